Source: an optimization exercise on an open RTL-to-GDS flow (aim: small area, a short achievable clock period and few clock cycles per item). Production flows keep margins and buffers that such runs may drop. Where RTL was checked, it was by simulation tests only, not by an equivalence proof against the original. Runs are listed by start time; runs that overlapped did not see each other's results, and the first one shown may already differ from the original design. Not every run is shown, and edits may drop behaviour that the tests do not exercise. For runs 2 to 8, 15, 18, 22, 24 and 29, only the layout was checked, not whether the RTL still works. No activity file was given, so power comes from the tool's default toggle rates.

[flow/constraint.sdc]
create_clock -name core_clock -period 7.5 [get_ports {clk}]
set_input_delay 1.5000 -clock core_clock [delete_from_list [all_inputs] [get_ports {clk}]]
set_output_delay 1.5000 -clock core_clock [all_outputs]
set_load 0.01 [all_outputs]
[flow/design.v]
package mac_pkg;
  localparam int unsigned DEF_DATA_SIZE     = 8;
  localparam int unsigned DEF_KERNEL_WIDTH  = 3;
  localparam int unsigned DEF_KERNEL_LENGTH = 3;
  localparam int unsigned DEF_ACC_SIZE      = 32;
  localparam int unsigned DEF_SHIFT_W       = 5;
  function automatic int unsigned clog2(input int unsigned v);
    int unsigned r;
    int unsigned x;
    r = 0;
    x = 1;
    while (x < v) begin
      x = x << 1;
      r = r + 1;
    end
    clog2 = r;
  endfunction
  localparam int unsigned K      = DEF_KERNEL_WIDTH * DEF_KERNEL_LENGTH;
  localparam int unsigned PROD_W = 2 * DEF_DATA_SIZE;
  localparam int unsigned TREE_W = PROD_W + clog2(K);
  function automatic longint round_shift_sat(input longint      total,
                                             input int unsigned acc_w,
                                             input int unsigned shift,
                                             input int unsigned data_w);
    int unsigned s;
    longint      v;
    longint      hi;
    longint      lo;
    s = (shift > acc_w - 1) ? acc_w - 1 : shift;
    v = total;
    if (s > 0) begin
      v = v + (64'sd1 <<< (s - 1));
    end
    v  = v >>> s;
    hi = (64'sd1 <<< (data_w - 1)) - 64'sd1;
    lo = -(64'sd1 <<< (data_w - 1));
    if (v > hi) begin
      v = hi;
    end else if (v < lo) begin
      v = lo;
    end
    round_shift_sat = v;
  endfunction
endpackage
module mac_adder_tree
#(
  parameter int unsigned N     = mac_pkg::K,
  parameter int unsigned IN_W  = mac_pkg::PROD_W,
  parameter int unsigned OUT_W = mac_pkg::TREE_W
) (
  input  logic [N*IN_W-1:0]       terms,
  output logic signed [OUT_W-1:0] sum_c
);
  localparam int unsigned LVL   = mac_pkg::clog2(N);
  localparam int unsigned LEAVES = 32'd1 << LVL;
  localparam int unsigned NODES  = 2 * LEAVES - 1;
  logic signed [OUT_W-1:0] node [NODES];
  always_comb begin
    for (int i = 0; i < int'(NODES); i++) begin
      node[i] = '0;
    end
    for (int i = 0; i < int'(N); i++) begin
      node[int'(LEAVES) - 1 + i] = OUT_W'($signed(terms[i*IN_W +: IN_W]));
    end
    for (int i = int'(LEAVES) - 2; i >= 0; i--) begin
      node[i] = node[2*i + 1] + node[2*i + 2];
    end
  end
  assign sum_c = node[0];
endmodule
module mac_pipe
#(
  parameter int unsigned DATA_SIZE     = mac_pkg::DEF_DATA_SIZE,
  parameter int unsigned KERNEL_WIDTH  = mac_pkg::DEF_KERNEL_WIDTH,
  parameter int unsigned KERNEL_LENGTH = mac_pkg::DEF_KERNEL_LENGTH,
  parameter int unsigned ACC_SIZE      = mac_pkg::DEF_ACC_SIZE,
  parameter int unsigned SHIFT_W       = mac_pkg::DEF_SHIFT_W
) (
  input  logic                                           clk,
  input  logic                                           rst,
  input  logic                                           in_valid,
  output logic                                           in_ready,
  input  logic                                           in_first,
  input  logic                                           in_last,
  input  logic [DATA_SIZE*KERNEL_WIDTH*KERNEL_LENGTH-1:0] kernel_in,
  input  logic [DATA_SIZE*KERNEL_WIDTH*KERNEL_LENGTH-1:0] map_in,
  input  logic signed [ACC_SIZE-1:0]                     bias,
  input  logic [SHIFT_W-1:0]                             shift,
  output logic                                           out_valid,
  input  logic                                           out_ready,
  output logic signed [DATA_SIZE-1:0]                    mac_out
);
  localparam int unsigned KN = KERNEL_WIDTH * KERNEL_LENGTH;
  localparam int unsigned PW = 2 * DATA_SIZE;
  localparam int unsigned TW = PW + mac_pkg::clog2(KN);
  logic en_c;
  logic [KN*PW-1:0]        prod_c;
  logic signed [TW-1:0]    tree_sum_c;
  logic signed [ACC_SIZE-1:0] base_c;
  logic signed [ACC_SIZE-1:0] total_c;
  logic signed [DATA_SIZE-1:0] rq_c;
  logic                       s1_valid;
  logic                       s1_first;
  logic                       s1_last;
  logic signed [ACC_SIZE-1:0] s1_bias;
  logic [SHIFT_W-1:0]         s1_shift;
  logic [KN*PW-1:0]           s1_prod;
  logic                       s2_valid;
  logic                       s2_first;
  logic                       s2_last;
  logic signed [ACC_SIZE-1:0] s2_bias;
  logic [SHIFT_W-1:0]         s2_shift;
  logic signed [ACC_SIZE-1:0] s2_sum;
  logic signed [ACC_SIZE-1:0] acc;
  assign en_c     = !out_valid || out_ready;
  assign in_ready = en_c;
  always_comb begin
    prod_c = '0;
    for (int i = 0; i < int'(KN); i++) begin
      prod_c[i*PW +: PW] = PW'($signed(kernel_in[i*DATA_SIZE +: DATA_SIZE]))
                         * PW'($signed(map_in[i*DATA_SIZE +: DATA_SIZE]));
    end
  end
  mac_adder_tree #(
    .N     (KN),
    .IN_W  (PW),
    .OUT_W (TW)
  ) u_tree (
    .terms (s1_prod),
    .sum_c (tree_sum_c)
  );
  always_comb begin
    base_c  = s2_first ? s2_bias : acc;
    total_c = base_c + s2_sum;
    rq_c    = DATA_SIZE'(mac_pkg::round_shift_sat(64'(total_c), ACC_SIZE,
                                         32'(s2_shift), DATA_SIZE));
  end
  always_ff @(posedge clk or posedge rst) begin
    if (rst) begin
      s1_valid  <= 1'b0;
      s1_first  <= 1'b0;
      s1_last   <= 1'b0;
      s1_bias   <= '0;
      s1_shift  <= '0;
      s1_prod   <= '0;
      s2_valid  <= 1'b0;
      s2_first  <= 1'b0;
      s2_last   <= 1'b0;
      s2_bias   <= '0;
      s2_shift  <= '0;
      s2_sum    <= '0;
      acc       <= '0;
      out_valid <= 1'b0;
      mac_out   <= '0;
    end else if (en_c) begin
      s1_valid <= in_valid;
      s1_first <= in_first;
      s1_last  <= in_last;
      s1_bias  <= bias;
      s1_shift <= shift;
      s1_prod  <= prod_c;
      s2_valid <= s1_valid;
      s2_first <= s1_first;
      s2_last  <= s1_last;
      s2_bias  <= s1_bias;
      s2_shift <= s1_shift;
      s2_sum   <= ACC_SIZE'(tree_sum_c);
      if (s2_valid) begin
        acc <= total_c;
      end
      if (s2_valid && s2_last) begin
        out_valid <= 1'b1;
        mac_out   <= rq_c;
      end else begin
        out_valid <= 1'b0;
      end
    end
  end
endmodule
[flow/config.mk]
export PLATFORM = sky130hd
export DESIGN_NAME = mac_pipe
export DESIGN_NICKNAME = mac_pipe
export VERILOG_FILES = /design/flow/design.v
export SDC_FILE = /design/flow/constraint.sdc
export NUM_CORES = 4
export LEC_CHECK = 0
export CAP_MARGIN = 20
export CORE_MARGIN = 2
export CORE_UTILIZATION = 40
export SLEW_MARGIN = 20
[flow/run.sh]
#!/bin/bash
# synth_recipe.tcl (not shown) runs the flow's synth.tcl, then flattens the netlist and writes it again
# the make line also repeats each setting of config.mk as NAME=value (left out here)
make -C /OpenROAD-flow-scripts/flow DESIGN_CONFIG=/design/flow/config.mk WORK_HOME=/design/flow/orfs CLKGATE_MAP_FILE= SYNTH_SCRIPT=/design/flow/synth_recipe.tcl finish
==> summary.txt, run 1 <==
max_cap viols: 0
Rows: 121
nets: 6,255
dpl cells: 6,473
Worst Tran Pin Value: 1143 ps
fraction of layout cells with a size suffix above 1: 5.981%
initial antenna violation count: 1
Crit Path Class: flop to flop
Worst R2R Start: s2_first
HP Start: s1_bias[31]
required time of the critical path: 7980 ps
Main synth FF type: dfrtp_1
async set-reset flop share out of synthesis: 100.0%
EDFF count, synth: 0
fillers: 10.73k
Core ar.: 108,700 um2
skew final: 25.79 ps
via count: 34.07k
Max Slew Vio Count: 0
Worst EP arrival: 7720 ps
Vias/cell: 5.203
fmax: 138.0 MHz
cells on worst reg2reg path: 25
PnR worst setup slack: 255.5 ps
Avg Cell Area, Syn: 8.833 um2
DRT iter0 DRCs: 2,124
Non-Filler Instances: 6,547
R2R Setup Slk: 260 ps
die footprint: 112,100 um2
Simple-Gate Fraction of Synth Area: 18.04%
vias in the first global route: 35.61k
all-layer global routing usage: 21.29%
Residual DRC: 0
post-synthesis cell count: 4,955
CTS tree: done
Mapped Area: 43,770 um2
post-route ant nets: 0
final hold vios: 0
TritonCTS Sinks: 285
Place WS: 206.0 ps
most common cell after layout, fill and taps aside: nand2_1
Synth cell types: 119
xor and xnor area share after synthesis: 4.722%
Max FO, Critical Path: 7
most frequent cells in the layout: nand2_1, inv_1, fa_1, ha_1, and2_1
Pre-antenna DRT Iters: 5
gr ovfl total: 0
sink of the worst hold path: s2_bias[31]
Diodes inserted: 0
clk slew on worst S/H paths: 60 ps
P&R area growth vs syn: 11.22%
largest family of logic cells by synthesized area: adder cells
fin crit share: 96.59%
critical path startpoint category: flop
synthesized flop and latch total: 285
DP HPWL: 94,900 um
drt total wl: 116,200 um
Routed wire per std cell: 17.75 um
Die Wd: 334.8 um
H-Tree Depth: 2
largest net degree at the start of global routing: 147
IO Port Bufs: 196
Tmin final: 7245 ps
clock latency at the later pin of the worst-skew pair: 570 ps
Seq/Total Area, Yosys: 16.29%
final setup vio count: 0
Worst Hold Class: flop to flop
fraction of the mapped netlist area in adder cells: 37.06%
Starting Density: 40.27%
first-pass GRT wire length: 192,400 um
Worst Hold Path Cells: 2
crit path capture type: flop
Inserted Clock Buffers: 38
setup tns final: 0 ps
compound-gate portion of the synthesized area: 13.13%
Bufs on Longest Clock Path: 3
gpl congestion: 0.9914
io pins: 197
hold_buf cts: 0
mux contribution to synthesized area: 3.027%
CTS root buf: clkbuf_16
die height: 334.8 um
Yosys Warn Count: 3
Worst slew margin: 22.98%
R2R Path End: mac_out[6]
outcome: complete, no violations
[worst max path at each step]
| stage | from | end | slack, ps |
|---|---|---|---|
| 6_report | s2_first | mac_out[6] | 260 |
| 2_1_floorplan | s2_first | mac_out[1] | 700 |
| 3_3_place_gp | s2_first | mac_out[4] | 310 |
| 4_1_cts | s2_first | mac_out[6] | 170 |
| 5_1_grt | s2_first | mac_out[0] | -20 |
| 3_5_place_dp | s2_first | mac_out[6] | 210 |
[layout make-up]
cell class | instances | area, um2 | area share [%]
Clock inverter | 18 | 181.4 | 0.3727
Tap cell | 1414 | 1769 | 3.634
Clock buffer | 51 | 1081 | 2.221
Inverter | 690 | 2601 | 5.343
Sequential cell | 285 | 7134 | 14.66
Timing Repair Buffer | 264 | 2540 | 5.217
Multi-Input combinational cell | 3825 | 33370 | 68.56
[timing repair]
action	4_1_cts	5_1_grt
gates resized for setup	0	23
endpoints found under the setup margin	0	7
setup buffers	0	4
[synthesized netlist by cell type, drive strengths merged (21+ instances only)]
cell type | n | area (um2)
o211ai | 21 | 162.6
nand2 | 721 | 2706
ha | 410 | 5130
a21o | 64 | 489.2
and2 | 357 | 2236
o21ai | 181 | 913.4
or3 | 23 | 153.9
o21bai | 50 | 386.6
o21a | 25 | 188.9
mux2i | 40 | 412.9
clkbuf | 93 | 350.3
inv | 690 | 2590
a21oi | 286 | 1476
xor2 | 63 | 570.6
buf | 63 | 434.2
nand3 | 36 | 180.2
mux2 | 71 | 799.5
o31ai | 40 | 342.8
nand4 | 32 | 200.2
nor3 | 47 | 250.2
nand2b | 103 | 644.4
fa | 554 | 11090
xnor2 | 170 | 1496
dfrtp | 285 | 7132
nor2 | 252 | 958.4
[logic make-up (layout without fill, tap and decap cells)]
logic type                 Yosys count  in the layout
adders and majority gates          964            964
DFF                                285            285
other                                2              3
buffers and inverters              846           1023
AOI/OAI and AO/OA                  859            859
and+or+nand+nor                   1650           1650
xor gates and xnor gates           233            233
muxes                              116            116
[flip-flops by register name, indices dropped and copies added, names as in the netlist, 5 cells and up]
signal    cells
s2_sum       20
s1_prod     144
s2_shift      5
mac_out       8
s1_shift      5
s1_bias      32
s2_bias      32
acc          32
[per-stage QoR]
stage | instance area [um2] | hold WS [ps] | util (%)
floorplan | 43780 | 433.1 | -
global placement | 47260 | 451.4 | 43.48
detailed placement | 47260 | 455.7 | 43.48
CTS | 48530 | 467.5 | 44.64
global route | 48680 | 479.9 | 44.78
finish | 48680 | 462.7 | 44.78
[worst max-delay path: stages (launching register included)]
cell	delay [ps]
dfrtp_2	520
mux2_2	370
ha_1	220
fa_1	470
a211oi_2	260
o211ai_1	250
buf_4	230
a31oi_2	200
o21a_1	160
xor2_1	260
inv_1	80
ha_1	310
buf_4	170
a21o_1	240
a211o_1	300
a211oi_4	400
a21oi_2	130
xnor2_1	140
a221o_1	350
o211ai_1	400
mux2i_1	150
mux4_2	530
a211o_1	300
nor4b_4	340
a31oi_4	170
o22ai_1	190
[routing by layer]
metal,vias up,global-route usage [%],share of wire (%)
li1,16438,-,-
met1,16763,28.29,44
met2,708,37.22,49
met3,157,1.712,3.5
met4,0,5.782,2.7
met5,-,0,0
Testbench counts, summed over its fixed seeds: cycles 7,036, items 7,012.
Power of run 1 is left out: the tool's default activity adds up to more than one toggle a clock period on the data nets, which glitch-free logic cannot reach.
--- run 2: outline of the changes from run 1 ---
flow/design.v: 179 -> 3770 lines; modules unchanged: 1
  mac_pipe: edited, 109 -> 3700 lines, shown in part
==> module mac_pipe, changes in run 2, first 37 of 3797 lines <==
@@ -1,109 +1,3700 @@
-module mac_pipe
-#(
-  parameter int unsigned DATA_SIZE     = mac_pkg::DEF_DATA_SIZE,
-  parameter int unsigned KERNEL_WIDTH  = mac_pkg::DEF_KERNEL_WIDTH,
-  parameter int unsigned KERNEL_LENGTH = mac_pkg::DEF_KERNEL_LENGTH,
-  parameter int unsigned ACC_SIZE      = mac_pkg::DEF_ACC_SIZE,
-  parameter int unsigned SHIFT_W       = mac_pkg::DEF_SHIFT_W
-) (
-  input  logic                                           clk,
-  input  logic                                           rst,
-  input  logic                                           in_valid,
-  output logic                                           in_ready,
-  input  logic                                           in_first,
-  input  logic                                           in_last,
-  input  logic [DATA_SIZE*KERNEL_WIDTH*KERNEL_LENGTH-1:0] kernel_in,
-  input  logic [DATA_SIZE*KERNEL_WIDTH*KERNEL_LENGTH-1:0] map_in,
-  input  logic signed [ACC_SIZE-1:0]                     bias,
-  input  logic [SHIFT_W-1:0]                             shift,
-  output logic                                           out_valid,
-  input  logic                                           out_ready,
-  output logic signed [DATA_SIZE-1:0]                    mac_out
+module mac_pipe (
+  input  logic               clk,
+  input  logic               rst,
+  input  logic               in_valid,
+  output logic               in_ready,
+  input  logic               in_first,
+  input  logic               in_last,
+  input  logic [71:0]        kernel_in,
+  input  logic [71:0]        map_in,
+  input  logic signed [31:0] bias,
+  input  logic [4:0]         shift,
+  output logic               out_valid,
+  input  logic               out_ready,
+  output logic signed [7:0]  mac_out
 );
==> run 2 against run 1 <==
  * Highest routed layer is now met5
  * Clock-buffer cell count shrank 33
  * Critical path type is now primary input to flop
  * First-iteration DRC count shrank 41%
  * Non-clock buffer count rose by 73
  * Still clean
==> summary.txt, run 2 <==
outcome: complete, no violations
Yosys Warn Count: 1 (-2)
largest net degree at the start of global routing: 71 (-52%)
fmax: 138.7 MHz (+0.46%)
EDFF count, synth: 84 (+84)
Global Route met3 Usage: 5.053% (+3.3 points)
clk slew on worst S/H paths: 60 ps (about the same)
initial antenna violation count: 10 (+9)
synthesized flop and latch total: 119 (-58%)
Seq/Total Area, Yosys: 13.28% (-3.0 points)
clock latency at the later pin of the worst-skew pair: 440 ps (-130 ps)
Worst R2R Start: s2_shift[0]
Routed wire per std cell: 23.13 um (+30%)
Tmin final: 7211 ps (-33.30 ps)
dpl cells: 3,695 (-43%)
Pre-antenna DRT Iters: 6 (+1)
Worst Hold Path Cells: 0 (-2)
Main synth FF type: edfxtp_1
Synth cell types: 75 (-37%)
Rows: 92 (-24%)
most frequent CP cell: fa_1
R2R Path End: mac_out[6]
cell family with most CP delay: adder cells
Inserted Clock Buffers: 17 (-55%)
most crowded layer after global routing: met2
Die Wd: 256.9 um (-23%)
Largest regs: acc: 32 flops, s1_a: 32 flops, s1_b: 32 flops
met2 Use GR: 46.37% (+9.2 points)
nets: 3,707 (-41%)
Avg Cell Area, Syn: 9.939 um2 (+13%)
fillers: 5,859 (-45%)
Post-CTS Resized: 0 (unchanged)
async set-reset flop share out of synthesis: 29.41% (-71 points)
DP HPWL: 77,060 um (-19%)
CP max-delay cell: fa_1
CTS root buf: clkbuf_16
IO Port Bufs: 196 (unchanged)
GR Util met1: 32.39% (+4.1 points)
skew final: 8.973 ps (-16.81 ps)
Vias/cell: 5.099 (-2.0%)
max_cap viols: 0 (unchanged)
Core ar.: 63,200 um2 (-42%)
vias in the first global route: 21.37k (-40%)
die footprint: 66,000 um2 (-41%)
Place WS: -164.5 ps (-370.5 ps)
critical path startpoint category: primary input
cell with the most instances after synthesis: fa_1
CTS tree: done
sink of the worst hold path: s2_shift[2]
Starting Density: 40.48% (+0.22 points)
Worst Hold Class: flop to flop
Worst Tran Pin Value: 879.3 ps (-263.9 ps)
first-pass GRT wire length: 130,600 um (-32%)
max incr delay on CP: 550 ps (+20 ps)
drt total wl: 86,270 um (-26%)
most frequent cells in the layout: fa_1, inv_1, and2_1, nand2_1, clkdlybuf4s50_1
final hold vios: 0 (unchanged)
Cell Chain, Critical Path: clkdlybuf4s50_1 > and2_1 > fa_1 > inv_1 > fa_1 > fa_1 > fa_1 > fa_1 > fa_1 > inv_1 > fa_1 > fa_1 > inv_1 > fa_1 > inv_1 > fa_1
gpl congestion: 1.056 (+6.5%)
R2R Setup Slk: 2990 ps (+2730 ps)
HP Start: s1_shift[2]
H-Tree Depth: 4 (+2)
Non-Filler Instances: 3,730 (-43%)
Worst EP arrival: 7400 ps (-320 ps)
Max FO, Critical Path: 5 (-2)
hold_buf cts: 0 (unchanged)
Mapped Area: 25,580 um2 (-42%)
fin util: 47.56% (+2.8 points)
most common cell after layout, fill and taps aside: fa_1
Crit Path Class: primary input to flop
crit path buf inv count: 5 (+2)
die height: 256.9 um (-23%)
synth top area cells: fa_1, edfxtp_1, and2_1
fraction of layout cells with a size suffix above 1: 7.740% (+1.8 points)
Max Slew Vio Count: 0 (unchanged)
io pins: 197 (unchanged)
post-synthesis cell count: 2,574 (-48%)
Residual DRC: 0 (unchanged)
crit path capture type: flop
RSZ-0062 raised after global routing: no
P&R area growth vs syn: 17.49%
Bufs on Longest Clock Path: 2 (-1)
area share of the largest cell type after synthesis: 46.17% (+21 points)
required time of the critical path: 7680 ps (-300 ps)
Synth area leader: fa_1
final setup vio count: 0 (unchanged)
Post-synth top cells: fa_1, inv_1, and2_1
post-route ant nets: 0 (unchanged)
TritonCTS Sinks: 119 (-58%)
Worst slew margin: 39.86% (+17 points)
post-CTS setup buffer count: 0 (unchanged)
DRT iter0 DRCs: 1,258 (-41%)
cells on worst reg2reg path: 12 (-52%)
gr ovfl total: 0 (unchanged)
PnR worst setup slack: 288.8 ps (+33.30 ps)
fin crit share: 96.15% (-0.44 points)
all-layer global routing usage: 26.91% (+5.6 points)
via count: 19.02k (-44%)
run 2: cell types whose count changed in the layout (fill, tap and decap cells not counted), moves of 47 or more:
cell      delta
ha_1       -341
nand2_1    -391
mux2_2      -54
nor2_1     -213
o21ai_0    -104
nand2b_1    -90
a21oi_1    -237
xor2_1      -47
edfxtp_1    +84
xnor2_1    -145
buf_4       +73
inv_1      -112
dfrtp_1    -248
a21o_1      -48
run 2: through the flow:
stage	hold WS, ps	setup TNS [ps]	instance area [um2]
5_1_grt	424.0	0	30050
3_3_place_gp	409.4	-596.4	29420
2_1_floorplan	400.3	0	25580
6_report	417.4	0	30060
4_1_cts	420.7	0	30050
3_5_place_dp	407.5	-1257	29420
run 2: worst max path at each step:
stage	from	depth (start not counted)	end
after floorplan	map_in[13]	17	s1_a[9]
after global placement	map_in[13]	17	s1_a[9]
after detailed placement	map_in[13]	17	s1_a[9]
after CTS	map_in[13]	17	s1_a[9]
after global routing	kernel_in[5]	16	s1_a[9]
final	kernel_in[5]	16	s1_a[9]
run 2: cell families after synthesis:
| family | count (synthesis) | synth area share, % |
|---|---|---|
| simple gates | 854 | 17.34 |
| fa+ha+maj | 653 | 49.24 |
| buf+inv | 637 | 9.635 |
| compound gates | 215 | 5.546 |
| flops | 119 | 13.28 |
| mux | 58 | 3.654 |
| xor+xnor | 38 | 1.301 |
run 2: metal layers:
| layer | part of all wire (%) | wire (um) | vias to the layer above |
|---|---|---|---|
| met4 | 5.6 | 4804 | 14 |
| met2 | 49 | 42660 | 654 |
| met5 | 0.11 | 93 | - |
| met1 | 39 | 33750 | 9750 |
| met3 | 5.7 | 4952 | 210 |
| li1 | - | - | 8390 |
run 2: layout make-up:
type / count / area [um2] / share of cell area [%]
Antenna cell: 3 / 7.507 / 0.02498
Clock inverter: 14 / 196.4 / 0.6536
Clock buffer: 18 / 429.2 / 1.428
Timing Repair Buffer: 337 / 3078 / 10.24
Multi-Input combinational cell: 1818 / 19730 / 65.64
Sequential cell: 119 / 3398 / 11.31
Tap cell: 846 / 1059 / 3.522
Inverter: 575 / 2158 / 7.181
run 2: worst reg2reg max path, stage by stage, from the launching register on:
cell and delay, ps:
edfxtp_1 350, buf_4 280, inv_1 520, ha_1 330, inv_1 110, ha_1 550
inv_1 280, a211oi_1 310, o221ai_1 170, o31ai_1 320, a41oi_1 260, or3_1 550
o21a_1 230
Power of run 2 is not shown: the default activity estimate is doubtful for this run.
--- run 3: outline of the changes from run 2 ---
flow/design.v: 3770 -> 3231 lines; modules unchanged: 1
  mac_pipe: edited, 3700 -> 3161 lines, shown in part
==> module mac_pipe, changes in run 3, first 53 of 3203 lines <==
@@ -13,6 +13,11 @@
   input  logic               out_ready,
   output logic signed [7:0]  mac_out
 );
+  logic take;
+  assign take = in_valid && in_ready;
+  logic [71:0] r_k;
+  logic [71:0] r_m;
+  logic [31:0] r_bias;
   logic pp1;
   logic pp2;
   logic pp3;
@@ -1439,6 +1444,7 @@
   logic fc1424;
   logic fs1425;
   logic fc1426;
+  logic [214:0] t5;
   logic hs1427;
   logic hc1428;
   logic fs1429;
@@ -1819,1859 +1825,1274 @@
   logic hc1804;
   logic hs1805;
   logic hc1806;
-  assign pp1 = (kernel_in[0] & map_in[0]);
-  assign pp2 = (kernel_in[0] & map_in[1]);
-  assign pp3 = (kernel_in[0] & map_in[2]);
-  assign pp4 = (kernel_in[0] & map_in[3]);
-  assign pp5 = (kernel_in[0] & map_in[4]);
-  assign pp6 = (kernel_in[0] & map_in[5]);
-  assign pp7 = (kernel_in[0] & map_in[6]);
-  assign pp8 = ~(kernel_in[0] & map_in[7]);
-  assign pp9 = (kernel_in[1] & map_in[0]);
-  assign pp10 = (kernel_in[1] & map_in[1]);
-  assign pp11 = (kernel_in[1] & map_in[2]);
-  assign pp12 = (kernel_in[1] & map_in[3]);
-  assign pp13 = (kernel_in[1] & map_in[4]);
-  assign pp14 = (kernel_in[1] & map_in[5]);
-  assign pp15 = (kernel_in[1] & map_in[6]);
-  assign pp16 = ~(kernel_in[1] & map_in[7]);
-  assign pp17 = (kernel_in[2] & map_in[0]);
-  assign pp18 = (kernel_in[2] & map_in[1]);
-  assign pp19 = (kernel_in[2] & map_in[2]);
-  assign pp20 = (kernel_in[2] & map_in[3]);
-  assign pp21 = (kernel_in[2] & map_in[4]);
-  assign pp22 = (kernel_in[2] & map_in[5]);
-  assign pp23 = (kernel_in[2] & map_in[6]);
-  assign pp24 = ~(kernel_in[2] & map_in[7]);
-  assign pp25 = (kernel_in[3] & map_in[0]);
-  assign pp26 = (kernel_in[3] & map_in[1]);
-  assign pp27 = (kernel_in[3] & map_in[2]);
-  assign pp28 = (kernel_in[3] & map_in[3]);
-  assign pp29 = (kernel_in[3] & map_in[4]);
==> run 3 against run 2 <==
  * Hold slack worse by 94 ps
  * Via count is 13% higher
  * Routed wire length is 8.6% higher
  * Synthesized cell count is 19% higher
  * Highest routed layer is now met4
  * Sequential cell count is 466 higher
  * Area after synthesis is 37% higher
  * Setup slack better by 3000 ps
  * Core utilization is 0.97 points lower
  * Cell area is 35% higher
==> summary.txt, run 3 <==
Main synth FF type: dfxtp_1
max_cap viols: 0 (unchanged)
hold_buf cts: 0 (unchanged)
placed instance area: 38,250 um2 (+30%)
Worst Hold Class: flop to flop
DRT iter0 DRCs: 1,330 (+5.7%)
CTS root buf: clkbuf_16
Peak VDD IR: 0.4959 mV
Yosys Warn Count: 2 (+1)
synthesized flop and latch total: 585 (+390%)
area of the multi-input gates: 20,000 um2 (+1.4%)
post-CTS setup buffer count: 0 (unchanged)
fin crit share: 56.66% (-39 points)
die footprint: 90,100 um2 (+37%)
mux contribution to synthesized area: 3.716% (+0.062 points)
gr ovfl total: 0 (unchanged)
final hold vios: 0 (unchanged)
HP Start: c5_last
Vias/cell: 4.804 (-5.8%)
outcome: complete, no violations
Simple-Gate Fraction of Synth Area: 12.04% (-5.3 points)
most frequent CP cell: fa_1
required time of the critical path: 7990 ps (+310 ps)
largest net degree at the start of global routing: 57 (-20%)
Layout Cell Area excl Fill: 40,480 um2 (+35%)
TritonCTS Sinks: 585 (+390%)
clk slew on worst S/H paths: 60 ps (about the same)
Net Switching: 7.907 mW
final setup vio count: 0 (unchanged)
nets: 4,121 (+11%)
largest family of logic cells by synthesized area: adder cells
area share of the largest cell type after synthesis: 33.78% (-12 points)
post-synthesis cell count: 3,063 (+19%)
fraction of the mapped netlist area in adder cells: 36.16% (-13 points)
Post-synth top cells: inv_1, fa_1, dfxtp_1
post-route ant nets: 0 (unchanged)
Residual DRC: 0 (unchanged)
Worst EP arrival: 4730 ps (-2670 ps)
Post-CTS Resized: 0 (unchanged)
Avg Cell Area, Syn: 11.45 um2 (+15%)
CP max-delay cell: fa_1
Max FO, Critical Path: 32 (+27)
critical path startpoint category: flop
Internal: 10.77 mW
Worst Tran Pin Value: 889.1 ps (+9.753 ps)
setup tns final: 0 ps (unchanged)
CTS tree: done
RSZ-0062 raised after global routing: no
via count: 21.54k (+13%)
Max Slew Vio Count: 0 (unchanged)
Mapped Area: 35,080 um2 (+37%)
Core ar.: 86,890 um2 (+37%)
R2R Setup Slk: 3250 ps (+260 ps)
Seq/Total Area, Yosys: 35.56% (+22 points)
cell with the most instances after synthesis: inv_1
clock latency at the later pin of the worst-skew pair: 620 ps (+180 ps)
async set-reset flop share out of synthesis: 9.573% (-20 points)
compound-gate portion of the synthesized area: 4.101% (-1.4 points)
switching share of power: 42.34%
Starting Density: 40.38% (-0.10 points)
Reg area: 12,480 um2 (+270%)
vias in the first global route: 23.78k (+11%)
skew final: 26.68 ps (+17.71 ps)
Bufs on Longest Clock Path: 3 (+1)
io pins: 197 (unchanged)
Synth cell types: 80 (+6.7%)
H-Tree Depth: 3 (-1)
Cell Chain, Critical Path: buf_4 > nor2b_1 > fa_1 > ha_1 > fa_1 > a21o_1 > a221oi_1 > o211ai_1 > a2bb2oi_1 > o21bai_1 > o21a_1 > o21ai_0 > a311oi_1 > o2bb2ai_1
Worst R2R Start: w_first
initial antenna violation count: 2 (-8)
Die Wd: 300.2 um (+17%)
Crit Path Class: flop to flop
fmax: 235.3 MHz (+70%)
share of total power in combinational logic: 56.6%
all-layer global routing usage: 21.67% (-5.2 points)
drt total wl: 93,700 um (+8.6%)
EDFF count, synth: 48 (-43%)
die height: 300.2 um (+17%)
IO Port Bufs: 196 (unchanged)
max incr delay on CP: 440 ps (-110 ps)
Rows: 108 (+17%)
Worst slew margin: 40.51% (+0.65 points)
power density cells: 461.3 nW/um2
xor and xnor area share after synthesis: 0.9736% (-0.33 points)
Critical Path Start: w_first
synth top area cells: fa_1, dfxtp_1, and2_1
most flop-heavy register: t5
gpl congestion: 0.9326 (-12%)
Leakage: 18.06 nW
Inserted Clock Buffers: 68 (+51)
Pre-antenna DRT Iters: 5 (-1)
Synth area leader: fa_1
Tmin final: 4249 ps (-2962 ps)
fillers: 7,943 (+36%)
part of the power in the clock network: 17.8%
Power Total: 18.68 mW
most common cell after layout, fill and taps aside: inv_1
sequential share of power: 25.7%
most frequent cells in the layout: inv_1, fa_1, dfxtp_1, and2_1, nand2_1
Largest regs: t5: 215 flops, r_k: 72 flops, r_m: 72 flops
DP HPWL: 77,060 um (about the same)
fraction of layout cells with a size suffix above 1: 6.344% (-1.4 points)
crit path capture type: flop
P&R area growth vs syn: 15.38%
Routed wire per std cell: 20.90 um (-9.6%)
first-pass GRT wire length: 144,700 um (+11%)
Largest register FFs: 215
==> run 3: through the flow <==
stage	util [%]	cells	hold slack [ps]	setup slack, ps
floorplan	-	3063	309.6	3795
global route	46.58	4481	330.7	2865
global placement	44.02	4361	310.0	3407
detailed placement	44.02	4361	312.1	3345
CTS	46.58	4481	325.9	3293
finish	46.59	4484	323.3	3251
==> run 3: metal layers <==
layer,vias up,share of wire [%],global-route usage [%]
met4,0,3.0,6.988
li1,9713,-,-
met5,-,0,0
met3,193,6.1,3.996
met1,10903,42,27.99
met2,734,49,36.86
==> run 3: critical path: cells and delay by family (launching register included) <==
family                   cells  cell delay [ps]
AO/OA/AOI/OAI                9             2260
adder cells (fa/ha/maj)      3             1090
buffers and inverters        1              330
flip-flops                   1              300
AND/OR/NAND/NOR              1              110
==> run 3: area by class of cell <==
cell class | count | share of cell area, %
diodes | 3 | 0.01855
inverters | 617 | 5.721
multi-input cells | 1801 | 49.40
well taps | 1155 | 3.570
clock buffers | 89 | 4.701
repair buffers | 203 | 4.976
clock inverters | 31 | 0.7913
flip-flops and latches | 585 | 30.83
==> run 3: power by group through the flow <==
stage | clock network (mW) | logic (mW) | registers [mW]
after detailed placement | 0 | 10.8 | 4.86
after CTS | 3.41 | 10.8 | 4.80
after global placement | 0 | 10.5 | 4.86
after global routing | 3.52 | 12.3 | 4.86
final | 3.31 | 10.6 | 4.79
after floorplan | 0 | 7.61 | 4.48
==> run 3: cells by family after synthesis <==
group | count (synthesis)
xor+xnor | 39
simple gates | 818
buf+inv | 677
mux | 81
fa+ha+maj | 659
compound gates | 204
flops | 585
==> run 3: path summary, 6_finish.rpt <==
| kind | to | cells after the start |
|---|---|---|
| worst max-delay path | acc[29] | 14 |
| worst max register to register | acc[29] | 14 |
| worst min register to register | w_last | 0 |
| max in group asynchronous | acc[29] | 3 |
| worst min-delay path | w_last | 0 |
| min in group asynchronous | q_cnt[1] | 3 |
==> run 4: changes to the inputs <==
--- a/flow/config.mk
+++ b/flow/config.mk
@@ -5,6 +5,7 @@
 export SDC_FILE = /design/flow/constraint.sdc
 export NUM_CORES = 4
 export LEC_CHECK = 0
+export ABC_CLOCK_PERIOD_IN_PS = 3000
 export CAP_MARGIN = 20
 export CORE_MARGIN = 2
 export CORE_UTILIZATION = 40
==> run 4 against run 3 <==
  * Sequential power is essentially flat
  * Sequential share of layout area unchanged
  * Combinational power hardly changed
  * Largest cell class unchanged
  * Fmax stayed put
  * Cell area did not move
  * Area after synthesis did not move
  * Largest power group unchanged
  * Sequential cell count unchanged
  * Highest routed layer unchanged
==> summary.txt, run 4 <==
synthesized flop and latch total: 585 (unchanged)
max incr delay on CP: 440 ps (about the same)
most common cell after layout, fill and taps aside: inv_1
hold_buf cts: 0 (unchanged)
critical path startpoint category: flop
fin crit share: 56.66% (unchanged)
Max Slew Vio Count: 0 (unchanged)
most flop-heavy register: t5
final setup vio count: 0 (unchanged)
Critical Path Start: w_first
skew final: 26.68 ps (unchanged)
Largest register FFs: 215 (unchanged)
TritonCTS Sinks: 585 (unchanged)
Power Total: 18.68 mW (unchanged)
CTS root buf: clkbuf_16
CP Depth: 14 (unchanged)
required time of the critical path: 7990 ps (about the same)
die height: 300.2 um (unchanged)
synth top area cells: fa_1, dfxtp_1, and2_1
power density cells: 461.3 nW/um2 (unchanged)
Worst Tran Pin Value: 889.1 ps (unchanged)
max_cap viols: 0 (unchanged)
CP max-delay cell: fa_1
Core ar.: 86,890 um2 (unchanged)
Worst EP arrival: 4730 ps (about the same)
largest net degree at the start of global routing: 57 (unchanged)
all-layer global routing usage: 21.67% (unchanged)
Main synth FF type: dfxtp_1
area of the multi-input gates: 20,000 um2 (unchanged)
Vias/cell: 4.804 (unchanged)
Worst Hold Class: flop to flop
post-route ant nets: 0 (unchanged)
post-synthesis cell count: 3,063 (unchanged)
dpl cells: 4,361 (unchanged)
Pre-antenna DRT Iters: 5 (unchanged)
async set-reset flop share out of synthesis: 9.573% (unchanged)
Die Wd: 300.2 um (unchanged)
Mapped Area: 35,080 um2 (unchanged)
fillers: 7,943 (unchanged)
Residual DRC: 0 (unchanged)
most frequent cells in the layout: inv_1, fa_1, dfxtp_1, and2_1, nand2_1
RSZ-0062 raised after global routing: no
Seq/Total Area, Yosys: 35.56% (unchanged)
Cell Chain, Critical Path: buf_4 > nor2b_1 > fa_1 > ha_1 > fa_1 > a21o_1 > a221oi_1 > o211ai_1 > a2bb2oi_1 > o21bai_1 > o21a_1 > o21ai_0 > a311oi_1 > o2bb2ai_1
Leakage: 18.06 nW (unchanged)
Worst R2R Start: w_first
Simple-Gate Fraction of Synth Area: 12.04% (unchanged)
IO Port Bufs: 196 (unchanged)
Avg Cell Area, Syn: 11.45 um2 (unchanged)
compound-gate portion of the synthesized area: 4.101% (unchanged)
area share of the largest cell type after synthesis: 33.78% (unchanged)
Peak VDD IR: 0.4959 mV (unchanged)
via count: 21.54k (unchanged)
outcome: complete, no violations
io pins: 197 (unchanged)
cell family with most CP delay: compound AO/OA/AOI/OAI gates
final hold vios: 0 (unchanged)
Max FO, Critical Path: 32 (unchanged)
Post-synth top cells: inv_1, fa_1, dfxtp_1
Synth cell types: 80 (unchanged)
HP Start: c5_last
CTS tree: done
Reg area: 12,480 um2 (unchanged)
DRT iter0 DRCs: 1,330 (unchanged)
nets: 4,121 (unchanged)
Hold Slack: 323.3 ps (unchanged)
Worst slew margin: 40.51% (unchanged)
Bufs on Longest Clock Path: 3 (unchanged)
Largest regs: t5: 215 flops, r_k: 72 flops, r_m: 72 flops
Routed wire per std cell: 20.90 um (unchanged)
fraction of the mapped netlist area in adder cells: 36.16% (unchanged)
placed instance area: 38,250 um2 (unchanged)
most frequent CP cell: fa_1
Inserted Clock Buffers: 68 (unchanged)
cells on worst reg2reg path: 14 (unchanged)
drt total wl: 93,700 um (unchanged)
H-Tree Depth: 3 (unchanged)
first-pass GRT wire length: 144,700 um (unchanged)
largest family of logic cells by synthesized area: adder cells
clock latency at the later pin of the worst-skew pair: 620 ps (about the same)
gpl congestion: 0.9326 (unchanged)
Synth area leader: fa_1
DP HPWL: 77,060 um (unchanged)
xor and xnor area share after synthesis: 0.9736% (unchanged)
fraction of layout cells with a size suffix above 1: 6.344% (unchanged)
Starting Density: 40.38% (unchanged)
gr ovfl total: 0 (unchanged)
P&R area growth vs syn: 15.38% (unchanged)
Layout Cell Area excl Fill: 40,480 um2 (unchanged)
EDFF count, synth: 48 (unchanged)
die footprint: 90,100 um2 (unchanged)
crit path capture type: flop
initial antenna violation count: 2 (unchanged)
Tmin final: 4249 ps (unchanged)
Yosys Warn Count: 2 (unchanged)
vias in the first global route: 23.78k (unchanged)
Crit Path Class: flop to flop
mux contribution to synthesized area: 3.716% (unchanged)
Non-Filler Instances: 4,484 (unchanged)
crit path buf inv count: 1 (unchanged)
cell with the most instances after synthesis: inv_1
fmax: 235.3 MHz (unchanged)
Worst Hold Path Cells: 0 (unchanged)
Rows: 108 (unchanged)
setup tns final: 0 ps (unchanged)
clk slew on worst S/H paths: 60 ps (about the same)
Post-CTS Resized: 0 (unchanged)
post-CTS setup buffer count: 0 (unchanged)
## run 4: cell counts after synthesis
No cell type changed its count.
## run 4: area by class of cell
cell class / count / share of cell area, %
multi-input cells: 1801 / 49.40
clock buffers: 89 / 4.701
well taps: 1155 / 3.570
clock inverters: 31 / 0.7913
diodes: 3 / 0.01855
flip-flops and latches: 585 / 30.83
repair buffers: 203 / 4.976
inverters: 617 / 5.721
## run 4: where the power goes
group	internal [mW]	switching, mW
clock network	1.94	1.37
logic	4.73	5.84
registers	4.09	0.700
## run 4: layer usage
| layer | wire (um) | vias up | global-route usage (%) |
|---|---|---|---|
| met5 | 0 | - | 0 |
| li1 | - | 9713 | - |
| met3 | 5705 | 193 | 3.996 |
| met4 | 2848 | 0 | 6.988 |
| met1 | 39270 | 10903 | 27.99 |
| met2 | 45870 | 734 | 36.86 |
## run 4: cell families after synthesis
logic type / count (synthesis)
compound gates: 204
buf+inv: 677
xor+xnor: 39
mux: 81
flops: 585
simple gates: 818
fa+ha+maj: 659
## run 4: per-stage QoR
stage          util [%]  setup WS (ps)
6_report          46.59           3251
5_1_grt           46.58           2865
4_1_cts           46.58           3293
3_5_place_dp      44.02           3345
3_3_place_gp      44.02           3407
2_1_floorplan         -           3795
## run 4: final timing paths
check | to | slack [ps]
min in group asynchronous | q_cnt[1] | 1420
max | acc[29] | 3250
max in group asynchronous | acc[29] | 5540
min | w_last | 320
min reg2reg | w_last | 320
max reg2reg | acc[29] | 3250
## run 4: worst reg2reg max path, cell delays in order, from the launching register on
cell       delay, ps
dfxtp_1          300
buf_4            330
nor2b_1          120
fa_1             440
ha_1             240
fa_1             410
a21o_1           190
a221oi_1         440
o211ai_1         240
a2bb2oi_1        190
o21bai_1         400
o21a_1           250
o21ai_0          160
a311oi_1         300
o2bb2ai_1        100
==> run 5: changes to the inputs <==
--- a/flow/config.mk
+++ b/flow/config.mk
@@ -9,4 +9,5 @@
 export CAP_MARGIN = 20
 export CORE_MARGIN = 2
 export CORE_UTILIZATION = 40
+export SETUP_SLACK_MARGIN = 4.0
 export SLEW_MARGIN = 20
==> run 5 against run 4 <==
  * Routed wire length is 2.0% higher
  * Core utilization rose by 0.74 points
  * Critical endpoint is now acc[17]
  * Still clean
  * Clock-buffer cell count is 3 lower
  * Critical path type unchanged
  * Largest cell class unchanged
==> summary.txt, run 5 <==
outcome: complete, no violations
Mapped Area: 35,080 um2 (unchanged)
Worst Hold Path Cells: 0 (unchanged)
Worst Tran Pin Value: 765.8 ps (-123.3 ps)
IO Port Bufs: 196 (unchanged)
Non-Filler Instances: 4,516 (+0.71%)
max incr delay on CP: 420 ps (-20 ps)
drt total wl: 95,600 um (+2.0%)
most frequent cells in the layout: inv_1, fa_1, dfxtp_1, and2_1, nand2_1
critical path startpoint category: flop
Routed wire per std cell: 21.17 um (+1.3%)
Core ar.: 86,890 um2 (unchanged)
gr ovfl total: 0 (unchanged)
CTS tree: done
Avg Cell Area, Syn: 11.45 um2 (unchanged)
synth top area cells: fa_1, dfxtp_1, and2_1
required time of the critical path: 7990 ps (about the same)
fmax: 279.3 MHz (+19%)
Largest regs: t5: 215 flops, r_k: 72 flops, r_m: 72 flops
sequential share of power: 25.2% (-0.5 points)
power density cells: 464.6 nW/um2 (+0.71%)
Rows: 108 (unchanged)
H-Tree Depth: 3 (unchanged)
Place WS: 3182 ps (-163.0 ps)
synthesized flop and latch total: 585 (unchanged)
Bufs on Longest Clock Path: 3 (unchanged)
CTS root buf: clkbuf_16
Starting Density: 40.38% (unchanged)
final hold vios: 0 (unchanged)
final setup vio count: 0 (unchanged)
fraction of layout cells with a size suffix above 1: 9.759% (+3.4 points)
async set-reset flop share out of synthesis: 9.573% (unchanged)
Seq/Total Area, Yosys: 35.56% (unchanged)
Inserted Clock Buffers: 68 (unchanged)
Vias/cell: 4.870 (+1.4%)
EDFF count, synth: 48 (unchanged)
Synth area leader: fa_1
nets: 4,156 (+0.85%)
CP max-delay cell: fa_1
CP Depth: 15 (+1)
io pins: 197 (unchanged)
post-route ant nets: 0 (unchanged)
Worst EP arrival: 4070 ps (-660 ps)
Main synth FF type: dfxtp_1
largest net degree at the start of global routing: 57 (unchanged)
area share of the largest cell type after synthesis: 33.78% (unchanged)
post-synthesis cell count: 3,063 (unchanged)
switching share of power: 42.33% (about the same)
Post-synth top cells: inv_1, fa_1, dfxtp_1
RSZ-0062 raised after global routing: yes
max_cap viols: 0 (unchanged)
PnR worst setup slack: 3920 ps (+669.1 ps)
die footprint: 90,100 um2 (unchanged)
R2R Setup Slk: 3920 ps (+670 ps)
clock latency at the later pin of the worst-skew pair: 620 ps (about the same)
initial antenna violation count: 1 (-1)
P&R area growth vs syn: 17.21%
die height: 300.2 um (unchanged)
Crit Path Class: flop to flop
most flop-heavy register: t5
via count: 21.99k (+2.1%)
Die Wd: 300.2 um (unchanged)
DRT iter0 DRCs: 1,396 (+5.0%)
share of total power in combinational logic: 57.6% (+1.0 points)
first-pass GRT wire length: 145,000 um (+0.21%)
Synth cell types: 80 (unchanged)
vias in the first global route: 23.68k (-0.43%)
part of the power in the clock network: 17.2% (-0.6 points)
setup tns final: 0 ps (unchanged)
TritonCTS Sinks: 585 (unchanged)
gpl congestion: 0.9206 (-1.3%)
Max Slew Vio Count: 0 (unchanged)
hold_buf cts: 0 (unchanged)
Yosys Warn Count: 2 (unchanged)
all-layer global routing usage: 21.72% (+0.052 points)
Net Switching: 8.087 mW (+2.3%)
Peak VDD IR: 0.4332 mV (-13%)
Diodes inserted: 0 (-3)
dpl cells: 4,362 (+0.023%)
Tmin final: 3580 ps (-669.1 ps)
crit path buf inv count: 2 (+1)
DP HPWL: 77,650 um (+0.76%)
Worst Hold Class: flop to flop
crit path capture type: flop
Internal: 11.02 mW (+2.3%)
Pre-antenna DRT Iters: 6 (+1)
Cell Chain, Critical Path: buf_12 > nor2b_4 > fa_1 > ha_2 > fa_2 > a21o_1 > a221oi_4 > o211ai_1 > buf_4 > a21oi_2 > o31ai_1 > a21o_1 > a21oi_2 > xnor2_1 > mux2_2
Max FO, Critical Path: 5 (-84%)
Worst slew margin: 48.95% (+8.4 points)
Leakage: 18.28 nW (+1.2%)
cell with the most instances after synthesis: inv_1
clk slew on worst S/H paths: 60 ps (about the same)
skew final: 23.96 ps (-2.723 ps)
most common cell after layout, fill and taps aside: inv_1
cells on worst reg2reg path: 15 (+1)
cell family with most CP delay: compound AO/OA/AOI/OAI gates
fin crit share: 47.74% (-8.9 points)
Largest register FFs: 215 (unchanged)
Residual DRC: 0 (unchanged)
-- run 5: cell counts after synthesis --
No cell type changed its count.
-- run 5: stage by stage --
stage / power, mW / cell area [um2] / hold slack (ps) / utilization, %
CTS: 19.14 / 40750 / 325.4 / 46.90
finish: 19.11 / 41120 / 325.3 / 47.33
floorplan: 12.10 / 35090 / 309.6 / -
detailed placement: 15.64 / 38260 / 314.6 / 44.04
global placement: 15.34 / 38260 / 312.1 / 44.04
global route: 21.16 / 41120 / 331.8 / 47.33
-- run 5: cell families (layout without fill, tap and decap cells) --
kind of cell,after synthesis,count (layout),share of synthesized area (%)
and+or+nand+nor,818,818,12.04
buffers and inverters,677,975,7.450
adders and majority gates,659,659,36.16
DFF,585,585,35.56
AOI/OAI and AO/OA,204,204,4.101
muxes,81,81,3.716
xor gates and xnor gates,39,39,0.9736
-- run 5: power by group through the flow --
stage	Sequential, mW	Combinational [mW]	Clock [mW]
after floorplan	4.48	7.62	0
after global placement	4.87	10.5	0
after detailed placement	4.87	10.8	0
after CTS	4.81	11.0	3.38
after global routing	4.88	12.8	3.50
final	4.81	11.0	3.29
-- run 5: layout make-up --
class	count	area, um2
clock buffers	86	1862
clock inverters	34	340.3
fillers	7928	45770
inverters	617	2326
multi-input cells	1801	20190
flip-flops and latches	585	12550
well taps	1155	1445
repair buffers	238	2404
-- run 5: metal layers --
metal	GRT usage [%]	share of wire (%)	up-vias
met5	0	0	-
met3	3.613	5.8	219
met4	7.119	3.3	0
met1	28.60	43	11220
met2	36.56	48	760
li1	-	-	9792
-- run 5: worst paths after layout --
path / startpoint / to
hold reg to reg: w_shift[2] / a_shift[2]
setup reg to reg: w_first / acc[17]
max in group asynchronous: rst / acc[1]
setup / recovery: w_first / acc[17]
min in group asynchronous: rst / out_valid
hold / removal: w_shift[2] / a_shift[2]
-- run 5: worst reg2reg max path, stage by stage, from the launching register on --
cell and delay, ps:
dfxtp_4 380, buf_12 140, nor2b_4 110, fa_1 420, ha_2 210, fa_2 360
a21o_1 200, a221oi_4 260, o211ai_1 190, buf_4 180, a21oi_2 180, o31ai_1 120
a21o_1 200, a21oi_2 160, xnor2_1 80, mux2_2 260
-- run 5: timing repair --
| action | 4_1_cts | 5_1_grt |
|---|---|---|
| endpoints found under the hold margin | 0 | 0 |
| setup buffers | 17 | 13 |
| pin swaps | 17 | 30 |
| setup endpoints to repair | 78 | 63 |
| cloned | 0 | 4 |
| gates resized for setup | 68 | 53 |
==> run 6: changes to the inputs <==
==> flow/config.mk (replaced) <==
export PLATFORM = sky130hd
export DESIGN_NAME = mac_pipe
export DESIGN_NICKNAME = mac_pipe
export VERILOG_FILES = /design/flow/design.v
export SDC_FILE = /design/flow/constraint.sdc
export NUM_CORES = 4
export LEC_CHECK = 0
export CAP_MARGIN = 20
export CORE_MARGIN = 2
export CORE_UTILIZATION = 40
export SETUP_SLACK_MARGIN = 4.5
export SLEW_MARGIN = 20
==> run 6 against run 5 <==
  * Via count rose by 2.0%
  * Core utilization grew 2.7 points
  * Register-to-register slack improved by 200 ps
  * Non-clock buffer count increased by 91
  * Setup slack improved by 200 ps
  * Routed wire length grew 3.3%
  * Highest routed layer unchanged
==> summary.txt, run 6 <==
Worst Tran Pin Value: 774.8 ps (+9.021 ps)
required time of the critical path: 7990 ps (about the same)
PnR worst setup slack: 4124 ps (+204.8 ps)
Worst Hold Class: flop to flop
fmax: 296.2 MHz (+6.1%)
area share of the largest cell type after synthesis: 33.78% (unchanged)
cells on worst reg2reg path: 13 (-2)
Max Slew Vio Count: 0 (unchanged)
Largest regs: t5: 215 flops, r_k: 72 flops, r_m: 72 flops
DRT iter0 DRCs: 1,438 (+3.0%)
Vias/cell: 4.854 (-0.33%)
largest net degree at the start of global routing: 57 (unchanged)
dpl cells: 4,362 (unchanged)
Main synth FF type: dfxtp_1
fin crit share: 45.01% (-2.7 points)
cell with the most instances after synthesis: inv_1
IO Port Bufs: 196 (unchanged)
Routed wire per std cell: 21.36 um (+0.91%)
HP Start: w_shift[2]
Non-Filler Instances: 4,621 (+2.3%)
Worst slew margin: 48.35% (-0.60 points)
Starting Density: 40.38% (unchanged)
Pre-antenna DRT Iters: 5 (-1)
Yosys Warn Count: 2 (unchanged)
async set-reset flop share out of synthesis: 9.573% (unchanged)
clk slew on worst S/H paths: 60 ps (about the same)
critical path startpoint category: flop
H-Tree Depth: 3 (unchanged)
post-synthesis cell count: 3,063 (unchanged)
io pins: 197 (unchanged)
Seq/Total Area, Yosys: 35.56% (unchanged)
die footprint: 90,100 um2 (unchanged)
via count: 22.43k (+2.0%)
final hold vios: 0 (unchanged)
R2R Setup Slk: 4120 ps (+200 ps)
crit path capture type: flop
EDFF count, synth: 48 (unchanged)
Tmin final: 3376 ps (-204.8 ps)
nets: 4,251 (+2.3%)
fraction of layout cells with a size suffix above 1: 21.62% (+12 points)
Mapped Area: 35,080 um2 (unchanged)
clock latency at the later pin of the worst-skew pair: 640 ps (+20 ps)
Largest register FFs: 215 (unchanged)
most flop-heavy register: t5
drt total wl: 98,710 um (+3.3%)
P&R area growth vs syn: 23.88%
die height: 300.2 um (unchanged)
RSZ-0062 raised after global routing: yes
Worst EP arrival: 3870 ps (-200 ps)
initial antenna violation count: 4 (+3)
Synth area leader: fa_1
DP HPWL: 77,020 um (-0.82%)
Synth cell types: 80 (unchanged)
Place WS: 3556 ps (+373.9 ps)
first-pass GRT wire length: 149,300 um (+2.9%)
final setup vio count: 0 (unchanged)
most frequent cells in the layout: inv_1, fa_1, dfxtp_1, and2_1, nand2_1
Die Wd: 300.2 um (unchanged)
setup tns final: 0 ps (unchanged)
Residual DRC: 0 (unchanged)
outcome: complete, no violations
Crit Path Class: flop to flop
Post-synth top cells: inv_1, fa_1, dfxtp_1
Avg Cell Area, Syn: 11.45 um2 (unchanged)
gpl congestion: 0.9059 (-1.6%)
synth top area cells: fa_1, dfxtp_1, and2_1
max_cap viols: 0 (unchanged)
gr ovfl total: 0 (unchanged)
Worst R2R Start: w_first
Worst Hold Path Cells: 0 (unchanged)
CTS root buf: clkbuf_16
Rows: 108 (unchanged)
TritonCTS Sinks: 585 (unchanged)
R2R Path End: acc[26]
sink of the worst hold path: a_shift[2]
Bufs on Longest Clock Path: 3 (unchanged)
all-layer global routing usage: 22.48% (+0.76 points)
Max FO, Critical Path: 6 (+1)
most common cell after layout, fill and taps aside: inv_1
Core ar.: 86,890 um2 (unchanged)
CTS tree: done
post-route ant nets: 0 (unchanged)
vias in the first global route: 24.51k (+3.5%)
Inserted Clock Buffers: 71 (+4.4%)
skew final: 30.55 ps (+6.593 ps)
synthesized flop and latch total: 585 (unchanged)
## run 6: cell types whose count changed in the layout (fill, tap and decap cells not counted), sizes merged
cell | previous run | this run
clkinv | 18 | 21
inv | 622 | 621
buf | 38 | 141
diode | 0 | 2
clkdlybuf4s50 | 188 | 185
dlygate4sd2 | 8 | 3
clkinvlp | 7 | 8
clkbuf | 90 | 92
or2 | 5 | 6
bufinv | 4 | 6
## run 6: cell type report
cell class	instances	area (um2)
clock buffer	92	2031
antenna	2	5.005
tap	1155	1445
timing repair buffer	329	3234
inverter	617	2346
multi-input combinational	1802	21220
clock inverter	39	447.9
sequential	585	12730
fill	7702	43430
## run 6: stage by stage
| stage | hold WS (ps) | cell area, um2 | utilization (%) |
|---|---|---|---|
| after floorplan | 309.5 | 35350 | - |
| after global placement | 310.1 | 38470 | 44.28 |
| after detailed placement | 312.1 | 38470 | 44.28 |
| after CTS | 322.0 | 42620 | 49.05 |
| after global routing | 330.4 | 43460 | 50.01 |
| final | 316.9 | 43460 | 50.02 |
## run 6: worst max path at each step
stage,start,to
3_5_place_dp,a_shift[1],q_mem[4][5]
4_1_cts,w_first,acc[26]
2_1_floorplan,w_first,acc[17]
3_3_place_gp,a_shift[1],q_mem[3][5]
6_report,w_first,acc[26]
5_1_grt,w_first,acc[26]
## run 6: logic make-up after synthesis
| family | synth area share (%) |
|---|---|
| xor+xnor | 0.9736 |
| mux | 3.716 |
| fa+ha+maj | 36.16 |
| simple gates | 12.04 |
| flops | 35.56 |
| buf+inv | 7.450 |
| compound gates | 4.101 |
## run 6: per-layer routing
metal / share of wire, % / track usage [%]
met2: 49 / 38.97
met3: 5.4 / 3.468
met5: 0 / 0
met1: 42 / 28.73
met4: 3.4 / 7.607
## run 6: critical path, stage by stage (launching register included)
cell and delay [ps]:
dfxtp_4 430, buf_6 160, nor2b_4 40, fa_1 490, ha_4 290, a21o_1 120, a21oi_2 60, o21ai_2 170
o311ai_2 140, a311o_1 430, a211o_4 380, o21bai_1 190, xor2_1 90, mux2_4 260
## run 6: repair_timing
| item | CTS | global route |
|---|---|---|
| cloned | 4 | 1 |
| hold buffers | 0 | 0 |
| setup buffers | 86 | 35 |
| endpoints found under the setup margin | 155 | 140 |
| pin swaps | 140 | 91 |
| resized for setup | 336 | 176 |
Power of run 6 is not shown: the default activity estimate is doubtful for this run.
==> run 7: changes to the inputs <==
--- a/flow/config.mk
+++ b/flow/config.mk
@@ -5,8 +5,9 @@
 export SDC_FILE = /design/flow/constraint.sdc
 export NUM_CORES = 4
 export LEC_CHECK = 0
+export ABC_AREA = 1
 export CAP_MARGIN = 20
 export CORE_MARGIN = 2
 export CORE_UTILIZATION = 40
-export SETUP_SLACK_MARGIN = 4.5
+export SETUP_SLACK_MARGIN = 4.0
 export SLEW_MARGIN = 20
==> run 7 against run 6 <==
  * Still clean
  * Core utilization is 3.8 points lower
  * Via count rose by 10%
  * Setup slack got worse by 25 ps
  * Cell count up 15%
  * Hold slack improved by 6.9 ps
  * Fmax shrank 0.73%
  * Clock skew decreased by 10 ps
  * Critical path type is now flop to primary output
  * Critical endpoint is now mac_out[0]
==> summary.txt, run 7 <==
clock latency at the later pin of the worst-skew pair: 640 ps (about the same)
Main synth FF type: dfxtp_1
cell with the most instances after synthesis: inv_1
Routed wire per std cell: 19.15 um (-10%)
Worst EP arrival: 1900 ps (-1970 ps)
fmax: 294.1 MHz (-0.73%)
Leakage: 21.66 nW
die height: 306.0 um (+1.9%)
via count: 24.77k (+10%)
most common cell after layout, fill and taps aside: inv_1
final hold vios: 0 (unchanged)
fin crit share: 45.34% (+0.33 points)
largest family of logic cells by synthesized area: adder cells
Largest regs: t5: 215 flops, r_k: 72 flops, r_m: 72 flops
power density cells: 456.4 nW/um2
Worst slew margin: 31.59% (-17 points)
TritonCTS Sinks: 585 (unchanged)
synth top area cells: fa_1, dfxtp_1, inv_1
Vias/cell: 4.653 (-4.1%)
Max FO, Critical Path: 4 (-2)
clk slew on worst S/H paths: 60 ps (about the same)
outcome: complete, no violations
Mapped Area: 36,480 um2 (+4.0%)
IO Port Bufs: 196 (unchanged)
Residual DRC: 0 (unchanged)
Pre-antenna DRT Iters: 5 (unchanged)
compound-gate portion of the synthesized area: 2.288% (-1.8 points)
first-pass GRT wire length: 156,700 um (+5.0%)
Peak VDD IR: 0.4271 mV
crit path capture: mac_out[0]
Die Wd: 306.0 um (+1.9%)
Rows: 110 (+1.9%)
Seq/Total Area, Yosys: 34.20% (-1.4 points)
Worst Hold Class: flop to flop
post-route ant nets: 0 (unchanged)
R2R Path End: t5[114]
Worst Tran Pin Value: 1026 ps (+251.4 ps)
Synth cell types: 42 (-48%)
required time of the critical path: 6000 ps (-1990 ps)
Crit Path Class: flop to primary output
all-layer global routing usage: 22.43% (-0.056 points)
final setup vio count: 0 (unchanged)
hold_buf cts: 0 (unchanged)
Yosys Warn Count: 2 (unchanged)
most frequent cells in the layout: inv_1, nand2_1, fa_1, dfxtp_1, clkdlybuf4s50_1
synthesized flop and latch total: 585 (unchanged)
mux contribution to synthesized area: 0% (-3.7 points)
fraction of the mapped netlist area in adder cells: 34.75% (-1.4 points)
Bufs on Longest Clock Path: 3 (unchanged)
Post-synth top cells: inv_1, nand2_1, fa_1
setup tns final: 0 ps (unchanged)
CTS tree: done
gpl congestion: 0.9471 (+4.5%)
async set-reset flop share out of synthesis: 9.573% (unchanged)
gr ovfl total: 0 (unchanged)
H-Tree Depth: 3 (unchanged)
R2R Setup Slk: 4120 ps (about the same)
Starting Density: 40.46% (+0.084 points)
cells on worst reg2reg path: 9 (-4)
Critical Path Start: q_rd[0]
most flop-heavy register: t5
vias in the first global route: 26.30k (+7.3%)
Tmin final: 3400 ps (+24.75 ps)
Worst R2R Start: r_m[14]
area share of the largest cell type after synthesis: 32.49% (-1.3 points)
Place WS: 3490 ps (-65.87 ps)
xor and xnor area share after synthesis: 1.369% (+0.40 points)
io pins: 197 (unchanged)
drt total wl: 101,900 um (+3.2%)
Simple-Gate Fraction of Synth Area: 14.22% (+2.2 points)
largest net degree at the start of global routing: 57 (unchanged)
crit path capture type: primary output
max_cap viols: 0 (unchanged)
DRT iter0 DRCs: 1,699 (+18%)
EDFF count, synth: 48 (unchanged)
DP HPWL: 83,460 um (+8.4%)
Avg Cell Area, Syn: 9.119 um2 (-20%)
P&R area growth vs syn: 14.17%
Diodes inserted: 0 (-2)
Core ar.: 90,150 um2 (+3.8%)
skew final: 20.08 ps (-10.47 ps)
Synth area leader: fa_1
Inserted Clock Buffers: 69 (-2.8%)
PnR worst setup slack: 4100 ps (-24.75 ps)
Max Slew Vio Count: 0 (unchanged)
fraction of layout cells with a size suffix above 1: 4.823% (-17 points)
nets: 4,938 (+16%)
Largest register FFs: 215 (unchanged)
CTS root buf: clkbuf_16
die footprint: 93,620 um2 (+3.9%)
post-synthesis cell count: 4,000 (+31%)
critical path startpoint category: flop
fillers: 8,597 (+12%)
RSZ-0062 raised after global routing: no
initial antenna violation count: 0 (-4)
[run 7: cell count changes after synthesis, sizes merged, moves of 26 or more]
cell / change
mux4: -35
nand3: +149
a22oi: -26
inv: +436
nor2: +49
mux2: -35
and2: -371
o21ai: +43
nand2: +697
clkbuf: +125
xor2: +32
[run 7: worst max-delay path: stages, from the launching register on]
cell             delay (ps)
dfstp_2                 570
buf_2                   190
nand2_1                  60
nand2_1                  80
a221oi_2                 40
nand3_1                  80
clkdlybuf4s15_1         250
[run 7: routing by layer]
layer  vias up  global-route usage, %  wire (um)
met2       767                  37.80      49180
met3       268                  3.505       5069
li1      11551                      -          -
met5         -                      0          0
met1     12182                  28.49      42760
met4         0                  10.14       4903
[run 7: layout make-up]
cell class / count / area (um2) / share of cell area [%]
Sequential cell: 585 / 12520 / 30.07
Timing Repair inverter: 3 / 17.52 / 0.04206
Clock buffer: 98 / 1988 / 4.774
Multi-Input combinational cell: 2165 / 19250 / 46.22
Clock inverter: 27 / 324.1 / 0.7782
Inverter: 1053 / 3970 / 9.533
Tap cell: 1176 / 1471 / 3.533
Timing Repair Buffer: 216 / 2106 / 5.056
[run 7: stage by stage]
| step | util (%) | hold slack [ps] | std cells | power, mW | cell area [um2] |
|---|---|---|---|---|---|
| after floorplan | - | 309.6 | 4000 | 12.14 | 36480 |
| after global placement | 43.41 | 310.0 | 5184 | 15.51 | 39140 |
| after detailed placement | 43.42 | 312.1 | 5184 | 15.79 | 39140 |
| after CTS | 46.06 | 325.4 | 5317 | 19.27 | 41520 |
| after global routing | 46.20 | 332.2 | 5323 | 21.11 | 41640 |
| final | 46.20 | 323.7 | 5323 | 19.01 | 41640 |
[run 7: what timing repair did]
item                                    4_1_cts  5_1_grt
endpoints found under the setup margin       60       74
pin swaps                                     0        5
setup buffers                                 6        4
cloned                                        2        1
gates resized for setup                      26       49
[run 7: report_power, final]
group          leakage, nW  internal (mW)  switching, mW  total, mW
Sequential            5.15           4.11          0.796       4.90
Combinational         15.4           4.53           6.14       10.7
Clock                 1.13           2.04           1.40       3.44
[run 7: cells by family after synthesis]
kind of cell / after synthesis
compound gates: 151
xor+xnor: 57
fa+ha+maj: 658
buf+inv: 1250
flops: 585
simple gates: 1299
[run 7: worst min-delay path by stage]
stage                startpoint    endpoint  slack (ps)  depth (start not counted)
floorplan            w_shift[0]  a_shift[0]         310                          0
global placement       c5_first     w_first         310                          0
detailed placement  c5_shift[4]  w_shift[4]         310                          0
CTS                     c5_last      w_last         330                          0
global route        c5_shift[4]  w_shift[4]         330                          0
finish              c5_shift[4]  w_shift[4]         320                          0
--- run 8: outline of the changes from run 7 ---
flow/design.v: 3231 -> 3204 lines; modules unchanged: 1
  mac_pipe: edited, 3161 -> 3134 lines, shown in part
==> module mac_pipe, changes in run 8, first 109 of 1646 lines <==
@@ -626,8 +626,8 @@
   logic bb606;
   logic bb607;
   logic bb608;
-  logic hs609;
-  logic hc610;
+  logic fs609;
+  logic fc610;
   logic fs611;
   logic fc612;
   logic fs613;
@@ -638,8 +638,8 @@
   logic fc618;
   logic fs619;
   logic fc620;
-  logic hs621;
-  logic hc622;
+  logic fs621;
+  logic fc622;
   logic fs623;
   logic fc624;
   logic fs625;
@@ -666,8 +666,8 @@
   logic fc646;
   logic fs647;
   logic fc648;
-  logic hs649;
-  logic hc650;
+  logic fs649;
+  logic fc650;
   logic fs651;
   logic fc652;
   logic fs653;
@@ -696,8 +696,8 @@
   logic fc676;
   logic fs677;
   logic fc678;
-  logic hs679;
-  logic hc680;
+  logic fs679;
+  logic fc680;
   logic fs681;
   logic fc682;
   logic fs683;
@@ -772,8 +772,8 @@
   logic fc752;
   logic fs753;
   logic fc754;
-  logic hs755;
-  logic hc756;
+  logic fs755;
+  logic fc756;
   logic fs757;
   logic fc758;
   logic fs759;
@@ -810,8 +810,8 @@
   logic fc790;
   logic fs791;
   logic fc792;
-  logic hs793;
-  logic hc794;
+  logic fs793;
+  logic fc794;
   logic fs795;
   logic fc796;
   logic fs797;
@@ -834,8 +834,8 @@
   logic fc814;
   logic fs815;
   logic fc816;
-  logic hs817;
-  logic hc818;
+  logic fs817;
+  logic fc818;
   logic fs819;
   logic fc820;
   logic fs821;
@@ -852,8 +852,8 @@
   logic fc832;
   logic fs833;
   logic fc834;
-  logic hs835;
-  logic hc836;
+  logic fs835;
+  logic fc836;
   logic fs837;
   logic fc838;
   logic fs839;
@@ -872,8 +872,8 @@
   logic fc852;
   logic fs853;
   logic fc854;
-  logic hs855;
-  logic hc856;
+  logic fs855;
+  logic fc856;
   logic fs857;
   logic fc858;
   logic fs859;
@@ -950,8 +950,8 @@
   logic fc930;
   logic fs931;
   logic fc932;
-  logic hs933;
-  logic hc934;
+  logic fs933;
+  logic fc934;
   logic fs935;
   logic fc936;
==> run 8 against run 7 <==
  * Via count fell by 4.4%
  * Routed wire length shrank 0.97%
  * Sequential share of layout area down 2.5 points
  * Non-clock buffer count shrank 9
  * Power shrank 17%
  * Clock skew is 14 ps higher
  * Clock-buffer cell count is 27 lower
  * First-iteration DRC count up 13%
  * Hold slack gained 1.2 ps
  * Cell count shrank 7.5%
  * Critical path type is now flop to flop
  * Critical endpoint is now t5[49]
==> summary.txt, run 8 <==
final setup vio count: 0 (unchanged)
Residual DRC: 0 (unchanged)
dpl cells: 4,813 (-7.2%)
RSZ-0062 raised after global routing: yes
initial antenna violation count: 2 (+2)
largest net degree at the start of global routing: 57 (unchanged)
share of total power in combinational logic: 56.0% (about the same)
Vias/cell: 4.810 (+3.4%)
Inserted Clock Buffers: 55 (-20%)
EDFF count, synth: 48 (unchanged)
Max FO, Critical Path: 8 (+4)
critical path startpoint category: flop
mux contribution to synthesized area: 0% (unchanged)
Worst slew margin: 32.51% (+0.92 points)
synth top area cells: fa_1, dfxtp_1, nand2_1
Yosys Warn Count: 2 (unchanged)
async set-reset flop share out of synthesis: 11.69% (+2.1 points)
H-Tree Depth: 2 (-1)
Largest regs: t5: 111 flops, r_k: 72 flops, r_m: 72 flops
Bufs on Longest Clock Path: 3 (unchanged)
max_cap viols: 0 (unchanged)
crit path capture type: flop
Post-synth top cells: nand2_1, inv_1, fa_1
Worst Hold Path Cells: 0 (unchanged)
xor and xnor area share after synthesis: 1.273% (-0.096 points)
post-synthesis cell count: 3,727 (-6.8%)
hold_buf cts: 0 (unchanged)
Pre-antenna DRT Iters: 6 (+1)
max incr delay on CP: 550 ps (-20 ps)
fraction of layout cells with a size suffix above 1: 8.405% (+3.6 points)
Place WS: 3536 ps (+46.04 ps)
drt total wl: 100,900 um (-0.97%)
Cell Chain, Critical Path: nand2_1 > fa_1 > inv_1 > fa_1 > inv_2 > fa_1 > fa_1 > fa_1
fraction of the mapped netlist area in adder cells: 37.18% (+2.4 points)
placed instance area: 36,230 um2 (-7.4%)
fin crit share: 45.95% (+0.62 points)
cell family with most CP delay: adder cells
clk slew on worst S/H paths: 60 ps (about the same)
CTS root buf: clkbuf_16
compound-gate portion of the synthesized area: 2.393% (+0.11 points)
post-route ant nets: 0 (unchanged)
Internal: 8.748 mW (-18%)
Tmin final: 3447 ps (+46.28 ps)
TritonCTS Sinks: 479 (-18%)
Routed wire per std cell: 20.50 um (+7.1%)
Worst Hold Class: flop to flop
Starting Density: 40.35% (-0.11 points)
Net Switching: 6.949 mW (-17%)
Layout Cell Area excl Fill: 38,670 um2 (-7.1%)
CP Depth: 8 (+2)
sequential share of power: 25.4% (-0.4 points)
Non-Filler Instances: 4,924 (-7.5%)
DP HPWL: 82,620 um (-1.0%)
nets: 4,632 (-6.2%)
PnR worst setup slack: 4053 ps (-46.28 ps)
die footprint: 86,640 um2 (-7.5%)
io pins: 197 (unchanged)
cells on worst reg2reg path: 8 (-1)
most flop-heavy register: t5
Avg Cell Area, Syn: 9.047 um2 (-0.79%)
Crit Path Class: flop to flop
skew final: 33.97 ps (+13.89 ps)
most common cell after layout, fill and taps aside: nand2_1
Mapped Area: 33,720 um2 (-7.6%)
power density cells: 405.9 nW/um2 (-11%)
Synth area leader: fa_1
Die Wd: 294.3 um (-3.8%)
Largest register FFs: 111 (-48%)
fillers: 8,018 (-6.7%)
Seq/Total Area, Yosys: 30.71% (-3.5 points)
DRT iter0 DRCs: 1,917 (+13%)
Leakage: 19.24 nW (-11%)
CP max-delay cell: fa_1
gr ovfl total: 0 (unchanged)
Peak VDD IR: 0.2287 mV (-46%)
die height: 294.3 um (-3.8%)
outcome: complete, no violations
Main synth FF type: dfxtp_1
all-layer global routing usage: 24.11% (+1.7 points)
Core ar.: 83,560 um2 (-7.3%)
P&R area growth vs syn: 14.68%
gpl congestion: 0.9772 (+3.2%)
Worst EP arrival: 3970 ps (+2070 ps)
crit path buf inv count: 2 (unchanged)
IO Port Bufs: 196 (unchanged)
Rows: 106 (-3.6%)
fin util: 46.28% (+0.085 points)
switching share of power: 44.27% (+0.44 points)
most frequent cells in the layout: nand2_1, inv_1, fa_1, dfxtp_1, clkdlybuf4s50_1
Simple-Gate Fraction of Synth Area: 16.10% (+1.9 points)
fmax: 290.1 MHz (-1.3%)
via count: 23.69k (-4.4%)
cell with the most instances after synthesis: nand2_1
Synth cell types: 51 (+21%)
largest family of logic cells by synthesized area: adder cells
first-pass GRT wire length: 154,200 um (-1.6%)
final hold vios: 0 (unchanged)
CTS tree: done
part of the power in the clock network: 18.6% (+0.5 points)
setup tns final: 0 ps (unchanged)
Worst Tran Pin Value: 1012 ps (-13.80 ps)
most frequent CP cell: fa_1
Max Slew Vio Count: 0 (unchanged)
area share of the largest cell type after synthesis: 35.03% (+2.5 points)
vias in the first global route: 24.94k (-5.2%)
synthesized flop and latch total: 479 (-18%)
required time of the critical path: 8020 ps (+2020 ps)
clock latency at the later pin of the worst-skew pair: 660 ps (+20 ps)
## run 8: cell count changes after synthesis, sizes merged, moves of 7 or more
cell and delta:
clkbuf -7, nor2 -7, o21ai -14, nand2 +28, nand3 +9, dfxtp -106, ha -8, inv -172
## run 8: kinds of logic (layout without fill, tap and decap cells)
logic type,Yosys count,in the layout
DFF,479,479
buffers and inverters,1077,1193
other,0,1
adders and majority gates,648,648
xor gates and xnor gates,49,49
AOI/OAI and AO/OA,140,140
and+or+nand+nor,1334,1334
## run 8: final timing paths
kind | endpoint | slack [ps] | start
min | w_last | 320 | c5_last
max in group asynchronous | acc[31] | 5520 | rst
max | t5[49] | 4050 | r_k[3]
min in group asynchronous | q_cnt[2] | 1390 | rst
min reg2reg | w_last | 320 | c5_last
max reg2reg | t5[49] | 4050 | r_k[3]
## run 8: repair_timing
item,in CTS,in global routing
resized for setup,152,102
pin swaps,1,10
endpoints found under the setup margin,98,103
gates cloned,0,1
setup buffers,6,0
## run 8: final cells by class
class | instances | area [um2] | area share [%]
inverters | 882 | 3334 | 8.623
multi-input cells | 2171 | 19290 | 49.88
clock inverters | 32 | 432.9 | 1.120
repair inverters | 1 | 5.005 | 0.01294
flip-flops and latches | 479 | 10680 | 27.61
clock buffers | 71 | 1539 | 3.980
well taps | 1080 | 1351 | 3.494
repair buffers | 207 | 2038 | 5.271
diodes | 1 | 2.502 | 0.006471
## run 8: layer usage
| layer | part of all wire [%] | GRT usage [%] | vias to the layer above |
|---|---|---|---|
| li1 | - | - | 10844 |
| met1 | 41 | 31.33 | 11723 |
| met2 | 47 | 39.21 | 905 |
| met3 | 6.4 | 3.733 | 211 |
| met4 | 5.7 | 12.11 | 2 |
| met5 | 0.018 | 0 | - |
## run 8: power by group through the flow
stage                     registers, mW  clock network [mW]  logic [mW]
after floorplan                    3.65                   0        6.07
after global placement             4.04                   0        8.54
after detailed placement           4.05                   0        8.75
after CTS                          4.00                2.99        8.82
after global routing               4.05                3.10        10.1
final                              3.99                2.92        8.79
## run 8: stage by stage
step                      total power [mW]  hold WS (ps)
after floorplan                      9.717         309.6
after global placement               12.58         310.8
after detailed placement             12.80         314.3
after CTS                            15.81         328.4
after global routing                 17.28         332.7
final                                15.70         324.9
==> run 9: changes to the inputs <==
--- a/flow/design.v
+++ b/flow/design.v
@@ -3085,9 +3085,9 @@
     r_m    <= map_in;
     r_bias <= bias;
     t5 <= {bb608, bb607, bb606, bb605, bb604, bb603, bb602, bb601, bb600, bb599, bb598, bb597, bb596, fc1538, bb595, fc1536, fs1537, fc1612, fc1534, fs1535, fc1610, fc1608, fc1532, fc1530, fs1611, fc1606, fc1604, fs1609, fs1607, fc1602, fc1600, fc1598, fc1522, fc1520, fs1605, fs1603, fc1596, fc1594, fc1592, fc1590, fc1514, fc1512, fs1601, fs1599, fs1597, fc1588, fc1586, fc1584, fc1582, fs1595, fs1593, fs1591, fs1589, fc1580, fc1578, fc1576, fc1574, fc1492, fs1587, fs1585, fs1583, fs1581, fc1572, fc1570, fc1568, fc1566, fc1478, fc1476, fs1579, fs1577, fs1575, fs1573, fc1564, fc1562, fc1560, fc1558, fc1464, fs1571, fs1569, fs1567, fs1565, fc1556, fc1554, fc1552, fs1563, fs1561, fs1559, fs1557, fc1550, fc1548, fc1442, fs1555, fs1553, fs1551, fc1546, fc1544, fc1434, fs1549, fs1547, fc1542, fc1428, fs1545, fs1543, fc1540, fc1424, fc1256, fs1541, fs1539, fs1421, bb577, fs993};
-    w_a <= {hs1781, hs1779, hs1777, hs1775, hs1773, hs1771, hs1769, hs1767, hs1765, hs1763, hs1761, hs1759, hs1757, fs1755, fs1753, fs1751, fs1749, fs1747, fs1745, fs1743, fs1741, fs1739, fs1737, fs1735, fs1733, fs1731, fs1729, fs1727, hs1725, t5[3], t5[2], t5[0]};
-    w_b <= {hc1780, hc1778, hc1776, hc1774, hc1772, hc1770, hc1768, hc1766, hc1764, hc1762, hc1760, hc1758, fc1756, fc1754, fc1752, fc1750, fc1748, fc1746, fc1744, fc1742, fc1740, fc1738, fc1736, fc1734, fc1732, fc1730, fc1728, hc1726, t5[7], 1'b0, 1'b0, t5[1]};
-    r_first <= in_first;
+    w_a <= {hs1781, hs1779, hs1777, hs1775, hs1773, hs1771, hs1769, hs1767, hs1765, hs1763, hs1761, hs1759, hs1757, fs1755, fs1753, fs1751, fs1749, fs1747, fs1745, fs1743, fs1741, fs1739, fs1737, fs1735, fs1733, fs1731, fs1729, fs1727, hs1725, t5[3], t5[2], t5[0]} & {32{c5_valid}};
+    w_b <= {hc1780, hc1778, hc1776, hc1774, hc1772, hc1770, hc1768, hc1766, hc1764, hc1762, hc1760, hc1758, fc1756, fc1754, fc1752, fc1750, fc1748, fc1746, fc1744, fc1742, fc1740, fc1738, fc1736, fc1734, fc1732, fc1730, fc1728, hc1726, t5[7], 1'b0, 1'b0, t5[1]} & {32{c5_valid}};
+    r_first <= in_first && take;
     r_last <= in_last;
     r_shift <= shift;
     c5_first <= r_first;
@@ -3127,9 +3127,7 @@
       acc   <= 32'd0;
       a_res <= 1'b0;
     end else begin
-      if (w_valid) begin
-        acc <= acc_next;
-      end
+      acc <= acc_next;
       a_res <= w_valid && w_last;
     end
   end
@@ -3146,7 +3144,10 @@
     xs      = $signed({acc, 1'b0}) >>> a_shift;
     q8      = xs[8:1];
     rb      = xs[0];
-    hi_mask = 32'hffffffff << ({1'b0, a_shift} + 6'd7);
+    hi_mask = '0;
+    for (int i = 7; i < 32; i++) begin
+      hi_mask[i] = a_shift <= 5'(i - 7);
+    end
     ovf     = |((acc ^ {32{acc[31]}}) & hi_mask);
     if (ovf) begin
       rq = acc[31] ? 8'h80 : 8'h7f;
@@ -3163,10 +3164,12 @@
   logic [2:0]      q_cnt_n;
   logic [2:0]      n_out;
   logic [2:0]      n_out_n;
+  logic            ask;
   logic            pop;
   assign pop     = out_valid && out_ready;
+  assign ask     = take && in_last;
   assign q_cnt_n = q_cnt + 3'(a_res) - 3'(pop);
-  assign n_out_n = n_out + 3'(take && in_last) - 3'(pop);
+  assign n_out_n = n_out + 3'(ask) - 3'(pop);
   always_ff @(posedge clk) begin
     for (int i = 0; i < 6; i++) begin
       if (a_res && q_wr[i]) begin
@@ -3191,8 +3194,9 @@
       end
       q_cnt     <= q_cnt_n;
       n_out     <= n_out_n;
-      out_valid <= q_cnt_n != '0;
-      in_ready  <= n_out_n < 3'd6;
+      out_valid <= a_res || q_cnt > 3'd1 || (q_cnt == 3'd1 && !pop);
+      in_ready  <= n_out < 3'd5 || (n_out == 3'd5 && (!ask || pop))
+                   || (n_out == 3'd6 && pop);
     end
   end
   always_comb begin
==> run 9 against run 8 <==
  * Core utilization about the same
  * Clock power shrank 5%
  * Non-clock buffer count increased by 2
  * Routed wire length decreased by 4.2%
  * Hold slack worse by 3.3 ps
  * Power decreased by 5.2%
  * Cell count shrank 1.9%
  * Largest power group unchanged
  * Sequential share of layout area is 0.27 points higher
  * Clock-buffer cell count shrank 1
  * Still clean
  * First-iteration DRC count down 14%
  * Critical endpoint is now mac_out[3]
  * Global-route usage decreased by 0.64 points
==> summary.txt, run 9 <==
RSZ-0062 raised after global routing: yes
Cell Chain, Critical Path: buf_4 > buf_4 > nand2_1 > nand2_1 > a221oi_2 > nand3_1 > dlygate4sd2_1
Worst slew margin: 49.23% (+17 points)
Peak VDD IR: 0.2866 mV (+25%)
Worst Hold Path Cells: 0 (unchanged)
clock latency at the later pin of the worst-skew pair: 640 ps (-20 ps)
Internal: 8.404 mW (-3.9%)
synth top area cells: fa_1, dfxtp_1, nand2_1
crit path capture type: primary output
nets: 4,551 (-1.7%)
power density cells: 390.6 nW/um2 (-3.8%)
most common cell after layout, fill and taps aside: nand2_1
Post-synth top cells: nand2_1, inv_1, fa_1
part of the power in the clock network: 18.6% (about the same)
Starting Density: 40.43% (+0.074 points)
Worst EP arrival: 2010 ps (-1960 ps)
cell with the most instances after synthesis: nand2_1
Vias/cell: 4.820 (+0.21%)
H-Tree Depth: 2 (unchanged)
switching share of power: 43.53% (-0.74 points)
area share of the largest cell type after synthesis: 35.52% (+0.49 points)
Mapped Area: 33,250 um2 (-1.4%)
Rows: 105 (-0.94%)
sink of the worst hold path: c5_shift[0]
gr ovfl total: 0 (unchanged)
all-layer global routing usage: 23.46% (-0.64 points)
final setup vio count: 0 (unchanged)
Crit Path Class: flop to primary output
largest net degree at the start of global routing: 57 (unchanged)
HP Start: r_shift[0]
required time of the critical path: 6000 ps (-2020 ps)
TritonCTS Sinks: 479 (unchanged)
Max Slew Vio Count: 0 (unchanged)
EDFF count, synth: 48 (unchanged)
Core ar.: 82,240 um2 (-1.6%)
R2R Path End: t5[3]
post-route ant nets: 0 (unchanged)
Main synth FF type: dfxtp_1
CTS tree: done
clk slew on worst S/H paths: 80 ps (+20 ps)
die height: 292.3 um (-0.69%)
Leakage: 19.15 nW (-0.49%)
skew final: 33.09 ps (-0.8841 ps)
CTS root buf: clkbuf_16
DP HPWL: 80,480 um (-2.6%)
drt total wl: 96,680 um (-4.2%)
Tmin final: 3506 ps (+59.44 ps)
outcome: complete, no violations
IO Port Bufs: 196 (unchanged)
synthesized flop and latch total: 479 (unchanged)
Yosys Warn Count: 2 (unchanged)
async set-reset flop share out of synthesis: 11.69% (unchanged)
Residual DRC: 0 (unchanged)
die footprint: 85,450 um2 (-1.4%)
cell family with most CP delay: buffers and inverters
max_cap viols: 0 (unchanged)
Largest register FFs: 111 (unchanged)
fmax: 285.2 MHz (-1.7%)
Seq/Total Area, Yosys: 31.14% (+0.43 points)
Synth area leader: fa_1
Net Switching: 6.478 mW (-6.8%)
via count: 23.28k (-1.7%)
hold_buf cts: 0 (unchanged)
max incr delay on CP: 410 ps (-140 ps)
Routed wire per std cell: 20.02 um (-2.3%)
crit path buf inv count: 3 (+1)
Non-Filler Instances: 4,829 (-1.9%)
fin crit share: 46.75% (+0.79 points)
Synth cell types: 46 (-9.8%)
post-synthesis cell count: 3,640 (-2.3%)
DRT iter0 DRCs: 1,651 (-14%)
Diodes inserted: 0 (-1)
cells on worst reg2reg path: 7 (-1)
critical path startpoint category: flop
share of total power in combinational logic: 55.7% (-0.3 points)
Pre-antenna DRT Iters: 6 (unchanged)
setup tns final: 0 ps (unchanged)
first-pass GRT wire length: 148,300 um (-3.8%)
most flop-heavy register: t5
final hold vios: 0 (unchanged)
Max FO, Critical Path: 5 (-3)
gpl congestion: 0.9390 (-3.9%)
most frequent cells in the layout: nand2_1, inv_1, fa_1, dfxtp_1, clkdlybuf4s50_1
Avg Cell Area, Syn: 9.134 um2 (+0.97%)
Bufs on Longest Clock Path: 3 (unchanged)
Worst Tran Pin Value: 761.6 ps (-250.8 ps)
Worst Hold Class: flop to flop
io pins: 197 (unchanged)
Largest regs: t5: 111 flops, r_k: 72 flops, r_m: 72 flops
P&R area growth vs syn: 14.58% (about the same)
vias in the first global route: 24.64k (-1.2%)
dpl cells: 4,725 (-1.8%)
Inserted Clock Buffers: 52 (-5.5%)
fraction of layout cells with a size suffix above 1: 8.460% (+0.055 points)
sequential share of power: 25.7% (+0.3 points)
R2R Setup Slk: 4060 ps (about the same)
Die Wd: 292.3 um (-0.69%)
CP max-delay cell: dfstp_2
Worst R2R Start: r_m[18]
initial antenna violation count: 3 (+1)
## run 9: final cells by class
class,count,area [um2]
clock buffers,70,1485
well taps,1070,1339
inverters,884,3323
repair buffers,209,2053
multi-input cells,2090,18880
fillers,7899,44140
clock inverters,27,392.9
flip-flops and latches,479,10620
## run 9: worst max-delay path by stage
| stage | to | cells after the start | from | slack (ps) |
|---|---|---|---|---|
| 2_1_floorplan | t5[49] | 9 | r_m[7] | 4140 |
| 3_3_place_gp | acc[20] | 15 | w_first | 3760 |
| 3_5_place_dp | acc[20] | 15 | w_first | 3710 |
| 4_1_cts | mac_out[1] | 5 | q_rd[1] | 3800 |
| 5_1_grt | mac_out[3] | 7 | q_rd[0] | 3890 |
| 6_report | mac_out[3] | 7 | q_rd[0] | 3990 |
## run 9: logic make-up after synthesis
family	synth area share, %
adder cells (fa/ha/maj)	37.71
buffers and inverters	12.34
AND/OR/NAND/NOR	15.46
flip-flops	31.14
XOR/XNOR	1.317
AO/OA/AOI/OAI	2.032
## run 9: what timing repair did
item                                   in CTS  in global routing
setup endpoints to repair                  62                 67
pin swaps                                   0                  8
setup buffers                               5                  2
cloned                                      0                  0
endpoints found under the hold margin       0                  0
gates resized for setup                   124                104
## run 9: power groups by stage
stage	clock network [mW]	registers (mW)	logic, mW
after floorplan	0	3.58	5.72
after global placement	0	3.87	8.24
after detailed placement	0	3.87	8.35
after CTS	2.84	3.82	8.40
after global routing	2.94	3.88	9.51
final	2.77	3.82	8.29
## run 9: stage by stage
stage	instance area, um2	setup slack (ps)	util (%)	total power, mW	hold slack (ps)
3_3_place_gp	35810	3758	43.55	12.10	310.7
6_report	38100	3994	46.32	14.88	321.7
5_1_grt	38100	3892	46.32	16.33	328.1
2_1_floorplan	33250	4139	-	9.295	309.6
3_5_place_dp	35810	3708	43.55	12.22	312.1
4_1_cts	37890	3800	46.08	15.06	319.7
## run 9: per-layer routing
| metal | track usage, % | vias to the layer above | wire length [um] |
|---|---|---|---|
| met2 | 36.87 | 942 | 43490 |
| met1 | 31.30 | 11594 | 40650 |
| met3 | 5.349 | 198 | 7877 |
| li1 | - | 10541 | - |
| met5 | 0 | - | 13 |
| met4 | 9.969 | 2 | 4647 |
Testbench counts for the RTL of run 9, summed over its fixed seeds: cycles 7,052, items 7,012.
==> run 10: changes to the inputs <==
--- a/flow/design.v
+++ b/flow/design.v
@@ -85,9 +85,6 @@
 );
   logic take;
   assign take = in_valid && in_ready;
-  logic [71:0] r_k;
-  logic [71:0] r_m;
-  logic [31:0] r_bias;
   logic pp1;
   logic pp2;
   logic pp3;
@@ -1626,12 +1623,13 @@
   logic fc1536;
   logic fs1537;
   logic fc1538;
-  logic fs1539;
-  logic fc1540;
-  logic fs1541;
-  logic fc1542;
-  logic fs1543;
-  logic fc1544;
+  logic [147:0] t4;
+  logic hs1539;
+  logic hc1540;
+  logic hs1541;
+  logic hc1542;
+  logic hs1543;
+  logic hc1544;
   logic fs1545;
   logic fc1546;
   logic fs1547;
@@ -1648,8 +1646,8 @@
   logic fc1558;
   logic fs1559;
   logic fc1560;
-  logic fs1561;
-  logic fc1562;
+  logic hs1561;
+  logic hc1562;
   logic fs1563;
   logic fc1564;
   logic fs1565;
@@ -1674,8 +1672,8 @@
   logic fc1584;
   logic fs1585;
   logic fc1586;
-  logic fs1587;
-  logic fc1588;
+  logic hs1587;
+  logic hc1588;
   logic fs1589;
   logic fc1590;
   logic fs1591;
@@ -1686,8 +1684,8 @@
   logic fc1596;
   logic fs1597;
   logic fc1598;
-  logic fs1599;
-  logic fc1600;
+  logic hs1599;
+  logic hc1600;
   logic fs1601;
   logic fc1602;
   logic fs1603;
@@ -1700,13 +1698,12 @@
   logic fc1610;
   logic fs1611;
   logic fc1612;
-  logic [110:0] t5;
-  logic hs1613;
-  logic hc1614;
-  logic hs1615;
-  logic hc1616;
-  logic hs1617;
-  logic hc1618;
+  logic fs1613;
+  logic fc1614;
+  logic fs1615;
+  logic fc1616;
+  logic fs1617;
+  logic fc1618;
   logic fs1619;
   logic fc1620;
   logic fs1621;
@@ -1715,8 +1712,8 @@
   logic fc1624;
   logic fs1625;
   logic fc1626;
-  logic hs1627;
-  logic hc1628;
+  logic fs1627;
+  logic fc1628;
   logic fs1629;
   logic fc1630;
   logic fs1631;
@@ -1729,22 +1726,22 @@
   logic fc1638;
   logic fs1639;
   logic fc1640;
-  logic fs1641;
-  logic fc1642;
-  logic fs1643;
-  logic fc1644;
+  logic hs1641;
+  logic hc1642;
+  logic hs1643;
+  logic hc1644;
   logic fs1645;
   logic fc1646;
-  logic fs1647;
-  logic fc1648;
+  logic hs1647;
+  logic hc1648;
   logic fs1649;
   logic fc1650;
-  logic hs1651;
-  logic hc1652;
+  logic fs1651;
+  logic fc1652;
   logic fs1653;
   logic fc1654;
-  logic hs1655;
-  logic hc1656;
+  logic fs1655;
+  logic fc1656;
   logic fs1657;
   logic fc1658;
   logic fs1659;
@@ -1779,8 +1776,8 @@
   logic fc1688;
   logic fs1689;
   logic fc1690;
-  logic hs1691;
-  logic hc1692;
+  logic fs1691;
+  logic fc1692;
   logic hs1693;
   logic hc1694;
   logic hs1695;
@@ -1845,8 +1842,8 @@
   logic fc1754;
   logic fs1755;
   logic fc1756;
-  logic hs1757;
-  logic hc1758;
+  logic fs1757;
+  logic fc1758;
   logic hs1759;
   logic hc1760;
   logic hs1761;
@@ -1871,614 +1868,616 @@
   logic hc1780;
   logic hs1781;
   logic hc1782;
-  assign pp1 = r_k[0] & r_m[0];
-  assign pp2 = r_k[0] & r_m[1];
-  assign pp3 = r_k[0] & r_m[2];
-  assign pp4 = r_k[0] & r_m[3];
-  assign pp5 = r_k[0] & r_m[4];
-  assign pp6 = r_k[0] & r_m[5];
-  assign pp7 = r_k[0] & r_m[6];
-  assign pp8 = ~(r_k[0] & r_m[7]);
-  assign pp9 = r_k[1] & r_m[0];
-  assign pp10 = r_k[1] & r_m[1];
-  assign pp11 = r_k[1] & r_m[2];
-  assign pp12 = r_k[1] & r_m[3];
-  assign pp13 = r_k[1] & r_m[4];
-  assign pp14 = r_k[1] & r_m[5];
-  assign pp15 = r_k[1] & r_m[6];
-  assign pp16 = ~(r_k[1] & r_m[7]);
-  assign pp17 = r_k[2] & r_m[0];
-  assign pp18 = r_k[2] & r_m[1];
-  assign pp19 = r_k[2] & r_m[2];
-  assign pp20 = r_k[2] & r_m[3];
-  assign pp21 = r_k[2] & r_m[4];
-  assign pp22 = r_k[2] & r_m[5];
-  assign pp23 = r_k[2] & r_m[6];
-  assign pp24 = ~(r_k[2] & r_m[7]);
-  assign pp25 = r_k[3] & r_m[0];
-  assign pp26 = r_k[3] & r_m[1];
-  assign pp27 = r_k[3] & r_m[2];
-  assign pp28 = r_k[3] & r_m[3];
-  assign pp29 = r_k[3] & r_m[4];
-  assign pp30 = r_k[3] & r_m[5];
-  assign pp31 = r_k[3] & r_m[6];
-  assign pp32 = ~(r_k[3] & r_m[7]);
-  assign pp33 = r_k[4] & r_m[0];
-  assign pp34 = r_k[4] & r_m[1];
-  assign pp35 = r_k[4] & r_m[2];
-  assign pp36 = r_k[4] & r_m[3];
-  assign pp37 = r_k[4] & r_m[4];
-  assign pp38 = r_k[4] & r_m[5];
-  assign pp39 = r_k[4] & r_m[6];
-  assign pp40 = ~(r_k[4] & r_m[7]);
-  assign pp41 = r_k[5] & r_m[0];
-  assign pp42 = r_k[5] & r_m[1];
-  assign pp43 = r_k[5] & r_m[2];
-  assign pp44 = r_k[5] & r_m[3];
-  assign pp45 = r_k[5] & r_m[4];
-  assign pp46 = r_k[5] & r_m[5];
-  assign pp47 = r_k[5] & r_m[6];
-  assign pp48 = ~(r_k[5] & r_m[7]);
-  assign pp49 = r_k[6] & r_m[0];
-  assign pp50 = r_k[6] & r_m[1];
-  assign pp51 = r_k[6] & r_m[2];
-  assign pp52 = r_k[6] & r_m[3];
-  assign pp53 = r_k[6] & r_m[4];
-  assign pp54 = r_k[6] & r_m[5];
-  assign pp55 = r_k[6] & r_m[6];
-  assign pp56 = ~(r_k[6] & r_m[7]);
-  assign pp57 = ~(r_k[7] & r_m[0]);
-  assign pp58 = ~(r_k[7] & r_m[1]);
-  assign pp59 = ~(r_k[7] & r_m[2]);
-  assign pp60 = ~(r_k[7] & r_m[3]);
-  assign pp61 = ~(r_k[7] & r_m[4]);
-  assign pp62 = ~(r_k[7] & r_m[5]);
-  assign pp63 = ~(r_k[7] & r_m[6]);
-  assign pp64 = r_k[7] & r_m[7];
-  assign pp65 = r_k[8] & r_m[8];
-  assign pp66 = r_k[8] & r_m[9];
-  assign pp67 = r_k[8] & r_m[10];
-  assign pp68 = r_k[8] & r_m[11];
-  assign pp69 = r_k[8] & r_m[12];
-  assign pp70 = r_k[8] & r_m[13];
-  assign pp71 = r_k[8] & r_m[14];
-  assign pp72 = ~(r_k[8] & r_m[15]);
-  assign pp73 = r_k[9] & r_m[8];
-  assign pp74 = r_k[9] & r_m[9];
-  assign pp75 = r_k[9] & r_m[10];
-  assign pp76 = r_k[9] & r_m[11];
-  assign pp77 = r_k[9] & r_m[12];
-  assign pp78 = r_k[9] & r_m[13];
-  assign pp79 = r_k[9] & r_m[14];
-  assign pp80 = ~(r_k[9] & r_m[15]);
-  assign pp81 = r_k[10] & r_m[8];
-  assign pp82 = r_k[10] & r_m[9];
-  assign pp83 = r_k[10] & r_m[10];
-  assign pp84 = r_k[10] & r_m[11];
-  assign pp85 = r_k[10] & r_m[12];
-  assign pp86 = r_k[10] & r_m[13];
-  assign pp87 = r_k[10] & r_m[14];
-  assign pp88 = ~(r_k[10] & r_m[15]);
-  assign pp89 = r_k[11] & r_m[8];
-  assign pp90 = r_k[11] & r_m[9];
-  assign pp91 = r_k[11] & r_m[10];
-  assign pp92 = r_k[11] & r_m[11];
-  assign pp93 = r_k[11] & r_m[12];
-  assign pp94 = r_k[11] & r_m[13];
-  assign pp95 = r_k[11] & r_m[14];
-  assign pp96 = ~(r_k[11] & r_m[15]);
-  assign pp97 = r_k[12] & r_m[8];
-  assign pp98 = r_k[12] & r_m[9];
-  assign pp99 = r_k[12] & r_m[10];
-  assign pp100 = r_k[12] & r_m[11];
-  assign pp101 = r_k[12] & r_m[12];
-  assign pp102 = r_k[12] & r_m[13];
-  assign pp103 = r_k[12] & r_m[14];
-  assign pp104 = ~(r_k[12] & r_m[15]);
-  assign pp105 = r_k[13] & r_m[8];
-  assign pp106 = r_k[13] & r_m[9];
-  assign pp107 = r_k[13] & r_m[10];
-  assign pp108 = r_k[13] & r_m[11];
-  assign pp109 = r_k[13] & r_m[12];
-  assign pp110 = r_k[13] & r_m[13];
-  assign pp111 = r_k[13] & r_m[14];
-  assign pp112 = ~(r_k[13] & r_m[15]);
-  assign pp113 = r_k[14] & r_m[8];
-  assign pp114 = r_k[14] & r_m[9];
-  assign pp115 = r_k[14] & r_m[10];
-  assign pp116 = r_k[14] & r_m[11];
-  assign pp117 = r_k[14] & r_m[12];
-  assign pp118 = r_k[14] & r_m[13];
-  assign pp119 = r_k[14] & r_m[14];
-  assign pp120 = ~(r_k[14] & r_m[15]);
-  assign pp121 = ~(r_k[15] & r_m[8]);
-  assign pp122 = ~(r_k[15] & r_m[9]);
-  assign pp123 = ~(r_k[15] & r_m[10]);
-  assign pp124 = ~(r_k[15] & r_m[11]);
-  assign pp125 = ~(r_k[15] & r_m[12]);
-  assign pp126 = ~(r_k[15] & r_m[13]);
-  assign pp127 = ~(r_k[15] & r_m[14]);
-  assign pp128 = r_k[15] & r_m[15];
-  assign pp129 = r_k[16] & r_m[16];
-  assign pp130 = r_k[16] & r_m[17];
-  assign pp131 = r_k[16] & r_m[18];
-  assign pp132 = r_k[16] & r_m[19];
-  assign pp133 = r_k[16] & r_m[20];
-  assign pp134 = r_k[16] & r_m[21];
-  assign pp135 = r_k[16] & r_m[22];
-  assign pp136 = ~(r_k[16] & r_m[23]);
-  assign pp137 = r_k[17] & r_m[16];
-  assign pp138 = r_k[17] & r_m[17];
-  assign pp139 = r_k[17] & r_m[18];
-  assign pp140 = r_k[17] & r_m[19];
-  assign pp141 = r_k[17] & r_m[20];
-  assign pp142 = r_k[17] & r_m[21];
-  assign pp143 = r_k[17] & r_m[22];
-  assign pp144 = ~(r_k[17] & r_m[23]);
-  assign pp145 = r_k[18] & r_m[16];
-  assign pp146 = r_k[18] & r_m[17];
-  assign pp147 = r_k[18] & r_m[18];
-  assign pp148 = r_k[18] & r_m[19];
-  assign pp149 = r_k[18] & r_m[20];
-  assign pp150 = r_k[18] & r_m[21];
-  assign pp151 = r_k[18] & r_m[22];
-  assign pp152 = ~(r_k[18] & r_m[23]);
-  assign pp153 = r_k[19] & r_m[16];
-  assign pp154 = r_k[19] & r_m[17];
-  assign pp155 = r_k[19] & r_m[18];
-  assign pp156 = r_k[19] & r_m[19];
-  assign pp157 = r_k[19] & r_m[20];
-  assign pp158 = r_k[19] & r_m[21];
-  assign pp159 = r_k[19] & r_m[22];
-  assign pp160 = ~(r_k[19] & r_m[23]);
-  assign pp161 = r_k[20] & r_m[16];
-  assign pp162 = r_k[20] & r_m[17];
-  assign pp163 = r_k[20] & r_m[18];
-  assign pp164 = r_k[20] & r_m[19];
-  assign pp165 = r_k[20] & r_m[20];
-  assign pp166 = r_k[20] & r_m[21];
-  assign pp167 = r_k[20] & r_m[22];
-  assign pp168 = ~(r_k[20] & r_m[23]);
-  assign pp169 = r_k[21] & r_m[16];
-  assign pp170 = r_k[21] & r_m[17];
-  assign pp171 = r_k[21] & r_m[18];
-  assign pp172 = r_k[21] & r_m[19];
-  assign pp173 = r_k[21] & r_m[20];
-  assign pp174 = r_k[21] & r_m[21];
-  assign pp175 = r_k[21] & r_m[22];
-  assign pp176 = ~(r_k[21] & r_m[23]);
-  assign pp177 = r_k[22] & r_m[16];
-  assign pp178 = r_k[22] & r_m[17];
-  assign pp179 = r_k[22] & r_m[18];
-  assign pp180 = r_k[22] & r_m[19];
-  assign pp181 = r_k[22] & r_m[20];
-  assign pp182 = r_k[22] & r_m[21];
-  assign pp183 = r_k[22] & r_m[22];
-  assign pp184 = ~(r_k[22] & r_m[23]);
-  assign pp185 = ~(r_k[23] & r_m[16]);
-  assign pp186 = ~(r_k[23] & r_m[17]);
-  assign pp187 = ~(r_k[23] & r_m[18]);
-  assign pp188 = ~(r_k[23] & r_m[19]);
-  assign pp189 = ~(r_k[23] & r_m[20]);
-  assign pp190 = ~(r_k[23] & r_m[21]);
-  assign pp191 = ~(r_k[23] & r_m[22]);
-  assign pp192 = r_k[23] & r_m[23];
-  assign pp193 = r_k[24] & r_m[24];
-  assign pp194 = r_k[24] & r_m[25];
-  assign pp195 = r_k[24] & r_m[26];
-  assign pp196 = r_k[24] & r_m[27];
-  assign pp197 = r_k[24] & r_m[28];
-  assign pp198 = r_k[24] & r_m[29];
-  assign pp199 = r_k[24] & r_m[30];
-  assign pp200 = ~(r_k[24] & r_m[31]);
-  assign pp201 = r_k[25] & r_m[24];
-  assign pp202 = r_k[25] & r_m[25];
-  assign pp203 = r_k[25] & r_m[26];
-  assign pp204 = r_k[25] & r_m[27];
-  assign pp205 = r_k[25] & r_m[28];
-  assign pp206 = r_k[25] & r_m[29];
-  assign pp207 = r_k[25] & r_m[30];
-  assign pp208 = ~(r_k[25] & r_m[31]);
-  assign pp209 = r_k[26] & r_m[24];
-  assign pp210 = r_k[26] & r_m[25];
-  assign pp211 = r_k[26] & r_m[26];
-  assign pp212 = r_k[26] & r_m[27];
-  assign pp213 = r_k[26] & r_m[28];
-  assign pp214 = r_k[26] & r_m[29];
-  assign pp215 = r_k[26] & r_m[30];
-  assign pp216 = ~(r_k[26] & r_m[31]);
-  assign pp217 = r_k[27] & r_m[24];
-  assign pp218 = r_k[27] & r_m[25];
-  assign pp219 = r_k[27] & r_m[26];
-  assign pp220 = r_k[27] & r_m[27];
-  assign pp221 = r_k[27] & r_m[28];
-  assign pp222 = r_k[27] & r_m[29];
-  assign pp223 = r_k[27] & r_m[30];
-  assign pp224 = ~(r_k[27] & r_m[31]);
-  assign pp225 = r_k[28] & r_m[24];
-  assign pp226 = r_k[28] & r_m[25];
-  assign pp227 = r_k[28] & r_m[26];
-  assign pp228 = r_k[28] & r_m[27];
-  assign pp229 = r_k[28] & r_m[28];
-  assign pp230 = r_k[28] & r_m[29];
-  assign pp231 = r_k[28] & r_m[30];
-  assign pp232 = ~(r_k[28] & r_m[31]);
-  assign pp233 = r_k[29] & r_m[24];
-  assign pp234 = r_k[29] & r_m[25];
-  assign pp235 = r_k[29] & r_m[26];
-  assign pp236 = r_k[29] & r_m[27];
-  assign pp237 = r_k[29] & r_m[28];
-  assign pp238 = r_k[29] & r_m[29];
-  assign pp239 = r_k[29] & r_m[30];
-  assign pp240 = ~(r_k[29] & r_m[31]);
-  assign pp241 = r_k[30] & r_m[24];
-  assign pp242 = r_k[30] & r_m[25];
-  assign pp243 = r_k[30] & r_m[26];
-  assign pp244 = r_k[30] & r_m[27];
-  assign pp245 = r_k[30] & r_m[28];
-  assign pp246 = r_k[30] & r_m[29];
-  assign pp247 = r_k[30] & r_m[30];
-  assign pp248 = ~(r_k[30] & r_m[31]);
-  assign pp249 = ~(r_k[31] & r_m[24]);
-  assign pp250 = ~(r_k[31] & r_m[25]);
-  assign pp251 = ~(r_k[31] & r_m[26]);
-  assign pp252 = ~(r_k[31] & r_m[27]);
-  assign pp253 = ~(r_k[31] & r_m[28]);
-  assign pp254 = ~(r_k[31] & r_m[29]);
-  assign pp255 = ~(r_k[31] & r_m[30]);
-  assign pp256 = r_k[31] & r_m[31];
-  assign pp257 = r_k[32] & r_m[32];
-  assign pp258 = r_k[32] & r_m[33];
-  assign pp259 = r_k[32] & r_m[34];
-  assign pp260 = r_k[32] & r_m[35];
-  assign pp261 = r_k[32] & r_m[36];
-  assign pp262 = r_k[32] & r_m[37];
-  assign pp263 = r_k[32] & r_m[38];
-  assign pp264 = ~(r_k[32] & r_m[39]);
-  assign pp265 = r_k[33] & r_m[32];
-  assign pp266 = r_k[33] & r_m[33];
-  assign pp267 = r_k[33] & r_m[34];
-  assign pp268 = r_k[33] & r_m[35];
-  assign pp269 = r_k[33] & r_m[36];
-  assign pp270 = r_k[33] & r_m[37];
-  assign pp271 = r_k[33] & r_m[38];
-  assign pp272 = ~(r_k[33] & r_m[39]);
-  assign pp273 = r_k[34] & r_m[32];
-  assign pp274 = r_k[34] & r_m[33];
-  assign pp275 = r_k[34] & r_m[34];
-  assign pp276 = r_k[34] & r_m[35];
-  assign pp277 = r_k[34] & r_m[36];
-  assign pp278 = r_k[34] & r_m[37];
-  assign pp279 = r_k[34] & r_m[38];
-  assign pp280 = ~(r_k[34] & r_m[39]);
-  assign pp281 = r_k[35] & r_m[32];
-  assign pp282 = r_k[35] & r_m[33];
-  assign pp283 = r_k[35] & r_m[34];
-  assign pp284 = r_k[35] & r_m[35];
-  assign pp285 = r_k[35] & r_m[36];
-  assign pp286 = r_k[35] & r_m[37];
-  assign pp287 = r_k[35] & r_m[38];
-  assign pp288 = ~(r_k[35] & r_m[39]);
-  assign pp289 = r_k[36] & r_m[32];
-  assign pp290 = r_k[36] & r_m[33];
-  assign pp291 = r_k[36] & r_m[34];
-  assign pp292 = r_k[36] & r_m[35];
-  assign pp293 = r_k[36] & r_m[36];
-  assign pp294 = r_k[36] & r_m[37];
-  assign pp295 = r_k[36] & r_m[38];
-  assign pp296 = ~(r_k[36] & r_m[39]);
-  assign pp297 = r_k[37] & r_m[32];
-  assign pp298 = r_k[37] & r_m[33];
-  assign pp299 = r_k[37] & r_m[34];
-  assign pp300 = r_k[37] & r_m[35];
-  assign pp301 = r_k[37] & r_m[36];
-  assign pp302 = r_k[37] & r_m[37];
-  assign pp303 = r_k[37] & r_m[38];
-  assign pp304 = ~(r_k[37] & r_m[39]);
-  assign pp305 = r_k[38] & r_m[32];
-  assign pp306 = r_k[38] & r_m[33];
-  assign pp307 = r_k[38] & r_m[34];
-  assign pp308 = r_k[38] & r_m[35];
-  assign pp309 = r_k[38] & r_m[36];
-  assign pp310 = r_k[38] & r_m[37];
-  assign pp311 = r_k[38] & r_m[38];
-  assign pp312 = ~(r_k[38] & r_m[39]);
-  assign pp313 = ~(r_k[39] & r_m[32]);
-  assign pp314 = ~(r_k[39] & r_m[33]);
-  assign pp315 = ~(r_k[39] & r_m[34]);
-  assign pp316 = ~(r_k[39] & r_m[35]);
-  assign pp317 = ~(r_k[39] & r_m[36]);
-  assign pp318 = ~(r_k[39] & r_m[37]);
-  assign pp319 = ~(r_k[39] & r_m[38]);
-  assign pp320 = r_k[39] & r_m[39];
-  assign pp321 = r_k[40] & r_m[40];
-  assign pp322 = r_k[40] & r_m[41];
-  assign pp323 = r_k[40] & r_m[42];
-  assign pp324 = r_k[40] & r_m[43];
-  assign pp325 = r_k[40] & r_m[44];
-  assign pp326 = r_k[40] & r_m[45];
-  assign pp327 = r_k[40] & r_m[46];
-  assign pp328 = ~(r_k[40] & r_m[47]);
-  assign pp329 = r_k[41] & r_m[40];
-  assign pp330 = r_k[41] & r_m[41];
-  assign pp331 = r_k[41] & r_m[42];
-  assign pp332 = r_k[41] & r_m[43];
-  assign pp333 = r_k[41] & r_m[44];
-  assign pp334 = r_k[41] & r_m[45];
-  assign pp335 = r_k[41] & r_m[46];
-  assign pp336 = ~(r_k[41] & r_m[47]);
-  assign pp337 = r_k[42] & r_m[40];
-  assign pp338 = r_k[42] & r_m[41];
-  assign pp339 = r_k[42] & r_m[42];
-  assign pp340 = r_k[42] & r_m[43];
-  assign pp341 = r_k[42] & r_m[44];
-  assign pp342 = r_k[42] & r_m[45];
-  assign pp343 = r_k[42] & r_m[46];
-  assign pp344 = ~(r_k[42] & r_m[47]);
-  assign pp345 = r_k[43] & r_m[40];
-  assign pp346 = r_k[43] & r_m[41];
-  assign pp347 = r_k[43] & r_m[42];
-  assign pp348 = r_k[43] & r_m[43];
-  assign pp349 = r_k[43] & r_m[44];
-  assign pp350 = r_k[43] & r_m[45];
-  assign pp351 = r_k[43] & r_m[46];
-  assign pp352 = ~(r_k[43] & r_m[47]);
-  assign pp353 = r_k[44] & r_m[40];
-  assign pp354 = r_k[44] & r_m[41];
-  assign pp355 = r_k[44] & r_m[42];
-  assign pp356 = r_k[44] & r_m[43];
-  assign pp357 = r_k[44] & r_m[44];
-  assign pp358 = r_k[44] & r_m[45];
-  assign pp359 = r_k[44] & r_m[46];
-  assign pp360 = ~(r_k[44] & r_m[47]);
-  assign pp361 = r_k[45] & r_m[40];
-  assign pp362 = r_k[45] & r_m[41];
-  assign pp363 = r_k[45] & r_m[42];
-  assign pp364 = r_k[45] & r_m[43];
-  assign pp365 = r_k[45] & r_m[44];
-  assign pp366 = r_k[45] & r_m[45];
-  assign pp367 = r_k[45] & r_m[46];
-  assign pp368 = ~(r_k[45] & r_m[47]);
-  assign pp369 = r_k[46] & r_m[40];
-  assign pp370 = r_k[46] & r_m[41];
-  assign pp371 = r_k[46] & r_m[42];
-  assign pp372 = r_k[46] & r_m[43];
-  assign pp373 = r_k[46] & r_m[44];
-  assign pp374 = r_k[46] & r_m[45];
-  assign pp375 = r_k[46] & r_m[46];
-  assign pp376 = ~(r_k[46] & r_m[47]);
-  assign pp377 = ~(r_k[47] & r_m[40]);
-  assign pp378 = ~(r_k[47] & r_m[41]);
-  assign pp379 = ~(r_k[47] & r_m[42]);
-  assign pp380 = ~(r_k[47] & r_m[43]);
-  assign pp381 = ~(r_k[47] & r_m[44]);
-  assign pp382 = ~(r_k[47] & r_m[45]);
-  assign pp383 = ~(r_k[47] & r_m[46]);
-  assign pp384 = r_k[47] & r_m[47];
-  assign pp385 = r_k[48] & r_m[48];
-  assign pp386 = r_k[48] & r_m[49];
-  assign pp387 = r_k[48] & r_m[50];
-  assign pp388 = r_k[48] & r_m[51];
-  assign pp389 = r_k[48] & r_m[52];
-  assign pp390 = r_k[48] & r_m[53];
-  assign pp391 = r_k[48] & r_m[54];
-  assign pp392 = ~(r_k[48] & r_m[55]);
-  assign pp393 = r_k[49] & r_m[48];
-  assign pp394 = r_k[49] & r_m[49];
-  assign pp395 = r_k[49] & r_m[50];
-  assign pp396 = r_k[49] & r_m[51];
-  assign pp397 = r_k[49] & r_m[52];
-  assign pp398 = r_k[49] & r_m[53];
-  assign pp399 = r_k[49] & r_m[54];
-  assign pp400 = ~(r_k[49] & r_m[55]);
-  assign pp401 = r_k[50] & r_m[48];
-  assign pp402 = r_k[50] & r_m[49];
-  assign pp403 = r_k[50] & r_m[50];
-  assign pp404 = r_k[50] & r_m[51];
-  assign pp405 = r_k[50] & r_m[52];
-  assign pp406 = r_k[50] & r_m[53];
-  assign pp407 = r_k[50] & r_m[54];
-  assign pp408 = ~(r_k[50] & r_m[55]);
-  assign pp409 = r_k[51] & r_m[48];
-  assign pp410 = r_k[51] & r_m[49];
-  assign pp411 = r_k[51] & r_m[50];
-  assign pp412 = r_k[51] & r_m[51];
-  assign pp413 = r_k[51] & r_m[52];
-  assign pp414 = r_k[51] & r_m[53];
-  assign pp415 = r_k[51] & r_m[54];
-  assign pp416 = ~(r_k[51] & r_m[55]);
-  assign pp417 = r_k[52] & r_m[48];
-  assign pp418 = r_k[52] & r_m[49];
-  assign pp419 = r_k[52] & r_m[50];
-  assign pp420 = r_k[52] & r_m[51];
-  assign pp421 = r_k[52] & r_m[52];
-  assign pp422 = r_k[52] & r_m[53];
-  assign pp423 = r_k[52] & r_m[54];
-  assign pp424 = ~(r_k[52] & r_m[55]);
-  assign pp425 = r_k[53] & r_m[48];
-  assign pp426 = r_k[53] & r_m[49];
-  assign pp427 = r_k[53] & r_m[50];
-  assign pp428 = r_k[53] & r_m[51];
-  assign pp429 = r_k[53] & r_m[52];
-  assign pp430 = r_k[53] & r_m[53];
-  assign pp431 = r_k[53] & r_m[54];
-  assign pp432 = ~(r_k[53] & r_m[55]);
-  assign pp433 = r_k[54] & r_m[48];
-  assign pp434 = r_k[54] & r_m[49];
-  assign pp435 = r_k[54] & r_m[50];
-  assign pp436 = r_k[54] & r_m[51];
-  assign pp437 = r_k[54] & r_m[52];
-  assign pp438 = r_k[54] & r_m[53];
-  assign pp439 = r_k[54] & r_m[54];
-  assign pp440 = ~(r_k[54] & r_m[55]);
-  assign pp441 = ~(r_k[55] & r_m[48]);
-  assign pp442 = ~(r_k[55] & r_m[49]);
-  assign pp443 = ~(r_k[55] & r_m[50]);
-  assign pp444 = ~(r_k[55] & r_m[51]);
-  assign pp445 = ~(r_k[55] & r_m[52]);
-  assign pp446 = ~(r_k[55] & r_m[53]);
-  assign pp447 = ~(r_k[55] & r_m[54]);
-  assign pp448 = r_k[55] & r_m[55];
-  assign pp449 = r_k[56] & r_m[56];
-  assign pp450 = r_k[56] & r_m[57];
-  assign pp451 = r_k[56] & r_m[58];
-  assign pp452 = r_k[56] & r_m[59];
-  assign pp453 = r_k[56] & r_m[60];
-  assign pp454 = r_k[56] & r_m[61];
-  assign pp455 = r_k[56] & r_m[62];
-  assign pp456 = ~(r_k[56] & r_m[63]);
-  assign pp457 = r_k[57] & r_m[56];
-  assign pp458 = r_k[57] & r_m[57];
-  assign pp459 = r_k[57] & r_m[58];
-  assign pp460 = r_k[57] & r_m[59];
-  assign pp461 = r_k[57] & r_m[60];
-  assign pp462 = r_k[57] & r_m[61];
-  assign pp463 = r_k[57] & r_m[62];
-  assign pp464 = ~(r_k[57] & r_m[63]);
-  assign pp465 = r_k[58] & r_m[56];
-  assign pp466 = r_k[58] & r_m[57];
-  assign pp467 = r_k[58] & r_m[58];
-  assign pp468 = r_k[58] & r_m[59];
-  assign pp469 = r_k[58] & r_m[60];
-  assign pp470 = r_k[58] & r_m[61];
-  assign pp471 = r_k[58] & r_m[62];
-  assign pp472 = ~(r_k[58] & r_m[63]);
-  assign pp473 = r_k[59] & r_m[56];
-  assign pp474 = r_k[59] & r_m[57];
-  assign pp475 = r_k[59] & r_m[58];
-  assign pp476 = r_k[59] & r_m[59];
-  assign pp477 = r_k[59] & r_m[60];
-  assign pp478 = r_k[59] & r_m[61];
-  assign pp479 = r_k[59] & r_m[62];
-  assign pp480 = ~(r_k[59] & r_m[63]);
-  assign pp481 = r_k[60] & r_m[56];
-  assign pp482 = r_k[60] & r_m[57];
-  assign pp483 = r_k[60] & r_m[58];
-  assign pp484 = r_k[60] & r_m[59];
-  assign pp485 = r_k[60] & r_m[60];
-  assign pp486 = r_k[60] & r_m[61];
-  assign pp487 = r_k[60] & r_m[62];
-  assign pp488 = ~(r_k[60] & r_m[63]);
-  assign pp489 = r_k[61] & r_m[56];
-  assign pp490 = r_k[61] & r_m[57];
-  assign pp491 = r_k[61] & r_m[58];
-  assign pp492 = r_k[61] & r_m[59];
-  assign pp493 = r_k[61] & r_m[60];
-  assign pp494 = r_k[61] & r_m[61];
-  assign pp495 = r_k[61] & r_m[62];
-  assign pp496 = ~(r_k[61] & r_m[63]);
-  assign pp497 = r_k[62] & r_m[56];
-  assign pp498 = r_k[62] & r_m[57];
-  assign pp499 = r_k[62] & r_m[58];
-  assign pp500 = r_k[62] & r_m[59];
-  assign pp501 = r_k[62] & r_m[60];
-  assign pp502 = r_k[62] & r_m[61];
-  assign pp503 = r_k[62] & r_m[62];
-  assign pp504 = ~(r_k[62] & r_m[63]);
-  assign pp505 = ~(r_k[63] & r_m[56]);
-  assign pp506 = ~(r_k[63] & r_m[57]);
-  assign pp507 = ~(r_k[63] & r_m[58]);
-  assign pp508 = ~(r_k[63] & r_m[59]);
-  assign pp509 = ~(r_k[63] & r_m[60]);
-  assign pp510 = ~(r_k[63] & r_m[61]);
-  assign pp511 = ~(r_k[63] & r_m[62]);
-  assign pp512 = r_k[63] & r_m[63];
-  assign pp513 = r_k[64] & r_m[64];
-  assign pp514 = r_k[64] & r_m[65];
-  assign pp515 = r_k[64] & r_m[66];
-  assign pp516 = r_k[64] & r_m[67];
-  assign pp517 = r_k[64] & r_m[68];
-  assign pp518 = r_k[64] & r_m[69];
-  assign pp519 = r_k[64] & r_m[70];
-  assign pp520 = ~(r_k[64] & r_m[71]);
-  assign pp521 = r_k[65] & r_m[64];
-  assign pp522 = r_k[65] & r_m[65];
-  assign pp523 = r_k[65] & r_m[66];
-  assign pp524 = r_k[65] & r_m[67];
-  assign pp525 = r_k[65] & r_m[68];
-  assign pp526 = r_k[65] & r_m[69];
-  assign pp527 = r_k[65] & r_m[70];
-  assign pp528 = ~(r_k[65] & r_m[71]);
-  assign pp529 = r_k[66] & r_m[64];
-  assign pp530 = r_k[66] & r_m[65];
-  assign pp531 = r_k[66] & r_m[66];
-  assign pp532 = r_k[66] & r_m[67];
-  assign pp533 = r_k[66] & r_m[68];
-  assign pp534 = r_k[66] & r_m[69];
-  assign pp535 = r_k[66] & r_m[70];
-  assign pp536 = ~(r_k[66] & r_m[71]);
-  assign pp537 = r_k[67] & r_m[64];
-  assign pp538 = r_k[67] & r_m[65];
-  assign pp539 = r_k[67] & r_m[66];
-  assign pp540 = r_k[67] & r_m[67];
-  assign pp541 = r_k[67] & r_m[68];
-  assign pp542 = r_k[67] & r_m[69];
-  assign pp543 = r_k[67] & r_m[70];
-  assign pp544 = ~(r_k[67] & r_m[71]);
-  assign pp545 = r_k[68] & r_m[64];
-  assign pp546 = r_k[68] & r_m[65];
-  assign pp547 = r_k[68] & r_m[66];
-  assign pp548 = r_k[68] & r_m[67];
-  assign pp549 = r_k[68] & r_m[68];
-  assign pp550 = r_k[68] & r_m[69];
-  assign pp551 = r_k[68] & r_m[70];
-  assign pp552 = ~(r_k[68] & r_m[71]);
-  assign pp553 = r_k[69] & r_m[64];
-  assign pp554 = r_k[69] & r_m[65];
-  assign pp555 = r_k[69] & r_m[66];
-  assign pp556 = r_k[69] & r_m[67];
-  assign pp557 = r_k[69] & r_m[68];
-  assign pp558 = r_k[69] & r_m[69];
-  assign pp559 = r_k[69] & r_m[70];
-  assign pp560 = ~(r_k[69] & r_m[71]);
-  assign pp561 = r_k[70] & r_m[64];
-  assign pp562 = r_k[70] & r_m[65];
-  assign pp563 = r_k[70] & r_m[66];
-  assign pp564 = r_k[70] & r_m[67];
-  assign pp565 = r_k[70] & r_m[68];
-  assign pp566 = r_k[70] & r_m[69];
-  assign pp567 = r_k[70] & r_m[70];
-  assign pp568 = ~(r_k[70] & r_m[71]);
-  assign pp569 = ~(r_k[71] & r_m[64]);
-  assign pp570 = ~(r_k[71] & r_m[65]);
-  assign pp571 = ~(r_k[71] & r_m[66]);
-  assign pp572 = ~(r_k[71] & r_m[67]);
-  assign pp573 = ~(r_k[71] & r_m[68]);
-  assign pp574 = ~(r_k[71] & r_m[69]);
-  assign pp575 = ~(r_k[71] & r_m[70]);
-  assign pp576 = r_k[71] & r_m[71];
-  assign bb577 = r_first & r_bias[0];
-  assign bb578 = r_first & r_bias[1];
-  assign bb579 = r_first & r_bias[2];
-  assign bb580 = r_first & r_bias[3];
-  assign bb581 = r_first & r_bias[4];
-  assign bb582 = r_first & r_bias[5];
-  assign bb583 = r_first & r_bias[6];
-  assign bb584 = r_first & r_bias[7];
-  assign bb585 = r_first & r_bias[8];
-  assign bb586 = r_first & r_bias[9];
-  assign bb587 = r_first & r_bias[10];
-  assign bb588 = r_first & r_bias[11];
-  assign bb589 = r_first & r_bias[12];
-  assign bb590 = r_first & r_bias[13];
-  assign bb591 = r_first & r_bias[14];
-  assign bb592 = r_first & r_bias[15];
-  assign bb593 = r_first & r_bias[16];
-  assign bb594 = r_first & r_bias[17];
-  assign bb595 = r_first & r_bias[18];
-  assign bb596 = r_first & r_bias[19];
-  assign bb597 = r_first & r_bias[20];
-  assign bb598 = r_first & r_bias[21];
-  assign bb599 = r_first & r_bias[22];
-  assign bb600 = r_first & r_bias[23];
-  assign bb601 = r_first & r_bias[24];
-  assign bb602 = r_first & r_bias[25];
-  assign bb603 = r_first & r_bias[26];
-  assign bb604 = r_first & r_bias[27];
-  assign bb605 = r_first & r_bias[28];
-  assign bb606 = r_first & r_bias[29];
-  assign bb607 = r_first & r_bias[30];
-  assign bb608 = r_first & r_bias[31];
+  logic hs1783;
+  logic hc1784;
+  assign pp1 = kernel_in[0] & map_in[0];
+  assign pp2 = kernel_in[0] & map_in[1];
+  assign pp3 = kernel_in[0] & map_in[2];
+  assign pp4 = kernel_in[0] & map_in[3];
+  assign pp5 = kernel_in[0] & map_in[4];
+  assign pp6 = kernel_in[0] & map_in[5];
+  assign pp7 = kernel_in[0] & map_in[6];
+  assign pp8 = ~(kernel_in[0] & map_in[7]);
+  assign pp9 = kernel_in[1] & map_in[0];
+  assign pp10 = kernel_in[1] & map_in[1];
+  assign pp11 = kernel_in[1] & map_in[2];
+  assign pp12 = kernel_in[1] & map_in[3];
+  assign pp13 = kernel_in[1] & map_in[4];
+  assign pp14 = kernel_in[1] & map_in[5];
+  assign pp15 = kernel_in[1] & map_in[6];
+  assign pp16 = ~(kernel_in[1] & map_in[7]);
+  assign pp17 = kernel_in[2] & map_in[0];
+  assign pp18 = kernel_in[2] & map_in[1];
+  assign pp19 = kernel_in[2] & map_in[2];
+  assign pp20 = kernel_in[2] & map_in[3];
+  assign pp21 = kernel_in[2] & map_in[4];
+  assign pp22 = kernel_in[2] & map_in[5];
+  assign pp23 = kernel_in[2] & map_in[6];
+  assign pp24 = ~(kernel_in[2] & map_in[7]);
+  assign pp25 = kernel_in[3] & map_in[0];
+  assign pp26 = kernel_in[3] & map_in[1];
+  assign pp27 = kernel_in[3] & map_in[2];
+  assign pp28 = kernel_in[3] & map_in[3];
+  assign pp29 = kernel_in[3] & map_in[4];
+  assign pp30 = kernel_in[3] & map_in[5];
+  assign pp31 = kernel_in[3] & map_in[6];
+  assign pp32 = ~(kernel_in[3] & map_in[7]);
+  assign pp33 = kernel_in[4] & map_in[0];
+  assign pp34 = kernel_in[4] & map_in[1];
+  assign pp35 = kernel_in[4] & map_in[2];
+  assign pp36 = kernel_in[4] & map_in[3];
+  assign pp37 = kernel_in[4] & map_in[4];
+  assign pp38 = kernel_in[4] & map_in[5];
+  assign pp39 = kernel_in[4] & map_in[6];
+  assign pp40 = ~(kernel_in[4] & map_in[7]);
+  assign pp41 = kernel_in[5] & map_in[0];
+  assign pp42 = kernel_in[5] & map_in[1];
+  assign pp43 = kernel_in[5] & map_in[2];
+  assign pp44 = kernel_in[5] & map_in[3];
+  assign pp45 = kernel_in[5] & map_in[4];
+  assign pp46 = kernel_in[5] & map_in[5];
+  assign pp47 = kernel_in[5] & map_in[6];
+  assign pp48 = ~(kernel_in[5] & map_in[7]);
+  assign pp49 = kernel_in[6] & map_in[0];
+  assign pp50 = kernel_in[6] & map_in[1];
+  assign pp51 = kernel_in[6] & map_in[2];
+  assign pp52 = kernel_in[6] & map_in[3];
+  assign pp53 = kernel_in[6] & map_in[4];
+  assign pp54 = kernel_in[6] & map_in[5];
+  assign pp55 = kernel_in[6] & map_in[6];
+  assign pp56 = ~(kernel_in[6] & map_in[7]);
+  assign pp57 = ~(kernel_in[7] & map_in[0]);
+  assign pp58 = ~(kernel_in[7] & map_in[1]);
+  assign pp59 = ~(kernel_in[7] & map_in[2]);
+  assign pp60 = ~(kernel_in[7] & map_in[3]);
+  assign pp61 = ~(kernel_in[7] & map_in[4]);
+  assign pp62 = ~(kernel_in[7] & map_in[5]);
+  assign pp63 = ~(kernel_in[7] & map_in[6]);
+  assign pp64 = kernel_in[7] & map_in[7];
+  assign pp65 = kernel_in[8] & map_in[8];
+  assign pp66 = kernel_in[8] & map_in[9];
+  assign pp67 = kernel_in[8] & map_in[10];
+  assign pp68 = kernel_in[8] & map_in[11];
+  assign pp69 = kernel_in[8] & map_in[12];
+  assign pp70 = kernel_in[8] & map_in[13];
+  assign pp71 = kernel_in[8] & map_in[14];
+  assign pp72 = ~(kernel_in[8] & map_in[15]);
+  assign pp73 = kernel_in[9] & map_in[8];
+  assign pp74 = kernel_in[9] & map_in[9];
+  assign pp75 = kernel_in[9] & map_in[10];
+  assign pp76 = kernel_in[9] & map_in[11];
+  assign pp77 = kernel_in[9] & map_in[12];
+  assign pp78 = kernel_in[9] & map_in[13];
+  assign pp79 = kernel_in[9] & map_in[14];
+  assign pp80 = ~(kernel_in[9] & map_in[15]);
+  assign pp81 = kernel_in[10] & map_in[8];
+  assign pp82 = kernel_in[10] & map_in[9];
+  assign pp83 = kernel_in[10] & map_in[10];
+  assign pp84 = kernel_in[10] & map_in[11];
+  assign pp85 = kernel_in[10] & map_in[12];
+  assign pp86 = kernel_in[10] & map_in[13];
+  assign pp87 = kernel_in[10] & map_in[14];
+  assign pp88 = ~(kernel_in[10] & map_in[15]);
+  assign pp89 = kernel_in[11] & map_in[8];
+  assign pp90 = kernel_in[11] & map_in[9];
+  assign pp91 = kernel_in[11] & map_in[10];
+  assign pp92 = kernel_in[11] & map_in[11];
+  assign pp93 = kernel_in[11] & map_in[12];
+  assign pp94 = kernel_in[11] & map_in[13];
+  assign pp95 = kernel_in[11] & map_in[14];
+  assign pp96 = ~(kernel_in[11] & map_in[15]);
+  assign pp97 = kernel_in[12] & map_in[8];
+  assign pp98 = kernel_in[12] & map_in[9];
+  assign pp99 = kernel_in[12] & map_in[10];
+  assign pp100 = kernel_in[12] & map_in[11];
+  assign pp101 = kernel_in[12] & map_in[12];
+  assign pp102 = kernel_in[12] & map_in[13];
+  assign pp103 = kernel_in[12] & map_in[14];
+  assign pp104 = ~(kernel_in[12] & map_in[15]);
+  assign pp105 = kernel_in[13] & map_in[8];
+  assign pp106 = kernel_in[13] & map_in[9];
+  assign pp107 = kernel_in[13] & map_in[10];
+  assign pp108 = kernel_in[13] & map_in[11];
+  assign pp109 = kernel_in[13] & map_in[12];
+  assign pp110 = kernel_in[13] & map_in[13];
+  assign pp111 = kernel_in[13] & map_in[14];
+  assign pp112 = ~(kernel_in[13] & map_in[15]);
+  assign pp113 = kernel_in[14] & map_in[8];
+  assign pp114 = kernel_in[14] & map_in[9];
+  assign pp115 = kernel_in[14] & map_in[10];
+  assign pp116 = kernel_in[14] & map_in[11];
+  assign pp117 = kernel_in[14] & map_in[12];
+  assign pp118 = kernel_in[14] & map_in[13];
+  assign pp119 = kernel_in[14] & map_in[14];
+  assign pp120 = ~(kernel_in[14] & map_in[15]);
+  assign pp121 = ~(kernel_in[15] & map_in[8]);
+  assign pp122 = ~(kernel_in[15] & map_in[9]);
+  assign pp123 = ~(kernel_in[15] & map_in[10]);
+  assign pp124 = ~(kernel_in[15] & map_in[11]);
+  assign pp125 = ~(kernel_in[15] & map_in[12]);
+  assign pp126 = ~(kernel_in[15] & map_in[13]);
+  assign pp127 = ~(kernel_in[15] & map_in[14]);
+  assign pp128 = kernel_in[15] & map_in[15];
+  assign pp129 = kernel_in[16] & map_in[16];
+  assign pp130 = kernel_in[16] & map_in[17];
+  assign pp131 = kernel_in[16] & map_in[18];
+  assign pp132 = kernel_in[16] & map_in[19];
+  assign pp133 = kernel_in[16] & map_in[20];
+  assign pp134 = kernel_in[16] & map_in[21];
+  assign pp135 = kernel_in[16] & map_in[22];
+  assign pp136 = ~(kernel_in[16] & map_in[23]);
+  assign pp137 = kernel_in[17] & map_in[16];
+  assign pp138 = kernel_in[17] & map_in[17];
+  assign pp139 = kernel_in[17] & map_in[18];
+  assign pp140 = kernel_in[17] & map_in[19];
+  assign pp141 = kernel_in[17] & map_in[20];
+  assign pp142 = kernel_in[17] & map_in[21];
+  assign pp143 = kernel_in[17] & map_in[22];
+  assign pp144 = ~(kernel_in[17] & map_in[23]);
+  assign pp145 = kernel_in[18] & map_in[16];
+  assign pp146 = kernel_in[18] & map_in[17];
+  assign pp147 = kernel_in[18] & map_in[18];
+  assign pp148 = kernel_in[18] & map_in[19];
+  assign pp149 = kernel_in[18] & map_in[20];
+  assign pp150 = kernel_in[18] & map_in[21];
+  assign pp151 = kernel_in[18] & map_in[22];
+  assign pp152 = ~(kernel_in[18] & map_in[23]);
+  assign pp153 = kernel_in[19] & map_in[16];
+  assign pp154 = kernel_in[19] & map_in[17];
+  assign pp155 = kernel_in[19] & map_in[18];
+  assign pp156 = kernel_in[19] & map_in[19];
+  assign pp157 = kernel_in[19] & map_in[20];
+  assign pp158 = kernel_in[19] & map_in[21];
+  assign pp159 = kernel_in[19] & map_in[22];
+  assign pp160 = ~(kernel_in[19] & map_in[23]);
+  assign pp161 = kernel_in[20] & map_in[16];
+  assign pp162 = kernel_in[20] & map_in[17];
+  assign pp163 = kernel_in[20] & map_in[18];
+  assign pp164 = kernel_in[20] & map_in[19];
+  assign pp165 = kernel_in[20] & map_in[20];
+  assign pp166 = kernel_in[20] & map_in[21];
+  assign pp167 = kernel_in[20] & map_in[22];
+  assign pp168 = ~(kernel_in[20] & map_in[23]);
+  assign pp169 = kernel_in[21] & map_in[16];
+  assign pp170 = kernel_in[21] & map_in[17];
+  assign pp171 = kernel_in[21] & map_in[18];
+  assign pp172 = kernel_in[21] & map_in[19];
+  assign pp173 = kernel_in[21] & map_in[20];
+  assign pp174 = kernel_in[21] & map_in[21];
+  assign pp175 = kernel_in[21] & map_in[22];
+  assign pp176 = ~(kernel_in[21] & map_in[23]);
+  assign pp177 = kernel_in[22] & map_in[16];
+  assign pp178 = kernel_in[22] & map_in[17];
+  assign pp179 = kernel_in[22] & map_in[18];
+  assign pp180 = kernel_in[22] & map_in[19];
+  assign pp181 = kernel_in[22] & map_in[20];
+  assign pp182 = kernel_in[22] & map_in[21];
+  assign pp183 = kernel_in[22] & map_in[22];
+  assign pp184 = ~(kernel_in[22] & map_in[23]);
+  assign pp185 = ~(kernel_in[23] & map_in[16]);
+  assign pp186 = ~(kernel_in[23] & map_in[17]);
+  assign pp187 = ~(kernel_in[23] & map_in[18]);
+  assign pp188 = ~(kernel_in[23] & map_in[19]);
+  assign pp189 = ~(kernel_in[23] & map_in[20]);
+  assign pp190 = ~(kernel_in[23] & map_in[21]);
+  assign pp191 = ~(kernel_in[23] & map_in[22]);
+  assign pp192 = kernel_in[23] & map_in[23];
+  assign pp193 = kernel_in[24] & map_in[24];
+  assign pp194 = kernel_in[24] & map_in[25];
+  assign pp195 = kernel_in[24] & map_in[26];
+  assign pp196 = kernel_in[24] & map_in[27];
+  assign pp197 = kernel_in[24] & map_in[28];
+  assign pp198 = kernel_in[24] & map_in[29];
+  assign pp199 = kernel_in[24] & map_in[30];
+  assign pp200 = ~(kernel_in[24] & map_in[31]);
+  assign pp201 = kernel_in[25] & map_in[24];
+  assign pp202 = kernel_in[25] & map_in[25];
+  assign pp203 = kernel_in[25] & map_in[26];
+  assign pp204 = kernel_in[25] & map_in[27];
+  assign pp205 = kernel_in[25] & map_in[28];
+  assign pp206 = kernel_in[25] & map_in[29];
+  assign pp207 = kernel_in[25] & map_in[30];
+  assign pp208 = ~(kernel_in[25] & map_in[31]);
+  assign pp209 = kernel_in[26] & map_in[24];
+  assign pp210 = kernel_in[26] & map_in[25];
+  assign pp211 = kernel_in[26] & map_in[26];
+  assign pp212 = kernel_in[26] & map_in[27];
+  assign pp213 = kernel_in[26] & map_in[28];
+  assign pp214 = kernel_in[26] & map_in[29];
+  assign pp215 = kernel_in[26] & map_in[30];
+  assign pp216 = ~(kernel_in[26] & map_in[31]);
+  assign pp217 = kernel_in[27] & map_in[24];
+  assign pp218 = kernel_in[27] & map_in[25];
+  assign pp219 = kernel_in[27] & map_in[26];
+  assign pp220 = kernel_in[27] & map_in[27];
+  assign pp221 = kernel_in[27] & map_in[28];
+  assign pp222 = kernel_in[27] & map_in[29];
+  assign pp223 = kernel_in[27] & map_in[30];
+  assign pp224 = ~(kernel_in[27] & map_in[31]);
+  assign pp225 = kernel_in[28] & map_in[24];
+  assign pp226 = kernel_in[28] & map_in[25];
+  assign pp227 = kernel_in[28] & map_in[26];
+  assign pp228 = kernel_in[28] & map_in[27];
+  assign pp229 = kernel_in[28] & map_in[28];
+  assign pp230 = kernel_in[28] & map_in[29];
+  assign pp231 = kernel_in[28] & map_in[30];
+  assign pp232 = ~(kernel_in[28] & map_in[31]);
+  assign pp233 = kernel_in[29] & map_in[24];
+  assign pp234 = kernel_in[29] & map_in[25];
+  assign pp235 = kernel_in[29] & map_in[26];
+  assign pp236 = kernel_in[29] & map_in[27];
+  assign pp237 = kernel_in[29] & map_in[28];
+  assign pp238 = kernel_in[29] & map_in[29];
+  assign pp239 = kernel_in[29] & map_in[30];
+  assign pp240 = ~(kernel_in[29] & map_in[31]);
+  assign pp241 = kernel_in[30] & map_in[24];
+  assign pp242 = kernel_in[30] & map_in[25];
+  assign pp243 = kernel_in[30] & map_in[26];
+  assign pp244 = kernel_in[30] & map_in[27];
+  assign pp245 = kernel_in[30] & map_in[28];
+  assign pp246 = kernel_in[30] & map_in[29];
+  assign pp247 = kernel_in[30] & map_in[30];
+  assign pp248 = ~(kernel_in[30] & map_in[31]);
+  assign pp249 = ~(kernel_in[31] & map_in[24]);
+  assign pp250 = ~(kernel_in[31] & map_in[25]);
+  assign pp251 = ~(kernel_in[31] & map_in[26]);
+  assign pp252 = ~(kernel_in[31] & map_in[27]);
+  assign pp253 = ~(kernel_in[31] & map_in[28]);
+  assign pp254 = ~(kernel_in[31] & map_in[29]);
+  assign pp255 = ~(kernel_in[31] & map_in[30]);
+  assign pp256 = kernel_in[31] & map_in[31];
+  assign pp257 = kernel_in[32] & map_in[32];
+  assign pp258 = kernel_in[32] & map_in[33];
+  assign pp259 = kernel_in[32] & map_in[34];
+  assign pp260 = kernel_in[32] & map_in[35];
+  assign pp261 = kernel_in[32] & map_in[36];
+  assign pp262 = kernel_in[32] & map_in[37];
+  assign pp263 = kernel_in[32] & map_in[38];
+  assign pp264 = ~(kernel_in[32] & map_in[39]);
+  assign pp265 = kernel_in[33] & map_in[32];
+  assign pp266 = kernel_in[33] & map_in[33];
+  assign pp267 = kernel_in[33] & map_in[34];
+  assign pp268 = kernel_in[33] & map_in[35];
+  assign pp269 = kernel_in[33] & map_in[36];
+  assign pp270 = kernel_in[33] & map_in[37];
+  assign pp271 = kernel_in[33] & map_in[38];
+  assign pp272 = ~(kernel_in[33] & map_in[39]);
+  assign pp273 = kernel_in[34] & map_in[32];
+  assign pp274 = kernel_in[34] & map_in[33];
+  assign pp275 = kernel_in[34] & map_in[34];
+  assign pp276 = kernel_in[34] & map_in[35];
+  assign pp277 = kernel_in[34] & map_in[36];
+  assign pp278 = kernel_in[34] & map_in[37];
+  assign pp279 = kernel_in[34] & map_in[38];
+  assign pp280 = ~(kernel_in[34] & map_in[39]);
+  assign pp281 = kernel_in[35] & map_in[32];
+  assign pp282 = kernel_in[35] & map_in[33];
+  assign pp283 = kernel_in[35] & map_in[34];
+  assign pp284 = kernel_in[35] & map_in[35];
+  assign pp285 = kernel_in[35] & map_in[36];
+  assign pp286 = kernel_in[35] & map_in[37];
+  assign pp287 = kernel_in[35] & map_in[38];
+  assign pp288 = ~(kernel_in[35] & map_in[39]);
+  assign pp289 = kernel_in[36] & map_in[32];
+  assign pp290 = kernel_in[36] & map_in[33];
+  assign pp291 = kernel_in[36] & map_in[34];
+  assign pp292 = kernel_in[36] & map_in[35];
+  assign pp293 = kernel_in[36] & map_in[36];
+  assign pp294 = kernel_in[36] & map_in[37];
+  assign pp295 = kernel_in[36] & map_in[38];
+  assign pp296 = ~(kernel_in[36] & map_in[39]);
+  assign pp297 = kernel_in[37] & map_in[32];
+  assign pp298 = kernel_in[37] & map_in[33];
+  assign pp299 = kernel_in[37] & map_in[34];
+  assign pp300 = kernel_in[37] & map_in[35];
+  assign pp301 = kernel_in[37] & map_in[36];
+  assign pp302 = kernel_in[37] & map_in[37];
+  assign pp303 = kernel_in[37] & map_in[38];
+  assign pp304 = ~(kernel_in[37] & map_in[39]);
+  assign pp305 = kernel_in[38] & map_in[32];
+  assign pp306 = kernel_in[38] & map_in[33];
+  assign pp307 = kernel_in[38] & map_in[34];
+  assign pp308 = kernel_in[38] & map_in[35];
+  assign pp309 = kernel_in[38] & map_in[36];
+  assign pp310 = kernel_in[38] & map_in[37];
+  assign pp311 = kernel_in[38] & map_in[38];
+  assign pp312 = ~(kernel_in[38] & map_in[39]);
+  assign pp313 = ~(kernel_in[39] & map_in[32]);
+  assign pp314 = ~(kernel_in[39] & map_in[33]);
+  assign pp315 = ~(kernel_in[39] & map_in[34]);
+  assign pp316 = ~(kernel_in[39] & map_in[35]);
+  assign pp317 = ~(kernel_in[39] & map_in[36]);
+  assign pp318 = ~(kernel_in[39] & map_in[37]);
+  assign pp319 = ~(kernel_in[39] & map_in[38]);
+  assign pp320 = kernel_in[39] & map_in[39];
+  assign pp321 = kernel_in[40] & map_in[40];
+  assign pp322 = kernel_in[40] & map_in[41];
+  assign pp323 = kernel_in[40] & map_in[42];
+  assign pp324 = kernel_in[40] & map_in[43];
+  assign pp325 = kernel_in[40] & map_in[44];
+  assign pp326 = kernel_in[40] & map_in[45];
+  assign pp327 = kernel_in[40] & map_in[46];
+  assign pp328 = ~(kernel_in[40] & map_in[47]);
+  assign pp329 = kernel_in[41] & map_in[40];
+  assign pp330 = kernel_in[41] & map_in[41];
+  assign pp331 = kernel_in[41] & map_in[42];
+  assign pp332 = kernel_in[41] & map_in[43];
+  assign pp333 = kernel_in[41] & map_in[44];
+  assign pp334 = kernel_in[41] & map_in[45];
+  assign pp335 = kernel_in[41] & map_in[46];
+  assign pp336 = ~(kernel_in[41] & map_in[47]);
+  assign pp337 = kernel_in[42] & map_in[40];
+  assign pp338 = kernel_in[42] & map_in[41];
+  assign pp339 = kernel_in[42] & map_in[42];
+  assign pp340 = kernel_in[42] & map_in[43];
+  assign pp341 = kernel_in[42] & map_in[44];
+  assign pp342 = kernel_in[42] & map_in[45];
+  assign pp343 = kernel_in[42] & map_in[46];
+  assign pp344 = ~(kernel_in[42] & map_in[47]);
+  assign pp345 = kernel_in[43] & map_in[40];
+  assign pp346 = kernel_in[43] & map_in[41];
+  assign pp347 = kernel_in[43] & map_in[42];
+  assign pp348 = kernel_in[43] & map_in[43];
+  assign pp349 = kernel_in[43] & map_in[44];
+  assign pp350 = kernel_in[43] & map_in[45];
+  assign pp351 = kernel_in[43] & map_in[46];
+  assign pp352 = ~(kernel_in[43] & map_in[47]);
+  assign pp353 = kernel_in[44] & map_in[40];
+  assign pp354 = kernel_in[44] & map_in[41];
+  assign pp355 = kernel_in[44] & map_in[42];
+  assign pp356 = kernel_in[44] & map_in[43];
+  assign pp357 = kernel_in[44] & map_in[44];
+  assign pp358 = kernel_in[44] & map_in[45];
+  assign pp359 = kernel_in[44] & map_in[46];
+  assign pp360 = ~(kernel_in[44] & map_in[47]);
+  assign pp361 = kernel_in[45] & map_in[40];
+  assign pp362 = kernel_in[45] & map_in[41];
+  assign pp363 = kernel_in[45] & map_in[42];
+  assign pp364 = kernel_in[45] & map_in[43];
+  assign pp365 = kernel_in[45] & map_in[44];
+  assign pp366 = kernel_in[45] & map_in[45];
+  assign pp367 = kernel_in[45] & map_in[46];
+  assign pp368 = ~(kernel_in[45] & map_in[47]);
+  assign pp369 = kernel_in[46] & map_in[40];
+  assign pp370 = kernel_in[46] & map_in[41];
+  assign pp371 = kernel_in[46] & map_in[42];
+  assign pp372 = kernel_in[46] & map_in[43];
+  assign pp373 = kernel_in[46] & map_in[44];
+  assign pp374 = kernel_in[46] & map_in[45];
+  assign pp375 = kernel_in[46] & map_in[46];
+  assign pp376 = ~(kernel_in[46] & map_in[47]);
+  assign pp377 = ~(kernel_in[47] & map_in[40]);
+  assign pp378 = ~(kernel_in[47] & map_in[41]);
+  assign pp379 = ~(kernel_in[47] & map_in[42]);
+  assign pp380 = ~(kernel_in[47] & map_in[43]);
+  assign pp381 = ~(kernel_in[47] & map_in[44]);
+  assign pp382 = ~(kernel_in[47] & map_in[45]);
+  assign pp383 = ~(kernel_in[47] & map_in[46]);
+  assign pp384 = kernel_in[47] & map_in[47];
+  assign pp385 = kernel_in[48] & map_in[48];
+  assign pp386 = kernel_in[48] & map_in[49];
+  assign pp387 = kernel_in[48] & map_in[50];
+  assign pp388 = kernel_in[48] & map_in[51];
+  assign pp389 = kernel_in[48] & map_in[52];
+  assign pp390 = kernel_in[48] & map_in[53];
+  assign pp391 = kernel_in[48] & map_in[54];
+  assign pp392 = ~(kernel_in[48] & map_in[55]);
+  assign pp393 = kernel_in[49] & map_in[48];
+  assign pp394 = kernel_in[49] & map_in[49];
+  assign pp395 = kernel_in[49] & map_in[50];
+  assign pp396 = kernel_in[49] & map_in[51];
+  assign pp397 = kernel_in[49] & map_in[52];
+  assign pp398 = kernel_in[49] & map_in[53];
+  assign pp399 = kernel_in[49] & map_in[54];
+  assign pp400 = ~(kernel_in[49] & map_in[55]);
+  assign pp401 = kernel_in[50] & map_in[48];
+  assign pp402 = kernel_in[50] & map_in[49];
+  assign pp403 = kernel_in[50] & map_in[50];
+  assign pp404 = kernel_in[50] & map_in[51];
+  assign pp405 = kernel_in[50] & map_in[52];
+  assign pp406 = kernel_in[50] & map_in[53];
+  assign pp407 = kernel_in[50] & map_in[54];
+  assign pp408 = ~(kernel_in[50] & map_in[55]);
+  assign pp409 = kernel_in[51] & map_in[48];
+  assign pp410 = kernel_in[51] & map_in[49];
+  assign pp411 = kernel_in[51] & map_in[50];
+  assign pp412 = kernel_in[51] & map_in[51];
+  assign pp413 = kernel_in[51] & map_in[52];
+  assign pp414 = kernel_in[51] & map_in[53];
+  assign pp415 = kernel_in[51] & map_in[54];
+  assign pp416 = ~(kernel_in[51] & map_in[55]);
+  assign pp417 = kernel_in[52] & map_in[48];
+  assign pp418 = kernel_in[52] & map_in[49];
+  assign pp419 = kernel_in[52] & map_in[50];
+  assign pp420 = kernel_in[52] & map_in[51];
+  assign pp421 = kernel_in[52] & map_in[52];
+  assign pp422 = kernel_in[52] & map_in[53];
+  assign pp423 = kernel_in[52] & map_in[54];
+  assign pp424 = ~(kernel_in[52] & map_in[55]);
+  assign pp425 = kernel_in[53] & map_in[48];
+  assign pp426 = kernel_in[53] & map_in[49];
+  assign pp427 = kernel_in[53] & map_in[50];
+  assign pp428 = kernel_in[53] & map_in[51];
+  assign pp429 = kernel_in[53] & map_in[52];
+  assign pp430 = kernel_in[53] & map_in[53];
+  assign pp431 = kernel_in[53] & map_in[54];
+  assign pp432 = ~(kernel_in[53] & map_in[55]);
+  assign pp433 = kernel_in[54] & map_in[48];
+  assign pp434 = kernel_in[54] & map_in[49];
+  assign pp435 = kernel_in[54] & map_in[50];
+  assign pp436 = kernel_in[54] & map_in[51];
+  assign pp437 = kernel_in[54] & map_in[52];
+  assign pp438 = kernel_in[54] & map_in[53];
+  assign pp439 = kernel_in[54] & map_in[54];
+  assign pp440 = ~(kernel_in[54] & map_in[55]);
+  assign pp441 = ~(kernel_in[55] & map_in[48]);
+  assign pp442 = ~(kernel_in[55] & map_in[49]);
+  assign pp443 = ~(kernel_in[55] & map_in[50]);
+  assign pp444 = ~(kernel_in[55] & map_in[51]);
+  assign pp445 = ~(kernel_in[55] & map_in[52]);
+  assign pp446 = ~(kernel_in[55] & map_in[53]);
+  assign pp447 = ~(kernel_in[55] & map_in[54]);
+  assign pp448 = kernel_in[55] & map_in[55];
+  assign pp449 = kernel_in[56] & map_in[56];
+  assign pp450 = kernel_in[56] & map_in[57];
+  assign pp451 = kernel_in[56] & map_in[58];
+  assign pp452 = kernel_in[56] & map_in[59];
+  assign pp453 = kernel_in[56] & map_in[60];
+  assign pp454 = kernel_in[56] & map_in[61];
+  assign pp455 = kernel_in[56] & map_in[62];
+  assign pp456 = ~(kernel_in[56] & map_in[63]);
+  assign pp457 = kernel_in[57] & map_in[56];
+  assign pp458 = kernel_in[57] & map_in[57];
+  assign pp459 = kernel_in[57] & map_in[58];
+  assign pp460 = kernel_in[57] & map_in[59];
+  assign pp461 = kernel_in[57] & map_in[60];
+  assign pp462 = kernel_in[57] & map_in[61];
+  assign pp463 = kernel_in[57] & map_in[62];
+  assign pp464 = ~(kernel_in[57] & map_in[63]);
+  assign pp465 = kernel_in[58] & map_in[56];
+  assign pp466 = kernel_in[58] & map_in[57];
+  assign pp467 = kernel_in[58] & map_in[58];
+  assign pp468 = kernel_in[58] & map_in[59];
+  assign pp469 = kernel_in[58] & map_in[60];
+  assign pp470 = kernel_in[58] & map_in[61];
+  assign pp471 = kernel_in[58] & map_in[62];
+  assign pp472 = ~(kernel_in[58] & map_in[63]);
+  assign pp473 = kernel_in[59] & map_in[56];
+  assign pp474 = kernel_in[59] & map_in[57];
+  assign pp475 = kernel_in[59] & map_in[58];
+  assign pp476 = kernel_in[59] & map_in[59];
+  assign pp477 = kernel_in[59] & map_in[60];
+  assign pp478 = kernel_in[59] & map_in[61];
+  assign pp479 = kernel_in[59] & map_in[62];
+  assign pp480 = ~(kernel_in[59] & map_in[63]);
+  assign pp481 = kernel_in[60] & map_in[56];
+  assign pp482 = kernel_in[60] & map_in[57];
+  assign pp483 = kernel_in[60] & map_in[58];
+  assign pp484 = kernel_in[60] & map_in[59];
+  assign pp485 = kernel_in[60] & map_in[60];
+  assign pp486 = kernel_in[60] & map_in[61];
+  assign pp487 = kernel_in[60] & map_in[62];
+  assign pp488 = ~(kernel_in[60] & map_in[63]);
+  assign pp489 = kernel_in[61] & map_in[56];
+  assign pp490 = kernel_in[61] & map_in[57];
+  assign pp491 = kernel_in[61] & map_in[58];
+  assign pp492 = kernel_in[61] & map_in[59];
+  assign pp493 = kernel_in[61] & map_in[60];
+  assign pp494 = kernel_in[61] & map_in[61];
+  assign pp495 = kernel_in[61] & map_in[62];
+  assign pp496 = ~(kernel_in[61] & map_in[63]);
+  assign pp497 = kernel_in[62] & map_in[56];
+  assign pp498 = kernel_in[62] & map_in[57];
+  assign pp499 = kernel_in[62] & map_in[58];
+  assign pp500 = kernel_in[62] & map_in[59];
+  assign pp501 = kernel_in[62] & map_in[60];
+  assign pp502 = kernel_in[62] & map_in[61];
+  assign pp503 = kernel_in[62] & map_in[62];
+  assign pp504 = ~(kernel_in[62] & map_in[63]);
+  assign pp505 = ~(kernel_in[63] & map_in[56]);
+  assign pp506 = ~(kernel_in[63] & map_in[57]);
+  assign pp507 = ~(kernel_in[63] & map_in[58]);
+  assign pp508 = ~(kernel_in[63] & map_in[59]);
+  assign pp509 = ~(kernel_in[63] & map_in[60]);
+  assign pp510 = ~(kernel_in[63] & map_in[61]);
+  assign pp511 = ~(kernel_in[63] & map_in[62]);
+  assign pp512 = kernel_in[63] & map_in[63];
+  assign pp513 = kernel_in[64] & map_in[64];
+  assign pp514 = kernel_in[64] & map_in[65];
+  assign pp515 = kernel_in[64] & map_in[66];
+  assign pp516 = kernel_in[64] & map_in[67];
+  assign pp517 = kernel_in[64] & map_in[68];
+  assign pp518 = kernel_in[64] & map_in[69];
+  assign pp519 = kernel_in[64] & map_in[70];
+  assign pp520 = ~(kernel_in[64] & map_in[71]);
+  assign pp521 = kernel_in[65] & map_in[64];
+  assign pp522 = kernel_in[65] & map_in[65];
+  assign pp523 = kernel_in[65] & map_in[66];
+  assign pp524 = kernel_in[65] & map_in[67];
+  assign pp525 = kernel_in[65] & map_in[68];
+  assign pp526 = kernel_in[65] & map_in[69];
+  assign pp527 = kernel_in[65] & map_in[70];
+  assign pp528 = ~(kernel_in[65] & map_in[71]);
+  assign pp529 = kernel_in[66] & map_in[64];
+  assign pp530 = kernel_in[66] & map_in[65];
+  assign pp531 = kernel_in[66] & map_in[66];
+  assign pp532 = kernel_in[66] & map_in[67];
+  assign pp533 = kernel_in[66] & map_in[68];
+  assign pp534 = kernel_in[66] & map_in[69];
+  assign pp535 = kernel_in[66] & map_in[70];
+  assign pp536 = ~(kernel_in[66] & map_in[71]);
+  assign pp537 = kernel_in[67] & map_in[64];
+  assign pp538 = kernel_in[67] & map_in[65];
+  assign pp539 = kernel_in[67] & map_in[66];
+  assign pp540 = kernel_in[67] & map_in[67];
+  assign pp541 = kernel_in[67] & map_in[68];
+  assign pp542 = kernel_in[67] & map_in[69];
+  assign pp543 = kernel_in[67] & map_in[70];
+  assign pp544 = ~(kernel_in[67] & map_in[71]);
+  assign pp545 = kernel_in[68] & map_in[64];
+  assign pp546 = kernel_in[68] & map_in[65];
+  assign pp547 = kernel_in[68] & map_in[66];
+  assign pp548 = kernel_in[68] & map_in[67];
+  assign pp549 = kernel_in[68] & map_in[68];
+  assign pp550 = kernel_in[68] & map_in[69];
+  assign pp551 = kernel_in[68] & map_in[70];
+  assign pp552 = ~(kernel_in[68] & map_in[71]);
+  assign pp553 = kernel_in[69] & map_in[64];
+  assign pp554 = kernel_in[69] & map_in[65];
+  assign pp555 = kernel_in[69] & map_in[66];
+  assign pp556 = kernel_in[69] & map_in[67];
+  assign pp557 = kernel_in[69] & map_in[68];
+  assign pp558 = kernel_in[69] & map_in[69];
+  assign pp559 = kernel_in[69] & map_in[70];
+  assign pp560 = ~(kernel_in[69] & map_in[71]);
+  assign pp561 = kernel_in[70] & map_in[64];
+  assign pp562 = kernel_in[70] & map_in[65];
+  assign pp563 = kernel_in[70] & map_in[66];
+  assign pp564 = kernel_in[70] & map_in[67];
+  assign pp565 = kernel_in[70] & map_in[68];
+  assign pp566 = kernel_in[70] & map_in[69];
+  assign pp567 = kernel_in[70] & map_in[70];
+  assign pp568 = ~(kernel_in[70] & map_in[71]);
+  assign pp569 = ~(kernel_in[71] & map_in[64]);
+  assign pp570 = ~(kernel_in[71] & map_in[65]);
+  assign pp571 = ~(kernel_in[71] & map_in[66]);
+  assign pp572 = ~(kernel_in[71] & map_in[67]);
+  assign pp573 = ~(kernel_in[71] & map_in[68]);
+  assign pp574 = ~(kernel_in[71] & map_in[69]);
+  assign pp575 = ~(kernel_in[71] & map_in[70]);
+  assign pp576 = kernel_in[71] & map_in[71];
+  assign bb577 = in_first & bias[0];
+  assign bb578 = in_first & bias[1];
+  assign bb579 = in_first & bias[2];
+  assign bb580 = in_first & bias[3];
+  assign bb581 = in_first & bias[4];
+  assign bb582 = in_first & bias[5];
+  assign bb583 = in_first & bias[6];
+  assign bb584 = in_first & bias[7];
+  assign bb585 = in_first & bias[8];
+  assign bb586 = in_first & bias[9];
+  assign bb587 = in_first & bias[10];
+  assign bb588 = in_first & bias[11];
+  assign bb589 = in_first & bias[12];
+  assign bb590 = in_first & bias[13];
+  assign bb591 = in_first & bias[14];
+  assign bb592 = in_first & bias[15];
+  assign bb593 = in_first & bias[16];
+  assign bb594 = in_first & bias[17];
+  assign bb595 = in_first & bias[18];
+  assign bb596 = in_first & bias[19];
+  assign bb597 = in_first & bias[20];
+  assign bb598 = in_first & bias[21];
+  assign bb599 = in_first & bias[22];
+  assign bb600 = in_first & bias[23];
+  assign bb601 = in_first & bias[24];
+  assign bb602 = in_first & bias[25];
+  assign bb603 = in_first & bias[26];
+  assign bb604 = in_first & bias[27];
+  assign bb605 = in_first & bias[28];
+  assign bb606 = in_first & bias[29];
+  assign bb607 = in_first & bias[30];
+  assign bb608 = in_first & bias[31];
   assign {fc610, fs609} = {1'b0, pp1} + {1'b0, pp65} + {1'b0, pp129};
   assign {fc612, fs611} = {1'b0, pp193} + {1'b0, pp257} + {1'b0, pp321};
   assign {fc614, fs613} = {1'b0, pp385} + {1'b0, pp449} + {1'b0, pp513};
@@ -2944,88 +2943,88 @@
   assign {fc1534, fs1533} = {1'b0, fs1415} + {1'b0, fs1417} + {1'b0, fc1410};
   assign {fc1536, fs1535} = {1'b0, fs1419} + {1'b0, fc1416} + {1'b0, fc1418};
   assign {fc1538, fs1537} = {1'b0, 1'b1} + {1'b0, bb594} + {1'b0, fc1420};
-  assign {fc1540, fs1539} = {1'b0, fs1423} + {1'b0, fc1250} + {1'b0, fc1422};
-  assign {fc1542, fs1541} = {1'b0, fs1425} + {1'b0, fs1427} + {1'b0, fc1254};
-  assign {fc1544, fs1543} = {1'b0, fs1429} + {1'b0, fs1431} + {1'b0, fs1433};
-  assign {fc1546, fs1545} = {1'b0, fc1262} + {1'b0, fc1264} + {1'b0, fc1426};
-  assign {fc1548, fs1547} = {1'b0, fs1435} + {1'b0, fs1437} + {1'b0, fs1439};
-  assign {fc1550, fs1549} = {1'b0, fs1441} + {1'b0, fc1430} + {1'b0, fc1432};
-  assign {fc1552, fs1551} = {1'b0, fs1443} + {1'b0, fs1445} + {1'b0, fs1447};
-  assign {fc1554, fs1553} = {1'b0, fs1449} + {1'b0, fs1451} + {1'b0, fc1288};
-  assign {fc1556, fs1555} = {1'b0, fc1436} + {1'b0, fc1438} + {1'b0, fc1440};
-  assign {fc1558, fs1557} = {1'b0, fs1453} + {1'b0, fs1455} + {1'b0, fs1457};
-  assign {fc1560, fs1559} = {1'b0, fs1459} + {1'b0, fs1461} + {1'b0, fs1463};
-  assign {fc1562, fs1561} = {1'b0, fc1304} + {1'b0, fc1444} + {1'b0, fc1446};
-  assign {fc1564, fs1563} = {1'b0, fc1448} + {1'b0, fc1450} + {1'b0, fc1452};
-  assign {fc1566, fs1565} = {1'b0, fs1465} + {1'b0, fs1467} + {1'b0, fs1469};
-  assign {fc1568, fs1567} = {1'b0, fs1471} + {1'b0, fs1473} + {1'b0, fs1475};
-  assign {fc1570, fs1569} = {1'b0, fs1477} + {1'b0, fc1454} + {1'b0, fc1456};
-  assign {fc1572, fs1571} = {1'b0, fc1458} + {1'b0, fc1460} + {1'b0, fc1462};
-  assign {fc1574, fs1573} = {1'b0, fs1479} + {1'b0, fs1481} + {1'b0, fs1483};
-  assign {fc1576, fs1575} = {1'b0, fs1485} + {1'b0, fs1487} + {1'b0, fs1489};
-  assign {fc1578, fs1577} = {1'b0, fs1491} + {1'b0, fc1466} + {1'b0, fc1468};
-  assign {fc1580, fs1579} = {1'b0, fc1470} + {1'b0, fc1472} + {1'b0, fc1474};
-  assign {fc1582, fs1581} = {1'b0, fs1493} + {1'b0, fs1495} + {1'b0, fs1497};
-  assign {fc1584, fs1583} = {1'b0, fs1499} + {1'b0, fs1501} + {1'b0, fs1503};
-  assign {fc1586, fs1585} = {1'b0, fc1480} + {1'b0, fc1482} + {1'b0, fc1484};
-  assign {fc1588, fs1587} = {1'b0, fc1486} + {1'b0, fc1488} + {1'b0, fc1490};
-  assign {fc1590, fs1589} = {1'b0, fs1505} + {1'b0, fs1507} + {1'b0, fs1509};
-  assign {fc1592, fs1591} = {1'b0, fs1511} + {1'b0, fs1513} + {1'b0, fc1376};
-  assign {fc1594, fs1593} = {1'b0, fc1494} + {1'b0, fc1496} + {1'b0, fc1498};
-  assign {fc1596, fs1595} = {1'b0, fc1500} + {1'b0, fc1502} + {1'b0, fc1504};
-  assign {fc1598, fs1597} = {1'b0, fs1515} + {1'b0, fs1517} + {1'b0, fs1519};
-  assign {fc1600, fs1599} = {1'b0, fs1521} + {1'b0, fc1388} + {1'b0, fc1390};
-  assign {fc1602, fs1601} = {1'b0, fc1506} + {1'b0, fc1508} + {1'b0, fc1510};
-  assign {fc1604, fs1603} = {1'b0, fs1523} + {1'b0, fs1525} + {1'b0, fs1527};
-  assign {fc1606, fs1605} = {1'b0, fc1400} + {1'b0, fc1516} + {1'b0, fc1518};
-  assign {fc1608, fs1607} = {1'b0, fs1529} + {1'b0, fs1531} + {1'b0, fc1408};
-  assign {fc1610, fs1609} = {1'b0, fc1524} + {1'b0, fc1526} + {1'b0, fc1528};
-  assign {fc1612, fs1611} = {1'b0, fs1533} + {1'b0, fc1412} + {1'b0, fc1414};
-  assign {hc1614, hs1613} = {1'b0, t5[39]} + {1'b0, t5[40]};
-  assign {hc1616, hs1615} = {1'b0, t5[49]} + {1'b0, t5[50]};
-  assign {hc1618, hs1617} = {1'b0, t5[23]} + {1'b0, t5[24]};
-  assign {fc1620, fs1619} = {1'b0, t5[30]} + {1'b0, t5[31]} + {1'b0, t5[32]};
-  assign {fc1622, fs1621} = {1'b0, t5[33]} + {1'b0, t5[34]} + {1'b0, t5[35]};
-  assign {fc1624, fs1623} = {1'b0, hs1613} + {1'b0, t5[41]} + {1'b0, t5[42]};
-  assign {fc1626, fs1625} = {1'b0, t5[43]} + {1'b0, t5[44]} + {1'b0, t5[45]};
-  assign {hc1628, hs1627} = {1'b0, t5[46]} + {1'b0, t5[47]};
-  assign {fc1630, fs1629} = {1'b0, hs1615} + {1'b0, t5[51]} + {1'b0, t5[52]};
-  assign {fc1632, fs1631} = {1'b0, t5[53]} + {1'b0, t5[54]} + {1'b0, t5[55]};
-  assign {fc1634, fs1633} = {1'b0, t5[56]} + {1'b0, t5[57]} + {1'b0, hc1614};
-  assign {fc1636, fs1635} = {1'b0, t5[58]} + {1'b0, t5[59]} + {1'b0, t5[60]};
-  assign {fc1638, fs1637} = {1'b0, t5[61]} + {1'b0, t5[62]} + {1'b0, t5[63]};
-  assign {fc1640, fs1639} = {1'b0, t5[64]} + {1'b0, t5[65]} + {1'b0, hc1616};
-  assign {fc1642, fs1641} = {1'b0, t5[66]} + {1'b0, t5[67]} + {1'b0, t5[68]};
-  assign {fc1644, fs1643} = {1'b0, t5[69]} + {1'b0, t5[70]} + {1'b0, t5[71]};
-  assign {fc1646, fs1645} = {1'b0, t5[72]} + {1'b0, t5[73]} + {1'b0, t5[74]};
-  assign {fc1648, fs1647} = {1'b0, t5[75]} + {1'b0, t5[76]} + {1'b0, t5[77]};
-  assign {fc1650, fs1649} = {1'b0, t5[78]} + {1'b0, t5[79]} + {1'b0, t5[80]};
-  assign {hc1652, hs1651} = {1'b0, t5[12]} + {1'b0, t5[13]};
-  assign {fc1654, fs1653} = {1'b0, t5[17]} + {1'b0, t5[18]} + {1'b0, t5[19]};
-  assign {hc1656, hs1655} = {1'b0, t5[20]} + {1'b0, t5[21]};
-  assign {fc1658, fs1657} = {1'b0, hs1617} + {1'b0, t5[25]} + {1'b0, t5[26]};
-  assign {fc1660, fs1659} = {1'b0, t5[27]} + {1'b0, t5[28]} + {1'b0, t5[29]};
-  assign {fc1662, fs1661} = {1'b0, fs1619} + {1'b0, fs1621} + {1'b0, t5[36]};
-  assign {fc1664, fs1663} = {1'b0, t5[37]} + {1'b0, t5[38]} + {1'b0, hc1618};
-  assign {fc1666, fs1665} = {1'b0, fs1623} + {1'b0, fs1625} + {1'b0, hs1627};
-  assign {fc1668, fs1667} = {1'b0, t5[48]} + {1'b0, fc1620} + {1'b0, fc1622};
-  assign {fc1670, fs1669} = {1'b0, fs1629} + {1'b0, fs1631} + {1'b0, fs1633};
-  assign {fc1672, fs1671} = {1'b0, fc1624} + {1'b0, fc1626} + {1'b0, hc1628};
-  assign {fc1674, fs1673} = {1'b0, fs1635} + {1'b0, fs1637} + {1'b0, fs1639};
-  assign {fc1676, fs1675} = {1'b0, fc1630} + {1'b0, fc1632} + {1'b0, fc1634};
-  assign {fc1678, fs1677} = {1'b0, fs1641} + {1'b0, fs1643} + {1'b0, fs1645};
-  assign {fc1680, fs1679} = {1'b0, fc1636} + {1'b0, fc1638} + {1'b0, fc1640};
-  assign {fc1682, fs1681} = {1'b0, fs1647} + {1'b0, fs1649} + {1'b0, t5[81]};
-  assign {fc1684, fs1683} = {1'b0, fc1642} + {1'b0, fc1644} + {1'b0, fc1646};
-  assign {fc1686, fs1685} = {1'b0, t5[82]} + {1'b0, t5[83]} + {1'b0, t5[84]};
-  assign {fc1688, fs1687} = {1'b0, t5[85]} + {1'b0, fc1648} + {1'b0, fc1650};
-  assign {fc1690, fs1689} = {1'b0, t5[86]} + {1'b0, t5[87]} + {1'b0, t5[88]};
-  assign {hc1692, hs1691} = {1'b0, t5[89]} + {1'b0, t5[90]};
-  assign {hc1694, hs1693} = {1'b0, t5[91]} + {1'b0, t5[92]};
-  assign {hc1696, hs1695} = {1'b0, t5[4]} + {1'b0, t5[5]};
-  assign {fc1698, fs1697} = {1'b0, t5[8]} + {1'b0, t5[9]} + {1'b0, t5[10]};
-  assign {fc1700, fs1699} = {1'b0, hs1651} + {1'b0, t5[14]} + {1'b0, t5[15]};
-  assign {fc1702, fs1701} = {1'b0, fs1653} + {1'b0, hs1655} + {1'b0, t5[22]};
+  assign {hc1540, hs1539} = {1'b0, t4[60]} + {1'b0, t4[61]};
+  assign {hc1542, hs1541} = {1'b0, t4[74]} + {1'b0, t4[75]};
+  assign {hc1544, hs1543} = {1'b0, t4[25]} + {1'b0, t4[26]};
+  assign {fc1546, fs1545} = {1'b0, t4[35]} + {1'b0, t4[36]} + {1'b0, t4[37]};
+  assign {fc1548, fs1547} = {1'b0, t4[38]} + {1'b0, t4[39]} + {1'b0, t4[40]};
+  assign {fc1550, fs1549} = {1'b0, t4[47]} + {1'b0, t4[48]} + {1'b0, t4[49]};
+  assign {fc1552, fs1551} = {1'b0, t4[50]} + {1'b0, t4[51]} + {1'b0, t4[52]};
+  assign {fc1554, fs1553} = {1'b0, t4[53]} + {1'b0, t4[54]} + {1'b0, t4[55]};
+  assign {fc1556, fs1555} = {1'b0, hs1539} + {1'b0, t4[62]} + {1'b0, t4[63]};
+  assign {fc1558, fs1557} = {1'b0, t4[64]} + {1'b0, t4[65]} + {1'b0, t4[66]};
+  assign {fc1560, fs1559} = {1'b0, t4[67]} + {1'b0, t4[68]} + {1'b0, t4[69]};
+  assign {hc1562, hs1561} = {1'b0, t4[70]} + {1'b0, t4[71]};
+  assign {fc1564, fs1563} = {1'b0, hs1541} + {1'b0, t4[76]} + {1'b0, t4[77]};
+  assign {fc1566, fs1565} = {1'b0, t4[78]} + {1'b0, t4[79]} + {1'b0, t4[80]};
+  assign {fc1568, fs1567} = {1'b0, t4[81]} + {1'b0, t4[82]} + {1'b0, t4[83]};
+  assign {fc1570, fs1569} = {1'b0, t4[84]} + {1'b0, t4[85]} + {1'b0, t4[86]};
+  assign {fc1572, fs1571} = {1'b0, t4[87]} + {1'b0, t4[88]} + {1'b0, t4[89]};
+  assign {fc1574, fs1573} = {1'b0, t4[90]} + {1'b0, t4[91]} + {1'b0, t4[92]};
+  assign {fc1576, fs1575} = {1'b0, t4[93]} + {1'b0, t4[94]} + {1'b0, t4[95]};
+  assign {fc1578, fs1577} = {1'b0, t4[96]} + {1'b0, t4[97]} + {1'b0, t4[98]};
+  assign {fc1580, fs1579} = {1'b0, t4[99]} + {1'b0, t4[100]} + {1'b0, t4[101]};
+  assign {fc1582, fs1581} = {1'b0, t4[102]} + {1'b0, t4[103]} + {1'b0, t4[104]};
+  assign {fc1584, fs1583} = {1'b0, t4[105]} + {1'b0, t4[106]} + {1'b0, t4[107]};
+  assign {fc1586, fs1585} = {1'b0, t4[110]} + {1'b0, t4[111]} + {1'b0, t4[112]};
+  assign {hc1588, hs1587} = {1'b0, t4[11]} + {1'b0, t4[12]};
+  assign {fc1590, fs1589} = {1'b0, t4[18]} + {1'b0, t4[19]} + {1'b0, t4[20]};
+  assign {fc1592, fs1591} = {1'b0, hs1543} + {1'b0, t4[27]} + {1'b0, t4[28]};
+  assign {fc1594, fs1593} = {1'b0, t4[29]} + {1'b0, t4[30]} + {1'b0, t4[31]};
+  assign {fc1596, fs1595} = {1'b0, fs1545} + {1'b0, fs1547} + {1'b0, t4[41]};
+  assign {fc1598, fs1597} = {1'b0, t4[42]} + {1'b0, t4[43]} + {1'b0, t4[44]};
+  assign {hc1600, hs1599} = {1'b0, t4[45]} + {1'b0, t4[46]};
+  assign {fc1602, fs1601} = {1'b0, fs1549} + {1'b0, fs1551} + {1'b0, fs1553};
+  assign {fc1604, fs1603} = {1'b0, t4[56]} + {1'b0, t4[57]} + {1'b0, t4[58]};
+  assign {fc1606, fs1605} = {1'b0, t4[59]} + {1'b0, fc1546} + {1'b0, fc1548};
+  assign {fc1608, fs1607} = {1'b0, fs1555} + {1'b0, fs1557} + {1'b0, fs1559};
+  assign {fc1610, fs1609} = {1'b0, hs1561} + {1'b0, t4[72]} + {1'b0, t4[73]};
+  assign {fc1612, fs1611} = {1'b0, fc1550} + {1'b0, fc1552} + {1'b0, fc1554};
+  assign {fc1614, fs1613} = {1'b0, fs1563} + {1'b0, fs1565} + {1'b0, fs1567};
+  assign {fc1616, fs1615} = {1'b0, fs1569} + {1'b0, hc1540} + {1'b0, fc1556};
+  assign {fc1618, fs1617} = {1'b0, fc1558} + {1'b0, fc1560} + {1'b0, hc1562};
+  assign {fc1620, fs1619} = {1'b0, fs1571} + {1'b0, fs1573} + {1'b0, fs1575};
+  assign {fc1622, fs1621} = {1'b0, fs1577} + {1'b0, hc1542} + {1'b0, fc1564};
+  assign {fc1624, fs1623} = {1'b0, fc1566} + {1'b0, fc1568} + {1'b0, fc1570};
+  assign {fc1626, fs1625} = {1'b0, fs1579} + {1'b0, fs1581} + {1'b0, fs1583};
+  assign {fc1628, fs1627} = {1'b0, t4[108]} + {1'b0, t4[109]} + {1'b0, fc1572};
+  assign {fc1630, fs1629} = {1'b0, fc1574} + {1'b0, fc1576} + {1'b0, fc1578};
+  assign {fc1632, fs1631} = {1'b0, fs1585} + {1'b0, t4[113]} + {1'b0, t4[114]};
+  assign {fc1634, fs1633} = {1'b0, t4[115]} + {1'b0, t4[116]} + {1'b0, t4[117]};
+  assign {fc1636, fs1635} = {1'b0, fc1580} + {1'b0, fc1582} + {1'b0, fc1584};
+  assign {fc1638, fs1637} = {1'b0, t4[118]} + {1'b0, t4[119]} + {1'b0, t4[120]};
+  assign {fc1640, fs1639} = {1'b0, t4[121]} + {1'b0, t4[122]} + {1'b0, t4[123]};
+  assign {hc1642, hs1641} = {1'b0, t4[124]} + {1'b0, t4[125]};
+  assign {hc1644, hs1643} = {1'b0, t4[6]} + {1'b0, t4[7]};
+  assign {fc1646, fs1645} = {1'b0, hs1587} + {1'b0, t4[13]} + {1'b0, t4[14]};
+  assign {hc1648, hs1647} = {1'b0, t4[15]} + {1'b0, t4[16]};
+  assign {fc1650, fs1649} = {1'b0, fs1589} + {1'b0, t4[21]} + {1'b0, t4[22]};
+  assign {fc1652, fs1651} = {1'b0, t4[23]} + {1'b0, t4[24]} + {1'b0, hc1588};
+  assign {fc1654, fs1653} = {1'b0, fs1591} + {1'b0, fs1593} + {1'b0, t4[32]};
+  assign {fc1656, fs1655} = {1'b0, t4[33]} + {1'b0, t4[34]} + {1'b0, fc1590};
+  assign {fc1658, fs1657} = {1'b0, fs1595} + {1'b0, fs1597} + {1'b0, hs1599};
+  assign {fc1660, fs1659} = {1'b0, hc1544} + {1'b0, fc1592} + {1'b0, fc1594};
+  assign {fc1662, fs1661} = {1'b0, fs1601} + {1'b0, fs1603} + {1'b0, fs1605};
+  assign {fc1664, fs1663} = {1'b0, fc1596} + {1'b0, fc1598} + {1'b0, hc1600};
+  assign {fc1666, fs1665} = {1'b0, fs1607} + {1'b0, fs1609} + {1'b0, fs1611};
+  assign {fc1668, fs1667} = {1'b0, fc1602} + {1'b0, fc1604} + {1'b0, fc1606};
+  assign {fc1670, fs1669} = {1'b0, fs1613} + {1'b0, fs1615} + {1'b0, fs1617};
+  assign {fc1672, fs1671} = {1'b0, fc1608} + {1'b0, fc1610} + {1'b0, fc1612};
+  assign {fc1674, fs1673} = {1'b0, fs1619} + {1'b0, fs1621} + {1'b0, fs1623};
+  assign {fc1676, fs1675} = {1'b0, fc1614} + {1'b0, fc1616} + {1'b0, fc1618};
+  assign {fc1678, fs1677} = {1'b0, fs1625} + {1'b0, fs1627} + {1'b0, fs1629};
+  assign {fc1680, fs1679} = {1'b0, fc1620} + {1'b0, fc1622} + {1'b0, fc1624};
+  assign {fc1682, fs1681} = {1'b0, fs1631} + {1'b0, fs1633} + {1'b0, fs1635};
+  assign {fc1684, fs1683} = {1'b0, fc1626} + {1'b0, fc1628} + {1'b0, fc1630};
+  assign {fc1686, fs1685} = {1'b0, fs1637} + {1'b0, fs1639} + {1'b0, fc1586};
+  assign {fc1688, fs1687} = {1'b0, fc1632} + {1'b0, fc1634} + {1'b0, fc1636};
+  assign {fc1690, fs1689} = {1'b0, hs1641} + {1'b0, t4[126]} + {1'b0, t4[127]};
+  assign {fc1692, fs1691} = {1'b0, t4[128]} + {1'b0, fc1638} + {1'b0, fc1640};
+  assign {hc1694, hs1693} = {1'b0, t4[129]} + {1'b0, t4[130]};
+  assign {hc1696, hs1695} = {1'b0, hs1643} + {1'b0, t4[8]};
+  assign {fc1698, fs1697} = {1'b0, fs1645} + {1'b0, hs1647} + {1'b0, t4[17]};
+  assign {fc1700, fs1699} = {1'b0, fs1649} + {1'b0, fs1651} + {1'b0, fc1646};
+  assign {fc1702, fs1701} = {1'b0, fs1653} + {1'b0, fs1655} + {1'b0, fc1650};
   assign {fc1704, fs1703} = {1'b0, fs1657} + {1'b0, fs1659} + {1'b0, fc1654};
   assign {fc1706, fs1705} = {1'b0, fs1661} + {1'b0, fs1663} + {1'b0, fc1658};
   assign {fc1708, fs1707} = {1'b0, fs1665} + {1'b0, fs1667} + {1'b0, fc1662};
@@ -3034,46 +3033,43 @@
   assign {fc1714, fs1713} = {1'b0, fs1677} + {1'b0, fs1679} + {1'b0, fc1674};
   assign {fc1716, fs1715} = {1'b0, fs1681} + {1'b0, fs1683} + {1'b0, fc1678};
   assign {fc1718, fs1717} = {1'b0, fs1685} + {1'b0, fs1687} + {1'b0, fc1682};
-  assign {fc1720, fs1719} = {1'b0, fs1689} + {1'b0, hs1691} + {1'b0, fc1686};
-  assign {fc1722, fs1721} = {1'b0, hs1693} + {1'b0, t5[93]} + {1'b0, fc1690};
-  assign {hc1724, hs1723} = {1'b0, t5[94]} + {1'b0, t5[95]};
-  assign {hc1726, hs1725} = {1'b0, hs1695} + {1'b0, t5[6]};
-  assign {fc1728, fs1727} = {1'b0, fs1697} + {1'b0, t5[11]} + {1'b0, hc1696};
-  assign {fc1730, fs1729} = {1'b0, fs1699} + {1'b0, t5[16]} + {1'b0, fc1698};
-  assign {fc1732, fs1731} = {1'b0, fs1701} + {1'b0, hc1652} + {1'b0, fc1700};
-  assign {fc1734, fs1733} = {1'b0, fs1703} + {1'b0, hc1656} + {1'b0, fc1702};
-  assign {fc1736, fs1735} = {1'b0, fs1705} + {1'b0, fc1660} + {1'b0, fc1704};
-  assign {fc1738, fs1737} = {1'b0, fs1707} + {1'b0, fc1664} + {1'b0, fc1706};
-  assign {fc1740, fs1739} = {1'b0, fs1709} + {1'b0, fc1668} + {1'b0, fc1708};
-  assign {fc1742, fs1741} = {1'b0, fs1711} + {1'b0, fc1672} + {1'b0, fc1710};
-  assign {fc1744, fs1743} = {1'b0, fs1713} + {1'b0, fc1676} + {1'b0, fc1712};
-  assign {fc1746, fs1745} = {1'b0, fs1715} + {1'b0, fc1680} + {1'b0, fc1714};
-  assign {fc1748, fs1747} = {1'b0, fs1717} + {1'b0, fc1684} + {1'b0, fc1716};
-  assign {fc1750, fs1749} = {1'b0, fs1719} + {1'b0, fc1688} + {1'b0, fc1718};
-  assign {fc1752, fs1751} = {1'b0, fs1721} + {1'b0, hc1692} + {1'b0, fc1720};
-  assign {fc1754, fs1753} = {1'b0, hs1723} + {1'b0, hc1694} + {1'b0, fc1722};
-  assign {fc1756, fs1755} = {1'b0, t5[96]} + {1'b0, t5[97]} + {1'b0, hc1724};
-  assign {hc1758, hs1757} = {1'b0, 1'b1} + {1'b0, t5[98]};
-  assign {hc1760, hs1759} = {1'b0, 1'b1} + {1'b0, t5[99]};
-  assign {hc1762, hs1761} = {1'b0, 1'b1} + {1'b0, t5[100]};
-  assign {hc1764, hs1763} = {1'b0, 1'b1} + {1'b0, t5[101]};
-  assign {hc1766, hs1765} = {1'b0, 1'b1} + {1'b0, t5[102]};
-  assign {hc1768, hs1767} = {1'b0, 1'b1} + {1'b0, t5[103]};
-  assign {hc1770, hs1769} = {1'b0, 1'b1} + {1'b0, t5[104]};
-  assign {hc1772, hs1771} = {1'b0, 1'b1} + {1'b0, t5[105]};
-  assign {hc1774, hs1773} = {1'b0, 1'b1} + {1'b0, t5[106]};
-  assign {hc1776, hs1775} = {1'b0, 1'b1} + {1'b0, t5[107]};
-  assign {hc1778, hs1777} = {1'b0, 1'b1} + {1'b0, t5[108]};
-  assign {hc1780, hs1779} = {1'b0, 1'b1} + {1'b0, t5[109]};
-  assign {hc1782, hs1781} = {1'b0, 1'b1} + {1'b0, t5[110]};
-  logic       r_valid;
-  logic       r_first;
-  logic       r_last;
-  logic [4:0] r_shift;
-  logic       c5_valid;
-  logic       c5_first;
-  logic       c5_last;
-  logic [4:0] c5_shift;
+  assign {fc1720, fs1719} = {1'b0, fs1689} + {1'b0, fs1691} + {1'b0, fc1686};
+  assign {fc1722, fs1721} = {1'b0, hs1693} + {1'b0, hc1642} + {1'b0, fc1690};
+  assign {hc1724, hs1723} = {1'b0, t4[131]} + {1'b0, t4[132]};
+  assign {hc1726, hs1725} = {1'b0, t4[3]} + {1'b0, t4[4]};
+  assign {fc1728, fs1727} = {1'b0, hs1695} + {1'b0, t4[9]} + {1'b0, t4[10]};
+  assign {fc1730, fs1729} = {1'b0, fs1697} + {1'b0, hc1644} + {1'b0, hc1696};
+  assign {fc1732, fs1731} = {1'b0, fs1699} + {1'b0, hc1648} + {1'b0, fc1698};
+  assign {fc1734, fs1733} = {1'b0, fs1701} + {1'b0, fc1652} + {1'b0, fc1700};
+  assign {fc1736, fs1735} = {1'b0, fs1703} + {1'b0, fc1656} + {1'b0, fc1702};
+  assign {fc1738, fs1737} = {1'b0, fs1705} + {1'b0, fc1660} + {1'b0, fc1704};
+  assign {fc1740, fs1739} = {1'b0, fs1707} + {1'b0, fc1664} + {1'b0, fc1706};
+  assign {fc1742, fs1741} = {1'b0, fs1709} + {1'b0, fc1668} + {1'b0, fc1708};
+  assign {fc1744, fs1743} = {1'b0, fs1711} + {1'b0, fc1672} + {1'b0, fc1710};
+  assign {fc1746, fs1745} = {1'b0, fs1713} + {1'b0, fc1676} + {1'b0, fc1712};
+  assign {fc1748, fs1747} = {1'b0, fs1715} + {1'b0, fc1680} + {1'b0, fc1714};
+  assign {fc1750, fs1749} = {1'b0, fs1717} + {1'b0, fc1684} + {1'b0, fc1716};
+  assign {fc1752, fs1751} = {1'b0, fs1719} + {1'b0, fc1688} + {1'b0, fc1718};
+  assign {fc1754, fs1753} = {1'b0, fs1721} + {1'b0, fc1692} + {1'b0, fc1720};
+  assign {fc1756, fs1755} = {1'b0, hs1723} + {1'b0, hc1694} + {1'b0, fc1722};
+  assign {fc1758, fs1757} = {1'b0, t4[133]} + {1'b0, t4[134]} + {1'b0, hc1724};
+  assign {hc1760, hs1759} = {1'b0, 1'b1} + {1'b0, t4[135]};
+  assign {hc1762, hs1761} = {1'b0, 1'b1} + {1'b0, t4[136]};
+  assign {hc1764, hs1763} = {1'b0, 1'b1} + {1'b0, t4[137]};
+  assign {hc1766, hs1765} = {1'b0, 1'b1} + {1'b0, t4[138]};
+  assign {hc1768, hs1767} = {1'b0, 1'b1} + {1'b0, t4[139]};
+  assign {hc1770, hs1769} = {1'b0, 1'b1} + {1'b0, t4[140]};
+  assign {hc1772, hs1771} = {1'b0, 1'b1} + {1'b0, t4[141]};
+  assign {hc1774, hs1773} = {1'b0, 1'b1} + {1'b0, t4[142]};
+  assign {hc1776, hs1775} = {1'b0, 1'b1} + {1'b0, t4[143]};
+  assign {hc1778, hs1777} = {1'b0, 1'b1} + {1'b0, t4[144]};
+  assign {hc1780, hs1779} = {1'b0, 1'b1} + {1'b0, t4[145]};
+  assign {hc1782, hs1781} = {1'b0, 1'b1} + {1'b0, t4[146]};
+  assign {hc1784, hs1783} = {1'b0, 1'b1} + {1'b0, t4[147]};
+  logic       c4_valid;
+  logic       c4_first;
+  logic       c4_last;
+  logic [4:0] c4_shift;
   logic       w_valid;
   logic       w_first;
   logic       w_last;
@@ -3081,31 +3077,23 @@
   logic [31:0] w_a;
   logic [31:0] w_b;
   always_ff @(posedge clk) begin
-    r_k    <= kernel_in;
-    r_m    <= map_in;
-    r_bias <= bias;
-    t5 <= {bb608, bb607, bb606, bb605, bb604, bb603, bb602, bb601, bb600, bb599, bb598, bb597, bb596, fc1538, bb595, fc1536, fs1537, fc1612, fc1534, fs1535, fc1610, fc1608, fc1532, fc1530, fs1611, fc1606, fc1604, fs1609, fs1607, fc1602, fc1600, fc1598, fc1522, fc1520, fs1605, fs1603, fc1596, fc1594, fc1592, fc1590, fc1514, fc1512, fs1601, fs1599, fs1597, fc1588, fc1586, fc1584, fc1582, fs1595, fs1593, fs1591, fs1589, fc1580, fc1578, fc1576, fc1574, fc1492, fs1587, fs1585, fs1583, fs1581, fc1572, fc1570, fc1568, fc1566, fc1478, fc1476, fs1579, fs1577, fs1575, fs1573, fc1564, fc1562, fc1560, fc1558, fc1464, fs1571, fs1569, fs1567, fs1565, fc1556, fc1554, fc1552, fs1563, fs1561, fs1559, fs1557, fc1550, fc1548, fc1442, fs1555, fs1553, fs1551, fc1546, fc1544, fc1434, fs1549, fs1547, fc1542, fc1428, fs1545, fs1543, fc1540, fc1424, fc1256, fs1541, fs1539, fs1421, bb577, fs993};
-    w_a <= {hs1781, hs1779, hs1777, hs1775, hs1773, hs1771, hs1769, hs1767, hs1765, hs1763, hs1761, hs1759, hs1757, fs1755, fs1753, fs1751, fs1749, fs1747, fs1745, fs1743, fs1741, fs1739, fs1737, fs1735, fs1733, fs1731, fs1729, fs1727, hs1725, t5[3], t5[2], t5[0]} & {32{c5_valid}};
-    w_b <= {hc1780, hc1778, hc1776, hc1774, hc1772, hc1770, hc1768, hc1766, hc1764, hc1762, hc1760, hc1758, fc1756, fc1754, fc1752, fc1750, fc1748, fc1746, fc1744, fc1742, fc1740, fc1738, fc1736, fc1734, fc1732, fc1730, fc1728, hc1726, t5[7], 1'b0, 1'b0, t5[1]} & {32{c5_valid}};
-    r_first <= in_first && take;
-    r_last <= in_last;
-    r_shift <= shift;
-    c5_first <= r_first;
-    c5_last <= r_last;
-    c5_shift <= r_shift;
-    w_first <= c5_first;
-    w_last <= c5_last;
-    w_shift <= c5_shift;
+    t4 <= {bb608, bb607, bb606, bb605, bb604, bb603, bb602, bb601, bb600, bb599, bb598, bb597, bb596, fc1538, bb595, fc1536, fs1537, fc1534, fs1535, fc1532, fc1530, fc1414, fc1412, fs1533, fc1528, fc1526, fc1524, fc1408, fs1531, fs1529, fc1522, fc1520, fc1518, fc1516, fc1400, fs1527, fs1525, fs1523, fc1514, fc1512, fc1510, fc1508, fc1506, fc1390, fc1388, fs1521, fs1519, fs1517, fs1515, fc1504, fc1502, fc1500, fc1498, fc1496, fc1494, fc1376, fs1513, fs1511, fs1509, fs1507, fs1505, fc1492, fc1490, fc1488, fc1486, fc1484, fc1482, fc1480, fs1503, fs1501, fs1499, fs1497, fs1495, fs1493, fc1478, fc1476, fc1474, fc1472, fc1470, fc1468, fc1466, fs1491, fs1489, fs1487, fs1485, fs1483, fs1481, fs1479, fc1464, fc1462, fc1460, fc1458, fc1456, fc1454, fs1477, fs1475, fs1473, fs1471, fs1469, fs1467, fs1465, fc1452, fc1450, fc1448, fc1446, fc1444, fc1304, fs1463, fs1461, fs1459, fs1457, fs1455, fs1453, fc1442, fc1440, fc1438, fc1436, fc1288, fs1451, fs1449, fs1447, fs1445, fs1443, fc1434, fc1432, fc1430, fs1441, fs1439, fs1437, fs1435, fc1428, fc1426, fc1264, fc1262, fs1433, fs1431, fs1429, fc1424, fc1256, fc1254, fs1427, fs1425, fc1422, fc1250, fs1423, fs1421, bb577, fs993};
+    w_a <= {hs1783, hs1781, hs1779, hs1777, hs1775, hs1773, hs1771, hs1769, hs1767, hs1765, hs1763, hs1761, hs1759, fs1757, fs1755, fs1753, fs1751, fs1749, fs1747, fs1745, fs1743, fs1741, fs1739, fs1737, fs1735, fs1733, fs1731, fs1729, fs1727, hs1725, t4[2], t4[0]} & {32{c4_valid}};
+    w_b <= {hc1782, hc1780, hc1778, hc1776, hc1774, hc1772, hc1770, hc1768, hc1766, hc1764, hc1762, hc1760, fc1758, fc1756, fc1754, fc1752, fc1750, fc1748, fc1746, fc1744, fc1742, fc1740, fc1738, fc1736, fc1734, fc1732, fc1730, fc1728, hc1726, t4[5], 1'b0, t4[1]} & {32{c4_valid}};
+    c4_first <= in_first && take;
+    c4_last <= in_last;
+    c4_shift <= shift;
+    w_first <= c4_first;
+    w_last <= c4_last;
+    w_shift <= c4_shift;
   end
   always_ff @(posedge clk or posedge rst) begin
     if (rst) begin
-      r_valid <= 1'b0;
-      c5_valid <= 1'b0;
+      c4_valid <= 1'b0;
       w_valid <= 1'b0;
     end else begin
-      r_valid <= take;
-      c5_valid <= r_valid;
-      w_valid <= c5_valid;
+      c4_valid <= take;
+      w_valid <= c4_valid;
     end
   end
   logic [31:0] acc;
@@ -3157,9 +3145,9 @@
       rq = q8 + {7'd0, rb};
     end
   end
-  logic [7:0]      q_mem [6];
-  logic [5:0]      q_wr;
-  logic [5:0]      q_rd;
+  logic [7:0]      q_mem [5];
+  logic [4:0]      q_wr;
+  logic [4:0]      q_rd;
   logic [2:0]      q_cnt;
   logic [2:0]      q_cnt_n;
   logic [2:0]      n_out;
@@ -3171,7 +3159,7 @@
   assign q_cnt_n = q_cnt + 3'(a_res) - 3'(pop);
   assign n_out_n = n_out + 3'(ask) - 3'(pop);
   always_ff @(posedge clk) begin
-    for (int i = 0; i < 6; i++) begin
+    for (int i = 0; i < 5; i++) begin
       if (a_res && q_wr[i]) begin
         q_mem[i] <= rq;
       end
@@ -3179,29 +3167,29 @@
   end
   always_ff @(posedge clk or posedge rst) begin
     if (rst) begin
-      q_wr      <= 6'd1;
-      q_rd      <= 6'd1;
+      q_wr      <= 5'd1;
+      q_rd      <= 5'd1;
       q_cnt     <= '0;
       n_out     <= '0;
       out_valid <= 1'b0;
       in_ready  <= 1'b1;
     end else begin
       if (a_res) begin
-        q_wr <= {q_wr[4:0], q_wr[5]};
+        q_wr <= {q_wr[3:0], q_wr[4]};
       end
       if (pop) begin
-        q_rd <= {q_rd[4:0], q_rd[5]};
+        q_rd <= {q_rd[3:0], q_rd[4]};
       end
       q_cnt     <= q_cnt_n;
       n_out     <= n_out_n;
       out_valid <= a_res || q_cnt > 3'd1 || (q_cnt == 3'd1 && !pop);
-      in_ready  <= n_out < 3'd5 || (n_out == 3'd5 && (!ask || pop))
-                   || (n_out == 3'd6 && pop);
+      in_ready  <= n_out < 3'd4 || (n_out == 3'd4 && (!ask || pop))
+                   || (n_out == 3'd5 && pop);
     end
   end
   always_comb begin
     mac_out = '0;
-    for (int i = 0; i < 6; i++) begin
+    for (int i = 0; i < 5; i++) begin
       mac_out = mac_out | (q_rd[i] ? q_mem[i] : 8'd0);
     end
   end
==> run 10 against run 9 <==
  * Still clean on timing, DRC and antenna
  * First-iteration DRC count decreased by 10%
  * Area after synthesis decreased by 9.2%
  * Critical path depth increased by 4
  * Clock-buffer cell count decreased by 16
  * Clock power decreased by 27%
  * Combinational power increased by 17%
  * Synthesized cell count decreased by 3.3%
  * Power decreased by 2.0%
  * Fmax decreased by 2.0%
  * Largest power group unchanged
  * Highest routed layer is now met4
==> summary.txt, run 10 <==
critical path startpoint category: primary input
Largest register FFs: 148 (+33%)
setup tns final: 0 ps (unchanged)
final setup vio count: 0 (unchanged)
Diodes inserted: 0 (unchanged)
most common cell after layout, fill and taps aside: nand2_1
HP Start: c4_shift[1]
area share of the largest cell type after synthesis: 39.11% (+3.6 points)
Cell Chain, Critical Path: buf_12 > nand2_4 > inv_2 > fa_1 > inv_2 > fa_1 > inv_2 > fa_2 > inv_2 > fa_1 > inv_1
all-layer global routing usage: 23.76% (+0.30 points)
async set-reset flop share out of synthesis: 16.41% (+4.7 points)
Residual DRC: 0 (unchanged)
R2R Path End: w_a[10]
fin util: 46.97% (+0.65 points)
sink of the worst hold path: w_shift[1]
Largest regs: t4: 148 flops, q_mem: 40 flops
DRT iter0 DRCs: 1,483 (-10%)
power density cells: 416.4 nW/um2 (+6.6%)
Worst R2R Start: t4[74]
Mapped Area: 30,200 um2 (-9.2%)
clk slew on worst S/H paths: 60 ps (-20 ps)
most flop-heavy register: t4
vias in the first global route: 23.71k (-3.8%)
via count: 21.78k (-6.4%)
DP HPWL: 76,400 um (-5.1%)
Bufs on Longest Clock Path: 3 (unchanged)
Rows: 100 (-4.8%)
Worst Hold Class: flop to flop
crit path capture type: flop
EDFF count, synth: 40 (-17%)
CP max-delay cell: fa_2
skew final: 47.42 ps (+14.33 ps)
Avg Cell Area, Syn: 8.580 um2 (-6.1%)
RSZ-0062 raised after global routing: yes
cells on worst reg2reg path: 8 (+1)
IO Port Bufs: 196 (unchanged)
Pre-antenna DRT Iters: 6 (unchanged)
gpl congestion: 0.9615 (+2.4%)
nets: 4,420 (-2.9%)
die height: 278.8 um (-4.6%)
fraction of layout cells with a size suffix above 1: 15.83% (+7.4 points)
Max FO, Critical Path: 7 (+2)
Tmin final: 3579 ps (+73.13 ps)
fmax: 279.4 MHz (-2.0%)
Starting Density: 40.50% (+0.073 points)
Synth cell types: 48 (+4.3%)
TritonCTS Sinks: 323 (-33%)
CTS root buf: clkbuf_16
Place WS: 2455 ps (-1253 ps)
drt total wl: 89,190 um (-7.8%)
most frequent CP cell: inv_2
max_cap viols: 0 (unchanged)
final hold vios: 0 (unchanged)
first-pass GRT wire length: 137,700 um (-7.1%)
Yosys Warn Count: 2 (unchanged)
hold_buf cts: 0 (unchanged)
Inserted Clock Buffers: 41 (-21%)
Worst slew margin: 43.18% (-6.0 points)
Vias/cell: 4.746 (-1.5%)
io pins: 197 (unchanged)
Crit Path Class: primary input to flop
largest net degree at the start of global routing: 54 (-5.3%)
most frequent cells in the layout: nand2_1, inv_1, fa_1, dfxtp_1, nand3_1
max incr delay on CP: 600 ps (+190 ps)
P&R area growth vs syn: 15.98%
Core ar.: 74,570 um2 (-9.3%)
Synth area leader: fa_1
Seq/Total Area, Yosys: 23.63% (-7.5 points)
CTS tree: done
R2R Setup Slk: 4120 ps (+60 ps)
cell with the most instances after synthesis: nand2_1
Hold Slack: 320.7 ps (-0.9970 ps)
post-route ant nets: 0 (unchanged)
clock latency at the later pin of the worst-skew pair: 590 ps (-50 ps)
fin crit share: 47.72% (+0.98 points)
Main synth FF type: dfxtp_1
Worst Tran Pin Value: 851.1 ps (+89.57 ps)
placed instance area: 33,020 um2 (-7.8%)
synthesized flop and latch total: 323 (-33%)
die footprint: 77,720 um2 (-9.0%)
initial antenna violation count: 0 (-3)
Post-synth top cells: nand2_1, inv_1, fa_1
synth top area cells: fa_1, dfxtp_1, nand2_1
Max Slew Vio Count: 0 (unchanged)
gr ovfl total: 0 (unchanged)
Worst Hold Path Cells: 0 (unchanged)
Layout Cell Area excl Fill: 35,030 um2 (-8.1%)
Peak VDD IR: 0.4305 mV (+50%)
Leakage: 18.31 nW (-4.4%)
PnR worst setup slack: 3921 ps (-73.13 ps)
Routed wire per std cell: 19.44 um (-2.9%)
post-synthesis cell count: 3,520 (-3.3%)
H-Tree Depth: 2 (unchanged)
Die Wd: 278.8 um (-4.6%)
outcome: complete, no violations
required time of the critical path: 7990 ps (+1990 ps)
Worst EP arrival: 4070 ps (+2060 ps)
-- run 10: per-stage QoR --
step | power, mW | cells
floorplan | 9.781 | 3520
detailed placement | 12.68 | 4503
finish | 14.59 | 4588
global route | 16.40 | 4588
CTS | 14.76 | 4584
global placement | 12.43 | 4503
-- run 10: kinds of logic (layout without fill, tap and decap cells) --
| family | count (synthesis) | after routing | share of synthesized area [%] |
|---|---|---|---|
| and+or+nand+nor | 1238 | 1238 | 16.48 |
| xor gates and xnor gates | 52 | 52 | 1.508 |
| adders and majority gates | 647 | 647 | 41.47 |
| buffers and inverters | 1151 | 1250 | 14.80 |
| AOI/OAI and AO/OA | 109 | 109 | 2.121 |
| DFF | 323 | 323 | 23.63 |
-- run 10: final cells by class --
type,instances,area (um2)
clock buffers,54,1125
clock inverters,22,262.8
fillers,7273,39540
inverters,962,3625
multi-input cells,2046,19270
flip-flops and latches,323,7139
well taps,969,1212
repair buffers,212,2400
-- run 10: repair_timing --
item                                    in CTS  in global routing
pin swaps                                   27                 86
endpoints found under the setup margin     128                 38
gates resized for setup                    938                275
gates cloned                                 0                  0
setup buffers                                5                  4
-- run 10: routing by layer --
metal,vias to the layer above,GRT usage (%),wire (um),share of wire (%)
li1,10032,-,-,-
met1,10839,28.64,35020,39
met2,686,42.20,45150,51
met3,219,4.234,5293,5.9
met4,0,9.154,3719,4.2
met5,-,0,0,0
-- run 10: worst max-delay path by stage --
stage                   from  slack (ps)     end  depth (start not counted)
6_report       kernel_in[58]        3920  t4[25]                         11
5_1_grt        kernel_in[58]        3870  t4[25]                         11
4_1_cts        kernel_in[26]        3930  t4[60]                         10
3_5_place_dp       map_in[7]        2460  t4[60]                         10
3_3_place_gp       map_in[7]        2460  t4[60]                         10
2_1_floorplan     map_in[61]        3520  t4[74]                          9
-- run 10: worst max-delay path, delay by kind of cell --
family / cells / cell delay [ps]
buffers and inverters: 6 / 310
and+or+nand+nor: 1 / 60
adders and majority gates: 4 / 2180
-- run 10: power breakdown --
group | leakage [nW] | internal (mW) | total, mW | switching, mW
logic | 14.7 | 4.23 | 9.73 | 5.50
clock network | 0.666 | 1.18 | 2.01 | 0.832
registers | 2.92 | 2.46 | 2.85 | 0.384
Testbench counts for the RTL of run 10, summed over its fixed seeds: cycles 7,044, items 7,012.
==> run 11: changes to the inputs <==
==> flow/flow/run.sh (new file) <==
#!/bin/bash
# Layout flow: the standard flow with two changes.
#  1. After the standard synthesis, flow/polarity.py re-chooses which full
#     adders work on complemented signals, so fewer inverters sit between
#     adders (registers and all other cells are left as synthesis made them).
#  2. Ports are buffered with sky130_fd_sc_hd__buf_1 instead of the default
#     pick; timing repair still resizes them as needed.
# Each tool's output goes to a log file of its own in this folder.
set -euo pipefail
R=orfs/results/${FLOW_PLATFORM:-sky130hd}/mac_pipe/base
bash standard.sh "$(pwd)/$R/1_2_yosys.v" > synth.log 2>&1
cp "$R/1_2_yosys.v" 1_2_yosys.standard.v
python3 flow/polarity.py 1_2_yosys.standard.v "$R/1_2_yosys.v" > polarity.log 2>&1
BUFFER_PORTS_ARGS="-buffer_cell sky130_fd_sc_hd__buf_1" bash standard.sh finish > layout.log 2>&1
==> flow/flow/polarity.py (new file) <==
#!/usr/bin/env python3
"""Re-choose the polarity of full adders in a mapped sky130 netlist.

A full adder is self-dual: complementing its three inputs complements both
outputs. Yosys's extract_fa picks each adder's polarity on its own, which
leaves inverters between adders. This script treats each fa_1 cell as free to
work on complemented signals, removes the inverters between cells, picks the
polarities by local search to need as few inverters as possible, and writes
the netlist back with one inverter per signal that some load needs inverted.

Usage: polarity.py IN.v OUT.v
"""
import random
import re
import sys

OUT_PINS = {"X", "Y", "Q", "Q_N", "SUM", "COUT", "HI", "LO"}
INV_RE = re.compile(r"^sky130_fd_sc_hd__(inv|clkinv)_\d+$")
FA_RE = re.compile(r"^sky130_fd_sc_hd__fa_\d+$")

src = open(sys.argv[1]).read()

# Split into the module header/body and the cell instances.
inst_re = re.compile(
    r"^(\s*)(sky130_fd_sc_hd__\w+)\s+(\S+)\s*\((.*?)\);\s*$", re.S | re.M)
pin_re = re.compile(r"\.(\w+)\(\s*(.*?)\s*\)(?=\s*,|\s*$)", re.S)

cells = []  # dict(type, name, pins: {pin: net}, span)
for m in inst_re.finditer(src):
    pins = {}
    for p, n in pin_re.findall(m.group(4)):
        pins[p] = n.strip()
    cells.append({"type": m.group(2), "name": m.group(3), "pins": pins,
                  "span": m.span()})

fixed = set()
hdr = re.search(r"module\s+\w+\s*\((.*?)\);", src, re.S)
ports = [p.strip() for p in hdr.group(1).split(",")]
for decl in re.finditer(r"^\s*(input|output|inout)\s+(\[[^\]]*\]\s*)?(\S+)\s*;", src, re.M):
    fixed.add(decl.group(3))
for a in re.finditer(r"^\s*assign\s+(.*?)\s*=\s*(.*?)\s*;", src, re.M):
    for side in (a.group(1), a.group(2)):
        for tok in re.findall(r"\\\S+|[A-Za-z_][\w$]*(?:\s*\[\d+\])?", side):
            fixed.add(tok.replace(" ", ""))

def base(net):
    return re.sub(r"\s*\[\d+\]$", "", net)

def is_fixed(net):
    return net in fixed or base(net) in fixed

driver = {}
loads = {}
for ci, c in enumerate(cells):
    for p, n in c["pins"].items():
        if p in OUT_PINS:
            driver[n] = (ci, p)
        else:
            loads.setdefault(n, []).append((ci, p))

# Removable inverters: output not fixed.
removable = set()
for ci, c in enumerate(cells):
    if INV_RE.match(c["type"]) and not is_fixed(c["pins"]["Y"]):
        removable.add(ci)

def root_of(net):
    k = 0
    while net in driver and driver[net][0] in removable:
        net = cells[driver[net][0]]["pins"]["A"]
        k ^= 1
    return net, k

# Group consumers by root.
roots = {}
for ci, c in enumerate(cells):
    if ci in removable:
        continue
    for p, n in c["pins"].items():
        if p in OUT_PINS:
            continue
        r, k = root_of(n)
        roots.setdefault(r, []).append((ci, p, k))

fa_idx = [ci for ci, c in enumerate(cells) if FA_RE.match(c["type"])]
flippable = set()
for ci in fa_idx:
    outs = [cells[ci]["pins"].get("SUM"), cells[ci]["pins"].get("COUT")]
    if not any(o is None or is_fixed(o) for o in outs):
        flippable.add(ci)

# Roots whose consumers are all removable-inverter-free fixed nets are handled
# the same way. Nets driven by removable inverters but read only by fixed nets
# cannot occur (fixed nets keep their driver).
flip = {ci: 0 for ci in flippable}

def drv_pol(r):
    d = driver.get(r)
    if d is None:
        return 0
    return flip.get(d[0], 0)

def cost_root(r):
    dp = drv_pol(r)
    for ci, p, k in roots[r]:
        if dp ^ k ^ flip.get(ci, 0):
            return 1
    return 0

# roots each FA touches
touch = {ci: set() for ci in flippable}
for r, cons in roots.items():
    d = driver.get(r)
    if d is not None and d[0] in flippable:
        touch[d[0]].add(r)
    for ci, p, k in cons:
        if ci in flippable:
            touch[ci].add(r)
# FA outputs that nobody reads still are roots of nothing; fine.

def total():
    return sum(cost_root(r) for r in roots)

orig_inv = len(removable)
best = None
best_cost = None
rng = random.Random(1)
order = sorted(flippable)
for trial in range(8):
    for ci in order:
        flip[ci] = 0 if trial == 0 else rng.randint(0, 1)
    improved = True
    while improved:
        improved = False
        rng.shuffle(order)
        for ci in order:
            before = sum(cost_root(r) for r in touch[ci])
            flip[ci] ^= 1
            after = sum(cost_root(r) for r in touch[ci])
            if after < before:
                improved = True
            elif after == before and rng.random() < 0.1:
                pass
            else:
                flip[ci] ^= 1
    c = total()
    if best_cost is None or c < best_cost:
        best_cost = c
        best = dict(flip)
flip = best
print(f"polarity: {len(flippable)} adders, {orig_inv} inverters removed, "
      f"{best_cost} inverters added", file=sys.stderr)

# Rewrite.
newpins = {}  # ci -> {pin: net}
new_cells = []
new_wires = []
for i, (r, cons) in enumerate(sorted(roots.items())):
    dp = drv_pol(r)
    inv_net = None
    for ci, p, k in cons:
        need_inv = dp ^ k ^ flip.get(ci, 0)
        if need_inv:
            if inv_net is None:
                inv_net = f"polinv_n{i}"
                new_wires.append(inv_net)
                new_cells.append(f"  sky130_fd_sc_hd__inv_1 polinv_{i} (\n    .A({r} ),\n    .Y({inv_net})\n  );\n")
            net = inv_net
        else:
            net = r
        newpins.setdefault(ci, {})[p] = net

out = []
pos = 0
for ci, c in enumerate(cells):
    s, e = c["span"]
    out.append(src[pos:s])
    pos = e
    if ci in removable:
        continue
    pins = dict(c["pins"])
    pins.update(newpins.get(ci, {}))
    body = ",\n".join(f"    .{p}({n} )" for p, n in pins.items())
    out.append(f"  {c['type']} {c['name']} (\n{body}\n  );")
out.append(src[pos:])
text = "".join(out)
# declare new wires and add new cells before endmodule
decl = "".join(f"  wire {w};\n" for w in new_wires)
text = re.sub(r"(module\s+\w+\s*\(.*?\);\n)", lambda m: m.group(1) + decl, text, count=1, flags=re.S)
idx = text.rfind("endmodule")
text = text[:idx] + "".join(new_cells) + text[idx:]
open(sys.argv[2], "w").write(text)
==> flow/standard.sh (new file) <==
#!/bin/bash
# synth_recipe.tcl (not shown) runs the flow's synth.tcl, then flattens the netlist and writes it again
# the make line also repeats each setting of config.mk as NAME=value (left out here)
make -C /OpenROAD-flow-scripts/flow DESIGN_CONFIG=/design/flow/config.mk WORK_HOME=/design/flow/orfs CLKGATE_MAP_FILE= SYNTH_SCRIPT=/design/flow/synth_recipe.tcl "${@:-finish}"
removed: flow/run.sh
==> run 11 against run 10 <==
  * Still clean on timing, DRC and antenna
  * Non-clock buffer count decreased by 6
  * Critical path depth decreased by 4
  * Sequential power increased by 1%
  * Combinational power increased by 2.6%
  * Power increased by 0.70%
  * Sequential share of layout area increased by 1.5 points
  * Fmax increased by 2.7%
  * Area after synthesis decreased by 6.6%
  * Clock power decreased by 9%
  * Clock-buffer cell count decreased by 2
  * Largest power group unchanged
==> summary.txt, run 11 <==
post-route ant nets: 0 (unchanged)
CTS root buf: clkbuf_16
clock latency at the later pin of the worst-skew pair: 570 ps (-20 ps)
io pins: 197 (unchanged)
Hold Slack: 324.8 ps (+4.146 ps)
Rows: 97 (-3.0%)
critical path startpoint category: primary input
power density cells: 451.1 nW/um2 (+8.3%)
Avg Cell Area, Syn: 9.429 um2 (+9.9%)
Diodes inserted: 0 (unchanged)
fillers: 6,740 (-7.3%)
Worst Tran Pin Value: 714.4 ps (-136.7 ps)
Reg area: 7138 um2 (about the same)
Power Total: 14.69 mW (+0.70%)
Largest regs: t4: 148 flops, q_mem: 40 flops
DP HPWL: 71,870 um (-5.9%)
Largest register FFs: 148 (unchanged)
Bufs on Longest Clock Path: 3 (unchanged)
Inserted Clock Buffers: 36 (-12%)
drt total wl: 83,860 um (-6.0%)
routed length on met1: 32,600 um (-6.9%)
Die Wd: 269.5 um (-3.3%)
Core ar.: 69,910 um2 (-6.3%)
clk slew on worst S/H paths: 60 ps (about the same)
Yosys Warn Count: 2 (unchanged)
vias in the first global route: 21.99k (-7.3%)
required time of the critical path: 7960 ps (-30 ps)
Leakage: 14.93 nW (-18%)
all-layer global routing usage: 23.49% (-0.27 points)
Crit Path Class: primary input to flop
most flop-heavy register: t4
CP max-delay cell: fa_2
final hold vios: 0 (unchanged)
fin crit share: 46.48% (-1.2 points)
max_cap viols: 0 (unchanged)
Cell Chain, Critical Path: buf_4 > nand2_1 > fa_2 > fa_2 > fa_2 > fa_2 > inv_1
final setup vio count: 0 (unchanged)
gpl congestion: 0.9428 (-1.9%)
most frequent cells in the layout: nand2_1, inv_1, fa_1, fa_2, dfxtp_1
skew final: 31.09 ps (-16.33 ps)
gr ovfl total: 0 (unchanged)
Residual DRC: 0 (unchanged)
Starting Density: 40.34% (-0.16 points)
crit path capture type: flop
Vias/cell: 4.967 (+4.6%)
Max Slew Vio Count: 0 (unchanged)
Worst Hold Class: flop to flop
IO Port Bufs: 196 (unchanged)
nets: 3,883 (-12%)
crit path buf inv count: 2 (-4)
most common cell after layout, fill and taps aside: nand2_1
Met2 Wirelength: 43,310 um (-4.1%)
Peak VDD IR: 0.4730 mV (+9.9%)
RSZ-0062 raised after global routing: no
max incr delay on CP: 590 ps (about the same)
CTS tree: done
first-pass GRT wire length: 127,900 um (-7.2%)
Pre-antenna DRT Iters: 5 (-1)
H-Tree Depth: 2 (unchanged)
via count: 19.95k (-8.4%)
cell family with most CP delay: adder cells
TritonCTS Sinks: 323 (unchanged)
setup tns final: 0 ps (unchanged)
P&R area growth vs syn: 15.44%
Max FO, Critical Path: 8 (+1)
Tmin final: 3486 ps (-92.82 ps)
Worst slew margin: 52.31% (+9.1 points)
initial antenna violation count: 7 (+7)
die height: 269.5 um (-3.3%)
Mapped Area: 28,200 um2 (-6.6%)
Routed wire per std cell: 20.88 um (+7.4%)
most frequent CP cell: fa_2
area of the multi-input gates: 19,770 um2 (+2.6%)
hold_buf cts: 0 (unchanged)
fmax: 286.8 MHz (+2.7%)
DR top layer: met5
Routed met3 length: 4218 um (-20%)
Worst EP arrival: 3940 ps (-130 ps)
fraction of layout cells with a size suffix above 1: 20.48% (+4.6 points)
largest net degree at the start of global routing: 54 (unchanged)
post-synthesis cell count: 2,991 (-15%)
die footprint: 72,650 um2 (-6.5%)
DRT iter0 DRCs: 1,128 (-24%)
outcome: complete, no violations
## run 11: worst reg2reg max path, cell delays in order, from the launching register on
cell and delay [ps]:
dfxtp_1 330, ha_1 330, fa_1 470, fa_1 570, fa_1 460, fa_1 500
fa_1 520, inv_1 40, nor2_1 80
## run 11: area by class of cell
cell class                 instances  area share [%]
multi-input combinational       2046           60.71
sequential                       323           21.92
clock inverter                    13          0.5034
tap                              940           3.612
timing repair inverter             3         0.06917
inverter                         433           5.027
clock buffer                      52           3.274
timing repair buffer             206           4.877
## run 11: final timing paths
check / cells past startpoint / endpoint / start / slack [ps]
max in group asynchronous: 3 / acc[9] / rst / 5940
hold reg to reg: 0 / a_shift[3] / w_shift[3] / 320
setup / recovery: 7 / t4[18] / kernel_in[42] / 4010
min in group asynchronous: 3 / n_out[2] / rst / 1080
hold / removal: 0 / a_shift[3] / w_shift[3] / 320
setup reg to reg: 8 / w_a[10] / t4[74] / 4130
## run 11: power breakdown
group / switching (mW) / leakage, nW / total [mW] / internal (mW)
Combinational: 5.54 / 11.4 / 9.98 / 4.44
Clock: 0.748 / 0.599 / 1.82 / 1.07
Sequential: 0.420 / 2.92 / 2.89 / 2.47
Total: 6.71 / 14.9 / 14.7 / 7.98
## run 11: what timing repair did
item                                   CTS  global route
pin swaps                                0            50
resized for setup                      252           163
setup endpoints to repair              124            76
endpoints found under the hold margin    0             0
cloned                                   1             2
setup buffers                            2             1
## run 11: stage by stage
| stage | instance area [um2] | instances | utilization, % | setup WS, ps |
|---|---|---|---|---|
| after floorplan | 31290 | 2991 | - | 3592 |
| after global placement | 30450 | 3945 | 43.56 | 2943 |
| after detailed placement | 30450 | 3945 | 43.56 | 2898 |
| after CTS | 32140 | 4013 | 45.98 | 3960 |
| after global routing | 32560 | 4016 | 46.57 | 3995 |
| final | 32560 | 4016 | 46.57 | 4014 |
## run 11: routing by layer
metal	track usage, %	up-vias
li1	-	8961
met1	27.58	10146
met4	9.488	14
met2	42.53	596
met3	3.990	230
met5	0	-
==> run 12: changes to the inputs <==
--- a/flow/flow/polarity.py
+++ b/flow/flow/polarity.py
@@ -82,17 +82,45 @@
         r, k = root_of(n)
         roots.setdefault(r, []).append((ci, p, k))
 
+AREA = {"inv_1": 3.7536, "nand2_1": 3.7536, "and2_1": 6.256, "nor2_1": 3.7536,
+        "or2_1": 6.256, "nand3_1": 5.0048, "and3_1": 6.256, "nor3_1": 5.0048,
+        "or3_1": 6.256, "xor2_1": 8.7584, "xnor2_1": 8.7584,
+        "a21oi_1": 5.0048, "a21o_1": 7.5072, "o21ai_0": 5.0048, "o21a_1": 7.5072,
+        "nand2b_1": 6.256, "and2b_1": 7.5072, "nor2b_1": 6.256, "or2b_1": 7.5072}
+COMP = {}
+for a, b in [("nand2_1", "and2_1"), ("nor2_1", "or2_1"), ("nand3_1", "and3_1"),
+             ("nor3_1", "or3_1"), ("xor2_1", "xnor2_1"), ("a21oi_1", "a21o_1"),
+             ("o21ai_0", "o21a_1"), ("nand2b_1", "and2b_1"), ("nor2b_1", "or2b_1")]:
+    COMP[a] = b
+    COMP[b] = a
+INV_COST = AREA["inv_1"]
+
+def short(t):
+    return t.replace("sky130_fd_sc_hd__", "")
+
+def outpin(c):
+    return [p for p in c["pins"] if p in OUT_PINS][0]
+
 fa_idx = [ci for ci, c in enumerate(cells) if FA_RE.match(c["type"])]
 flippable = set()
 for ci in fa_idx:
     outs = [cells[ci]["pins"].get("SUM"), cells[ci]["pins"].get("COUT")]
     if not any(o is None or is_fixed(o) for o in outs):
         flippable.add(ci)
+gate_flip_cost = {}
+for ci, c in enumerate(cells):
+    t = short(c["type"])
+    if t in COMP and ci not in removable:
+        outs = [p for p in c["pins"] if p in OUT_PINS]
+        if len(outs) == 1 and not is_fixed(c["pins"][outs[0]]):
+            gate_flip_cost[ci] = AREA[COMP[t]] - AREA[t]
 
 # Roots whose consumers are all removable-inverter-free fixed nets are handled
 # the same way. Nets driven by removable inverters but read only by fixed nets
 # cannot occur (fixed nets keep their driver).
 flip = {ci: 0 for ci in flippable}
+for ci in gate_flip_cost:
+    flip[ci] = 0
 
 def drv_pol(r):
     d = driver.get(r)
@@ -103,15 +131,18 @@
 def cost_root(r):
     dp = drv_pol(r)
     for ci, p, k in roots[r]:
-        if dp ^ k ^ flip.get(ci, 0):
-            return 1
+        if dp ^ k ^ (flip.get(ci, 0) if ci in flippable else 0):
+            return INV_COST
     return 0
 
+def var_cost(ci):
+    return gate_flip_cost.get(ci, 0) if flip[ci] else 0
+
 # roots each FA touches
-touch = {ci: set() for ci in flippable}
+touch = {ci: set() for ci in flip}
 for r, cons in roots.items():
     d = driver.get(r)
-    if d is not None and d[0] in flippable:
+    if d is not None and d[0] in flip:
         touch[d[0]].add(r)
     for ci, p, k in cons:
         if ci in flippable:
@@ -119,37 +150,56 @@
 # FA outputs that nobody reads still are roots of nothing; fine.
 
 def total():
-    return sum(cost_root(r) for r in roots)
+    return sum(cost_root(r) for r in roots) + sum(var_cost(ci) for ci in flip)
 
 orig_inv = len(removable)
 best = None
 best_cost = None
 rng = random.Random(1)
-order = sorted(flippable)
-for trial in range(8):
+order = sorted(flip)
+import math
+
+def local_delta(ci):
+    before = sum(cost_root(r) for r in touch[ci]) + var_cost(ci)
+    flip[ci] ^= 1
+    after = sum(cost_root(r) for r in touch[ci]) + var_cost(ci)
+    flip[ci] ^= 1
+    return after - before
+
+for trial in range(6):
     for ci in order:
-        flip[ci] = 0 if trial == 0 else rng.randint(0, 1)
+        flip[ci] = 0
+    cur = total()
+    moves = 400 * len(order)
+    t0, t1 = 6.0, 0.05
+    for step in range(moves):
+        temp = t0 * (t1 / t0) ** (step / moves)
+        ci = order[rng.randrange(len(order))]
+        d = local_delta(ci)
+        if d <= 0 or rng.random() < math.exp(-d / temp):
+            flip[ci] ^= 1
+            cur += d
+    # greedy finish
     improved = True
     while improved:
         improved = False
-        rng.shuffle(order)
         for ci in order:
-            before = sum(cost_root(r) for r in touch[ci])
-            flip[ci] ^= 1
-            after = sum(cost_root(r) for r in touch[ci])
-            if after < before:
+            d = local_delta(ci)
+            if d < -1e-9:
+                flip[ci] ^= 1
+                cur += d
                 improved = True
-            elif after == before and rng.random() < 0.1:
-                pass
-            else:
-                flip[ci] ^= 1
     c = total()
+    print(f"  trial {trial}: cost {c:.1f}", file=sys.stderr)
     if best_cost is None or c < best_cost:
         best_cost = c
         best = dict(flip)
 flip = best
+n_inv = sum(1 for r in roots if cost_root(r))
+n_gate = sum(1 for ci in gate_flip_cost if flip[ci])
 print(f"polarity: {len(flippable)} adders, {orig_inv} inverters removed, "
-      f"{best_cost} inverters added", file=sys.stderr)
+      f"{n_inv} inverters added, {n_gate} gates swapped for their complement, "
+      f"cost {best_cost:.1f} um2 vs {orig_inv * INV_COST:.1f}", file=sys.stderr)
 
 # Rewrite.
 newpins = {}  # ci -> {pin: net}
@@ -159,7 +209,7 @@
     dp = drv_pol(r)
     inv_net = None
     for ci, p, k in cons:
-        need_inv = dp ^ k ^ flip.get(ci, 0)
+        need_inv = dp ^ k ^ (flip.get(ci, 0) if ci in flippable else 0)
         if need_inv:
             if inv_net is None:
                 inv_net = f"polinv_n{i}"
@@ -180,8 +230,15 @@
         continue
     pins = dict(c["pins"])
     pins.update(newpins.get(ci, {}))
+    typ = c["type"]
+    if ci in gate_flip_cost and flip[ci]:
+        t2 = COMP[short(typ)]
+        typ = "sky130_fd_sc_hd__" + t2
+        op = outpin(c)
+        newop = "X" if op == "Y" else "Y"
+        pins = {(newop if p == op else p): n for p, n in pins.items()}
     body = ",\n".join(f"    .{p}({n} )" for p, n in pins.items())
-    out.append(f"  {c['type']} {c['name']} (\n{body}\n  );")
+    out.append(f"  {typ} {c['name']} (\n{body}\n  );")
 out.append(src[pos:])
 text = "".join(out)
 # declare new wires and add new cells before endmodule
==> run 12 against run 11 <==
  * Still clean on timing, DRC and antenna
  * Routed wire length increased by 3.6%
  * Area after synthesis decreased by 1.0%
  * Sequential share of layout area increased by 0.29 points
  * Critical endpoint is now t4[35]
==> summary.txt, run 12 <==
via count: 19.46k (-2.4%)
Die Wd: 268.1 um (-0.52%)
Inserted Clock Buffers: 38 (+5.6%)
Residual DRC: 0 (unchanged)
R2R Path End: w_a[9]
Peak VDD IR: 0.4696 mV (-0.73%)
PnR worst setup slack: 4012 ps (-1.220 ps)
Worst EP arrival: 3920 ps (-20 ps)
Pre-antenna DRT Iters: 5 (unchanged)
io pins: 197 (unchanged)
DRT iter0 DRCs: 990 (-12%)
Worst Hold Class: flop to flop
gpl congestion: 0.9566 (+1.5%)
DP HPWL: 74,430 um (+3.6%)
dpl cells: 3,693 (-6.4%)
IO Port Bufs: 196 (unchanged)
setup tns final: 0 ps (unchanged)
CTS tree: done
Hold Slack: 322.5 ps (-2.309 ps)
Max FO, Critical Path: 8 (unchanged)
Worst R2R Start: t4[60]
fin util: 46.69% (+0.11 points)
most flop-heavy register: t4
crit path capture type: flop
Largest regs: t4: 148 flops, q_mem: 40 flops
CTS root buf: clkbuf_16
initial antenna violation count: 5 (-2)
drt total wl: 86,910 um (+3.6%)
fin crit share: 46.50% (about the same)
post-route ant nets: 0 (unchanged)
Largest register FFs: 148 (unchanged)
nets: 3,651 (-6.0%)
Reg area: 7139 um2 (about the same)
fmax: 286.7 MHz (about the same)
sink of the worst hold path: w_last
final hold vios: 0 (unchanged)
Leakage: 13.51 nW (-9.5%)
Global Route met3 Usage: 4.288% (+0.30 points)
first-pass GRT wire length: 132,400 um (+3.5%)
Worst Tran Pin Value: 703.5 ps (-11.00 ps)
fillers: 6,409 (-4.9%)
Crit Path Class: primary input to flop
gr ovfl total: 0 (unchanged)
most frequent cells in the layout: nand2_1, fa_1, dfxtp_1, fa_2, inv_1
Routed wire per std cell: 23.00 um (+10%)
clk slew on worst S/H paths: 60 ps (about the same)
hold_buf cts: 0 (unchanged)
all-layer global routing usage: 24.96% (+1.5 points)
Tmin final: 3488 ps (+1.220 ps)
critical path startpoint category: primary input
clock latency at the later pin of the worst-skew pair: 570 ps (about the same)
largest net degree at the start of global routing: 54 (unchanged)
TritonCTS Sinks: 323 (unchanged)
Layout Cell Area excl Fill: 32,130 um2 (-1.3%)
Vias/cell: 5.151 (+3.7%)
Worst Hold Path Cells: 0 (unchanged)
post-synthesis cell count: 2,748 (-8.1%)
Diodes inserted: 0 (unchanged)
Rows: 96 (-1.0%)
skew final: 23.76 ps (-7.334 ps)
R2R Setup Slk: 4120 ps (about the same)
area of the multi-input gates: 20,170 um2 (+2.1%)
required time of the critical path: 7930 ps (-30 ps)
Bufs on Longest Clock Path: 3 (unchanged)
vias in the first global route: 22.01k (+0.11%)
cells on worst reg2reg path: 8 (unchanged)
Avg Cell Area, Syn: 10.16 um2 (+7.7%)
final setup vio count: 0 (unchanged)
outcome: complete, no violations
max_cap viols: 0 (unchanged)
Place WS: 2868 ps (-30.03 ps)
Worst slew margin: 53.10% (+0.80 points)
Mapped Area: 27,910 um2 (-1.0%)
GR Util met1: 29.55% (+2.0 points)
Power Total: 14.86 mW (+1.2%)
Yosys Warn Count: 2 (unchanged)
Non-Filler Instances: 3,778 (-5.9%)
die height: 268.1 um (-0.52%)
power density cells: 462.5 nW/um2 (+2.5%)
die footprint: 71,900 um2 (-1.0%)
P&R area growth vs syn: 15.13%
fraction of layout cells with a size suffix above 1: 21.43% (+0.94 points)
met2 Use GR: 45.35% (+2.8 points)
Starting Density: 40.55% (+0.21 points)
most common cell after layout, fill and taps aside: nand2_1
most crowded layer after global routing: met2
HP Start: c4_last
H-Tree Depth: 2 (unchanged)
Max Slew Vio Count: 0 (unchanged)
Core ar.: 68,830 um2 (-1.5%)
RSZ-0062 raised after global routing: yes
placed instance area: 29,840 um2 (-2.0%)
-- run 12: critical path, stage by stage --
cell	delay [ps]
buf_4	160
and2_4	170
fa_2	590
fa_2	490
fa_2	610
fa_1	410
-- run 12: layout make-up --
| type | instances | area share (%) |
|---|---|---|
| Multi-Input combinational cell | 2046 | 62.78 |
| Sequential cell | 323 | 22.22 |
| Timing Repair Buffer | 215 | 5.023 |
| Tap cell | 931 | 3.625 |
| Clock buffer | 52 | 3.376 |
| Inverter | 190 | 2.255 |
| Clock inverter | 18 | 0.6503 |
| Timing Repair inverter | 3 | 0.07009 |
-- run 12: repair_timing --
item	in CTS	in global routing
hold endpoints to repair	0	0
endpoints found under the setup margin	133	73
resized for setup	255	179
gates cloned	1	2
pin swaps	9	80
setup buffers	2	10
-- run 12: metal layers --
metal / up-vias / share of wire (%) / routed length [um]
met3: 227 / 5.4 / 4692
li1: 8486 / - / -
met5: - / 0.082 / 71
met2: 675 / 52 / 45330
met4: 10 / 4.0 / 3450
met1: 10063 / 38 / 33360
-- run 12: worst max path at each step --
stage                        startpoint     end  slack, ps  cells past startpoint
after floorplan               map_in[9]  t4[47]       3620                      7
after global placement    kernel_in[47]  t4[60]       2910                      6
after detailed placement  kernel_in[47]  t4[60]       2870                      6
after CTS                 kernel_in[52]  t4[60]       4000                      6
after global routing         map_in[62]  t4[35]       4000                      7
final                     kernel_in[51]  t4[35]       4010                      6
-- run 12: power by group --
| part | switching [mW] | internal (mW) |
|---|---|---|
| Sequential | 0.458 | 2.48 |
| Clock | 0.785 | 1.10 |
| Combinational | 5.56 | 4.49 |
| Total | 6.80 | 8.06 |
==> run 13: changes to the inputs <==
--- a/flow/config.mk
+++ b/flow/config.mk
@@ -9,5 +9,5 @@
 export CAP_MARGIN = 20
 export CORE_MARGIN = 2
 export CORE_UTILIZATION = 40
-export SETUP_SLACK_MARGIN = 4.0
+export SETUP_SLACK_MARGIN = 4.3
 export SLEW_MARGIN = 20
==> run 13 against run 12 <==
  * First-iteration DRC count rose by 11%
  * Cell count rose by 0.71%
  * Non-clock buffer count rose by 29
  * Area after synthesis did not move
  * Die area did not move
  * Cell area rose by 7.6%
  * Clock skew fell by 4.1 ps
  * Hold slack got worse by 3.6 ps
  * Routed wire length rose by 1.0%
  * Power rose by 4.3%
  * Sequential cell count did not move
  * Critical endpoint unchanged
  * Largest power group unchanged
==> summary.txt, run 13 <==
Core ar.: 68,830 um2 (unchanged)
RSZ-0062 raised after global routing: yes
H-Tree Depth: 2 (unchanged)
P&R area growth vs syn: 23.88%
Mapped Area: 27,910 um2 (unchanged)
die footprint: 71,900 um2 (unchanged)
DP HPWL: 74,340 um (-0.13%)
crit path capture type: flop
Place WS: 2928 ps (+60.84 ps)
die height: 268.1 um (unchanged)
CTS root buf: clkbuf_16
Bufs on Longest Clock Path: 3 (unchanged)
Yosys Warn Count: 2 (unchanged)
vias in the first global route: 22.20k (+0.87%)
fin crit share: 46.56% (+0.061 points)
Routed wire per std cell: 23.07 um (+0.29%)
Worst EP arrival: 3910 ps (about the same)
final setup vio count: 0 (unchanged)
max incr delay on CP: 650 ps (+40 ps)
Starting Density: 40.55% (unchanged)
most frequent cells in the layout: nand2_1, fa_2, fa_1, dfxtp_1, inv_1
first-pass GRT wire length: 133,300 um (+0.67%)
Power Total: 15.51 mW (+4.3%)
fraction of layout cells with a size suffix above 1: 32.36% (+11 points)
gpl congestion: 0.9819 (+2.6%)
Residual DRC: 0 (unchanged)
io pins: 197 (unchanged)
Reg area: 7154 um2 (+0.21%)
Rows: 96 (unchanged)
Vias/cell: 5.154 (about the same)
dpl cells: 3,694 (+0.027%)
Avg Cell Area, Syn: 10.16 um2 (unchanged)
Cell Chain, Critical Path: buf_8 > and2_4 > fa_2 > fa_2 > fa_2 > fa_2
PnR worst setup slack: 4008 ps (-4.610 ps)
Pre-antenna DRT Iters: 6 (+1)
CTS tree: done
Largest regs: t4: 148 flops, q_mem: 40 flops
via count: 19.61k (+0.78%)
fillers: 6,149 (-4.1%)
Die Wd: 268.1 um (unchanged)
largest net degree at the start of global routing: 54 (unchanged)
most frequent CP cell: fa_2
area of the multi-input gates: 21,050 um2 (+4.3%)
Worst Tran Pin Value: 695.3 ps (-8.109 ps)
nets: 3,679 (+0.77%)
Non-Filler Instances: 3,805 (+0.71%)
fmax: 286.4 MHz (-0.13%)
Largest register FFs: 148 (unchanged)
final hold vios: 0 (unchanged)
required time of the critical path: 7920 ps (about the same)
post-synthesis cell count: 2,748 (unchanged)
Max FO, Critical Path: 8 (unchanged)
skew final: 19.61 ps (-4.147 ps)
post-route ant nets: 0 (unchanged)
critical path startpoint category: primary input
gr ovfl total: 0 (unchanged)
most common cell after layout, fill and taps aside: nand2_1
clock latency at the later pin of the worst-skew pair: 560 ps (about the same)
max_cap viols: 0 (unchanged)
power density cells: 448.5 nW/um2 (-3.0%)
Peak VDD IR: 0.4398 mV (-6.3%)
outcome: complete, no violations
most flop-heavy register: t4
Worst Hold Class: flop to flop
fin util: 50.23% (+3.5 points)
Tmin final: 3492 ps (+4.610 ps)
Leakage: 14.32 nW (+6.0%)
all-layer global routing usage: 25.07% (+0.11 points)
Max Slew Vio Count: 0 (unchanged)
TritonCTS Sinks: 323 (unchanged)
Worst slew margin: 53.64% (+0.54 points)
initial antenna violation count: 2 (-3)
Crit Path Class: primary input to flop
drt total wl: 87,780 um (+1.0%)
DRT iter0 DRCs: 1,099 (+11%)
CP max-delay cell: fa_2
IO Port Bufs: 196 (unchanged)
setup tns final: 0 ps (unchanged)
clk slew on worst S/H paths: 60 ps (about the same)
Inserted Clock Buffers: 38 (unchanged)
Diodes inserted: 0 (unchanged)
[run 13: changes by cell type in the layout (fill, tap and decap cells not counted), moves of 21 or more]
cell / before / now
fa_1: 383 / 269
fa_2: 207 / 321
nand2_1: 650 / 543
buf_12: 2 / 83
nand2_2: 52 / 131
buf_4: 101 / 35
buf_8: 2 / 38
nand2_4: 20 / 48
inv_1: 183 / 162
[run 13: final cells by class]
type	count	share of cell area (%)
Timing Repair Buffer	244	8.961
Sequential cell	323	20.69
Clock buffer	52	3.228
Inverter	190	2.128
Multi-Input combinational cell	2046	60.89
Clock inverter	17	0.6912
Timing Repair inverter	2	0.04343
Tap cell	931	3.369
[run 13: per-stage QoR]
step	hold WS [ps]	cell area [um2]
global route	327.5	34570
floorplan	309.6	30370
global placement	317.7	29880
finish	318.9	34570
detailed placement	312.1	29880
CTS	320.7	33700
[run 13: path summary, 6_finish.rpt]
| path | from | endpoint | slack [ps] | depth (start not counted) |
|---|---|---|---|---|
| worst max register to register | t4[74] | w_a[10] | 4220 | 8 |
| min in group asynchronous | rst | n_out[0] | 1100 | 3 |
| worst min register to register | c4_first | w_first | 320 | 0 |
| worst min-delay path | c4_first | w_first | 320 | 0 |
| max in group asynchronous | rst | q_rd[3] | 5910 | 3 |
| worst max-delay path | kernel_in[27] | t4[35] | 4010 | 6 |
[run 13: power breakdown]
part / internal [mW] / leakage (nW) / switching, mW
Combinational: 4.86 / 10.7 / 5.73
Sequential: 2.48 / 2.92 / 0.463
Clock: 1.20 / 0.663 / 0.775
[run 13: worst max-delay path: cells and delay by family]
| family | cells | cell delay (ps) |
|---|---|---|
| simple gates | 1 | 160 |
| fa+ha+maj | 4 | 2120 |
| buf+inv | 1 | 130 |
[run 13: what timing repair did]
| item | CTS | global route |
|---|---|---|
| pin swaps | 230 | 190 |
| endpoints found under the setup margin | 185 | 147 |
| hold endpoints to repair | 0 | 0 |
| resized for setup | 803 | 219 |
| gates cloned | 2 | 0 |
| hold buffers | 0 | 0 |
| setup buffers | 20 | 20 |
[run 13: layer usage]
metal  global-route usage [%]  up-vias  routed length [um]
met3                    4.325      206                4902
met1                    29.69    10185               33560
li1                         -     8567                   -
met5                        0        -                  13
met4                    8.682        2                3054
met2                    45.73      652               46240
==> run 14: changes to the inputs <==
--- a/flow/config.mk
+++ b/flow/config.mk
@@ -8,6 +8,6 @@
 export ABC_AREA = 1
 export CAP_MARGIN = 20
 export CORE_MARGIN = 2
-export CORE_UTILIZATION = 40
-export SETUP_SLACK_MARGIN = 4.3
+export CORE_UTILIZATION = 60
+export SETUP_SLACK_MARGIN = 3.7
 export SLEW_MARGIN = 20
==> run 14 against run 13 <==
  * Still clean on timing, DRC and antenna
  * Sequential share of layout area is 2.9 points higher
  * Die area decreased by 33%
  * Clock skew about the same
  * Register-to-register slack got worse by 270 ps
  * Non-clock buffer count decreased by 40
  * Via count is 0.59% higher
  * Critical path depth grew 1
  * Sequential cell count did not move
  * Clock-buffer cell count is 4 lower
  * Setup slack worse by 320 ps
  * Largest cell class unchanged
==> summary.txt, run 14 <==
P&R area growth vs syn: 8.312%
drt total wl: 81,140 um (-7.6%)
post-route ant nets: 0 (unchanged)
fmax: 262.1 MHz (-8.5%)
Inserted Clock Buffers: 36 (-5.3%)
clk slew on worst S/H paths: 60 ps (about the same)
die height: 219.7 um (-18%)
Largest regs: t4: 148 flops, q_mem: 40 flops
Worst slew margin: 44.14% (-9.5 points)
CTS tree: done
vias in the first global route: 21.59k (-2.8%)
critical path startpoint category: primary input
fin crit share: 50.87% (+4.3 points)
die footprint: 48,260 um2 (-33%)
Bufs on Longest Clock Path: 3 (unchanged)
most flop-heavy register: t4
Starting Density: 60.33% (+20 points)
Global Route met3 Usage: 6.101% (+1.8 points)
Peak VDD IR: 0.4237 mV (-3.7%)
Yosys Warn Count: 2 (unchanged)
fraction of layout cells with a size suffix above 1: 9.823% (-23 points)
DRT iter0 DRCs: 1,549 (+41%)
H-Tree Depth: 2 (unchanged)
gr ovfl total: 0 (unchanged)
Tmin final: 3815 ps (+323.1 ps)
GR Util met1: 42.39% (+13 points)
clock latency at the later pin of the worst-skew pair: 560 ps (about the same)
io pins: 197 (unchanged)
required time of the critical path: 7930 ps (about the same)
largest net degree at the start of global routing: 54 (unchanged)
area of the multi-input gates: 19,450 um2 (-7.6%)
initial antenna violation count: 2 (unchanged)
most common cell after layout, fill and taps aside: nand2_1
via count: 19.73k (+0.59%)
CTS root buf: clkbuf_16
gpl congestion: 0.9870 (+0.52%)
fillers: 3,682 (-40%)
Residual DRC: 0 (unchanged)
Largest register FFs: 148 (unchanged)
Reg area: 7136 um2 (-0.26%)
Worst Tran Pin Value: 838.0 ps (+142.6 ps)
outcome: complete, no violations
Mapped Area: 27,910 um2 (unchanged)
all-layer global routing usage: 35.05% (+10 points)
Max FO, Critical Path: 8 (unchanged)
Leakage: 13.09 nW (-8.6%)
post-synthesis cell count: 2,748 (unchanged)
power density cells: 475.4 nW/um2 (+6.0%)
Avg Cell Area, Syn: 10.16 um2 (unchanged)
crit path capture type: flop
final setup vio count: 0 (unchanged)
setup tns final: 0 ps (unchanged)
TritonCTS Sinks: 323 (unchanged)
Power Total: 14.37 mW (-7.3%)
most frequent cells in the layout: nand2_1, fa_1, dfxtp_1, and2_1, inv_1
Crit Path Class: primary input to flop
Vias/cell: 5.738 (+11%)
met2 Use GR: 61.42% (+16 points)
Routed wire per std cell: 23.60 um (+2.3%)
first-pass GRT wire length: 123,200 um (-7.6%)
Pre-antenna DRT Iters: 5 (-1)
Worst Hold Class: flop to flop
Rows: 79 (-18%)
final hold vios: 0 (unchanged)
Worst EP arrival: 4250 ps (+340 ps)
skew final: 19.71 ps (+0.09930 ps)
DP HPWL: 69,040 um (-7.1%)
IO Port Bufs: 196 (unchanged)
most crowded layer after global routing: met2
Core ar.: 46,260 um2 (-33%)
Die Wd: 219.7 um (-18%)
RSZ-0062 raised after global routing: no
nets: 3,637 (-1.1%)
max_cap viols: 0 (unchanged)
Max Slew Vio Count: 0 (unchanged)
[run 14: critical path: stages]
cell     delay, ps
buf_1          420
nand2_1        150
fa_1           530
fa_1           550
fa_1           530
fa_1           520
inv_1           50
[run 14: area by class of cell]
cell class	instances	area share [%]
clock inverter	17	0.6209
sequential	323	23.61
antenna	1	0.008278
tap	607	2.512
clock buffer	48	3.431
multi-input combinational	2046	64.34
inverter	190	2.384
timing repair inverter	2	0.04967
timing repair buffer	204	3.046
[run 14: layer usage]
| layer | wire (um) | vias to the layer above |
|---|---|---|
| li1 | - | 8458 |
| met3 | 5545 | 283 |
| met1 | 29990 | 10074 |
| met4 | 4251 | 2 |
| met5 | 57 | - |
| met2 | 41290 | 911 |
[run 14: report_power, final]
group / internal (mW) / switching [mW] / total [mW]
Clock: 1.06 / 0.757 / 1.82
Combinational: 4.24 / 5.38 / 9.62
Sequential: 2.48 / 0.456 / 2.93
Total: 7.78 / 6.59 / 14.4
[run 14: through the flow]
stage	util [%]	worst slack (ps)	cell area, um2	std cells	hold WS, ps
2_1_floorplan	-	3616	29320	2748	309.6
3_3_place_gp	62.35	3042	28840	3369	311.3
3_5_place_dp	62.35	3024	28840	3369	314.3
4_1_cts	65.10	3701	30110	3434	330.6
5_1_grt	65.34	3700	30230	3437	338.5
6_report	65.35	3685	30230	3438	328.6
[run 14: worst paths after layout]
check	endpoint	from	depth (start not counted)	slack (ps)
max	t4[6]	kernel_in[26]	7	3680
max in group asynchronous	acc[29]	rst	3	5900
min	w_shift[2]	c4_shift[2]	0	330
min reg2reg	w_shift[2]	c4_shift[2]	0	330
min in group asynchronous	a_res	rst	3	1120
max reg2reg	acc[26]	w_first	14	3950
[run 14: what timing repair did]
item,in CTS,in global routing
endpoints found under the hold margin,0,0
cloned,0,2
hold buffers,0,0
setup buffers,0,1
resized for setup,36,68
endpoints found under the setup margin,11,57
--- run 15: outline of the changes from run 14 ---
flow/design.v: 3196 -> 2248 lines; modules unchanged: 1
  mac_pipe: edited, 3126 -> 2178 lines, shown in part
==> module mac_pipe, changes in run 15, first 117 of 3637 lines <==
@@ -15,9 +15,9 @@
 );
   logic take;
   assign take = in_valid && in_ready;
-  logic pp1;
-  logic pp2;
-  logic pp3;
+  logic bo1;
+  logic bt2;
+  logic bn3;
   logic pp4;
   logic pp5;
   logic pp6;
@@ -27,9 +27,9 @@
   logic pp10;
   logic pp11;
   logic pp12;
-  logic pp13;
-  logic pp14;
-  logic pp15;
+  logic bo13;
+  logic bt14;
+  logic bn15;
   logic pp16;
   logic pp17;
   logic pp18;
@@ -39,9 +39,9 @@
   logic pp22;
   logic pp23;
   logic pp24;
-  logic pp25;
-  logic pp26;
-  logic pp27;
+  logic bo25;
+  logic bt26;
+  logic bn27;
   logic pp28;
   logic pp29;
   logic pp30;
@@ -51,9 +51,9 @@
   logic pp34;
   logic pp35;
   logic pp36;
-  logic pp37;
-  logic pp38;
-  logic pp39;
+  logic bo37;
+  logic bt38;
+  logic bn39;
   logic pp40;
   logic pp41;
   logic pp42;
@@ -63,9 +63,9 @@
   logic pp46;
   logic pp47;
   logic pp48;
-  logic pp49;
-  logic pp50;
-  logic pp51;
+  logic bo49;
+  logic bt50;
+  logic bn51;
   logic pp52;
   logic pp53;
   logic pp54;
@@ -75,9 +75,9 @@
   logic pp58;
   logic pp59;
   logic pp60;
-  logic pp61;
-  logic pp62;
-  logic pp63;
+  logic bo61;
+  logic bt62;
+  logic bn63;
   logic pp64;
   logic pp65;
   logic pp66;
@@ -87,9 +87,9 @@
   logic pp70;
   logic pp71;
   logic pp72;
-  logic pp73;
-  logic pp74;
-  logic pp75;
+  logic bo73;
+  logic bt74;
+  logic bn75;
   logic pp76;
   logic pp77;
   logic pp78;
@@ -99,9 +99,9 @@
   logic pp82;
   logic pp83;
   logic pp84;
-  logic pp85;
-  logic pp86;
-  logic pp87;
+  logic bo85;
+  logic bt86;
+  logic bn87;
   logic pp88;
   logic pp89;
   logic pp90;
@@ -111,9 +111,9 @@
   logic pp94;
   logic pp95;
   logic pp96;
-  logic pp97;
-  logic pp98;
-  logic pp99;
+  logic bo97;
+  logic bt98;
+  logic bn99;
   logic pp100;
   logic pp101;
   logic pp102;
--- a/flow/config.mk
+++ b/flow/config.mk
@@ -9,5 +9,5 @@
 export CAP_MARGIN = 20
 export CORE_MARGIN = 2
 export CORE_UTILIZATION = 60
-export SETUP_SLACK_MARGIN = 3.7
+export SETUP_SLACK_MARGIN = 4.0
 export SLEW_MARGIN = 20
==> run 15 against run 14 <==
  * Largest cell class unchanged
  * Sequential share of layout area fell by 2.0 points
  * Die area fell by 7.8%
  * Critical endpoint is now t3[67]
  * Clock power fell by 7%
  * Setup slack improved by 54 ps
  * Cell count rose by 5.9%
  * Non-clock buffer count rose by 115
  * Via count rose by 12%
==> summary.txt, run 15 <==
power density cells: 469.7 nW/um2 (-1.2%)
Largest regs: t3: 140 flops, q_mem: 40 flops
clk slew on worst S/H paths: 60 ps (about the same)
Worst EP arrival: 4160 ps (-90 ps)
nets: 3,662 (+0.69%)
required time of the critical path: 7900 ps (-30 ps)
Largest register FFs: 140 (-5.4%)
CTS root buf: clkbuf_16
Worst slew margin: 42.52% (-1.6 points)
initial antenna violation count: 1 (-1)
gpl congestion: 1.038 (+5.2%)
Worst Tran Pin Value: 856.0 ps (+18.03 ps)
DRT iter0 DRCs: 2,174 (+40%)
Max Slew Vio Count: 0 (unchanged)
CTS tree: done
Starting Density: 61.01% (+0.67 points)
cells on worst reg2reg path: 17 (+3)
PnR worst setup slack: 3738 ps (+53.63 ps)
TritonCTS Sinks: 315 (-2.5%)
io pins: 197 (unchanged)
max_cap viols: 0 (unchanged)
Tmin final: 3762 ps (-53.63 ps)
clock latency at the later pin of the worst-skew pair: 520 ps (-40 ps)
P&R area growth vs syn: 25.75%
Bufs on Longest Clock Path: 3 (unchanged)
Leakage: 13.59 nW (+3.8%)
first-pass GRT wire length: 127,100 um (+3.2%)
outcome: complete, no violations
Die Wd: 211.0 um (-4.0%)
Avg Cell Area, Syn: 9.253 um2 (-8.9%)
Residual DRC: 0 (unchanged)
IO Port Bufs: 196 (unchanged)
placed instance area: 28,010 um2 (-2.9%)
gr ovfl total: 0 (unchanged)
R2R Path End: acc[18]
most flop-heavy register: t3
post-synthesis cell count: 2,778 (+1.1%)
Place WS: 2845 ps (-179.2 ps)
via count: 22.19k (+12%)
H-Tree Depth: 2 (unchanged)
Inserted Clock Buffers: 34 (-5.6%)
Yosys Warn Count: 2 (unchanged)
drt total wl: 88,300 um (+8.8%)
HP Start: w_shift[3]
crit path capture: t3[67]
Worst Hold Class: flop to flop
Vias/cell: 6.096 (+6.2%)
fin crit share: 50.15% (-0.72 points)
Worst R2R Start: w_first
final setup vio count: 0 (unchanged)
Max FO, Critical Path: 7 (-1)
final hold vios: 0 (unchanged)
crit path capture type: flop
skew final: 10.04 ps (-9.666 ps)
R2R Setup Slk: 4170 ps (+220 ps)
largest net degree at the start of global routing: 54 (unchanged)
RSZ-0062 raised after global routing: yes
Pre-antenna DRT Iters: 9 (+4)
all-layer global routing usage: 38.05% (+3.0 points)
Rows: 75 (-5.1%)
Mapped Area: 25,700 um2 (-7.9%)
die footprint: 44,510 um2 (-7.8%)
setup tns final: 0 ps (unchanged)
Layout Cell Area excl Fill: 32,320 um2 (+6.9%)
Crit Path Class: primary input to flop
Peak VDD IR: 0.5415 mV (+28%)
DP HPWL: 65,580 um (-5.0%)
fmax: 265.8 MHz (+1.4%)
most common cell after layout, fill and taps aside: nand2_1
vias in the first global route: 22.05k (+2.1%)
post-route ant nets: 0 (unchanged)
Core ar.: 42,130 um2 (-8.9%)
die height: 211.0 um (-4.0%)
Diodes inserted: 0 (-1)
most frequent cells in the layout: nand2_1, fa_1, dfxtp_1, inv_1, nand3_1
critical path startpoint category: primary input
Critical Path Start: map_in[20]
Routed wire per std cell: 24.26 um (+2.8%)
fraction of layout cells with a size suffix above 1: 25.60% (+16 points)
==> run 15: routing by layer <==
| layer | part of all wire [%] | routed length [um] | GRT usage (%) |
|---|---|---|---|
| met1 | 36 | 31640 | 46.58 |
| met2 | 49 | 43200 | 65.54 |
| met3 | 7.8 | 6911 | 5.724 |
| met4 | 7.4 | 6538 | 19.67 |
| met5 | 0.016 | 14 | 0 |
==> run 15: timing repair <==
item | CTS | global route
hold buffers | 0 | 0
setup buffers | 78 | 38
gates cloned | 1 | 2
setup endpoints to repair | 119 | 116
gates resized for setup | 365 | 188
pin swaps | 194 | 133
==> run 15: worst min path at each step <==
stage	endpoint	cells after the start
6_report	a_shift[3]	0
5_1_grt	w_first	0
4_1_cts	a_shift[3]	0
3_5_place_dp	w_last	0
3_3_place_gp	w_first	0
2_1_floorplan	a_shift[0]	0
==> run 15: cell type report <==
class | count | area, um2
multi-input cells | 2129 | 20090
fillers | 2769 | 9811
repair inverters | 3 | 22.52
well taps | 539 | 674.4
clock buffers | 46 | 988.4
inverters | 274 | 1189
clock inverters | 15 | 147.6
repair buffers | 319 | 2237
flip-flops and latches | 315 | 6977
==> run 15: per-stage QoR <==
step	std cells	utilization [%]	hold slack [ps]	power, mW
2_1_floorplan	2778	-	309.6	9.630
5_1_grt	3640	76.72	329.9	16.47
3_5_place_dp	3460	66.48	312.8	12.80
3_3_place_gp	3460	66.48	315.1	12.34
6_report	3640	76.72	324.6	15.18
4_1_cts	3600	74.16	326.3	14.92
==> run 15: report_power, final <==
group          internal (mW)  leakage (nW)  switching, mW
Sequential              2.43          2.86          0.479
Clock                   1.00         0.563          0.692
Combinational           4.55          10.2           6.03
==> run 15: critical path: stages <==
cell and delay (ps):
clkbuf_2 140, nand2_2 120, inv_1 80, or2_4 300, o22ai_4 260, xnor2_2 190, fa_2 510, fa_2 600
fa_2 440
==> run 16: changes to the inputs <==
==> flow/design.v: back to that of run 10 <==
--- a/flow/config.mk
+++ b/flow/config.mk
@@ -5,7 +5,6 @@
 export SDC_FILE = /design/flow/constraint.sdc
 export NUM_CORES = 4
 export LEC_CHECK = 0
-export ABC_AREA = 1
 export CAP_MARGIN = 20
 export CORE_MARGIN = 2
 export CORE_UTILIZATION = 60
==> run 16 against run 15 <==
  * Register-to-register slack got worse by 70 ps
  * Cell area decreased by 2.8%
  * Routed wire length decreased by 8.7%
  * First-iteration DRC count decreased by 36%
  * Global-route usage decreased by 2.4 points
  * Clock skew increased by 8.7 ps
  * Die area increased by 6.7%
  * Power decreased by 0.76%
  * Clock power increased by 12%
  * Via count decreased by 17%
  * Critical endpoint is now t4[35]
  * Largest cell class unchanged
  * Highest routed layer is now met4
==> summary.txt, run 16 <==
DRT iter0 DRCs: 1,386 (-36%)
io pins: 197 (unchanged)
Routed wire per std cell: 25.79 um (+6.3%)
Max FO, Critical Path: 8 (+1)
CP max-delay cell: fa_2
initial antenna violation count: 0 (-1)
H-Tree Depth: 2 (unchanged)
die footprint: 47,490 um2 (+6.7%)
first-pass GRT wire length: 122,500 um (-3.7%)
vias in the first global route: 20.37k (-7.6%)
Crit Path Class: primary input to flop
Yosys Warn Count: 2 (unchanged)
Largest register FFs: 148 (+5.7%)
Avg Cell Area, Syn: 11.91 um2 (+29%)
power density cells: 479.6 nW/um2 (+2.1%)
Mapped Area: 27,460 um2 (+6.8%)
fmax: 284.3 MHz (+6.9%)
Layout Cell Area excl Fill: 31,410 um2 (-2.8%)
final hold vios: 0 (unchanged)
required time of the critical path: 7940 ps (+40 ps)
switching share of power: 44.96% (-2.5 points)
gr ovfl total: 0 (unchanged)
Peak VDD IR: 0.4514 mV (-17%)
Inserted Clock Buffers: 37 (+8.8%)
largest net degree at the start of global routing: 65 (+20%)
crit path capture type: flop
gpl congestion: 1.037 (-0.14%)
most flop-heavy register: t4
routed length on met1: 30,610 um (-3.3%)
Worst EP arrival: 3960 ps (-200 ps)
Worst Hold Class: flop to flop
skew final: 18.71 ps (+8.669 ps)
Core ar.: 45,280 um2 (+7.5%)
Routed met3 length: 6446 um (-6.7%)
clock latency at the later pin of the worst-skew pair: 570 ps (+50 ps)
part of the power in the clock network: 12.6% (+1.4 points)
TritonCTS Sinks: 323 (+2.5%)
DR top layer: met4
most frequent cells in the layout: fa_1, nand2_1, dfxtp_1, and2_1, fa_2
fraction of layout cells with a size suffix above 1: 20.40% (-5.2 points)
dpl cells: 3,051 (-12%)
outcome: complete, no violations
Internal: 8.293 mW (+4.0%)
Cell Chain, Critical Path: buf_4 > and2_1 > fa_2 > fa_2 > fa_1 > fa_1
post-synthesis cell count: 2,306 (-17%)
CTS tree: done
Net Switching: 6.774 mW (-6.0%)
P&R area growth vs syn: 14.41%
Residual DRC: 0 (unchanged)
Rows: 78 (+4.0%)
Leakage: 12.89 nW (-5.2%)
post-route ant nets: 0 (unchanged)
Non-Filler Instances: 3,126 (-14%)
placed instance area: 29,140 um2 (+4.0%)
Worst Tran Pin Value: 920.6 ps (+64.57 ps)
Bufs on Longest Clock Path: 3 (unchanged)
CTS root buf: clkbuf_16
Pre-antenna DRT Iters: 5 (-4)
sequential share of power: 19.6% (+0.5 points)
final setup vio count: 0 (unchanged)
fin util: 69.37% (-7.3 points)
Met2 Wirelength: 40,130 um (-7.1%)
share of total power in combinational logic: 67.8% (-1.9 points)
critical path startpoint category: primary input
IO Port Bufs: 196 (unchanged)
all-layer global routing usage: 35.62% (-2.4 points)
max incr delay on CP: 630 ps (+30 ps)
most common cell after layout, fill and taps aside: fa_1
DP HPWL: 67,410 um (+2.8%)
setup tns final: 0 ps (unchanged)
drt total wl: 80,620 um (-8.7%)
RSZ-0062 raised after global routing: yes
Die Wd: 217.9 um (+3.3%)
die height: 217.9 um (+3.3%)
Max Slew Vio Count: 0 (unchanged)
Worst slew margin: 38.54% (-4.0 points)
Largest regs: t4: 148 flops, q_mem: 40 flops
Vias/cell: 5.889 (-3.4%)
nets: 3,331 (-9.0%)
Starting Density: 60.63% (-0.37 points)
Tmin final: 3517 ps (-244.4 ps)
max_cap viols: 0 (unchanged)
Power Total: 15.07 mW (-0.76%)
via count: 18.41k (-17%)
clk slew on worst S/H paths: 60 ps (about the same)
fin crit share: 46.90% (-3.3 points)
[run 16: path summary, 6_finish.rpt]
kind	cells after the start	slack [ps]	startpoint	endpoint
hold reg to reg	0	320	c4_shift[3]	w_shift[3]
setup reg to reg	8	4100	t4[74]	w_a[10]
setup / recovery	6	3980	kernel_in[34]	t4[35]
hold / removal	0	320	c4_shift[3]	w_shift[3]
min in group asynchronous	3	1100	rst	n_out[2]
max in group asynchronous	3	5900	rst	acc[0]
[run 16: cell type report]
type	instances	area (um2)
Multi-Input combinational cell	1789	20180
Fill cell	3344	13870
Sequential cell	323	7149
Timing Repair Buffer	209	1521
Clock buffer	47	1036
Tap cell	600	750.7
Inverter	137	514.2
Clock inverter	20	256.5
Antenna cell	1	2.502
[run 16: layer usage]
metal / track usage, % / vias to the layer above
met3: 8.466 / 233
met1: 44.72 / 9511
met4: 13.79 / 0
met5: 0 / -
li1: - / 7762
met2: 60.14 / 903
[run 16: what timing repair did]
action                                  CTS  global route
endpoints found under the setup margin  162            89
hold buffers                              0             0
pin swaps                                17            97
setup buffers                             2             4
gates cloned                              1             0
gates resized for setup                 248           157
[run 16: stage by stage]
stage / setup slack (ps) / hold WS (ps)
after global placement: 3018 / 310.7
after floorplan: 3707 / 309.6
final: 3983 / 320.1
after CTS: 4002 / 321.0
after detailed placement: 2986 / 312.8
after global routing: 3967 / 326.0
[run 16: critical path: cells and delay by family]
| kind | cells | cell delay [ps] |
|---|---|---|
| simple gates | 1 | 190 |
| buf+inv | 1 | 160 |
| fa+ha+maj | 4 | 2110 |
[run 16: power groups by stage]
stage / combinational [mW] / clock, mW / sequential, mW
5_1_grt: 11.6 / 2.00 / 3.03
3_5_place_dp: 10.1 / 0 / 2.99
2_1_floorplan: 7.30 / 0 / 2.77
6_report: 10.2 / 1.89 / 2.96
4_1_cts: 10.2 / 1.92 / 2.96
3_3_place_gp: 9.75 / 0 / 2.98
Testbench counts for the RTL of run 16, summed over its fixed seeds: cycles 7,044, items 7,012.
==> run 17: changes to the inputs <==
--- a/flow/config.mk
+++ b/flow/config.mk
@@ -5,6 +5,7 @@
 export SDC_FILE = /design/flow/constraint.sdc
 export NUM_CORES = 4
 export LEC_CHECK = 0
+export ABC_AREA = 1
 export CAP_MARGIN = 20
 export CORE_MARGIN = 2
 export CORE_UTILIZATION = 60
==> run 17 against run 16 <==
  * First-iteration DRC count is 32% higher
  * Via count rose by 7.6%
  * Combinational power is essentially flat
  * Clock-buffer cell count decreased by 8
  * Die area increased by 1.6%
  * Synthesized cell count up 19%
  * Still clean
  * Routed wire length is 3.0% higher
  * Largest power group unchanged
  * Power down 3.6%
  * Non-clock buffer count up 3
  * Hold slack gained 7.0 ps
  * Setup slack better by 10 ps
  * Fmax up 0.29%
==> summary.txt, run 17 <==
skew final: 26.05 ps (+7.337 ps)
Non-Filler Instances: 3,436 (+9.9%)
io pins: 197 (unchanged)
Internal: 7.883 mW (-4.9%)
first-pass GRT wire length: 126,300 um (+3.1%)
CTS root buf: clkbuf_16
fin crit share: 46.76% (-0.13 points)
Vias/cell: 5.766 (-2.1%)
sequential share of power: 20.3% (+0.7 points)
part of the power in the clock network: 11.6% (-1.0 points)
die height: 219.7 um (+0.81%)
Worst EP arrival: 3980 ps (+20 ps)
Net Switching: 6.648 mW (-1.9%)
final hold vios: 0 (unchanged)
max_cap viols: 0 (unchanged)
Max FO, Critical Path: 8 (unchanged)
Max Slew Vio Count: 0 (unchanged)
Worst Tran Pin Value: 879.5 ps (-41.04 ps)
PnR worst setup slack: 3993 ps (+10.06 ps)
Largest register FFs: 148 (unchanged)
via count: 19.81k (+7.6%)
Power Total: 14.53 mW (-3.6%)
critical path startpoint category: primary input
crit path buf inv count: 1 (unchanged)
Hold Slack: 327.0 ps (+6.955 ps)
Leakage: 13.28 nW (+3.1%)
Worst Hold Class: flop to flop
largest net degree at the start of global routing: 54 (-17%)
share of total power in combinational logic: 68.1% (+0.3 points)
clock latency at the later pin of the worst-skew pair: 590 ps (+20 ps)
post-synthesis cell count: 2,748 (+19%)
crit path capture type: flop
P&R area growth vs syn: 11.79%
max incr delay on CP: 660 ps (+30 ps)
IO Port Bufs: 196 (unchanged)
Crit Path Class: primary input to flop
post-route ant nets: 0 (unchanged)
Routed wire per std cell: 24.17 um (-6.3%)
Starting Density: 60.33% (-0.30 points)
Peak VDD IR: 0.4350 mV (-3.6%)
outcome: complete, no violations
cell family with most CP delay: adder cells
final setup vio count: 0 (unchanged)
Worst slew margin: 41.36% (+2.8 points)
DP HPWL: 70,530 um (+4.6%)
Avg Cell Area, Syn: 10.16 um2 (-15%)
fin util: 67.44% (-1.9 points)
vias in the first global route: 21.64k (+6.2%)
most common cell after layout, fill and taps aside: nand2_1
power density cells: 465.7 nW/um2 (-2.9%)
placed instance area: 29,430 um2 (+0.97%)
gpl congestion: 1.013 (-2.3%)
Pre-antenna DRT Iters: 7 (+2)
CTS tree: done
gr ovfl total: 0 (unchanged)
Inserted Clock Buffers: 30 (-19%)
fmax: 285.1 MHz (+0.29%)
setup tns final: 0 ps (unchanged)
drt total wl: 83,040 um (+3.0%)
Core ar.: 46,260 um2 (+2.2%)
dpl cells: 3,368 (+10%)
Tmin final: 3507 ps (-10.06 ps)
TritonCTS Sinks: 323 (unchanged)
Cell Chain, Critical Path: buf_2 > and2_4 > fa_2 > fa_2 > fa_2 > fa_2
all-layer global routing usage: 35.87% (+0.25 points)
most frequent CP cell: fa_2
die footprint: 48,260 um2 (+1.6%)
most frequent cells in the layout: nand2_1, fa_1, dfxtp_1, fa_2, and2_1
Yosys Warn Count: 2 (unchanged)
required time of the critical path: 7970 ps (+30 ps)
Die Wd: 219.7 um (+0.81%)
Residual DRC: 0 (unchanged)
CP max-delay cell: fa_2
Layout Cell Area excl Fill: 31,200 um2 (-0.69%)
Bufs on Longest Clock Path: 3 (unchanged)
Largest regs: t4: 148 flops, q_mem: 40 flops
nets: 3,639 (+9.2%)
RSZ-0062 raised after global routing: no
fraction of layout cells with a size suffix above 1: 19.66% (-0.74 points)
Place WS: 3021 ps (+34.46 ps)
Rows: 79 (+1.3%)
H-Tree Depth: 1 (-1)
initial antenna violation count: 6 (+6)
clk slew on worst S/H paths: 70 ps (about the same)
Mapped Area: 27,910 um2 (+1.6%)
hold_buf cts: 0 (unchanged)
most flop-heavy register: t4
DRT iter0 DRCs: 1,829 (+32%)
switching share of power: 45.75% (+0.79 points)
## run 17: path summary, 6_finish.rpt
| check | startpoint | end | slack [ps] | cells past startpoint |
|---|---|---|---|---|
| worst max-delay path | kernel_in[55] | t4[118] | 3990 | 6 |
| worst min-delay path | w_shift[3] | a_shift[3] | 330 | 0 |
| worst max register to register | t4[74] | w_a[10] | 4110 | 8 |
| worst min register to register | w_shift[3] | a_shift[3] | 330 | 0 |
| max in group asynchronous | rst | acc[3] | 5930 | 3 |
| min in group asynchronous | rst | out_valid | 1070 | 3 |
## run 17: routing by layer
layer,share of wire (%),vias to the layer above,global-route usage [%],wire [um]
met3,7.1,346,6.888,5906
met5,0.071,-,0,59
met4,6.2,10,18.23,5159
li1,-,8467,-,-
met2,50,926,61.90,41280
met1,37,10062,43.09,30640
## run 17: power groups by stage
stage                     sequential (mW)  clock (mW)  combinational, mW
after global routing                 3.01        1.77               11.5
after global placement               2.97           0               9.53
after detailed placement             2.99           0               9.86
after CTS                            2.96        1.70               10.0
final                                2.95        1.68               9.89
after floorplan                      2.77           0               7.41
## run 17: cell type report
cell class	instances	area, um2
diodes	1	2.502
clock buffers	39	888.4
clock inverters	16	232.7
fillers	3560	15060
inverters	190	720.7
multi-input cells	2046	20080
flip-flops and latches	323	7141
well taps	607	759.5
repair buffers	212	1361
repair inverters	2	15.01
## run 17: what timing repair did
action,in CTS,in global routing
gates resized for setup,183,129
gates cloned,2,0
endpoints found under the setup margin,134,56
setup buffers,5,5
pin swaps,2,31
## Run 18: large edit since run 17, in outline
flow/design.v: 3196 -> 2248 lines; modules unchanged: 1
  mac_pipe: edited, 3126 -> 2178 lines, shown in part
==> module mac_pipe, changes in run 18, first 117 of 3651 lines <==
@@ -15,9 +15,9 @@
 );
   logic take;
   assign take = in_valid && in_ready;
-  logic pp1;
-  logic pp2;
-  logic pp3;
+  logic bo1;
+  logic bt2;
+  logic bn3;
   logic pp4;
   logic pp5;
   logic pp6;
@@ -27,9 +27,9 @@
   logic pp10;
   logic pp11;
   logic pp12;
-  logic pp13;
-  logic pp14;
-  logic pp15;
+  logic bo13;
+  logic bt14;
+  logic bn15;
   logic pp16;
   logic pp17;
   logic pp18;
@@ -39,9 +39,9 @@
   logic pp22;
   logic pp23;
   logic pp24;
-  logic pp25;
-  logic pp26;
-  logic pp27;
+  logic bo25;
+  logic bt26;
+  logic bn27;
   logic pp28;
   logic pp29;
   logic pp30;
@@ -51,9 +51,9 @@
   logic pp34;
   logic pp35;
   logic pp36;
-  logic pp37;
-  logic pp38;
-  logic pp39;
+  logic bo37;
+  logic bt38;
+  logic bn39;
   logic pp40;
   logic pp41;
   logic pp42;
@@ -63,9 +63,9 @@
   logic pp46;
   logic pp47;
   logic pp48;
-  logic pp49;
-  logic pp50;
-  logic pp51;
+  logic bo49;
+  logic bt50;
+  logic bn51;
   logic pp52;
   logic pp53;
   logic pp54;
@@ -75,9 +75,9 @@
   logic pp58;
   logic pp59;
   logic pp60;
-  logic pp61;
-  logic pp62;
-  logic pp63;
+  logic bo61;
+  logic bt62;
+  logic bn63;
   logic pp64;
   logic pp65;
   logic pp66;
@@ -87,9 +87,9 @@
   logic pp70;
   logic pp71;
   logic pp72;
-  logic pp73;
-  logic pp74;
-  logic pp75;
+  logic bo73;
+  logic bt74;
+  logic bn75;
   logic pp76;
   logic pp77;
   logic pp78;
@@ -99,9 +99,9 @@
   logic pp82;
   logic pp83;
   logic pp84;
-  logic pp85;
-  logic pp86;
-  logic pp87;
+  logic bo85;
+  logic bt86;
+  logic bn87;
   logic pp88;
   logic pp89;
   logic pp90;
@@ -111,9 +111,9 @@
   logic pp94;
   logic pp95;
   logic pp96;
-  logic pp97;
-  logic pp98;
-  logic pp99;
+  logic bo97;
+  logic bt98;
+  logic bn99;
   logic pp100;
   logic pp101;
   logic pp102;
==> run 18 against run 17 <==
  * Clock skew fell by 3.2 ps
  * Critical path type is now flop to flop
  * Still clean on timing, DRC and antenna
  * Highest routed layer is now met4
  * Global-route usage fell by 0.76 points
  * Hold slack got worse by 1.8 ps
==> summary.txt, run 18 <==
crit path capture type: flop
Yosys Warn Count: 2 (unchanged)
all-layer global routing usage: 35.11% (-0.76 points)
nets: 3,641 (+0.055%)
TritonCTS Sinks: 370 (+15%)
CTS root buf: clkbuf_16
R2R Path End: w_a[9]
Vias/cell: 5.753 (-0.23%)
Tmin final: 3664 ps (+157.0 ps)
Diodes inserted: 0 (-1)
critical path startpoint category: flop
Starting Density: 60.91% (+0.58 points)
gr ovfl total: 0 (unchanged)
Hold Slack: 325.2 ps (-1.834 ps)
die footprint: 46,700 um2 (-3.2%)
post-synthesis cell count: 2,875 (+4.6%)
fraction of layout cells with a size suffix above 1: 8.042% (-12 points)
drt total wl: 81,350 um (-2.0%)
crit path capture: w_a[9]
die height: 216.1 um (-1.6%)
Worst Tran Pin Value: 1174 ps (+294.0 ps)
Rows: 77 (-2.5%)
skew final: 22.81 ps (-3.237 ps)
gpl congestion: 1.011 (-0.16%)
Inserted Clock Buffers: 39 (+30%)
Max FO, Critical Path: 1 (-7)
first-pass GRT wire length: 123,600 um (-2.2%)
Core ar.: 44,320 um2 (-4.2%)
RSZ-0062 raised after global routing: yes
Avg Cell Area, Syn: 9.389 um2 (-7.6%)
Critical Path Start: t2[115]
H-Tree Depth: 2 (+1)
clock latency at the later pin of the worst-skew pair: 570 ps (-20 ps)
max_cap viols: 0 (unchanged)
Largest register FFs: 194 (+31%)
initial antenna violation count: 1 (-5)
cells on worst reg2reg path: 8 (unchanged)
outcome: complete, no violations
setup tns final: 0 ps (unchanged)
fillers: 3,585 (+0.70%)
vias in the first global route: 21.21k (-2.0%)
most frequent cells in the layout: nand2_1, fa_1, inv_1, dfxtp_1, o22ai_1
DRT iter0 DRCs: 1,957 (+7.0%)
post-route ant nets: 0 (unchanged)
Worst Hold Class: flop to flop
Worst slew margin: 20.94% (-20 points)
R2R Setup Slk: 3840 ps (-270 ps)
via count: 21.15k (+6.7%)
P&R area growth vs syn: 10.80%
largest net degree at the start of global routing: 54 (unchanged)
final setup vio count: 0 (unchanged)
CTS tree: done
Largest regs: t2: 194 flops, q_mem: 40 flops
Residual DRC: 0 (unchanged)
clk slew on worst S/H paths: 70 ps (about the same)
Die Wd: 216.1 um (-1.6%)
fmax: 272.9 MHz (-4.3%)
fin crit share: 48.86% (+2.1 points)
fin util: 67.49% (about the same)
Worst EP arrival: 4160 ps (+180 ps)
DP HPWL: 66,320 um (-6.0%)
IO Port Bufs: 196 (unchanged)
most common cell after layout, fill and taps aside: nand2_1
Crit Path Class: flop to flop
final hold vios: 0 (unchanged)
Routed wire per std cell: 22.13 um (-8.4%)
Max Slew Vio Count: 0 (unchanged)
Pre-antenna DRT Iters: 6 (-1)
most flop-heavy register: t2
Mapped Area: 26,990 um2 (-3.3%)
Worst R2R Start: t2[115]
io pins: 197 (unchanged)
Bufs on Longest Clock Path: 3 (unchanged)
required time of the critical path: 7990 ps (+20 ps)
-- run 18: worst max-delay path, cell delays in order, from the launching register on --
cell     delay (ps)
dfxtp_1         350
fa_1            560
fa_1            450
fa_1            580
fa_1            430
fa_1            470
fa_1            570
inv_1            60
nor2_1          100
-- run 18: worst min path at each step --
stage	depth (start not counted)	start	endpoint
6_report	0	w_shift[0]	a_shift[0]
5_1_grt	0	c2_shift[4]	w_shift[4]
4_1_cts	0	c2_shift[1]	w_shift[1]
3_5_place_dp	0	c2_shift[1]	w_shift[1]
3_3_place_gp	0	c2_shift[3]	w_shift[3]
2_1_floorplan	0	w_shift[0]	a_shift[0]
-- run 18: per-stage QoR --
step / setup WS [ps] / instances / area, um2
floorplan: 4001 / 2875 / 27130
global placement: 3319 / 3593 / 28250
detailed placement: 3278 / 3593 / 28250
CTS: 3843 / 3664 / 29680
global route: 3764 / 3676 / 29910
finish: 3836 / 3676 / 29910
-- run 18: final cells by class --
type	count	area (um2)	share of cell area [%]
clock inverters	21	215.2	0.7195
flip-flops and latches	370	8130	27.18
multi-input cells	2142	17740	59.30
repair inverters	3	20.02	0.06693
well taps	592	740.7	2.477
inverters	287	1092	3.652
repair buffers	213	902.1	3.016
clock buffers	48	1071	3.581
-- run 18: repair_timing --
item | CTS | global route
cloned | 1 | 2
endpoints found under the setup margin | 66 | 120
hold buffers | 0 | 0
setup buffers | 1 | 10
pin swaps | 45 | 30
gates resized for setup | 66 | 55
-- run 18: metal layers --
layer  share of wire (%)  GRT usage (%)  routed length, um  vias to the layer above
met1                  39          44.47              31970                    10299
met5                   0              0                  0                        -
met3                 6.0          4.014               4885                      173
met2                  49          60.45              40150                      865
li1                    -              -                  -                     9810
met4                 5.3          16.67               4350                        0
Power of run 18 is not shown: the default activity estimate is doubtful for this run.
==> run 19: changes to the inputs <==
==> flow/design.v: back to that of run 10 <==
--- a/flow/config.mk
+++ b/flow/config.mk
@@ -8,6 +8,7 @@
 export ABC_AREA = 1
 export CAP_MARGIN = 20
 export CORE_MARGIN = 2
-export CORE_UTILIZATION = 60
+export CORE_UTILIZATION = 70
+export PLACE_DENSITY = 0.78
 export SETUP_SLACK_MARGIN = 4.0
 export SLEW_MARGIN = 20
==> run 19 against run 18 <==
  * Sequential share of layout area down 4.3 points
  * Clock skew down 3.0 ps
  * Clock-buffer cell count shrank 2
  * Fmax is 3.9% higher
  * Sequential cell count down 47
  * Setup slack better by 140 ps
  * Cell count is 8.7% lower
  * Global-route usage is 9.7 points higher
  * Routed wire length up 12%
  * Via count shrank 0.10%
  * Register-to-register slack gained 220 ps
  * Critical path type is now primary input to flop
==> summary.txt, run 19 <==
clk slew on worst S/H paths: 70 ps (about the same)
clock latency at the later pin of the worst-skew pair: 590 ps (+20 ps)
Largest regs: t4: 148 flops, q_mem: 40 flops
sink of the worst hold path: w_shift[1]
die height: 203.7 um (-5.8%)
Largest register FFs: 148 (-24%)
fraction of layout cells with a size suffix above 1: 19.99% (+12 points)
hold_buf cts: 0 (unchanged)
vias in the first global route: 23.30k (+9.8%)
Inserted Clock Buffers: 31 (-21%)
fin crit share: 47.02% (-1.8 points)
Worst Hold Class: flop to flop
DRT iter0 DRCs: 2,235 (+14%)
gr ovfl total: 0 (unchanged)
fmax: 283.6 MHz (+3.9%)
skew final: 19.78 ps (-3.031 ps)
Tmin final: 3527 ps (-137.5 ps)
Crit Path Class: primary input to flop
CP max-delay cell: fa_1
Cell Chain, Critical Path: clkbuf_4 > nand2_1 > fa_1 > fa_1 > fa_2 > fa_1 > inv_1
RSZ-0062 raised after global routing: no
critical path startpoint category: primary input
outcome: complete, no violations
via count: 21.13k (-0.10%)
CTS tree: done
H-Tree Depth: 1 (-1)
most common cell after layout, fill and taps aside: nand2_1
Residual DRC: 0 (unchanged)
all-layer global routing usage: 44.83% (+9.7 points)
P&R area growth vs syn: 11.68%
Worst R2R Start: t4[74]
fillers: 2,301 (-36%)
R2R Path End: w_a[10]
nets: 3,640 (-0.027%)
Place WS: 2999 ps (-279.9 ps)
Worst Hold Path Cells: 0 (unchanged)
gpl congestion: 1.003 (-0.80%)
post-synthesis cell count: 2,748 (-4.4%)
Routed wire per std cell: 27.12 um (+23%)
cell family with most CP delay: adder cells
first-pass GRT wire length: 134,700 um (+9.0%)
DP HPWL: 71,370 um (+7.6%)
PnR worst setup slack: 3973 ps (+137.5 ps)
R2R Setup Slk: 4060 ps (+220 ps)
Die Wd: 203.7 um (-5.8%)
required time of the critical path: 7980 ps (about the same)
Avg Cell Area, Syn: 10.16 um2 (+8.2%)
drt total wl: 91,030 um (+12%)
IO Port Bufs: 196 (unchanged)
Worst EP arrival: 4010 ps (-150 ps)
Core ar.: 39,550 um2 (-11%)
Pre-antenna DRT Iters: 8 (+2)
TritonCTS Sinks: 323 (-13%)
Bufs on Longest Clock Path: 3 (unchanged)
final setup vio count: 0 (unchanged)
Worst Tran Pin Value: 895.2 ps (-278.4 ps)
Max FO, Critical Path: 8 (+7)
most flop-heavy register: t4
HP Start: c4_shift[1]
area of the multi-input gates: 20,120 um2 (+13%)
most frequent CP cell: fa_1
crit path capture type: flop
post-route ant nets: 0 (unchanged)
io pins: 197 (unchanged)
max incr delay on CP: 600 ps (+20 ps)
Vias/cell: 6.293 (+9.4%)
Mapped Area: 27,910 um2 (+3.4%)
Yosys Warn Count: 2 (unchanged)
Worst slew margin: 40.32% (+19 points)
initial antenna violation count: 3 (+2)
crit path buf inv count: 2 (+1)
Starting Density: 70.57% (+9.7 points)
Max Slew Vio Count: 0 (unchanged)
most frequent cells in the layout: nand2_1, fa_1, dfxtp_1, fa_2, and2_1
setup tns final: 0 ps (unchanged)
max_cap viols: 0 (unchanged)
Reg area: 7146 um2 (-12%)
final hold vios: 0 (unchanged)
Rows: 73 (-5.2%)
CTS root buf: clkbuf_16
largest net degree at the start of global routing: 54 (unchanged)
die footprint: 41,480 um2 (-11%)
cells on worst reg2reg path: 8 (unchanged)
[run 19: cell types whose count changed in the layout (fill, tap and decap cells not counted), sizes merged, moves of 24 or more]
cell,change
inv,-98
dfxtp,-47
nand2,+263
o21ai,-113
clkbuf,+34
nor2,-98
xnor2,-146
buf,-37
and2,+162
o22ai,-214
fa,+241
xor2,-120
o21a,-24
[run 19: metrics by stage]
step	area, um2	util (%)	cells	hold slack (ps)
after global routing	31170	78.80	3356	333.0
after detailed placement	29320	74.14	3286	312.1
after CTS	30840	77.99	3351	328.9
after global placement	29320	74.14	3286	310.9
final	31170	78.81	3357	328.7
after floorplan	30330	-	2748	309.6
[run 19: layout make-up]
class | instances | area share, %
antenna | 1 | 0.008029
clock buffer | 46 | 2.930
clock inverter | 12 | 0.5941
inverter | 190 | 2.312
multi-input combinational | 2046 | 64.54
sequential | 323 | 22.93
tap | 525 | 2.108
timing repair buffer | 212 | 4.532
timing repair inverter | 2 | 0.04817
[run 19: worst max-delay path by stage]
stage | slack, ps | cells after the start | start | end
2_1_floorplan | 3620 | 7 | map_in[9] | t4[47]
3_3_place_gp | 3070 | 7 | map_in[2] | t4[11]
3_5_place_dp | 3000 | 7 | map_in[2] | t4[11]
4_1_cts | 3970 | 7 | kernel_in[12] | t4[47]
5_1_grt | 3960 | 7 | kernel_in[37] | t4[18]
6_report | 3970 | 7 | kernel_in[37] | t4[18]
[run 19: metal layers]
metal | GRT usage, % | vias up | share of wire [%]
met5 | 0 | - | 0.047
met4 | 28.73 | 6 | 8.7
met3 | 11.74 | 586 | 9.7
met2 | 77.60 | 1584 | 50
met1 | 48.98 | 10476 | 32
li1 | - | 8473 | -
[run 19: repair_timing]
item	4_1_cts	5_1_grt
setup endpoints to repair	136	61
pin swaps	3	42
gates resized for setup	216	116
cloned	2	0
setup buffers	5	5
hold endpoints to repair	0	0
Testbench counts for the RTL of run 19, summed over its fixed seeds: cycles 7,044, items 7,012.
Power of run 19 is not shown: the default activity estimate is doubtful for this run.
==> run 20: too many edits to list; what changed since run 19 <==
flow/design.v: 3196 -> 2248 lines; modules unchanged: 1
  mac_pipe: edited, 3126 -> 2178 lines, shown in part
==> module mac_pipe, changes in run 20, first 117 of 3647 lines <==
@@ -15,9 +15,9 @@
 );
   logic take;
   assign take = in_valid && in_ready;
-  logic pp1;
-  logic pp2;
-  logic pp3;
+  logic bo1;
+  logic bt2;
+  logic bn3;
   logic pp4;
   logic pp5;
   logic pp6;
@@ -27,9 +27,9 @@
   logic pp10;
   logic pp11;
   logic pp12;
-  logic pp13;
-  logic pp14;
-  logic pp15;
+  logic bo13;
+  logic bt14;
+  logic bn15;
   logic pp16;
   logic pp17;
   logic pp18;
@@ -39,9 +39,9 @@
   logic pp22;
   logic pp23;
   logic pp24;
-  logic pp25;
-  logic pp26;
-  logic pp27;
+  logic bo25;
+  logic bt26;
+  logic bn27;
   logic pp28;
   logic pp29;
   logic pp30;
@@ -51,9 +51,9 @@
   logic pp34;
   logic pp35;
   logic pp36;
-  logic pp37;
-  logic pp38;
-  logic pp39;
+  logic bo37;
+  logic bt38;
+  logic bn39;
   logic pp40;
   logic pp41;
   logic pp42;
@@ -63,9 +63,9 @@
   logic pp46;
   logic pp47;
   logic pp48;
-  logic pp49;
-  logic pp50;
-  logic pp51;
+  logic bo49;
+  logic bt50;
+  logic bn51;
   logic pp52;
   logic pp53;
   logic pp54;
@@ -75,9 +75,9 @@
   logic pp58;
   logic pp59;
   logic pp60;
-  logic pp61;
-  logic pp62;
-  logic pp63;
+  logic bo61;
+  logic bt62;
+  logic bn63;
   logic pp64;
   logic pp65;
   logic pp66;
@@ -87,9 +87,9 @@
   logic pp70;
   logic pp71;
   logic pp72;
-  logic pp73;
-  logic pp74;
-  logic pp75;
+  logic bo73;
+  logic bt74;
+  logic bn75;
   logic pp76;
   logic pp77;
   logic pp78;
@@ -99,9 +99,9 @@
   logic pp82;
   logic pp83;
   logic pp84;
-  logic pp85;
-  logic pp86;
-  logic pp87;
+  logic bo85;
+  logic bt86;
+  logic bn87;
   logic pp88;
   logic pp89;
   logic pp90;
@@ -111,9 +111,9 @@
   logic pp94;
   logic pp95;
   logic pp96;
-  logic pp97;
-  logic pp98;
-  logic pp99;
+  logic bo97;
+  logic bt98;
+  logic bn99;
   logic pp100;
   logic pp101;
   logic pp102;
--- a/flow/config.mk
+++ b/flow/config.mk
@@ -8,7 +8,6 @@
 export ABC_AREA = 1
 export CAP_MARGIN = 20
 export CORE_MARGIN = 2
-export CORE_UTILIZATION = 70
-export PLACE_DENSITY = 0.78
+export CORE_UTILIZATION = 60
 export SETUP_SLACK_MARGIN = 4.0
 export SLEW_MARGIN = 20
==> run 20 against run 19 <==
  * Largest cell class unchanged
  * Register-to-register slack got worse by 30 ps
  * Sequential cell count is 39 higher
  * Via count grew 2.0%
  * Clock skew is 1.6 ps higher
  * Critical path type is now flop to flop
  * Setup slack improved by 53 ps
==> summary.txt, run 20 <==
Crit Path Class: flop to flop
Mapped Area: 27,240 um2 (-2.4%)
most flop-heavy register: t1
RSZ-0062 raised after global routing: yes
Largest regs: t1: 186 flops, q_mem: 40 flops
Avg Cell Area, Syn: 9.433 um2 (-7.1%)
Worst slew margin: 49.78% (+9.5 points)
Place WS: 3097 ps (+98.01 ps)
Starting Density: 60.42% (-10 points)
max_cap viols: 0 (unchanged)
most frequent cells in the layout: nand2_1, fa_1, inv_1, dfxtp_1, nor2_1
nets: 3,670 (+0.82%)
vias in the first global route: 21.88k (-6.1%)
Largest register FFs: 186 (+26%)
TritonCTS Sinks: 362 (+12%)
die footprint: 47,130 um2 (+14%)
final hold vios: 0 (unchanged)
post-route ant nets: 0 (unchanged)
fillers: 3,633 (+58%)
Max FO, Critical Path: 1 (-7)
io pins: 197 (unchanged)
via count: 21.56k (+2.0%)
Inserted Clock Buffers: 39 (+26%)
Tmin final: 3474 ps (-52.98 ps)
H-Tree Depth: 2 (+1)
PnR worst setup slack: 4026 ps (+52.98 ps)
CTS tree: done
DP HPWL: 67,440 um (-5.5%)
Worst Hold Class: flop to flop
Diodes inserted: 0 (-1)
IO Port Bufs: 196 (unchanged)
Die Wd: 217.1 um (+6.6%)
largest net degree at the start of global routing: 54 (unchanged)
critical path startpoint category: flop
setup tns final: 0 ps (unchanged)
P&R area growth vs syn: 10.72%
fin crit share: 46.32% (-0.71 points)
crit path capture type: flop
first-pass GRT wire length: 126,900 um (-5.8%)
die height: 217.1 um (+6.6%)
required time of the critical path: 7920 ps (-60 ps)
Worst Tran Pin Value: 752.4 ps (-142.7 ps)
Non-Filler Instances: 3,688 (+9.9%)
fraction of layout cells with a size suffix above 1: 7.448% (-13 points)
Rows: 78 (+6.8%)
final setup vio count: 0 (unchanged)
dpl cells: 3,603 (+9.6%)
Routed wire per std cell: 22.45 um (-17%)
Yosys Warn Count: 2 (unchanged)
Bufs on Longest Clock Path: 3 (unchanged)
Vias/cell: 5.845 (-7.1%)
gpl congestion: 1.047 (+4.3%)
clk slew on worst S/H paths: 60 ps (about the same)
DRT iter0 DRCs: 2,063 (-7.7%)
hold_buf cts: 0 (unchanged)
drt total wl: 82,800 um (-9.0%)
Core ar.: 45,090 um2 (+14%)
most common cell after layout, fill and taps aside: nand2_1
clock latency at the later pin of the worst-skew pair: 560 ps (-30 ps)
post-synthesis cell count: 2,888 (+5.1%)
Max Slew Vio Count: 0 (unchanged)
CTS root buf: clkbuf_16
all-layer global routing usage: 35.87% (-9.0 points)
fmax: 287.9 MHz (+1.5%)
outcome: complete, no violations
initial antenna violation count: 0 (-3)
Pre-antenna DRT Iters: 6 (-2)
gr ovfl total: 0 (unchanged)
Residual DRC: 0 (unchanged)
skew final: 21.42 ps (+1.637 ps)
Worst EP arrival: 3900 ps (-110 ps)
## run 20: per-layer routing
metal | wire (um) | vias up | global-route usage, %
li1 | - | 9753 | -
met1 | 31280 | 10598 | 43.48
met2 | 41420 | 979 | 62.95
met3 | 5225 | 225 | 4.892
met4 | 4875 | 0 | 17.81
met5 | 0 | - | 0
## run 20: through the flow
step           instance area [um2]  util [%]  hold WS, ps
6_report                     30170     66.90        324.2
5_1_grt                      30170     66.90        330.7
4_1_cts                      29980     66.49        325.6
3_5_place_dp                 28430     63.06        312.1
3_3_place_gp                 28430     63.06        309.8
2_1_floorplan                27370         -        309.6
## run 20: cell type report
class / count / area [um2] / share of cell area [%]
Inverter: 287 / 1100 / 3.646
Multi-Input combinational cell: 2151 / 17980 / 59.62
Timing Repair inverter: 2 / 15.01 / 0.04977
Tap cell: 600 / 750.7 / 2.489
Timing Repair Buffer: 214 / 923.4 / 3.061
Clock inverter: 22 / 360.3 / 1.195
Clock buffer: 50 / 1100 / 3.646
Sequential cell: 362 / 7933 / 26.30
## run 20: path summary, 6_finish.rpt
check / startpoint / endpoint / slack, ps / depth (start not counted)
worst max-delay path: t1[88] / w_b[10] / 4030 / 8
worst min-delay path: c1_shift[1] / w_shift[1] / 320 / 0
worst max register to register: t1[88] / w_b[10] / 4030 / 8
worst min register to register: c1_shift[1] / w_shift[1] / 320 / 0
max in group asynchronous: rst / acc[0] / 5930 / 3
min in group asynchronous: rst / n_out[0] / 1100 / 3
## run 20: worst max-delay path: stages (launching register included)
cell	delay (ps)
dfxtp_1	370
fa_1	470
fa_1	460
fa_1	560
fa_1	440
fa_2	540
fa_1	410
inv_1	70
nor2_1	40
## run 20: what timing repair did
action / 4_1_cts / 5_1_grt
setup buffers: 1 / 10
setup endpoints to repair: 86 / 133
pin swaps: 8 / 13
resized for setup: 39 / 47
gates cloned: 2 / 0
Testbench counts for the RTL of run 20, summed over its fixed seeds: cycles 7,044, items 7,012.
Power of run 20 is not shown: the default activity estimate is doubtful for this run.
==> run 21: changes to the inputs <==
--- a/flow/config.mk
+++ b/flow/config.mk
@@ -9,5 +9,5 @@
 export CAP_MARGIN = 20
 export CORE_MARGIN = 2
 export CORE_UTILIZATION = 60
-export SETUP_SLACK_MARGIN = 4.0
+export SETUP_SLACK_MARGIN = 4.15
 export SLEW_MARGIN = 20
==> run 21 against run 20 <==
  * Global-route usage is 0.26 points lower
  * Setup slack got worse by 20 ps
  * Clock-buffer cell count fell by 2
  * Sequential share of layout area is 0.31 points lower
  * Die area unchanged
  * Register-to-register slack got worse by 20 ps
==> summary.txt, run 21 <==
Non-Filler Instances: 3,691 (+0.081%)
Max FO, Critical Path: 1 (unchanged)
DRT iter0 DRCs: 1,693 (-18%)
skew final: 16.00 ps (-5.418 ps)
io pins: 197 (unchanged)
Core ar.: 45,090 um2 (unchanged)
Die Wd: 217.1 um (unchanged)
Worst R2R Start: t1[105]
Max Slew Vio Count: 0 (unchanged)
placed instance area: 28,870 um2 (+1.5%)
hold_buf cts: 0 (unchanged)
Worst Tran Pin Value: 938.6 ps (+186.1 ps)
CTS tree: done
Vias/cell: 5.800 (-0.76%)
crit path buf inv count: 1 (unchanged)
Bufs on Longest Clock Path: 3 (unchanged)
critical path startpoint category: flop
max incr delay on CP: 590 ps (+30 ps)
clock latency at the later pin of the worst-skew pair: 550 ps (about the same)
fillers: 3,571 (-1.7%)
final setup vio count: 0 (unchanged)
crit path capture type: flop
gr ovfl total: 0 (unchanged)
Largest regs: t1: 186 flops, q_mem: 40 flops
fmax: 286.3 MHz (-0.57%)
area of the multi-input gates: 18,440 um2 (+2.5%)
Mapped Area: 27,240 um2 (unchanged)
Worst Hold Class: flop to flop
TritonCTS Sinks: 362 (unchanged)
P&R area growth vs syn: 12.27%
Worst EP arrival: 3970 ps (+70 ps)
largest net degree at the start of global routing: 54 (unchanged)
Avg Cell Area, Syn: 9.433 um2 (unchanged)
setup tns final: 0 ps (unchanged)
outcome: complete, no violations
post-route ant nets: 0 (unchanged)
dpl cells: 3,602 (-0.028%)
first-pass GRT wire length: 125,800 um (-0.90%)
Largest register FFs: 186 (unchanged)
RSZ-0062 raised after global routing: yes
gpl congestion: 1.033 (-1.3%)
final hold vios: 0 (unchanged)
nets: 3,676 (+0.16%)
most frequent cells in the layout: nand2_1, fa_1, dfxtp_1, inv_1, xnor2_1
max_cap viols: 0 (unchanged)
Yosys Warn Count: 2 (unchanged)
Starting Density: 60.42% (unchanged)
fraction of layout cells with a size suffix above 1: 11.33% (+3.9 points)
Pre-antenna DRT Iters: 5 (-1)
die footprint: 47,130 um2 (unchanged)
Cell Chain, Critical Path: fa_2 > fa_1 > fa_1 > fa_1 > fa_2 > fa_1 > inv_1 > nor2_1
Routed wire per std cell: 22.41 um (-0.19%)
Crit Path Class: flop to flop
all-layer global routing usage: 35.61% (-0.26 points)
most frequent CP cell: fa_1
required time of the critical path: 7970 ps (+50 ps)
DP HPWL: 67,880 um (+0.66%)
clk slew on worst S/H paths: 70 ps (about the same)
Critical Path Start: t1[105]
vias in the first global route: 21.93k (+0.26%)
Worst slew margin: 37.43% (-12 points)
fin crit share: 46.58% (+0.26 points)
cell family with most CP delay: adder cells
post-synthesis cell count: 2,888 (unchanged)
Inserted Clock Buffers: 38 (-2.6%)
HP Start: c1_first
Layout Cell Area excl Fill: 30,590 um2 (+1.4%)
Tmin final: 3493 ps (+19.77 ps)
most flop-heavy register: t1
Residual DRC: 0 (unchanged)
most common cell after layout, fill and taps aside: nand2_1
Reg area: 7949 um2 (+0.20%)
drt total wl: 82,710 um (-0.11%)
Rows: 78 (unchanged)
die height: 217.1 um (unchanged)
IO Port Bufs: 196 (unchanged)
initial antenna violation count: 1 (+1)
H-Tree Depth: 2 (unchanged)
CP max-delay cell: fa_1
via count: 21.41k (-0.68%)
CTS root buf: clkbuf_16
[run 21: changes by cell type in the layout (fill, tap and decap cells not counted), moves of 13 or more]
cell / previous run / this run
inv_1: 268 / 239
nand2_1: 459 / 440
nand2_2: 3 / 22
nor2_4: 3 / 21
o21ai_1: 9 / 34
o21ai_4: 4 / 24
nor2_1: 203 / 172
o21ai_2: 24 / 10
inv_2: 13 / 30
o21ai_0: 115 / 84
nor2_2: 5 / 18
[run 21: final cells by class]
cell class | count | area share, %
well taps | 600 | 2.454
inverters | 287 | 3.694
repair buffers | 220 | 3.277
flip-flops and latches | 362 | 25.99
diodes | 1 | 0.008182
clock buffers | 48 | 3.477
repair inverters | 3 | 0.06545
clock inverters | 19 | 0.7527
multi-input cells | 2151 | 60.28
[run 21: worst paths after layout]
kind                            end  slack [ps]  cells past startpoint
min                         w_first         320                      0
min in group asynchronous  n_out[0]        1120                      3
max reg2reg                 w_b[10]        4010                      8
min reg2reg                 w_first         320                      0
max in group asynchronous   q_rd[1]        5900                      3
max                         w_b[10]        4010                      8
[run 21: per-layer routing]
layer | global-route usage [%] | routed length, um | vias up
met3 | 4.067 | 4500 | 214
met4 | 19.59 | 5380 | 0
met2 | 62.12 | 41540 | 853
met1 | 43.25 | 31290 | 10552
li1 | - | - | 9789
met5 | 0 | 0 | -
[run 21: repair_timing]
action | 4_1_cts | 5_1_grt
gates cloned | 2 | 1
gates resized for setup | 81 | 42
pin swaps | 14 | 18
setup buffers | 2 | 16
endpoints found under the setup margin | 164 | 106
[run 21: per-stage QoR]
step,hold WS (ps),util (%),setup slack [ps]
after floorplan,309.6,-,4119
after global placement,309.8,64.03,3423
after detailed placement,312.1,64.03,3341
after CTS,323.3,67.32,4014
after global routing,333.6,67.83,3940
final,318.9,67.83,4007
[run 21: worst reg2reg max path, cell delays in order, from the launching register on]
cell     delay, ps
dfxtp_2        330
fa_2           410
fa_1           570
fa_1           440
fa_1           590
fa_2           470
fa_1           490
inv_1           40
nor2_1          80
Power of run 21 is not shown: the default activity estimate is doubtful for this run.
## Run 22: large edit since run 21, in outline
flow/design.v: 2248 -> 2896 lines; modules unchanged: 1
  mac_pipe: edited, 2178 -> 2826 lines, shown in part
==> module mac_pipe, changes in run 22, first 120 of 3886 lines <==
@@ -18,78 +18,78 @@
   logic bo1;
   logic bt2;
   logic bn3;
-  logic pp4;
-  logic pp5;
-  logic pp6;
-  logic pp7;
-  logic pp8;
-  logic pp9;
-  logic pp10;
-  logic pp11;
-  logic pp12;
-  logic bo13;
-  logic bt14;
-  logic bn15;
+  logic bx4;
+  logic bx5;
+  logic bx6;
+  logic bx7;
+  logic bx8;
+  logic bx9;
+  logic bx10;
+  logic bx11;
+  logic bc12;
+  logic pp13;
+  logic pp14;
+  logic pp15;
   logic pp16;
   logic pp17;
   logic pp18;
   logic pp19;
   logic pp20;
   logic pp21;
-  logic pp22;
-  logic pp23;
-  logic pp24;
-  logic bo25;
-  logic bt26;
-  logic bn27;
-  logic pp28;
-  logic pp29;
-  logic pp30;
-  logic pp31;
-  logic pp32;
-  logic pp33;
+  logic bo22;
+  logic bt23;
+  logic bn24;
+  logic bx25;
+  logic bx26;
+  logic bx27;
+  logic bx28;
+  logic bx29;
+  logic bx30;
+  logic bx31;
+  logic bx32;
+  logic bc33;
   logic pp34;
   logic pp35;
   logic pp36;
-  logic bo37;
-  logic bt38;
-  logic bn39;
+  logic pp37;
+  logic pp38;
+  logic pp39;
   logic pp40;
   logic pp41;
   logic pp42;
-  logic pp43;
-  logic pp44;
-  logic pp45;
-  logic pp46;
-  logic pp47;
-  logic pp48;
-  logic bo49;
-  logic bt50;
-  logic bn51;
-  logic pp52;
-  logic pp53;
-  logic pp54;
+  logic bo43;
+  logic bt44;
+  logic bn45;
+  logic bx46;
+  logic bx47;
+  logic bx48;
+  logic bx49;
+  logic bx50;
+  logic bx51;
+  logic bx52;
+  logic bx53;
+  logic bc54;
   logic pp55;
   logic pp56;
   logic pp57;
   logic pp58;
   logic pp59;
   logic pp60;
-  logic bo61;
-  logic bt62;
-  logic bn63;
-  logic pp64;
-  logic pp65;
-  logic pp66;
-  logic pp67;
-  logic pp68;
-  logic pp69;
-  logic pp70;
-  logic pp71;
-  logic pp72;
-  logic bo73;
-  logic bt74;
-  logic bn75;
+  logic pp61;
+  logic pp62;
+  logic pp63;
+  logic bo64;
+  logic bt65;
--- a/flow/config.mk
+++ b/flow/config.mk
@@ -9,5 +9,5 @@
 export CAP_MARGIN = 20
 export CORE_MARGIN = 2
 export CORE_UTILIZATION = 60
-export SETUP_SLACK_MARGIN = 4.15
+export SETUP_SLACK_MARGIN = 4.0
 export SLEW_MARGIN = 20
==> run 22 against run 21 <==
  * Cell area fell by 2.0%
  * Area after synthesis grew 0.52%
  * Clock skew grew 14 ps
  * Via count shrank 2.1%
  * Highest routed layer unchanged
==> summary.txt, run 22 <==
Starting Density: 60.61% (+0.19 points)
P&R area growth vs syn: 9.430%
post-route ant nets: 0 (unchanged)
Crit Path Class: flop to flop
Yosys Warn Count: 2 (unchanged)
Largest register FFs: 192 (+3.2%)
Worst Hold Class: flop to flop
DRT iter0 DRCs: 1,689 (-0.24%)
Non-Filler Instances: 3,590 (-2.7%)
skew final: 29.85 ps (+13.84 ps)
die footprint: 47,370 um2 (+0.52%)
Die Wd: 217.6 um (+0.26%)
post-synthesis cell count: 2,854 (-1.2%)
DP HPWL: 68,290 um (+0.61%)
critical path startpoint category: flop
final hold vios: 0 (unchanged)
IO Port Bufs: 196 (unchanged)
RSZ-0062 raised after global routing: yes
Largest regs: t1: 192 flops, q_mem: 40 flops
fin util: 66.32% (-1.5 points)
gr ovfl total: 0 (unchanged)
Max Slew Vio Count: 0 (unchanged)
clk slew on worst S/H paths: 60 ps (about the same)
Worst EP arrival: 4010 ps (+40 ps)
via count: 20.97k (-2.1%)
H-Tree Depth: 2 (unchanged)
crit path capture type: flop
most common cell after layout, fill and taps aside: nand2_1
gpl congestion: 0.9769 (-5.5%)
io pins: 197 (unchanged)
clock latency at the later pin of the worst-skew pair: 590 ps (+40 ps)
Mapped Area: 27,390 um2 (+0.52%)
largest net degree at the start of global routing: 54 (unchanged)
Routed wire per std cell: 23.55 um (+5.1%)
Bufs on Longest Clock Path: 3 (unchanged)
all-layer global routing usage: 36.19% (+0.58 points)
drt total wl: 84,540 um (+2.2%)
outcome: complete, no violations
CTS root buf: clkbuf_16
Worst slew margin: 39.37% (+1.9 points)
Residual DRC: 0 (unchanged)
required time of the critical path: 8010 ps (+40 ps)
CTS tree: done
Avg Cell Area, Syn: 9.596 um2 (+1.7%)
initial antenna violation count: 0 (-1)
first-pass GRT wire length: 126,400 um (+0.50%)
Pre-antenna DRT Iters: 6 (+1)
max_cap viols: 0 (unchanged)
TritonCTS Sinks: 368 (+1.7%)
most frequent cells in the layout: nand2_1, fa_1, xnor2_1, dfxtp_1
dpl cells: 3,502 (-2.8%)
setup tns final: 0 ps (unchanged)
Tmin final: 3500 ps (+6.830 ps)
final setup vio count: 0 (unchanged)
fmax: 285.7 MHz (-0.19%)
Inserted Clock Buffers: 40 (+5.3%)
fraction of layout cells with a size suffix above 1: 6.725% (-4.6 points)
fin crit share: 46.67% (+0.091 points)
nets: 3,571 (-2.9%)
Worst Tran Pin Value: 909.4 ps (-29.17 ps)
Rows: 78 (unchanged)
vias in the first global route: 21.44k (-2.3%)
Core ar.: 45,190 um2 (+0.22%)
Vias/cell: 5.840 (+0.70%)
die height: 217.6 um (+0.26%)
most flop-heavy register: t1
Max FO, Critical Path: 1 (unchanged)
run 22: worst max-delay path, cell delays in order (launching register included):
cell     delay [ps]
dfxtp_2         340
fa_1            520
fa_1            570
fa_1            440
fa_1            530
fa_1            440
fa_1            500
inv_1            40
nor2_1           80
run 22: stage by stage:
stage	worst slack [ps]	hold WS [ps]	area, um2
after global routing	3919	331.7	29970
after CTS	4001	328.6	29800
after global placement	3279	310.3	28250
after floorplan	3914	309.6	27430
after detailed placement	3198	314.3	28250
final	4000	326.6	29970
run 22: final cells by class:
cell class	instances	area, um2
Inverter	234	889.6
Timing Repair Buffer	214	960.9
Clock inverter	27	331.6
Tap cell	600	750.7
Antenna cell	1	2.502
Fill cell	3616	15220
Sequential cell	368	8060
Multi-Input combinational cell	2098	17880
Timing Repair inverter	2	15.01
Clock buffer	46	1075
run 22: worst paths after layout:
check,end,slack [ps],depth (start not counted),start
worst max register to register,w_b[10],4000,8,t1[124]
worst min register to register,w_shift[0],330,0,c1_shift[0]
max in group asynchronous,acc[7],5910,3,rst
min in group asynchronous,n_out[2],1070,3,rst
worst max-delay path,w_b[10],4000,8,t1[124]
worst min-delay path,w_shift[0],330,0,c1_shift[0]
run 22: what timing repair did:
action	in CTS	in global routing
setup buffers	2	9
gates resized for setup	52	35
gates cloned	2	1
endpoints found under the setup margin	60	121
pin swaps	13	9
hold buffers	0	0
run 22: metal layers:
layer | vias to the layer above | track usage (%) | share of wire, % | routed length [um]
li1 | 9501 | - | - | -
met1 | 10389 | 42.61 | 37 | 31220
met2 | 839 | 63.64 | 51 | 42890
met3 | 238 | 5.244 | 5.8 | 4884
met4 | 0 | 20.14 | 6.6 | 5548
met5 | - | 0 | 0 | 0
Power of run 22 is not shown: the default activity estimate is doubtful for this run.
==> run 23: changes to the inputs <==
==> flow/design.v: back to that of run 20 <==
--- a/flow/config.mk
+++ b/flow/config.mk
@@ -9,5 +9,7 @@
 export CAP_MARGIN = 20
 export CORE_MARGIN = 2
 export CORE_UTILIZATION = 60
+export CTS_CLUSTER_DIAMETER = 80
+export CTS_CLUSTER_SIZE = 30
 export SETUP_SLACK_MARGIN = 4.0
 export SLEW_MARGIN = 20
==> run 23 against run 22 <==
  * Critical path depth stayed put
  * Clock skew is 8.4 ps higher
  * Routed wire length is 3.8% lower
  * Hold slack better by 4.9 ps
  * Critical path type unchanged
  * Non-clock buffer count is 4 lower
  * Clock-buffer cell count is 22 lower
  * Global-route usage is 1.0 points lower
  * Still clean
==> summary.txt, run 23 <==
outcome: complete, no violations
clk slew on worst S/H paths: 110 ps (+50 ps)
P&R area growth vs syn: 8.042%
CTS root buf: clkbuf_16
Yosys Warn Count: 2 (unchanged)
Diodes inserted: 0 (-1)
die height: 217.1 um (-0.26%)
Bufs on Longest Clock Path: 3 (unchanged)
R2R Setup Slk: 4030 ps (+30 ps)
fraction of layout cells with a size suffix above 1: 6.098% (-0.63 points)
Crit Path Class: flop to flop
via count: 21.30k (+1.6%)
Mapped Area: 27,240 um2 (-0.52%)
DR top layer: met5
gr ovfl total: 0 (unchanged)
IO Port Bufs: 196 (unchanged)
Avg Cell Area, Syn: 9.433 um2 (-1.7%)
first-pass GRT wire length: 125,000 um (-1.1%)
max_cap viols: 0 (unchanged)
die footprint: 47,130 um2 (-0.51%)
max incr delay on CP: 590 ps (+20 ps)
required time of the critical path: 8000 ps (about the same)
Routed wire per std cell: 22.29 um (-5.3%)
Worst slew margin: 49.56% (+10 points)
Routed met3 length: 5117 um (+4.8%)
Starting Density: 60.42% (-0.19 points)
Rows: 78 (unchanged)
most common cell after layout, fill and taps aside: nand2_1
initial antenna violation count: 1 (+1)
Pre-antenna DRT Iters: 6 (unchanged)
critical path startpoint category: flop
io pins: 197 (unchanged)
DRT iter0 DRCs: 2,027 (+20%)
Met2 Wirelength: 40,900 um (-4.7%)
most flop-heavy register: t1
crit path capture type: flop
CP max-delay cell: fa_1
CTS tree: done
Die Wd: 217.1 um (-0.26%)
Worst Tran Pin Value: 755.8 ps (-153.6 ps)
hold_buf cts: 0 (unchanged)
most frequent cells in the layout: nand2_1, fa_1, inv_1, dfxtp_1, nor2_1
gpl congestion: 1.047 (+7.1%)
Worst EP arrival: 3970 ps (-40 ps)
Max Slew Vio Count: 0 (unchanged)
setup tns final: 0 ps (unchanged)
DP HPWL: 67,440 um (-1.3%)
Cell Chain, Critical Path: fa_2 > fa_1 > fa_1 > fa_1 > fa_1 > fa_1 > inv_1 > nor2_1
Core ar.: 45,090 um2 (-0.22%)
post-synthesis cell count: 2,888 (+1.2%)
Max FO, Critical Path: 1 (unchanged)
clock latency at the later pin of the worst-skew pair: 570 ps (-20 ps)
Residual DRC: 0 (unchanged)
Largest register FFs: 186 (-3.1%)
Tmin final: 3471 ps (-28.86 ps)
Largest regs: t1: 186 flops, q_mem: 40 flops
skew final: 38.20 ps (+8.353 ps)
Inserted Clock Buffers: 21 (-48%)
fin crit share: 46.29% (-0.38 points)
Vias/cell: 5.835 (about the same)
largest net degree at the start of global routing: 54 (unchanged)
drt total wl: 81,360 um (-3.8%)
vias in the first global route: 21.53k (+0.42%)
TritonCTS Sinks: 362 (-1.6%)
routed length on met1: 30,980 um (-0.77%)
post-route ant nets: 0 (unchanged)
final hold vios: 0 (unchanged)
H-Tree Depth: 1 (-1)
all-layer global routing usage: 35.15% (-1.0 points)
fmax: 288.1 MHz (+0.83%)
nets: 3,648 (+2.2%)
most frequent CP cell: fa_1
RSZ-0062 raised after global routing: yes
final setup vio count: 0 (unchanged)
Worst Hold Class: flop to flop
-- run 23: timing repair --
action	in CTS	in global routing
resized for setup	43	36
setup buffers	1	5
pin swaps	12	5
gates cloned	2	0
setup endpoints to repair	79	129
-- run 23: worst paths after layout --
check	startpoint	end	cells after the start
worst min-delay path	c1_first	w_first	0
min in group asynchronous	rst	out_valid	3
worst max register to register	t1[106]	w_b[10]	8
worst max-delay path	t1[106]	w_b[10]	8
worst min register to register	c1_first	w_first	0
max in group asynchronous	rst	acc[31]	3
-- run 23: per-stage QoR --
| stage | utilization [%] | hold slack (ps) | instances | instance area [um2] | worst slack, ps |
|---|---|---|---|---|---|
| after global placement | 63.06 | 309.8 | 3603 | 28430 | 3134 |
| after floorplan | - | 309.6 | 2888 | 27370 | 4002 |
| final | 65.28 | 331.5 | 3650 | 29430 | 4029 |
| after CTS | 64.97 | 336.1 | 3644 | 29290 | 4000 |
| after detailed placement | 63.06 | 312.1 | 3603 | 28430 | 3097 |
| after global routing | 65.28 | 338.0 | 3650 | 29430 | 3976 |
-- run 23: metal layers --
layer / up-vias / track usage [%]
met3: 192 / 3.606
met2: 955 / 62.33
met1: 10451 / 43.65
met4: 2 / 15.46
li1: 9698 / -
met5: - / 0
-- run 23: critical path, delay by kind of cell, from the launching register on --
family	cells	cell delay (ps)
buffers and inverters	1	40
and+or+nand+nor	1	80
DFF	1	360
adders and majority gates	6	2930
-- run 23: cell type report --
| type | count | area, um2 |
|---|---|---|
| repair buffers | 210 | 915.9 |
| flip-flops and latches | 362 | 7935 |
| repair inverters | 2 | 15.01 |
| multi-input cells | 2151 | 17960 |
| clock inverters | 14 | 227.7 |
| fillers | 3737 | 15650 |
| clock buffers | 24 | 536.8 |
| inverters | 287 | 1092 |
| well taps | 600 | 750.7 |
Testbench counts for the RTL of run 23, summed over its fixed seeds: cycles 7,044, items 7,012.
Power of run 23 is not shown: the default activity estimate is doubtful for this run.
==> run 24: changes to the inputs <==
--- a/flow/design.v
+++ b/flow/design.v
@@ -2161,7 +2161,218 @@
       {acc_c[i], acc_s[i]} = {1'b0, acc_base[i]} + {1'b0, w_a[i]} + {1'b0, w_b[i]};
     end
   end
-  assign acc_next = acc_s + {acc_c[30:0], 1'b0};
+  logic [31:0] acc_next_g0;
+  logic [31:0] acc_next_p0;
+  assign acc_next_g0 = acc_s & {acc_c[30:0], 1'b0};
+  assign acc_next_p0 = acc_s ^ {acc_c[30:0], 1'b0};
+  logic acc_next_G1;
+  assign acc_next_G1 = acc_next_g0[1] | (acc_next_p0[1] & acc_next_g0[0]);
+  logic acc_next_P1;
+  assign acc_next_P1 = acc_next_p0[1] & acc_next_p0[0];
+  logic acc_next_G2;
+  assign acc_next_G2 = acc_next_g0[3] | (acc_next_p0[3] & acc_next_g0[2]);
+  logic acc_next_P2;
+  assign acc_next_P2 = acc_next_p0[3] & acc_next_p0[2];
+  logic acc_next_G3;
+  assign acc_next_G3 = acc_next_g0[5] | (acc_next_p0[5] & acc_next_g0[4]);
+  logic acc_next_P3;
+  assign acc_next_P3 = acc_next_p0[5] & acc_next_p0[4];
+  logic acc_next_G4;
+  assign acc_next_G4 = acc_next_g0[7] | (acc_next_p0[7] & acc_next_g0[6]);
+  logic acc_next_P4;
+  assign acc_next_P4 = acc_next_p0[7] & acc_next_p0[6];
+  logic acc_next_G5;
+  assign acc_next_G5 = acc_next_g0[9] | (acc_next_p0[9] & acc_next_g0[8]);
+  logic acc_next_P5;
+  assign acc_next_P5 = acc_next_p0[9] & acc_next_p0[8];
+  logic acc_next_G6;
+  assign acc_next_G6 = acc_next_g0[11] | (acc_next_p0[11] & acc_next_g0[10]);
+  logic acc_next_P6;
+  assign acc_next_P6 = acc_next_p0[11] & acc_next_p0[10];
+  logic acc_next_G7;
+  assign acc_next_G7 = acc_next_g0[13] | (acc_next_p0[13] & acc_next_g0[12]);
+  logic acc_next_P7;
+  assign acc_next_P7 = acc_next_p0[13] & acc_next_p0[12];
+  logic acc_next_G8;
+  assign acc_next_G8 = acc_next_g0[15] | (acc_next_p0[15] & acc_next_g0[14]);
+  logic acc_next_P8;
+  assign acc_next_P8 = acc_next_p0[15] & acc_next_p0[14];
+  logic acc_next_G9;
+  assign acc_next_G9 = acc_next_g0[17] | (acc_next_p0[17] & acc_next_g0[16]);
+  logic acc_next_P9;
+  assign acc_next_P9 = acc_next_p0[17] & acc_next_p0[16];
+  logic acc_next_G10;
+  assign acc_next_G10 = acc_next_g0[19] | (acc_next_p0[19] & acc_next_g0[18]);
+  logic acc_next_P10;
+  assign acc_next_P10 = acc_next_p0[19] & acc_next_p0[18];
+  logic acc_next_G11;
+  assign acc_next_G11 = acc_next_g0[21] | (acc_next_p0[21] & acc_next_g0[20]);
+  logic acc_next_P11;
+  assign acc_next_P11 = acc_next_p0[21] & acc_next_p0[20];
+  logic acc_next_G12;
+  assign acc_next_G12 = acc_next_g0[23] | (acc_next_p0[23] & acc_next_g0[22]);
+  logic acc_next_P12;
+  assign acc_next_P12 = acc_next_p0[23] & acc_next_p0[22];
+  logic acc_next_G13;
+  assign acc_next_G13 = acc_next_g0[25] | (acc_next_p0[25] & acc_next_g0[24]);
+  logic acc_next_P13;
+  assign acc_next_P13 = acc_next_p0[25] & acc_next_p0[24];
+  logic acc_next_G14;
+  assign acc_next_G14 = acc_next_g0[27] | (acc_next_p0[27] & acc_next_g0[26]);
+  logic acc_next_P14;
+  assign acc_next_P14 = acc_next_p0[27] & acc_next_p0[26];
+  logic acc_next_G15;
+  assign acc_next_G15 = acc_next_g0[29] | (acc_next_p0[29] & acc_next_g0[28]);
+  logic acc_next_P15;
+  assign acc_next_P15 = acc_next_p0[29] & acc_next_p0[28];
+  logic acc_next_G16;
+  assign acc_next_G16 = acc_next_g0[31] | (acc_next_p0[31] & acc_next_g0[30]);
+  logic acc_next_P16;
+  assign acc_next_P16 = acc_next_p0[31] & acc_next_p0[30];
+  logic acc_next_G17;
+  assign acc_next_G17 = acc_next_G2 | (acc_next_P2 & acc_next_G1);
+  logic acc_next_P17;
+  assign acc_next_P17 = acc_next_P2 & acc_next_P1;
+  logic acc_next_G18;
+  assign acc_next_G18 = acc_next_G4 | (acc_next_P4 & acc_next_G3);
+  logic acc_next_P18;
+  assign acc_next_P18 = acc_next_P4 & acc_next_P3;
+  logic acc_next_G19;
+  assign acc_next_G19 = acc_next_G6 | (acc_next_P6 & acc_next_G5);
+  logic acc_next_P19;
+  assign acc_next_P19 = acc_next_P6 & acc_next_P5;
+  logic acc_next_G20;
+  assign acc_next_G20 = acc_next_G8 | (acc_next_P8 & acc_next_G7);
+  logic acc_next_P20;
+  assign acc_next_P20 = acc_next_P8 & acc_next_P7;
+  logic acc_next_G21;
+  assign acc_next_G21 = acc_next_G10 | (acc_next_P10 & acc_next_G9);
+  logic acc_next_P21;
+  assign acc_next_P21 = acc_next_P10 & acc_next_P9;
+  logic acc_next_G22;
+  assign acc_next_G22 = acc_next_G12 | (acc_next_P12 & acc_next_G11);
+  logic acc_next_P22;
+  assign acc_next_P22 = acc_next_P12 & acc_next_P11;
+  logic acc_next_G23;
+  assign acc_next_G23 = acc_next_G14 | (acc_next_P14 & acc_next_G13);
+  logic acc_next_P23;
+  assign acc_next_P23 = acc_next_P14 & acc_next_P13;
+  logic acc_next_G24;
+  assign acc_next_G24 = acc_next_G16 | (acc_next_P16 & acc_next_G15);
+  logic acc_next_P24;
+  assign acc_next_P24 = acc_next_P16 & acc_next_P15;
+  logic acc_next_G25;
+  assign acc_next_G25 = acc_next_G18 | (acc_next_P18 & acc_next_G17);
+  logic acc_next_P25;
+  assign acc_next_P25 = acc_next_P18 & acc_next_P17;
+  logic acc_next_G26;
+  assign acc_next_G26 = acc_next_G20 | (acc_next_P20 & acc_next_G19);
+  logic acc_next_P26;
+  assign acc_next_P26 = acc_next_P20 & acc_next_P19;
+  logic acc_next_G27;
+  assign acc_next_G27 = acc_next_G22 | (acc_next_P22 & acc_next_G21);
+  logic acc_next_P27;
+  assign acc_next_P27 = acc_next_P22 & acc_next_P21;
+  logic acc_next_G28;
+  assign acc_next_G28 = acc_next_G24 | (acc_next_P24 & acc_next_G23);
+  logic acc_next_P28;
+  assign acc_next_P28 = acc_next_P24 & acc_next_P23;
+  logic acc_next_G29;
+  assign acc_next_G29 = acc_next_G26 | (acc_next_P26 & acc_next_G25);
+  logic acc_next_P29;
+  assign acc_next_P29 = acc_next_P26 & acc_next_P25;
+  logic acc_next_G30;
+  assign acc_next_G30 = acc_next_G28 | (acc_next_P28 & acc_next_G27);
+  logic acc_next_P30;
+  assign acc_next_P30 = acc_next_P28 & acc_next_P27;
+  logic acc_next_G31;
+  assign acc_next_G31 = acc_next_G30 | (acc_next_P30 & acc_next_G29);
+  logic acc_next_P31;
+  assign acc_next_P31 = acc_next_P30 & acc_next_P29;
+  logic acc_next_G32;
+  assign acc_next_G32 = acc_next_G27 | (acc_next_P27 & acc_next_G29);
+  logic acc_next_G33;
+  assign acc_next_G33 = acc_next_G19 | (acc_next_P19 & acc_next_G25);
+  logic acc_next_G34;
+  assign acc_next_G34 = acc_next_G21 | (acc_next_P21 & acc_next_G29);
+  logic acc_next_G35;
+  assign acc_next_G35 = acc_next_G23 | (acc_next_P23 & acc_next_G32);
+  logic acc_next_G36;
+  assign acc_next_G36 = acc_next_G3 | (acc_next_P3 & acc_next_G17);
+  logic acc_next_G37;
+  assign acc_next_G37 = acc_next_G5 | (acc_next_P5 & acc_next_G25);
+  logic acc_next_G38;
+  assign acc_next_G38 = acc_next_G7 | (acc_next_P7 & acc_next_G33);
+  logic acc_next_G39;
+  assign acc_next_G39 = acc_next_G9 | (acc_next_P9 & acc_next_G29);
+  logic acc_next_G40;
+  assign acc_next_G40 = acc_next_G11 | (acc_next_P11 & acc_next_G34);
+  logic acc_next_G41;
+  assign acc_next_G41 = acc_next_G13 | (acc_next_P13 & acc_next_G32);
+  logic acc_next_G42;
+  assign acc_next_G42 = acc_next_G15 | (acc_next_P15 & acc_next_G35);
+  logic acc_next_G43;
+  assign acc_next_G43 = acc_next_g0[2] | (acc_next_p0[2] & acc_next_G1);
+  logic acc_next_G44;
+  assign acc_next_G44 = acc_next_g0[4] | (acc_next_p0[4] & acc_next_G17);
+  logic acc_next_G45;
+  assign acc_next_G45 = acc_next_g0[6] | (acc_next_p0[6] & acc_next_G36);
+  logic acc_next_G46;
+  assign acc_next_G46 = acc_next_g0[8] | (acc_next_p0[8] & acc_next_G25);
+  logic acc_next_G47;
+  assign acc_next_G47 = acc_next_g0[10] | (acc_next_p0[10] & acc_next_G37);
+  logic acc_next_G48;
+  assign acc_next_G48 = acc_next_g0[12] | (acc_next_p0[12] & acc_next_G33);
+  logic acc_next_G49;
+  assign acc_next_G49 = acc_next_g0[14] | (acc_next_p0[14] & acc_next_G38);
+  logic acc_next_G50;
+  assign acc_next_G50 = acc_next_g0[16] | (acc_next_p0[16] & acc_next_G29);
+  logic acc_next_G51;
+  assign acc_next_G51 = acc_next_g0[18] | (acc_next_p0[18] & acc_next_G39);
+  logic acc_next_G52;
+  assign acc_next_G52 = acc_next_g0[20] | (acc_next_p0[20] & acc_next_G34);
+  logic acc_next_G53;
+  assign acc_next_G53 = acc_next_g0[22] | (acc_next_p0[22] & acc_next_G40);
+  logic acc_next_G54;
+  assign acc_next_G54 = acc_next_g0[24] | (acc_next_p0[24] & acc_next_G32);
+  logic acc_next_G55;
+  assign acc_next_G55 = acc_next_g0[26] | (acc_next_p0[26] & acc_next_G41);
+  logic acc_next_G56;
+  assign acc_next_G56 = acc_next_g0[28] | (acc_next_p0[28] & acc_next_G35);
+  logic acc_next_G57;
+  assign acc_next_G57 = acc_next_g0[30] | (acc_next_p0[30] & acc_next_G42);
+  assign acc_next[0] = acc_next_p0[0] ^ 1'b0;
+  assign acc_next[1] = acc_next_p0[1] ^ acc_next_g0[0];
+  assign acc_next[2] = acc_next_p0[2] ^ acc_next_G1;
+  assign acc_next[3] = acc_next_p0[3] ^ acc_next_G43;
+  assign acc_next[4] = acc_next_p0[4] ^ acc_next_G17;
+  assign acc_next[5] = acc_next_p0[5] ^ acc_next_G44;
+  assign acc_next[6] = acc_next_p0[6] ^ acc_next_G36;
+  assign acc_next[7] = acc_next_p0[7] ^ acc_next_G45;
+  assign acc_next[8] = acc_next_p0[8] ^ acc_next_G25;
+  assign acc_next[9] = acc_next_p0[9] ^ acc_next_G46;
+  assign acc_next[10] = acc_next_p0[10] ^ acc_next_G37;
+  assign acc_next[11] = acc_next_p0[11] ^ acc_next_G47;
+  assign acc_next[12] = acc_next_p0[12] ^ acc_next_G33;
+  assign acc_next[13] = acc_next_p0[13] ^ acc_next_G48;
+  assign acc_next[14] = acc_next_p0[14] ^ acc_next_G38;
+  assign acc_next[15] = acc_next_p0[15] ^ acc_next_G49;
+  assign acc_next[16] = acc_next_p0[16] ^ acc_next_G29;
+  assign acc_next[17] = acc_next_p0[17] ^ acc_next_G50;
+  assign acc_next[18] = acc_next_p0[18] ^ acc_next_G39;
+  assign acc_next[19] = acc_next_p0[19] ^ acc_next_G51;
+  assign acc_next[20] = acc_next_p0[20] ^ acc_next_G34;
+  assign acc_next[21] = acc_next_p0[21] ^ acc_next_G52;
+  assign acc_next[22] = acc_next_p0[22] ^ acc_next_G40;
+  assign acc_next[23] = acc_next_p0[23] ^ acc_next_G53;
+  assign acc_next[24] = acc_next_p0[24] ^ acc_next_G32;
+  assign acc_next[25] = acc_next_p0[25] ^ acc_next_G54;
+  assign acc_next[26] = acc_next_p0[26] ^ acc_next_G41;
+  assign acc_next[27] = acc_next_p0[27] ^ acc_next_G55;
+  assign acc_next[28] = acc_next_p0[28] ^ acc_next_G35;
+  assign acc_next[29] = acc_next_p0[29] ^ acc_next_G56;
+  assign acc_next[30] = acc_next_p0[30] ^ acc_next_G42;
+  assign acc_next[31] = acc_next_p0[31] ^ acc_next_G57;
   always_ff @(posedge clk or posedge rst) begin
     if (rst) begin
       acc   <= 32'd0;
--- a/flow/config.mk
+++ b/flow/config.mk
@@ -9,7 +9,5 @@
 export CAP_MARGIN = 20
 export CORE_MARGIN = 2
 export CORE_UTILIZATION = 60
-export CTS_CLUSTER_DIAMETER = 80
-export CTS_CLUSTER_SIZE = 30
 export SETUP_SLACK_MARGIN = 4.0
 export SLEW_MARGIN = 20
==> run 24 against run 23 <==
  * First-iteration DRC count down 20%
  * Clock-buffer cell count increased by 30
  * Die area fell by 2.4%
  * Clock skew is 17 ps lower
  * Largest cell class unchanged
  * Non-clock buffer count is 32 higher
  * Critical path type unchanged
  * Hold slack worse by 11 ps
  * Synthesized cell count is 7.7% lower
==> summary.txt, run 24 <==
setup tns final: 0 ps (unchanged)
DP HPWL: 63,910 um (-5.2%)
Bufs on Longest Clock Path: 3 (unchanged)
Largest regs: t1: 186 flops, q_mem: 40 flops
Cell Chain, Critical Path: buf_12 > clkinvlp_4 > and2_4 > fa_2 > ha_4 > nand3_2 > o211ai_1 > nand3_1 > nand2_2 > nand2_2 > nand2_4 > buf_4 > buf_4 > buf_4 > inv_1 > o21bai_2 > a31o_2 > fa_1 > xor2_1
Core ar.: 43,930 um2 (-2.6%)
Pre-antenna DRT Iters: 8 (+2)
die footprint: 46,010 um2 (-2.4%)
Worst EP arrival: 4020 ps (+50 ps)
Place WS: 3249 ps (+152.6 ps)
CTS tree: done
most frequent CP cell: buf_4
Largest register FFs: 186 (unchanged)
fin util: 68.01% (+2.7 points)
P&R area growth vs syn: 12.38%
via count: 20.21k (-5.1%)
Worst Hold Path Cells: 0 (unchanged)
Residual DRC: 0 (unchanged)
Worst slew margin: 52.56% (+3.0 points)
crit path capture type: flop
clock latency at the later pin of the worst-skew pair: 570 ps (about the same)
most common cell after layout, fill and taps aside: nand2_1
cells on worst reg2reg path: 19 (+11)
Rows: 77 (-1.3%)
TritonCTS Sinks: 362 (unchanged)
post-synthesis cell count: 2,666 (-7.7%)
required time of the critical path: 7930 ps (-70 ps)
Worst Hold Class: flop to flop
gr ovfl total: 0 (unchanged)
Worst Tran Pin Value: 711.5 ps (-44.21 ps)
Mapped Area: 26,590 um2 (-2.4%)
max_cap viols: 0 (unchanged)
first-pass GRT wire length: 121,700 um (-2.6%)
most flop-heavy register: t1
Routed wire per std cell: 22.93 um (+2.9%)
Yosys Warn Count: 2 (unchanged)
CTS root buf: clkbuf_16
vias in the first global route: 20.56k (-4.5%)
Max Slew Vio Count: 0 (unchanged)
io pins: 197 (unchanged)
Max FO, Critical Path: 3 (+2)
Die Wd: 214.5 um (-1.2%)
skew final: 20.80 ps (-17.40 ps)
final hold vios: 0 (unchanged)
largest net degree at the start of global routing: 54 (unchanged)
Starting Density: 60.52% (+0.095 points)
critical path startpoint category: flop
post-route ant nets: 0 (unchanged)
final setup vio count: 0 (unchanged)
clk slew on worst S/H paths: 60 ps (-50 ps)
DRT iter0 DRCs: 1,618 (-20%)
fillers: 3,478 (-6.9%)
Tmin final: 3588 ps (+116.7 ps)
CP max-delay cell: fa_2
IO Port Bufs: 196 (unchanged)
Diodes inserted: 0 (unchanged)
fraction of layout cells with a size suffix above 1: 10.06% (+4.0 points)
drt total wl: 80,110 um (-1.5%)
die height: 214.5 um (-1.2%)
Vias/cell: 5.783 (-0.90%)
outcome: complete, no violations
fmax: 278.7 MHz (-3.3%)
H-Tree Depth: 2 (+1)
initial antenna violation count: 0 (-1)
fin crit share: 47.84% (+1.6 points)
nets: 3,500 (-4.1%)
gpl congestion: 1.016 (-2.9%)
all-layer global routing usage: 35.22% (+0.074 points)
most frequent cells in the layout: nand2_1, fa_1, dfxtp_1, o22ai_1, inv_1
PnR worst setup slack: 3912 ps (-116.7 ps)
max incr delay on CP: 560 ps (-30 ps)
RSZ-0062 raised after global routing: yes
Crit Path Class: flop to flop
Avg Cell Area, Syn: 9.973 um2 (+5.7%)
Inserted Clock Buffers: 39 (+86%)
[run 24: area by class of cell]
class | count | area, um2 | share of cell area (%)
well taps | 592 | 740.7 | 2.479
repair inverters | 1 | 7.507 | 0.02513
repair buffers | 242 | 1221 | 4.087
multi-input cells | 1969 | 17690 | 59.21
clock inverters | 15 | 198.9 | 0.6658
flip-flops and latches | 362 | 7930 | 26.54
clock buffers | 54 | 1102 | 3.689
inverters | 259 | 987.2 | 3.304
[run 24: worst max-delay path, delay by kind of cell, from the launching register on]
kind,cells,cell delay [ps]
xor gates and xnor gates,1,180
DFF,1,360
buffers and inverters,6,670
and+or+nand+nor,6,590
AOI/OAI and AO/OA,3,500
adders and majority gates,3,1150
[run 24: path summary, 6_finish.rpt]
check / slack, ps / end / startpoint
worst min-delay path: 320 / w_shift[4] / c1_shift[4]
min in group asynchronous: 1090 / q_cnt[0] / rst
worst max register to register: 3910 / acc[15] / w_first
worst min register to register: 320 / w_shift[4] / c1_shift[4]
worst max-delay path: 3910 / acc[15] / w_first
max in group asynchronous: 5910 / acc[9] / rst
[run 24: metrics by stage]
stage,area [um2],instances,hold slack (ps)
final,29880,3494,320.7
after global placement,27830,3386,310.8
after global routing,29880,3494,337.5
after CTS,29460,3478,321.3
after floorplan,26720,2666,309.6
after detailed placement,27830,3386,314.3
[run 24: repair_timing]
action	CTS	global route
endpoints found under the setup margin	83	118
gates resized for setup	57	78
cloned	2	0
pin swaps	27	29
hold buffers	0	0
setup buffers	21	15
[run 24: layer usage]
| layer | part of all wire (%) | global-route usage [%] | up-vias |
|---|---|---|---|
| met3 | 6.0 | 4.681 | 214 |
| met5 | 0 | 0 | - |
| met2 | 51 | 61.84 | 884 |
| li1 | - | - | 9141 |
| met1 | 37 | 42.87 | 9966 |
| met4 | 5.9 | 17.50 | 0 |
Power of run 24 is not shown: the default activity estimate is doubtful for this run.
==> run 25: changes to the inputs <==
==> flow/design.v: back to that of run 20 <==
==> flow/flow/polarity.py (replaced) <==
#!/usr/bin/env python3
"""Re-choose the polarity of full adders and simple gates in a mapped sky130 netlist.

A full adder is self-dual: complementing its three inputs complements both
outputs. Yosys's extract_fa picks each adder's polarity on its own, which
leaves inverters between adders. This script removes the inverters between
cells and lets each full adder work on complemented signals, each simple gate
(and/or/nand/nor, a21/o21, a22/o22, xor/xnor) be swapped for the library cell
that complements its output and/or reads complemented inputs (De Morgan), and
picks these choices by simulated annealing to need as little inverter and gate
area as possible. It then writes the netlist back with one inverter per signal
that some load needs inverted. Registers and all other cells are unchanged.

Usage: polarity.py IN.v OUT.v
"""
import random
import re
import sys

OUT_PINS = {"X", "Y", "Q", "Q_N", "SUM", "COUT", "HI", "LO"}
INV_RE = re.compile(r"^sky130_fd_sc_hd__(inv|clkinv)_\d+$")
FA_RE = re.compile(r"^sky130_fd_sc_hd__fa_\d+$")

src = open(sys.argv[1]).read()

# Split into the module header/body and the cell instances.
inst_re = re.compile(
    r"^(\s*)(sky130_fd_sc_hd__\w+)\s+(\S+)\s*\((.*?)\);\s*$", re.S | re.M)
pin_re = re.compile(r"\.(\w+)\(\s*(.*?)\s*\)(?=\s*,|\s*$)", re.S)

cells = []  # dict(type, name, pins: {pin: net}, span)
for m in inst_re.finditer(src):
    pins = {}
    for p, n in pin_re.findall(m.group(4)):
        pins[p] = n.strip()
    cells.append({"type": m.group(2), "name": m.group(3), "pins": pins,
                  "span": m.span()})

fixed = set()
hdr = re.search(r"module\s+\w+\s*\((.*?)\);", src, re.S)
ports = [p.strip() for p in hdr.group(1).split(",")]
for decl in re.finditer(r"^\s*(input|output|inout)\s+(\[[^\]]*\]\s*)?(\S+)\s*;", src, re.M):
    fixed.add(decl.group(3))
for a in re.finditer(r"^\s*assign\s+(.*?)\s*=\s*(.*?)\s*;", src, re.M):
    for side in (a.group(1), a.group(2)):
        for tok in re.findall(r"\\\S+|[A-Za-z_][\w$]*(?:\s*\[\d+\])?", side):
            fixed.add(tok.replace(" ", ""))

def base(net):
    return re.sub(r"\s*\[\d+\]$", "", net)

def is_fixed(net):
    return net in fixed or base(net) in fixed

driver = {}
loads = {}
for ci, c in enumerate(cells):
    for p, n in c["pins"].items():
        if p in OUT_PINS:
            driver[n] = (ci, p)
        else:
            loads.setdefault(n, []).append((ci, p))

# Removable inverters: output not fixed.
removable = set()
for ci, c in enumerate(cells):
    if INV_RE.match(c["type"]) and not is_fixed(c["pins"]["Y"]):
        removable.add(ci)

def root_of(net):
    k = 0
    while net in driver and driver[net][0] in removable:
        net = cells[driver[net][0]]["pins"]["A"]
        k ^= 1
    return net, k

# Group consumers by root.
roots = {}
for ci, c in enumerate(cells):
    if ci in removable:
        continue
    for p, n in c["pins"].items():
        if p in OUT_PINS:
            continue
        r, k = root_of(n)
        roots.setdefault(r, []).append((ci, p, k))

AREA = {"and2_1": 6.256, "nand2_1": 3.7536, "or2_1": 6.256, "nor2_1": 3.7536,
        "and3_1": 6.256, "nand3_1": 5.0048, "or3_1": 6.256, "nor3_1": 5.0048,
        "a21o_1": 7.5072, "a21oi_1": 5.0048, "o21a_1": 7.5072, "o21ai_0": 5.0048,
        "a22o_1": 8.7584, "a22oi_1": 7.5072, "o22a_1": 8.7584, "o22ai_1": 6.256,
        "xor2_1": 8.7584, "xnor2_1": 8.7584,
        "nand2b_1": 6.256, "and2b_1": 7.5072, "nor2b_1": 6.256, "or2b_1": 7.5072}
# group -> {(out_inverted, in_inverted): type}, relative to the group's base
GROUPS = [
    {(0, 0): "and2_1", (1, 0): "nand2_1", (0, 1): "nor2_1", (1, 1): "or2_1"},
    {(0, 0): "and3_1", (1, 0): "nand3_1", (0, 1): "nor3_1", (1, 1): "or3_1"},
    {(0, 0): "a21o_1", (1, 0): "a21oi_1", (0, 1): "o21ai_0", (1, 1): "o21a_1"},
    {(0, 0): "a22o_1", (1, 0): "a22oi_1", (0, 1): "o22ai_1", (1, 1): "o22a_1"},
    {(0, 0): "xor2_1", (1, 0): "xnor2_1", (0, 1): "xor2_1", (1, 1): "xnor2_1"},
    {(0, 0): "nand2b_1", (1, 0): "and2b_1"},
    {(0, 0): "nor2b_1", (1, 0): "or2b_1"},
]
CODE = {}
for gi, g in enumerate(GROUPS):
    for code, t in g.items():
        if t not in CODE:
            CODE[t] = (gi, code)
INV_COST = 3.7536
OUTNAME = {"and2_1": "X", "nand2_1": "Y", "or2_1": "X", "nor2_1": "Y",
           "and3_1": "X", "nand3_1": "Y", "or3_1": "X", "nor3_1": "Y",
           "a21o_1": "X", "a21oi_1": "Y", "o21a_1": "X", "o21ai_0": "Y",
           "a22o_1": "X", "a22oi_1": "Y", "o22a_1": "X", "o22ai_1": "Y",
           "xor2_1": "X", "xnor2_1": "Y", "nand2b_1": "Y", "and2b_1": "X",
           "nor2b_1": "Y", "or2b_1": "X"}

def short(t):
    return t.replace("sky130_fd_sc_hd__", "")

def outpin(c):
    return [p for p in c["pins"] if p in OUT_PINS][0]

# states[ci] = list of (fo, fi, type, area_delta)
states = {}
for ci, c in enumerate(cells):
    if ci in removable:
        continue
    t = short(c["type"])
    outs = [p for p in c["pins"] if p in OUT_PINS]
    out_fixed = any(is_fixed(c["pins"][o]) for o in outs)
    if FA_RE.match(c["type"]):
        if not out_fixed:
            states[ci] = [(0, 0, t, 0.0), (1, 1, t, 0.0)]
        continue
    if t in CODE and len(outs) == 1:
        gi, (o0, i0) = CODE[t]
        st = []
        for (oc, ic), t2 in GROUPS[gi].items():
            fo, fi = oc ^ o0, ic ^ i0
            if fo and out_fixed:
                continue
            st.append((fo, fi, t2, AREA[t2] - AREA[t]))
        if len(st) > 1:
            states[ci] = st

cur = {ci: next(k for k, x in enumerate(st) if x[0] == 0 and x[1] == 0)
       for ci, st in states.items()}

def fo_of(ci):
    return states[ci][cur[ci]][0] if ci in states else 0

def fi_of(ci):
    return states[ci][cur[ci]][1] if ci in states else 0

def drv_pol(r):
    d = driver.get(r)
    return 0 if d is None else fo_of(d[0])

def cost_root(r):
    dp = drv_pol(r)
    for ci, p, k in roots[r]:
        if dp ^ k ^ fi_of(ci):
            return INV_COST
    return 0

def var_cost(ci):
    return states[ci][cur[ci]][3]

touch = {ci: set() for ci in states}
for r, cons in roots.items():
    d = driver.get(r)
    if d is not None and d[0] in states:
        touch[d[0]].add(r)
    for ci, p, k in cons:
        if ci in states:
            touch[ci].add(r)

def total():
    return sum(cost_root(r) for r in roots) + sum(var_cost(ci) for ci in states)

orig_inv = len(removable)
best = None
best_cost = None
rng = random.Random(1)
order = sorted(states)
import math

def try_delta(ci, k):
    before = sum(cost_root(r) for r in touch[ci]) + var_cost(ci)
    old = cur[ci]
    cur[ci] = k
    after = sum(cost_root(r) for r in touch[ci]) + var_cost(ci)
    cur[ci] = old
    return after - before

def anneal(moves, t0, t1, allowed):
    for step in range(moves):
        temp = t0 * (t1 / t0) ** (step / moves)
        ci = order[rng.randrange(len(order))]
        ks = allowed[ci]
        if len(ks) < 2:
            continue
        k = ks[rng.randrange(len(ks))]
        if k == cur[ci]:
            continue
        d = try_delta(ci, k)
        if d <= 0 or rng.random() < math.exp(-d / temp):
            cur[ci] = k

# phase 1: output flips only (inputs as synthesis left them); phase 2: all
only_fo = {ci: [k for k, x in enumerate(states[ci]) if x[1] == 0 or FA_RE.match(cells[ci]["type"])] for ci in order}
every = {ci: list(range(len(states[ci]))) for ci in order}
for trial in range(int(sys.argv[3]) if len(sys.argv) > 3 else 4):
    for ci in order:
        cur[ci] = next(k for k, x in enumerate(states[ci]) if x[0] == 0 and x[1] == 0)
    anneal(300 * len(order), 6.0, 0.05, only_fo)
    anneal(300 * len(order), 1.5, 0.05, every)
    improved = True
    while improved:
        improved = False
        for ci in order:
            for k in range(len(states[ci])):
                if k != cur[ci] and try_delta(ci, k) < -1e-9:
                    cur[ci] = k
                    improved = True
    c = total()
    print(f"  trial {trial}: cost {c:.1f}", file=sys.stderr)
    if best_cost is None or c < best_cost:
        best_cost = c
        best = dict(cur)
cur = best
n_inv = sum(1 for r in roots if cost_root(r))
n_gate = sum(1 for ci in states if not FA_RE.match(cells[ci]["type"]) and (fo_of(ci) or fi_of(ci)))
n_fa = sum(1 for ci in states if FA_RE.match(cells[ci]["type"]) and fo_of(ci))
print(f"polarity: {n_fa} adders flipped, {orig_inv} inverters removed, "
      f"{n_inv} inverters added, {n_gate} gates changed, "
      f"cost {best_cost:.1f} um2 vs {orig_inv * INV_COST:.1f}", file=sys.stderr)

# Rewrite.
newpins = {}  # ci -> {pin: net}
new_cells = []
new_wires = []
for i, (r, cons) in enumerate(sorted(roots.items())):
    dp = drv_pol(r)
    inv_net = None
    for ci, p, k in cons:
        need_inv = dp ^ k ^ fi_of(ci)
        if need_inv:
            if inv_net is None:
                inv_net = f"polinv_n{i}"
                new_wires.append(inv_net)
                new_cells.append(f"  sky130_fd_sc_hd__inv_1 polinv_{i} (\n    .A({r} ),\n    .Y({inv_net})\n  );\n")
            net = inv_net
        else:
            net = r
        newpins.setdefault(ci, {})[p] = net

out = []
pos = 0
for ci, c in enumerate(cells):
    s, e = c["span"]
    out.append(src[pos:s])
    pos = e
    if ci in removable:
        continue
    pins = dict(c["pins"])
    pins.update(newpins.get(ci, {}))
    typ = c["type"]
    if ci in states and not FA_RE.match(typ):
        t2 = states[ci][cur[ci]][2]
        if t2 != short(typ):
            op = outpin(c)
            pins = {(OUTNAME[t2] if p == op else p): n for p, n in pins.items()}
            typ = "sky130_fd_sc_hd__" + t2
    body = ",\n".join(f"    .{p}({n} )" for p, n in pins.items())
    out.append(f"  {typ} {c['name']} (\n{body}\n  );")
out.append(src[pos:])
text = "".join(out)
# declare new wires and add new cells before endmodule
decl = "".join(f"  wire {w};\n" for w in new_wires)
text = re.sub(r"(module\s+\w+\s*\(.*?\);\n)", lambda m: m.group(1) + decl, text, count=1, flags=re.S)
idx = text.rfind("endmodule")
text = text[:idx] + "".join(new_cells) + text[idx:]
open(sys.argv[2], "w").write(text)
--- a/flow/config.mk
+++ b/flow/config.mk
@@ -9,5 +9,7 @@
 export CAP_MARGIN = 20
 export CORE_MARGIN = 2
 export CORE_UTILIZATION = 60
+export CTS_CLUSTER_DIAMETER = 80
+export CTS_CLUSTER_SIZE = 30
 export SETUP_SLACK_MARGIN = 4.0
 export SLEW_MARGIN = 20
==> run 25 against run 24 <==
  * Still clean on timing, DRC and antenna
  * Area after synthesis rose by 2.0%
  * Critical path depth decreased by 12
  * Fmax rose by 2.4%
  * First-iteration DRC count up 19%
  * Clock-buffer cell count decreased by 30
  * Die area rose by 2.0%
  * Global-route usage shrank 0.33 points
  * Cell count increased by 2.6%
  * Highest routed layer unchanged
==> summary.txt, run 25 <==
gpl congestion: 0.9736 (-4.2%)
fmax: 285.3 MHz (+2.4%)
Worst slew margin: 38.95% (-14 points)
fin crit share: 46.73% (-1.1 points)
CTS root buf: clkbuf_16
die height: 216.6 um (+1.0%)
final setup vio count: 0 (unchanged)
TritonCTS Sinks: 362 (unchanged)
DRT iter0 DRCs: 1,920 (+19%)
Tmin final: 3505 ps (-83.06 ps)
hold_buf cts: 0 (unchanged)
final hold vios: 0 (unchanged)
critical path startpoint category: flop
Max FO, Critical Path: 1 (-2)
Layout Cell Area excl Fill: 29,300 um2 (-1.9%)
R2R Path End: w_b[10]
placed instance area: 28,290 um2 (+1.7%)
Routed wire per std cell: 22.52 um (-1.8%)
io pins: 197 (unchanged)
required time of the critical path: 8000 ps (+70 ps)
H-Tree Depth: 1 (-1)
Worst EP arrival: 4010 ps (about the same)
Worst Tran Pin Value: 915.8 ps (+204.2 ps)
vias in the first global route: 21.14k (+2.8%)
post-route ant nets: 0 (unchanged)
Rows: 77 (unchanged)
drt total wl: 80,710 um (+0.75%)
Diodes inserted: 0 (unchanged)
P&R area growth vs syn: 7.992%
Die Wd: 216.6 um (+1.0%)
Max Slew Vio Count: 0 (unchanged)
Largest regs: t1: 186 flops, q_mem: 40 flops
first-pass GRT wire length: 122,600 um (+0.70%)
Critical Path Start: t1[105]
largest net degree at the start of global routing: 54 (unchanged)
Largest register FFs: 186 (unchanged)
R2R Setup Slk: 3990 ps (+80 ps)
Inserted Clock Buffers: 20 (-49%)
Vias/cell: 5.840 (+1.0%)
gr ovfl total: 0 (unchanged)
Mapped Area: 27,130 um2 (+2.0%)
skew final: 29.49 ps (+8.685 ps)
post-synthesis cell count: 2,830 (+6.2%)
Worst Hold Class: flop to flop
via count: 20.93k (+3.6%)
all-layer global routing usage: 34.89% (-0.33 points)
Yosys Warn Count: 2 (unchanged)
Pre-antenna DRT Iters: 6 (-2)
Core ar.: 44,410 um2 (+1.1%)
CTS tree: done
cells on worst reg2reg path: 7 (-12)
max_cap viols: 0 (unchanged)
clk slew on worst S/H paths: 110 ps (+50 ps)
clock latency at the later pin of the worst-skew pair: 570 ps (about the same)
Bufs on Longest Clock Path: 3 (unchanged)
RSZ-0062 raised after global routing: yes
DP HPWL: 66,760 um (+4.5%)
Worst R2R Start: t1[105]
Starting Density: 61.08% (+0.57 points)
die footprint: 46,930 um2 (+2.0%)
fraction of layout cells with a size suffix above 1: 6.484% (-3.6 points)
setup tns final: 0 ps (unchanged)
outcome: complete, no violations
initial antenna violation count: 0 (unchanged)
most flop-heavy register: t1
Avg Cell Area, Syn: 9.586 um2 (-3.9%)
most frequent cells in the layout: nand2_1, fa_1, dfxtp_1, inv_1, xnor2_1
IO Port Bufs: 196 (unchanged)
nets: 3,592 (+2.6%)
Crit Path Class: flop to flop
crit path capture: w_b[10]
most common cell after layout, fill and taps aside: nand2_1
Residual DRC: 0 (unchanged)
crit path capture type: flop
## run 25: changes by cell type in the layout (fill, tap and decap cells not counted), sizes merged, moves of 36 or more
cell	delta
a21oi	+50
clkbuf	-36
nand2	+72
o21ai	+67
o22ai	-61
## run 25: metrics by stage
step           utilization (%)  std cells  hold slack, ps  setup WS (ps)
5_1_grt                  65.97       3584           334.4           3914
2_1_floorplan                -       2830           309.6           4002
3_5_place_dp             63.71       3537           313.5           3251
6_report                 65.97       3584           327.2           3995
4_1_cts                  65.55       3574           324.3           4000
3_3_place_gp             63.71       3537           310.1           3251
## run 25: worst min path at each step
stage                start  slack [ps]          to  cells past startpoint
2_1_floorplan   w_shift[0]         310  a_shift[0]                      0
4_1_cts        c1_shift[0]         320  w_shift[0]                      0
6_report       c1_shift[0]         330  w_shift[0]                      0
5_1_grt        c1_shift[0]         330  w_shift[0]                      0
3_5_place_dp      c1_first         310     w_first                      0
3_3_place_gp    w_shift[4]         310  a_shift[4]                      0
## run 25: timing repair
action / CTS / global route
gates resized for setup: 35 / 48
gates cloned: 2 / 0
setup buffers: 0 / 10
pin swaps: 5 / 9
setup endpoints to repair: 60 / 109
## run 25: critical path, stage by stage (launching register included)
cell and delay (ps):
dfxtp_2 360, fa_1 510, fa_1 520, fa_2 410, fa_1 560, fa_1 430, fa_2 530, and2_1 120
## run 25: cell type report
class / instances / area [um2]
clock buffers: 24 / 558.0
clock inverters: 11 / 182.7
well taps: 592 / 740.7
inverters: 229 / 874.6
repair inverters: 2 / 15.01
repair buffers: 213 / 913.4
flip-flops and latches: 362 / 7931
fillers: 3655 / 15120
multi-input cells: 2151 / 18080
## run 25: routing by layer
| layer | vias to the layer above | wire, um | global-route usage [%] |
|---|---|---|---|
| li1 | 9587 | - | - |
| met5 | - | 0 | 0 |
| met2 | 892 | 39520 | 59.75 |
| met3 | 181 | 4709 | 3.284 |
| met4 | 0 | 4615 | 16.26 |
| met1 | 10272 | 31860 | 45.03 |
Testbench counts for the RTL of run 25, summed over its fixed seeds: cycles 7,044, items 7,012.
Power of run 25 is not shown: the default activity estimate is doubtful for this run.
==> run 26: changes to the inputs <==
==> flow/flow/run.sh (replaced) <==
#!/bin/bash
# Layout flow: the standard flow with two changes.
#  1. After the standard synthesis, flow/polarity.py re-chooses which full
#     adders work on complemented signals and swaps simple gates for their
#     De Morgan / complemented-output twins, so fewer inverters remain
#     (registers are left as synthesis made them). Yosys then proves the new
#     netlist equivalent to the standard one (registers paired by name); if
#     that proof fails, the standard netlist is laid out instead.
#  2. Ports are buffered with sky130_fd_sc_hd__buf_1 instead of the default
#     pick; timing repair still resizes them as needed.
# Each tool's output goes to a log file of its own in this folder.
set -euo pipefail
R=orfs/results/${FLOW_PLATFORM:-sky130hd}/mac_pipe/base
LIB=$(ls "$FLOW_HOME"/platforms/${FLOW_PLATFORM:-sky130hd}/lib/sky130_fd_sc_hd__tt_025C_1v80.lib)
bash standard.sh "$(pwd)/$R/1_2_yosys.v" > synth.log 2>&1
cp "$R/1_2_yosys.v" 1_2_yosys.standard.v
python3 flow/polarity.py 1_2_yosys.standard.v 1_2_yosys.polarity.v > polarity.log 2>&1
python3 flow/hide_names.py 1_2_yosys.polarity.v polarity_hidden.v > hide.log 2>&1
sed "s#@LIB@#$LIB#" flow/equiv.ys > equiv.ys
YOSYS=$(command -v yosys || echo "$FLOW_HOME/../tools/install/yosys/bin/yosys")
if "$YOSYS" -q -l equiv.log equiv.ys > equiv.out 2>&1; then
  cp 1_2_yosys.polarity.v "$R/1_2_yosys.v"
  echo "polarity netlist proven equivalent; using it" >> polarity.log
else
  echo "equivalence not proven; keeping the standard netlist" >> polarity.log
fi
BUFFER_PORTS_ARGS="-buffer_cell sky130_fd_sc_hd__buf_1" bash standard.sh finish > layout.log 2>&1
==> flow/flow/equiv.ys (new file) <==
read_liberty -ignore_miss_func -overwrite @LIB@
read_verilog 1_2_yosys.standard.v
rename mac_pipe gold
read_verilog polarity_hidden.v
rename mac_pipe gate
hierarchy -check
flatten
proc; async2sync; opt_clean
equiv_make gold gate eq
equiv_simple
equiv_induct
equiv_status -assert
==> flow/flow/hide_names.py (new file) <==
#!/usr/bin/env python3
"""Copy a mapped netlist with every cell and net renamed except registers,
their outputs and the ports, so that an equivalence check pairs only those.

Usage: hide_names.py IN.v OUT.v
"""
import re
import sys

src = open(sys.argv[1]).read()
inst_re = re.compile(r"^(\s*)(sky130_fd_sc_hd__\w+)\s+(\S+)\s*\((.*?)\);\s*$", re.S | re.M)
FF = re.compile(r"__(df|edf|sdf)")
keep = set()
for m in inst_re.finditer(src):
    if FF.search(m.group(2)):
        keep.add(re.search(r"\.Q\(\s*(.*?)\s*\)", m.group(4)).group(1))
hdr = re.search(r"module\s+\w+\s*\((.*?)\);", src, re.S)
ports = set(p.strip() for p in hdr.group(1).split(","))

def base(n):
    return re.sub(r"\s*\[\d+\]$", "", n).lstrip("\\")

def ren(m):
    p, n = m.group(1), m.group(2).strip()
    if n in keep or base(n) in ports or n.startswith("1'"):
        return m.group(0)
    return f".{p}(\\zz_{n.lstrip(chr(92)).replace(' ', '')} )"

out = []
pos = 0
for m in inst_re.finditer(src):
    out.append(src[pos:m.start(3)])
    nm = m.group(3)
    if not FF.search(m.group(2)):
        nm = "\\zz_" + nm.lstrip("\\") + " "
    out.append(nm + " (")
    out.append(re.sub(r"\.(\w+)\(\s*(.*?)\s*\)", ren, m.group(4)))
    pos = m.end(4)
out.append(src[pos:])
t = "".join(out)
t = re.sub(r"^\s*wire\s+.*?;\s*$\n", "", t, flags=re.M)
open(sys.argv[2], "w").write(t)
==> run 26 against run 25 <==
  * Still clean on timing, DRC and antenna
  * Register-to-register slack barely moved
  * Non-clock buffer count did not move
  * Die area did not move
  * Area after synthesis did not move
  * Routed wire length did not move
  * Clock skew did not move
  * Hold slack did not move
  * Clock-buffer cell count did not move
  * Global-route usage did not move
  * First-iteration DRC count did not move
  * Sequential share of layout area did not move
  * Critical path type unchanged
  * Critical endpoint unchanged
==> summary.txt, run 26 <==
outcome: complete, no violations
most flop-heavy register: t1
Worst slew margin: 38.95% (unchanged)
die footprint: 46,930 um2 (unchanged)
fin crit share: 46.73% (unchanged)
gpl congestion: 0.9736 (unchanged)
fraction of layout cells with a size suffix above 1: 6.484% (unchanged)
vias in the first global route: 21.14k (unchanged)
drt total wl: 80,710 um (unchanged)
initial antenna violation count: 0 (unchanged)
crit path capture type: flop
clk slew on worst S/H paths: 110 ps (about the same)
most crowded layer after global routing: met2
GR Util met1: 45.03% (unchanged)
area of the multi-input gates: 18,080 um2 (unchanged)
first-pass GRT wire length: 122,600 um (unchanged)
Reg area: 7931 um2 (unchanged)
skew final: 29.49 ps (unchanged)
Hold Slack: 327.2 ps (unchanged)
via count: 20.93k (unchanged)
Vias/cell: 5.840 (unchanged)
CTS root buf: clkbuf_16
fillers: 3,655 (unchanged)
gr ovfl total: 0 (unchanged)
Max Slew Vio Count: 0 (unchanged)
Crit Path Class: flop to flop
final setup vio count: 0 (unchanged)
Max FO, Critical Path: 1 (unchanged)
die height: 216.6 um (unchanged)
all-layer global routing usage: 34.89% (unchanged)
H-Tree Depth: 1 (unchanged)
Rows: 77 (unchanged)
cells on worst reg2reg path: 7 (unchanged)
Largest register FFs: 186 (unchanged)
largest net degree at the start of global routing: 54 (unchanged)
Core ar.: 44,410 um2 (unchanged)
Global Route met3 Usage: 3.284% (unchanged)
post-route ant nets: 0 (unchanged)
CTS tree: done
Avg Cell Area, Syn: 9.586 um2 (unchanged)
Bufs on Longest Clock Path: 3 (unchanged)
DRT iter0 DRCs: 1,920 (unchanged)
Diodes inserted: 0 (unchanged)
Largest regs: t1: 186 flops, q_mem: 40 flops
Worst EP arrival: 4010 ps (about the same)
critical path startpoint category: flop
Routed wire per std cell: 22.52 um (unchanged)
Worst Tran Pin Value: 915.8 ps (unchanged)
Yosys Warn Count: 2 (unchanged)
hold_buf cts: 0 (unchanged)
DP HPWL: 66,760 um (unchanged)
post-synthesis cell count: 2,830 (unchanged)
met2 Use GR: 59.75% (unchanged)
Tmin final: 3505 ps (unchanged)
Mapped Area: 27,130 um2 (unchanged)
Worst Hold Class: flop to flop
fin util: 65.97% (unchanged)
nets: 3,592 (unchanged)
Worst Hold Path Cells: 0 (unchanged)
Die Wd: 216.6 um (unchanged)
most common cell after layout, fill and taps aside: nand2_1
io pins: 197 (unchanged)
fmax: 285.3 MHz (unchanged)
TritonCTS Sinks: 362 (unchanged)
max_cap viols: 0 (unchanged)
most frequent cells in the layout: nand2_1, fa_1, dfxtp_1, inv_1, xnor2_1
IO Port Bufs: 196 (unchanged)
clock latency at the later pin of the worst-skew pair: 570 ps (about the same)
P&R area growth vs syn: 7.992% (unchanged)
Starting Density: 61.08% (unchanged)
dpl cells: 3,537 (unchanged)
setup tns final: 0 ps (unchanged)
Pre-antenna DRT Iters: 6 (unchanged)
Non-Filler Instances: 3,584 (unchanged)
RSZ-0062 raised after global routing: yes
final hold vios: 0 (unchanged)
Inserted Clock Buffers: 20 (unchanged)
required time of the critical path: 8000 ps (about the same)
Residual DRC: 0 (unchanged)
[run 26: what timing repair did]
item / 4_1_cts / 5_1_grt
pin swaps: 5 / 9
gates cloned: 2 / 0
resized for setup: 35 / 48
setup buffers: 0 / 10
setup endpoints to repair: 60 / 109
[run 26: per-layer routing]
| layer | share of wire, % | vias to the layer above |
|---|---|---|
| met1 | 39 | 10272 |
| met3 | 5.8 | 181 |
| met4 | 5.7 | 0 |
| met2 | 49 | 892 |
| li1 | - | 9587 |
| met5 | 0 | - |
[run 26: path summary, 6_finish.rpt]
path | startpoint | to | slack (ps)
max in group asynchronous | rst | acc[25] | 5870
min in group asynchronous | rst | n_out[0] | 1100
min reg2reg | c1_shift[0] | w_shift[0] | 330
min | c1_shift[0] | w_shift[0] | 330
max | t1[105] | w_b[10] | 3990
max reg2reg | t1[105] | w_b[10] | 3990
[run 26: stage by stage]
stage | area (um2) | worst slack, ps
after floorplan | 27240 | 4002
after global placement | 28290 | 3251
after detailed placement | 28290 | 3251
after CTS | 29110 | 4000
after global routing | 29300 | 3914
final | 29300 | 3995
[run 26: worst max-delay path: stages (launching register included)]
cell     delay, ps
dfxtp_2        360
fa_1           510
fa_1           520
fa_2           410
fa_1           560
fa_1           430
fa_2           530
and2_1         120
[run 26: area by class of cell]
cell class,instances,area share (%)
Clock buffer,24,1.905
Clock inverter,11,0.6235
Inverter,229,2.985
Multi-Input combinational cell,2151,61.72
Sequential cell,362,27.07
Tap cell,592,2.528
Timing Repair Buffer,213,3.118
Timing Repair inverter,2,0.05125
Power of run 26 is not shown: the default activity estimate is doubtful for this run.
==> run 27: changes to the inputs <==
--- a/flow/flow/run.sh
+++ b/flow/flow/run.sh
@@ -6,7 +6,7 @@
 #     (registers are left as synthesis made them). Yosys then proves the new
 #     netlist equivalent to the standard one (registers paired by name); if
 #     that proof fails, the standard netlist is laid out instead.
-#  2. Ports are buffered with sky130_fd_sc_hd__buf_1 instead of the default
+#  2. Ports are buffered with sky130_fd_sc_hd__buf_2 instead of the default
 #     pick; timing repair still resizes them as needed.
 # Each tool's output goes to a log file of its own in this folder.
 set -euo pipefail
@@ -24,4 +24,4 @@
 else
   echo "equivalence not proven; keeping the standard netlist" >> polarity.log
 fi
-BUFFER_PORTS_ARGS="-buffer_cell sky130_fd_sc_hd__buf_1" bash standard.sh finish > layout.log 2>&1
+BUFFER_PORTS_ARGS="-buffer_cell sky130_fd_sc_hd__buf_2" bash standard.sh finish > layout.log 2>&1
==> run 27 against run 26 <==
  * Still clean on timing, DRC and antenna
  * Via count rose by 0.28%
  * Cell count fell by 0.20%
  * Area after synthesis did not move
  * Setup slack got worse by 37 ps
  * Clock skew fell by 6.2 ps
  * Die area did not move
  * Largest cell class unchanged
==> summary.txt, run 27 <==
Core ar.: 44,410 um2 (unchanged)
final hold vios: 0 (unchanged)
Worst R2R Start: t1[103]
Worst EP arrival: 4000 ps (about the same)
initial antenna violation count: 1 (+1)
all-layer global routing usage: 35.11% (+0.22 points)
Mapped Area: 27,130 um2 (unchanged)
Vias/cell: 5.868 (+0.48%)
gr ovfl total: 0 (unchanged)
gpl congestion: 0.9773 (+0.38%)
Tmin final: 3542 ps (+36.88 ps)
Routed wire per std cell: 22.58 um (+0.27%)
clock latency at the later pin of the worst-skew pair: 550 ps (-20 ps)
fin crit share: 47.23% (+0.49 points)
Crit Path Class: flop to flop
RSZ-0062 raised after global routing: yes
critical path startpoint category: flop
max_cap viols: 0 (unchanged)
fmax: 282.3 MHz (-1.0%)
Largest regs: t1: 186 flops, q_mem: 40 flops
io pins: 197 (unchanged)
cell family with most CP delay: adder cells
Largest register FFs: 186 (unchanged)
skew final: 23.25 ps (-6.235 ps)
first-pass GRT wire length: 124,000 um (+1.1%)
Bufs on Longest Clock Path: 3 (unchanged)
Inserted Clock Buffers: 19 (-5.0%)
Yosys Warn Count: 2 (unchanged)
Starting Density: 61.08% (unchanged)
IO Port Bufs: 196 (unchanged)
Max FO, Critical Path: 1 (unchanged)
CTS tree: done
die height: 216.6 um (unchanged)
R2R Path End: w_b[10]
via count: 20.99k (+0.28%)
Worst slew margin: 37.76% (-1.2 points)
Cell Chain, Critical Path: fa_2 > fa_2 > fa_1 > fa_1 > fa_1 > fa_1 > and2_1
R2R Setup Slk: 3960 ps (-40 ps)
max incr delay on CP: 580 ps (+20 ps)
largest net degree at the start of global routing: 54 (unchanged)
DP HPWL: 67,100 um (+0.51%)
post-route ant nets: 0 (unchanged)
cells on worst reg2reg path: 7 (unchanged)
vias in the first global route: 21.27k (+0.61%)
Avg Cell Area, Syn: 9.586 um2 (unchanged)
P&R area growth vs syn: 8.242%
crit path capture type: flop
post-synthesis cell count: 2,830 (unchanged)
Residual DRC: 0 (unchanged)
sink of the worst hold path: a_shift[3]
CTS root buf: clkbuf_16
fraction of layout cells with a size suffix above 1: 11.90% (+5.4 points)
setup tns final: 0 ps (unchanged)
crit path buf inv count: 0 (unchanged)
Worst Hold Path Cells: 0 (unchanged)
Rows: 77 (unchanged)
die footprint: 46,930 um2 (unchanged)
nets: 3,586 (-0.17%)
Hold Slack: 331.1 ps (+3.914 ps)
HP Start: w_shift[3]
most frequent cells in the layout: nand2_1, fa_1, dfxtp_1, inv_1, buf_2
outcome: complete, no violations
H-Tree Depth: 1 (unchanged)
Worst Tran Pin Value: 933.7 ps (+17.91 ps)
fin util: 66.12% (+0.15 points)
TritonCTS Sinks: 362 (unchanged)
required time of the critical path: 7960 ps (-40 ps)
most frequent CP cell: fa_1
Worst Hold Class: flop to flop
DRT iter0 DRCs: 1,913 (-0.36%)
most flop-heavy register: t1
drt total wl: 80,770 um (about the same)
Pre-antenna DRT Iters: 10 (+4)
clk slew on worst S/H paths: 110 ps (about the same)
Die Wd: 216.6 um (unchanged)
final setup vio count: 0 (unchanged)
CP max-delay cell: fa_1
most common cell after layout, fill and taps aside: nand2_1
Max Slew Vio Count: 0 (unchanged)
==> run 27: cell types whose count changed in the layout (fill, tap and decap cells not counted), sizes merged <==
cell | previous run | this run
clkinv | 4 | 2
diode | 0 | 1
clkinvlp | 6 | 9
inv | 232 | 230
clkbuf | 39 | 23
buf | 198 | 207
==> run 27: what timing repair did <==
item	in CTS	in global routing
hold buffers	0	0
pin swaps	9	7
setup buffers	1	5
gates resized for setup	29	32
cloned	2	1
endpoints found under the setup margin	26	36
==> run 27: area by class of cell <==
type | count | area, um2
well taps | 592 | 740.7
repair inverters | 3 | 20.02
repair buffers | 207 | 1079
multi-input cells | 2151 | 18070
diodes | 1 | 2.502
clock inverters | 9 | 145.1
flip-flops and latches | 362 | 7940
clock buffers | 23 | 490.5
inverters | 229 | 882.1
fillers | 3611 | 15050
==> run 27: through the flow <==
| step | cell area [um2] | std cells | worst slack [ps] |
|---|---|---|---|
| global route | 29360 | 3576 | 3914 |
| global placement | 28520 | 3535 | 3582 |
| CTS | 29240 | 3570 | 3998 |
| finish | 29370 | 3577 | 3958 |
| detailed placement | 28520 | 3535 | 3546 |
| floorplan | 27240 | 2830 | 4002 |
==> run 27: layer usage <==
layer	track usage (%)	routed length, um	vias to the layer above
met1	44.67	30950	10314
met2	60.52	40030	917
li1	-	-	9570
met4	16.26	4519	2
met5	0	9	-
met3	3.789	5261	188
==> run 27: worst max-delay path by stage <==
stage | start | to | slack (ps) | depth (start not counted)
floorplan | map_in[67] | t1[78] | 4000 | 7
global placement | map_in[33] | t1[12] | 3580 | 7
detailed placement | map_in[55] | t1[127] | 3550 | 7
CTS | t1[99] | w_b[10] | 4000 | 7
global route | t1[103] | w_b[10] | 3910 | 7
finish | t1[103] | w_b[10] | 3960 | 7
Power of run 27 is not shown: the default activity estimate is doubtful for this run.
==> run 28: changes to the inputs <==
--- a/flow/flow/run.sh
+++ b/flow/flow/run.sh
@@ -6,7 +6,7 @@
 #     (registers are left as synthesis made them). Yosys then proves the new
 #     netlist equivalent to the standard one (registers paired by name); if
 #     that proof fails, the standard netlist is laid out instead.
-#  2. Ports are buffered with sky130_fd_sc_hd__buf_2 instead of the default
+#  2. Ports are buffered with sky130_fd_sc_hd__buf_1 instead of the default
 #     pick; timing repair still resizes them as needed.
 # Each tool's output goes to a log file of its own in this folder.
 set -euo pipefail
@@ -24,4 +24,4 @@
 else
   echo "equivalence not proven; keeping the standard netlist" >> polarity.log
 fi
-BUFFER_PORTS_ARGS="-buffer_cell sky130_fd_sc_hd__buf_2" bash standard.sh finish > layout.log 2>&1
+BUFFER_PORTS_ARGS="-buffer_cell sky130_fd_sc_hd__buf_1" bash standard.sh finish > layout.log 2>&1
--- a/flow/config.mk
+++ b/flow/config.mk
@@ -9,7 +9,7 @@
 export CAP_MARGIN = 20
 export CORE_MARGIN = 2
 export CORE_UTILIZATION = 60
-export CTS_CLUSTER_DIAMETER = 80
-export CTS_CLUSTER_SIZE = 30
+export CTS_CLUSTER_DIAMETER = 90
+export CTS_CLUSTER_SIZE = 36
 export SETUP_SLACK_MARGIN = 4.0
 export SLEW_MARGIN = 20
==> run 28 against run 27 <==
  * Routed wire length down 0.95%
  * Sequential share of layout area grew 0.12 points
  * Critical path type unchanged
  * Global-route usage fell by 0.50 points
  * Sequential cell count did not move
  * Still clean
  * Cell area fell by 0.44%
  * Register-to-register slack hardly changed
  * First-iteration DRC count is 9.6% higher
  * Synthesized cell count unchanged
  * Fmax increased by 0.41%
  * Core utilization decreased by 0.29 points
  * Hold slack got worse by 0.67 ps
==> summary.txt, run 28 <==
initial antenna violation count: 0 (-1)
HP Start: c1_shift[0]
Max Slew Vio Count: 0 (unchanged)
DP HPWL: 66,760 um (-0.50%)
most flop-heavy register: t1
Bufs on Longest Clock Path: 3 (unchanged)
CTS tree: done
Tmin final: 3528 ps (-14.32 ps)
Starting Density: 61.08% (unchanged)
skew final: 39.55 ps (+16.30 ps)
Largest register FFs: 186 (unchanged)
P&R area growth vs syn: 7.766%
sink of the worst hold path: w_shift[0]
Yosys Warn Count: 2 (unchanged)
crit path capture type: flop
Pre-antenna DRT Iters: 7 (-3)
H-Tree Depth: 1 (unchanged)
fin crit share: 47.03% (-0.19 points)
vias in the first global route: 20.98k (-1.4%)
nets: 3,590 (+0.11%)
cells on worst reg2reg path: 7 (unchanged)
IO Port Bufs: 196 (unchanged)
Place WS: 3251 ps (-294.7 ps)
via count: 20.80k (-0.91%)
R2R Path End: w_b[10]
Routed wire per std cell: 22.37 um (-0.95%)
Vias/cell: 5.815 (-0.91%)
post-synthesis cell count: 2,830 (unchanged)
Core ar.: 44,410 um2 (unchanged)
Worst EP arrival: 3970 ps (-30 ps)
PnR worst setup slack: 3972 ps (+14.32 ps)
drt total wl: 80,000 um (-0.95%)
Worst Hold Path Cells: 0 (unchanged)
final hold vios: 0 (unchanged)
DRT iter0 DRCs: 2,097 (+9.6%)
CTS root buf: clkbuf_16
die height: 216.6 um (unchanged)
clk slew on worst S/H paths: 120 ps (about the same)
Layout Cell Area excl Fill: 29,240 um2 (-0.44%)
Max FO, Critical Path: 1 (unchanged)
setup tns final: 0 ps (unchanged)
Crit Path Class: flop to flop
largest net degree at the start of global routing: 54 (unchanged)
Avg Cell Area, Syn: 9.586 um2 (unchanged)
Worst slew margin: 38.80% (+1.0 points)
Residual DRC: 0 (unchanged)
Diodes inserted: 0 (-1)
Inserted Clock Buffers: 17 (-2)
critical path startpoint category: flop
gpl congestion: 0.9736 (-0.38%)
Worst R2R Start: t1[114]
Worst Tran Pin Value: 918.0 ps (-15.64 ps)
fmax: 283.5 MHz (+0.41%)
post-route ant nets: 0 (unchanged)
R2R Setup Slk: 3970 ps (about the same)
TritonCTS Sinks: 362 (unchanged)
most common cell after layout, fill and taps aside: nand2_1
io pins: 197 (unchanged)
fraction of layout cells with a size suffix above 1: 6.633% (-5.3 points)
fillers: 3,666 (+1.5%)
Rows: 77 (unchanged)
all-layer global routing usage: 34.61% (-0.50 points)
Mapped Area: 27,130 um2 (unchanged)
die footprint: 46,930 um2 (unchanged)
required time of the critical path: 7940 ps (-20 ps)
Largest regs: t1: 186 flops, q_mem: 40 flops
outcome: complete, no violations
RSZ-0062 raised after global routing: yes
first-pass GRT wire length: 121,900 um (-1.6%)
Worst Hold Class: flop to flop
Hold Slack: 330.5 ps (-0.6730 ps)
max_cap viols: 0 (unchanged)
placed instance area: 28,290 um2 (-0.81%)
clock latency at the later pin of the worst-skew pair: 540 ps (about the same)
final setup vio count: 0 (unchanged)
Die Wd: 216.6 um (unchanged)
most frequent cells in the layout: nand2_1, fa_1, dfxtp_1, inv_1, xnor2_1
gr ovfl total: 0 (unchanged)
## run 28: changes by cell type in the layout (fill, tap and decap cells not counted), sizes merged
| cell | delta |
|---|---|
| bufinv | +1 |
| inv | -5 |
| clkinv | +5 |
| diode | -1 |
| buf | -3 |
| clkinvlp | -3 |
| clkbuf | +6 |
## run 28: how the worst max path moves through the flow
stage | start | end | slack [ps]
after floorplan | map_in[67] | t1[78] | 4000
after global placement | map_in[9] | t1[12] | 3250
after detailed placement | map_in[9] | t1[12] | 3250
after CTS | map_in[19] | t1[21] | 3990
after global routing | t1[108] | w_b[10] | 3930
final | t1[114] | w_b[10] | 3970
## run 28: stage by stage
stage / util (%) / instances
finish: 65.83 / 3577
detailed placement: 63.71 / 3537
floorplan: - / 2830
CTS: 65.39 / 3566
global route: 65.83 / 3577
global placement: 63.71 / 3537
## run 28: final cells by class
type,count,area (um2),area share (%)
timing repair buffer,214,920.9,3.150
tap,592,740.7,2.533
timing repair inverter,2,15.01,0.05135
clock buffer,19,464.2,1.588
inverter,229,874.6,2.991
multi-input combinational,2151,18090,61.87
sequential,362,7940,27.16
clock inverter,8,191.4,0.6548
## run 28: layer usage
| metal | vias up | share of wire (%) | GRT usage [%] |
|---|---|---|---|
| li1 | 9570 | - | - |
| met3 | 170 | 5.6 | 2.975 |
| met4 | 0 | 5.7 | 15.82 |
| met2 | 815 | 49 | 59.09 |
| met1 | 10244 | 40 | 45.15 |
| met5 | - | 0 | 0 |
## run 28: worst max-delay path, stage by stage, from the launching register on
cell and delay (ps):
dfxtp_1 430, fa_1 470, fa_2 380, fa_1 600, fa_2 470, fa_2 550, fa_1 400, and2_1 150
## run 28: what timing repair did
item	in CTS	in global routing
hold buffers	0	0
endpoints found under the setup margin	77	102
pin swaps	8	9
setup buffers	0	11
gates resized for setup	44	51
gates cloned	2	0
Power of run 28 is not shown: the default activity estimate is doubtful for this run.
==> run 29: changes to the inputs <==
--- a/flow/design.v
+++ b/flow/design.v
@@ -2151,8 +2151,9 @@
   logic [31:0] acc;
   logic [31:0] acc_base;
   logic        a_res;
+  logic        a_clr;
   logic [4:0]  a_shift;
-  assign acc_base = w_first ? 32'd0 : acc;
+  assign acc_base = (w_first || a_clr) ? 32'd0 : acc;
   logic [31:0] acc_s;
   logic [31:0] acc_c;
   logic [31:0] acc_next;
@@ -2162,12 +2163,15 @@
     end
   end
   assign acc_next = acc_s + {acc_c[30:0], 1'b0};
+  always_ff @(posedge clk) begin
+    acc <= acc_next;
+  end
   always_ff @(posedge clk or posedge rst) begin
     if (rst) begin
-      acc   <= 32'd0;
+      a_clr <= 1'b1;
       a_res <= 1'b0;
     end else begin
-      acc <= acc_next;
+      a_clr <= 1'b0;
       a_res <= w_valid && w_last;
     end
   end
--- a/flow/config.mk
+++ b/flow/config.mk
@@ -9,7 +9,7 @@
 export CAP_MARGIN = 20
 export CORE_MARGIN = 2
 export CORE_UTILIZATION = 60
-export CTS_CLUSTER_DIAMETER = 90
-export CTS_CLUSTER_SIZE = 36
+export CTS_CLUSTER_DIAMETER = 80
+export CTS_CLUSTER_SIZE = 30
 export SETUP_SLACK_MARGIN = 4.0
 export SLEW_MARGIN = 20
==> run 29 against run 28 <==
  * Global-route usage increased by 0.16 points
  * Area after synthesis decreased by 0.98%
  * Die area decreased by 0.96%
  * Register-to-register slack improved by 30 ps
  * Clock skew decreased by 13 ps
  * Sequential share of layout area decreased by 0.34 points
  * Cell area decreased by 0.59%
  * Synthesized cell count decreased by 0.81%
  * Fmax increased by 0.90%
  * Via count increased by 0.24%
  * Highest routed layer unchanged
  * Critical endpoint unchanged
==> summary.txt, run 29 <==
via count: 20.85k (+0.24%)
die height: 215.6 um (-0.48%)
share of total power in combinational logic: 68.4%
part of the power in the clock network: 8.9%
Core ar.: 44,220 um2 (-0.43%)
Inserted Clock Buffers: 21 (+4)
Routed wire per std cell: 22.46 um (+0.44%)
fin crit share: 46.61% (-0.42 points)
power density cells: 520.2 nW/um2
fmax: 286.0 MHz (+0.90%)
skew final: 26.93 ps (-12.62 ps)
Worst slew margin: 45.48% (+6.7 points)
fillers: 3,677 (+0.30%)
Worst Tran Pin Value: 816.9 ps (-101.1 ps)
post-route ant nets: 0 (unchanged)
Crit Path Class: flop to flop
die footprint: 46,480 um2 (-0.96%)
Max FO, Critical Path: 1 (unchanged)
Worst Hold Class: flop to flop
Starting Density: 60.75% (-0.34 points)
outcome: complete, no violations
Diodes inserted: 0 (unchanged)
setup tns final: 0 ps (unchanged)
first-pass GRT wire length: 122,300 um (+0.31%)
Bufs on Longest Clock Path: 3 (unchanged)
Vias/cell: 5.852 (+0.63%)
max_cap viols: 0 (unchanged)
vias in the first global route: 20.92k (-0.29%)
Largest register FFs: 186 (unchanged)
area of the multi-input gates: 18,060 um2 (-0.18%)
initial antenna violation count: 0 (unchanged)
Worst EP arrival: 3950 ps (-20 ps)
drt total wl: 80,040 um (about the same)
gpl congestion: 0.9748 (+0.12%)
IO Port Bufs: 196 (unchanged)
required time of the critical path: 7960 ps (+20 ps)
Yosys Warn Count: 2 (unchanged)
DRT iter0 DRCs: 2,058 (-1.9%)
fraction of layout cells with a size suffix above 1: 6.328% (-0.31 points)
P&R area growth vs syn: 8.198%
DP HPWL: 66,610 um (-0.22%)
Pre-antenna DRT Iters: 6 (-1)
Largest regs: t1: 186 flops, q_mem: 40 flops
nets: 3,569 (-0.58%)
all-layer global routing usage: 34.78% (+0.16 points)
most flop-heavy register: t1
Die Wd: 215.6 um (-0.48%)
Reg area: 7794 um2 (-1.8%)
Leakage: 12.14 nW
CTS tree: done
Rows: 77 (unchanged)
RSZ-0062 raised after global routing: yes
crit path capture type: flop
TritonCTS Sinks: 363 (+0.28%)
switching share of power: 45.91%
final hold vios: 0 (unchanged)
Worst Hold Path Cells: 0 (unchanged)
most frequent cells in the layout: nand2_1, fa_1, dfxtp_1, inv_1, xnor2_1
clock latency at the later pin of the worst-skew pair: 560 ps (+20 ps)
H-Tree Depth: 1 (unchanged)
critical path startpoint category: flop
io pins: 197 (unchanged)
sequential share of power: 22.7%
Residual DRC: 0 (unchanged)
Tmin final: 3496 ps (-31.50 ps)
post-synthesis cell count: 2,807 (-0.81%)
Avg Cell Area, Syn: 9.570 um2 (-0.17%)
largest net degree at the start of global routing: 40 (-26%)
clk slew on worst S/H paths: 110 ps (about the same)
cells on worst reg2reg path: 7 (unchanged)
final setup vio count: 0 (unchanged)
Max Slew Vio Count: 0 (unchanged)
most common cell after layout, fill and taps aside: nand2_1
CTS root buf: clkbuf_16
Hold Slack: 334.2 ps (+3.754 ps)
Internal: 8.179 mW
Peak VDD IR: 0.9977 mV
Net Switching: 6.942 mW
gr ovfl total: 0 (unchanged)
Mapped Area: 26,860 um2 (-0.98%)
## run 29: worst paths after layout
| check | to | slack [ps] | from |
|---|---|---|---|
| min reg2reg | w_shift[4] | 330 | c1_shift[4] |
| max in group asynchronous | w_valid | 5940 | rst |
| min in group asynchronous | q_cnt[2] | 1050 | rst |
| max | w_b[10] | 4000 | t1[106] |
| min | w_shift[4] | 330 | c1_shift[4] |
| max reg2reg | w_b[10] | 4000 | t1[106] |
## run 29: metal layers
| metal | part of all wire [%] | GRT usage (%) |
|---|---|---|
| met5 | 0 | 0 |
| met4 | 4.4 | 13.01 |
| met3 | 5.6 | 3.002 |
| met2 | 51 | 62.63 |
| met1 | 39 | 43.64 |
## run 29: worst max-delay path, cell delays in order (launching register included)
cell and delay, ps:
dfxtp_2 360, fa_1 450, fa_1 540, fa_1 440, fa_1 520, fa_1 540, fa_1 420, and2_1 140
## run 29: power groups by stage
stage,Sequential (mW),Combinational [mW],Clock [mW]
after floorplan,3.11,7.07,0
after global placement,3.46,9.81,0
after detailed placement,3.46,10.2,0
after CTS,3.43,10.3,1.36
after global routing,3.47,11.8,1.43
final,3.43,10.3,1.34
## run 29: through the flow
stage | setup WS, ps | power (mW) | util (%) | area, um2 | std cells
global placement | 3233 | 13.27 | 63.61 | 28130 | 3517
finish | 4004 | 15.12 | 65.73 | 29070 | 3563
global route | 3929 | 16.67 | 65.73 | 29070 | 3563
floorplan | 4003 | 10.18 | - | 27010 | 2807
CTS | 4001 | 15.13 | 65.44 | 28940 | 3556
detailed placement | 3205 | 13.69 | 63.61 | 28130 | 3517
## run 29: timing repair
item                                    in CTS  in global routing
gates cloned                                 1                  1
hold buffers                                 0                  0
pin swaps                                    8                  5
endpoints found under the setup margin      85                135
setup buffers                                0                  6
gates resized for setup                     27                 39
## run 29: final cells by class
| type | instances | area share, % |
|---|---|---|
| well taps | 592 | 2.548 |
| flip-flops and latches | 363 | 26.81 |
| clock inverters | 14 | 0.7447 |
| repair inverters | 2 | 0.05166 |
| multi-input cells | 2139 | 62.13 |
| repair buffers | 207 | 2.962 |
| inverters | 222 | 2.906 |
| clock buffers | 24 | 1.847 |
==> run 30: changes to the inputs <==
--- a/flow/design.v
+++ b/flow/design.v
@@ -2201,21 +2201,22 @@
       rq = q8 + {7'd0, rb};
     end
   end
-  logic [7:0]      q_mem [5];
-  logic [4:0]      q_wr;
-  logic [4:0]      q_rd;
+  logic [7:0]      q_mem [4];
+  logic [3:0]      q_wr;
+  logic [3:0]      q_rd;
   logic [2:0]      q_cnt;
   logic [2:0]      q_cnt_n;
   logic [2:0]      n_out;
   logic [2:0]      n_out_n;
   logic            ask;
   logic            pop;
+  logic            n_full;
   assign pop     = out_valid && out_ready;
   assign ask     = take && in_last;
   assign q_cnt_n = q_cnt + 3'(a_res) - 3'(pop);
   assign n_out_n = n_out + 3'(ask) - 3'(pop);
   always_ff @(posedge clk) begin
-    for (int i = 0; i < 5; i++) begin
+    for (int i = 0; i < 4; i++) begin
       if (a_res && q_wr[i]) begin
         q_mem[i] <= rq;
       end
@@ -2223,29 +2224,29 @@
   end
   always_ff @(posedge clk or posedge rst) begin
     if (rst) begin
-      q_wr      <= 5'd1;
-      q_rd      <= 5'd1;
+      q_wr      <= 4'd1;
+      q_rd      <= 4'd1;
       q_cnt     <= '0;
       n_out     <= '0;
       out_valid <= 1'b0;
-      in_ready  <= 1'b1;
+      n_full    <= 1'b0;
     end else begin
       if (a_res) begin
-        q_wr <= {q_wr[3:0], q_wr[4]};
+        q_wr <= {q_wr[2:0], q_wr[3]};
       end
       if (pop) begin
-        q_rd <= {q_rd[3:0], q_rd[4]};
+        q_rd <= {q_rd[2:0], q_rd[3]};
       end
       q_cnt     <= q_cnt_n;
       n_out     <= n_out_n;
       out_valid <= a_res || q_cnt > 3'd1 || (q_cnt == 3'd1 && !pop);
-      in_ready  <= n_out < 3'd4 || (n_out == 3'd4 && (!ask || pop))
-                   || (n_out == 3'd5 && pop);
+      n_full    <= n_out_n == 3'd4;
     end
   end
+  assign in_ready = !n_full || pop;
   always_comb begin
     mac_out = '0;
-    for (int i = 0; i < 5; i++) begin
+    for (int i = 0; i < 4; i++) begin
       mac_out = mac_out | (q_rd[i] ? q_mem[i] : 8'd0);
     end
   end
==> run 30 against run 29 <==
  * Cell count decreased by 1.1%
  * Register-to-register slack got worse by 60 ps
  * Fmax decreased by 1.6%
  * Global-route usage increased by 0.51 points
  * Area after synthesis decreased by 1.5%
==> summary.txt, run 30 <==
P&R area growth vs syn: 8.691%
Reg area: 7506 um2 (-3.7%)
fin crit share: 47.37% (+0.76 points)
Residual DRC: 0 (unchanged)
gr ovfl total: 0 (unchanged)
Mapped Area: 26,460 um2 (-1.5%)
CTS root buf: clkbuf_16
final hold vios: 0 (unchanged)
most flop-heavy register: t1
H-Tree Depth: 1 (unchanged)
clock latency at the later pin of the worst-skew pair: 560 ps (about the same)
DP HPWL: 67,150 um (+0.80%)
Max Slew Vio Count: 0 (unchanged)
Avg Cell Area, Syn: 9.577 um2 (about the same)
outcome: complete, no violations
skew final: 32.54 ps (+5.610 ps)
Non-Filler Instances: 3,525 (-1.1%)
largest net degree at the start of global routing: 40 (unchanged)
initial antenna violation count: 1 (+1)
hold_buf cts: 0 (unchanged)
DRT iter0 DRCs: 1,698 (-17%)
post-synthesis cell count: 2,763 (-1.6%)
TritonCTS Sinks: 353 (-2.8%)
Tmin final: 3553 ps (+56.66 ps)
first-pass GRT wire length: 123,100 um (+0.62%)
via count: 20.82k (-0.14%)
RSZ-0062 raised after global routing: yes
Worst slew margin: 38.12% (-7.4 points)
Starting Density: 61.16% (+0.41 points)
setup tns final: 0 ps (unchanged)
CTS tree: done
Die Wd: 214.0 um (-0.74%)
die footprint: 45,800 um2 (-1.5%)
Yosys Warn Count: 2 (unchanged)
Inserted Clock Buffers: 19 (-9.5%)
Worst Hold Class: flop to flop
critical path startpoint category: flop
IO Port Bufs: 196 (unchanged)
all-layer global routing usage: 35.29% (+0.51 points)
final setup vio count: 0 (unchanged)
Pre-antenna DRT Iters: 6 (unchanged)
gpl congestion: 1.022 (+4.8%)
Diodes inserted: 0 (unchanged)
Hold Slack: 335.2 ps (+1.012 ps)
Worst EP arrival: 3990 ps (+40 ps)
required time of the critical path: 7940 ps (-20 ps)
crit path capture type: flop
dpl cells: 3,473 (-1.3%)
fraction of layout cells with a size suffix above 1: 7.041% (+0.71 points)
Largest register FFs: 186 (unchanged)
most frequent cells in the layout: nand2_1, fa_1, dfxtp_1, o22ai_1, inv_1
Vias/cell: 5.906 (+0.93%)
area of the multi-input gates: 17,950 um2 (-0.58%)
nets: 3,539 (-0.84%)
fillers: 3,534 (-3.9%)
fin util: 66.47% (+0.75 points)
Rows: 76 (-1.3%)
io pins: 197 (unchanged)
drt total wl: 81,500 um (+1.8%)
post-route ant nets: 0 (unchanged)
vias in the first global route: 21.05k (+0.60%)
Routed wire per std cell: 23.12 um (+2.9%)
max_cap viols: 0 (unchanged)
die height: 214.0 um (-0.74%)
Bufs on Longest Clock Path: 3 (unchanged)
most common cell after layout, fill and taps aside: nand2_1
Max FO, Critical Path: 1 (unchanged)
fmax: 281.5 MHz (-1.6%)
Core ar.: 43,270 um2 (-2.2%)
Worst Tran Pin Value: 928.2 ps (+111.3 ps)
clk slew on worst S/H paths: 110 ps (about the same)
Crit Path Class: flop to flop
## run 30: cell types whose count changed in the layout (fill, tap and decap cells not counted), moves of 10 or more
cell | before | now
nand2_1 | 454 | 406
fa_2 | 11 | 22
nor2_1 | 138 | 154
buf_4 | 9 | 19
nand4_1 | 6 | 23
o22ai_1 | 187 | 238
o211ai_1 | 17 | 6
xor2_1 | 118 | 134
fa_1 | 364 | 353
o21ai_0 | 106 | 52
inv_1 | 202 | 228
## run 30: area by class of cell
class | instances | area share [%]
Timing Repair Buffer | 217 | 3.245
Tap cell | 585 | 2.545
Multi-Input combinational cell | 2091 | 62.42
Clock inverter | 13 | 0.7395
Clock buffer | 21 | 1.679
Timing Repair inverter | 2 | 0.05220
Inverter | 243 | 3.224
Sequential cell | 353 | 26.10
## run 30: routing by layer
metal | up-vias | GRT usage, % | wire length [um]
met1 | 10233 | 42.98 | 30400
met4 | 0 | 17.44 | 5090
met2 | 937 | 62.22 | 41010
met3 | 241 | 4.203 | 5002
li1 | 9408 | - | -
met5 | - | 0 | 0
## run 30: worst paths after layout
| path | start | end | slack, ps | depth (start not counted) |
|---|---|---|---|---|
| min in group asynchronous | rst | n_out[0] | 1040 | 2 |
| min | w_shift[1] | a_shift[1] | 340 | 0 |
| max in group asynchronous | rst | a_res | 5980 | 2 |
| min reg2reg | w_shift[1] | a_shift[1] | 340 | 0 |
| max | t1[97] | w_b[10] | 3950 | 7 |
| max reg2reg | t1[97] | w_b[10] | 3950 | 7 |
## run 30: timing repair
action,4_1_cts,5_1_grt
pin swaps,5,18
endpoints found under the setup margin,99,129
setup buffers,3,12
resized for setup,45,58
cloned,1,2
## run 30: stage by stage
stage / setup WS, ps / instance area, um2
2_1_floorplan: 3996 / 26590
3_3_place_gp: 3213 / 27680
3_5_place_dp: 3123 / 27680
4_1_cts: 3963 / 28500
5_1_grt: 3876 / 28760
6_report: 3947 / 28760
## run 30: critical path, stage by stage, from the launching register on
cell and delay (ps):
dfxtp_4 380, fa_1 450, fa_2 570, fa_1 440
fa_1 470, fa_1 540, fa_1 440, and2_1 150
Testbench counts for the RTL of run 30, summed over its fixed seeds: cycles 7,044, items 7,012.
Power of run 30 is not shown: the default activity estimate is doubtful for this run.
==> run 31: changes to the inputs <==
--- a/flow/design.v
+++ b/flow/design.v
@@ -2151,9 +2151,8 @@
   logic [31:0] acc;
   logic [31:0] acc_base;
   logic        a_res;
-  logic        a_clr;
   logic [4:0]  a_shift;
-  assign acc_base = (w_first || a_clr) ? 32'd0 : acc;
+  assign acc_base = w_first ? 32'd0 : acc;
   logic [31:0] acc_s;
   logic [31:0] acc_c;
   logic [31:0] acc_next;
@@ -2163,15 +2162,12 @@
     end
   end
   assign acc_next = acc_s + {acc_c[30:0], 1'b0};
-  always_ff @(posedge clk) begin
-    acc <= acc_next;
-  end
   always_ff @(posedge clk or posedge rst) begin
     if (rst) begin
-      a_clr <= 1'b1;
+      acc   <= 32'd0;
       a_res <= 1'b0;
     end else begin
-      a_clr <= 1'b0;
+      acc <= acc_next;
       a_res <= w_valid && w_last;
     end
   end
==> run 31 against run 30 <==
  * Area after synthesis grew 1.4%
  * Critical endpoint unchanged
  * Still clean
  * Clock skew shrank 7.6 ps
  * Largest cell class unchanged
  * Sequential cell count fell by 1
==> summary.txt, run 31 <==
Avg Cell Area, Syn: 9.577 um2 (about the same)
sink of the worst hold path: a_shift[2]
Rows: 77 (+1.3%)
DR top layer: met4
drt total wl: 79,170 um (-2.9%)
DP HPWL: 66,140 um (-1.5%)
Max FO, Critical Path: 1 (unchanged)
crit path capture type: flop
clock latency at the later pin of the worst-skew pair: 550 ps (about the same)
Mapped Area: 26,830 um2 (+1.4%)
vias in the first global route: 20.81k (-1.1%)
most flop-heavy register: t1
HP Start: w_shift[2]
critical path startpoint category: flop
Residual DRC: 0 (unchanged)
Worst Hold Class: flop to flop
CTS root buf: clkbuf_16
CTS tree: done
nets: 3,564 (+0.71%)
fin util: 65.51% (-0.97 points)
dpl cells: 3,509 (+1.0%)
all-layer global routing usage: 34.45% (-0.84 points)
die footprint: 46,430 um2 (+1.4%)
placed instance area: 27,970 um2 (+1.0%)
R2R Setup Slk: 4020 ps (+70 ps)
Starting Density: 60.68% (-0.48 points)
Die Wd: 215.5 um (+0.69%)
TritonCTS Sinks: 352 (-0.28%)
Crit Path Class: flop to flop
largest net degree at the start of global routing: 52 (+30%)
Diodes inserted: 0 (unchanged)
R2R Path End: w_b[10]
skew final: 24.89 ps (-7.645 ps)
final setup vio count: 0 (unchanged)
initial antenna violation count: 0 (-1)
max_cap viols: 0 (unchanged)
P&R area growth vs syn: 7.954%
setup tns final: 0 ps (unchanged)
Vias/cell: 5.825 (-1.4%)
Met2 Wirelength: 40,090 um (-2.2%)
Core ar.: 44,220 um2 (+2.2%)
Yosys Warn Count: 2 (unchanged)
routed length on met1: 29,510 um (-2.9%)
post-synthesis cell count: 2,802 (+1.4%)
most frequent cells in the layout: nand2_1, fa_1, dfxtp_1, inv_1, xnor2_1
io pins: 197 (unchanged)
clk slew on worst S/H paths: 110 ps (about the same)
Worst EP arrival: 3930 ps (-60 ps)
final hold vios: 0 (unchanged)
IO Port Bufs: 196 (unchanged)
Max Slew Vio Count: 0 (unchanged)
Worst Hold Path Cells: 0 (unchanged)
outcome: complete, no violations
Inserted Clock Buffers: 19 (unchanged)
Cell Chain, Critical Path: fa_2 > fa_1 > fa_1 > fa_2 > fa_2 > fa_1 > and2_1
DRT iter0 DRCs: 1,878 (+11%)
fraction of layout cells with a size suffix above 1: 7.422% (+0.38 points)
Pre-antenna DRT Iters: 7 (+1)
Worst slew margin: 42.94% (+4.8 points)
cells on worst reg2reg path: 7 (unchanged)
Tmin final: 3483 ps (-69.30 ps)
Routed wire per std cell: 22.26 um (-3.7%)
via count: 20.71k (-0.51%)
die height: 215.5 um (+0.69%)
gpl congestion: 1.015 (-0.63%)
Largest register FFs: 186 (unchanged)
Worst R2R Start: t1[106]
Worst Tran Pin Value: 855.9 ps (-72.36 ps)
post-route ant nets: 0 (unchanged)
max incr delay on CP: 580 ps (about the same)
fillers: 3,715 (+5.1%)
most common cell after layout, fill and taps aside: nand2_1
required time of the critical path: 7950 ps (about the same)
Layout Cell Area excl Fill: 28,970 um2 (+0.72%)
Non-Filler Instances: 3,556 (+0.88%)
Bufs on Longest Clock Path: 3 (unchanged)
CP max-delay cell: fa_1
Routed met3 length: 4353 um (-13%)
first-pass GRT wire length: 120,900 um (-1.8%)
RSZ-0062 raised after global routing: yes
gr ovfl total: 0 (unchanged)
H-Tree Depth: 1 (unchanged)
fin crit share: 46.45% (-0.92 points)
fmax: 287.1 MHz (+2.0%)
==> run 31: repair_timing <==
item                       CTS  global route
hold buffers                 0             0
setup endpoints to repair  109           102
gates cloned                 2             0
pin swaps                    9            14
setup buffers                4             8
gates resized for setup     49            50
==> run 31: worst max-delay path, delay by kind of cell, from the launching register on <==
kind          cells  cell delay (ps)
fa+ha+maj         6             2880
flops             1              360
simple gates      1              140
==> run 31: layer usage <==
layer / track usage [%] / vias to the layer above
li1: - / 9488
met1: 41.62 / 10178
met2: 60.94 / 820
met3: 3.369 / 227
met4: 18.69 / 0
met5: 0 / -
==> run 31: how the worst max path moves through the flow <==
stage / startpoint / end / slack, ps / cells after the start
5_1_grt: t1[101] / w_b[10] / 3950 / 7
3_5_place_dp: map_in[41] / t1[6] / 3170 / 7
6_report: t1[106] / w_b[10] / 4020 / 7
3_3_place_gp: map_in[51] / t1[33] / 3200 / 7
4_1_cts: t1[99] / w_b[10] / 4000 / 7
2_1_floorplan: map_in[3] / t1[75] / 3990 / 7
==> run 31: through the flow <==
stage	setup slack, ps	hold WS (ps)
5_1_grt	3953	331.5
4_1_cts	3997	334.0
6_report	4017	332.5
3_5_place_dp	3167	315.7
3_3_place_gp	3197	309.8
2_1_floorplan	3992	309.6
==> run 31: cell type report <==
cell class	count	area, um2	area share (%)
Sequential cell	352	7654	26.42
Inverter	227	874.6	3.019
Timing Repair Buffer	213	918.4	3.170
Clock inverter	10	172.7	0.5960
Timing Repair inverter	2	15.01	0.05183
Clock buffer	23	511.7	1.767
Tap cell	592	740.7	2.557
Multi-Input combinational cell	2137	18080	62.42
Testbench counts for the RTL of run 31, summed over its fixed seeds: cycles 7,044, items 7,012.
Power of run 31 is not shown: the default activity estimate is doubtful for this run.

re-timing with driven ports:
In the flow no input, the clock included, has a driving cell. The finished layouts below were timed again as built, in two steps.
Step 1 sets driving cells, clkbuf_16 on the clock port and buf_2 on the other inputs (assumed; they add their load-dependent delay and slew).
Step 2, shift: input delay + t, output delay - t, t = (earliest + latest rising clock arrival at the registers) / 2. This alone moves slack from input paths to output paths.
a / b / c = ideal ports / drivers / drivers and shift; a / b = the first two.
run | shift t [ns] | setup slack, ns | worst setup path at the end | worst data-port slew with drivers (ns)
run 1 | 0.629 | 0.255 / 0.255 / 0.255 | register to register | 0.09
run 2 | 0.477 | 0.289 / 0.307 / -0.170 | input to register | 0.13
run 3 | 0.683 | 3.251 / 3.251 / 3.251 | register to register | 0.08
run 4 | 0.683 | 3.251 / 3.251 / 3.251 | register to register | 0.08
run 5 | 0.678 | 3.920 / 3.920 / 3.632 | input to register | 0.09
run 6 | 0.682 | 4.124 / 4.124 / 4.006 | input to register | 0.06
run 7 | 0.699 | 4.100 / 4.029 / 3.620 | input to register | 0.06
run 8 | 0.716 | 4.053 / 4.044 / 3.609 | input to register | 0.07
run 9 | 0.685 | 3.994 / 3.929 / 3.863 | input to register | 0.07
run 10 | 0.619 | 3.921 / 3.911 / 3.293 | input to register | 0.11
run 11 | 0.615 | 4.014 / 3.971 / 3.357 | input to register | 0.13
run 12 | 0.611 | 4.012 / 3.985 / 3.374 | input to register | 0.11
run 13 | 0.609 | 4.008 / 3.987 / 3.378 | input to register | 0.15
run 14 | 0.608 | 3.685 / 3.654 / 3.046 | input to register | 0.08
run 15 | 0.571 | 3.738 / 3.759 / 3.188 | input to register | 0.10
run 16 | 0.621 | 3.983 / 4.010 / 3.390 | input to register | 0.10
run 17 | 0.635 | 3.993 / 3.979 / 3.344 | input to register | 0.09
run 18 | 0.623 | 3.836 / 3.836 / 3.515 | input to register | 0.06
run 19 | 0.642 | 3.973 / 3.973 / 3.331 | input to register | 0.10
run 20 | 0.599 | 4.026 / 4.026 / 3.486 | input to register | 0.04
run 21 | 0.600 | 4.007 / 4.007 / 3.646 | input to register | 0.06
run 22 | 0.637 | 4.000 / 4.000 / 3.467 | input to register | 0.07
run 23 | 0.609 | 4.029 / 4.029 / 3.465 | input to register | 0.05
run 24 | 0.617 | 3.912 / 3.912 / 3.565 | input to register | 0.06
run 25 | 0.607 | 3.995 / 3.995 / 3.490 | input to register | 0.07
run 26 | 0.607 | 3.995 / 3.995 / 3.490 | input to register | 0.07
run 27 | 0.597 | 3.958 / 3.958 / 3.561 | input to register | 0.04
run 28 | 0.568 | 3.972 / 3.972 / 3.536 | input to register | 0.06
run 29 | 0.605 | 4.004 / 4.004 / 3.513 | input to register | 0.06
run 30 | 0.597 | 3.947 / 3.947 / 3.432 | input to register | 0.05
run 31 | 0.589 | 4.017 / 4.017 / 3.487 | input to register | 0.06
Met with ideal ports but missed after step 2: setup timing in run 2. The setup slack of run 11, which loses most, moves by -0.043 ns with the drivers and by -0.657 ns with both steps.
